Source: an optimization exercise on an open RTL-to-GDS flow (aim: small area, a short achievable clock period and few clock cycles per item). Production flows keep margins and buffers that such runs may drop.
RTL that was checked went through simulation tests only; none was proved equivalent to the original.
The runs stand in the order in which they began. Some may have run side by side, so a run need not build on the results above it, and the first need not be the original design.
Some runs may be left out. An edit can pass the tests and still lose a function that they never use.
Function not checked in runs 2 to 7, 16, 17, 19, 20, 22, 24 and 28: the RTL went through the layout flow alone.

==> flow/design.v <==
module hft_macd_engine_mc #(
   parameter int N_CH            = 4,
   parameter int PRICE_W         = 32,
   parameter int FRAC_W          = 16,
   parameter int ALPHA_FAST      = 10181,
   parameter int ALPHA_SLOW      = 4854,
   parameter int ALPHA_SIG       = 13107,
   parameter int HYST            = 0,
   parameter int WARMUP_TICKS    = 26,
   parameter int STOP_LOSS_PTS   = 50,
   parameter int TAKE_PROFIT_PTS = 100
) (
   input  logic                              clk,
   input  logic                              reset,
   input  logic                              tick_valid,
   output logic                              tick_ready,
   input  logic [$clog2(N_CH)-1:0]           tick_ch,
   input  logic signed [PRICE_W-1:0]         tick_price,
   input  logic                              trade_en,
   output logic                              order_valid,
   input  logic                              order_ready,
   output logic [$clog2(N_CH)-1:0]           order_ch,
   output logic [1:0]                        order_side,
   output logic signed [PRICE_W-1:0]         order_price
);
   localparam int CH_W = $clog2(N_CH);
   localparam int E_W  = PRICE_W + FRAC_W;       
   localparam int M_W  = E_W + 1;                
   localparam int WARM_W = $clog2(WARMUP_TICKS + 1);
   localparam logic [WARM_W-1:0] WARM_MAX = WARM_W'(WARMUP_TICKS);
   localparam logic [1:0] POS_FLAT = 2'd0, POS_LONG = 2'd1, POS_SHORT = 2'd2;
   function automatic logic [E_W-1:0] ema_fast(input logic [E_W-1:0] acc, input logic [PRICE_W-1:0] px);
      logic signed [E_W:0]  d;
      logic signed [E_W+FRAC_W-1:0] s;
      d = $signed({px[PRICE_W-1], px, {FRAC_W{1'b0}}}) - $signed({acc[E_W-1], acc});
      s = ($signed(acc) <<< 16) + (d <<< 13) + (d <<< 11) - (d <<< 6) + (d <<< 2) + d;
      ema_fast = s[E_W+FRAC_W-1:FRAC_W];
   endfunction
   function automatic logic [E_W-1:0] ema_slow(input logic [E_W-1:0] acc, input logic [PRICE_W-1:0] px);
      logic signed [E_W:0]  d;
      logic signed [E_W+FRAC_W-1:0] s;
      d = $signed({px[PRICE_W-1], px, {FRAC_W{1'b0}}}) - $signed({acc[E_W-1], acc});
      s = ($signed(acc) <<< 16) + (d <<< 12) + (d <<< 9) + (d <<< 8) - (d <<< 3) - (d <<< 1);
      ema_slow = s[E_W+FRAC_W-1:FRAC_W];
   endfunction
   function automatic logic [M_W-1:0] ema_sig(input logic [M_W-1:0] acc, input logic [M_W:0] dd);
      logic signed [M_W+FRAC_W-1:0] s;
      s = ($signed(acc) <<< 16) + ($signed(dd) <<< 14) - ($signed(dd) <<< 12) + ($signed(dd) <<< 10)
        - ($signed(dd) <<< 8) + ($signed(dd) <<< 6) - ($signed(dd) <<< 4) + ($signed(dd) <<< 2) - $signed(dd);
      ema_sig = s[M_W+FRAC_W-1:FRAC_W];
   endfunction
   logic [E_W-1:0]     fast_q  [N_CH];
   logic [E_W-1:0]     slow_q  [N_CH];
   logic [M_W-1:0]     sig_q   [N_CH];
   logic [WARM_W-1:0]  warm_q  [N_CH];     
   logic [1:0]         pos_q   [N_CH];
   logic [PRICE_W-1:0] entry_q [N_CH];
   logic               rdy_q, qf_q;
   logic               v1_q, v2_q, v3_q;
   logic [CH_W-1:0]    ch1_q, ch2_q, ch3_q;
   logic [PRICE_W-1:0] px1_q, px2_q, px3_q;
   logic               te1_q, te2_q, te3_q;
   logic               first2_q, first3_q, ok2_q, ok3_q;
   logic [M_W-1:0]     macd3_q;
   logic               ov_q;
   logic [CH_W-1:0]    och_q, qch_q;
   logic [1:0]         oside_q, qside_q;
   logic [PRICE_W-1:0] opx_q, qpx_q;
   wire run = !qf_q;
   wire acc = tick_valid && rdy_q;
   assign tick_ready  = rdy_q;
   assign order_valid = ov_q;
   assign order_ch    = och_q;
   assign order_side  = oside_q;
   assign order_price = opx_q;
   logic [E_W-1:0]    f1, s1, fast_n, slow_n;
   logic [WARM_W-1:0] w1, warm_n;
   logic              seen1;
   always_comb begin
      f1     = fast_q[ch1_q];
      s1     = slow_q[ch1_q];
      w1     = warm_q[ch1_q];
      seen1  = (w1 != '0);
      fast_n = seen1 ? ema_fast(f1, px1_q) : {px1_q, {FRAC_W{1'b0}}};
      slow_n = seen1 ? ema_slow(s1, px1_q) : {px1_q, {FRAC_W{1'b0}}};
      warm_n = !seen1 ? WARM_W'(1) : (w1 == WARM_MAX) ? WARM_MAX : w1 + 1'b1;
   end
   logic [M_W-1:0] macd2;
   assign macd2 = $signed({fast_q[ch2_q][E_W-1], fast_q[ch2_q]}) - $signed({slow_q[ch2_q][E_W-1], slow_q[ch2_q]});
   logic [M_W-1:0]     g3, sig_n;
   logic [M_W:0]       dd3;
   logic [1:0]         p3, pos_n;
   logic [PRICE_W-1:0] e3;
   logic signed [PRICE_W:0] up3, dn3;
   logic               hpos, hneg, hit, is_long, is_short, is_flat, set_entry;
   logic [1:0]         side;
   always_comb begin
      g3    = sig_q[ch3_q];
      dd3   = $signed({macd3_q[M_W-1], macd3_q}) - $signed({g3[M_W-1], g3});
      sig_n = first3_q ? '0 : ema_sig(g3, dd3);
      hpos  = !dd3[M_W] && (dd3 != '0);
      hneg  = dd3[M_W] && !(&dd3);
      p3    = pos_q[ch3_q];
      e3    = entry_q[ch3_q];
      up3   = $signed({px3_q[PRICE_W-1], px3_q}) - $signed({e3[PRICE_W-1], e3});
      dn3   = $signed({e3[PRICE_W-1], e3}) - $signed({px3_q[PRICE_W-1], px3_q});
      is_long  = (p3 == POS_LONG);
      is_short = (p3 == POS_SHORT);
      is_flat  = (p3 == POS_FLAT);
      hit   = 1'b1;
      side  = 2'b11;
      pos_n = POS_FLAT;
      set_entry = 1'b0;
      if ((is_long && dn3 >= STOP_LOSS_PTS) || (is_short && up3 >= STOP_LOSS_PTS)) begin
      end else if ((is_long && up3 >= TAKE_PROFIT_PTS) || (is_short && dn3 >= TAKE_PROFIT_PTS)) begin
      end else if (is_long && hneg) begin
         side = 2'b10;
      end else if (is_short && hpos) begin
         side = 2'b01;
      end else if (is_flat && te3_q && hpos) begin
         side = 2'b01; pos_n = POS_LONG; set_entry = 1'b1;
      end else if (is_flat && te3_q && hneg) begin
         side = 2'b10; pos_n = POS_SHORT; set_entry = 1'b1;
      end else begin
         hit = 1'b0;
      end
      if (!(v3_q && ok3_q)) hit = 1'b0;
   end
   always_ff @(posedge clk) begin
      for (int i = 0; i < N_CH; i++) begin
         if (run && v1_q && ch1_q == i) begin
            fast_q[i] <= fast_n;
            slow_q[i] <= slow_n;
         end
         if (run && v3_q && ch3_q == i) sig_q[i] <= sig_n;
         if (run && hit && set_entry && ch3_q == i) entry_q[i] <= px3_q;
      end
   end
   always_ff @(posedge clk or posedge reset) begin
      if (reset) begin
         for (int i = 0; i < N_CH; i++) begin
            warm_q[i] <= '0;
            pos_q[i]  <= POS_FLAT;
         end
      end else begin
         for (int i = 0; i < N_CH; i++) begin
            if (run && v1_q && ch1_q == i) warm_q[i] <= warm_n;
            if (run && hit && ch3_q == i) pos_q[i] <= pos_n;
         end
      end
   end
   always_ff @(posedge clk) begin
      if (run) begin
         ch1_q <= tick_ch;  px1_q <= tick_price;  te1_q <= trade_en;
         ch2_q <= ch1_q;    px2_q <= px1_q;       te2_q <= te1_q;
         first2_q <= !seen1; ok2_q <= (warm_n == WARM_MAX);
         ch3_q <= ch2_q;    px3_q <= px2_q;       te3_q <= te2_q;
         first3_q <= first2_q; ok3_q <= ok2_q;
         macd3_q <= macd2;
      end
   end
   wire pop   = ov_q && order_ready;
   wire neword = run && hit;
   logic qf_n;
   always_comb begin
      if (qf_q) qf_n = !pop;
      else      qf_n = neword && ov_q && !pop;
   end
   always_ff @(posedge clk or posedge reset) begin
      if (reset) begin
         rdy_q <= 1'b0;
         qf_q  <= 1'b0;
         v1_q  <= 1'b0;
         v2_q  <= 1'b0;
         v3_q  <= 1'b0;
         ov_q  <= 1'b0;
      end else begin
         rdy_q <= !qf_n;
         qf_q  <= qf_n;
         if (run) begin
            v1_q <= acc;
            v2_q <= v1_q;
            v3_q <= v2_q;
         end
         if (qf_q) begin
            if (pop) ov_q <= 1'b1;
         end else if (neword) begin
            if (!ov_q || pop) ov_q <= 1'b1;
         end else if (pop) begin
            ov_q <= 1'b0;
         end
      end
   end
   always_ff @(posedge clk) begin
      if (qf_q) begin
         if (pop) begin
            och_q <= qch_q; oside_q <= qside_q; opx_q <= qpx_q;
         end
      end else if (neword) begin
         if (!ov_q || pop) begin
            och_q <= ch3_q; oside_q <= side; opx_q <= px3_q;
         end else begin
            qch_q <= ch3_q; qside_q <= side; qpx_q <= px3_q;
         end
      end
   end
endmodule
==> flow/run.sh <==
#!/bin/bash
# synth_recipe.tcl (not shown) runs the flow's synth.tcl, then flattens the netlist and writes it again
# the make line also repeats each setting of config.mk as NAME=value (left out here)
make -C /OpenROAD-flow-scripts/flow DESIGN_CONFIG=/design/flow/config.mk WORK_HOME=/design/flow/orfs CLKGATE_MAP_FILE= SYNTH_SCRIPT=/design/flow/synth_recipe.tcl finish
==> flow/config.mk <==
export PLATFORM = sky130hd
export DESIGN_NAME = hft_macd_engine_mc
export DESIGN_NICKNAME = hft_macd_engine_mc
export VERILOG_FILES = /design/flow/design.v
export SDC_FILE = /design/flow/constraint.sdc
export NUM_CORES = 4
export LEC_CHECK = 0
export CAP_MARGIN = 20
export CORE_MARGIN = 2
export CORE_UTILIZATION = 40
export SLEW_MARGIN = 20
==> flow/constraint.sdc <==
create_clock -name core_clock -period 17.0 [get_ports {clk}]
set_input_delay 3.4000 -clock core_clock [delete_from_list [all_inputs] [get_ports {clk}]]
set_output_delay 3.4000 -clock core_clock [all_outputs]
set_load 0.01 [all_outputs]
==> results of run 1 <==
cell usage in the layout (no fill, tap or decap), types with 13 or more instances in the layout:
cell	netlist	final
a211oi_1	36	32
o21ai_0	243	242
fa_1	649	649
o211ai_1	25	25
o21ai_1	14	15
a21oi_1	327	326
o31ai_1	23	23
o41ai_1	13	13
nand2b_1	51	51
ha_1	571	571
o21bai_1	71	71
nand4_1	65	65
edfxtp_1	938	938
nand3_1	95	95
clkbuf_16	0	109
mux4_2	279	279
buf_4	0	88
xor2_1	143	143
clkbuf_1	114	28
inv_1	1068	1065
and3_1	36	36
a21boi_0	14	14
or3_1	32	32
a31oi_1	34	34
clkdlybuf4s50_1	0	76
nor4_1	26	26
xnor2_1	224	224
clkinv_1	3	18
o21a_1	56	56
dfrtp_1	34	33
and2_1	28	28
a21o_1	189	189
nor2_1	262	258
nor3_1	108	103
nor2b_1	54	54
or2_2	21	21
nand2_1	260	260
flip-flops by register name (all words and copies together), names as in the netlist, 49 cells and up:
| name | cells |
|---|---|
| entry_q | 128 |
| slow_q | 192 |
| fast_q | 192 |
| sig_q | 196 |
| macd3_q | 49 |
final timing paths:
check	startpoint	to	slack (ns)	depth (start not counted)
setup / recovery	ch3_q[0]	sig_q[0][46]	5.28	31
hold / removal	px2_q[26]	px3_q[26]	0.42	0
setup reg to reg	ch3_q[0]	sig_q[0][46]	5.28	31
hold reg to reg	px2_q[26]	px3_q[26]	0.42	0
max in group asynchronous	reset	pos_q[3][1]	13.48	3
min in group asynchronous	reset	warm_q[0][3]	3.10	3
worst max-delay path, delay by kind of cell (launching register included):
family | cells | cell delay [ns]
multiplexers | 2 | 1.08
AO/OA/AOI/OAI | 13 | 3.69
AND/OR/NAND/NOR | 4 | 1.01
adder cells (fa/ha/maj) | 5 | 2.33
XOR/XNOR | 2 | 1.23
flip-flops | 1 | 0.33
buffers and inverters | 5 | 1.67
routing by layer:
metal	vias up	global-route usage [%]	share of wire (%)
li1	22900	-	-
met1	25300	29.7	46
met2	1297	32.5	46
met3	231	2.79	5.7
met4	0	5.01	2.5
met5	-	0	0
cells by family (layout without fill, tap and decap cells):
logic type,Yosys count,in the layout,synth area share (%)
buf+inv,1230,1435,6.04
fa+ha+maj,1223,1223,26.2
compound gates,1203,1203,10.2
simple gates,1104,1104,7.15
flops,972,972,37.7
xor+xnor,371,371,4.28
mux,299,299,8.45
other cells,0,2,0
per-stage QoR:
step,instances,hold WS (ns),util (%)
floorplan,6402,0.400,-
global placement,8922,0.401,42.5
detailed placement,8922,0.405,42.5
CTS,9118,0.416,44.4
global route,9118,0.420,44.4
finish,9120,0.417,44.4
cell type report:
class                   count  area [um2]  share of cell area [%]
inverters                1072        4030                    4.77
repair buffers            167        1480                    1.75
diodes                      2        5.00                 0.00592
well taps                2511        3140                    3.72
flip-flops and latches    972       29000                    34.3
clock inverters            53         561                   0.663
multi-input cells        4200       43400                    51.3
clock buffers             143        2920                    3.45
==> impl_metrics.csv, run 1 <==
group,metric,value,unit
sta,fin_skew,0.0722,ns
floorplanning,die_w,443,um
synthesis,synth_edf_count,938,
synthesis,yosysTopAreaCellShare,36.6,%
route,drc,0,
sta,fin_crit_sh,69.0,%
synthesis,synth_warnings,7,
setup_path,crit_arrival,12.17,ns
floorplanning,die_area,196000,um2
sta,worst_slack,5.28,ns
clocking,postCtsSetupBuffers,0,
floorplanning,row_count,160,
setup_path,worst_path_most_repeated_cell,"fa_1",
synthesis,synth_area_leaders,"edfxtp_1 37%, fa_1 17%, ha_1 9.3%, mux4_2 8.2%, inv_1 5.2%",
route,first_pass_iters,5,
sta,finalSetupViolations,0,
sta,finalMaxSlewViolations,0,
synthesis,yosys.area.top_type,"edfxtp_1",
sta,layout_min_cycle_time,11.72,ns
placed_design,place.gp.congestion,0.929,
floorplanning,pin_count,77,
synthesis,synth_seq_area_share,37.7,%
floorplanning,initial_core_util,40.4,%
sta,tightest_slew,1.08,ns
clocking,cts_hold_buf,0,
final_layout,area_growth,9.89,%
synthesis,postSynth.asyncResetShare,3.50,%
synthesis,syn-cell-area,76900,um2
placed_design,pre_cts_slack,5.30,ns
setup_path,crit_path_end_kind,"flop",
synthesis,avgSynthCellArea,12.0,um2
grt,grt_antenna_before_repair,4,
sta,finalHoldViolations,0,
route,wl_per_cell,22.0,um
grt,grt_pass1_vias,51000,
setup_path,critPathRequiredTime,17.45,ns
grt,grt_pass1_wl,309000,um
floorplanning,core-area,191000,um2
clocking,clk_latency,0.76,ns
floorplanning,die_height,443,um
synthesis,synthTopCellsByCount,"1068 x inv_1, 938 x edfxtp_1, 649 x fa_1",
placed_design,port_buffers,76,
clocking,htree_levels,3,
synthesis,netlist_instances,6402,
clocking,clock-sinks,972,
setup_path,crit_type,"reg2reg",
synthesis,ys_types,101,
route,num_vias,49700,
synthesis,ys.flop_type,"edfxtp_1",
setup_path,cp_slowest_stage_delay,0.81,ns
sta,relSlewSlack,27.2,%
grt,gr-total-overflow,0,
clocking,cts_root_buf,"clkbuf_16",
sta,rsz0062_at_grt,"no",
grt,grt_max_degree,97,
hold_path,hold_path.class,"reg2reg",
setup_path,slowest_stage,"buf_4",
placed_design,dp_hpwl,157000,um
grt,grtUsageTotal,20.5,%
clocking,cts_tree,"built",
clocking,clk_pin_slew,0.06,ns
clocking,numCtsBuffers,107,
synthesis,synth_seq_cells,972,
route,drt_iter0_markers,4020,
synthesis,synth_most_common_cell,"inv_1",
final_layout,fin_area,84600,um2
clocking,cts_resized,0,
final_layout,nets,7779,
sta,clock.fmax,0.0853,GHz
route,ant_nets,0,
route,via_per_inst,5.45,
route,totalWireLength,200000,um
clocking,cts.path.max_buffers,3,
sta,fin_tns_setup,0,ns
run,maxCapViolCount,0,
outcome,status,"complete, no violations",
final_layout,fillerInstances,17500,
setup_path,crit_fanout,46,
setup_path,start_kind,"flop",
final_layout,drive_above_1_share,9.20,%
placed_design,placement.cell_area,81100,um2
Testbench counts, summed over its fixed seeds: cycles 24,032, ticks 24,000.
Power of run 1 is not shown: default switching activity piles up to over one toggle a cycle in this logic, so the estimate is an artifact.
## Run 2: large edit since run 1, in outline
flow/design.v: 207 -> 3189 lines; modules unchanged: 0
  hft_macd_engine_mc: edited, 207 -> 195 lines
  csa_fast: new, 802 lines, not shown
  csa_slow: new, 810 lines, not shown
  csa_sig: new, 1382 lines, shown in part
==> module hft_macd_engine_mc, changes in run 2 <==
@@ -31,22 +31,2 @@
    localparam logic [1:0] POS_FLAT = 2'd0, POS_LONG = 2'd1, POS_SHORT = 2'd2;
-   function automatic logic [E_W-1:0] ema_fast(input logic [E_W-1:0] acc, input logic [PRICE_W-1:0] px);
-      logic signed [E_W:0]  d;
-      logic signed [E_W+FRAC_W-1:0] s;
-      d = $signed({px[PRICE_W-1], px, {FRAC_W{1'b0}}}) - $signed({acc[E_W-1], acc});
-      s = ($signed(acc) <<< 16) + (d <<< 13) + (d <<< 11) - (d <<< 6) + (d <<< 2) + d;
-      ema_fast = s[E_W+FRAC_W-1:FRAC_W];
-   endfunction
-   function automatic logic [E_W-1:0] ema_slow(input logic [E_W-1:0] acc, input logic [PRICE_W-1:0] px);
-      logic signed [E_W:0]  d;
-      logic signed [E_W+FRAC_W-1:0] s;
-      d = $signed({px[PRICE_W-1], px, {FRAC_W{1'b0}}}) - $signed({acc[E_W-1], acc});
-      s = ($signed(acc) <<< 16) + (d <<< 12) + (d <<< 9) + (d <<< 8) - (d <<< 3) - (d <<< 1);
-      ema_slow = s[E_W+FRAC_W-1:FRAC_W];
-   endfunction
-   function automatic logic [M_W-1:0] ema_sig(input logic [M_W-1:0] acc, input logic [M_W:0] dd);
-      logic signed [M_W+FRAC_W-1:0] s;
-      s = ($signed(acc) <<< 16) + ($signed(dd) <<< 14) - ($signed(dd) <<< 12) + ($signed(dd) <<< 10)
-        - ($signed(dd) <<< 8) + ($signed(dd) <<< 6) - ($signed(dd) <<< 4) + ($signed(dd) <<< 2) - $signed(dd);
-      ema_sig = s[M_W+FRAC_W-1:FRAC_W];
-   endfunction
    logic [E_W-1:0]     fast_q  [N_CH];
@@ -78,2 +58,8 @@
    logic              seen1;
+   logic [E_W:0]      df1, ds1;
+   logic [63:0]       sf1, ss1;
+   assign df1 = $signed({px1_q[PRICE_W-1], px1_q, {FRAC_W{1'b0}}}) - $signed({fast_q[ch1_q][E_W-1], fast_q[ch1_q]});
+   assign ds1 = $signed({px1_q[PRICE_W-1], px1_q, {FRAC_W{1'b0}}}) - $signed({slow_q[ch1_q][E_W-1], slow_q[ch1_q]});
+   csa_fast u_fast (.acc(fast_q[ch1_q]), .d(df1), .s(sf1));
+   csa_slow u_slow (.acc(slow_q[ch1_q]), .d(ds1), .s(ss1));
    always_comb begin
@@ -83,4 +69,4 @@
       seen1  = (w1 != '0);
-      fast_n = seen1 ? ema_fast(f1, px1_q) : {px1_q, {FRAC_W{1'b0}}};
-      slow_n = seen1 ? ema_slow(s1, px1_q) : {px1_q, {FRAC_W{1'b0}}};
+      fast_n = seen1 ? sf1[63:16] : {px1_q, {FRAC_W{1'b0}}};
+      slow_n = seen1 ? ss1[63:16] : {px1_q, {FRAC_W{1'b0}}};
       warm_n = !seen1 ? WARM_W'(1) : (w1 == WARM_MAX) ? WARM_MAX : w1 + 1'b1;
@@ -96,2 +82,4 @@
    logic [1:0]         side;
+   logic [64:0]        sg3;
+   csa_sig u_sig (.acc(sig_q[ch3_q]), .d($signed({macd3_q[M_W-1], macd3_q}) - $signed({sig_q[ch3_q][M_W-1], sig_q[ch3_q]})), .s(sg3));
    always_comb begin
@@ -99,3 +87,3 @@
       dd3   = $signed({macd3_q[M_W-1], macd3_q}) - $signed({g3[M_W-1], g3});
-      sig_n = first3_q ? '0 : ema_sig(g3, dd3);
+      sig_n = first3_q ? '0 : sg3[64:16];
       hpos  = !dd3[M_W] && (dd3 != '0);
==> module csa_sig as of run 2, first 125 of 1382 lines <==
module csa_sig (
   input  logic [48:0] acc,
   input  logic [49:0] d,
   output logic [64:0] s
);
   logic w1;
   logic w2;
   logic w3;
   logic w4;
   logic w5;
   logic w6;
   logic w7;
   logic w8;
   logic w9;
   logic w10;
   logic w11;
   logic w12;
   logic w13;
   logic w14;
   logic w15;
   logic w16;
   logic w17;
   logic w18;
   logic w19;
   logic w20;
   logic w21;
   logic w22;
   logic w23;
   logic w24;
   logic w25;
   logic w26;
   logic w27;
   logic w28;
   logic w29;
   logic w30;
   logic w31;
   logic w32;
   logic w33;
   logic w34;
   logic w35;
   logic w36;
   logic w37;
   logic w38;
   logic w39;
   logic w40;
   logic w41;
   logic w42;
   logic w43;
   logic w44;
   logic w45;
   logic w46;
   logic w47;
   logic w48;
   logic w49;
   logic w50;
   logic w51;
   logic w52;
   logic w53;
   logic w54;
   logic w55;
   logic w56;
   logic w57;
   logic w58;
   logic w59;
   logic w60;
   logic w61;
   logic w62;
   logic w63;
   logic w64;
   logic w65;
   logic w66;
   logic w67;
   logic w68;
   logic w69;
   logic w70;
   logic w71;
   logic w72;
   logic w73;
   logic w74;
   logic w75;
   logic w76;
   logic w77;
   logic w78;
   logic w79;
   logic w80;
   logic w81;
   logic w82;
   logic w83;
   logic w84;
   logic w85;
   logic w86;
   logic w87;
   logic w88;
   logic w89;
   logic w90;
   logic w91;
   logic w92;
   logic w93;
   logic w94;
   logic w95;
   logic w96;
   logic w97;
   logic w98;
   logic w99;
   logic w100;
   logic w101;
   logic w102;
   logic w103;
   logic w104;
   logic w105;
   logic w106;
   logic w107;
   logic w108;
   logic w109;
   logic w110;
   logic w111;
   logic w112;
   logic w113;
   logic w114;
   logic w115;
   logic w116;
   logic w117;
   logic w118;
   logic w119;
   logic w120;
--- a/flow/config.mk
+++ b/flow/config.mk
@@ -7,5 +7,5 @@
 export LEC_CHECK = 0
-export CAP_MARGIN = 20
+export CAP_MARGIN = 60
 export CORE_MARGIN = 2
 export CORE_UTILIZATION = 40
-export SLEW_MARGIN = 20
+export SLEW_MARGIN = 60
==> run 2 against run 1 <==
Compared with the run above: still clean; sequential share of layout area decreased by 0.91 points; global-route usage increased by 1.0 points; first-iteration DRC count increased by 3.0%; flip-flop and latch count unchanged; clock skew increased by 0.017 ns; clock-buffer cell count decreased by 16; worst setup slack improved by 1.0 ns; routed wire length increased by 6.3%; register-to-register slack improved by 1.0 ns; critical path depth increased by 7; via count increased by 5.0%; non-clock buffer count increased by 23; highest routed layer unchanged.
==> impl_metrics.csv, run 2 <==
group,metric,value,unit
outcome,status,"complete, no violations",
route,totalWireLength,213000,um
sta,worst_slack,6.28,ns
floorplanning,die_w,445,um
clocking,cts_hold_buf,0,
placed_design,dp_hpwl,167000,um
synthesis,synthAdderAreaFrac,23.8,%
grt,gr-max-usage-layer,"met2",
setup_path,slowest_stage,"fa_1",
synthesis,synthTopCellsByCount,"1160 x inv_1, 938 x edfxtp_1, 584 x fa_1",
sta,finalMaxSlewViolations,0,
synthesis,synth_seq_cells,972,
sta,fin_skew,0.0891,ns
synthesis,yosysTopAreaCellShare,36.1,%
clocking,cts_tree,"built",
synthesis,syn-cell-area,78000,um2
setup_path,critPathBufInv,8,
synthesis,synth_seq_area_share,37.2,%
synthesis,netlist_instances,6774,
synthesis,postSynth.asyncResetShare,3.50,%
floorplanning,pin_count,77,
synthesis,ys_types,98,
clocking,clk_pin_slew,0.07,ns
final_layout,largest_reg_flops,196,
sta,tightest_slew,0.619,ns
sta,fin_tns_setup,0,ns
sta,rsz0062_at_grt,"no",
sta,whs,0.365,ns
grt,grt_pass1_vias,53300,
floorplanning,die_area,198000,um2
sta,finalHoldViolations,0,
sta,finalSetupViolations,0,
route,ant_nets,0,
placed_design,port_buffers,76,
final_layout,reg_top3,"sig_q (196), fast_q (192), slow_q (192)",
setup_path,crit_fanout,42,
final_layout,multiInputGateArea,44800,um2
grt,grt_use_met1,32.0,%
clocking,clock-sinks,972,
final_layout,most-common-layout-cells,"1158 x inv_1, 938 x edfxtp_1, 584 x fa_1",
synthesis,synth_most_common_cell,"inv_1",
grt,globalRouteMet3Util,2.03,%
synthesis,avgSynthCellArea,11.5,um2
synthesis,synth_xor_area_share,5.27,%
setup_path,start_kind,"flop",
clocking,clk_latency,0.76,ns
clocking,numCtsBuffers,107,
floorplanning,die_height,445,um
route,first_pass_iters,7,
synthesis,synth_edf_count,938,
route,wl_per_cell,22.4,um
setup_path,crit_path_end_kind,"flop",
sta,clock.fmax,0.0932,GHz
final_layout,regMostFlops,"sig_q",
route,num_vias,52200,
sta,layout_min_cycle_time,10.73,ns
route,via_per_inst,5.48,
hold_path,hold_path.class,"reg2reg",
setup_path,critPathRequiredTime,17.47,ns
synthesis,synth_area_leaders,"edfxtp_1 36%, fa_1 15%, ha_1 8.6%, mux4_2 8.0%, inv_1 5.6%",
grt,grt_antenna_before_repair,3,
clocking,cts.path.max_buffers,3,
floorplanning,row_count,162,
route,drc,0,
final_layout,area_growth,11.4,%
grt,grt_pass1_wl,326000,um
route,drt_iter0_markers,4141,
synthesis,ys.flop_type,"edfxtp_1",
setup_path,crit_family,"adder cells",
synthesis,synth_compound_area_share,11.0,%
setup_path,crit_arrival,11.19,ns
sta,fin_crit_sh,63.1,%
final_layout,fillerInstances,17600,
placed_design,place.gp.congestion,0.944,
synthesis,yosys.area.top_type,"edfxtp_1",
grt,grt_max_degree,98,
floorplanning,core-area,194000,um2
sta,relSlewSlack,57.7,%
clocking,htree_levels,3,
final_layout,nets,8049,
final_layout,drive_above_1_share,11.3,%
setup_path,worst_path_most_repeated_cell,"inv_1",
floorplanning,initial_core_util,40.1,%
synthesis,muxShareOfSynthArea,8.59,%
synthesis,synth_warnings,13,
run,maxCapViolCount,0,
grt,gr-total-overflow,0,
setup_path,cp_slowest_stage_delay,0.61,ns
clocking,cts_resized,0,
grt,grtUsageTotal,21.5,%
grt,grt_use_met2,34.3,%
final_layout,seq_area,29000,um2
setup_path,crit_type,"reg2reg",
final_layout,layout_commonest_cell,"inv_1",
clocking,cts_root_buf,"clkbuf_16",
synthesis,synth-simple-area-share,7.55,%
clocking,postCtsSetupBuffers,0,
placed_design,pre_cts_slack,6.22,ns
synthesis,synth_comb_area_leader,"adder cells",
==> run 2: changes by cell type after synthesis, sizes merged, moves of 36 or more <==
cell and delta:
ha -36, fa -65, xor2 +50, o21ai +40
inv +94, nor2 +85, nand2 +41
==> run 2: final timing paths <==
| kind | start | cells after the start | endpoint | slack (ns) |
|---|---|---|---|---|
| max reg2reg | ch3_q[1] | 38 | sig_q[1][48] | 6.28 |
| max in group asynchronous | reset | 3 | ov_q | 13.65 |
| min in group asynchronous | reset | 3 | v1_q | 3.04 |
| min | px2_q[0] | 0 | px3_q[0] | 0.37 |
| min reg2reg | px2_q[0] | 0 | px3_q[0] | 0.37 |
| max | ch3_q[1] | 38 | sig_q[1][48] | 6.28 |
==> run 2: per-stage QoR <==
step / cells / area [um2] / utilization, %
finish: 9523 / 86900 / 44.7
global route: 9521 / 86800 / 44.7
CTS: 9515 / 86600 / 44.5
detailed placement: 9318 / 83000 / 42.7
global placement: 9306 / 82000 / 42.2
floorplan: 6774 / 78000 / -
==> run 2: kinds of logic (layout without fill, tap and decap cells) <==
| group | count (synthesis) | count (layout) |
|---|---|---|
| XOR/XNOR | 454 | 454 |
| flip-flops | 972 | 972 |
| other | 0 | 2 |
| multiplexers | 320 | 320 |
| AO/OA/AOI/OAI | 1333 | 1333 |
| buffers and inverters | 1346 | 1551 |
| AND/OR/NAND/NOR | 1213 | 1213 |
| adder cells (fa/ha/maj) | 1136 | 1136 |
==> run 2: worst register-to-register path, delay by kind of cell, from the launching register on <==
kind	cells	cell delay, ns
buf+inv	8	1.18
flops	1	0.42
mux	1	0.70
compound gates	15	3.34
simple gates	3	0.70
fa+ha+maj	9	3.51
xor+xnor	2	0.57
==> run 2: final cells by class <==
cell class	instances	share of cell area [%]
Inverter	1164	5.06
Clock inverter	70	0.866
Timing Repair Buffer	190	2.23
Clock buffer	127	3.19
Tap cell	2542	3.66
Multi-Input combinational cell	4456	51.6
Sequential cell	972	33.4
Antenna cell	2	0.00576
==> run 2: routing by layer <==
layer,vias to the layer above,wire length (um),part of all wire [%]
met4,0,3800,1.8
met3,210,11900,5.6
met1,26600,99100,47
li1,24100,-,-
met2,1380,98200,46
met5,-,0,0
Power of run 2 is left out for the same reason.
==> run 3: changes to the inputs <==
--- a/flow/config.mk
+++ b/flow/config.mk
@@ -7,5 +7,6 @@
 export LEC_CHECK = 0
-export CAP_MARGIN = 60
+export CAP_MARGIN = 85
 export CORE_MARGIN = 2
 export CORE_UTILIZATION = 40
-export SLEW_MARGIN = 60
+export SETUP_SLACK_MARGIN = 5
+export SLEW_MARGIN = 85
==> run 3 against run 2 <==
Compared with the run above: routed wire length up 13%; cell count increased by 12%; clock skew rose by 0.0020 ns; area after synthesis unchanged; via count rose by 13%; first-iteration DRC count is 15% higher; register-to-register slack got worse by 1.5 ns; sequential share of layout area fell by 6.6 points; non-clock buffer count grew 1178; die area stayed put; worst setup slack worse by 1.5 ns; critical path depth up 21; critical endpoint is now sig_q[0][38].
==> impl_metrics.csv, run 3 <==
group,metric,value,unit
clocking,cts_root_buf,"clkbuf_16",
setup_path,crit_path_end_kind,"flop",
setup_path,timing.rr.end,"sig_q[0][38]",
route,first_pass_iters,6,
setup_path,critPathRequiredTime,17.52,ns
grt,grt_pass1_wl,354000,um
setup_path,crit_fanout,8,
sta,finalSetupViolations,0,
grt,grt_max_degree,34,
setup_path,r2r_setup_slack,4.77,ns
route,totalWireLength,241000,um
sta,fin_skew,0.0911,ns
floorplanning,initial_core_util,40.1,%
placed_design,dp_hpwl,187000,um
setup_path,reg2reg_depth,59,
final_layout,most-common-layout-cells,"1060 x inv_1, 938 x edfxtp_1, 581 x fa_1",
final_layout,area_growth,39.1,%
clocking,clock-sinks,972,
synthesis,synth_seq_area_share,37.2,%
sta,layout_min_cycle_time,12.23,ns
placed_design,pre_cts_slack,-3.10,ns
setup_path,cp_slowest_stage_delay,0.56,ns
route,wl_met3,15900,um
sta,clock.fmax,0.0818,GHz
sta,relSlewSlack,76.9,%
synthesis,synth_warnings,13,
synthesis,yosys.area.top_type,"edfxtp_1",
synthesis,synth_most_common_cell,"inv_1",
final_layout,nets,9225,
setup_path,critPathBufInv,34,
synthesis,netlist_instances,6774,
sta,finalHoldViolations,0,
clocking,numCtsBuffers,105,
placed_design,place.gp.congestion,0.944,
final_layout,reg_top3,"sig_q (196), fast_q (192), slow_q (192)",
floorplanning,pin_count,77,
floorplanning,die_area,198000,um2
clocking,clk_latency,0.77,ns
synthesis,syn-cell-area,78000,um2
synthesis,postSynth.asyncResetShare,3.50,%
synthesis,ys.flop_type,"edfxtp_1",
grt,grtUsageTotal,23.1,%
floorplanning,die_height,445,um
floorplanning,core-area,194000,um2
setup_path,rr_startpoint,"ch3_q[1]",
hold_path,hold_path.class,"reg2reg",
setup_path,worst_path_most_repeated_cell,"dlymetal6s2s_1",
route,routed.top_layer,"met4",
setup_path,startpoint,"ch3_q[1]",
setup_path,crit_arrival,12.74,ns
sta,finalMaxSlewViolations,0,
grt,grt_antenna_before_repair,2,
placed_design,port_buffers,76,
setup_path,crit_family,"buffers and inverters",
route,drc,0,
run,maxCapViolCount,0,
final_layout,fillerInstances,15100,
sta,fin_tns_setup,0,ns
route,wl_met1,103000,um
sta,rsz0062_at_grt,"yes",
final_layout,drive_above_1_share,37.4,%
setup_path,slowest_stage,"fa_1",
route,num_vias,59200,
synthesis,synthTopCellsByCount,"1160 x inv_1, 938 x edfxtp_1, 584 x fa_1",
route,wl_per_cell,22.5,um
sta,worst_slack,4.77,ns
final_layout,layout_commonest_cell,"inv_1",
synthesis,synth_edf_count,938,
floorplanning,row_count,162,
clocking,cts_hold_buf,0,
sta,tightest_slew,0.344,ns
grt,grt_pass1_vias,59400,
final_layout,seq_area,29000,um2
route,ant_nets,0,
clocking,cts_tree,"built",
final_layout,multiInputGateArea,56700,um2
clocking,htree_levels,3,
synthesis,avgSynthCellArea,11.5,um2
final_layout,regMostFlops,"sig_q",
final_layout,largest_reg_flops,196,
route,drt_iter0_markers,4756,
route,wl_met2,115000,um
synthesis,yosysTopAreaCellShare,36.1,%
floorplanning,die_w,445,um
setup_path,start_kind,"flop",
synthesis,ys_types,98,
setup_path,cp.depth,59,
final_layout,fin_cells,10700,
clocking,cts.path.max_buffers,3,
clocking,clk_pin_slew,0.06,ns
grt,gr-total-overflow,0,
synthesis,synth_area_leaders,"edfxtp_1 36%, fa_1 15%, ha_1 8.6%, mux4_2 8.0%, inv_1 5.6%",
synthesis,synth_seq_cells,972,
setup_path,critPathCapture,"sig_q[0][38]",
placed_design,placed_cells,10200,
sta,fin_crit_sh,71.9,%
outcome,status,"complete, no violations",
setup_path,crit_type,"reg2reg",
final_layout,antenna_cells,0,
route,via_per_inst,5.53,
==> run 3: cell counts after synthesis <==
No cell type changed its count.
==> run 3: kinds of logic after synthesis <==
| logic type | after synthesis | share of synthesized area, % |
|---|---|---|
| compound gates | 1333 | 11.0 |
| xor+xnor | 454 | 5.27 |
| fa+ha+maj | 1136 | 23.8 |
| buf+inv | 1346 | 6.53 |
| flops | 972 | 37.2 |
| mux | 320 | 8.59 |
| simple gates | 1213 | 7.55 |
==> run 3: worst min path at each step <==
stage                     startpoint  depth (start not counted)   endpoint  slack [ns]
final                       px2_q[3]                          0   px3_q[3]        0.41
after global routing       px2_q[24]                          0  px3_q[24]        0.42
after CTS                   px2_q[3]                          0   px3_q[3]        0.41
after detailed placement   px2_q[24]                          0  px3_q[24]        0.41
after global placement     px2_q[22]                          0  px3_q[22]        0.40
after floorplan             first2_q                          0   first3_q        0.40
==> run 3: layout make-up <==
class | count | area share, %
multi-input combinational | 4456 | 52.3
timing repair buffer | 1368 | 10.6
inverter | 1164 | 4.13
clock buffer | 132 | 2.58
sequential | 972 | 26.8
clock inverter | 64 | 0.725
tap | 2542 | 2.93
==> run 3: metal layers <==
metal,global-route usage [%],vias up
met2,37.8,2126
li1,-,26400
met1,33.0,30200
met3,2.82,444
met4,5.13,0
met5,0,-
==> run 3: worst reg2reg max path, delay by kind of cell, from the launching register on <==
| kind | cells | cell delay [ns] |
|---|---|---|
| flip-flops | 1 | 0.43 |
| multiplexers | 2 | 0.58 |
| adder cells (fa/ha/maj) | 6 | 2.35 |
| buffers and inverters | 34 | 5.55 |
| AO/OA/AOI/OAI | 11 | 2.12 |
| AND/OR/NAND/NOR | 5 | 0.75 |
| XOR/XNOR | 1 | 0.18 |
==> run 3: per-stage QoR <==
| stage | hold WS (ns) | util [%] | cell area (um2) |
|---|---|---|---|
| floorplan | 0.400 | - | 78000 |
| global placement | 0.401 | 42.2 | 82000 |
| detailed placement | 0.405 | 50.4 | 97900 |
| CTS | 0.408 | 52.6 | 102000 |
| global route | 0.424 | 55.8 | 108000 |
| finish | 0.414 | 55.8 | 108000 |
==> run 3: what timing repair did <==
action                     CTS  global route
pin swaps                   34            87
gates cloned                 2             1
setup endpoints to repair  260           502
setup buffers               55           126
resized for setup          158           220
hold endpoints to repair     0             0
Power of run 3 is left out for the same reason.
==> run 4: too many edits to list; what changed since run 3 <==
flow/design.v: 3189 -> 7738 lines; modules unchanged: 0
  hft_macd_engine_mc: edited, 195 -> 205 lines
  csa_fast: edited, 802 -> 1478 lines, not shown
  csa_slow: edited, 810 -> 1454 lines, not shown
  csa_sig: edited, 1382 -> 2890 lines, shown in part
  adder_sk_64: new, 784 lines, not shown
  adder_sk_65: new, 927 lines, not shown
==> module hft_macd_engine_mc, changes in run 4 <==
@@ -25,5 +25,5 @@
 );
-   localparam int CH_W = $clog2(N_CH);
-   localparam int E_W  = PRICE_W + FRAC_W;       
-   localparam int M_W  = E_W + 1;                
+   localparam int CH_W   = $clog2(N_CH);
+   localparam int E_W    = PRICE_W + FRAC_W;       
+   localparam int M_W    = E_W + 1;                
    localparam int WARM_W = $clog2(WARMUP_TICKS + 1);
@@ -42,4 +42,8 @@
    logic               te1_q, te2_q, te3_q;
+   logic [E_W-1:0]     f1_q, s1_q;
+   logic [WARM_W-1:0]  w1_q;
    logic               first2_q, first3_q, ok2_q, ok3_q;
-   logic [M_W-1:0]     macd3_q;
+   logic [M_W-1:0]     macd3_q, g3_q;
+   logic [3:0]         fe3_q, fp3_q;
+   logic               fwd3_q;
    logic               ov_q;
@@ -55,35 +59,36 @@
    assign order_price = opx_q;
-   logic [E_W-1:0]    f1, s1, fast_n, slow_n;
-   logic [WARM_W-1:0] w1, warm_n;
+   logic [63:0]       sf1, ss1;
+   logic [E_W-1:0]    fast_n, slow_n;
+   logic [WARM_W-1:0] warm_n;
    logic              seen1;
-   logic [E_W:0]      df1, ds1;
-   logic [63:0]       sf1, ss1;
-   assign df1 = $signed({px1_q[PRICE_W-1], px1_q, {FRAC_W{1'b0}}}) - $signed({fast_q[ch1_q][E_W-1], fast_q[ch1_q]});
-   assign ds1 = $signed({px1_q[PRICE_W-1], px1_q, {FRAC_W{1'b0}}}) - $signed({slow_q[ch1_q][E_W-1], slow_q[ch1_q]});
-   csa_fast u_fast (.acc(fast_q[ch1_q]), .d(df1), .s(sf1));
-   csa_slow u_slow (.acc(slow_q[ch1_q]), .d(ds1), .s(ss1));
+   csa_fast u_fast (.acc(f1_q), .px(px1_q), .s(sf1));
+   csa_slow u_slow (.acc(s1_q), .px(px1_q), .s(ss1));
    always_comb begin
-      f1     = fast_q[ch1_q];
-      s1     = slow_q[ch1_q];
-      w1     = warm_q[ch1_q];
-      seen1  = (w1 != '0);
+      seen1  = (w1_q != '0);
       fast_n = seen1 ? sf1[63:16] : {px1_q, {FRAC_W{1'b0}}};
       slow_n = seen1 ? ss1[63:16] : {px1_q, {FRAC_W{1'b0}}};
-      warm_n = !seen1 ? WARM_W'(1) : (w1 == WARM_MAX) ? WARM_MAX : w1 + 1'b1;
-   end
-   logic [M_W-1:0] macd2;
+      warm_n = !seen1 ? WARM_W'(1) : (w1_q == WARM_MAX) ? WARM_MAX : w1_q + 1'b1;
+   end
+   wire fwd1 = v1_q && (ch1_q == tick_ch);
+   logic [M_W-1:0]  macd2;
+   logic [PRICE_W-1:0] e2;
+   logic signed [PRICE_W:0] de2, dp2;
+   logic [3:0]      fe2, fp2;
    assign macd2 = $signed({fast_q[ch2_q][E_W-1], fast_q[ch2_q]}) - $signed({slow_q[ch2_q][E_W-1], slow_q[ch2_q]});
-   logic [M_W-1:0]     g3, sig_n;
+   assign e2    = entry_q[ch2_q];
+   assign de2   = $signed({px2_q[PRICE_W-1], px2_q}) - $signed({e2[PRICE_W-1], e2});
+   assign dp2   = $signed({px2_q[PRICE_W-1], px2_q}) - $signed({px3_q[PRICE_W-1], px3_q});
+   assign fe2 = {de2 >= TAKE_PROFIT_PTS, de2 <= -TAKE_PROFIT_PTS, de2 >= STOP_LOSS_PTS, de2 <= -STOP_LOSS_PTS};
+   assign fp2 = {dp2 >= TAKE_PROFIT_PTS, dp2 <= -TAKE_PROFIT_PTS, dp2 >= STOP_LOSS_PTS, dp2 <= -STOP_LOSS_PTS};
+   logic [64:0]        sg3;
+   logic [M_W-1:0]     sig_n;
    logic [M_W:0]       dd3;
    logic [1:0]         p3, pos_n;
-   logic [PRICE_W-1:0] e3;
-   logic signed [PRICE_W:0] up3, dn3;
+   logic [3:0]         f3;
    logic               hpos, hneg, hit, is_long, is_short, is_flat, set_entry;
    logic [1:0]         side;
-   logic [64:0]        sg3;
-   csa_sig u_sig (.acc(sig_q[ch3_q]), .d($signed({macd3_q[M_W-1], macd3_q}) - $signed({sig_q[ch3_q][M_W-1], sig_q[ch3_q]})), .s(sg3));
+   csa_sig u_sig (.acc(g3_q), .m(macd3_q), .s(sg3));
    always_comb begin
-      g3    = sig_q[ch3_q];
-      dd3   = $signed({macd3_q[M_W-1], macd3_q}) - $signed({g3[M_W-1], g3});
       sig_n = first3_q ? '0 : sg3[64:16];
+      dd3   = $signed({macd3_q[M_W-1], macd3_q}) - $signed({g3_q[M_W-1], g3_q});
       hpos  = !dd3[M_W] && (dd3 != '0);
@@ -91,5 +96,3 @@
       p3    = pos_q[ch3_q];
-      e3    = entry_q[ch3_q];
-      up3   = $signed({px3_q[PRICE_W-1], px3_q}) - $signed({e3[PRICE_W-1], e3});
-      dn3   = $signed({e3[PRICE_W-1], e3}) - $signed({px3_q[PRICE_W-1], px3_q});
+      f3    = fwd3_q ? fp3_q : fe3_q;
       is_long  = (p3 == POS_LONG);
@@ -101,4 +104,4 @@
       set_entry = 1'b0;
-      if ((is_long && dn3 >= STOP_LOSS_PTS) || (is_short && up3 >= STOP_LOSS_PTS)) begin
-      end else if ((is_long && up3 >= TAKE_PROFIT_PTS) || (is_short && dn3 >= TAKE_PROFIT_PTS)) begin
+      if ((is_long && f3[0]) || (is_short && f3[1])) begin
+      end else if ((is_long && f3[3]) || (is_short && f3[2])) begin
       end else if (is_long && hneg) begin
@@ -142,2 +145,5 @@
          ch1_q <= tick_ch;  px1_q <= tick_price;  te1_q <= trade_en;
+         f1_q  <= fwd1 ? fast_n : fast_q[tick_ch];
+         s1_q  <= fwd1 ? slow_n : slow_q[tick_ch];
+         w1_q  <= fwd1 ? warm_n : warm_q[tick_ch];
          ch2_q <= ch1_q;    px2_q <= px1_q;       te2_q <= te1_q;
@@ -147,5 +153,9 @@
          macd3_q <= macd2;
-      end
-   end
-   wire pop   = ov_q && order_ready;
+         g3_q  <= (v3_q && ch3_q == ch2_q) ? sig_n : sig_q[ch2_q];
+         fe3_q <= fe2;
+         fp3_q <= fp2;
+         fwd3_q <= hit && set_entry && (ch3_q == ch2_q);
+      end
+   end
+   wire pop    = ov_q && order_ready;
    wire neword = run && hit;
==> module csa_sig as of run 4, first 125 of 2890 lines <==
module csa_sig (
   input  logic [48:0] acc,
   input  logic [48:0] m,
   output logic [64:0] s
);
   logic w1;
   logic w2;
   logic w3;
   logic w4;
   logic w5;
   logic w6;
   logic w7;
   logic w8;
   logic w9;
   logic w10;
   logic w11;
   logic w12;
   logic w13;
   logic w14;
   logic w15;
   logic w16;
   logic w17;
   logic w18;
   logic w19;
   logic w20;
   logic w21;
   logic w22;
   logic w23;
   logic w24;
   logic w25;
   logic w26;
   logic w27;
   logic w28;
   logic w29;
   logic w30;
   logic w31;
   logic w32;
   logic w33;
   logic w34;
   logic w35;
   logic w36;
   logic w37;
   logic w38;
   logic w39;
   logic w40;
   logic w41;
   logic w42;
   logic w43;
   logic w44;
   logic w45;
   logic w46;
   logic w47;
   logic w48;
   logic w49;
   logic w50;
   logic w51;
   logic w52;
   logic w53;
   logic w54;
   logic w55;
   logic w56;
   logic w57;
   logic w58;
   logic w59;
   logic w60;
   logic w61;
   logic w62;
   logic w63;
   logic w64;
   logic w65;
   logic w66;
   logic w67;
   logic w68;
   logic w69;
   logic w70;
   logic w71;
   logic w72;
   logic w73;
   logic w74;
   logic w75;
   logic w76;
   logic w77;
   logic w78;
   logic w79;
   logic w80;
   logic w81;
   logic w82;
   logic w83;
   logic w84;
   logic w85;
   logic w86;
   logic w87;
   logic w88;
   logic w89;
   logic w90;
   logic w91;
   logic w92;
   logic w93;
   logic w94;
   logic w95;
   logic w96;
   logic w97;
   logic w98;
   logic w99;
   logic w100;
   logic w101;
   logic w102;
   logic w103;
   logic w104;
   logic w105;
   logic w106;
   logic w107;
   logic w108;
   logic w109;
   logic w110;
   logic w111;
   logic w112;
   logic w113;
   logic w114;
   logic w115;
   logic w116;
   logic w117;
   logic w118;
   logic w119;
   logic w120;
--- a/flow/config.mk
+++ b/flow/config.mk
@@ -7,6 +7,5 @@
 export LEC_CHECK = 0
-export CAP_MARGIN = 85
+export CAP_MARGIN = 60
 export CORE_MARGIN = 2
 export CORE_UTILIZATION = 40
-export SETUP_SLACK_MARGIN = 5
-export SLEW_MARGIN = 85
+export SLEW_MARGIN = 60
==> run 4 against run 3 <==
Compared with the run above: die area up 21%; clock-buffer cell count up 14; non-clock buffer count down 1144; synthesized cell count up 11%; critical path type unchanged.
==> impl_metrics.csv, run 4 <==
group,metric,value,unit
outcome,status,"complete, no violations",
synthesis,synth_area_leaders,"edfxtp_1 35%, fa_1 29%, inv_1 7.4%, mux4_2 6.7%, ha_1 5.6%",
sta,clock.fmax,0.125,GHz
synthesis,ys_types,98,
final_layout,fin_cells,11000,
synthesis,syn-cell-area,94400,um2
placed_design,dp_hpwl,196000,um
grt,grt_pass1_vias,62000,
route,totalWireLength,251000,um
floorplanning,die_w,490,um
synthesis,synthTopCellsByCount,"1861 x inv_1, 1354 x fa_1, 1097 x edfxtp_1",
synthesis,synth-simple-area-share,5.07,%
synthesis,synth_seq_cells,1131,
sta,finalSetupViolations,0,
synthesis,ys.flop_type,"edfxtp_1",
sta,finalMaxSlewViolations,0,
synthesis,synth_compound_area_share,6.67,%
final_layout,layout_commonest_cell,"inv_1",
route,wl_per_cell,22.8,um
synthesis,muxShareOfSynthArea,7.68,%
clocking,cts.path.max_buffers,3,
final_layout,most-common-layout-cells,"1828 x inv_1, 1354 x fa_1, 1097 x edfxtp_1",
grt,grtUsageTotal,21.4,%
grt,grt_max_degree,77,
clocking,postCtsSetupBuffers,0,
route,first_pass_iters,5,
floorplanning,pin_count,77,
sta,fin_skew,0.0618,ns
synthesis,synth_warnings,7,
synthesis,yosysTopAreaCellShare,34.9,%
setup_path,crit_arrival,8.56,ns
final_layout,area_growth,10.7,%
synthesis,avgSynthCellArea,12.6,um2
grt,grt_antenna_before_repair,5,
synthesis,synth_seq_area_share,35.8,%
synthesis,synthAdderAreaFrac,34.3,%
floorplanning,die_area,240000,um2
setup_path,crit_path_end_kind,"flop",
setup_path,crit_fanout,6,
synthesis,synth_comb_area_leader,"adder cells",
grt,grt_pass1_wl,385000,um
setup_path,critPathRequiredTime,17.57,ns
route,ant_nets,0,
clocking,numCtsBuffers,119,
synthesis,synth_xor_area_share,2.46,%
route,via_per_inst,5.24,
sta,layout_min_cycle_time,7.99,ns
hold_path,hold_path.class,"reg2reg",
synthesis,netlist_instances,7510,
synthesis,synth_most_common_cell,"inv_1",
route,num_vias,57500,
grt,gr-total-overflow,0,
final_layout,fillerInstances,21300,
sta,fin_tns_setup,0,ns
route,drt_iter0_markers,4655,
run,maxCapViolCount,0,
clocking,cts_hold_buf,0,
floorplanning,row_count,178,
placed_design,place.gp.congestion,0.969,
floorplanning,die_height,490,um
route,drc,0,
sta,relSlewSlack,58.3,%
sta,rsz0062_at_grt,"no",
synthesis,yosys.area.top_type,"edfxtp_1",
sta,finalHoldViolations,0,
clocking,cts_tree,"built",
clocking,clk_latency,0.79,ns
setup_path,crit_type,"reg2reg",
placed_design,port_buffers,76,
sta,tightest_slew,0.619,ns
floorplanning,initial_core_util,40.2,%
final_layout,largest_reg_flops,196,
final_layout,nets,9521,
floorplanning,core-area,235000,um2
clocking,clk_pin_slew,0.06,ns
clocking,htree_levels,3,
sta,fin_crit_sh,47.0,%
clocking,clock-sinks,1131,
final_layout,regMostFlops,"sig_q",
clocking,cts_resized,0,
final_layout,reg_top3,"sig_q (196), fast_q (192), slow_q (192)",
synthesis,synth_edf_count,1097,
clocking,cts_root_buf,"clkbuf_16",
placed_design,placed_cells,10700,
synthesis,postSynth.asyncResetShare,3.01,%
final_layout,drive_above_1_share,10.4,%
setup_path,start_kind,"flop",
-- run 4: changes by cell type in the layout (fill, tap and decap cells not counted), moves of 147 or more --
cell and delta:
ha_2 -169, inv_1 +768, edfxtp_1 +159, buf_2 -174, ha_1 +147, buf_1 -291, fa_1 +773, buf_4 -153
-- run 4: cell families (layout without fill, tap and decap cells) --
logic type / count (synthesis) / in the layout
buffers and inverters: 2009 / 2313
xor gates and xnor gates: 265 / 265
and+or+nand+nor: 995 / 995
DFF: 1131 / 1131
muxes: 364 / 364
adders and majority gates: 1773 / 1773
AOI/OAI and AO/OA: 973 / 973
other: 0 / 4
-- run 4: final cells by class --
cell class	instances	area (um2)	share of cell area (%)
Tap cell	3150	3940	3.77
Antenna cell	4	10.0	0.00958
Clock inverter	80	937	0.897
Timing Repair Buffer	224	2320	2.22
Multi-Input combinational cell	4370	53300	51.0
Clock buffer	146	3160	3.02
Inverter	1863	7020	6.72
Sequential cell	1131	33800	32.4
-- run 4: routing by layer --
metal / GRT usage [%] / vias to the layer above / part of all wire, %
li1: - / 25400 / -
met1: 30.1 / 30100 / 44
met2: 34.3 / 1646 / 47
met3: 3.61 / 332 / 6.3
met4: 6.05 / 2 / 2.9
met5: 0 / - / 0.0052
-- run 4: metrics by stage --
stage / cell area [um2] / worst slack [ns] / hold slack (ns) / util (%)
6_report: 104000 / 9.01 / 0.424 / 44.5
5_1_grt: 104000 / 8.48 / 0.428 / 44.5
4_1_cts: 104000 / 8.84 / 0.425 / 44.3
3_5_place_dp: 100000 / 8.87 / 0.410 / 42.6
3_3_place_gp: 99200 / 8.70 / 0.404 / 42.2
2_1_floorplan: 94400 / 7.59 / 0.400 / -
-- run 4: final timing paths --
path	startpoint	to	slack [ns]	depth (start not counted)
setup / recovery	g3_q[4]	sig_q[1][48]	9.01	26
hold / removal	te1_q	te2_q	0.42	0
setup reg to reg	g3_q[4]	sig_q[1][48]	9.01	26
hold reg to reg	te1_q	te2_q	0.42	0
max in group asynchronous	reset	qf_q	13.63	3
min in group asynchronous	reset	v1_q	3.03	3
-- run 4: worst max-delay path, cell delays in order, from the launching register on --
cell	delay, ns
edfxtp_1	0.57
inv_1	0.27
fa_1	0.60
inv_1	0.06
fa_1	0.53
inv_1	0.05
fa_1	0.50
inv_1	0.05
fa_1	0.49
fa_1	0.55
inv_1	0.06
fa_1	0.49
inv_1	0.04
ha_1	0.20
or3_1	0.33
a2111oi_1	0.47
buf_4	0.20
nor3b_1	0.07
o21bai_2	0.40
a211o_1	0.25
a21o_1	0.21
a21boi_0	0.15
a21oi_1	0.34
o2111ai_1	0.23
a21oi_1	0.27
nor2b_1	0.10
nor3_1	0.30
Power of run 4 is left out for the same reason.
==> run 5: changes to the inputs <==
--- a/flow/config.mk
+++ b/flow/config.mk
@@ -7,5 +7,5 @@
 export LEC_CHECK = 0
-export CAP_MARGIN = 60
+export CAP_MARGIN = 20
 export CORE_MARGIN = 2
 export CORE_UTILIZATION = 40
-export SLEW_MARGIN = 60
+export SLEW_MARGIN = 20
==> run 5 against run 4 <==
Compared with the run above: critical endpoint is now sig_q[3][47]; worst setup slack worse by 0.42 ns; sequential share of layout area up 0.37 points; final area down 1.1%.
==> impl_metrics.csv, run 5 <==
group,metric,value,unit
outcome,status,"complete, no violations",
grt,grtUsageTotal,21.3,%
sta,clock.fmax,0.119,GHz
synthesis,ys_types,98,
clocking,cts_root_buf,"clkbuf_16",
grt,gr-total-overflow,0,
final_layout,regMostFlops,"sig_q",
grt,grt_pass1_wl,383000,um
route,ant_nets,0,
setup_path,rr_startpoint,"g3_q[4]",
clocking,cts_resized,0,
synthesis,synth_area_leaders,"edfxtp_1 35%, fa_1 29%, inv_1 7.4%, mux4_2 6.7%, ha_1 5.6%",
final_layout,most-common-layout-cells,"1859 x inv_1, 1354 x fa_1, 1097 x edfxtp_1",
sta,fin_skew,0.0388,ns
synthesis,ys.flop_type,"edfxtp_1",
synthesis,synthAdderAreaFrac,34.3,%
clocking,clk_latency,0.78,ns
synthesis,synth_most_common_cell,"inv_1",
synthesis,yosys.area.top_type,"edfxtp_1",
clocking,htree_levels,3,
route,drc,0,
floorplanning,die_height,490,um
synthesis,avgSynthCellArea,12.6,um2
sta,tightest_slew,1.13,ns
final_layout,layout_commonest_cell,"inv_1",
route,via_per_inst,5.25,
synthesis,syn-cell-area,94400,um2
grt,grt_pass1_vias,61300,
setup_path,cp_slowest_stage_delay,0.63,ns
hold_path,hold_path.class,"reg2reg",
final_layout,nets,9444,
hold_path,min_delay_path_depth,0,
sta,fin_tns_setup,0,ns
sta,rsz0062_at_grt,"no",
final_layout,largest_reg_flops,196,
synthesis,yosysTopAreaCellShare,34.9,%
synthesis,synth_seq_cells,1131,
setup_path,crit_type,"reg2reg",
floorplanning,row_count,178,
synthesis,synth-simple-area-share,5.07,%
clocking,clock-sinks,1131,
route,num_vias,57100,
placed_design,dp_hpwl,194000,um
setup_path,crit_arrival,8.88,ns
route,totalWireLength,250000,um
synthesis,synth_comb_area_leader,"adder cells",
floorplanning,core-area,235000,um2
synthesis,muxShareOfSynthArea,7.68,%
placed_design,port_buffers,76,
hold_path,hold_start,"te1_q",
final_layout,fillerInstances,21400,
clocking,clk_pin_slew,0.06,ns
route,first_pass_iters,6,
sta,layout_min_cycle_time,8.41,ns
sta,finalHoldViolations,0,
setup_path,crit_path_end_kind,"flop",
hold_path,hold_end,"te2_q",
floorplanning,initial_core_util,40.2,%
grt,grt_max_degree,107,
floorplanning,pin_count,77,
setup_path,crit_fanout,6,
sta,relSlewSlack,24.6,%
clocking,numCtsBuffers,117,
floorplanning,die_w,490,um
synthesis,postSynth.asyncResetShare,3.01,%
clocking,cts_tree,"built",
final_layout,area_growth,9.45,%
floorplanning,die_area,240000,um2
clocking,postCtsSetupBuffers,0,
setup_path,timing.rr.end,"sig_q[3][47]",
final_layout,reg_top3,"sig_q (196), fast_q (192), slow_q (192)",
final_layout,drive_above_1_share,8.86,%
sta,whs,0.426,ns
grt,grt_antenna_before_repair,3,
setup_path,reg2reg_depth,26,
sta,fin_crit_sh,49.4,%
clocking,cts.path.max_buffers,3,
synthesis,synth_xor_area_share,2.46,%
run,maxCapViolCount,0,
route,drt_iter0_markers,4915,
synthesis,netlist_instances,7510,
setup_path,critPathRequiredTime,17.47,ns
placed_design,place.gp.congestion,0.969,
sta,finalSetupViolations,0,
synthesis,synth_warnings,7,
clocking,cts_hold_buf,0,
route,wl_per_cell,23.0,um
synthesis,synth_seq_area_share,35.8,%
synthesis,synthTopCellsByCount,"1861 x inv_1, 1354 x fa_1, 1097 x edfxtp_1",
synthesis,synth_compound_area_share,6.67,%
sta,finalMaxSlewViolations,0,
setup_path,r2r_setup_slack,8.59,ns
setup_path,start_kind,"flop",
synthesis,synth_edf_count,1097,
setup_path,slowest_stage,"o21bai_1",
==> run 5: cell counts after synthesis <==
Identical to the previous run, type by type.
==> run 5: logic make-up (layout without fill, tap and decap cells) <==
group,Yosys count,count (layout)
AO/OA/AOI/OAI,973,973
other,0,2
adder cells (fa/ha/maj),1773,1773
flip-flops,1131,1131
buffers and inverters,2009,2231
XOR/XNOR,265,265
AND/OR/NAND/NOR,995,995
multiplexers,364,364
==> run 5: routing by layer <==
layer  part of all wire [%]  vias up  track usage [%]
met5                      0        -                0
met4                    2.8        0             5.73
met3                    6.7      308             3.58
met2                     47     1745             34.3
met1                     44    29800             30.0
li1                       -    25200                -
==> run 5: critical path: cells and delay by family (launching register included) <==
family / cells / cell delay (ns)
and+or+nand+nor: 3 / 0.51
buffers and inverters: 7 / 0.75
AOI/OAI and AO/OA: 8 / 2.71
adders and majority gates: 7 / 3.33
xor gates and xnor gates: 1 / 0.24
DFF: 1 / 0.56
==> run 5: cell type report <==
cell class | instances | area, um2 | share of cell area [%]
Tap cell | 3150 | 3940 | 3.82
Clock buffer | 137 | 3110 | 3.01
Antenna cell | 2 | 5.00 | 0.00485
Timing Repair Buffer | 149 | 1330 | 1.29
Inverter | 1863 | 7010 | 6.78
Multi-Input combinational cell | 4370 | 53100 | 51.4
Clock inverter | 82 | 981 | 0.950
Sequential cell | 1131 | 33800 | 32.7
==> run 5: worst max-delay path by stage <==
stage	startpoint	endpoint	slack, ns	cells past startpoint
2_1_floorplan	qf_q	och_q[0]	7.59	4
3_3_place_gp	g3_q[4]	sig_q[0][47]	8.70	26
3_5_place_dp	g3_q[4]	sig_q[0][47]	8.60	26
4_1_cts	g3_q[4]	sig_q[1][47]	8.57	26
5_1_grt	g3_q[4]	sig_q[0][48]	8.16	26
6_report	g3_q[4]	sig_q[3][47]	8.59	26
==> run 5: stage by stage <==
step	setup WS, ns	utilization (%)	area (um2)	instances
3_5_place_dp	8.60	42.2	99200	10700
5_1_grt	8.16	44.0	103000	10900
3_3_place_gp	8.70	42.2	99200	10700
4_1_cts	8.57	43.9	103000	10900
6_report	8.59	44.0	103000	10900
2_1_floorplan	7.59	-	94400	7510
Power of run 5 is left out for the same reason.
==> run 6: changes to the inputs <==
==> flow/flow/run.sh (new file) <==
#!/bin/bash
set -euo pipefail
cd "$(dirname "$0")/.."
bash standard.sh SETUP_SLACK_MARGIN=11 finish > flow_make.log 2>&1
==> flow/standard.sh (new file) <==
#!/bin/bash
# synth_recipe.tcl (not shown) runs the flow's synth.tcl, then flattens the netlist and writes it again
# the make line also repeats each setting of config.mk as NAME=value (left out here)
make -C /OpenROAD-flow-scripts/flow DESIGN_CONFIG=/design/flow/config.mk WORK_HOME=/design/flow/orfs CLKGATE_MAP_FILE= SYNTH_SCRIPT=/design/flow/synth_recipe.tcl "${@:-finish}"
--- a/flow/config.mk
+++ b/flow/config.mk
@@ -7,5 +7,5 @@
 export LEC_CHECK = 0
-export CAP_MARGIN = 20
+export CAP_MARGIN = 60
 export CORE_MARGIN = 2
 export CORE_UTILIZATION = 40
-export SLEW_MARGIN = 20
+export SLEW_MARGIN = 60
removed: flow/run.sh
==> run 6 against run 5 <==
Compared with the run above: area after synthesis stayed put; still clean; final area rose by 9.5%; clock skew up 0.023 ns; critical path depth is 1 higher; critical path type unchanged.
==> impl_metrics.csv, run 6 <==
group,metric,value,unit
sta,finalMaxSlewViolations,0,
clocking,cts.path.max_buffers,3,
final_layout,fillerInstances,20500,
route,wl_met3,16400,um
setup_path,worst_path_most_repeated_cell,"fa_1",
setup_path,crit_family,"adder cells",
route,wl_met1,115000,um
synthesis,synth_area_leaders,"edfxtp_1 35%, fa_1 29%, inv_1 7.4%, mux4_2 6.7%, ha_1 5.6%",
floorplanning,initial_core_util,40.2,%
sta,fin_crit_sh,41.2,%
floorplanning,die_area,240000,um2
outcome,status,"complete, no violations",
synthesis,ys_types,98,
floorplanning,die_w,490,um
floorplanning,core-area,235000,um2
sta,fin_tns_setup,0,ns
setup_path,crit_type,"reg2reg",
hold_path,hold_path.class,"reg2reg",
synthesis,synth_seq_cells,1131,
clocking,numCtsBuffers,119,
setup_path,startpoint,"g3_q[8]",
synthesis,synthTopCellsByCount,"1861 x inv_1, 1354 x fa_1, 1097 x edfxtp_1",
route,num_vias,60300,
synthesis,yosys.area.top_type,"edfxtp_1",
route,wl_per_cell,23.1,um
synthesis,synth_edf_count,1097,
setup_path,reg2reg_depth,27,
route,drt_iter0_markers,5131,
setup_path,crit_fanout,6,
clocking,cts_root_buf,"clkbuf_16",
route,routed.top_layer,"met4",
final_layout,regMostFlops,"sig_q",
grt,grt_pass1_vias,63700,
setup_path,cp.depth,27,
synthesis,synth_most_common_cell,"inv_1",
synthesis,netlist_instances,7510,
run,maxCapViolCount,0,
setup_path,critPathBufInv,8,
floorplanning,die_height,490,um
sta,finalSetupViolations,0,
setup_path,r2r_setup_slack,10.00,ns
setup_path,crit_path_end_kind,"flop",
route,drc,0,
synthesis,avgSynthCellArea,12.6,um2
synthesis,ys.flop_type,"edfxtp_1",
setup_path,critPathCapture,"sig_q[3][47]",
grt,grtUsageTotal,22.2,%
route,totalWireLength,265000,um
setup_path,cp_slowest_stage_delay,0.52,ns
route,ant_nets,0,
final_layout,most-common-layout-cells,"1690 x inv_1, 1299 x fa_1, 1097 x edfxtp_1",
final_layout,largest_reg_flops,196,
sta,fin_skew,0.0622,ns
final_layout,layout_commonest_cell,"inv_1",
placed_design,port_buffers,76,
setup_path,rr_startpoint,"g3_q[8]",
sta,layout_min_cycle_time,7.00,ns
sta,whs,0.424,ns
setup_path,slowest_stage,"fa_1",
clocking,clk_pin_slew,0.07,ns
clocking,htree_levels,3,
grt,grt_antenna_before_repair,8,
route,via_per_inst,5.26,
setup_path,crit_arrival,7.51,ns
clocking,cts_hold_buf,0,
placed_design,place.gp.congestion,0.949,
sta,finalHoldViolations,0,
grt,grt_max_degree,77,
sta,rsz0062_at_grt,"yes",
grt,gr-total-overflow,0,
final_layout,nets,10000,
floorplanning,pin_count,77,
hold_path,min_delay_path_depth,0,
setup_path,timing.rr.end,"sig_q[3][47]",
clocking,cts_tree,"built",
grt,grt_pass1_wl,400000,um
sta,relSlewSlack,55.9,%
sta,tightest_slew,0.662,ns
final_layout,area_growth,19.8,%
synthesis,postSynth.asyncResetShare,3.01,%
sta,clock.fmax,0.143,GHz
final_layout,drive_above_1_share,23.1,%
synthesis,synth_warnings,7,
clocking,clk_latency,0.80,ns
synthesis,syn-cell-area,94400,um2
synthesis,synth_seq_area_share,35.8,%
setup_path,critPathRequiredTime,17.51,ns
setup_path,start_kind,"flop",
clocking,clock-sinks,1131,
final_layout,reg_top3,"sig_q (196), fast_q (192), slow_q (192)",
synthesis,yosysTopAreaCellShare,34.9,%
route,wl_met2,124000,um
route,first_pass_iters,6,
floorplanning,row_count,178,
placed_design,dp_hpwl,197000,um
run 6: cell count changes in the layout (fill, tap and decap cells not counted), sizes merged:
cell / change
or4: +1
clkinv: +9
clkinvlp: +28
clkbuf: +4
bufbuf: +1
inv: -27
bufinv: +1
a32o: +1
buf: +562
dlymetal6s2s: +1
run 6: cells by family (layout without fill, tap and decap cells):
kind of cell	Yosys count	in the layout	synth area share [%]
buf+inv	2009	2810	8.03
fa+ha+maj	1773	1773	34.3
xor+xnor	265	265	2.46
other cells	0	2	0
simple gates	995	996	5.07
mux	364	364	7.68
flops	1131	1131	35.8
compound gates	973	974	6.67
run 6: how the worst min path moves through the flow:
stage / to / start
after floorplan: first3_q / first2_q
after global placement: ok3_q / ok2_q
after detailed placement: first3_q / first2_q
after CTS: first3_q / first2_q
after global routing: first3_q / first2_q
final: ok3_q / ok2_q
run 6: area by class of cell:
type / count / area, um2 / area share (%)
multi-input combinational: 4372 / 57100 / 50.5
sequential: 1131 / 33800 / 29.9
inverter: 1863 / 7230 / 6.39
timing repair buffer: 721 / 6920 / 6.12
tap: 3150 / 3940 / 3.49
clock buffer: 133 / 3050 / 2.70
clock inverter: 93 / 1070 / 0.947
antenna: 2 / 5.00 / 0.00443
run 6: metrics by stage:
step / area, um2 / instances / util (%) / worst slack, ns
after global routing: 113000 / 11500 / 48.1 / 9.78
after floorplan: 94800 / 7510 / - / 10.72
final: 113000 / 11500 / 48.1 / 10.00
after global placement: 99600 / 10700 / 42.4 / 9.19
after CTS: 109000 / 11300 / 46.5 / 9.94
after detailed placement: 101000 / 10700 / 42.8 / 9.38
run 6: metal layers:
metal  track usage (%)  vias up
met1              31.9    31500
met3              3.05      375
met5                 0        -
met2              35.0     1975
li1                  -    26400
met4              7.02        0
run 6: worst register-to-register path, cell delays in order (launching register included):
cell and delay, ns:
edfxtp_1 0.40, clkinvlp_4 0.19, buf_6 0.16, fa_1 0.48, inv_1 0.05, fa_1 0.48, inv_1 0.05, fa_1 0.50
inv_2 0.04, fa_1 0.46, fa_1 0.52, inv_1 0.05, fa_1 0.49, inv_2 0.05, ha_4 0.15, or3_4 0.39
o22ai_2 0.33, nor3b_4 0.12, o21bai_4 0.31, a211o_4 0.26, a21o_1 0.17, a21boi_2 0.09, a21oi_4 0.23, buf_12 0.13
o2111ai_4 0.13, a21oi_4 0.23, xor2_2 0.21, nor2_2 0.08
run 6: what timing repair did:
item                                   CTS  global route
resized for setup                      497           430
gates cloned                             2             4
setup endpoints to repair              635           641
setup buffers                          315           184
endpoints found under the hold margin    0             0
pin swaps                              252           268
Power of run 6 is left out for the same reason.
==> run 7: too many edits to list; what changed since run 6 <==
flow/design.v: 7738 -> 9325 lines; modules unchanged: 4
  hft_macd_engine_mc: edited, 205 -> 208 lines
  csa_sig: edited, 2890 -> 2218 lines, shown in part
  csa_m3: new, 586 lines, not shown
  csa_t3: new, 402 lines, not shown
  adder_sk_51: new, 628 lines, not shown
  adder_sk_52: new, 640 lines, not shown
==> module hft_macd_engine_mc, changes in run 7 <==
@@ -45,3 +45,4 @@
    logic               first2_q, first3_q, ok2_q, ok3_q;
-   logic [M_W-1:0]     macd3_q, g3_q;
+   logic [M_W+1:0]     m3_3_q;
+   logic [M_W-1:0]     g3_q;
    logic [3:0]         fe3_q, fp3_q;
@@ -67,4 +68,4 @@
       seen1  = (w1_q != '0);
-      fast_n = seen1 ? sf1[63:16] : {px1_q, {FRAC_W{1'b0}}};
-      slow_n = seen1 ? ss1[63:16] : {px1_q, {FRAC_W{1'b0}}};
+      fast_n = sf1[63:16];
+      slow_n = ss1[63:16];
       warm_n = !seen1 ? WARM_W'(1) : (w1_q == WARM_MAX) ? WARM_MAX : w1_q + 1'b1;
@@ -72,3 +73,5 @@
    wire fwd1 = v1_q && (ch1_q == tick_ch);
-   logic [M_W-1:0]  macd2;
+   wire seen0 = (warm_q[tick_ch] != '0);
+   wire [E_W-1:0] p0 = {tick_price, {FRAC_W{1'b0}}};
+   logic [M_W+1:0]  m3_2;
    logic [PRICE_W-1:0] e2;
@@ -76,3 +79,3 @@
    logic [3:0]      fe2, fp2;
-   assign macd2 = $signed({fast_q[ch2_q][E_W-1], fast_q[ch2_q]}) - $signed({slow_q[ch2_q][E_W-1], slow_q[ch2_q]});
+   csa_m3 u_m3 (.f(fast_q[ch2_q]), .s(slow_q[ch2_q]), .o(m3_2));
    assign e2    = entry_q[ch2_q];
@@ -84,3 +87,3 @@
    logic [M_W-1:0]     sig_n;
-   logic [M_W:0]       dd3;
+   logic [M_W+2:0]     t3;
    logic [1:0]         p3, pos_n;
@@ -89,8 +92,8 @@
    logic [1:0]         side;
-   csa_sig u_sig (.acc(g3_q), .m(macd3_q), .s(sg3));
+   csa_sig u_sig (.acc(g3_q), .m(m3_3_q), .s(sg3));
+   csa_t3 u_t3 (.m(m3_3_q), .g(g3_q), .o(t3));
    always_comb begin
-      sig_n = first3_q ? '0 : sg3[64:16];
-      dd3   = $signed({macd3_q[M_W-1], macd3_q}) - $signed({g3_q[M_W-1], g3_q});
-      hpos  = !dd3[M_W] && (dd3 != '0);
-      hneg  = dd3[M_W] && !(&dd3);
+      sig_n = sg3[64:16];    
+      hpos  = $signed(t3) >= 3;
+      hneg  = $signed(t3) <= -6;
       p3    = pos_q[ch3_q];
@@ -145,4 +148,4 @@
          ch1_q <= tick_ch;  px1_q <= tick_price;  te1_q <= trade_en;
-         f1_q  <= fwd1 ? fast_n : fast_q[tick_ch];
-         s1_q  <= fwd1 ? slow_n : slow_q[tick_ch];
+         f1_q  <= fwd1 ? fast_n : seen0 ? fast_q[tick_ch] : p0;
+         s1_q  <= fwd1 ? slow_n : seen0 ? slow_q[tick_ch] : p0;
          w1_q  <= fwd1 ? warm_n : warm_q[tick_ch];
@@ -152,4 +155,4 @@
          first3_q <= first2_q; ok3_q <= ok2_q;
-         macd3_q <= macd2;
-         g3_q  <= (v3_q && ch3_q == ch2_q) ? sig_n : sig_q[ch2_q];
+         m3_3_q <= m3_2;
+         g3_q  <= (v3_q && ch3_q == ch2_q) ? sig_n : first2_q ? '0 : sig_q[ch2_q];
          fe3_q <= fe2;
==> module csa_sig as of run 7, first 125 of 2218 lines <==
module csa_sig (
   input  logic [48:0] acc,
   input  logic [50:0] m,
   output logic [64:0] s
);
   logic w1;
   logic w2;
   logic w3;
   logic w4;
   logic w5;
   logic w6;
   logic w7;
   logic w8;
   logic w9;
   logic w10;
   logic w11;
   logic w12;
   logic w13;
   logic w14;
   logic w15;
   logic w16;
   logic w17;
   logic w18;
   logic w19;
   logic w20;
   logic w21;
   logic w22;
   logic w23;
   logic w24;
   logic w25;
   logic w26;
   logic w27;
   logic w28;
   logic w29;
   logic w30;
   logic w31;
   logic w32;
   logic w33;
   logic w34;
   logic w35;
   logic w36;
   logic w37;
   logic w38;
   logic w39;
   logic w40;
   logic w41;
   logic w42;
   logic w43;
   logic w44;
   logic w45;
   logic w46;
   logic w47;
   logic w48;
   logic w49;
   logic w50;
   logic w51;
   logic w52;
   logic w53;
   logic w54;
   logic w55;
   logic w56;
   logic w57;
   logic w58;
   logic w59;
   logic w60;
   logic w61;
   logic w62;
   logic w63;
   logic w64;
   logic w65;
   logic w66;
   logic w67;
   logic w68;
   logic w69;
   logic w70;
   logic w71;
   logic w72;
   logic w73;
   logic w74;
   logic w75;
   logic w76;
   logic w77;
   logic w78;
   logic w79;
   logic w80;
   logic w81;
   logic w82;
   logic w83;
   logic w84;
   logic w85;
   logic w86;
   logic w87;
   logic w88;
   logic w89;
   logic w90;
   logic w91;
   logic w92;
   logic w93;
   logic w94;
   logic w95;
   logic w96;
   logic w97;
   logic w98;
   logic w99;
   logic w100;
   logic w101;
   logic w102;
   logic w103;
   logic w104;
   logic w105;
   logic w106;
   logic w107;
   logic w108;
   logic w109;
   logic w110;
   logic w111;
   logic w112;
   logic w113;
   logic w114;
   logic w115;
   logic w116;
   logic w117;
   logic w118;
   logic w119;
   logic w120;
removed: flow/flow/run.sh
removed: flow/standard.sh
==> flow/run.sh (new file) <==
#!/bin/bash
# synth_recipe.tcl (not shown) runs the flow's synth.tcl, then flattens the netlist and writes it again
# the make line also repeats each setting of config.mk as NAME=value (left out here)
make -C /OpenROAD-flow-scripts/flow DESIGN_CONFIG=/design/flow/config.mk WORK_HOME=/design/flow/orfs CLKGATE_MAP_FILE= SYNTH_SCRIPT=/design/flow/synth_recipe.tcl finish
==> run 7 against run 6 <==
Compared with the run above: critical path depth increased by 1; die area is 0.71% higher; clock-buffer cell count is 20 higher; critical path type unchanged.
==> impl_metrics.csv, run 7 <==
group,metric,value,unit
route,drt_iter0_markers,4456,
setup_path,r2r_setup_slack,8.96,ns
placed_design,port_buffers,76,
sta,layout_min_cycle_time,8.04,ns
synthesis,ys_types,110,
grt,grtUsageTotal,21.7,%
setup_path,critPathRequiredTime,17.55,ns
floorplanning,pin_count,77,
synthesis,synth_most_common_cell,"inv_1",
synthesis,postSynth.asyncResetShare,3.00,%
sta,finalMaxSlewViolations,0,
synthesis,ys.flop_type,"edfxtp_1",
clocking,clk_latency,0.80,ns
synthesis,synth_seq_area_share,35.6,%
hold_path,hold_path.class,"reg2reg",
grt,grt_pass1_wl,393000,um
route,ant_nets,0,
clocking,postCtsSetupBuffers,0,
route,via_per_inst,5.26,
run,maxCapViolCount,0,
setup_path,crit_fanout,21,
synthesis,synth_edf_count,1098,
setup_path,slowest_stage,"edfxtp_1",
route,first_pass_iters,7,
synthesis,netlist_instances,7561,
hold_path,hold_start,"te2_q",
grt,grt_antenna_before_repair,8,
sta,tightest_slew,0.613,ns
sta,clock.fmax,0.124,GHz
clocking,cts_tree,"built",
final_layout,drive_above_1_share,10.4,%
floorplanning,initial_core_util,40.3,%
clocking,numCtsBuffers,134,
final_layout,area_growth,11.0,%
final_layout,reg_top3,"sig_q (196), fast_q (192), slow_q (192)",
synthesis,synth_area_leaders,"edfxtp_1 35%, fa_1 27%, ha_1 7.8%, inv_1 7.4%, mux4_2 6.6%",
final_layout,layout_commonest_cell,"inv_1",
setup_path,crit_path_end_kind,"flop",
final_layout,most-common-layout-cells,"1853 x inv_1, 1283 x fa_1, 1098 x edfxtp_1",
synthesis,synthTopCellsByCount,"1866 x inv_1, 1283 x fa_1, 1098 x edfxtp_1",
hold_path,min_delay_path_depth,0,
outcome,status,"complete, no violations",
setup_path,worst_path_most_repeated_cell,"ha_1",
sta,fin_crit_sh,47.3,%
sta,relSlewSlack,59.0,%
clocking,cts_hold_buf,0,
clocking,clock-sinks,1132,
synthesis,yosysTopAreaCellShare,34.7,%
grt,gr-total-overflow,0,
setup_path,timing.rr.end,"qpx_q[23]",
setup_path,crit_family,"compound AO/OA/AOI/OAI gates",
grt,grt_max_degree,69,
sta,finalSetupViolations,0,
floorplanning,row_count,178,
synthesis,syn-cell-area,95000,um2
route,totalWireLength,258000,um
route,num_vias,58000,
route,wl_per_cell,23.4,um
hold_path,hold_end,"te3_q",
clocking,cts_resized,0,
floorplanning,die_w,491,um
synthesis,avgSynthCellArea,12.6,um2
final_layout,largest_reg_flops,196,
clocking,cts.path.max_buffers,3,
synthesis,synth_seq_cells,1132,
final_layout,regMostFlops,"sig_q",
final_layout,nets,9679,
setup_path,reg2reg_depth,28,
setup_path,rr_startpoint,"g3_q[16]",
setup_path,crit_type,"reg2reg",
placed_design,dp_hpwl,204000,um
setup_path,critPathBufInv,5,
clocking,cts_root_buf,"clkbuf_16",
sta,finalHoldViolations,0,
route,drc,0,
setup_path,cp_slowest_stage_delay,0.60,ns
grt,grt_pass1_vias,62400,
clocking,htree_levels,4,
sta,fin_skew,0.0398,ns
floorplanning,core-area,236000,um2
synthesis,synth_warnings,13,
sta,rsz0062_at_grt,"no",
synthesis,yosys.area.top_type,"edfxtp_1",
placed_design,place.gp.congestion,0.961,
setup_path,start_kind,"flop",
floorplanning,die_height,491,um
clocking,clk_pin_slew,0.06,ns
sta,fin_tns_setup,0,ns
floorplanning,die_area,242000,um2
setup_path,crit_arrival,8.59,ns
run 7: changes by cell type after synthesis, sizes merged, moves of 61 or more:
| cell | delta |
|---|---|
| ha | +170 |
| o31ai | -79 |
| fa | -71 |
| mux2 | -66 |
| mux2i | +65 |
| nor2 | -61 |
run 7: through the flow:
step,util (%),instances,area [um2],worst slack [ns],hold slack [ns]
floorplan,-,7561,95000,3.14,0.400
finish,44.8,11000,106000,8.96,0.419
CTS,44.6,11000,105000,8.78,0.424
detailed placement,42.8,10800,101000,8.84,0.411
global placement,42.3,10700,99700,8.77,0.401
global route,44.8,11000,106000,8.35,0.435
run 7: cell families after synthesis:
family	synth area share, %
buffers and inverters	7.98
adders and majority gates	34.8
DFF	35.6
and+or+nand+nor	5.02
AOI/OAI and AO/OA	6.47
muxes	7.53
xor gates and xnor gates	2.63
run 7: worst max path at each step:
stage | from | endpoint | cells past startpoint
floorplan | qf_q | warm_q[2][1] | 4
global placement | g3_q[16] | opx_q[24] | 26
detailed placement | g3_q[8] | qpx_q[16] | 28
CTS | g3_q[8] | qpx_q[31] | 28
global route | g3_q[16] | qside_q[0] | 28
finish | g3_q[16] | qpx_q[23] | 28
run 7: metal layers:
layer | vias up | global-route usage [%] | wire [um] | share of wire (%)
met5 | - | 0 | 0 | 0
met3 | 353 | 3.17 | 15600 | 6.1
met2 | 1655 | 35.8 | 124000 | 48
li1 | 25600 | - | - | -
met1 | 30400 | 29.7 | 110000 | 43
met4 | 0 | 6.25 | 7960 | 3.1
run 7: final cells by class:
type                            instances  area [um2]
Clock buffer                          153        3420
Fill cell                           21500      130000
Multi-Input combinational cell       4424       54100
Timing Repair Buffer                  207        2280
Inverter                             1869        7030
Clock inverter                         86         876
Antenna cell                            2        5.00
Sequential cell                      1132       33800
Tap cell                             3150        3940
Power of run 7 is left out for the same reason.
==> run 8: changes to the inputs <==
--- a/flow/design.v
+++ b/flow/design.v
@@ -44,2 +44,3 @@
    logic [WARM_W-1:0]  w1_q;
+   logic [E_W-1:0]     f2_q, s2_q;
    logic               first2_q, first3_q, ok2_q, ok3_q;
@@ -79,3 +80,3 @@
    logic [3:0]      fe2, fp2;
-   csa_m3 u_m3 (.f(fast_q[ch2_q]), .s(slow_q[ch2_q]), .o(m3_2));
+   csa_m3 u_m3 (.f(f2_q), .s(s2_q), .o(m3_2));
    assign e2    = entry_q[ch2_q];
@@ -87,3 +88,4 @@
    logic [M_W-1:0]     sig_n;
-   logic [M_W+2:0]     t3;
+   logic [M_W+2:0]     t3a, t3b;
+   logic [M_W+2:0]     xp3, xn3;
    logic [1:0]         p3, pos_n;
@@ -93,7 +95,9 @@
    csa_sig u_sig (.acc(g3_q), .m(m3_3_q), .s(sg3));
-   csa_t3 u_t3 (.m(m3_3_q), .g(g3_q), .o(t3));
+   csa_t3 u_t3 (.m(m3_3_q), .g(g3_q), .ra(t3a), .rb(t3b));
+   assign xp3 = t3a + t3b - (M_W+3)'(3);    
+   assign xn3 = t3a + t3b + (M_W+3)'(5);    
    always_comb begin
       sig_n = sg3[64:16];    
-      hpos  = $signed(t3) >= 3;
-      hneg  = $signed(t3) <= -6;
+      hpos  = !xp3[M_W+2];
+      hneg  = xn3[M_W+2];
       p3    = pos_q[ch3_q];
@@ -129,3 +133,3 @@
          if (run && v3_q && ch3_q == i) sig_q[i] <= sig_n;
-         if (run && hit && set_entry && ch3_q == i) entry_q[i] <= px3_q;
+         if (run && v3_q && is_flat && ch3_q == i) entry_q[i] <= px3_q;
       end
@@ -153,2 +157,3 @@
          first2_q <= !seen1; ok2_q <= (warm_n == WARM_MAX);
+         f2_q  <= fast_n;   s2_q <= slow_n;
          ch3_q <= ch2_q;    px3_q <= px2_q;       te3_q <= te2_q;
@@ -159,3 +164,3 @@
          fp3_q <= fp2;
-         fwd3_q <= hit && set_entry && (ch3_q == ch2_q);
+         fwd3_q <= v3_q && is_flat && (ch3_q == ch2_q);
       end
@@ -199,8 +204,7 @@
          end
-      end else if (neword) begin
+      end else begin
          if (!ov_q || pop) begin
             och_q <= ch3_q; oside_q <= side; opx_q <= px3_q;
-         end else begin
-            qch_q <= ch3_q; qside_q <= side; qpx_q <= px3_q;
          end
+         qch_q <= ch3_q; qside_q <= side; qpx_q <= px3_q;
       end
@@ -5947,3 +5951,4 @@
    input  logic [48:0] g,
-   output logic [51:0] o
+   output logic [51:0] ra,
+   output logic [51:0] rb
 );
@@ -6341,6 +6346,4 @@
    assign w196 = (m[49] & g[48]) | (m[49] & w96) | (g[48] & w96);
-   logic [51:0] ra, rb;
    assign ra = {1'b1, ~m[50], w195, w193, w191, w189, w187, w185, w183, w181, w179, w177, w175, w173, w171, w169, w167, w165, w163, w161, w159, w157, w155, w153, w151, w149, w147, w145, w143, w141, w139, w137, w135, w133, w131, w129, w127, w125, w123, w121, w119, w117, w115, w113, w111, w109, w107, w105, w103, w101, w99, 1'b1};
    assign rb = {1'b0, w196, w194, w192, w190, w188, w186, w184, w182, w180, w178, w176, w174, w172, w170, w168, w166, w164, w162, w160, w158, w156, w154, w152, w150, w148, w146, w144, w142, w140, w138, w136, w134, w132, w130, w128, w126, w124, w122, w120, w118, w116, w114, w112, w110, w108, w106, w104, w102, w100, w98, w97};
-   adder_sk_52 u_add (.a(ra), .b(rb), .s(o));
 endmodule
==> run 8 against run 7 <==
Compared with the run above: non-clock buffer count up 24; routed wire length increased by 2.0%; worst setup slack gained 0.49 ns; cell count grew 3.2%; maximum frequency increased by 6.5%; critical endpoint is now g3_q[48].
==> impl_metrics.csv, run 8 <==
group,metric,value,unit
outcome,status,"complete, no violations",
setup_path,crit_type,"reg2reg",
clocking,cts.path.max_buffers,3,
clocking,clk_pin_slew,0.06,ns
placed_design,port_buffers,76,
sta,fin_crit_sh,44.4,%
clocking,cts_root_buf,"clkbuf_16",
sta,finalMaxSlewViolations,0,
sta,clock.fmax,0.132,GHz
route,num_vias,59500,
setup_path,crit_family,"adder cells",
clocking,htree_levels,4,
clocking,cts_hold_buf,0,
setup_path,slowest_stage,"edfxtp_1",
setup_path,crit_path_end_kind,"flop",
run,maxCapViolCount,0,
sta,layout_min_cycle_time,7.55,ns
route,totalWireLength,263000,um
setup_path,crit_fanout,7,
floorplanning,die_w,496,um
grt,grt_antenna_before_repair,9,
synthesis,ys.flop_type,"edfxtp_1",
clocking,postCtsSetupBuffers,0,
hold_path,hold_path.class,"reg2reg",
sta,fin_tns_setup,0,ns
grt,gr-total-overflow,0,
setup_path,critPathRequiredTime,17.64,ns
synthesis,netlist_instances,7837,
sta,relSlewSlack,59.4,%
clocking,numCtsBuffers,139,
setup_path,cp_slowest_stage_delay,0.67,ns
synthesis,syn-cell-area,97000,um2
floorplanning,die_area,246000,um2
synthesis,synth_area_leaders,"edfxtp_1 37%, fa_1 26%, ha_1 7.6%, inv_1 7.3%, mux4_2 4.2%",
final_layout,fin_area,108000,um2
clocking,clk_latency,0.79,ns
sta,fin_skew,0.0384,ns
setup_path,critPathBufInv,3,
clocking,clock-sinks,1228,
route,first_pass_iters,5,
synthesis,avgSynthCellArea,12.4,um2
final_layout,most-common-layout-cells,"1869 x inv_1, 1278 x fa_1, 1194 x edfxtp_1",
synthesis,synth_most_common_cell,"inv_1",
route,drc,0,
floorplanning,row_count,180,
synthesis,postSynth.asyncResetShare,2.77,%
setup_path,worst_path_most_repeated_cell,"fa_1",
floorplanning,die_height,496,um
synthesis,synthTopCellsByCount,"1879 x inv_1, 1278 x fa_1, 1194 x edfxtp_1",
synthesis,synth_edf_count,1194,
grt,grt_pass1_vias,63400,
synthesis,ys_types,99,
route,drt_iter0_markers,4903,
grt,grt_pass1_wl,402000,um
synthesis,yosysTopAreaCellShare,37.0,%
setup_path,start_kind,"flop",
clocking,cts_tree,"built",
grt,grt_max_degree,97,
synthesis,synth_warnings,7,
sta,tightest_slew,0.603,ns
final_layout,largest_reg_flops,196,
synthesis,synth_seq_area_share,37.8,%
floorplanning,initial_core_util,40.3,%
final_layout,drive_above_1_share,9.42,%
clocking,cts_resized,0,
setup_path,worstPathCellList,"inv_1, fa_1, fa_1, fa_1, fa_1, fa_1, inv_1, ha_1, nand3_1, nor3_1, nand2_1, a21oi_1, a21bo_2, a2111oi_0, buf_4, o2111ai_1, a21oi_1, o31a_1, a41oi_1, nor2b_1, xnor2_1, a21o_1",
route,wl_per_cell,23.1,um
final_layout,fillerInstances,21600,
final_layout,area_growth,11.7,%
placed_design,dp_hpwl,210000,um
route,via_per_inst,5.23,
route,ant_nets,0,
placed_design,placement.cell_area,103000,um2
final_layout,regMostFlops,"sig_q",
final_layout,layout_commonest_cell,"inv_1",
final_layout,reg_top3,"sig_q (196), fast_q (192), slow_q (192)",
placed_design,place.gp.congestion,0.935,
final_layout,nets,9978,
sta,finalHoldViolations,0,
setup_path,crit_arrival,8.19,ns
grt,grtUsageTotal,21.8,%
synthesis,yosys.area.top_type,"edfxtp_1",
floorplanning,core-area,241000,um2
floorplanning,pin_count,77,
sta,finalSetupViolations,0,
sta,rsz0062_at_grt,"no",
setup_path,r2r_setup_slack,9.45,ns
synthesis,synth_seq_cells,1228,
-- run 8: worst paths after layout --
path                           from      endpoint  cells after the start
setup reg to reg           g3_q[15]      g3_q[48]                     22
hold / removal                te1_q         te2_q                      0
min in group asynchronous     reset          v1_q                      3
max in group asynchronous     reset  warm_q[3][4]                      4
setup / recovery           g3_q[15]      g3_q[48]                     22
hold reg to reg               te1_q         te2_q                      0
-- run 8: worst register-to-register path, cell delays in order (launching register included) --
cell and delay, ns:
edfxtp_1 0.67, inv_1 0.31, fa_1 0.62, fa_1 0.44
fa_1 0.53, fa_1 0.52, fa_1 0.51, inv_1 0.05
ha_1 0.37, nand3_1 0.13, nor3_1 0.39, nand2_1 0.09
a21oi_1 0.11, a21bo_2 0.29, a2111oi_0 0.43, buf_4 0.21
o2111ai_1 0.20, a21oi_1 0.43, o31a_1 0.30, a41oi_1 0.13
nor2b_1 0.15, xnor2_1 0.36, a21o_1 0.18
-- run 8: per-layer routing --
layer | vias to the layer above | global-route usage [%] | share of wire, %
li1 | 26500 | - | -
met1 | 30900 | 31.3 | 44
met2 | 1750 | 35.3 | 47
met3 | 308 | 3.03 | 5.9
met4 | 2 | 5.03 | 2.3
met5 | - | 0 | 0.0030
-- run 8: layout make-up --
type / count / area (um2) / share of cell area (%)
multi-input cells: 4591 / 53600 / 49.5
flip-flops and latches: 1228 / 36700 / 33.9
inverters: 1881 / 7080 / 6.54
well taps: 3185 / 3990 / 3.68
clock buffers: 171 / 3680 / 3.40
repair buffers: 231 / 2480 / 2.29
clock inverters: 82 / 769 / 0.710
diodes: 4 / 10.0 / 0.00924
-- run 8: logic make-up after synthesis --
kind of cell,share of synthesized area (%)
multiplexers,5.15
flip-flops,37.8
adder cells (fa/ha/maj),34.0
XOR/XNOR,2.65
buffers and inverters,7.83
AND/OR/NAND/NOR,5.82
AO/OA/AOI/OAI,6.72
-- run 8: stage by stage --
| step | util, % | setup WS [ns] | hold slack [ns] | std cells |
|---|---|---|---|---|
| after global routing | 45.0 | 8.90 | 0.425 | 11400 |
| after detailed placement | 42.9 | 9.42 | 0.405 | 11100 |
| final | 45.0 | 9.45 | 0.416 | 11400 |
| after floorplan | - | 2.21 | 0.400 | 7837 |
| after CTS | 44.8 | 9.38 | 0.419 | 11300 |
| after global placement | 42.3 | 9.34 | 0.407 | 11000 |
Testbench counts for the RTL of run 8, summed over its fixed seeds: cycles 24,032, ticks 24,000.
Power of run 8 is left out for the same reason.
==> run 9: changes to the inputs <==
--- a/flow/config.mk
+++ b/flow/config.mk
@@ -7,5 +7,5 @@
 export LEC_CHECK = 0
-export CAP_MARGIN = 60
+export CAP_MARGIN = 40
 export CORE_MARGIN = 2
 export CORE_UTILIZATION = 40
-export SLEW_MARGIN = 60
+export SLEW_MARGIN = 40
==> run 9 against run 8 <==
Compared with the run above: still clean on timing, DRC and antenna; die area stayed put; worst setup slack lost 0.24 ns; non-clock buffer count decreased by 92; via count shrank 0.13%; largest cell class unchanged; cell count fell by 0.82%.
==> impl_metrics.csv, run 9 <==
group,metric,value,unit
route,totalWireLength,262000,um
grt,grt_max_degree,134,
sta,layout_min_cycle_time,7.78,ns
sta,fin_skew,0.0566,ns
sta,fin_crit_sh,45.8,%
floorplanning,row_count,180,
clocking,clk_latency,0.81,ns
setup_path,crit_path_end_kind,"flop",
floorplanning,core-area,241000,um2
synthesis,synth_area_leaders,"edfxtp_1 37%, fa_1 26%, ha_1 7.6%, inv_1 7.3%, mux4_2 4.2%",
route,ant_nets,0,
final_layout,final_core_util,44.3,%
floorplanning,initial_core_util,40.3,%
run,maxCapViolCount,0,
final_layout,nets,9886,
setup_path,rr_startpoint,"px1_q[3]",
clocking,cts_tree,"built",
synthesis,avgSynthCellArea,12.4,um2
route,drt_iter0_markers,4727,
placed_design,place.gp.congestion,0.935,
placed_design,port_buffers,76,
setup_path,slowest_stage,"edfxtp_1",
clocking,htree_levels,4,
setup_path,r2r_setup_slack,9.22,ns
setup_path,critPathRequiredTime,17.54,ns
synthesis,synth_seq_cells,1228,
grt,gr-total-overflow,0,
setup_path,crit_type,"reg2reg",
hold_path,min_delay_path_depth,0,
synthesis,synth_most_common_cell,"inv_1",
final_layout,regMostFlops,"sig_q",
final_layout,layout_commonest_cell,"inv_1",
clocking,postCtsSetupBuffers,0,
clocking,cts_hold_buf,0,
sta,worst_slack,9.22,ns
hold_path,hold_path.class,"reg2reg",
clocking,cts.path.max_buffers,3,
synthesis,ys.flop_type,"edfxtp_1",
clocking,cts_root_buf,"clkbuf_16",
sta,tightest_slew,1.02,ns
sta,clock.fmax,0.128,GHz
setup_path,crit_fanout,6,
setup_path,cp_slowest_stage_delay,0.87,ns
floorplanning,pin_count,77,
final_layout,reg_top3,"sig_q (196), fast_q (192), slow_q (192)",
synthesis,netlist_instances,7837,
final_layout,area_growth,9.88,%
setup_path,worstPathCellList,"inv_1, fa_1, inv_1, fa_1, fa_1, fa_1, inv_1, ha_1, a21o_1, a21oi_1, o21bai_1, a21oi_1, o21ai_0, a21oi_1, o31ai_1, buf_4, a31o_2, a41o_1, o41ai_1, o21bai_1, xnor2_1, mux2_2",
setup_path,worst_path_most_repeated_cell,"fa_1",
clocking,cts_resized,0,
sta,finalMaxSlewViolations,0,
placed_design,pre_cts_slack,9.30,ns
sta,fin_tns_setup,0,ns
final_layout,drive_above_1_share,7.34,%
sta,finalSetupViolations,0,
sta,whs,0.423,ns
placed_design,dp_hpwl,205000,um
final_layout,most-common-layout-cells,"1878 x inv_1, 1278 x fa_1, 1194 x edfxtp_1",
route,first_pass_iters,6,
route,drc,0,
sta,rsz0062_at_grt,"no",
sta,finalHoldViolations,0,
synthesis,yosysTopAreaCellShare,37.0,%
outcome,status,"complete, no violations",
synthesis,postSynth.asyncResetShare,2.77,%
clocking,numCtsBuffers,139,
route,num_vias,59500,
hold_path,hold_end,"te2_q",
grt,grt_antenna_before_repair,10,
synthesis,synth_warnings,7,
route,via_per_inst,5.27,
sta,relSlewSlack,32.3,%
floorplanning,die_height,496,um
synthesis,syn-cell-area,97000,um2
floorplanning,die_w,496,um
grt,grt_pass1_vias,63300,
synthesis,synthTopCellsByCount,"1879 x inv_1, 1278 x fa_1, 1194 x edfxtp_1",
synthesis,yosys.area.top_type,"edfxtp_1",
grt,grt_pass1_wl,401000,um
setup_path,reg2reg_depth,22,
final_layout,largest_reg_flops,196,
setup_path,crit_arrival,8.32,ns
setup_path,start_kind,"flop",
hold_path,hold_start,"te1_q",
grt,grtUsageTotal,21.8,%
route,wl_per_cell,23.3,um
final_layout,fillerInstances,21800,
synthesis,ys_types,99,
clocking,clk_pin_slew,0.06,ns
floorplanning,die_area,246000,um2
setup_path,timing.rr.end,"f1_q[47]",
synthesis,synth_edf_count,1194,
synthesis,synth_seq_area_share,37.8,%
clocking,clock-sinks,1228,
-- run 9: worst max-delay path by stage --
stage / from / to / slack (ns) / depth (start not counted)
final: px1_q[3] / f1_q[47] / 9.22 / 22
after global routing: px1_q[3] / f1_q[47] / 8.82 / 22
after CTS: px1_q[3] / f1_q[47] / 9.22 / 22
after detailed placement: px1_q[3] / f1_q[47] / 9.30 / 22
after global placement: px1_q[3] / f1_q[47] / 9.34 / 22
after floorplan: qf_q / warm_q[1][1] / 2.21 / 4
-- run 9: cell families after synthesis --
logic type / share of synthesized area [%]
xor gates and xnor gates: 2.65
AOI/OAI and AO/OA: 6.72
muxes: 5.15
adders and majority gates: 34.0
and+or+nand+nor: 5.82
buffers and inverters: 7.83
DFF: 37.8
-- run 9: metal layers --
metal / wire length, um / part of all wire, % / GRT usage [%] / up-vias
met4: 6240 / 2.4 / 5.20 / 0
li1: - / - / - / 26300
met5: 0 / 0 / 0 / -
met1: 117000 / 44 / 31.4 / 31100
met2: 125000 / 47 / 35.3 / 1681
met3: 15000 / 5.7 / 2.75 / 306
-- run 9: area by class of cell --
| cell class | count | area [um2] | area share [%] |
|---|---|---|---|
| Multi-Input combinational cell | 4591 | 53000 | 49.7 |
| Sequential cell | 1228 | 36700 | 34.4 |
| Inverter | 1881 | 7080 | 6.64 |
| Tap cell | 3185 | 3990 | 3.74 |
| Clock buffer | 161 | 3590 | 3.37 |
| Timing Repair Buffer | 139 | 1360 | 1.28 |
| Clock inverter | 91 | 833 | 0.782 |
| Antenna cell | 4 | 10.0 | 0.00939 |
-- run 9: metrics by stage --
stage	std cells	cell area (um2)
after detailed placement	11000	102000
after global placement	11000	102000
after global routing	11300	107000
after floorplan	7837	97000
after CTS	11300	106000
final	11300	107000
-- run 9: critical path, delay by kind of cell, from the launching register on --
kind            cells  cell delay (ns)
xor+xnor            1             0.23
fa+ha+maj           5             2.56
mux                 1             0.30
buf+inv             4             0.84
compound gates     11             2.72
flops               1             0.87
Power of run 9 is left out for the same reason.
==> run 10: changes to the inputs <==
--- a/flow/config.mk
+++ b/flow/config.mk
@@ -7,5 +7,5 @@
 export LEC_CHECK = 0
-export CAP_MARGIN = 40
+export CAP_MARGIN = 60
 export CORE_MARGIN = 2
-export CORE_UTILIZATION = 40
-export SLEW_MARGIN = 40
+export CORE_UTILIZATION = 60
+export SLEW_MARGIN = 60
==> run 10 against run 9 <==
Compared with the run above: area after synthesis unchanged; register-to-register slack gained 0.39 ns; clock-buffer cell count grew 8; clock skew fell by 0.011 ns; critical path depth down 1; still clean on timing, DRC and antenna; cell count down 8.5%; sequential share of layout area hardly changed; worst hold slack gained 0.0058 ns; non-clock buffer count increased by 81; first-iteration DRC count is 13% higher.
==> impl_metrics.csv, run 10 <==
group,metric,value,unit
route,routed.top_layer,"met4",
synthesis,synth_edf_count,1194,
synthesis,synth_area_leaders,"edfxtp_1 37%, fa_1 26%, ha_1 7.6%, inv_1 7.3%, mux4_2 4.2%",
clocking,cts_tree,"built",
sta,layout_min_cycle_time,7.39,ns
final_layout,layout_commonest_cell,"inv_1",
final_layout,fillerInstances,12000,
route,drc,0,
placed_design,placed_cells,10100,
clocking,cts_root_buf,"clkbuf_16",
setup_path,crit_type,"reg2reg",
setup_path,startpoint,"g3_q[15]",
setup_path,start_kind,"flop",
final_layout,fin_cells,10300,
route,via_per_inst,5.83,
clocking,clock-sinks,1228,
hold_path,min_delay_path_depth,0,
grt,grt_max_degree,88,
synthesis,yosys.area.top_type,"edfxtp_1",
synthesis,ys.flop_type,"edfxtp_1",
sta,finalMaxSlewViolations,0,
sta,whs,0.429,ns
final_layout,most-common-layout-cells,"1870 x inv_1, 1278 x fa_1, 1194 x edfxtp_1",
synthesis,synthTopCellsByCount,"1879 x inv_1, 1278 x fa_1, 1194 x edfxtp_1",
sta,finalSetupViolations,0,
synthesis,synth_warnings,7,
sta,tightest_slew,0.626,ns
route,num_vias,60200,
sta,fin_crit_sh,43.5,%
clocking,numCtsBuffers,137,
placed_design,dp_hpwl,201000,um
setup_path,crit_fanout,7,
floorplanning,row_count,147,
run,maxCapViolCount,0,
sta,relSlewSlack,57.8,%
sta,finalHoldViolations,0,
synthesis,avgSynthCellArea,12.4,um2
placed_design,port_buffers,76,
synthesis,synth_seq_cells,1228,
synthesis,ys_types,99,
route,ant_nets,0,
setup_path,critPathRequiredTime,17.65,ns
floorplanning,pin_count,77,
setup_path,rr_startpoint,"g3_q[15]",
floorplanning,core-area,161000,um2
clocking,clk_pin_slew,0.06,ns
floorplanning,die_height,406,um
final_layout,regMostFlops,"sig_q",
hold_path,hold_end,"te2_q",
sta,rsz0062_at_grt,"no",
floorplanning,die_area,165000,um2
clocking,htree_levels,4,
placed_design,place.gp.congestion,0.932,
route,drt_iter0_markers,5355,
hold_path,hold_path.class,"reg2reg",
placed_design,placement.cell_area,102000,um2
clocking,cts_resized,0,
grt,grtUsageTotal,32.1,%
route,wl_per_cell,24.6,um
setup_path,reg2reg_depth,21,
synthesis,syn-cell-area,97000,um2
setup_path,crit_path_end_kind,"flop",
final_layout,fin_area,107000,um2
final_layout,area_growth,9.99,%
setup_path,timing.rr.end,"g3_q[47]",
setup_path,r2r_setup_slack,9.61,ns
grt,grt_pass1_vias,63300,
clocking,cts_hold_buf,0,
grt,grt_antenna_before_repair,5,
hold_path,hold_start,"te1_q",
clocking,clk_latency,0.81,ns
final_layout,antenna_cells,0,
grt,gr-total-overflow,0,
sta,fin_skew,0.0452,ns
final_layout,largest_reg_flops,196,
final_layout,nets,9965,
synthesis,postSynth.asyncResetShare,2.77,%
synthesis,netlist_instances,7837,
floorplanning,initial_core_util,60.4,%
sta,clock.fmax,0.135,GHz
final_layout,reg_top3,"sig_q (196), fast_q (192), slow_q (192)",
outcome,status,"complete, no violations",
route,wl_met1,109000,um
route,wl_met2,117000,um
sta,fin_tns_setup,0,ns
route,wl_met3,19600,um
setup_path,crit_arrival,8.04,ns
clocking,postCtsSetupBuffers,0,
synthesis,yosysTopAreaCellShare,37.0,%
grt,grt_pass1_wl,389000,um
floorplanning,die_w,406,um
synthesis,synth_seq_area_share,37.8,%
synthesis,synth_most_common_cell,"inv_1",
clocking,cts.path.max_buffers,3,
route,first_pass_iters,6,
route,totalWireLength,254000,um
final_layout,drive_above_1_share,9.11,%
-- run 10: cell counts after synthesis --
Identical to the previous run, type by type.
-- run 10: kinds of logic (layout without fill, tap and decap cells) --
group	Yosys count	after routing	share of synthesized area [%]
xor gates and xnor gates	294	294	2.65
buffers and inverters	2018	2347	7.83
muxes	269	269	5.15
and+or+nand+nor	1164	1164	5.82
AOI/OAI and AO/OA	997	997	6.72
DFF	1228	1228	37.8
adders and majority gates	1867	1867	34.0
-- run 10: final cells by class --
type | instances | area (um2) | share of cell area [%]
multi-input combinational | 4591 | 53500 | 50.2
sequential | 1228 | 36700 | 34.4
inverter | 1881 | 7080 | 6.63
clock buffer | 169 | 3620 | 3.40
tap | 2160 | 2700 | 2.53
timing repair buffer | 220 | 2440 | 2.29
clock inverter | 77 | 622 | 0.583
-- run 10: worst max path at each step --
stage / depth (start not counted) / endpoint / slack, ns
after detailed placement: 21 / g3_q[47] / 9.59
after CTS: 21 / g3_q[47] / 9.60
after global placement: 21 / g3_q[48] / 9.28
after global routing: 21 / g3_q[47] / 9.09
final: 21 / g3_q[47] / 9.61
after floorplan: 4 / warm_q[1][1] / 2.21
-- run 10: worst max-delay path, stage by stage (launching register included) --
cell       delay, ns
edfxtp_1        0.62
inv_1           0.28
fa_1            0.64
fa_1            0.45
fa_1            0.52
fa_1            0.52
fa_1            0.53
inv_1           0.05
ha_1            0.38
nand3_1         0.17
nor3_1          0.33
nand2_1         0.13
a21oi_1         0.12
a21bo_2         0.30
a2111oi_2       0.53
o2111ai_1       0.23
a21oi_1         0.40
o31a_1          0.30
a21o_1          0.18
a21oi_1         0.09
xnor2_1         0.35
o2bb2ai_1       0.15
-- run 10: layer usage --
| layer | vias up | GRT usage, % |
|---|---|---|
| met1 | 31000 | 47.3 |
| met3 | 414 | 5.33 |
| met5 | - | 0 |
| li1 | 26500 | - |
| met2 | 2280 | 49.6 |
| met4 | 0 | 9.52 |
-- run 10: stage by stage --
stage / utilization, % / setup slack, ns
2_1_floorplan: - / 2.21
3_3_place_gp: 62.6 / 9.28
3_5_place_dp: 63.5 / 9.59
4_1_cts: 66.2 / 9.60
5_1_grt: 66.4 / 9.09
6_report: 66.4 / 9.61
Power of run 10 is left out for the same reason.
==> run 11: changes to the inputs <==
--- a/flow/config.mk
+++ b/flow/config.mk
@@ -7,5 +7,6 @@
 export LEC_CHECK = 0
+export ABC_CLOCK_PERIOD_IN_PS = 7000
 export CAP_MARGIN = 60
 export CORE_MARGIN = 2
-export CORE_UTILIZATION = 60
+export CORE_UTILIZATION = 40
 export SLEW_MARGIN = 60
==> run 11 against run 10 <==
Compared with the run above: clock skew decreased by 0.0068 ns; critical path depth increased by 1; routed wire length up 3.4%; utilization down 21 points; final area up 1.6%; worst setup slack got worse by 0.16 ns; critical path type unchanged; highest routed layer is now met5.
==> impl_metrics.csv, run 11 <==
group,metric,value,unit
floorplanning,die_area,246000,um2
setup_path,crit_arrival,8.19,ns
placed_design,place.gp.congestion,0.935,
final_layout,regMostFlops,"sig_q",
sta,fin_skew,0.0384,ns
outcome,status,"complete, no violations",
floorplanning,die_height,496,um
floorplanning,initial_core_util,40.3,%
sta,finalMaxSlewViolations,0,
placed_design,dp_hpwl,210000,um
final_layout,reg_top3,"sig_q (196), fast_q (192), slow_q (192)",
route,drt_iter0_markers,4903,
clocking,clk_latency,0.79,ns
route,via_per_inst,5.23,
sta,finalHoldViolations,0,
sta,finalSetupViolations,0,
synthesis,synth_seq_area_share,37.8,%
synthesis,ys_types,99,
setup_path,crit_type,"reg2reg",
hold_path,min_delay_path_depth,0,
hold_path,hold_end,"te2_q",
clocking,htree_levels,4,
synthesis,synthTopCellsByCount,"1879 x inv_1, 1278 x fa_1, 1194 x edfxtp_1",
sta,rsz0062_at_grt,"no",
sta,layout_min_cycle_time,7.55,ns
clocking,postCtsSetupBuffers,0,
hold_path,hold_start,"te1_q",
synthesis,yosysTopAreaCellShare,37.0,%
synthesis,synth_edf_count,1194,
final_layout,area_growth,11.7,%
setup_path,crit_fanout,7,
route,ant_nets,0,
sta,fin_tns_setup,0,ns
synthesis,synth_seq_cells,1228,
route,wl_per_cell,23.1,um
floorplanning,core-area,241000,um2
clocking,cts_tree,"built",
setup_path,startpoint,"g3_q[15]",
clocking,cts_root_buf,"clkbuf_16",
placed_design,port_buffers,76,
clocking,cts.path.max_buffers,3,
grt,grt_pass1_wl,402000,um
synthesis,ys.flop_type,"edfxtp_1",
synthesis,netlist_instances,7837,
final_layout,drive_above_1_share,9.42,%
setup_path,timing.rr.end,"g3_q[48]",
hold_path,hold_path.class,"reg2reg",
synthesis,synth_most_common_cell,"inv_1",
sta,tightest_slew,0.603,ns
synthesis,postSynth.asyncResetShare,2.77,%
clocking,cts_hold_buf,0,
sta,clock.fmax,0.132,GHz
route,num_vias,59500,
final_layout,largest_reg_flops,196,
grt,grt_pass1_vias,63400,
run,maxCapViolCount,0,
setup_path,crit_path_end_kind,"flop",
grt,grt_antenna_before_repair,9,
clocking,clock-sinks,1228,
clocking,cts_resized,0,
synthesis,syn-cell-area,97000,um2
synthesis,yosys.area.top_type,"edfxtp_1",
setup_path,reg2reg_depth,22,
final_layout,nets,9978,
route,totalWireLength,263000,um
final_layout,layout_commonest_cell,"inv_1",
setup_path,rr_startpoint,"g3_q[15]",
floorplanning,row_count,180,
route,first_pass_iters,5,
grt,grt_max_degree,97,
synthesis,synth_warnings,7,
clocking,clk_pin_slew,0.06,ns
sta,relSlewSlack,59.4,%
grt,grtUsageTotal,21.8,%
synthesis,synth_area_leaders,"edfxtp_1 37%, fa_1 26%, ha_1 7.6%, inv_1 7.3%, mux4_2 4.2%",
setup_path,r2r_setup_slack,9.45,ns
setup_path,start_kind,"flop",
sta,fin_crit_sh,44.4,%
grt,gr-total-overflow,0,
floorplanning,pin_count,77,
setup_path,critPathRequiredTime,17.64,ns
route,drc,0,
floorplanning,die_w,496,um
final_layout,most-common-layout-cells,"1869 x inv_1, 1278 x fa_1, 1194 x edfxtp_1",
clocking,numCtsBuffers,139,
synthesis,avgSynthCellArea,12.4,um2
==> run 11: cell counts after synthesis <==
No cell type changed its count.
==> run 11: worst max-delay path by stage <==
stage          cells after the start           end  slack (ns)
2_1_floorplan                      4  warm_q[1][1]        2.21
3_3_place_gp                      22      f1_q[47]        9.34
3_5_place_dp                      23      g3_q[48]        9.42
4_1_cts                           23      g3_q[48]        9.38
5_1_grt                           22      g3_q[48]        8.90
6_report                          22      g3_q[48]        9.45
==> run 11: cells by family (layout without fill, tap and decap cells) <==
group                      Yosys count  after routing  share of synthesized area (%)
AOI/OAI and AO/OA                  997            997                           6.72
xor gates and xnor gates           294            294                           2.65
adders and majority gates         1867           1867                           34.0
buffers and inverters             2018           2365                           7.83
DFF                               1228           1228                           37.8
muxes                              269            269                           5.15
other                                0              4                              0
and+or+nand+nor                   1164           1164                           5.82
==> run 11: layer usage <==
layer / track usage, % / wire length [um] / up-vias
met5: 0 / 8 / -
li1: - / - / 26500
met2: 35.3 / 124000 / 1750
met1: 31.3 / 117000 / 30900
met3: 3.03 / 15600 / 308
met4: 5.03 / 6170 / 2
==> run 11: stage by stage <==
step | hold WS, ns | cell area [um2] | util [%] | worst slack, ns | instances
2_1_floorplan | 0.400 | 97000 | - | 2.21 | 7837
3_3_place_gp | 0.407 | 102000 | 42.3 | 9.34 | 11000
3_5_place_dp | 0.405 | 103000 | 42.9 | 9.42 | 11100
4_1_cts | 0.419 | 108000 | 44.8 | 9.38 | 11300
5_1_grt | 0.425 | 108000 | 45.0 | 8.90 | 11400
6_report | 0.416 | 108000 | 45.0 | 9.45 | 11400
==> run 11: cell type report <==
| class | count | area, um2 |
|---|---|---|
| Sequential cell | 1228 | 36700 |
| Inverter | 1881 | 7080 |
| Fill cell | 21600 | 132000 |
| Tap cell | 3185 | 3990 |
| Clock buffer | 171 | 3680 |
| Timing Repair Buffer | 231 | 2480 |
| Clock inverter | 82 | 769 |
| Multi-Input combinational cell | 4591 | 53600 |
| Antenna cell | 4 | 10.0 |
==> run 11: worst max-delay path, cell delays in order (launching register included) <==
cell and delay (ns):
edfxtp_1 0.67, inv_1 0.31, fa_1 0.61, fa_1 0.44
fa_1 0.53, fa_1 0.52, fa_1 0.51, inv_1 0.05
ha_1 0.37, nand3_1 0.13, nor3_1 0.39, nand2_1 0.09
a21oi_1 0.11, a21bo_2 0.29, a2111oi_0 0.43, buf_4 0.21
o2111ai_1 0.20, a21oi_1 0.43, o31a_1 0.30, a41oi_1 0.13
nor2b_1 0.15, xnor2_1 0.36, a21o_1 0.18
Power of run 11 is left out for the same reason.
==> run 12: changes to the inputs <==
--- a/flow/config.mk
+++ b/flow/config.mk
@@ -7,3 +7,3 @@
 export LEC_CHECK = 0
-export ABC_CLOCK_PERIOD_IN_PS = 7000
+export ABC_AREA = 1
 export CAP_MARGIN = 60
==> run 12 against run 11 <==
Compared with the run above: still clean; critical path depth up 1; maximum frequency increased by 8.0%; synthesized cell count grew 24%; clock skew grew 0.030 ns; flip-flop and latch count unchanged; area after synthesis rose by 2.7%; via count grew 15%; non-clock buffer count increased by 12; critical endpoint is now g3_q[17]; largest cell class unchanged; highest routed layer unchanged.
==> impl_metrics.csv, run 12 <==
group,metric,value,unit
outcome,status,"complete, no violations",
floorplanning,die_w,503,um
sta,fin_crit_sh,41.1,%
sta,finalMaxSlewViolations,0,
setup_path,crit_fanout,32,
setup_path,crit_type,"reg2reg",
hold_path,hold_path.class,"reg2reg",
setup_path,worst_path_most_repeated_cell,"fa_1",
grt,grt_pass1_wl,439000,um
synthesis,syn-cell-area,99600,um2
grt,grt_pass1_vias,70500,
route,drt_iter0_markers,5540,
floorplanning,pin_count,77,
setup_path,critPathBufInv,6,
sta,finalHoldViolations,0,
clocking,cts_resized,0,
synthesis,synth-simple-area-share,12.4,%
synthesis,avgSynthCellArea,10.2,um2
setup_path,cp_slowest_stage_delay,0.68,ns
clocking,cts_root_buf,"clkbuf_16",
final_layout,nets,11900,
route,first_pass_iters,6,
synthesis,yosysTopAreaCellShare,36.0,%
setup_path,crit_path_end_kind,"flop",
final_layout,layout_commonest_cell,"inv_1",
run,maxCapViolCount,0,
floorplanning,row_count,183,
final_layout,most-common-layout-cells,"2357 x inv_1, 1695 x nand2_1, 1278 x fa_1",
route,wl_per_cell,21.4,um
final_layout,multiInputGateArea,53800,um2
sta,tightest_slew,0.647,ns
final_layout,largest_reg_flops,196,
clocking,clock-sinks,1228,
clocking,postCtsSetupBuffers,0,
final_layout,fillerInstances,23300,
sta,layout_min_cycle_time,6.99,ns
synthesis,yosys.area.top_type,"edfxtp_1",
grt,grt_max_degree,97,
sta,relSlewSlack,56.9,%
sta,fin_skew,0.0681,ns
setup_path,crit_arrival,7.60,ns
route,via_per_inst,5.08,
synthesis,synth_seq_cells,1228,
placed_design,dp_hpwl,226000,um
synthesis,synthAdderAreaFrac,33.1,%
setup_path,crit_family,"adder cells",
setup_path,start_kind,"flop",
clocking,cts.path.max_buffers,3,
grt,gr-total-overflow,0,
synthesis,ys.flop_type,"edfxtp_1",
clocking,htree_levels,4,
clocking,clk_latency,0.83,ns
floorplanning,die_area,253000,um2
route,drc,0,
grt,grt_antenna_before_repair,18,
clocking,numCtsBuffers,139,
floorplanning,initial_core_util,40.1,%
grt,grtUsageTotal,23.1,%
synthesis,ys_types,63,
setup_path,critPathRequiredTime,17.61,ns
synthesis,synth_warnings,7,
sta,clock.fmax,0.143,GHz
setup_path,worstPathCellList,"inv_1, fa_1, inv_1, fa_1, inv_1, fa_1, fa_1, fa_1, inv_1, ha_1, nand4_1, nor3_1, a221o_1, nand2_1, nand2_1, nand3_1, nand2_1, buf_4, inv_1, fa_1, xnor2_1, nand2_1, o21ai_0",
clocking,cts_tree,"built",
route,num_vias,68300,
final_layout,reg_top3,"sig_q (196), fast_q (192), slow_q (192)",
placed_design,port_buffers,76,
synthesis,netlist_instances,9752,
synthesis,synth_edf_count,1194,
synthesis,synth_area_leaders,"edfxtp_1 36%, fa_1 26%, inv_1 9.0%, ha_1 7.4%, nand2_1 6.4%",
clocking,clk_pin_slew,0.06,ns
synthesis,synth_comb_area_leader,"adder cells",
final_layout,regMostFlops,"sig_q",
route,ant_nets,0,
synthesis,synth_seq_area_share,36.9,%
synthesis,synth_xor_area_share,2.01,%
sta,rsz0062_at_grt,"no",
synthesis,muxShareOfSynthArea,0,%
setup_path,slowest_stage,"edfxtp_1",
synthesis,synth_most_common_cell,"inv_1",
sta,fin_tns_setup,0,ns
final_layout,area_growth,11.4,%
placed_design,place.gp.congestion,0.945,
clocking,cts_hold_buf,0,
synthesis,synthTopCellsByCount,"2376 x inv_1, 1696 x nand2_1, 1278 x fa_1",
floorplanning,die_height,503,um
sta,finalSetupViolations,0,
synthesis,synth_compound_area_share,6.03,%
route,totalWireLength,287000,um
final_layout,drive_above_1_share,6.10,%
synthesis,postSynth.asyncResetShare,2.77,%
final_layout,seq_area,36700,um2
floorplanning,core-area,248000,um2
run 12: final timing paths:
check	startpoint	end	slack (ns)	cells after the start
max	g3_q[11]	g3_q[17]	10.01	23
min	te2_q	te3_q	0.42	0
max reg2reg	g3_q[11]	g3_q[17]	10.01	23
min reg2reg	te2_q	te3_q	0.42	0
max in group asynchronous	reset	warm_q[3][1]	13.68	3
min in group asynchronous	reset	rdy_q	2.96	3
run 12: logic make-up (layout without fill, tap and decap cells):
group | count (synthesis) | after routing
XOR/XNOR | 229 | 229
adder cells (fa/ha/maj) | 1867 | 1867
AND/OR/NAND/NOR | 2872 | 2872
AO/OA/AOI/OAI | 1015 | 1015
flip-flops | 1228 | 1228
other | 0 | 10
buffers and inverters | 2541 | 2890
run 12: per-stage QoR:
stage | cell area (um2) | util (%) | instances | worst slack (ns) | hold WS, ns
after floorplan | 99600 | - | 9752 | 2.89 | 0.400
after global placement | 105000 | 42.2 | 13100 | 8.64 | 0.408
after detailed placement | 106000 | 42.7 | 13200 | 9.28 | 0.406
after CTS | 111000 | 44.5 | 13400 | 9.97 | 0.419
after global routing | 111000 | 44.7 | 13400 | 9.51 | 0.428
final | 111000 | 44.7 | 13400 | 10.01 | 0.418
run 12: layout make-up:
cell class	count	area share [%]
Clock buffer	160	3.22
Antenna cell	10	0.0226
Multi-Input combinational cell	5983	48.5
Sequential cell	1228	33.1
Timing Repair Buffer	243	2.34
Tap cell	3330	3.76
Inverter	2397	8.14
Clock inverter	90	0.901
run 12: per-layer routing:
metal	routed length [um]	vias up	share of wire [%]	global-route usage (%)
li1	-	31300	-	-
met1	125000	34300	43	32.5
met2	134000	2306	47	37.1
met3	20700	426	7.2	3.77
met4	7800	6	2.7	6.18
met5	45	-	0.016	0
run 12: worst register-to-register path, cell delays in order, from the launching register on:
cell,delay (ns)
edfxtp_1,0.68
inv_1,0.34
fa_1,0.66
inv_1,0.08
fa_1,0.51
inv_1,0.06
fa_1,0.48
fa_1,0.57
fa_1,0.55
inv_1,0.04
ha_1,0.29
nand4_1,0.13
nor3_1,0.16
a221o_1,0.20
nand2_1,0.06
nand2_1,0.32
nand3_1,0.14
nand2_1,0.09
buf_4,0.41
inv_1,0.14
fa_1,0.39
xnor2_1,0.34
nand2_1,0.09
o21ai_0,0.09
Power of run 12 is left out for the same reason.
==> run 13: changes to the inputs <==
--- a/flow/config.mk
+++ b/flow/config.mk
@@ -7,6 +7,6 @@
 export LEC_CHECK = 0
-export ABC_AREA = 1
 export CAP_MARGIN = 60
 export CORE_MARGIN = 2
-export CORE_UTILIZATION = 40
+export CORE_UTILIZATION = 60
+export CTS_BUF_LIST = sky130_fd_sc_hd__clkbuf_4 sky130_fd_sc_hd__clkbuf_8
 export SLEW_MARGIN = 60
==> run 13 against run 12 <==
Compared with the run above: still clean; critical path depth did not move; register-to-register slack got worse by 0.48 ns; maximum frequency fell by 6.5%; global-route usage rose by 9.1 points; via count fell by 11%; worst hold slack improved by 0.011 ns; sequential share of layout area rose by 1.3 points.
==> impl_metrics.csv, run 13 <==
group,metric,value,unit
outcome,status,"complete, no violations",
sta,fin_skew,0.0684,ns
synthesis,synth_seq_cells,1228,
synthesis,synth_most_common_cell,"inv_1",
clocking,htree_levels,4,
synthesis,synthAdderAreaFrac,34.0,%
grt,grt_antenna_before_repair,6,
setup_path,crit_arrival,8.27,ns
synthesis,yosys.area.top_type,"edfxtp_1",
synthesis,synth-simple-area-share,5.82,%
route,drt_iter0_markers,5256,
grt,grtUsageTotal,32.2,%
floorplanning,pin_count,77,
synthesis,synthTopCellsByCount,"1879 x inv_1, 1278 x fa_1, 1194 x edfxtp_1",
route,via_per_inst,5.79,
grt,grt_max_degree,88,
synthesis,synth_seq_area_share,37.8,%
clocking,cts_root_buf,"clkbuf_8",
clocking,clk_pin_slew,0.07,ns
route,drc,0,
route,totalWireLength,255000,um
placed_design,port_buffers,76,
floorplanning,initial_core_util,60.4,%
synthesis,syn-cell-area,97000,um2
sta,finalHoldViolations,0,
sta,clock.fmax,0.134,GHz
clocking,numCtsBuffers,206,
sta,finalMaxSlewViolations,0,
final_layout,drive_above_1_share,10.7,%
setup_path,reg2reg_depth,23,
route,ant_nets,0,
synthesis,synth_warnings,7,
synthesis,yosysTopAreaCellShare,37.0,%
floorplanning,core-area,161000,um2
synthesis,muxShareOfSynthArea,5.15,%
floorplanning,die_height,406,um
grt,grt_pass1_vias,63700,
synthesis,synth_xor_area_share,2.65,%
grt,gr-total-overflow,0,
synthesis,synth_comb_area_leader,"adder cells",
sta,fin_crit_sh,44.0,%
setup_path,startpoint,"s1_q[25]",
synthesis,postSynth.asyncResetShare,2.77,%
sta,finalSetupViolations,0,
placed_design,placement.cell_area,102000,um2
floorplanning,row_count,147,
synthesis,netlist_instances,7837,
setup_path,crit_path_end_kind,"flop",
final_layout,nets,10000,
synthesis,ys_types,99,
setup_path,crit_type,"reg2reg",
synthesis,synth_edf_count,1194,
setup_path,worstPathCellList,"inv_1, fa_1, inv_1, fa_1, fa_1, fa_1, fa_1, inv_1, ha_1, nand4_1, nor3_1, and3_1, and3_1, a32o_1, a21oi_1, o211ai_1, buf_2, a221o_1, nand2_1, a311oi_1, a21oi_1, xnor2_1, o21a_1",
route,first_pass_iters,6,
synthesis,synth_area_leaders,"edfxtp_1 37%, fa_1 26%, ha_1 7.6%, inv_1 7.3%, mux4_2 4.2%",
final_layout,reg_top3,"sig_q (196), fast_q (192), slow_q (192)",
hold_path,hold_start,"te1_q",
clocking,cts_tree,"built",
setup_path,critPathCapture,"s1_q[43]",
route,num_vias,60500,
clocking,cts.path.max_buffers,3,
setup_path,critPathBufInv,4,
sta,layout_min_cycle_time,7.47,ns
final_layout,layout_commonest_cell,"inv_1",
clocking,cts_hold_buf,0,
setup_path,r2r_setup_slack,9.53,ns
clocking,clock-sinks,1228,
final_layout,regMostFlops,"sig_q",
setup_path,crit_fanout,7,
floorplanning,die_area,165000,um2
setup_path,slowest_stage,"edfxtp_1",
final_layout,fin_area,107000,um2
setup_path,start_kind,"flop",
setup_path,crit_family,"adder cells",
setup_path,timing.rr.end,"s1_q[43]",
setup_path,critPathRequiredTime,17.80,ns
synthesis,avgSynthCellArea,12.4,um2
placed_design,place.gp.congestion,0.932,
synthesis,synth_compound_area_share,6.72,%
setup_path,cp.depth,23,
placed_design,dp_hpwl,201000,um
sta,rsz0062_at_grt,"no",
hold_path,hold_path.class,"reg2reg",
setup_path,rr_startpoint,"s1_q[25]",
clocking,postCtsSetupBuffers,0,
grt,grt_pass1_wl,390000,um
sta,tightest_slew,0.662,ns
sta,whs,0.429,ns
floorplanning,die_w,406,um
run,maxCapViolCount,0,
clocking,cts_resized,0,
final_layout,area_growth,10.0,%
setup_path,worst_path_most_repeated_cell,"fa_1",
final_layout,largest_reg_flops,196,
sta,fin_tns_setup,0,ns
setup_path,cp_slowest_stage_delay,0.65,ns
sta,relSlewSlack,55.6,%
synthesis,ys.flop_type,"edfxtp_1",
clocking,clk_latency,0.97,ns
final_layout,most-common-layout-cells,"1870 x inv_1, 1278 x fa_1, 1194 x edfxtp_1",
route,wl_per_cell,24.4,um
run 13: how the worst min path moves through the flow:
stage	to	slack, ns	depth (start not counted)
detailed placement	te2_q	0.41	0
CTS	te2_q	0.44	0
global placement	te2_q	0.42	0
finish	te2_q	0.43	0
global route	ok3_q	0.44	0
floorplan	ok3_q	0.40	0
run 13: cells by family after synthesis:
kind of cell | after synthesis
xor+xnor | 294
simple gates | 1164
compound gates | 997
mux | 269
flops | 1228
fa+ha+maj | 1867
buf+inv | 2018
run 13: final cells by class:
class / instances / area, um2
flip-flops and latches: 1228 / 36700
repair buffers: 219 / 2420
multi-input cells: 4591 / 53500
clock inverters: 92 / 873
diodes: 5 / 12.5
clock buffers: 277 / 3420
inverters: 1881 / 7080
fillers: 12100 / 53800
well taps: 2160 / 2700
run 13: routing by layer:
layer	vias to the layer above	GRT usage, %	wire [um]
met3	420	5.81	19400
met2	2290	49.9	118000
met5	-	0	31
met4	4	9.06	7290
met1	31100	47.0	110000
li1	26600	-	-
run 13: per-stage QoR:
stage	cells	util, %	worst slack [ns]
6_report	10500	66.5	9.53
5_1_grt	10500	66.5	9.10
4_1_cts	10400	66.2	9.58
3_5_place_dp	10100	63.5	9.59
3_3_place_gp	9986	62.6	9.28
2_1_floorplan	7837	-	2.21
run 13: worst reg2reg max path, delay by kind of cell (launching register included):
family / cells / cell delay (ns)
AOI/OAI and AO/OA: 7 / 1.40
xor gates and xnor gates: 1 / 0.48
adders and majority gates: 6 / 2.94
buffers and inverters: 4 / 0.54
DFF: 1 / 0.65
and+or+nand+nor: 5 / 1.28
Power of run 13 is left out for the same reason.
==> run 14: changes to the inputs <==
--- a/flow/config.mk
+++ b/flow/config.mk
@@ -7,2 +7,3 @@
 export LEC_CHECK = 0
+export ABC_AREA = 1
 export CAP_MARGIN = 60
@@ -10,3 +11,2 @@
 export CORE_UTILIZATION = 60
-export CTS_BUF_LIST = sky130_fd_sc_hd__clkbuf_4 sky130_fd_sc_hd__clkbuf_8
 export SLEW_MARGIN = 60
==> run 14 against run 13 <==
Compared with the run above: non-clock buffer count rose by 24; critical path depth fell by 1; critical path type unchanged; sequential share of layout area fell by 0.77 points; synthesized cell count rose by 24%; worst hold slack got worse by 0.0036 ns.
==> impl_metrics.csv, run 14 <==
group,metric,value,unit
clocking,cts_tree,"built",
final_layout,fillerInstances,13100,
synthesis,synthTopCellsByCount,"2376 x inv_1, 1696 x nand2_1, 1278 x fa_1",
run,maxCapViolCount,0,
final_layout,layout_commonest_cell,"inv_1",
setup_path,crit_path_end_kind,"flop",
grt,gr-total-overflow,0,
floorplanning,row_count,149,
final_layout,regMostFlops,"sig_q",
clocking,postCtsSetupBuffers,0,
synthesis,yosys.area.top_type,"edfxtp_1",
final_layout,largest_reg_flops,196,
sta,fin_crit_sh,41.2,%
setup_path,start_kind,"flop",
floorplanning,pin_count,77,
synthesis,synth_edf_count,1194,
final_layout,drive_above_1_share,5.93,%
route,drc,0,
synthesis,yosysTopAreaCellShare,36.0,%
synthesis,ys.flop_type,"edfxtp_1",
clocking,clock-sinks,1228,
placed_design,place.gp.congestion,0.979,
placed_design,dp_hpwl,217000,um
synthesis,syn-cell-area,99600,um2
clocking,numCtsBuffers,133,
final_layout,final_core_util,66.2,%
floorplanning,die_w,411,um
setup_path,r2r_setup_slack,9.99,ns
grt,grtUsageTotal,34.1,%
clocking,cts_resized,0,
setup_path,cp.depth,22,
route,first_pass_iters,25,
sta,tightest_slew,0.631,ns
route,via_per_inst,5.61,
clocking,cts.path.max_buffers,3,
placed_design,port_buffers,76,
route,num_vias,69000,
floorplanning,core-area,165000,um2
synthesis,postSynth.asyncResetShare,2.77,%
hold_path,hold_path.class,"reg2reg",
sta,fin_tns_setup,0,ns
setup_path,startpoint,"g3_q[12]",
floorplanning,die_height,411,um
final_layout,multiInputGateArea,53800,um2
setup_path,rr_startpoint,"g3_q[12]",
floorplanning,die_area,169000,um2
route,totalWireLength,279000,um
setup_path,critPathBufInv,5,
synthesis,ys_types,63,
route,drt_iter0_markers,6609,
grt,grt_pass1_vias,70600,
setup_path,crit_type,"reg2reg",
setup_path,reg2reg_depth,22,
sta,relSlewSlack,57.8,%
setup_path,timing.rr.end,"g3_q[17]",
final_layout,reg_top3,"sig_q (196), fast_q (192), slow_q (192)",
synthesis,synth_seq_cells,1228,
sta,rsz0062_at_grt,"no",
clocking,clk_pin_slew,0.06,ns
final_layout,seq_area,36700,um2
clocking,cts_root_buf,"clkbuf_16",
route,wl_per_cell,22.7,um
final_layout,most-common-layout-cells,"2359 x inv_1, 1693 x nand2_1, 1278 x fa_1",
synthesis,synth_warnings,7,
placed_design,placement.cell_area,104000,um2
sta,finalMaxSlewViolations,0,
setup_path,crit_family,"adder cells",
synthesis,synth_most_common_cell,"inv_1",
sta,finalSetupViolations,0,
clocking,clk_latency,0.81,ns
synthesis,avgSynthCellArea,10.2,um2
final_layout,fin_area,109000,um2
sta,layout_min_cycle_time,7.01,ns
final_layout,area_growth,9.61,%
setup_path,crit_fanout,32,
setup_path,cp_slowest_stage_delay,0.71,ns
clocking,cts_hold_buf,0,
route,ant_nets,0,
final_layout,nets,11900,
setup_path,critPathRequiredTime,17.63,ns
clocking,htree_levels,4,
sta,fin_skew,0.0508,ns
setup_path,crit_arrival,7.64,ns
grt,grt_antenna_before_repair,9,
setup_path,slowest_stage,"edfxtp_1",
synthesis,synth_seq_area_share,36.9,%
sta,clock.fmax,0.143,GHz
grt,grt_pass1_wl,429000,um
setup_path,worstPathCellList,"inv_1, fa_1, inv_1, fa_1, inv_1, fa_1, fa_1, fa_1, inv_1, ha_1, nand4_1, nor3_1, a221o_1, nand2_1, nand2_1, nand3_1, nand2_4, inv_1, fa_1, xnor2_1, nand2_1, o21ai_0",
sta,finalHoldViolations,0,
synthesis,synth_area_leaders,"edfxtp_1 36%, fa_1 26%, inv_1 9.0%, ha_1 7.4%, nand2_1 6.4%",
floorplanning,initial_core_util,60.4,%
synthesis,netlist_instances,9752,
grt,grt_max_degree,122,
setup_path,worst_path_most_repeated_cell,"fa_1",
outcome,status,"complete, no violations",
setup_path,critPathCapture,"g3_q[17]",
run 14: changes by cell type after synthesis, moves of 74 or more:
cell     previous run  this run
nand3_1            74       379
inv_1            1879      2376
nand2_1           423      1696
a21o_1            128        21
nor2_1            218       370
a21oi_1           219       368
mux4_2            183         0
o21ai_0           254       341
xnor2_1           158        58
mux2i_1            74         0
run 14: cell families after synthesis:
group / count (synthesis) / synth area share [%]
buffers and inverters: 2541 / 9.60
AO/OA/AOI/OAI: 1015 / 6.03
flip-flops: 1228 / 36.9
adder cells (fa/ha/maj): 1867 / 33.1
XOR/XNOR: 229 / 2.01
AND/OR/NAND/NOR: 2872 / 12.4
run 14: area by class of cell:
| class | count | share of cell area [%] |
|---|---|---|
| multi-input cells | 5983 | 49.3 |
| flip-flops and latches | 1228 | 33.6 |
| clock inverters | 79 | 0.870 |
| well taps | 2189 | 2.51 |
| diodes | 4 | 0.00917 |
| repair buffers | 243 | 2.18 |
| inverters | 2397 | 8.28 |
| clock buffers | 163 | 3.21 |
run 14: metrics by stage:
step / hold WS, ns / setup slack [ns] / std cells
2_1_floorplan: 0.400 / 2.89 / 9752
3_3_place_gp: 0.410 / 8.52 / 11900
3_5_place_dp: 0.410 / 9.33 / 12000
4_1_cts: 0.424 / 9.95 / 12300
5_1_grt: 0.446 / 9.55 / 12300
6_report: 0.426 / 9.99 / 12300
run 14: metal layers:
| layer | GRT usage, % | wire (um) | up-vias |
|---|---|---|---|
| met2 | 53.7 | 129000 | 2814 |
| li1 | - | - | 31300 |
| met5 | 0.339 | 119 | - |
| met1 | 47.9 | 115000 | 34300 |
| met3 | 6.16 | 24100 | 574 |
| met4 | 12.4 | 11200 | 8 |
run 14: worst min-delay path by stage:
stage	from	end	cells past startpoint
finish	te1_q	te2_q	0
global route	te2_q	te3_q	0
CTS	te1_q	te2_q	0
detailed placement	te1_q	te2_q	0
global placement	te2_q	te3_q	0
floorplan	ok2_q	ok3_q	0
Power of run 14 is left out for the same reason.
==> run 15: changes to the inputs <==
--- a/flow/config.mk
+++ b/flow/config.mk
@@ -12 +12,2 @@
 export SLEW_MARGIN = 60
+export SYNTH_HIERARCHICAL = 1
==> run 15 against run 14 <==
Compared with the run above: clock-buffer cell count decreased by 3; maximum frequency grew 8.6%; via count up 6.3%; cell count grew 9.3%; final area up 3.5%; register-to-register slack better by 0.56 ns; synthesized cell count grew 11%; utilization fell by 0.50 points; first-iteration DRC count is 5.7% lower; sequential share of layout area decreased by 1.1 points; clock skew grew 0.0096 ns; routed wire length increased by 0.15%.
==> impl_metrics.csv, run 15 <==
group,metric,value,unit
clocking,numCtsBuffers,130,
setup_path,crit_path_end_kind,"flop",
final_layout,reg_top3,"sig_q (196), fast_q (192), slow_q (192)",
route,totalWireLength,280000,um
synthesis,synth_warnings,13,
route,num_vias,73400,
setup_path,reg2reg_depth,20,
final_layout,largest_reg_flops,196,
final_layout,layout_commonest_cell,"nand2_1",
floorplanning,die_w,421,um
setup_path,critPathRequiredTime,17.56,ns
clocking,postCtsSetupBuffers,0,
grt,grt_pass1_vias,75600,
floorplanning,row_count,152,
floorplanning,die_area,177000,um2
clocking,clk_pin_slew,0.07,ns
final_layout,fin_cells,13400,
floorplanning,core-area,172000,um2
sta,tightest_slew,0.609,ns
route,via_per_inst,5.46,
sta,clock.fmax,0.155,GHz
floorplanning,die_height,421,um
final_layout,fillerInstances,13900,
sta,finalSetupViolations,0,
clocking,clock-sinks,1228,
sta,fin_crit_sh,38.0,%
synthesis,netlist_instances,10900,
clocking,cts_resized,0,
floorplanning,initial_core_util,60.5,%
setup_path,start_kind,"flop",
synthesis,syn-cell-area,104000,um2
setup_path,cp_slowest_stage_delay,0.70,ns
grt,grt_max_degree,103,
grt,gr-total-overflow,0,
clocking,clk_latency,0.81,ns
final_layout,regMostFlops,"sig_q",
floorplanning,pin_count,77,
setup_path,worstPathCellList,"inv_1, fa_1, inv_1, fa_1, inv_1, fa_1, fa_1, inv_1, fa_1, ha_1, nand2_1, nor2_2, nand2_2, inv_1, nand4_1, nor2_1, nand2_1, nand3_1, nand2_1, a32o_1",
clocking,cts.path.max_buffers,3,
clocking,cts_root_buf,"clkbuf_16",
placed_design,dp_hpwl,222000,um
sta,rsz0062_at_grt,"no",
setup_path,slowest_stage,"edfxtp_1",
sta,fin_skew,0.0604,ns
route,drt_iter0_markers,6235,
route,first_pass_iters,6,
sta,layout_min_cycle_time,6.45,ns
final_layout,drive_above_1_share,6.22,%
clocking,cts_tree,"built",
route,ant_nets,0,
clocking,htree_levels,4,
hold_path,min_delay_path_depth,0,
synthesis,avgSynthCellArea,9.59,um2
sta,finalMaxSlewViolations,0,
sta,fin_tns_setup,0,ns
final_layout,area_growth,8.46,%
setup_path,crit_type,"reg2reg",
grt,grt_pass1_wl,434000,um
final_layout,most-common-layout-cells,"2678 x nand2_1, 2457 x inv_1, 1271 x fa_1",
placed_design,port_buffers,76,
sta,finalHoldViolations,0,
grt,grt_antenna_before_repair,7,
setup_path,crit_fanout,7,
final_layout,nets,13000,
placed_design,place.gp.congestion,0.973,
grt,grtUsageTotal,32.7,%
sta,relSlewSlack,59.4,%
setup_path,crit_arrival,7.01,ns
placed_design,placed_cells,13200,
clocking,cts_hold_buf,0,
run,maxCapViolCount,0,
hold_path,hold_path.class,"reg2reg",
route,drc,0,
route,wl_per_cell,20.8,um
outcome,status,"complete, no violations",
run 15: path summary, 6_finish.rpt:
| path | start | endpoint | slack, ns |
|---|---|---|---|
| setup / recovery | g3_q[39] | g3_q[39] | 10.55 |
| hold / removal | te1_q | te2_q | 0.42 |
| setup reg to reg | g3_q[39] | g3_q[39] | 10.55 |
| hold reg to reg | te1_q | te2_q | 0.42 |
| max in group asynchronous | reset | warm_q[1][2] | 13.55 |
| min in group asynchronous | reset | rdy_q | 3.03 |
run 15: metrics by stage:
| step | utilization, % | instance area [um2] | setup slack (ns) | hold slack [ns] |
|---|---|---|---|---|
| after floorplan | - | 104000 | 7.22 | 0.400 |
| after global placement | 62.2 | 107000 | 9.80 | 0.403 |
| after detailed placement | 63.0 | 108000 | 10.14 | 0.405 |
| after CTS | 65.5 | 113000 | 10.60 | 0.420 |
| after global routing | 65.7 | 113000 | 10.23 | 0.431 |
| final | 65.7 | 113000 | 10.55 | 0.421 |
run 15: area by class of cell:
type | count | area [um2] | area share (%)
diodes | 1 | 2.50 | 0.00221
multi-input cells | 6891 | 57000 | 50.5
repair buffers | 270 | 2670 | 2.37
flip-flops and latches | 1228 | 36700 | 32.5
well taps | 2310 | 2890 | 2.56
clock inverters | 76 | 885 | 0.783
clock buffers | 160 | 3440 | 3.04
inverters | 2497 | 9400 | 8.32
run 15: critical path: cells and delay by family (launching register included):
family / cells / cell delay [ns]
adder cells (fa/ha/maj): 6 / 3.00
AND/OR/NAND/NOR: 8 / 1.49
buffers and inverters: 5 / 0.72
flip-flops: 1 / 0.70
AO/OA/AOI/OAI: 1 / 0.27
run 15: per-layer routing:
| layer | part of all wire (%) | GRT usage [%] | vias to the layer above |
|---|---|---|---|
| li1 | - | - | 34200 |
| met3 | 6.6 | 4.03 | 578 |
| met1 | 42 | 44.7 | 36100 |
| met4 | 4.6 | 13.7 | 6 |
| met5 | 0.016 | 0 | - |
| met2 | 47 | 53.4 | 2501 |
Power of run 15 is left out for the same reason.
==> run 16: changes to the inputs <==
--- a/flow/design.v
+++ b/flow/design.v
@@ -42,3 +42,3 @@
    logic               te1_q, te2_q, te3_q;
-   logic [E_W-1:0]     f1_q, s1_q;
+   logic [E_W-1:0]     f1n_q, s1n_q, f1_q, s1_q;    
    logic [WARM_W-1:0]  w1_q;
@@ -47,3 +47,3 @@
    logic [M_W+1:0]     m3_3_q;
-   logic [M_W-1:0]     g3_q;
+   logic [M_W-1:0]     g3n_q, g3_q;
    logic [3:0]         fe3_q, fp3_q;
@@ -55,2 +55,5 @@
    wire run = !qf_q;
+   assign f1_q = ~f1n_q;
+   assign s1_q = ~s1n_q;
+   assign g3_q = ~g3n_q;
    wire acc = tick_valid && rdy_q;
@@ -152,4 +155,4 @@
          ch1_q <= tick_ch;  px1_q <= tick_price;  te1_q <= trade_en;
-         f1_q  <= fwd1 ? fast_n : seen0 ? fast_q[tick_ch] : p0;
-         s1_q  <= fwd1 ? slow_n : seen0 ? slow_q[tick_ch] : p0;
+         f1n_q <= ~(fwd1 ? fast_n : seen0 ? fast_q[tick_ch] : p0);
+         s1n_q <= ~(fwd1 ? slow_n : seen0 ? slow_q[tick_ch] : p0);
          w1_q  <= fwd1 ? warm_n : warm_q[tick_ch];
@@ -161,3 +164,3 @@
          m3_3_q <= m3_2;
-         g3_q  <= (v3_q && ch3_q == ch2_q) ? sig_n : first2_q ? '0 : sig_q[ch2_q];
+         g3n_q <= ~((v3_q && ch3_q == ch2_q) ? sig_n : first2_q ? '0 : sig_q[ch2_q]);
          fe3_q <= fe2;
==> run 16 against run 15 <==
Compared with the run above: final area decreased by 0.41%; die area increased by 0.13%; flip-flop and latch count unchanged; clock skew decreased by 0.031 ns; worst hold slack improved by 0.0059 ns; critical path depth increased by 2.
==> impl_metrics.csv, run 16 <==
group,metric,value,unit
floorplanning,core-area,173000,um2
clocking,numCtsBuffers,130,
final_layout,seq_area,36700,um2
setup_path,crit_type,"reg2reg",
clocking,clock-sinks,1228,
clocking,clk_pin_slew,0.06,ns
sta,relSlewSlack,59.4,%
grt,grtUsageTotal,32.0,%
floorplanning,initial_core_util,60.2,%
floorplanning,row_count,153,
sta,fin_skew,0.0293,ns
setup_path,cp_slowest_stage_delay,0.58,ns
sta,rsz0062_at_grt,"no",
sta,clock.fmax,0.157,GHz
placed_design,placed_cells,13200,
final_layout,reg_top3,"sig_q (196), fast_q (192), slow_q (192)",
clocking,cts.path.max_buffers,3,
outcome,status,"complete, no violations",
setup_path,reg2reg_depth,22,
clocking,htree_levels,4,
final_layout,fin_cells,13400,
synthesis,synth_warnings,13,
setup_path,startpoint,"g3n_q[23]",
setup_path,start_kind,"flop",
floorplanning,pin_count,77,
setup_path,worstPathCellList,"inv_1, inv_1, fa_1, inv_1, fa_1, inv_1, fa_1, fa_1, inv_1, fa_1, ha_1, nand2_2, inv_1, nand2_1, nand2_1, nand2_1, nand2_1, a21oi_2, nand2_4, fa_1, xor2_1, a21oi_1",
placed_design,place.gp.congestion,0.972,
final_layout,largest_reg_flops,196,
sta,fin_tns_setup,0,ns
sta,layout_min_cycle_time,6.38,ns
grt,grt_antenna_before_repair,5,
final_layout,antenna_cells,0,
final_layout,fillerInstances,14100,
run,maxCapViolCount,0,
clocking,postCtsSetupBuffers,0,
final_layout,most-common-layout-cells,"2571 x inv_1, 2469 x nand2_1, 1271 x fa_1",
clocking,cts_tree,"built",
clocking,cts_root_buf,"clkbuf_16",
route,via_per_inst,5.44,
grt,grt_max_degree,86,
clocking,clk_latency,0.79,ns
final_layout,nets,13000,
floorplanning,die_w,421,um
setup_path,critPathRequiredTime,17.52,ns
sta,tightest_slew,0.603,ns
route,drc,0,
sta,fin_crit_sh,37.6,%
grt,grt_pass1_wl,433000,um
route,drt_iter0_markers,6087,
sta,finalSetupViolations,0,
final_layout,multiInputGateArea,56600,um2
clocking,cts_resized,0,
floorplanning,die_height,421,um
synthesis,avgSynthCellArea,9.56,um2
grt,gr-total-overflow,0,
placed_design,port_buffers,76,
sta,finalHoldViolations,0,
synthesis,syn-cell-area,104000,um2
clocking,cts_hold_buf,0,
route,ant_nets,0,
hold_path,hold_path.class,"reg2reg",
final_layout,layout_commonest_cell,"inv_1",
route,first_pass_iters,6,
setup_path,rr_startpoint,"g3n_q[23]",
setup_path,crit_fanout,32,
hold_path,hold_end,"te3_q",
final_layout,drive_above_1_share,5.76,%
route,wl_per_cell,20.6,um
hold_path,min_delay_path_depth,0,
setup_path,slowest_stage,"fa_1",
synthesis,netlist_instances,10900,
final_layout,final_core_util,65.0,%
placed_design,dp_hpwl,218000,um
route,num_vias,73100,
setup_path,r2r_setup_slack,10.62,ns
grt,grt_pass1_vias,74800,
route,totalWireLength,277000,um
sta,finalMaxSlewViolations,0,
setup_path,crit_arrival,6.90,ns
setup_path,timing.rr.end,"g3n_q[17]",
floorplanning,die_area,177000,um2
final_layout,area_growth,7.87,%
setup_path,crit_path_end_kind,"flop",
final_layout,regMostFlops,"sig_q",
hold_path,hold_start,"te2_q",
run 16: per-layer routing:
| metal | global-route usage, % | up-vias | wire length, um |
|---|---|---|---|
| li1 | - | 34000 | - |
| met1 | 44.7 | 36300 | 118000 |
| met2 | 52.8 | 2397 | 132000 |
| met3 | 4.66 | 419 | 19500 |
| met4 | 8.49 | 2 | 7540 |
| met5 | 0 | - | 18 |
run 16: worst max-delay path: cells and delay by family (launching register included):
family	cells	cell delay [ns]
XOR/XNOR	1	0.34
flip-flops	1	0.36
buffers and inverters	6	0.92
AND/OR/NAND/NOR	6	0.70
AO/OA/AOI/OAI	2	0.26
adder cells (fa/ha/maj)	7	3.53
run 16: cell type report:
type / instances / share of cell area (%)
clock inverters: 82 / 0.714
well taps: 2325 / 2.58
flip-flops and latches: 1228 / 32.6
clock buffers: 154 / 3.05
repair buffers: 213 / 1.97
multi-input cells: 6805 / 50.3
inverters: 2634 / 8.80
run 16: per-stage QoR:
stage	worst slack, ns	hold slack, ns	cell area [um2]
CTS	10.57	0.432	112000
finish	10.62	0.427	113000
global route	10.28	0.433	113000
detailed placement	9.93	0.420	108000
global placement	9.53	0.407	107000
floorplan	2.88	0.400	104000
run 16: worst max-delay path by stage:
stage            endpoint  slack, ns  cells after the start
2_1_floorplan  oside_q[0]       2.88                      4
3_3_place_gp    s1n_q[18]       9.53                     13
4_1_cts         g3n_q[17]      10.57                     22
6_report        g3n_q[17]      10.62                     22
3_5_place_dp    f1n_q[16]       9.93                     13
5_1_grt         g3n_q[17]      10.28                     22
Power of run 16 is left out for the same reason.
==> run 17: too many edits to list; what changed since run 16 <==
flow/design.v: 9331 -> 7234 lines; modules unchanged: 4
  csa_fast: edited, 1478 -> 1125 lines, not shown
  csa_slow: edited, 1454 -> 1108 lines, not shown
  csa_sig: edited, 2218 -> 1679 lines, shown in part
  csa_m3: edited, 586 -> 444 lines, not shown
  csa_t3: edited, 401 -> 305 lines, not shown
  macd_fa: new, 10 lines
  macd_ha: new, 9 lines
  removed: adder_sk_52
==> module csa_sig as of run 17, first 125 of 1679 lines <==
module csa_sig (
   input  logic [48:0] acc,
   input  logic [50:0] m,
   output logic [64:0] s
);
   logic w1;
   logic w2;
   logic w3;
   logic w4;
   logic w5;
   logic w6;
   logic w7;
   logic w8;
   logic w9;
   logic w10;
   logic w11;
   logic w12;
   logic w13;
   logic w14;
   logic w15;
   logic w16;
   logic w17;
   logic w18;
   logic w19;
   logic w20;
   logic w21;
   logic w22;
   logic w23;
   logic w24;
   logic w25;
   logic w26;
   logic w27;
   logic w28;
   logic w29;
   logic w30;
   logic w31;
   logic w32;
   logic w33;
   logic w34;
   logic w35;
   logic w36;
   logic w37;
   logic w38;
   logic w39;
   logic w40;
   logic w41;
   logic w42;
   logic w43;
   logic w44;
   logic w45;
   logic w46;
   logic w47;
   logic w48;
   logic w49;
   logic w50;
   logic w51;
   logic w52;
   logic w53;
   logic w54;
   logic w55;
   logic w56;
   logic w57;
   logic w58;
   logic w59;
   logic w60;
   logic w61;
   logic w62;
   logic w63;
   logic w64;
   logic w65;
   logic w66;
   logic w67;
   logic w68;
   logic w69;
   logic w70;
   logic w71;
   logic w72;
   logic w73;
   logic w74;
   logic w75;
   logic w76;
   logic w77;
   logic w78;
   logic w79;
   logic w80;
   logic w81;
   logic w82;
   logic w83;
   logic w84;
   logic w85;
   logic w86;
   logic w87;
   logic w88;
   logic w89;
   logic w90;
   logic w91;
   logic w92;
   logic w93;
   logic w94;
   logic w95;
   logic w96;
   logic w97;
   logic w98;
   logic w99;
   logic w100;
   logic w101;
   logic w102;
   logic w103;
   logic w104;
   logic w105;
   logic w106;
   logic w107;
   logic w108;
   logic w109;
   logic w110;
   logic w111;
   logic w112;
   logic w113;
   logic w114;
   logic w115;
   logic w116;
   logic w117;
   logic w118;
   logic w119;
   logic w120;
==> module macd_fa as of run 17 <==
module macd_fa (
   input  logic a,
   input  logic b,
   input  logic c,
   output logic s,
   output logic co
);
   assign s  = a ^ b ^ c;
   assign co = (a & b) | (a & c) | (b & c);
endmodule
==> module macd_ha as of run 17 <==
module macd_ha (
   input  logic a,
   input  logic b,
   output logic s,
   output logic co
);
   assign s  = a ^ b;
   assign co = a & b;
endmodule
==> run 17 against run 16 <==
Compared with the run above: worst setup slack got worse by 0.079 ns; non-clock buffer count decreased by 6; flip-flop and latch count unchanged; highest routed layer unchanged; clock-buffer cell count increased by 8; sequential share of layout area increased by 1.8 points; first-iteration DRC count decreased by 9.8%; maximum frequency decreased by 1.2%; critical path depth decreased by 9; register-to-register slack improved by 0.15 ns.
==> impl_metrics.csv, run 17 <==
group,metric,value,unit
outcome,status,"complete, no violations",
setup_path,critPathRequiredTime,17.50,ns
sta,fin_crit_sh,38.0,%
sta,finalHoldViolations,0,
sta,relSlewSlack,58.2,%
final_layout,most-common-layout-cells,"2204 x nand2_1, 1335 x fa_1, 1290 x inv_1",
setup_path,crit_path_end_kind,"flop",
sta,layout_min_cycle_time,6.46,ns
setup_path,startpoint,"tick_ch[0]",
clocking,postCtsSetupBuffers,0,
floorplanning,die_area,168000,um2
final_layout,nets,11300,
floorplanning,initial_core_util,60.5,%
clocking,cts_hold_buf,0,
synthesis,synth_warnings,13,
sta,worst_slack,10.54,ns
clocking,cts.path.max_buffers,3,
final_layout,largest_reg_flops,196,
placed_design,placement.cell_area,102000,um2
sta,clock.fmax,0.155,GHz
route,wl_per_cell,22.6,um
final_layout,final_core_util,65.4,%
final_layout,regMostFlops,"sig_q",
run,maxCapViolCount,0,
synthesis,avgSynthCellArea,10.6,um2
clocking,htree_levels,4,
placed_design,port_buffers,76,
synthesis,netlist_instances,9281,
clocking,cts_tree,"built",
setup_path,crit_arrival,6.96,ns
floorplanning,core-area,163000,um2
clocking,cts_resized,0,
placed_design,pre_cts_slack,9.81,ns
sta,fin_skew,0.0443,ns
grt,grt_pass1_vias,68400,
setup_path,crit_fanout,66,
grt,grtUsageTotal,32.3,%
setup_path,start_kind,"input pin",
sta,finalSetupViolations,0,
synthesis,syn-cell-area,98600,um2
grt,gr-total-overflow,0,
floorplanning,die_w,409,um
sta,tightest_slew,0.624,ns
grt,grt_max_degree,121,
route,totalWireLength,264000,um
setup_path,crit_type,"in2reg",
sta,rsz0062_at_grt,"no",
route,drt_iter0_markers,5490,
setup_path,r2r_setup_slack,10.77,ns
final_layout,layout_commonest_cell,"nand2_1",
sta,fin_tns_setup,0,ns
clocking,numCtsBuffers,136,
clocking,cts_root_buf,"clkbuf_16",
route,first_pass_iters,6,
final_layout,fin_area,107000,um2
final_layout,reg_top3,"sig_q (196), fast_q (192), slow_q (192)",
placed_design,dp_hpwl,203000,um
placed_design,place.gp.congestion,0.958,
hold_path,hold_path.class,"reg2reg",
grt,grt_pass1_wl,406000,um
route,num_vias,66700,
clocking,clk_latency,0.79,ns
hold_path,hold_start,"ok2_q",
final_layout,area_growth,8.16,%
sta,finalMaxSlewViolations,0,
floorplanning,pin_count,77,
floorplanning,die_height,409,um
route,ant_nets,0,
clocking,clk_pin_slew,0.06,ns
clocking,clock-sinks,1228,
route,via_per_inst,5.72,
grt,grt_antenna_before_repair,6,
floorplanning,row_count,148,
route,drc,0,
setup_path,rr_startpoint,"s1n_q[23]",
final_layout,drive_above_1_share,7.13,%
-- run 17: layout make-up --
| type | count | area [um2] |
|---|---|---|
| Clock inverter | 83 | 713 |
| Antenna cell | 1 | 2.50 |
| Sequential cell | 1228 | 36700 |
| Tap cell | 2175 | 2720 |
| Clock buffer | 162 | 3570 |
| Inverter | 1370 | 5170 |
| Timing Repair Buffer | 207 | 2190 |
| Fill cell | 12800 | 56400 |
| Multi-Input combinational cell | 6437 | 55500 |
-- run 17: worst paths after layout --
check	end	depth (start not counted)
setup / recovery	f1n_q[37]	13
hold / removal	ok3_q	0
setup reg to reg	s1n_q[17]	17
hold reg to reg	ok3_q	0
max in group asynchronous	qf_q	3
min in group asynchronous	rdy_q	3
-- run 17: worst max-delay path, cell delays in order --
cell             delay, ns
clkdlybuf4s50_1       0.70
inv_1                 0.15
nor2_4                0.30
buf_4                 0.50
nand2_1               0.10
nand4_1               0.14
nor3_1                0.07
nand3b_1              0.10
clkbuf_8              0.44
buf_6                 0.47
o21ai_0               0.20
a31oi_1               0.20
a21oi_1               0.06
-- run 17: per-stage QoR --
stage	cells	hold slack, ns
after floorplan	9287	0.400
after global placement	11400	0.401
after detailed placement	11400	0.406
after CTS	11600	0.420
after global routing	11700	0.433
final	11700	0.418
-- run 17: per-layer routing --
layer / routed length (um) / global-route usage (%)
met1: 107000 / 43.0
met2: 130000 / 53.9
met3: 17000 / 5.23
met4: 10100 / 11.8
met5: 13 / 0
Power of run 17 is left out for the same reason.
==> run 18: changes to the inputs <==
--- a/flow/design.v
+++ b/flow/design.v
@@ -76,4 +76,11 @@
    end
-   wire fwd1 = v1_q && (ch1_q == tick_ch);
-   wire seen0 = (warm_q[tick_ch] != '0);
+   logic [N_CH-1:0] fwdv, seenv;
+   always_comb begin
+      for (int i = 0; i < N_CH; i++) begin
+         fwdv[i]  = v1_q && (ch1_q == i);
+         seenv[i] = (warm_q[i] != '0);
+      end
+   end
+   wire fwd1  = fwdv[tick_ch];
+   wire seen0 = seenv[tick_ch];
    wire [E_W-1:0] p0 = {tick_price, {FRAC_W{1'b0}}};
==> run 18 against run 17 <==
Compared with the run above: largest cell class unchanged; via count is 0.35% lower; critical endpoint is now s1n_q[17]; clock-buffer cell count shrank 3; final area barely moved; die area shrank 0.14%; utilization hardly changed; flip-flop and latch count unchanged; synthesized cell count decreased by 1.5%; highest routed layer is now met4; first-iteration DRC count grew 8.8%; still clean on timing, DRC and antenna; sequential share of layout area hardly changed.
==> impl_metrics.csv, run 18 <==
group,metric,value,unit
clocking,postCtsSetupBuffers,0,
setup_path,critPathBufInv,3,
final_layout,most-common-layout-cells,"1985 x nand2_1, 1335 x fa_1, 1274 x inv_1",
run,maxCapViolCount,0,
final_layout,drive_above_1_share,7.32,%
clocking,numCtsBuffers,135,
final_layout,seq_area,36700,um2
route,drt_iter0_markers,5973,
setup_path,crit_arrival,6.89,ns
placed_design,dp_hpwl,205000,um
clocking,cts.path.max_buffers,3,
final_layout,final_core_util,65.4,%
sta,rsz0062_at_grt,"no",
placed_design,port_buffers,76,
clocking,cts_resized,0,
route,first_pass_iters,6,
route,wl_per_cell,23.3,um
synthesis,netlist_instances,9144,
grt,grtUsageTotal,33.0,%
final_layout,multiInputGateArea,55500,um2
sta,fin_tns_setup,0,ns
floorplanning,pin_count,77,
route,via_per_inst,5.78,
floorplanning,initial_core_util,60.5,%
sta,tightest_slew,0.646,ns
hold_path,hold_path.class,"reg2reg",
clocking,cts_hold_buf,0,
grt,grt_pass1_wl,412000,um
route,num_vias,66500,
setup_path,crit_fanout,31,
setup_path,worst_path_most_repeated_cell,"fa_1",
grt,grt_max_degree,79,
final_layout,nets,11200,
clocking,clock-sinks,1228,
setup_path,crit_path_end_kind,"flop",
sta,finalSetupViolations,0,
sta,layout_min_cycle_time,6.37,ns
floorplanning,row_count,148,
clocking,htree_levels,4,
setup_path,critPathRequiredTime,17.52,ns
final_layout,antenna_cells,0,
grt,gr-total-overflow,0,
sta,fin_crit_sh,37.5,%
sta,clock.fmax,0.157,GHz
clocking,clk_latency,0.81,ns
sta,finalHoldViolations,0,
setup_path,cp_slowest_stage_delay,0.58,ns
setup_path,crit_type,"reg2reg",
floorplanning,core-area,163000,um2
grt,grt_pass1_vias,68700,
route,totalWireLength,268000,um
synthesis,synth_warnings,13,
final_layout,layout_commonest_cell,"nand2_1",
sta,worst_slack,10.63,ns
sta,whs,0.420,ns
placed_design,pre_cts_slack,10.09,ns
sta,relSlewSlack,56.8,%
setup_path,slowest_stage,"fa_1",
synthesis,syn-cell-area,98400,um2
final_layout,regMostFlops,"sig_q",
floorplanning,die_area,167000,um2
route,ant_nets,0,
final_layout,reg_top3,"sig_q (196), fast_q (192), slow_q (192)",
synthesis,avgSynthCellArea,10.8,um2
clocking,cts_tree,"built",
placed_design,place.gp.congestion,0.965,
sta,fin_skew,0.0339,ns
floorplanning,die_w,409,um
outcome,status,"complete, no violations",
final_layout,largest_reg_flops,196,
floorplanning,die_height,409,um
clocking,clk_pin_slew,0.06,ns
grt,grt_antenna_before_repair,1,
final_layout,fillerInstances,12600,
final_layout,area_growth,8.21,%
sta,finalMaxSlewViolations,0,
route,drc,0,
setup_path,crit_family,"adder cells",
setup_path,start_kind,"flop",
clocking,cts_root_buf,"clkbuf_16",
setup_path,worstPathCellList,"inv_1, inv_1, fa_1, fa_1, fa_1, fa_1, fa_1, ha_1, nand2_1, nand2_1, inv_1, nor2_1, nor2_1, nand2_1, a21oi_2, nand2_8, fa_1, xor2_1, a22oi_1",
==> run 18: per-stage QoR <==
stage	instance area, um2	instances
final	106000	11500
after global routing	106000	11500
after CTS	106000	11500
after detailed placement	102000	11300
after global placement	101000	11200
after floorplan	98400	9150
==> run 18: routing by layer <==
| layer | routed length, um | up-vias | track usage [%] |
|---|---|---|---|
| met3 | 19600 | 465 | 6.38 |
| met1 | 108000 | 33500 | 44.0 |
| met4 | 11200 | 0 | 12.3 |
| met5 | 0 | - | 0 |
| li1 | - | 30100 | - |
| met2 | 130000 | 2441 | 54.0 |
==> run 18: layout make-up <==
cell class / count / share of cell area [%]
Inverter: 1355 / 4.79
Multi-Input combinational cell: 6313 / 52.1
Clock inverter: 83 / 0.761
Sequential cell: 1228 / 34.5
Clock buffer: 159 / 3.26
Timing Repair Buffer: 198 / 2.03
Tap cell: 2175 / 2.56
==> run 18: final timing paths <==
path                            cells after the start  slack, ns           end       from
worst max-delay path                               19      10.63     s1n_q[17]  s1n_q[21]
worst min-delay path                                0       0.42         te2_q      te1_q
worst max register to register                     19      10.63     s1n_q[17]  s1n_q[21]
worst min register to register                      0       0.42         te2_q      te1_q
max in group asynchronous                           3      13.62          qf_q      reset
min in group asynchronous                           3       3.02  warm_q[2][4]      reset
Testbench counts for the RTL of run 18, summed over its fixed seeds: cycles 24,032, ticks 24,000.
Power of run 18 is left out for the same reason.
==> run 19: changes to the inputs <==
--- a/flow/design.v
+++ b/flow/design.v
@@ -42,3 +42,3 @@
    logic               te1_q, te2_q, te3_q;
-   logic [E_W-1:0]     f1n_q, s1n_q, f1_q, s1_q;    
+   logic [E_W-1:0]     f1_q, s1_q, f1n_q, s1n_q;    
    logic [WARM_W-1:0]  w1_q;
@@ -47,3 +47,3 @@
    logic [M_W+1:0]     m3_3_q;
-   logic [M_W-1:0]     g3n_q, g3_q;
+   logic [M_W-1:0]     g3_q;
    logic [3:0]         fe3_q, fp3_q;
@@ -55,5 +55,2 @@
    wire run = !qf_q;
-   assign f1_q = ~f1n_q;
-   assign s1_q = ~s1n_q;
-   assign g3_q = ~g3n_q;
    wire acc = tick_valid && rdy_q;
@@ -68,4 +65,4 @@
    logic              seen1;
-   csa_fast u_fast (.acc(f1_q), .px(px1_q), .s(sf1));
-   csa_slow u_slow (.acc(s1_q), .px(px1_q), .s(ss1));
+   csa_fast u_fast (.acc(f1_q), .nacc(f1n_q), .px(px1_q), .s(sf1));
+   csa_slow u_slow (.acc(s1_q), .nacc(s1n_q), .px(px1_q), .s(ss1));
    always_comb begin
@@ -162,2 +159,4 @@
          ch1_q <= tick_ch;  px1_q <= tick_price;  te1_q <= trade_en;
+         f1_q  <= fwd1 ? fast_n : seen0 ? fast_q[tick_ch] : p0;
+         s1_q  <= fwd1 ? slow_n : seen0 ? slow_q[tick_ch] : p0;
          f1n_q <= ~(fwd1 ? fast_n : seen0 ? fast_q[tick_ch] : p0);
@@ -171,3 +170,3 @@
          m3_3_q <= m3_2;
-         g3n_q <= ~((v3_q && ch3_q == ch2_q) ? sig_n : first2_q ? '0 : sig_q[ch2_q]);
+         g3_q  <= (v3_q && ch3_q == ch2_q) ? sig_n : first2_q ? '0 : sig_q[ch2_q];
          fe3_q <= fe2;
@@ -224,2 +223,3 @@
    input  logic [47:0] acc,
+   input  logic [47:0] nacc,
    input  logic [31:0] px,
@@ -961,84 +961,84 @@
    logic w734;
-   macd_ha u_w1 (.a(acc[6]), .b(~acc[9]), .s(w1), .co(w2));
-   macd_ha u_w3 (.a(acc[7]), .b(~acc[10]), .s(w3), .co(w4));
-   macd_ha u_w5 (.a(acc[8]), .b(~acc[11]), .s(w5), .co(w6));
-   macd_ha u_w7 (.a(acc[9]), .b(~acc[12]), .s(w7), .co(w8));
-   macd_ha u_w9 (.a(acc[10]), .b(~acc[13]), .s(w9), .co(w10));
-   macd_fa u_w11 (.a(acc[11]), .b(~acc[14]), .c(~acc[16]), .s(w11), .co(w12));
-   macd_fa u_w13 (.a(acc[12]), .b(~acc[15]), .c(~acc[17]), .s(w13), .co(w14));
-   macd_fa u_w15 (.a(acc[13]), .b(~acc[16]), .c(~acc[18]), .s(w15), .co(w16));
-   macd_ha u_w17 (.a(acc[23]), .b(~acc[27]), .s(w17), .co(w18));
-   macd_fa u_w19 (.a(acc[14]), .b(~acc[17]), .c(~acc[19]), .s(w19), .co(w20));
-   macd_fa u_w21 (.a(acc[24]), .b(~acc[28]), .c(~acc[30]), .s(w21), .co(w22));
-   macd_fa u_w23 (.a(acc[15]), .b(~acc[18]), .c(~acc[20]), .s(w23), .co(w24));
-   macd_fa u_w25 (.a(acc[25]), .b(~acc[29]), .c(~acc[31]), .s(w25), .co(w26));
-   macd_fa u_w27 (.a(acc[16]), .b(~acc[19]), .c(~acc[21]), .s(w27), .co(w28));
-   macd_fa u_w29 (.a(acc[26]), .b(~acc[30]), .c(~acc[32]), .s(w29), .co(w30));
-   macd_fa u_w31 (.a(acc[17]), .b(~acc[20]), .c(~acc[22]), .s(w31), .co(w32));
-   macd_fa u_w33 (.a(acc[27]), .b(~acc[31]), .c(~acc[33]), .s(w33), .co(w34));
-   macd_fa u_w35 (.a(acc[18]), .b(~acc[21]), .c(~acc[23]), .s(w35), .co(w36));
-   macd_fa u_w37 (.a(acc[28]), .b(~acc[32]), .c(~acc[34]), .s(w37), .co(w38));
-   macd_fa u_w39 (.a(acc[19]), .b(~acc[22]), .c(~acc[24]), .s(w39), .co(w40));
-   macd_fa u_w41 (.a(acc[29]), .b(~acc[33]), .c(~acc[35]), .s(w41), .co(w42));
-   macd_fa u_w43 (.a(acc[20]), .b(~acc[23]), .c(~acc[25]), .s(w43), .co(w44));
-   macd_fa u_w45 (.a(acc[30]), .b(~acc[34]), .c(~acc[36]), .s(w45), .co(w46));
-   macd_fa u_w47 (.a(acc[21]), .b(~acc[24]), .c(~acc[26]), .s(w47), .co(w48));
-   macd_fa u_w49 (.a(acc[31]), .b(~acc[35]), .c(~acc[37]), .s(w49), .co(w50));
-   macd_fa u_w51 (.a(acc[22]), .b(~acc[25]), .c(~acc[27]), .s(w51), .co(w52));
-   macd_fa u_w53 (.a(acc[32]), .b(~acc[36]), .c(~acc[38]), .s(w53), .co(w54));
-   macd_fa u_w55 (.a(acc[23]), .b(~acc[26]), .c(~acc[28]), .s(w55), .co(w56));
-   macd_fa u_w57 (.a(acc[33]), .b(~acc[37]), .c(~acc[39]), .s(w57), .co(w58));
-   macd_fa u_w59 (.a(acc[24]), .b(~acc[27]), .c(~acc[29]), .s(w59), .co(w60));
-   macd_fa u_w61 (.a(acc[34]), .b(~acc[38]), .c(~acc[40]), .s(w61), .co(w62));
-   macd_fa u_w63 (.a(acc[25]), .b(~acc[28]), .c(~acc[30]), .s(w63), .co(w64));
-   macd_fa u_w65 (.a(acc[35]), .b(~acc[39]), .c(~acc[41]), .s(w65), .co(w66));
-   macd_fa u_w67 (.a(acc[26]), .b(~acc[29]), .c(~acc[31]), .s(w67), .co(w68));
-   macd_fa u_w69 (.a(acc[36]), .b(~acc[40]), .c(~acc[42]), .s(w69), .co(w70));
-   macd_fa u_w71 (.a(acc[27]), .b(~acc[30]), .c(~acc[32]), .s(w71), .co(w72));
-   macd_fa u_w73 (.a(acc[37]), .b(~acc[41]), .c(~acc[43]), .s(w73), .co(w74));
-   macd_fa u_w75 (.a(acc[28]), .b(~acc[31]), .c(~acc[33]), .s(w75), .co(w76));
-   macd_fa u_w77 (.a(acc[38]), .b(~acc[42]), .c(~acc[44]), .s(w77), .co(w78));
-   macd_fa u_w79 (.a(acc[29]), .b(~acc[32]), .c(~acc[34]), .s(w79), .co(w80));
-   macd_fa u_w81 (.a(acc[39]), .b(~acc[43]), .c(~acc[45]), .s(w81), .co(w82));
-   macd_fa u_w83 (.a(acc[30]), .b(~acc[33]), .c(~acc[35]), .s(w83), .co(w84));
-   macd_fa u_w85 (.a(acc[40]), .b(~acc[44]), .c(~acc[46]), .s(w85), .co(w86));
-   macd_fa u_w87 (.a(acc[31]), .b(~acc[34]), .c(~acc[36]), .s(w87), .co(w88));
-   macd_fa u_w89 (.a(acc[41]), .b(~acc[45]), .c(acc[47]), .s(w89), .co(w90));
-   macd_fa u_w91 (.a(acc[32]), .b(~acc[35]), .c(~acc[37]), .s(w91), .co(w92));
-   macd_ha u_w93 (.a(acc[42]), .b(~acc[46]), .s(w93), .co(w94));
-   macd_fa u_w95 (.a(acc[33]), .b(~acc[36]), .c(~acc[38]), .s(w95), .co(w96));
+   macd_ha u_w1 (.a(acc[6]), .b(nacc[9]), .s(w1), .co(w2));
+   macd_ha u_w3 (.a(acc[7]), .b(nacc[10]), .s(w3), .co(w4));
+   macd_ha u_w5 (.a(acc[8]), .b(nacc[11]), .s(w5), .co(w6));
+   macd_ha u_w7 (.a(acc[9]), .b(nacc[12]), .s(w7), .co(w8));
+   macd_ha u_w9 (.a(acc[10]), .b(nacc[13]), .s(w9), .co(w10));
+   macd_fa u_w11 (.a(acc[11]), .b(nacc[14]), .c(nacc[16]), .s(w11), .co(w12));
+   macd_fa u_w13 (.a(acc[12]), .b(nacc[15]), .c(nacc[17]), .s(w13), .co(w14));
+   macd_fa u_w15 (.a(acc[13]), .b(nacc[16]), .c(nacc[18]), .s(w15), .co(w16));
+   macd_ha u_w17 (.a(acc[23]), .b(nacc[27]), .s(w17), .co(w18));
+   macd_fa u_w19 (.a(acc[14]), .b(nacc[17]), .c(nacc[19]), .s(w19), .co(w20));
+   macd_fa u_w21 (.a(acc[24]), .b(nacc[28]), .c(nacc[30]), .s(w21), .co(w22));
+   macd_fa u_w23 (.a(acc[15]), .b(nacc[18]), .c(nacc[20]), .s(w23), .co(w24));
+   macd_fa u_w25 (.a(acc[25]), .b(nacc[29]), .c(nacc[31]), .s(w25), .co(w26));
+   macd_fa u_w27 (.a(acc[16]), .b(nacc[19]), .c(nacc[21]), .s(w27), .co(w28));
+   macd_fa u_w29 (.a(acc[26]), .b(nacc[30]), .c(nacc[32]), .s(w29), .co(w30));
+   macd_fa u_w31 (.a(acc[17]), .b(nacc[20]), .c(nacc[22]), .s(w31), .co(w32));
+   macd_fa u_w33 (.a(acc[27]), .b(nacc[31]), .c(nacc[33]), .s(w33), .co(w34));
+   macd_fa u_w35 (.a(acc[18]), .b(nacc[21]), .c(nacc[23]), .s(w35), .co(w36));
+   macd_fa u_w37 (.a(acc[28]), .b(nacc[32]), .c(nacc[34]), .s(w37), .co(w38));
+   macd_fa u_w39 (.a(acc[19]), .b(nacc[22]), .c(nacc[24]), .s(w39), .co(w40));
+   macd_fa u_w41 (.a(acc[29]), .b(nacc[33]), .c(nacc[35]), .s(w41), .co(w42));
+   macd_fa u_w43 (.a(acc[20]), .b(nacc[23]), .c(nacc[25]), .s(w43), .co(w44));
+   macd_fa u_w45 (.a(acc[30]), .b(nacc[34]), .c(nacc[36]), .s(w45), .co(w46));
+   macd_fa u_w47 (.a(acc[21]), .b(nacc[24]), .c(nacc[26]), .s(w47), .co(w48));
+   macd_fa u_w49 (.a(acc[31]), .b(nacc[35]), .c(nacc[37]), .s(w49), .co(w50));
+   macd_fa u_w51 (.a(acc[22]), .b(nacc[25]), .c(nacc[27]), .s(w51), .co(w52));
+   macd_fa u_w53 (.a(acc[32]), .b(nacc[36]), .c(nacc[38]), .s(w53), .co(w54));
+   macd_fa u_w55 (.a(acc[23]), .b(nacc[26]), .c(nacc[28]), .s(w55), .co(w56));
+   macd_fa u_w57 (.a(acc[33]), .b(nacc[37]), .c(nacc[39]), .s(w57), .co(w58));
+   macd_fa u_w59 (.a(acc[24]), .b(nacc[27]), .c(nacc[29]), .s(w59), .co(w60));
+   macd_fa u_w61 (.a(acc[34]), .b(nacc[38]), .c(nacc[40]), .s(w61), .co(w62));
+   macd_fa u_w63 (.a(acc[25]), .b(nacc[28]), .c(nacc[30]), .s(w63), .co(w64));
+   macd_fa u_w65 (.a(acc[35]), .b(nacc[39]), .c(nacc[41]), .s(w65), .co(w66));
+   macd_fa u_w67 (.a(acc[26]), .b(nacc[29]), .c(nacc[31]), .s(w67), .co(w68));
+   macd_fa u_w69 (.a(acc[36]), .b(nacc[40]), .c(nacc[42]), .s(w69), .co(w70));
+   macd_fa u_w71 (.a(acc[27]), .b(nacc[30]), .c(nacc[32]), .s(w71), .co(w72));
+   macd_fa u_w73 (.a(acc[37]), .b(nacc[41]), .c(nacc[43]), .s(w73), .co(w74));
+   macd_fa u_w75 (.a(acc[28]), .b(nacc[31]), .c(nacc[33]), .s(w75), .co(w76));
+   macd_fa u_w77 (.a(acc[38]), .b(nacc[42]), .c(nacc[44]), .s(w77), .co(w78));
+   macd_fa u_w79 (.a(acc[29]), .b(nacc[32]), .c(nacc[34]), .s(w79), .co(w80));
+   macd_fa u_w81 (.a(acc[39]), .b(nacc[43]), .c(nacc[45]), .s(w81), .co(w82));
+   macd_fa u_w83 (.a(acc[30]), .b(nacc[33]), .c(nacc[35]), .s(w83), .co(w84));
+   macd_fa u_w85 (.a(acc[40]), .b(nacc[44]), .c(nacc[46]), .s(w85), .co(w86));
+   macd_fa u_w87 (.a(acc[31]), .b(nacc[34]), .c(nacc[36]), .s(w87), .co(w88));
+   macd_fa u_w89 (.a(acc[41]), .b(nacc[45]), .c(acc[47]), .s(w89), .co(w90));
+   macd_fa u_w91 (.a(acc[32]), .b(nacc[35]), .c(nacc[37]), .s(w91), .co(w92));
+   macd_ha u_w93 (.a(acc[42]), .b(nacc[46]), .s(w93), .co(w94));
+   macd_fa u_w95 (.a(acc[33]), .b(nacc[36]), .c(nacc[38]), .s(w95), .co(w96));
    macd_ha u_w97 (.a(acc[43]), .b(acc[47]), .s(w97), .co(w98));
-   macd_ha u_w99 (.a(acc[0]), .b(~acc[3]), .s(w99), .co(w100));
-   macd_fa u_w101 (.a(acc[1]), .b(~acc[4]), .c(~acc[6]), .s(w101), .co(w102));
-   macd_fa u_w103 (.a(acc[2]), .b(~acc[5]), .c(~acc[7]), .s(w103), .co(w104));
-   macd_ha u_w105 (.a(acc[12]), .b(~acc[16]), .s(w105), .co(w106));
-   macd_fa u_w107 (.a(acc[3]), .b(~acc[6]), .c(~acc[8]), .s(w107), .co(w108));
-   macd_fa u_w109 (.a(acc[13]), .b(~acc[17]), .c(~acc[19]), .s(w109), .co(w110));
-   macd_fa u_w111 (.a(acc[4]), .b(~acc[7]), .c(~acc[9]), .s(w111), .co(w112));
-   macd_fa u_w113 (.a(acc[14]), .b(~acc[18]), .c(~acc[20]), .s(w113), .co(w114));
-   macd_fa u_w115 (.a(acc[5]), .b(~acc[8]), .c(~acc[10]), .s(w115), .co(w116));
-   macd_fa u_w117 (.a(acc[15]), .b(~acc[19]), .c(~acc[21]), .s(w117), .co(w118));
-   macd_fa u_w119 (.a(~acc[11]), .b(acc[16]), .c(~acc[20]), .s(w119), .co(w120));
-   macd_fa u_w121 (.a(~acc[22]), .b(~px[0]), .c(px[4]), .s(w121), .co(w122));
+   macd_ha u_w99 (.a(acc[0]), .b(nacc[3]), .s(w99), .co(w100));
+   macd_fa u_w101 (.a(acc[1]), .b(nacc[4]), .c(nacc[6]), .s(w101), .co(w102));
+   macd_fa u_w103 (.a(acc[2]), .b(nacc[5]), .c(nacc[7]), .s(w103), .co(w104));
+   macd_ha u_w105 (.a(acc[12]), .b(nacc[16]), .s(w105), .co(w106));
+   macd_fa u_w107 (.a(acc[3]), .b(nacc[6]), .c(nacc[8]), .s(w107), .co(w108));
+   macd_fa u_w109 (.a(acc[13]), .b(nacc[17]), .c(nacc[19]), .s(w109), .co(w110));
+   macd_fa u_w111 (.a(acc[4]), .b(nacc[7]), .c(nacc[9]), .s(w111), .co(w112));
+   macd_fa u_w113 (.a(acc[14]), .b(nacc[18]), .c(nacc[20]), .s(w113), .co(w114));
+   macd_fa u_w115 (.a(acc[5]), .b(nacc[8]), .c(nacc[10]), .s(w115), .co(w116));
+   macd_fa u_w117 (.a(acc[15]), .b(nacc[19]), .c(nacc[21]), .s(w117), .co(w118));
+   macd_fa u_w119 (.a(nacc[11]), .b(acc[16]), .c(nacc[20]), .s(w119), .co(w120));
+   macd_fa u_w121 (.a(nacc[22]), .b(~px[0]), .c(px[4]), .s(w121), .co(w122));
    assign w123 = px[6] ^ 1'b1;
    assign w124 = px[6] & 1'b1;
-   macd_fa u_w125 (.a(~acc[12]), .b(acc[17]), .c(~acc[21]), .s(w125), .co(w126));
-   macd_fa u_w127 (.a(~acc[23]), .b(~px[1]), .c(px[5]), .s(w127), .co(w128));
+   macd_fa u_w125 (.a(nacc[12]), .b(acc[17]), .c(nacc[21]), .s(w125), .co(w126));
+   macd_fa u_w127 (.a(nacc[23]), .b(~px[1]), .c(px[5]), .s(w127), .co(w128));
    macd_fa u_w129 (.a(px[7]), .b(w3), .c(w2), .s(w129), .co(w130));
-   macd_fa u_w131 (.a(~acc[13]), .b(acc[18]), .c(~acc[22]), .s(w131), .co(w132));
-   macd_fa u_w133 (.a(~acc[24]), .b(~px[2]), .c(px[6]), .s(w133), .co(w134));
+   macd_fa u_w131 (.a(nacc[13]), .b(acc[18]), .c(nacc[22]), .s(w131), .co(w132));
+   macd_fa u_w133 (.a(nacc[24]), .b(~px[2]), .c(px[6]), .s(w133), .co(w134));
    macd_fa u_w135 (.a(px[8]), .b(w5), .c(w4), .s(w135), .co(w136));
-   macd_fa u_w137 (.a(~acc[14]), .b(acc[19]), .c(~acc[23]), .s(w137), .co(w138));
-   macd_fa u_w139 (.a(~acc[25]), .b(~px[3]), .c(px[7]), .s(w139), .co(w140));
+   macd_fa u_w137 (.a(nacc[14]), .b(acc[19]), .c(nacc[23]), .s(w137), .co(w138));
+   macd_fa u_w139 (.a(nacc[25]), .b(~px[3]), .c(px[7]), .s(w139), .co(w140));
    macd_fa u_w141 (.a(px[9]), .b(w7), .c(w6), .s(w141), .co(w142));
-   macd_fa u_w143 (.a(~acc[15]), .b(acc[20]), .c(~acc[24]), .s(w143), .co(w144));
-   macd_fa u_w145 (.a(~acc[26]), .b(~px[4]), .c(px[8]), .s(w145), .co(w146));
+   macd_fa u_w143 (.a(nacc[15]), .b(acc[20]), .c(nacc[24]), .s(w143), .co(w144));
+   macd_fa u_w145 (.a(nacc[26]), .b(~px[4]), .c(px[8]), .s(w145), .co(w146));
    macd_fa u_w147 (.a(px[10]), .b(w9), .c(w8), .s(w147), .co(w148));
-   macd_fa u_w149 (.a(acc[21]), .b(~acc[25]), .c(~acc[27]), .s(w149), .co(w150));
+   macd_fa u_w149 (.a(acc[21]), .b(nacc[25]), .c(nacc[27]), .s(w149), .co(w150));
    macd_fa u_w151 (.a(px[0]), .b(~px[5]), .c(px[9]), .s(w151), .co(w152));
    macd_fa u_w153 (.a(px[11]), .b(w11), .c(w10), .s(w153), .co(w154));
-   macd_fa u_w155 (.a(acc[22]), .b(~acc[26]), .c(~acc[28]), .s(w155), .co(w156));
+   macd_fa u_w155 (.a(acc[22]), .b(nacc[26]), .c(nacc[28]), .s(w155), .co(w156));
    macd_fa u_w157 (.a(px[1]), .b(~px[6]), .c(px[10]), .s(w157), .co(w158));
    macd_fa u_w159 (.a(px[12]), .b(w13), .c(w12), .s(w159), .co(w160));
-   macd_fa u_w161 (.a(~acc[29]), .b(px[0]), .c(px[2]), .s(w161), .co(w162));
+   macd_fa u_w161 (.a(nacc[29]), .b(px[0]), .c(px[2]), .s(w161), .co(w162));
    macd_fa u_w163 (.a(~px[7]), .b(px[11]), .c(px[13]), .s(w163), .co(w164));
@@ -1107,6 +1107,6 @@
    macd_fa u_w285 (.a(w97), .b(w92), .c(w94), .s(w285), .co(w286));
-   macd_fa u_w287 (.a(acc[34]), .b(~acc[37]), .c(~acc[39]), .s(w287), .co(w288));
+   macd_fa u_w287 (.a(acc[34]), .b(nacc[37]), .c(nacc[39]), .s(w287), .co(w288));
    macd_fa u_w289 (.a(acc[44]), .b(px[21]), .c(px[23]), .s(w289), .co(w290));
    macd_fa u_w291 (.a(~px[28]), .b(w96), .c(w98), .s(w291), .co(w292));
-   macd_fa u_w293 (.a(acc[35]), .b(~acc[38]), .c(~acc[40]), .s(w293), .co(w294));
+   macd_fa u_w293 (.a(acc[35]), .b(nacc[38]), .c(nacc[40]), .s(w293), .co(w294));
    macd_fa u_w295 (.a(acc[45]), .b(px[22]), .c(px[24]), .s(w295), .co(w296));
@@ -1114,3 +1114,3 @@
    assign w298 = ~px[29] & 1'b1;
-   macd_fa u_w299 (.a(acc[36]), .b(~acc[39]), .c(~acc[41]), .s(w299), .co(w300));
+   macd_fa u_w299 (.a(acc[36]), .b(nacc[39]), .c(nacc[41]), .s(w299), .co(w300));
    macd_fa u_w301 (.a(acc[46]), .b(px[23]), .c(px[25]), .s(w301), .co(w302));
@@ -1118,24 +1118,24 @@
    assign w304 = ~px[30] & 1'b1;
-   macd_fa u_w305 (.a(acc[37]), .b(~acc[40]), .c(~acc[42]), .s(w305), .co(w306));
-   macd_fa u_w307 (.a(~acc[47]), .b(px[24]), .c(px[26]), .s(w307), .co(w308));
+   macd_fa u_w305 (.a(acc[37]), .b(nacc[40]), .c(nacc[42]), .s(w305), .co(w306));
+   macd_fa u_w307 (.a(nacc[47]), .b(px[24]), .c(px[26]), .s(w307), .co(w308));
    assign w309 = px[31] ^ 1'b1;
    assign w310 = px[31] & 1'b1;
-   macd_fa u_w311 (.a(acc[38]), .b(~acc[41]), .c(~acc[43]), .s(w311), .co(w312));
-   macd_ha u_w313 (.a(acc[39]), .b(~acc[42]), .s(w313), .co(w314));
-   macd_ha u_w315 (.a(acc[40]), .b(~acc[43]), .s(w315), .co(w316));
-   macd_ha u_w317 (.a(acc[41]), .b(~acc[44]), .s(w317), .co(w318));
-   macd_ha u_w319 (.a(acc[42]), .b(~acc[45]), .s(w319), .co(w320));
-   macd_ha u_w321 (.a(~acc[0]), .b(acc[5]), .s(w321), .co(w322));
-   macd_ha u_w323 (.a(~acc[1]), .b(acc[6]), .s(w323), .co(w324));
-   macd_fa u_w325 (.a(~acc[0]), .b(~acc[2]), .c(acc[7]), .s(w325), .co(w326));
-   macd_ha u_w327 (.a(~acc[11]), .b(~acc[13]), .s(w327), .co(w328));
-   macd_fa u_w329 (.a(~acc[1]), .b(~acc[3]), .c(acc[8]), .s(w329), .co(w330));
-   macd_ha u_w331 (.a(~acc[12]), .b(~acc[14]), .s(w331), .co(w332));
-   macd_fa u_w333 (.a(~acc[2]), .b(~acc[4]), .c(acc[9]), .s(w333), .co(w334));
-   macd_ha u_w335 (.a(~acc[13]), .b(~acc[15]), .s(w335), .co(w336));
-   macd_fa u_w337 (.a(~acc[5]), .b(acc[10]), .c(~acc[14]), .s(w337), .co(w338));
-   macd_fa u_w339 (.a(~acc[16]), .b(px[0]), .c(w99), .s(w339), .co(w340));
-   macd_fa u_w341 (.a(acc[11]), .b(~acc[15]), .c(~acc[17]), .s(w341), .co(w342));
+   macd_fa u_w311 (.a(acc[38]), .b(nacc[41]), .c(nacc[43]), .s(w311), .co(w312));
+   macd_ha u_w313 (.a(acc[39]), .b(nacc[42]), .s(w313), .co(w314));
+   macd_ha u_w315 (.a(acc[40]), .b(nacc[43]), .s(w315), .co(w316));
+   macd_ha u_w317 (.a(acc[41]), .b(nacc[44]), .s(w317), .co(w318));
+   macd_ha u_w319 (.a(acc[42]), .b(nacc[45]), .s(w319), .co(w320));
+   macd_ha u_w321 (.a(nacc[0]), .b(acc[5]), .s(w321), .co(w322));
+   macd_ha u_w323 (.a(nacc[1]), .b(acc[6]), .s(w323), .co(w324));
+   macd_fa u_w325 (.a(nacc[0]), .b(nacc[2]), .c(acc[7]), .s(w325), .co(w326));
+   macd_ha u_w327 (.a(nacc[11]), .b(nacc[13]), .s(w327), .co(w328));
+   macd_fa u_w329 (.a(nacc[1]), .b(nacc[3]), .c(acc[8]), .s(w329), .co(w330));
+   macd_ha u_w331 (.a(nacc[12]), .b(nacc[14]), .s(w331), .co(w332));
+   macd_fa u_w333 (.a(nacc[2]), .b(nacc[4]), .c(acc[9]), .s(w333), .co(w334));
+   macd_ha u_w335 (.a(nacc[13]), .b(nacc[15]), .s(w335), .co(w336));
+   macd_fa u_w337 (.a(nacc[5]), .b(acc[10]), .c(nacc[14]), .s(w337), .co(w338));
+   macd_fa u_w339 (.a(nacc[16]), .b(px[0]), .c(w99), .s(w339), .co(w340));
+   macd_fa u_w341 (.a(acc[11]), .b(nacc[15]), .c(nacc[17]), .s(w341), .co(w342));
    macd_fa u_w343 (.a(px[1]), .b(w101), .c(w100), .s(w343), .co(w344));
-   macd_fa u_w345 (.a(~acc[18]), .b(px[0]), .c(px[2]), .s(w345), .co(w346));
+   macd_fa u_w345 (.a(nacc[18]), .b(px[0]), .c(px[2]), .s(w345), .co(w346));
    macd_fa u_w347 (.a(w103), .b(w105), .c(w102), .s(w347), .co(w348));
@@ -1213,9 +1213,9 @@
    macd_fa u_w491 (.a(w306), .b(w308), .c(w310), .s(w491), .co(w492));
-   macd_fa u_w493 (.a(~acc[44]), .b(px[26]), .c(px[28]), .s(w493), .co(w494));
+   macd_fa u_w493 (.a(nacc[44]), .b(px[26]), .c(px[28]), .s(w493), .co(w494));
    assign w495 = ~(w313 ^ w312);
    assign w496 = w313 | w312;
-   macd_fa u_w497 (.a(~acc[45]), .b(px[27]), .c(px[29]), .s(w497), .co(w498));
+   macd_fa u_w497 (.a(nacc[45]), .b(px[27]), .c(px[29]), .s(w497), .co(w498));
    assign w499 = ~(w315 ^ w314);
    assign w500 = w315 | w314;
-   macd_fa u_w501 (.a(~acc[46]), .b(px[28]), .c(px[30]), .s(w501), .co(w502));
+   macd_fa u_w501 (.a(nacc[46]), .b(px[28]), .c(px[30]), .s(w501), .co(w502));
    assign w503 = ~(w317 ^ w316);
@@ -1225,6 +1225,6 @@
    assign w508 = w319 | w318;
-   macd_fa u_w509 (.a(acc[43]), .b(~acc[46]), .c(px[30]), .s(w509), .co(w510));
+   macd_fa u_w509 (.a(acc[43]), .b(nacc[46]), .c(px[30]), .s(w509), .co(w510));
    macd_ha u_w511 (.a(acc[44]), .b(acc[47]), .s(w511), .co(w512));
-   macd_ha u_w513 (.a(~acc[9]), .b(~acc[11]), .s(w513), .co(w514));
-   macd_fa u_w515 (.a(~acc[10]), .b(~acc[12]), .c(w323), .s(w515), .co(w516));
+   macd_ha u_w513 (.a(nacc[9]), .b(nacc[11]), .s(w513), .co(w514));
+   macd_fa u_w515 (.a(nacc[10]), .b(nacc[12]), .c(w323), .s(w515), .co(w516));
    assign w517 = ~(w325 ^ w327);
@@ -1279,11 +1279,11 @@
    assign w612 = ~px[31] | w511;
-   macd_ha u_w613 (.a(~acc[0]), .b(~acc[2]), .s(w613), .co(w614));
-   macd_ha u_w615 (.a(~acc[1]), .b(~acc[3]), .s(w615), .co(w616));
-   macd_ha u_w617 (.a(~acc[2]), .b(~acc[4]), .s(w617), .co(w618));
-   macd_ha u_w619 (.a(~acc[3]), .b(~acc[5]), .s(w619), .co(w620));
-   macd_fa u_w621 (.a(acc[0]), .b(~acc[4]), .c(~acc[6]), .s(w621), .co(w622));
-   macd_fa u_w623 (.a(acc[1]), .b(~acc[5]), .c(~acc[7]), .s(w623), .co(w624));
-   macd_fa u_w625 (.a(acc[2]), .b(~acc[6]), .c(~acc[8]), .s(w625), .co(w626));
-   macd_fa u_w627 (.a(acc[3]), .b(~acc[7]), .c(~acc[9]), .s(w627), .co(w628));
-   macd_fa u_w629 (.a(acc[4]), .b(~acc[8]), .c(~acc[10]), .s(w629), .co(w630));
+   macd_ha u_w613 (.a(nacc[0]), .b(nacc[2]), .s(w613), .co(w614));
+   macd_ha u_w615 (.a(nacc[1]), .b(nacc[3]), .s(w615), .co(w616));
+   macd_ha u_w617 (.a(nacc[2]), .b(nacc[4]), .s(w617), .co(w618));
+   macd_ha u_w619 (.a(nacc[3]), .b(nacc[5]), .s(w619), .co(w620));
+   macd_fa u_w621 (.a(acc[0]), .b(nacc[4]), .c(nacc[6]), .s(w621), .co(w622));
+   macd_fa u_w623 (.a(acc[1]), .b(nacc[5]), .c(nacc[7]), .s(w623), .co(w624));
+   macd_fa u_w625 (.a(acc[2]), .b(nacc[6]), .c(nacc[8]), .s(w625), .co(w626));
+   macd_fa u_w627 (.a(acc[3]), .b(nacc[7]), .c(nacc[9]), .s(w627), .co(w628));
+   macd_fa u_w629 (.a(acc[4]), .b(nacc[8]), .c(nacc[10]), .s(w629), .co(w630));
    assign w631 = ~(w321 ^ w513);
@@ -1343,3 +1343,3 @@
    logic [63:0] ra, rb;
-   assign ra = {~acc[47], w733, w731, w729, w727, w725, w723, w721, w719, w717, w715, w713, w711, w709, w707, w705, w703, w701, w699, w697, w695, w693, w691, w689, w687, w685, w683, w681, w679, w677, w675, w673, w671, w669, w667, w665, w663, w661, w659, w657, w655, w653, w651, w649, w647, w645, w643, w641, w639, w637, w635, w633, w631, w629, w627, w625, w623, w621, w619, w617, w615, 1'b1, ~acc[1], ~acc[0]};
+   assign ra = {nacc[47], w733, w731, w729, w727, w725, w723, w721, w719, w717, w715, w713, w711, w709, w707, w705, w703, w701, w699, w697, w695, w693, w691, w689, w687, w685, w683, w681, w679, w677, w675, w673, w671, w669, w667, w665, w663, w661, w659, w657, w655, w653, w651, w649, w647, w645, w643, w641, w639, w637, w635, w633, w631, w629, w627, w625, w623, w621, w619, w617, w615, 1'b1, nacc[1], nacc[0]};
    assign rb = {w734, w732, w730, w728, w726, w724, w722, w720, w718, w716, w714, w712, w710, w708, w706, w704, w702, w700, w698, w696, w694, w692, w690, w688, w686, w684, w682, w680, w678, w676, w674, w672, w670, w668, w666, w664, w662, w660, w658, w656, w654, w652, w650, w648, w646, w644, w642, w640, w638, w636, w634, w632, w630, w628, w626, w624, w622, w620, w618, w616, w614, w613, 1'b0, 1'b1};
@@ -1349,2 +1349,3 @@
    input  logic [47:0] acc,
+   input  logic [47:0] nacc,
    input  logic [31:0] px,
@@ -2074,73 +2075,73 @@
    logic w722;
-   macd_ha u_w1 (.a(acc[9]), .b(~acc[13]), .s(w1), .co(w2));
-   macd_fa u_w3 (.a(acc[10]), .b(~acc[14]), .c(~acc[17]), .s(w3), .co(w4));
-   macd_fa u_w5 (.a(acc[11]), .b(~acc[15]), .c(~acc[18]), .s(w5), .co(w6));
-   macd_fa u_w7 (.a(acc[12]), .b(~acc[16]), .c(~acc[19]), .s(w7), .co(w8));
-   macd_ha u_w9 (.a(~acc[20]), .b(acc[25]), .s(w9), .co(w10));
-   macd_fa u_w11 (.a(acc[13]), .b(~acc[17]), .c(~acc[20]), .s(w11), .co(w12));
-   macd_fa u_w13 (.a(~acc[21]), .b(acc[26]), .c(acc[28]), .s(w13), .co(w14));
-   macd_fa u_w15 (.a(acc[14]), .b(~acc[18]), .c(~acc[21]), .s(w15), .co(w16));
-   macd_fa u_w17 (.a(~acc[22]), .b(acc[27]), .c(acc[29]), .s(w17), .co(w18));
-   macd_fa u_w19 (.a(acc[15]), .b(~acc[19]), .c(~acc[22]), .s(w19), .co(w20));
-   macd_fa u_w21 (.a(~acc[23]), .b(acc[28]), .c(acc[30]), .s(w21), .co(w22));
-   macd_fa u_w23 (.a(acc[16]), .b(~acc[20]), .c(~acc[23]), .s(w23), .co(w24));
-   macd_fa u_w25 (.a(~acc[24]), .b(acc[29]), .c(acc[31]), .s(w25), .co(w26));
-   macd_fa u_w27 (.a(acc[17]), .b(~acc[21]), .c(~acc[24]), .s(w27), .co(w28));
-   macd_fa u_w29 (.a(~acc[25]), .b(acc[30]), .c(acc[32]), .s(w29), .co(w30));
-   macd_fa u_w31 (.a(acc[18]), .b(~acc[22]), .c(~acc[25]), .s(w31), .co(w32));
-   macd_fa u_w33 (.a(~acc[26]), .b(acc[31]), .c(acc[33]), .s(w33), .co(w34));
-   macd_fa u_w35 (.a(acc[19]), .b(~acc[23]), .c(~acc[26]), .s(w35), .co(w36));
-   macd_fa u_w37 (.a(~acc[27]), .b(acc[32]), .c(acc[34]), .s(w37), .co(w38));
-   macd_fa u_w39 (.a(acc[20]), .b(~acc[24]), .c(~acc[27]), .s(w39), .co(w40));
-   macd_fa u_w41 (.a(~acc[28]), .b(acc[33]), .c(acc[35]), .s(w41), .co(w42));
-   macd_fa u_w43 (.a(acc[21]), .b(~acc[25]), .c(~acc[28]), .s(w43), .co(w44));
-   macd_fa u_w45 (.a(~acc[29]), .b(acc[34]), .c(acc[36]), .s(w45), .co(w46));
-   macd_fa u_w47 (.a(acc[22]), .b(~acc[26]), .c(~acc[29]), .s(w47), .co(w48));
-   macd_fa u_w49 (.a(~acc[30]), .b(acc[35]), .c(acc[37]), .s(w49), .co(w50));
-   macd_fa u_w51 (.a(acc[23]), .b(~acc[27]), .c(~acc[30]), .s(w51), .co(w52));
-   macd_fa u_w53 (.a(~acc[31]), .b(acc[36]), .c(acc[38]), .s(w53), .co(w54));
-   macd_fa u_w55 (.a(acc[24]), .b(~acc[28]), .c(~acc[31]), .s(w55), .co(w56));
-   macd_fa u_w57 (.a(~acc[32]), .b(acc[37]), .c(acc[39]), .s(w57), .co(w58));
-   macd_fa u_w59 (.a(acc[25]), .b(~acc[29]), .c(~acc[32]), .s(w59), .co(w60));
-   macd_fa u_w61 (.a(~acc[33]), .b(acc[38]), .c(acc[40]), .s(w61), .co(w62));
-   macd_fa u_w63 (.a(acc[26]), .b(~acc[30]), .c(~acc[33]), .s(w63), .co(w64));
-   macd_fa u_w65 (.a(~acc[34]), .b(acc[39]), .c(acc[41]), .s(w65), .co(w66));
-   macd_fa u_w67 (.a(acc[27]), .b(~acc[31]), .c(~acc[34]), .s(w67), .co(w68));
-   macd_fa u_w69 (.a(~acc[35]), .b(acc[40]), .c(acc[42]), .s(w69), .co(w70));
-   macd_fa u_w71 (.a(acc[28]), .b(~acc[32]), .c(~acc[35]), .s(w71), .co(w72));
-   macd_fa u_w73 (.a(~acc[36]), .b(acc[41]), .c(acc[43]), .s(w73), .co(w74));
-   macd_fa u_w75 (.a(acc[29]), .b(~acc[33]), .c(~acc[36]), .s(w75), .co(w76));
-   macd_fa u_w77 (.a(~acc[37]), .b(acc[42]), .c(acc[44]), .s(w77), .co(w78));
-   macd_fa u_w79 (.a(acc[30]), .b(~acc[34]), .c(~acc[37]), .s(w79), .co(w80));
-   macd_fa u_w81 (.a(~acc[38]), .b(acc[43]), .c(acc[45]), .s(w81), .co(w82));
-   macd_fa u_w83 (.a(acc[31]), .b(~acc[35]), .c(~acc[38]), .s(w83), .co(w84));
-   macd_fa u_w85 (.a(~acc[39]), .b(acc[44]), .c(acc[46]), .s(w85), .co(w86));
-   macd_fa u_w87 (.a(acc[32]), .b(~acc[36]), .c(~acc[39]), .s(w87), .co(w88));
-   macd_fa u_w89 (.a(~acc[40]), .b(acc[45]), .c(~acc[47]), .s(w89), .co(w90));
-   macd_fa u_w91 (.a(acc[33]), .b(~acc[37]), .c(~acc[40]), .s(w91), .co(w92));
-   macd_ha u_w93 (.a(~acc[41]), .b(acc[46]), .s(w93), .co(w94));
-   macd_fa u_w95 (.a(acc[34]), .b(~acc[38]), .c(~acc[41]), .s(w95), .co(w96));
-   macd_ha u_w97 (.a(~acc[42]), .b(~acc[47]), .s(w97), .co(w98));
-   macd_fa u_w99 (.a(acc[1]), .b(~acc[5]), .c(~acc[8]), .s(w99), .co(w100));
-   macd_fa u_w101 (.a(acc[2]), .b(~acc[6]), .c(~acc[9]), .s(w101), .co(w102));
-   macd_fa u_w103 (.a(acc[3]), .b(~acc[7]), .c(~acc[10]), .s(w103), .co(w104));
-   macd_fa u_w105 (.a(~acc[11]), .b(acc[16]), .c(acc[18]), .s(w105), .co(w106));
-   macd_fa u_w107 (.a(acc[4]), .b(~acc[8]), .c(~acc[11]), .s(w107), .co(w108));
-   macd_fa u_w109 (.a(~acc[12]), .b(acc[17]), .c(acc[19]), .s(w109), .co(w110));
-   macd_fa u_w111 (.a(acc[5]), .b(~acc[9]), .c(~acc[12]), .s(w111), .co(w112));
-   macd_fa u_w113 (.a(~acc[13]), .b(acc[18]), .c(acc[20]), .s(w113), .co(w114));
-   macd_fa u_w115 (.a(acc[6]), .b(~acc[10]), .c(~acc[13]), .s(w115), .co(w116));
-   macd_fa u_w117 (.a(~acc[14]), .b(acc[19]), .c(acc[21]), .s(w117), .co(w118));
-   macd_fa u_w119 (.a(acc[7]), .b(~acc[11]), .c(~acc[14]), .s(w119), .co(w120));
-   macd_fa u_w121 (.a(~acc[15]), .b(acc[20]), .c(acc[22]), .s(w121), .co(w122));
-   macd_fa u_w123 (.a(acc[8]), .b(~acc[12]), .c(~acc[15]), .s(w123), .co(w124));
-   macd_fa u_w125 (.a(~acc[16]), .b(acc[21]), .c(acc[23]), .s(w125), .co(w126));
+   macd_ha u_w1 (.a(acc[9]), .b(nacc[13]), .s(w1), .co(w2));
+   macd_fa u_w3 (.a(acc[10]), .b(nacc[14]), .c(nacc[17]), .s(w3), .co(w4));
+   macd_fa u_w5 (.a(acc[11]), .b(nacc[15]), .c(nacc[18]), .s(w5), .co(w6));
+   macd_fa u_w7 (.a(acc[12]), .b(nacc[16]), .c(nacc[19]), .s(w7), .co(w8));
+   macd_ha u_w9 (.a(nacc[20]), .b(acc[25]), .s(w9), .co(w10));
+   macd_fa u_w11 (.a(acc[13]), .b(nacc[17]), .c(nacc[20]), .s(w11), .co(w12));
+   macd_fa u_w13 (.a(nacc[21]), .b(acc[26]), .c(acc[28]), .s(w13), .co(w14));
+   macd_fa u_w15 (.a(acc[14]), .b(nacc[18]), .c(nacc[21]), .s(w15), .co(w16));
+   macd_fa u_w17 (.a(nacc[22]), .b(acc[27]), .c(acc[29]), .s(w17), .co(w18));
+   macd_fa u_w19 (.a(acc[15]), .b(nacc[19]), .c(nacc[22]), .s(w19), .co(w20));
+   macd_fa u_w21 (.a(nacc[23]), .b(acc[28]), .c(acc[30]), .s(w21), .co(w22));
+   macd_fa u_w23 (.a(acc[16]), .b(nacc[20]), .c(nacc[23]), .s(w23), .co(w24));
+   macd_fa u_w25 (.a(nacc[24]), .b(acc[29]), .c(acc[31]), .s(w25), .co(w26));
+   macd_fa u_w27 (.a(acc[17]), .b(nacc[21]), .c(nacc[24]), .s(w27), .co(w28));
+   macd_fa u_w29 (.a(nacc[25]), .b(acc[30]), .c(acc[32]), .s(w29), .co(w30));
+   macd_fa u_w31 (.a(acc[18]), .b(nacc[22]), .c(nacc[25]), .s(w31), .co(w32));
+   macd_fa u_w33 (.a(nacc[26]), .b(acc[31]), .c(acc[33]), .s(w33), .co(w34));
+   macd_fa u_w35 (.a(acc[19]), .b(nacc[23]), .c(nacc[26]), .s(w35), .co(w36));
+   macd_fa u_w37 (.a(nacc[27]), .b(acc[32]), .c(acc[34]), .s(w37), .co(w38));
+   macd_fa u_w39 (.a(acc[20]), .b(nacc[24]), .c(nacc[27]), .s(w39), .co(w40));
+   macd_fa u_w41 (.a(nacc[28]), .b(acc[33]), .c(acc[35]), .s(w41), .co(w42));
+   macd_fa u_w43 (.a(acc[21]), .b(nacc[25]), .c(nacc[28]), .s(w43), .co(w44));
+   macd_fa u_w45 (.a(nacc[29]), .b(acc[34]), .c(acc[36]), .s(w45), .co(w46));
+   macd_fa u_w47 (.a(acc[22]), .b(nacc[26]), .c(nacc[29]), .s(w47), .co(w48));
+   macd_fa u_w49 (.a(nacc[30]), .b(acc[35]), .c(acc[37]), .s(w49), .co(w50));
+   macd_fa u_w51 (.a(acc[23]), .b(nacc[27]), .c(nacc[30]), .s(w51), .co(w52));
+   macd_fa u_w53 (.a(nacc[31]), .b(acc[36]), .c(acc[38]), .s(w53), .co(w54));
+   macd_fa u_w55 (.a(acc[24]), .b(nacc[28]), .c(nacc[31]), .s(w55), .co(w56));
+   macd_fa u_w57 (.a(nacc[32]), .b(acc[37]), .c(acc[39]), .s(w57), .co(w58));
+   macd_fa u_w59 (.a(acc[25]), .b(nacc[29]), .c(nacc[32]), .s(w59), .co(w60));
+   macd_fa u_w61 (.a(nacc[33]), .b(acc[38]), .c(acc[40]), .s(w61), .co(w62));
+   macd_fa u_w63 (.a(acc[26]), .b(nacc[30]), .c(nacc[33]), .s(w63), .co(w64));
+   macd_fa u_w65 (.a(nacc[34]), .b(acc[39]), .c(acc[41]), .s(w65), .co(w66));
+   macd_fa u_w67 (.a(acc[27]), .b(nacc[31]), .c(nacc[34]), .s(w67), .co(w68));
+   macd_fa u_w69 (.a(nacc[35]), .b(acc[40]), .c(acc[42]), .s(w69), .co(w70));
+   macd_fa u_w71 (.a(acc[28]), .b(nacc[32]), .c(nacc[35]), .s(w71), .co(w72));
+   macd_fa u_w73 (.a(nacc[36]), .b(acc[41]), .c(acc[43]), .s(w73), .co(w74));
+   macd_fa u_w75 (.a(acc[29]), .b(nacc[33]), .c(nacc[36]), .s(w75), .co(w76));
+   macd_fa u_w77 (.a(nacc[37]), .b(acc[42]), .c(acc[44]), .s(w77), .co(w78));
+   macd_fa u_w79 (.a(acc[30]), .b(nacc[34]), .c(nacc[37]), .s(w79), .co(w80));
+   macd_fa u_w81 (.a(nacc[38]), .b(acc[43]), .c(acc[45]), .s(w81), .co(w82));
+   macd_fa u_w83 (.a(acc[31]), .b(nacc[35]), .c(nacc[38]), .s(w83), .co(w84));
+   macd_fa u_w85 (.a(nacc[39]), .b(acc[44]), .c(acc[46]), .s(w85), .co(w86));
+   macd_fa u_w87 (.a(acc[32]), .b(nacc[36]), .c(nacc[39]), .s(w87), .co(w88));
+   macd_fa u_w89 (.a(nacc[40]), .b(acc[45]), .c(nacc[47]), .s(w89), .co(w90));
+   macd_fa u_w91 (.a(acc[33]), .b(nacc[37]), .c(nacc[40]), .s(w91), .co(w92));
+   macd_ha u_w93 (.a(nacc[41]), .b(acc[46]), .s(w93), .co(w94));
+   macd_fa u_w95 (.a(acc[34]), .b(nacc[38]), .c(nacc[41]), .s(w95), .co(w96));
+   macd_ha u_w97 (.a(nacc[42]), .b(nacc[47]), .s(w97), .co(w98));
+   macd_fa u_w99 (.a(acc[1]), .b(nacc[5]), .c(nacc[8]), .s(w99), .co(w100));
+   macd_fa u_w101 (.a(acc[2]), .b(nacc[6]), .c(nacc[9]), .s(w101), .co(w102));
+   macd_fa u_w103 (.a(acc[3]), .b(nacc[7]), .c(nacc[10]), .s(w103), .co(w104));
+   macd_fa u_w105 (.a(nacc[11]), .b(acc[16]), .c(acc[18]), .s(w105), .co(w106));
+   macd_fa u_w107 (.a(acc[4]), .b(nacc[8]), .c(nacc[11]), .s(w107), .co(w108));
+   macd_fa u_w109 (.a(nacc[12]), .b(acc[17]), .c(acc[19]), .s(w109), .co(w110));
+   macd_fa u_w111 (.a(acc[5]), .b(nacc[9]), .c(nacc[12]), .s(w111), .co(w112));
+   macd_fa u_w113 (.a(nacc[13]), .b(acc[18]), .c(acc[20]), .s(w113), .co(w114));
+   macd_fa u_w115 (.a(acc[6]), .b(nacc[10]), .c(nacc[13]), .s(w115), .co(w116));
+   macd_fa u_w117 (.a(nacc[14]), .b(acc[19]), .c(acc[21]), .s(w117), .co(w118));
+   macd_fa u_w119 (.a(acc[7]), .b(nacc[11]), .c(nacc[14]), .s(w119), .co(w120));
+   macd_fa u_w121 (.a(nacc[15]), .b(acc[20]), .c(acc[22]), .s(w121), .co(w122));
+   macd_fa u_w123 (.a(acc[8]), .b(nacc[12]), .c(nacc[15]), .s(w123), .co(w124));
+   macd_fa u_w125 (.a(nacc[16]), .b(acc[21]), .c(acc[23]), .s(w125), .co(w126));
    macd_ha u_w127 (.a(px[0]), .b(~px[5]), .s(w127), .co(w128));
-   macd_fa u_w129 (.a(~acc[16]), .b(~acc[17]), .c(acc[22]), .s(w129), .co(w130));
+   macd_fa u_w129 (.a(nacc[16]), .b(nacc[17]), .c(acc[22]), .s(w129), .co(w130));
    macd_fa u_w131 (.a(acc[24]), .b(px[0]), .c(px[1]), .s(w131), .co(w132));
    macd_fa u_w133 (.a(~px[6]), .b(~px[8]), .c(w1), .s(w133), .co(w134));
-   macd_fa u_w135 (.a(~acc[18]), .b(acc[23]), .c(acc[25]), .s(w135), .co(w136));
+   macd_fa u_w135 (.a(nacc[18]), .b(acc[23]), .c(acc[25]), .s(w135), .co(w136));
    macd_fa u_w137 (.a(px[1]), .b(px[2]), .c(~px[7]), .s(w137), .co(w138));
    macd_fa u_w139 (.a(~px[9]), .b(w3), .c(w2), .s(w139), .co(w140));
-   macd_fa u_w141 (.a(~acc[19]), .b(acc[24]), .c(acc[26]), .s(w141), .co(w142));
+   macd_fa u_w141 (.a(nacc[19]), .b(acc[24]), .c(acc[26]), .s(w141), .co(w142));
    macd_fa u_w143 (.a(px[2]), .b(px[3]), .c(~px[8]), .s(w143), .co(w144));
@@ -2218,18 +2219,18 @@
    macd_fa u_w283 (.a(w97), .b(w92), .c(w94), .s(w283), .co(w284));
-   macd_fa u_w285 (.a(acc[35]), .b(~acc[39]), .c(~acc[42]), .s(w285), .co(w286));
-   macd_fa u_w287 (.a(~acc[43]), .b(px[23]), .c(px[26]), .s(w287), .co(w288));
+   macd_fa u_w285 (.a(acc[35]), .b(nacc[39]), .c(nacc[42]), .s(w285), .co(w286));
+   macd_fa u_w287 (.a(nacc[43]), .b(px[23]), .c(px[26]), .s(w287), .co(w288));
    macd_fa u_w289 (.a(px[27]), .b(w96), .c(w98), .s(w289), .co(w290));
-   macd_fa u_w291 (.a(acc[36]), .b(~acc[40]), .c(~acc[43]), .s(w291), .co(w292));
-   macd_fa u_w293 (.a(~acc[44]), .b(px[24]), .c(px[27]), .s(w293), .co(w294));
+   macd_fa u_w291 (.a(acc[36]), .b(nacc[40]), .c(nacc[43]), .s(w291), .co(w292));
+   macd_fa u_w293 (.a(nacc[44]), .b(px[24]), .c(px[27]), .s(w293), .co(w294));
    assign w295 = px[28] ^ 1'b1;
    assign w296 = px[28] & 1'b1;
-   macd_fa u_w297 (.a(acc[37]), .b(~acc[41]), .c(~acc[44]), .s(w297), .co(w298));
-   macd_fa u_w299 (.a(~acc[45]), .b(px[25]), .c(px[28]), .s(w299), .co(w300));
+   macd_fa u_w297 (.a(acc[37]), .b(nacc[41]), .c(nacc[44]), .s(w297), .co(w298));
+   macd_fa u_w299 (.a(nacc[45]), .b(px[25]), .c(px[28]), .s(w299), .co(w300));
    assign w301 = px[29] ^ 1'b1;
    assign w302 = px[29] & 1'b1;
-   macd_fa u_w303 (.a(acc[38]), .b(~acc[42]), .c(~acc[45]), .s(w303), .co(w304));
-   macd_fa u_w305 (.a(~acc[46]), .b(px[26]), .c(px[29]), .s(w305), .co(w306));
+   macd_fa u_w303 (.a(acc[38]), .b(nacc[42]), .c(nacc[45]), .s(w303), .co(w304));
+   macd_fa u_w305 (.a(nacc[46]), .b(px[26]), .c(px[29]), .s(w305), .co(w306));
    assign w307 = px[30] ^ 1'b1;
    assign w308 = px[30] & 1'b1;
-   macd_fa u_w309 (.a(acc[39]), .b(~acc[43]), .c(~acc[46]), .s(w309), .co(w310));
+   macd_fa u_w309 (.a(acc[39]), .b(nacc[43]), .c(nacc[46]), .s(w309), .co(w310));
    macd_fa u_w311 (.a(acc[47]), .b(px[27]), .c(px[30]), .s(w311), .co(w312));
@@ -2237,20 +2238,20 @@
    assign w314 = ~px[31] & 1'b1;
-   macd_fa u_w315 (.a(acc[40]), .b(~acc[44]), .c(acc[47]), .s(w315), .co(w316));
-   macd_ha u_w317 (.a(~acc[0]), .b(~acc[1]), .s(w317), .co(w318));
-   macd_ha u_w319 (.a(~acc[1]), .b(~acc[2]), .s(w319), .co(w320));
-   macd_ha u_w321 (.a(~acc[2]), .b(~acc[3]), .s(w321), .co(w322));
-   macd_fa u_w323 (.a(~acc[0]), .b(~acc[3]), .c(~acc[4]), .s(w323), .co(w324));
+   macd_fa u_w315 (.a(acc[40]), .b(nacc[44]), .c(acc[47]), .s(w315), .co(w316));
+   macd_ha u_w317 (.a(nacc[0]), .b(nacc[1]), .s(w317), .co(w318));
+   macd_ha u_w319 (.a(nacc[1]), .b(nacc[2]), .s(w319), .co(w320));
+   macd_ha u_w321 (.a(nacc[2]), .b(nacc[3]), .s(w321), .co(w322));
+   macd_fa u_w323 (.a(nacc[0]), .b(nacc[3]), .c(nacc[4]), .s(w323), .co(w324));
    macd_ha u_w325 (.a(acc[9]), .b(acc[11]), .s(w325), .co(w326));
-   macd_fa u_w327 (.a(~acc[1]), .b(~acc[4]), .c(~acc[5]), .s(w327), .co(w328));
+   macd_fa u_w327 (.a(nacc[1]), .b(nacc[4]), .c(nacc[5]), .s(w327), .co(w328));
    macd_ha u_w329 (.a(acc[10]), .b(acc[12]), .s(w329), .co(w330));
-   macd_fa u_w331 (.a(~acc[2]), .b(~acc[5]), .c(~acc[6]), .s(w331), .co(w332));
+   macd_fa u_w331 (.a(nacc[2]), .b(nacc[5]), .c(nacc[6]), .s(w331), .co(w332));
    macd_ha u_w333 (.a(acc[11]), .b(acc[13]), .s(w333), .co(w334));
-   macd_fa u_w335 (.a(~acc[3]), .b(~acc[6]), .c(~acc[7]), .s(w335), .co(w336));
+   macd_fa u_w335 (.a(nacc[3]), .b(nacc[6]), .c(nacc[7]), .s(w335), .co(w336));
    macd_ha u_w337 (.a(acc[12]), .b(acc[14]), .s(w337), .co(w338));
-   macd_fa u_w339 (.a(acc[0]), .b(~acc[4]), .c(~acc[7]), .s(w339), .co(w340));
-   macd_fa u_w341 (.a(~acc[8]), .b(acc[13]), .c(acc[15]), .s(w341), .co(w342));
-   macd_fa u_w343 (.a(~acc[9]), .b(acc[14]), .c(acc[16]), .s(w343), .co(w344));
+   macd_fa u_w339 (.a(acc[0]), .b(nacc[4]), .c(nacc[7]), .s(w339), .co(w340));
+   macd_fa u_w341 (.a(nacc[8]), .b(acc[13]), .c(acc[15]), .s(w341), .co(w342));
+   macd_fa u_w343 (.a(nacc[9]), .b(acc[14]), .c(acc[16]), .s(w343), .co(w344));
    assign w345 = ~(~px[0] ^ w99);
    assign w346 = ~px[0] | w99;
-   macd_fa u_w347 (.a(~acc[10]), .b(acc[15]), .c(acc[17]), .s(w347), .co(w348));
+   macd_fa u_w347 (.a(nacc[10]), .b(acc[15]), .c(acc[17]), .s(w347), .co(w348));
    macd_fa u_w349 (.a(~px[1]), .b(w101), .c(w100), .s(w349), .co(w350));
@@ -2333,6 +2334,6 @@
    macd_fa u_w501 (.a(w310), .b(w312), .c(w314), .s(w501), .co(w502));
-   macd_fa u_w503 (.a(acc[41]), .b(~acc[45]), .c(px[29]), .s(w503), .co(w504));
-   macd_ha u_w505 (.a(acc[42]), .b(~acc[46]), .s(w505), .co(w506));
+   macd_fa u_w503 (.a(acc[41]), .b(nacc[45]), .c(px[29]), .s(w503), .co(w504));
+   macd_ha u_w505 (.a(acc[42]), .b(nacc[46]), .s(w505), .co(w506));
    macd_ha u_w507 (.a(acc[43]), .b(acc[47]), .s(w507), .co(w508));
-   macd_ha u_w509 (.a(~acc[0]), .b(acc[5]), .s(w509), .co(w510));
+   macd_ha u_w509 (.a(nacc[0]), .b(acc[5]), .s(w509), .co(w510));
    assign w511 = ~(acc[6] ^ acc[8]);
@@ -2451,3 +2452,3 @@
    logic [63:0] ra, rb;
-   assign ra = {~acc[47], w721, w719, w717, w715, w713, w711, w709, w707, w705, w703, w701, w699, w697, w695, w693, w691, w689, w687, w685, w683, w681, w679, w677, w675, w673, w671, w669, w667, w665, w663, w661, w659, w657, w655, w653, w651, w649, w647, w645, w643, w641, w639, w637, w635, w633, w631, w629, w627, w625, w623, w621, w619, w617, w615, w509, acc[4], acc[3], acc[2], acc[1], acc[0], acc[1], acc[0], 1'b0};
+   assign ra = {nacc[47], w721, w719, w717, w715, w713, w711, w709, w707, w705, w703, w701, w699, w697, w695, w693, w691, w689, w687, w685, w683, w681, w679, w677, w675, w673, w671, w669, w667, w665, w663, w661, w659, w657, w655, w653, w651, w649, w647, w645, w643, w641, w639, w637, w635, w633, w631, w629, w627, w625, w623, w621, w619, w617, w615, w509, acc[4], acc[3], acc[2], acc[1], acc[0], acc[1], acc[0], 1'b0};
    assign rb = {w722, w720, w718, w716, w714, w712, w710, w708, w706, w704, w702, w700, w698, w696, w694, w692, w690, w688, w686, w684, w682, w680, w678, w676, w674, w672, w670, w668, w666, w664, w662, w660, w658, w656, w654, w652, w650, w648, w646, w644, w642, w640, w638, w636, w634, w632, w630, w628, w626, w624, w622, w620, w618, w616, w614, w613, acc[6], acc[5], acc[4], acc[3], acc[2], 1'b0, 1'b0, 1'b0};
==> run 19 against run 18 <==
Compared with the run above: worst setup slack worse by 0.14 ns; maximum frequency fell by 2.2%; via count is 2.5% higher; critical endpoint is now f1_q[10]; clock-buffer cell count rose by 17; clock skew rose by 0.015 ns; critical path type is now in2reg; cell count grew 2.1%.
==> impl_metrics.csv, run 19 <==
group,metric,value,unit
placed_design,port_buffers,76,
floorplanning,row_count,150,
floorplanning,initial_core_util,60.4,%
route,totalWireLength,271000,um
route,wl_per_cell,23.0,um
placed_design,pre_cts_slack,9.73,ns
sta,rsz0062_at_grt,"no",
grt,grt_pass1_wl,415000,um
setup_path,reg2reg_depth,19,
grt,gr-total-overflow,0,
synthesis,netlist_instances,9245,
placed_design,dp_hpwl,210000,um
clocking,cts_root_buf,"clkbuf_16",
hold_path,hold_path.class,"reg2reg",
route,first_pass_iters,8,
sta,finalSetupViolations,0,
final_layout,antenna_cells,0,
run,maxCapViolCount,0,
floorplanning,pin_count,77,
route,num_vias,68200,
final_layout,fin_cells,11800,
setup_path,crit_fanout,54,
setup_path,critPathRequiredTime,17.54,ns
route,ant_nets,0,
grt,grtUsageTotal,32.2,%
sta,worst_slack,10.49,ns
synthesis,avgSynthCellArea,10.9,um2
clocking,postCtsSetupBuffers,0,
sta,fin_tns_setup,0,ns
outcome,status,"complete, no violations",
clocking,clock-sinks,1324,
sta,clock.fmax,0.154,GHz
sta,fin_skew,0.0487,ns
placed_design,place.gp.congestion,0.964,
synthesis,synth_warnings,13,
clocking,clk_latency,0.82,ns
route,drt_iter0_markers,6303,
clocking,htree_levels,4,
floorplanning,die_w,414,um
sta,finalHoldViolations,0,
sta,fin_crit_sh,38.3,%
grt,grt_max_degree,84,
hold_path,min_delay_path_depth,0,
placed_design,placed_cells,11500,
final_layout,regMostFlops,"sig_q",
synthesis,syn-cell-area,101000,um2
clocking,clk_pin_slew,0.06,ns
clocking,cts_tree,"built",
floorplanning,die_height,414,um
final_layout,largest_reg_flops,196,
setup_path,crit_path_end_kind,"flop",
route,via_per_inst,5.80,
setup_path,start_kind,"input pin",
route,drc,0,
setup_path,crit_arrival,7.05,ns
sta,layout_min_cycle_time,6.51,ns
final_layout,reg_top3,"sig_q (196), fast_q (192), slow_q (192)",
sta,relSlewSlack,58.4,%
final_layout,drive_above_1_share,7.70,%
clocking,cts.path.max_buffers,3,
final_layout,nets,11400,
clocking,cts_hold_buf,0,
final_layout,layout_commonest_cell,"nand2_1",
grt,grt_pass1_vias,69500,
clocking,cts_resized,0,
grt,grt_antenna_before_repair,5,
clocking,numCtsBuffers,143,
final_layout,area_growth,9.06,%
floorplanning,die_area,172000,um2
final_layout,most-common-layout-cells,"2276 x nand2_1, 1335 x fa_1, 1290 x edfxtp_1",
floorplanning,core-area,167000,um2
setup_path,crit_type,"in2reg",
sta,tightest_slew,0.623,ns
sta,finalMaxSlewViolations,0,
-- run 19: path summary, 6_finish.rpt --
check / startpoint / slack (ns) / endpoint
worst max-delay path: tick_ch[1] / 10.49 / f1_q[10]
worst min-delay path: ok2_q / 0.43 / ok3_q
worst max register to register: g3_q[18] / 10.85 / g3_q[17]
worst min register to register: ok2_q / 0.43 / ok3_q
max in group asynchronous: reset / 13.69 / qf_q
min in group asynchronous: reset / 2.99 / v3_q
-- run 19: critical path, stage by stage --
cell and delay (ns):
clkdlybuf4s50_1 0.71, inv_1 0.14, nor2_4 0.10, buf_4 0.46, inv_1 0.21, o311ai_4 0.31, buf_4 0.52, buf_6 0.50
nor2_4 0.11, buf_6 0.19, a22oi_1 0.22, inv_1 0.07
-- run 19: per-layer routing --
metal	track usage (%)	wire length (um)	up-vias
li1	-	-	30700
met1	45.6	113000	34100
met2	51.1	126000	2833
met3	5.20	21600	559
met4	11.3	10100	2
met5	0	9	-
-- run 19: cell type report --
| cell class | instances | area [um2] |
|---|---|---|
| sequential | 1324 | 39600 |
| inverter | 1264 | 4760 |
| clock buffer | 176 | 3780 |
| multi-input combinational | 6412 | 55600 |
| timing repair buffer | 295 | 2810 |
| clock inverter | 82 | 871 |
| fill | 13000 | 57000 |
| tap | 2204 | 2760 |
-- run 19: per-stage QoR --
stage / hold WS (ns) / instance area (um2) / util, %
6_report: 0.429 / 110000 / 65.9
5_1_grt: 0.434 / 110000 / 65.9
3_3_place_gp: 0.408 / 104000 / 62.1
2_1_floorplan: 0.400 / 101000 / -
4_1_cts: 0.432 / 110000 / 65.7
3_5_place_dp: 0.418 / 105000 / 63.0
Power of run 19 is left out for the same reason.
==> run 20: changes to the inputs <==
--- a/flow/design.v
+++ b/flow/design.v
@@ -38,6 +38,6 @@
    logic               rdy_q, qf_q;
-   logic               v1_q, v2_q, v3_q;
-   logic [CH_W-1:0]    ch1_q, ch2_q, ch3_q;
-   logic [PRICE_W-1:0] px1_q, px2_q, px3_q;
-   logic               te1_q, te2_q, te3_q;
+   logic               v0_q, v1_q, v2_q, v3_q;
+   logic [CH_W-1:0]    ch0_q, ch1_q, ch2_q, ch3_q;
+   logic [PRICE_W-1:0] px0_q, px1_q, px2_q, px3_q;
+   logic               te0_q, te1_q, te2_q, te3_q;
    logic [E_W-1:0]     f1_q, s1_q, f1n_q, s1n_q;    
@@ -80,5 +80,5 @@
    end
-   wire fwd1  = fwdv[tick_ch];
-   wire seen0 = seenv[tick_ch];
-   wire [E_W-1:0] p0 = {tick_price, {FRAC_W{1'b0}}};
+   wire fwd1  = fwdv[ch0_q];
+   wire seen0 = seenv[ch0_q];
+   wire [E_W-1:0] p0 = {px0_q, {FRAC_W{1'b0}}};
    logic [M_W+1:0]  m3_2;
@@ -158,8 +158,9 @@
       if (run) begin
-         ch1_q <= tick_ch;  px1_q <= tick_price;  te1_q <= trade_en;
-         f1_q  <= fwd1 ? fast_n : seen0 ? fast_q[tick_ch] : p0;
-         s1_q  <= fwd1 ? slow_n : seen0 ? slow_q[tick_ch] : p0;
-         f1n_q <= ~(fwd1 ? fast_n : seen0 ? fast_q[tick_ch] : p0);
-         s1n_q <= ~(fwd1 ? slow_n : seen0 ? slow_q[tick_ch] : p0);
-         w1_q  <= fwd1 ? warm_n : warm_q[tick_ch];
+         ch0_q <= tick_ch;  px0_q <= tick_price;  te0_q <= trade_en;
+         ch1_q <= ch0_q;    px1_q <= px0_q;       te1_q <= te0_q;
+         f1_q  <= fwd1 ? fast_n : seen0 ? fast_q[ch0_q] : p0;
+         s1_q  <= fwd1 ? slow_n : seen0 ? slow_q[ch0_q] : p0;
+         f1n_q <= ~(fwd1 ? fast_n : seen0 ? fast_q[ch0_q] : p0);
+         s1n_q <= ~(fwd1 ? slow_n : seen0 ? slow_q[ch0_q] : p0);
+         w1_q  <= fwd1 ? warm_n : warm_q[ch0_q];
          ch2_q <= ch1_q;    px2_q <= px1_q;       te2_q <= te1_q;
@@ -187,2 +188,3 @@
          qf_q  <= 1'b0;
+         v0_q  <= 1'b0;
          v1_q  <= 1'b0;
@@ -195,3 +197,4 @@
          if (run) begin
-            v1_q <= acc;
+            v0_q <= acc;
+            v1_q <= v0_q;
             v2_q <= v1_q;
==> run 20 against run 19 <==
Compared with the run above: global-route usage increased by 0.39 points; synthesized cell count increased by 0.72%; worst hold slack worse by 0.020 ns; via count is 0.56% higher; critical path depth rose by 7; sequential share of layout area up 0.46 points; still clean; largest cell class unchanged.
==> impl_metrics.csv, run 20 <==
group,metric,value,unit
outcome,status,"complete, no violations",
sta,relSlewSlack,54.8,%
floorplanning,die_height,417,um
grt,grt_pass1_wl,422000,um
final_layout,layout_commonest_cell,"nand2_1",
route,wl_per_cell,23.3,um
floorplanning,pin_count,77,
setup_path,startpoint,"g3_q[8]",
setup_path,rr_startpoint,"g3_q[8]",
route,num_vias,68600,
final_layout,reg_top3,"sig_q (196), fast_q (192), slow_q (192)",
run,maxCapViolCount,0,
sta,fin_crit_sh,36.8,%
final_layout,area_growth,9.36,%
grt,grt_max_degree,75,
grt,gr-total-overflow,0,
floorplanning,die_w,417,um
clocking,cts_tree,"built",
route,totalWireLength,276000,um
placed_design,port_buffers,76,
route,ant_nets,0,
grt,grt_pass1_vias,70300,
final_layout,regMostFlops,"sig_q",
synthesis,netlist_instances,9312,
final_layout,drive_above_1_share,7.64,%
setup_path,crit_arrival,6.81,ns
route,via_per_inst,5.78,
placed_design,dp_hpwl,213000,um
sta,finalHoldViolations,0,
setup_path,critPathRequiredTime,17.56,ns
clocking,cts_resized,0,
sta,finalSetupViolations,0,
sta,layout_min_cycle_time,6.25,ns
clocking,htree_levels,4,
clocking,clk_latency,0.84,ns
grt,grt_antenna_before_repair,4,
final_layout,seq_area,40700,um2
sta,rsz0062_at_grt,"no",
setup_path,start_kind,"flop",
route,first_pass_iters,5,
floorplanning,die_area,174000,um2
synthesis,syn-cell-area,102000,um2
sta,fin_tns_setup,0,ns
route,drt_iter0_markers,5694,
route,drc,0,
synthesis,avgSynthCellArea,11.0,um2
final_layout,multiInputGateArea,55600,um2
clocking,postCtsSetupBuffers,0,
final_layout,fillerInstances,12900,
clocking,cts.path.max_buffers,3,
clocking,numCtsBuffers,147,
clocking,cts_hold_buf,0,
setup_path,reg2reg_depth,19,
clocking,clk_pin_slew,0.06,ns
final_layout,most-common-layout-cells,"2295 x nand2_1, 1335 x fa_1, 1325 x edfxtp_1",
setup_path,crit_type,"reg2reg",
hold_path,hold_start,"px0_q[9]",
setup_path,crit_path_end_kind,"flop",
clocking,clock-sinks,1360,
sta,fin_skew,0.0541,ns
final_layout,nets,11400,
sta,tightest_slew,0.671,ns
setup_path,r2r_setup_slack,10.75,ns
setup_path,timing.rr.end,"g3_q[17]",
placed_design,place.gp.congestion,0.953,
hold_path,hold_path.class,"reg2reg",
setup_path,crit_fanout,32,
sta,clock.fmax,0.160,GHz
floorplanning,initial_core_util,60.4,%
clocking,cts_root_buf,"clkbuf_16",
floorplanning,core-area,169000,um2
sta,finalMaxSlewViolations,0,
final_layout,largest_reg_flops,196,
synthesis,synth_warnings,13,
setup_path,critPathCapture,"g3_q[17]",
floorplanning,row_count,151,
grt,grtUsageTotal,32.6,%
[run 20: cell type report]
| class | count | share of cell area (%) |
|---|---|---|
| Inverter | 1270 | 4.27 |
| Multi-Input combinational cell | 6435 | 49.7 |
| Clock inverter | 92 | 0.970 |
| Sequential cell | 1360 | 36.4 |
| Antenna cell | 1 | 0.00224 |
| Clock buffer | 172 | 3.41 |
| Tap cell | 2218 | 2.48 |
| Timing Repair Buffer | 307 | 2.72 |
[run 20: worst min-delay path by stage]
stage               cells past startpoint        to
floorplan                               0     ok3_q
global placement                        0     te1_q
detailed placement                      0     te1_q
CTS                                     0  px1_q[9]
global route                            0  px1_q[9]
finish                                  0  px1_q[9]
[run 20: per-stage QoR]
stage                     hold WS, ns  utilization (%)  setup slack [ns]  std cells  instance area (um2)
after floorplan                 0.400                -              7.18       9318               102000
after global placement          0.400             62.0             10.74      11400               105000
after detailed placement        0.407             63.0             10.80      11600               107000
after CTS                       0.401             65.9             10.74      11800               111000
after global routing            0.412             66.0             10.49      11900               112000
final                           0.410             66.0             10.75      11900               112000
[run 20: metal layers]
| metal | global-route usage [%] | vias to the layer above | share of wire [%] |
|---|---|---|---|
| met5 | 0 | - | 0.0072 |
| met4 | 9.73 | 2 | 3.0 |
| met3 | 5.88 | 426 | 7.8 |
| met2 | 52.1 | 2675 | 47 |
| met1 | 46.2 | 34500 | 42 |
| li1 | - | 31000 | - |
[run 20: critical path, stage by stage, from the launching register on]
cell and delay (ns):
edfxtp_1 0.46, buf_4 0.22, buf_6 0.14, fa_1 0.49
fa_1 0.57, fa_1 0.46, fa_1 0.60, fa_1 0.43
ha_1 0.32, nand2_1 0.12, inv_1 0.05, nand2_1 0.06
nand2_1 0.05, a21oi_1 0.12, nand2_1 0.34, nand2_1 0.25
nand2_4 0.31, fa_1 0.51, xor2_1 0.20, a32o_1 0.25
Power of run 20 is left out for the same reason.
## Run 21: large edit since run 20, in outline
flow/design.v: 7245 -> 7242 lines; modules unchanged: 8
  hft_macd_engine_mc: edited, 224 -> 225 lines
  csa_sig: edited, 1679 -> 1674 lines, shown in part
  csa_t3: edited, 305 -> 306 lines, not shown
==> module hft_macd_engine_mc, changes in run 21 <==
@@ -47,3 +47,3 @@
    logic [M_W+1:0]     m3_3_q;
-   logic [M_W-1:0]     g3_q;
+   logic [M_W-1:0]     g3_q, g3n_q;
    logic [3:0]         fe3_q, fp3_q;
@@ -101,4 +101,4 @@
    logic [1:0]         side;
-   csa_sig u_sig (.acc(g3_q), .m(m3_3_q), .s(sg3));
-   csa_t3 u_t3 (.m(m3_3_q), .g(g3_q), .ra(t3a), .rb(t3b));
+   csa_sig u_sig (.acc(g3_q), .nacc(g3n_q), .m(m3_3_q), .s(sg3));
+   csa_t3 u_t3 (.m(m3_3_q), .g(g3_q), .ng(g3n_q), .ra(t3a), .rb(t3b));
    assign xp3 = t3a + t3b - (M_W+3)'(3);    
@@ -172,2 +172,3 @@
          g3_q  <= (v3_q && ch3_q == ch2_q) ? sig_n : first2_q ? '0 : sig_q[ch2_q];
+         g3n_q <= ~((v3_q && ch3_q == ch2_q) ? sig_n : first2_q ? '0 : sig_q[ch2_q]);
          fe3_q <= fe2;
==> module csa_sig as of run 21, first 124 of 1674 lines <==
module csa_sig (
   input  logic [48:0] acc,
   input  logic [48:0] nacc,
   input  logic [50:0] m,
   output logic [64:0] s
);
   logic w1;
   logic w2;
   logic w3;
   logic w4;
   logic w5;
   logic w6;
   logic w7;
   logic w8;
   logic w9;
   logic w10;
   logic w11;
   logic w12;
   logic w13;
   logic w14;
   logic w15;
   logic w16;
   logic w17;
   logic w18;
   logic w19;
   logic w20;
   logic w21;
   logic w22;
   logic w23;
   logic w24;
   logic w25;
   logic w26;
   logic w27;
   logic w28;
   logic w29;
   logic w30;
   logic w31;
   logic w32;
   logic w33;
   logic w34;
   logic w35;
   logic w36;
   logic w37;
   logic w38;
   logic w39;
   logic w40;
   logic w41;
   logic w42;
   logic w43;
   logic w44;
   logic w45;
   logic w46;
   logic w47;
   logic w48;
   logic w49;
   logic w50;
   logic w51;
   logic w52;
   logic w53;
   logic w54;
   logic w55;
   logic w56;
   logic w57;
   logic w58;
   logic w59;
   logic w60;
   logic w61;
   logic w62;
   logic w63;
   logic w64;
   logic w65;
   logic w66;
   logic w67;
   logic w68;
   logic w69;
   logic w70;
   logic w71;
   logic w72;
   logic w73;
   logic w74;
   logic w75;
   logic w76;
   logic w77;
   logic w78;
   logic w79;
   logic w80;
   logic w81;
   logic w82;
   logic w83;
   logic w84;
   logic w85;
   logic w86;
   logic w87;
   logic w88;
   logic w89;
   logic w90;
   logic w91;
   logic w92;
   logic w93;
   logic w94;
   logic w95;
   logic w96;
   logic w97;
   logic w98;
   logic w99;
   logic w100;
   logic w101;
   logic w102;
   logic w103;
   logic w104;
   logic w105;
   logic w106;
   logic w107;
   logic w108;
   logic w109;
   logic w110;
   logic w111;
   logic w112;
   logic w113;
   logic w114;
   logic w115;
   logic w116;
   logic w117;
   logic w118;
==> run 21 against run 20 <==
Compared with the run above: first-iteration DRC count grew 15%; final area grew 0.72%; register-to-register slack gained 0.19 ns; utilization shrank 0.33 points; cell count grew 0.12%; global-route usage grew 0.14 points; critical endpoint is now g3_q[16].
==> impl_metrics.csv, run 21 <==
group,metric,value,unit
placed_design,place.gp.congestion,0.973,
setup_path,crit_type,"reg2reg",
clocking,clk_pin_slew,0.06,ns
clocking,cts_resized,0,
synthesis,syn-cell-area,103000,um2
grt,grt_pass1_wl,425000,um
final_layout,multiInputGateArea,55300,um2
floorplanning,die_area,175000,um2
floorplanning,pin_count,77,
setup_path,critPathRequiredTime,17.53,ns
setup_path,timing.rr.end,"g3_q[16]",
route,drt_iter0_markers,6559,
grt,grt_pass1_vias,70100,
final_layout,regMostFlops,"sig_q",
grt,grtUsageTotal,32.7,%
hold_path,hold_start,"px0_q[18]",
final_layout,nets,11300,
route,num_vias,68600,
placed_design,port_buffers,76,
floorplanning,die_w,419,um
floorplanning,die_height,419,um
synthesis,netlist_instances,9295,
grt,gr-total-overflow,0,
final_layout,layout_commonest_cell,"nand2_1",
sta,rsz0062_at_grt,"no",
sta,tightest_slew,0.616,ns
setup_path,reg2reg_depth,16,
sta,clock.fmax,0.165,GHz
sta,finalMaxSlewViolations,0,
final_layout,fillerInstances,13100,
route,totalWireLength,279000,um
clocking,clk_latency,0.83,ns
floorplanning,row_count,152,
synthesis,avgSynthCellArea,11.1,um2
hold_path,hold_end,"px1_q[18]",
sta,layout_min_cycle_time,6.06,ns
setup_path,crit_fanout,32,
final_layout,largest_reg_flops,196,
placed_design,dp_hpwl,220000,um
route,ant_nets,0,
synthesis,synth_warnings,13,
setup_path,crit_path_end_kind,"flop",
hold_path,min_delay_path_depth,0,
sta,fin_tns_setup,0,ns
clocking,cts.path.max_buffers,3,
sta,relSlewSlack,58.9,%
route,via_per_inst,5.78,
final_layout,most-common-layout-cells,"2272 x nand2_1, 1374 x edfxtp_1, 1336 x fa_1",
final_layout,seq_area,42100,um2
clocking,cts_root_buf,"clkbuf_16",
hold_path,hold_path.class,"reg2reg",
final_layout,area_growth,9.00,%
final_layout,reg_top3,"sig_q (196), fast_q (192), slow_q (192)",
setup_path,rr_startpoint,"g3n_q[13]",
clocking,clock-sinks,1409,
clocking,cts_hold_buf,0,
sta,finalSetupViolations,0,
clocking,numCtsBuffers,155,
setup_path,start_kind,"flop",
route,first_pass_iters,8,
floorplanning,initial_core_util,60.3,%
clocking,cts_tree,"built",
floorplanning,core-area,171000,um2
grt,grt_antenna_before_repair,7,
grt,grt_max_degree,92,
route,drc,0,
sta,fin_crit_sh,35.7,%
setup_path,crit_arrival,6.59,ns
sta,fin_skew,0.0514,ns
final_layout,drive_above_1_share,6.94,%
outcome,status,"complete, no violations",
run,maxCapViolCount,0,
clocking,postCtsSetupBuffers,0,
clocking,htree_levels,4,
sta,finalHoldViolations,0,
route,wl_per_cell,23.5,um
setup_path,r2r_setup_slack,10.94,ns
[run 21: worst max-delay path by stage]
stage	from	endpoint	slack (ns)	cells past startpoint
3_5_place_dp	g3n_q[13]	g3_q[16]	10.95	18
2_1_floorplan	qf_q	warm_q[1][2]	7.18	6
5_1_grt	g3n_q[5]	g3_q[16]	10.62	16
4_1_cts	g3n_q[13]	g3_q[16]	10.92	18
6_report	g3n_q[13]	g3_q[16]	10.94	16
3_3_place_gp	g3n_q[13]	g3_q[16]	10.93	16
[run 21: routing by layer]
layer / routed length (um) / vias to the layer above / share of wire, % / global-route usage [%]
met5: 20 / - / 0.0072 / 0
met3: 22900 / 456 / 8.2 / 5.73
li1: - / 30800 / - / -
met1: 117000 / 34500 / 42 / 46.8
met4: 8320 / 2 / 3.0 / 9.55
met2: 130000 / 2831 / 47 / 52.0
[run 21: layout make-up]
| type | instances | area share, % |
|---|---|---|
| diodes | 2 | 0.00445 |
| clock buffers | 181 | 3.55 |
| flip-flops and latches | 1409 | 37.4 |
| inverters | 1239 | 4.15 |
| repair buffers | 216 | 2.11 |
| clock inverters | 104 | 1.01 |
| well taps | 2310 | 2.57 |
| multi-input cells | 6408 | 49.2 |
[run 21: critical path, stage by stage, from the launching register on]
cell      delay [ns]
edfxtp_1        0.59
fa_1            0.66
fa_1            0.45
fa_1            0.50
fa_1            0.58
fa_1            0.43
ha_1            0.31
nand2_1         0.09
nor3_1          0.19
nand2_1         0.08
nand2_1         0.13
buf_4           0.22
nand2_1         0.11
nand2_4         0.35
fa_1            0.59
a22oi_1         0.42
inv_1           0.09
[run 21: metrics by stage]
stage / instances / hold slack (ns) / area [um2] / utilization, % / setup slack, ns
after global placement: 11500 / 0.409 / 106000 / 61.9 / 10.93
after CTS: 11900 / 0.422 / 112000 / 65.5 / 10.92
after floorplan: 9301 / 0.400 / 103000 / - / 7.18
after global routing: 11900 / 0.431 / 113000 / 65.7 / 10.62
after detailed placement: 11600 / 0.407 / 107000 / 62.5 / 10.95
final: 11900 / 0.416 / 113000 / 65.7 / 10.94
Testbench counts for the RTL of run 21, summed over its fixed seeds: cycles 24,040, ticks 24,000.
Power of run 21 is left out for the same reason.
==> run 22: changes to the inputs <==
--- a/flow/design.v
+++ b/flow/design.v
@@ -42,5 +42,4 @@
    logic               te0_q, te1_q, te2_q, te3_q;
-   logic [E_W-1:0]     f1_q, s1_q, f1n_q, s1n_q;    
+   logic [E_W-1:0]     f1_q, s1_q;
    logic [WARM_W-1:0]  w1_q;
-   logic [E_W-1:0]     f2_q, s2_q;
    logic               first2_q, first3_q, ok2_q, ok3_q;
@@ -65,4 +64,4 @@
    logic              seen1;
-   csa_fast u_fast (.acc(f1_q), .nacc(f1n_q), .px(px1_q), .s(sf1));
-   csa_slow u_slow (.acc(s1_q), .nacc(s1n_q), .px(px1_q), .s(ss1));
+   csa_fast u_fast (.acc(f1_q), .px(px1_q), .s(sf1));
+   csa_slow u_slow (.acc(s1_q), .px(px1_q), .s(ss1));
    always_comb begin
@@ -87,3 +86,3 @@
    logic [3:0]      fe2, fp2;
-   csa_m3 u_m3 (.f(f2_q), .s(s2_q), .o(m3_2));
+   csa_m3 u_m3 (.f(fast_q[ch2_q]), .s(slow_q[ch2_q]), .o(m3_2));
    assign e2    = entry_q[ch2_q];
@@ -162,4 +161,2 @@
          s1_q  <= fwd1 ? slow_n : seen0 ? slow_q[ch0_q] : p0;
-         f1n_q <= ~(fwd1 ? fast_n : seen0 ? fast_q[ch0_q] : p0);
-         s1n_q <= ~(fwd1 ? slow_n : seen0 ? slow_q[ch0_q] : p0);
          w1_q  <= fwd1 ? warm_n : warm_q[ch0_q];
@@ -167,3 +164,2 @@
          first2_q <= !seen1; ok2_q <= (warm_n == WARM_MAX);
-         f2_q  <= fast_n;   s2_q <= slow_n;
          ch3_q <= ch2_q;    px3_q <= px2_q;       te3_q <= te2_q;
@@ -227,3 +223,2 @@
    input  logic [47:0] acc,
-   input  logic [47:0] nacc,
    input  logic [31:0] px,
@@ -965,84 +960,84 @@
    logic w734;
-   macd_ha u_w1 (.a(acc[6]), .b(nacc[9]), .s(w1), .co(w2));
-   macd_ha u_w3 (.a(acc[7]), .b(nacc[10]), .s(w3), .co(w4));
-   macd_ha u_w5 (.a(acc[8]), .b(nacc[11]), .s(w5), .co(w6));
-   macd_ha u_w7 (.a(acc[9]), .b(nacc[12]), .s(w7), .co(w8));
-   macd_ha u_w9 (.a(acc[10]), .b(nacc[13]), .s(w9), .co(w10));
-   macd_fa u_w11 (.a(acc[11]), .b(nacc[14]), .c(nacc[16]), .s(w11), .co(w12));
-   macd_fa u_w13 (.a(acc[12]), .b(nacc[15]), .c(nacc[17]), .s(w13), .co(w14));
-   macd_fa u_w15 (.a(acc[13]), .b(nacc[16]), .c(nacc[18]), .s(w15), .co(w16));
-   macd_ha u_w17 (.a(acc[23]), .b(nacc[27]), .s(w17), .co(w18));
-   macd_fa u_w19 (.a(acc[14]), .b(nacc[17]), .c(nacc[19]), .s(w19), .co(w20));
-   macd_fa u_w21 (.a(acc[24]), .b(nacc[28]), .c(nacc[30]), .s(w21), .co(w22));
-   macd_fa u_w23 (.a(acc[15]), .b(nacc[18]), .c(nacc[20]), .s(w23), .co(w24));
-   macd_fa u_w25 (.a(acc[25]), .b(nacc[29]), .c(nacc[31]), .s(w25), .co(w26));
-   macd_fa u_w27 (.a(acc[16]), .b(nacc[19]), .c(nacc[21]), .s(w27), .co(w28));
-   macd_fa u_w29 (.a(acc[26]), .b(nacc[30]), .c(nacc[32]), .s(w29), .co(w30));
-   macd_fa u_w31 (.a(acc[17]), .b(nacc[20]), .c(nacc[22]), .s(w31), .co(w32));
-   macd_fa u_w33 (.a(acc[27]), .b(nacc[31]), .c(nacc[33]), .s(w33), .co(w34));
-   macd_fa u_w35 (.a(acc[18]), .b(nacc[21]), .c(nacc[23]), .s(w35), .co(w36));
-   macd_fa u_w37 (.a(acc[28]), .b(nacc[32]), .c(nacc[34]), .s(w37), .co(w38));
-   macd_fa u_w39 (.a(acc[19]), .b(nacc[22]), .c(nacc[24]), .s(w39), .co(w40));
-   macd_fa u_w41 (.a(acc[29]), .b(nacc[33]), .c(nacc[35]), .s(w41), .co(w42));
-   macd_fa u_w43 (.a(acc[20]), .b(nacc[23]), .c(nacc[25]), .s(w43), .co(w44));
-   macd_fa u_w45 (.a(acc[30]), .b(nacc[34]), .c(nacc[36]), .s(w45), .co(w46));
-   macd_fa u_w47 (.a(acc[21]), .b(nacc[24]), .c(nacc[26]), .s(w47), .co(w48));
-   macd_fa u_w49 (.a(acc[31]), .b(nacc[35]), .c(nacc[37]), .s(w49), .co(w50));
-   macd_fa u_w51 (.a(acc[22]), .b(nacc[25]), .c(nacc[27]), .s(w51), .co(w52));
-   macd_fa u_w53 (.a(acc[32]), .b(nacc[36]), .c(nacc[38]), .s(w53), .co(w54));
-   macd_fa u_w55 (.a(acc[23]), .b(nacc[26]), .c(nacc[28]), .s(w55), .co(w56));
-   macd_fa u_w57 (.a(acc[33]), .b(nacc[37]), .c(nacc[39]), .s(w57), .co(w58));
-   macd_fa u_w59 (.a(acc[24]), .b(nacc[27]), .c(nacc[29]), .s(w59), .co(w60));
-   macd_fa u_w61 (.a(acc[34]), .b(nacc[38]), .c(nacc[40]), .s(w61), .co(w62));
-   macd_fa u_w63 (.a(acc[25]), .b(nacc[28]), .c(nacc[30]), .s(w63), .co(w64));
-   macd_fa u_w65 (.a(acc[35]), .b(nacc[39]), .c(nacc[41]), .s(w65), .co(w66));
-   macd_fa u_w67 (.a(acc[26]), .b(nacc[29]), .c(nacc[31]), .s(w67), .co(w68));
-   macd_fa u_w69 (.a(acc[36]), .b(nacc[40]), .c(nacc[42]), .s(w69), .co(w70));
-   macd_fa u_w71 (.a(acc[27]), .b(nacc[30]), .c(nacc[32]), .s(w71), .co(w72));
-   macd_fa u_w73 (.a(acc[37]), .b(nacc[41]), .c(nacc[43]), .s(w73), .co(w74));
-   macd_fa u_w75 (.a(acc[28]), .b(nacc[31]), .c(nacc[33]), .s(w75), .co(w76));
-   macd_fa u_w77 (.a(acc[38]), .b(nacc[42]), .c(nacc[44]), .s(w77), .co(w78));
-   macd_fa u_w79 (.a(acc[29]), .b(nacc[32]), .c(nacc[34]), .s(w79), .co(w80));
-   macd_fa u_w81 (.a(acc[39]), .b(nacc[43]), .c(nacc[45]), .s(w81), .co(w82));
-   macd_fa u_w83 (.a(acc[30]), .b(nacc[33]), .c(nacc[35]), .s(w83), .co(w84));
-   macd_fa u_w85 (.a(acc[40]), .b(nacc[44]), .c(nacc[46]), .s(w85), .co(w86));
-   macd_fa u_w87 (.a(acc[31]), .b(nacc[34]), .c(nacc[36]), .s(w87), .co(w88));
-   macd_fa u_w89 (.a(acc[41]), .b(nacc[45]), .c(acc[47]), .s(w89), .co(w90));
-   macd_fa u_w91 (.a(acc[32]), .b(nacc[35]), .c(nacc[37]), .s(w91), .co(w92));
-   macd_ha u_w93 (.a(acc[42]), .b(nacc[46]), .s(w93), .co(w94));
-   macd_fa u_w95 (.a(acc[33]), .b(nacc[36]), .c(nacc[38]), .s(w95), .co(w96));
+   macd_ha u_w1 (.a(acc[6]), .b(~acc[9]), .s(w1), .co(w2));
+   macd_ha u_w3 (.a(acc[7]), .b(~acc[10]), .s(w3), .co(w4));
+   macd_ha u_w5 (.a(acc[8]), .b(~acc[11]), .s(w5), .co(w6));
+   macd_ha u_w7 (.a(acc[9]), .b(~acc[12]), .s(w7), .co(w8));
+   macd_ha u_w9 (.a(acc[10]), .b(~acc[13]), .s(w9), .co(w10));
+   macd_fa u_w11 (.a(acc[11]), .b(~acc[14]), .c(~acc[16]), .s(w11), .co(w12));
+   macd_fa u_w13 (.a(acc[12]), .b(~acc[15]), .c(~acc[17]), .s(w13), .co(w14));
+   macd_fa u_w15 (.a(acc[13]), .b(~acc[16]), .c(~acc[18]), .s(w15), .co(w16));
+   macd_ha u_w17 (.a(acc[23]), .b(~acc[27]), .s(w17), .co(w18));
+   macd_fa u_w19 (.a(acc[14]), .b(~acc[17]), .c(~acc[19]), .s(w19), .co(w20));
+   macd_fa u_w21 (.a(acc[24]), .b(~acc[28]), .c(~acc[30]), .s(w21), .co(w22));
+   macd_fa u_w23 (.a(acc[15]), .b(~acc[18]), .c(~acc[20]), .s(w23), .co(w24));
+   macd_fa u_w25 (.a(acc[25]), .b(~acc[29]), .c(~acc[31]), .s(w25), .co(w26));
+   macd_fa u_w27 (.a(acc[16]), .b(~acc[19]), .c(~acc[21]), .s(w27), .co(w28));
+   macd_fa u_w29 (.a(acc[26]), .b(~acc[30]), .c(~acc[32]), .s(w29), .co(w30));
+   macd_fa u_w31 (.a(acc[17]), .b(~acc[20]), .c(~acc[22]), .s(w31), .co(w32));
+   macd_fa u_w33 (.a(acc[27]), .b(~acc[31]), .c(~acc[33]), .s(w33), .co(w34));
+   macd_fa u_w35 (.a(acc[18]), .b(~acc[21]), .c(~acc[23]), .s(w35), .co(w36));
+   macd_fa u_w37 (.a(acc[28]), .b(~acc[32]), .c(~acc[34]), .s(w37), .co(w38));
+   macd_fa u_w39 (.a(acc[19]), .b(~acc[22]), .c(~acc[24]), .s(w39), .co(w40));
+   macd_fa u_w41 (.a(acc[29]), .b(~acc[33]), .c(~acc[35]), .s(w41), .co(w42));
+   macd_fa u_w43 (.a(acc[20]), .b(~acc[23]), .c(~acc[25]), .s(w43), .co(w44));
+   macd_fa u_w45 (.a(acc[30]), .b(~acc[34]), .c(~acc[36]), .s(w45), .co(w46));
+   macd_fa u_w47 (.a(acc[21]), .b(~acc[24]), .c(~acc[26]), .s(w47), .co(w48));
+   macd_fa u_w49 (.a(acc[31]), .b(~acc[35]), .c(~acc[37]), .s(w49), .co(w50));
+   macd_fa u_w51 (.a(acc[22]), .b(~acc[25]), .c(~acc[27]), .s(w51), .co(w52));
+   macd_fa u_w53 (.a(acc[32]), .b(~acc[36]), .c(~acc[38]), .s(w53), .co(w54));
+   macd_fa u_w55 (.a(acc[23]), .b(~acc[26]), .c(~acc[28]), .s(w55), .co(w56));
+   macd_fa u_w57 (.a(acc[33]), .b(~acc[37]), .c(~acc[39]), .s(w57), .co(w58));
+   macd_fa u_w59 (.a(acc[24]), .b(~acc[27]), .c(~acc[29]), .s(w59), .co(w60));
+   macd_fa u_w61 (.a(acc[34]), .b(~acc[38]), .c(~acc[40]), .s(w61), .co(w62));
+   macd_fa u_w63 (.a(acc[25]), .b(~acc[28]), .c(~acc[30]), .s(w63), .co(w64));
+   macd_fa u_w65 (.a(acc[35]), .b(~acc[39]), .c(~acc[41]), .s(w65), .co(w66));
+   macd_fa u_w67 (.a(acc[26]), .b(~acc[29]), .c(~acc[31]), .s(w67), .co(w68));
+   macd_fa u_w69 (.a(acc[36]), .b(~acc[40]), .c(~acc[42]), .s(w69), .co(w70));
+   macd_fa u_w71 (.a(acc[27]), .b(~acc[30]), .c(~acc[32]), .s(w71), .co(w72));
+   macd_fa u_w73 (.a(acc[37]), .b(~acc[41]), .c(~acc[43]), .s(w73), .co(w74));
+   macd_fa u_w75 (.a(acc[28]), .b(~acc[31]), .c(~acc[33]), .s(w75), .co(w76));
+   macd_fa u_w77 (.a(acc[38]), .b(~acc[42]), .c(~acc[44]), .s(w77), .co(w78));
+   macd_fa u_w79 (.a(acc[29]), .b(~acc[32]), .c(~acc[34]), .s(w79), .co(w80));
+   macd_fa u_w81 (.a(acc[39]), .b(~acc[43]), .c(~acc[45]), .s(w81), .co(w82));
+   macd_fa u_w83 (.a(acc[30]), .b(~acc[33]), .c(~acc[35]), .s(w83), .co(w84));
+   macd_fa u_w85 (.a(acc[40]), .b(~acc[44]), .c(~acc[46]), .s(w85), .co(w86));
+   macd_fa u_w87 (.a(acc[31]), .b(~acc[34]), .c(~acc[36]), .s(w87), .co(w88));
+   macd_fa u_w89 (.a(acc[41]), .b(~acc[45]), .c(acc[47]), .s(w89), .co(w90));
+   macd_fa u_w91 (.a(acc[32]), .b(~acc[35]), .c(~acc[37]), .s(w91), .co(w92));
+   macd_ha u_w93 (.a(acc[42]), .b(~acc[46]), .s(w93), .co(w94));
+   macd_fa u_w95 (.a(acc[33]), .b(~acc[36]), .c(~acc[38]), .s(w95), .co(w96));
    macd_ha u_w97 (.a(acc[43]), .b(acc[47]), .s(w97), .co(w98));
-   macd_ha u_w99 (.a(acc[0]), .b(nacc[3]), .s(w99), .co(w100));
-   macd_fa u_w101 (.a(acc[1]), .b(nacc[4]), .c(nacc[6]), .s(w101), .co(w102));
-   macd_fa u_w103 (.a(acc[2]), .b(nacc[5]), .c(nacc[7]), .s(w103), .co(w104));
-   macd_ha u_w105 (.a(acc[12]), .b(nacc[16]), .s(w105), .co(w106));
-   macd_fa u_w107 (.a(acc[3]), .b(nacc[6]), .c(nacc[8]), .s(w107), .co(w108));
-   macd_fa u_w109 (.a(acc[13]), .b(nacc[17]), .c(nacc[19]), .s(w109), .co(w110));
-   macd_fa u_w111 (.a(acc[4]), .b(nacc[7]), .c(nacc[9]), .s(w111), .co(w112));
-   macd_fa u_w113 (.a(acc[14]), .b(nacc[18]), .c(nacc[20]), .s(w113), .co(w114));
-   macd_fa u_w115 (.a(acc[5]), .b(nacc[8]), .c(nacc[10]), .s(w115), .co(w116));
-   macd_fa u_w117 (.a(acc[15]), .b(nacc[19]), .c(nacc[21]), .s(w117), .co(w118));
-   macd_fa u_w119 (.a(nacc[11]), .b(acc[16]), .c(nacc[20]), .s(w119), .co(w120));
-   macd_fa u_w121 (.a(nacc[22]), .b(~px[0]), .c(px[4]), .s(w121), .co(w122));
+   macd_ha u_w99 (.a(acc[0]), .b(~acc[3]), .s(w99), .co(w100));
+   macd_fa u_w101 (.a(acc[1]), .b(~acc[4]), .c(~acc[6]), .s(w101), .co(w102));
+   macd_fa u_w103 (.a(acc[2]), .b(~acc[5]), .c(~acc[7]), .s(w103), .co(w104));
+   macd_ha u_w105 (.a(acc[12]), .b(~acc[16]), .s(w105), .co(w106));
+   macd_fa u_w107 (.a(acc[3]), .b(~acc[6]), .c(~acc[8]), .s(w107), .co(w108));
+   macd_fa u_w109 (.a(acc[13]), .b(~acc[17]), .c(~acc[19]), .s(w109), .co(w110));
+   macd_fa u_w111 (.a(acc[4]), .b(~acc[7]), .c(~acc[9]), .s(w111), .co(w112));
+   macd_fa u_w113 (.a(acc[14]), .b(~acc[18]), .c(~acc[20]), .s(w113), .co(w114));
+   macd_fa u_w115 (.a(acc[5]), .b(~acc[8]), .c(~acc[10]), .s(w115), .co(w116));
+   macd_fa u_w117 (.a(acc[15]), .b(~acc[19]), .c(~acc[21]), .s(w117), .co(w118));
+   macd_fa u_w119 (.a(~acc[11]), .b(acc[16]), .c(~acc[20]), .s(w119), .co(w120));
+   macd_fa u_w121 (.a(~acc[22]), .b(~px[0]), .c(px[4]), .s(w121), .co(w122));
    assign w123 = px[6] ^ 1'b1;
    assign w124 = px[6] & 1'b1;
-   macd_fa u_w125 (.a(nacc[12]), .b(acc[17]), .c(nacc[21]), .s(w125), .co(w126));
-   macd_fa u_w127 (.a(nacc[23]), .b(~px[1]), .c(px[5]), .s(w127), .co(w128));
+   macd_fa u_w125 (.a(~acc[12]), .b(acc[17]), .c(~acc[21]), .s(w125), .co(w126));
+   macd_fa u_w127 (.a(~acc[23]), .b(~px[1]), .c(px[5]), .s(w127), .co(w128));
    macd_fa u_w129 (.a(px[7]), .b(w3), .c(w2), .s(w129), .co(w130));
-   macd_fa u_w131 (.a(nacc[13]), .b(acc[18]), .c(nacc[22]), .s(w131), .co(w132));
-   macd_fa u_w133 (.a(nacc[24]), .b(~px[2]), .c(px[6]), .s(w133), .co(w134));
+   macd_fa u_w131 (.a(~acc[13]), .b(acc[18]), .c(~acc[22]), .s(w131), .co(w132));
+   macd_fa u_w133 (.a(~acc[24]), .b(~px[2]), .c(px[6]), .s(w133), .co(w134));
    macd_fa u_w135 (.a(px[8]), .b(w5), .c(w4), .s(w135), .co(w136));
-   macd_fa u_w137 (.a(nacc[14]), .b(acc[19]), .c(nacc[23]), .s(w137), .co(w138));
-   macd_fa u_w139 (.a(nacc[25]), .b(~px[3]), .c(px[7]), .s(w139), .co(w140));
+   macd_fa u_w137 (.a(~acc[14]), .b(acc[19]), .c(~acc[23]), .s(w137), .co(w138));
+   macd_fa u_w139 (.a(~acc[25]), .b(~px[3]), .c(px[7]), .s(w139), .co(w140));
    macd_fa u_w141 (.a(px[9]), .b(w7), .c(w6), .s(w141), .co(w142));
-   macd_fa u_w143 (.a(nacc[15]), .b(acc[20]), .c(nacc[24]), .s(w143), .co(w144));
-   macd_fa u_w145 (.a(nacc[26]), .b(~px[4]), .c(px[8]), .s(w145), .co(w146));
+   macd_fa u_w143 (.a(~acc[15]), .b(acc[20]), .c(~acc[24]), .s(w143), .co(w144));
+   macd_fa u_w145 (.a(~acc[26]), .b(~px[4]), .c(px[8]), .s(w145), .co(w146));
    macd_fa u_w147 (.a(px[10]), .b(w9), .c(w8), .s(w147), .co(w148));
-   macd_fa u_w149 (.a(acc[21]), .b(nacc[25]), .c(nacc[27]), .s(w149), .co(w150));
+   macd_fa u_w149 (.a(acc[21]), .b(~acc[25]), .c(~acc[27]), .s(w149), .co(w150));
    macd_fa u_w151 (.a(px[0]), .b(~px[5]), .c(px[9]), .s(w151), .co(w152));
    macd_fa u_w153 (.a(px[11]), .b(w11), .c(w10), .s(w153), .co(w154));
-   macd_fa u_w155 (.a(acc[22]), .b(nacc[26]), .c(nacc[28]), .s(w155), .co(w156));
+   macd_fa u_w155 (.a(acc[22]), .b(~acc[26]), .c(~acc[28]), .s(w155), .co(w156));
    macd_fa u_w157 (.a(px[1]), .b(~px[6]), .c(px[10]), .s(w157), .co(w158));
    macd_fa u_w159 (.a(px[12]), .b(w13), .c(w12), .s(w159), .co(w160));
-   macd_fa u_w161 (.a(nacc[29]), .b(px[0]), .c(px[2]), .s(w161), .co(w162));
+   macd_fa u_w161 (.a(~acc[29]), .b(px[0]), .c(px[2]), .s(w161), .co(w162));
    macd_fa u_w163 (.a(~px[7]), .b(px[11]), .c(px[13]), .s(w163), .co(w164));
@@ -1111,6 +1106,6 @@
    macd_fa u_w285 (.a(w97), .b(w92), .c(w94), .s(w285), .co(w286));
-   macd_fa u_w287 (.a(acc[34]), .b(nacc[37]), .c(nacc[39]), .s(w287), .co(w288));
+   macd_fa u_w287 (.a(acc[34]), .b(~acc[37]), .c(~acc[39]), .s(w287), .co(w288));
    macd_fa u_w289 (.a(acc[44]), .b(px[21]), .c(px[23]), .s(w289), .co(w290));
    macd_fa u_w291 (.a(~px[28]), .b(w96), .c(w98), .s(w291), .co(w292));
-   macd_fa u_w293 (.a(acc[35]), .b(nacc[38]), .c(nacc[40]), .s(w293), .co(w294));
+   macd_fa u_w293 (.a(acc[35]), .b(~acc[38]), .c(~acc[40]), .s(w293), .co(w294));
    macd_fa u_w295 (.a(acc[45]), .b(px[22]), .c(px[24]), .s(w295), .co(w296));
@@ -1118,3 +1113,3 @@
    assign w298 = ~px[29] & 1'b1;
-   macd_fa u_w299 (.a(acc[36]), .b(nacc[39]), .c(nacc[41]), .s(w299), .co(w300));
+   macd_fa u_w299 (.a(acc[36]), .b(~acc[39]), .c(~acc[41]), .s(w299), .co(w300));
    macd_fa u_w301 (.a(acc[46]), .b(px[23]), .c(px[25]), .s(w301), .co(w302));
@@ -1122,24 +1117,24 @@
    assign w304 = ~px[30] & 1'b1;
-   macd_fa u_w305 (.a(acc[37]), .b(nacc[40]), .c(nacc[42]), .s(w305), .co(w306));
-   macd_fa u_w307 (.a(nacc[47]), .b(px[24]), .c(px[26]), .s(w307), .co(w308));
+   macd_fa u_w305 (.a(acc[37]), .b(~acc[40]), .c(~acc[42]), .s(w305), .co(w306));
+   macd_fa u_w307 (.a(~acc[47]), .b(px[24]), .c(px[26]), .s(w307), .co(w308));
    assign w309 = px[31] ^ 1'b1;
    assign w310 = px[31] & 1'b1;
-   macd_fa u_w311 (.a(acc[38]), .b(nacc[41]), .c(nacc[43]), .s(w311), .co(w312));
-   macd_ha u_w313 (.a(acc[39]), .b(nacc[42]), .s(w313), .co(w314));
-   macd_ha u_w315 (.a(acc[40]), .b(nacc[43]), .s(w315), .co(w316));
-   macd_ha u_w317 (.a(acc[41]), .b(nacc[44]), .s(w317), .co(w318));
-   macd_ha u_w319 (.a(acc[42]), .b(nacc[45]), .s(w319), .co(w320));
-   macd_ha u_w321 (.a(nacc[0]), .b(acc[5]), .s(w321), .co(w322));
-   macd_ha u_w323 (.a(nacc[1]), .b(acc[6]), .s(w323), .co(w324));
-   macd_fa u_w325 (.a(nacc[0]), .b(nacc[2]), .c(acc[7]), .s(w325), .co(w326));
-   macd_ha u_w327 (.a(nacc[11]), .b(nacc[13]), .s(w327), .co(w328));
-   macd_fa u_w329 (.a(nacc[1]), .b(nacc[3]), .c(acc[8]), .s(w329), .co(w330));
-   macd_ha u_w331 (.a(nacc[12]), .b(nacc[14]), .s(w331), .co(w332));
-   macd_fa u_w333 (.a(nacc[2]), .b(nacc[4]), .c(acc[9]), .s(w333), .co(w334));
-   macd_ha u_w335 (.a(nacc[13]), .b(nacc[15]), .s(w335), .co(w336));
-   macd_fa u_w337 (.a(nacc[5]), .b(acc[10]), .c(nacc[14]), .s(w337), .co(w338));
-   macd_fa u_w339 (.a(nacc[16]), .b(px[0]), .c(w99), .s(w339), .co(w340));
-   macd_fa u_w341 (.a(acc[11]), .b(nacc[15]), .c(nacc[17]), .s(w341), .co(w342));
+   macd_fa u_w311 (.a(acc[38]), .b(~acc[41]), .c(~acc[43]), .s(w311), .co(w312));
+   macd_ha u_w313 (.a(acc[39]), .b(~acc[42]), .s(w313), .co(w314));
+   macd_ha u_w315 (.a(acc[40]), .b(~acc[43]), .s(w315), .co(w316));
+   macd_ha u_w317 (.a(acc[41]), .b(~acc[44]), .s(w317), .co(w318));
+   macd_ha u_w319 (.a(acc[42]), .b(~acc[45]), .s(w319), .co(w320));
+   macd_ha u_w321 (.a(~acc[0]), .b(acc[5]), .s(w321), .co(w322));
+   macd_ha u_w323 (.a(~acc[1]), .b(acc[6]), .s(w323), .co(w324));
+   macd_fa u_w325 (.a(~acc[0]), .b(~acc[2]), .c(acc[7]), .s(w325), .co(w326));
+   macd_ha u_w327 (.a(~acc[11]), .b(~acc[13]), .s(w327), .co(w328));
+   macd_fa u_w329 (.a(~acc[1]), .b(~acc[3]), .c(acc[8]), .s(w329), .co(w330));
+   macd_ha u_w331 (.a(~acc[12]), .b(~acc[14]), .s(w331), .co(w332));
+   macd_fa u_w333 (.a(~acc[2]), .b(~acc[4]), .c(acc[9]), .s(w333), .co(w334));
+   macd_ha u_w335 (.a(~acc[13]), .b(~acc[15]), .s(w335), .co(w336));
+   macd_fa u_w337 (.a(~acc[5]), .b(acc[10]), .c(~acc[14]), .s(w337), .co(w338));
+   macd_fa u_w339 (.a(~acc[16]), .b(px[0]), .c(w99), .s(w339), .co(w340));
+   macd_fa u_w341 (.a(acc[11]), .b(~acc[15]), .c(~acc[17]), .s(w341), .co(w342));
    macd_fa u_w343 (.a(px[1]), .b(w101), .c(w100), .s(w343), .co(w344));
-   macd_fa u_w345 (.a(nacc[18]), .b(px[0]), .c(px[2]), .s(w345), .co(w346));
+   macd_fa u_w345 (.a(~acc[18]), .b(px[0]), .c(px[2]), .s(w345), .co(w346));
    macd_fa u_w347 (.a(w103), .b(w105), .c(w102), .s(w347), .co(w348));
@@ -1217,9 +1212,9 @@
    macd_fa u_w491 (.a(w306), .b(w308), .c(w310), .s(w491), .co(w492));
-   macd_fa u_w493 (.a(nacc[44]), .b(px[26]), .c(px[28]), .s(w493), .co(w494));
+   macd_fa u_w493 (.a(~acc[44]), .b(px[26]), .c(px[28]), .s(w493), .co(w494));
    assign w495 = ~(w313 ^ w312);
    assign w496 = w313 | w312;
-   macd_fa u_w497 (.a(nacc[45]), .b(px[27]), .c(px[29]), .s(w497), .co(w498));
+   macd_fa u_w497 (.a(~acc[45]), .b(px[27]), .c(px[29]), .s(w497), .co(w498));
    assign w499 = ~(w315 ^ w314);
    assign w500 = w315 | w314;
-   macd_fa u_w501 (.a(nacc[46]), .b(px[28]), .c(px[30]), .s(w501), .co(w502));
+   macd_fa u_w501 (.a(~acc[46]), .b(px[28]), .c(px[30]), .s(w501), .co(w502));
    assign w503 = ~(w317 ^ w316);
@@ -1229,6 +1224,6 @@
    assign w508 = w319 | w318;
-   macd_fa u_w509 (.a(acc[43]), .b(nacc[46]), .c(px[30]), .s(w509), .co(w510));
+   macd_fa u_w509 (.a(acc[43]), .b(~acc[46]), .c(px[30]), .s(w509), .co(w510));
    macd_ha u_w511 (.a(acc[44]), .b(acc[47]), .s(w511), .co(w512));
-   macd_ha u_w513 (.a(nacc[9]), .b(nacc[11]), .s(w513), .co(w514));
-   macd_fa u_w515 (.a(nacc[10]), .b(nacc[12]), .c(w323), .s(w515), .co(w516));
+   macd_ha u_w513 (.a(~acc[9]), .b(~acc[11]), .s(w513), .co(w514));
+   macd_fa u_w515 (.a(~acc[10]), .b(~acc[12]), .c(w323), .s(w515), .co(w516));
    assign w517 = ~(w325 ^ w327);
@@ -1283,11 +1278,11 @@
    assign w612 = ~px[31] | w511;
-   macd_ha u_w613 (.a(nacc[0]), .b(nacc[2]), .s(w613), .co(w614));
-   macd_ha u_w615 (.a(nacc[1]), .b(nacc[3]), .s(w615), .co(w616));
-   macd_ha u_w617 (.a(nacc[2]), .b(nacc[4]), .s(w617), .co(w618));
-   macd_ha u_w619 (.a(nacc[3]), .b(nacc[5]), .s(w619), .co(w620));
-   macd_fa u_w621 (.a(acc[0]), .b(nacc[4]), .c(nacc[6]), .s(w621), .co(w622));
-   macd_fa u_w623 (.a(acc[1]), .b(nacc[5]), .c(nacc[7]), .s(w623), .co(w624));
-   macd_fa u_w625 (.a(acc[2]), .b(nacc[6]), .c(nacc[8]), .s(w625), .co(w626));
-   macd_fa u_w627 (.a(acc[3]), .b(nacc[7]), .c(nacc[9]), .s(w627), .co(w628));
-   macd_fa u_w629 (.a(acc[4]), .b(nacc[8]), .c(nacc[10]), .s(w629), .co(w630));
+   macd_ha u_w613 (.a(~acc[0]), .b(~acc[2]), .s(w613), .co(w614));
+   macd_ha u_w615 (.a(~acc[1]), .b(~acc[3]), .s(w615), .co(w616));
+   macd_ha u_w617 (.a(~acc[2]), .b(~acc[4]), .s(w617), .co(w618));
+   macd_ha u_w619 (.a(~acc[3]), .b(~acc[5]), .s(w619), .co(w620));
+   macd_fa u_w621 (.a(acc[0]), .b(~acc[4]), .c(~acc[6]), .s(w621), .co(w622));
+   macd_fa u_w623 (.a(acc[1]), .b(~acc[5]), .c(~acc[7]), .s(w623), .co(w624));
+   macd_fa u_w625 (.a(acc[2]), .b(~acc[6]), .c(~acc[8]), .s(w625), .co(w626));
+   macd_fa u_w627 (.a(acc[3]), .b(~acc[7]), .c(~acc[9]), .s(w627), .co(w628));
+   macd_fa u_w629 (.a(acc[4]), .b(~acc[8]), .c(~acc[10]), .s(w629), .co(w630));
    assign w631 = ~(w321 ^ w513);
@@ -1347,3 +1342,3 @@
    logic [63:0] ra, rb;
-   assign ra = {nacc[47], w733, w731, w729, w727, w725, w723, w721, w719, w717, w715, w713, w711, w709, w707, w705, w703, w701, w699, w697, w695, w693, w691, w689, w687, w685, w683, w681, w679, w677, w675, w673, w671, w669, w667, w665, w663, w661, w659, w657, w655, w653, w651, w649, w647, w645, w643, w641, w639, w637, w635, w633, w631, w629, w627, w625, w623, w621, w619, w617, w615, 1'b1, nacc[1], nacc[0]};
+   assign ra = {~acc[47], w733, w731, w729, w727, w725, w723, w721, w719, w717, w715, w713, w711, w709, w707, w705, w703, w701, w699, w697, w695, w693, w691, w689, w687, w685, w683, w681, w679, w677, w675, w673, w671, w669, w667, w665, w663, w661, w659, w657, w655, w653, w651, w649, w647, w645, w643, w641, w639, w637, w635, w633, w631, w629, w627, w625, w623, w621, w619, w617, w615, 1'b1, ~acc[1], ~acc[0]};
    assign rb = {w734, w732, w730, w728, w726, w724, w722, w720, w718, w716, w714, w712, w710, w708, w706, w704, w702, w700, w698, w696, w694, w692, w690, w688, w686, w684, w682, w680, w678, w676, w674, w672, w670, w668, w666, w664, w662, w660, w658, w656, w654, w652, w650, w648, w646, w644, w642, w640, w638, w636, w634, w632, w630, w628, w626, w624, w622, w620, w618, w616, w614, w613, 1'b0, 1'b1};
@@ -1353,3 +1348,2 @@
    input  logic [47:0] acc,
-   input  logic [47:0] nacc,
    input  logic [31:0] px,
@@ -2079,73 +2073,73 @@
    logic w722;
-   macd_ha u_w1 (.a(acc[9]), .b(nacc[13]), .s(w1), .co(w2));
-   macd_fa u_w3 (.a(acc[10]), .b(nacc[14]), .c(nacc[17]), .s(w3), .co(w4));
-   macd_fa u_w5 (.a(acc[11]), .b(nacc[15]), .c(nacc[18]), .s(w5), .co(w6));
-   macd_fa u_w7 (.a(acc[12]), .b(nacc[16]), .c(nacc[19]), .s(w7), .co(w8));
-   macd_ha u_w9 (.a(nacc[20]), .b(acc[25]), .s(w9), .co(w10));
-   macd_fa u_w11 (.a(acc[13]), .b(nacc[17]), .c(nacc[20]), .s(w11), .co(w12));
-   macd_fa u_w13 (.a(nacc[21]), .b(acc[26]), .c(acc[28]), .s(w13), .co(w14));
-   macd_fa u_w15 (.a(acc[14]), .b(nacc[18]), .c(nacc[21]), .s(w15), .co(w16));
-   macd_fa u_w17 (.a(nacc[22]), .b(acc[27]), .c(acc[29]), .s(w17), .co(w18));
-   macd_fa u_w19 (.a(acc[15]), .b(nacc[19]), .c(nacc[22]), .s(w19), .co(w20));
-   macd_fa u_w21 (.a(nacc[23]), .b(acc[28]), .c(acc[30]), .s(w21), .co(w22));
-   macd_fa u_w23 (.a(acc[16]), .b(nacc[20]), .c(nacc[23]), .s(w23), .co(w24));
-   macd_fa u_w25 (.a(nacc[24]), .b(acc[29]), .c(acc[31]), .s(w25), .co(w26));
-   macd_fa u_w27 (.a(acc[17]), .b(nacc[21]), .c(nacc[24]), .s(w27), .co(w28));
-   macd_fa u_w29 (.a(nacc[25]), .b(acc[30]), .c(acc[32]), .s(w29), .co(w30));
-   macd_fa u_w31 (.a(acc[18]), .b(nacc[22]), .c(nacc[25]), .s(w31), .co(w32));
-   macd_fa u_w33 (.a(nacc[26]), .b(acc[31]), .c(acc[33]), .s(w33), .co(w34));
-   macd_fa u_w35 (.a(acc[19]), .b(nacc[23]), .c(nacc[26]), .s(w35), .co(w36));
-   macd_fa u_w37 (.a(nacc[27]), .b(acc[32]), .c(acc[34]), .s(w37), .co(w38));
-   macd_fa u_w39 (.a(acc[20]), .b(nacc[24]), .c(nacc[27]), .s(w39), .co(w40));
-   macd_fa u_w41 (.a(nacc[28]), .b(acc[33]), .c(acc[35]), .s(w41), .co(w42));
-   macd_fa u_w43 (.a(acc[21]), .b(nacc[25]), .c(nacc[28]), .s(w43), .co(w44));
-   macd_fa u_w45 (.a(nacc[29]), .b(acc[34]), .c(acc[36]), .s(w45), .co(w46));
-   macd_fa u_w47 (.a(acc[22]), .b(nacc[26]), .c(nacc[29]), .s(w47), .co(w48));
-   macd_fa u_w49 (.a(nacc[30]), .b(acc[35]), .c(acc[37]), .s(w49), .co(w50));
-   macd_fa u_w51 (.a(acc[23]), .b(nacc[27]), .c(nacc[30]), .s(w51), .co(w52));
-   macd_fa u_w53 (.a(nacc[31]), .b(acc[36]), .c(acc[38]), .s(w53), .co(w54));
-   macd_fa u_w55 (.a(acc[24]), .b(nacc[28]), .c(nacc[31]), .s(w55), .co(w56));
-   macd_fa u_w57 (.a(nacc[32]), .b(acc[37]), .c(acc[39]), .s(w57), .co(w58));
-   macd_fa u_w59 (.a(acc[25]), .b(nacc[29]), .c(nacc[32]), .s(w59), .co(w60));
-   macd_fa u_w61 (.a(nacc[33]), .b(acc[38]), .c(acc[40]), .s(w61), .co(w62));
-   macd_fa u_w63 (.a(acc[26]), .b(nacc[30]), .c(nacc[33]), .s(w63), .co(w64));
-   macd_fa u_w65 (.a(nacc[34]), .b(acc[39]), .c(acc[41]), .s(w65), .co(w66));
-   macd_fa u_w67 (.a(acc[27]), .b(nacc[31]), .c(nacc[34]), .s(w67), .co(w68));
-   macd_fa u_w69 (.a(nacc[35]), .b(acc[40]), .c(acc[42]), .s(w69), .co(w70));
-   macd_fa u_w71 (.a(acc[28]), .b(nacc[32]), .c(nacc[35]), .s(w71), .co(w72));
-   macd_fa u_w73 (.a(nacc[36]), .b(acc[41]), .c(acc[43]), .s(w73), .co(w74));
-   macd_fa u_w75 (.a(acc[29]), .b(nacc[33]), .c(nacc[36]), .s(w75), .co(w76));
-   macd_fa u_w77 (.a(nacc[37]), .b(acc[42]), .c(acc[44]), .s(w77), .co(w78));
-   macd_fa u_w79 (.a(acc[30]), .b(nacc[34]), .c(nacc[37]), .s(w79), .co(w80));
-   macd_fa u_w81 (.a(nacc[38]), .b(acc[43]), .c(acc[45]), .s(w81), .co(w82));
-   macd_fa u_w83 (.a(acc[31]), .b(nacc[35]), .c(nacc[38]), .s(w83), .co(w84));
-   macd_fa u_w85 (.a(nacc[39]), .b(acc[44]), .c(acc[46]), .s(w85), .co(w86));
-   macd_fa u_w87 (.a(acc[32]), .b(nacc[36]), .c(nacc[39]), .s(w87), .co(w88));
-   macd_fa u_w89 (.a(nacc[40]), .b(acc[45]), .c(nacc[47]), .s(w89), .co(w90));
-   macd_fa u_w91 (.a(acc[33]), .b(nacc[37]), .c(nacc[40]), .s(w91), .co(w92));
-   macd_ha u_w93 (.a(nacc[41]), .b(acc[46]), .s(w93), .co(w94));
-   macd_fa u_w95 (.a(acc[34]), .b(nacc[38]), .c(nacc[41]), .s(w95), .co(w96));
-   macd_ha u_w97 (.a(nacc[42]), .b(nacc[47]), .s(w97), .co(w98));
-   macd_fa u_w99 (.a(acc[1]), .b(nacc[5]), .c(nacc[8]), .s(w99), .co(w100));
-   macd_fa u_w101 (.a(acc[2]), .b(nacc[6]), .c(nacc[9]), .s(w101), .co(w102));
-   macd_fa u_w103 (.a(acc[3]), .b(nacc[7]), .c(nacc[10]), .s(w103), .co(w104));
-   macd_fa u_w105 (.a(nacc[11]), .b(acc[16]), .c(acc[18]), .s(w105), .co(w106));
-   macd_fa u_w107 (.a(acc[4]), .b(nacc[8]), .c(nacc[11]), .s(w107), .co(w108));
-   macd_fa u_w109 (.a(nacc[12]), .b(acc[17]), .c(acc[19]), .s(w109), .co(w110));
-   macd_fa u_w111 (.a(acc[5]), .b(nacc[9]), .c(nacc[12]), .s(w111), .co(w112));
-   macd_fa u_w113 (.a(nacc[13]), .b(acc[18]), .c(acc[20]), .s(w113), .co(w114));
-   macd_fa u_w115 (.a(acc[6]), .b(nacc[10]), .c(nacc[13]), .s(w115), .co(w116));
-   macd_fa u_w117 (.a(nacc[14]), .b(acc[19]), .c(acc[21]), .s(w117), .co(w118));
-   macd_fa u_w119 (.a(acc[7]), .b(nacc[11]), .c(nacc[14]), .s(w119), .co(w120));
-   macd_fa u_w121 (.a(nacc[15]), .b(acc[20]), .c(acc[22]), .s(w121), .co(w122));
-   macd_fa u_w123 (.a(acc[8]), .b(nacc[12]), .c(nacc[15]), .s(w123), .co(w124));
-   macd_fa u_w125 (.a(nacc[16]), .b(acc[21]), .c(acc[23]), .s(w125), .co(w126));
+   macd_ha u_w1 (.a(acc[9]), .b(~acc[13]), .s(w1), .co(w2));
+   macd_fa u_w3 (.a(acc[10]), .b(~acc[14]), .c(~acc[17]), .s(w3), .co(w4));
+   macd_fa u_w5 (.a(acc[11]), .b(~acc[15]), .c(~acc[18]), .s(w5), .co(w6));
+   macd_fa u_w7 (.a(acc[12]), .b(~acc[16]), .c(~acc[19]), .s(w7), .co(w8));
+   macd_ha u_w9 (.a(~acc[20]), .b(acc[25]), .s(w9), .co(w10));
+   macd_fa u_w11 (.a(acc[13]), .b(~acc[17]), .c(~acc[20]), .s(w11), .co(w12));
+   macd_fa u_w13 (.a(~acc[21]), .b(acc[26]), .c(acc[28]), .s(w13), .co(w14));
+   macd_fa u_w15 (.a(acc[14]), .b(~acc[18]), .c(~acc[21]), .s(w15), .co(w16));
+   macd_fa u_w17 (.a(~acc[22]), .b(acc[27]), .c(acc[29]), .s(w17), .co(w18));
+   macd_fa u_w19 (.a(acc[15]), .b(~acc[19]), .c(~acc[22]), .s(w19), .co(w20));
+   macd_fa u_w21 (.a(~acc[23]), .b(acc[28]), .c(acc[30]), .s(w21), .co(w22));
+   macd_fa u_w23 (.a(acc[16]), .b(~acc[20]), .c(~acc[23]), .s(w23), .co(w24));
+   macd_fa u_w25 (.a(~acc[24]), .b(acc[29]), .c(acc[31]), .s(w25), .co(w26));
+   macd_fa u_w27 (.a(acc[17]), .b(~acc[21]), .c(~acc[24]), .s(w27), .co(w28));
+   macd_fa u_w29 (.a(~acc[25]), .b(acc[30]), .c(acc[32]), .s(w29), .co(w30));
+   macd_fa u_w31 (.a(acc[18]), .b(~acc[22]), .c(~acc[25]), .s(w31), .co(w32));
+   macd_fa u_w33 (.a(~acc[26]), .b(acc[31]), .c(acc[33]), .s(w33), .co(w34));
+   macd_fa u_w35 (.a(acc[19]), .b(~acc[23]), .c(~acc[26]), .s(w35), .co(w36));
+   macd_fa u_w37 (.a(~acc[27]), .b(acc[32]), .c(acc[34]), .s(w37), .co(w38));
+   macd_fa u_w39 (.a(acc[20]), .b(~acc[24]), .c(~acc[27]), .s(w39), .co(w40));
+   macd_fa u_w41 (.a(~acc[28]), .b(acc[33]), .c(acc[35]), .s(w41), .co(w42));
+   macd_fa u_w43 (.a(acc[21]), .b(~acc[25]), .c(~acc[28]), .s(w43), .co(w44));
+   macd_fa u_w45 (.a(~acc[29]), .b(acc[34]), .c(acc[36]), .s(w45), .co(w46));
+   macd_fa u_w47 (.a(acc[22]), .b(~acc[26]), .c(~acc[29]), .s(w47), .co(w48));
+   macd_fa u_w49 (.a(~acc[30]), .b(acc[35]), .c(acc[37]), .s(w49), .co(w50));
+   macd_fa u_w51 (.a(acc[23]), .b(~acc[27]), .c(~acc[30]), .s(w51), .co(w52));
+   macd_fa u_w53 (.a(~acc[31]), .b(acc[36]), .c(acc[38]), .s(w53), .co(w54));
+   macd_fa u_w55 (.a(acc[24]), .b(~acc[28]), .c(~acc[31]), .s(w55), .co(w56));
+   macd_fa u_w57 (.a(~acc[32]), .b(acc[37]), .c(acc[39]), .s(w57), .co(w58));
+   macd_fa u_w59 (.a(acc[25]), .b(~acc[29]), .c(~acc[32]), .s(w59), .co(w60));
+   macd_fa u_w61 (.a(~acc[33]), .b(acc[38]), .c(acc[40]), .s(w61), .co(w62));
+   macd_fa u_w63 (.a(acc[26]), .b(~acc[30]), .c(~acc[33]), .s(w63), .co(w64));
+   macd_fa u_w65 (.a(~acc[34]), .b(acc[39]), .c(acc[41]), .s(w65), .co(w66));
+   macd_fa u_w67 (.a(acc[27]), .b(~acc[31]), .c(~acc[34]), .s(w67), .co(w68));
+   macd_fa u_w69 (.a(~acc[35]), .b(acc[40]), .c(acc[42]), .s(w69), .co(w70));
+   macd_fa u_w71 (.a(acc[28]), .b(~acc[32]), .c(~acc[35]), .s(w71), .co(w72));
+   macd_fa u_w73 (.a(~acc[36]), .b(acc[41]), .c(acc[43]), .s(w73), .co(w74));
+   macd_fa u_w75 (.a(acc[29]), .b(~acc[33]), .c(~acc[36]), .s(w75), .co(w76));
+   macd_fa u_w77 (.a(~acc[37]), .b(acc[42]), .c(acc[44]), .s(w77), .co(w78));
+   macd_fa u_w79 (.a(acc[30]), .b(~acc[34]), .c(~acc[37]), .s(w79), .co(w80));
+   macd_fa u_w81 (.a(~acc[38]), .b(acc[43]), .c(acc[45]), .s(w81), .co(w82));
+   macd_fa u_w83 (.a(acc[31]), .b(~acc[35]), .c(~acc[38]), .s(w83), .co(w84));
+   macd_fa u_w85 (.a(~acc[39]), .b(acc[44]), .c(acc[46]), .s(w85), .co(w86));
+   macd_fa u_w87 (.a(acc[32]), .b(~acc[36]), .c(~acc[39]), .s(w87), .co(w88));
+   macd_fa u_w89 (.a(~acc[40]), .b(acc[45]), .c(~acc[47]), .s(w89), .co(w90));
+   macd_fa u_w91 (.a(acc[33]), .b(~acc[37]), .c(~acc[40]), .s(w91), .co(w92));
+   macd_ha u_w93 (.a(~acc[41]), .b(acc[46]), .s(w93), .co(w94));
+   macd_fa u_w95 (.a(acc[34]), .b(~acc[38]), .c(~acc[41]), .s(w95), .co(w96));
+   macd_ha u_w97 (.a(~acc[42]), .b(~acc[47]), .s(w97), .co(w98));
+   macd_fa u_w99 (.a(acc[1]), .b(~acc[5]), .c(~acc[8]), .s(w99), .co(w100));
+   macd_fa u_w101 (.a(acc[2]), .b(~acc[6]), .c(~acc[9]), .s(w101), .co(w102));
+   macd_fa u_w103 (.a(acc[3]), .b(~acc[7]), .c(~acc[10]), .s(w103), .co(w104));
+   macd_fa u_w105 (.a(~acc[11]), .b(acc[16]), .c(acc[18]), .s(w105), .co(w106));
+   macd_fa u_w107 (.a(acc[4]), .b(~acc[8]), .c(~acc[11]), .s(w107), .co(w108));
+   macd_fa u_w109 (.a(~acc[12]), .b(acc[17]), .c(acc[19]), .s(w109), .co(w110));
+   macd_fa u_w111 (.a(acc[5]), .b(~acc[9]), .c(~acc[12]), .s(w111), .co(w112));
+   macd_fa u_w113 (.a(~acc[13]), .b(acc[18]), .c(acc[20]), .s(w113), .co(w114));
+   macd_fa u_w115 (.a(acc[6]), .b(~acc[10]), .c(~acc[13]), .s(w115), .co(w116));
+   macd_fa u_w117 (.a(~acc[14]), .b(acc[19]), .c(acc[21]), .s(w117), .co(w118));
+   macd_fa u_w119 (.a(acc[7]), .b(~acc[11]), .c(~acc[14]), .s(w119), .co(w120));
+   macd_fa u_w121 (.a(~acc[15]), .b(acc[20]), .c(acc[22]), .s(w121), .co(w122));
+   macd_fa u_w123 (.a(acc[8]), .b(~acc[12]), .c(~acc[15]), .s(w123), .co(w124));
+   macd_fa u_w125 (.a(~acc[16]), .b(acc[21]), .c(acc[23]), .s(w125), .co(w126));
    macd_ha u_w127 (.a(px[0]), .b(~px[5]), .s(w127), .co(w128));
-   macd_fa u_w129 (.a(nacc[16]), .b(nacc[17]), .c(acc[22]), .s(w129), .co(w130));
+   macd_fa u_w129 (.a(~acc[16]), .b(~acc[17]), .c(acc[22]), .s(w129), .co(w130));
    macd_fa u_w131 (.a(acc[24]), .b(px[0]), .c(px[1]), .s(w131), .co(w132));
    macd_fa u_w133 (.a(~px[6]), .b(~px[8]), .c(w1), .s(w133), .co(w134));
-   macd_fa u_w135 (.a(nacc[18]), .b(acc[23]), .c(acc[25]), .s(w135), .co(w136));
+   macd_fa u_w135 (.a(~acc[18]), .b(acc[23]), .c(acc[25]), .s(w135), .co(w136));
    macd_fa u_w137 (.a(px[1]), .b(px[2]), .c(~px[7]), .s(w137), .co(w138));
    macd_fa u_w139 (.a(~px[9]), .b(w3), .c(w2), .s(w139), .co(w140));
-   macd_fa u_w141 (.a(nacc[19]), .b(acc[24]), .c(acc[26]), .s(w141), .co(w142));
+   macd_fa u_w141 (.a(~acc[19]), .b(acc[24]), .c(acc[26]), .s(w141), .co(w142));
    macd_fa u_w143 (.a(px[2]), .b(px[3]), .c(~px[8]), .s(w143), .co(w144));
@@ -2223,18 +2217,18 @@
    macd_fa u_w283 (.a(w97), .b(w92), .c(w94), .s(w283), .co(w284));
-   macd_fa u_w285 (.a(acc[35]), .b(nacc[39]), .c(nacc[42]), .s(w285), .co(w286));
-   macd_fa u_w287 (.a(nacc[43]), .b(px[23]), .c(px[26]), .s(w287), .co(w288));
+   macd_fa u_w285 (.a(acc[35]), .b(~acc[39]), .c(~acc[42]), .s(w285), .co(w286));
+   macd_fa u_w287 (.a(~acc[43]), .b(px[23]), .c(px[26]), .s(w287), .co(w288));
    macd_fa u_w289 (.a(px[27]), .b(w96), .c(w98), .s(w289), .co(w290));
-   macd_fa u_w291 (.a(acc[36]), .b(nacc[40]), .c(nacc[43]), .s(w291), .co(w292));
-   macd_fa u_w293 (.a(nacc[44]), .b(px[24]), .c(px[27]), .s(w293), .co(w294));
+   macd_fa u_w291 (.a(acc[36]), .b(~acc[40]), .c(~acc[43]), .s(w291), .co(w292));
+   macd_fa u_w293 (.a(~acc[44]), .b(px[24]), .c(px[27]), .s(w293), .co(w294));
    assign w295 = px[28] ^ 1'b1;
    assign w296 = px[28] & 1'b1;
-   macd_fa u_w297 (.a(acc[37]), .b(nacc[41]), .c(nacc[44]), .s(w297), .co(w298));
-   macd_fa u_w299 (.a(nacc[45]), .b(px[25]), .c(px[28]), .s(w299), .co(w300));
+   macd_fa u_w297 (.a(acc[37]), .b(~acc[41]), .c(~acc[44]), .s(w297), .co(w298));
+   macd_fa u_w299 (.a(~acc[45]), .b(px[25]), .c(px[28]), .s(w299), .co(w300));
    assign w301 = px[29] ^ 1'b1;
    assign w302 = px[29] & 1'b1;
-   macd_fa u_w303 (.a(acc[38]), .b(nacc[42]), .c(nacc[45]), .s(w303), .co(w304));
-   macd_fa u_w305 (.a(nacc[46]), .b(px[26]), .c(px[29]), .s(w305), .co(w306));
+   macd_fa u_w303 (.a(acc[38]), .b(~acc[42]), .c(~acc[45]), .s(w303), .co(w304));
+   macd_fa u_w305 (.a(~acc[46]), .b(px[26]), .c(px[29]), .s(w305), .co(w306));
    assign w307 = px[30] ^ 1'b1;
    assign w308 = px[30] & 1'b1;
-   macd_fa u_w309 (.a(acc[39]), .b(nacc[43]), .c(nacc[46]), .s(w309), .co(w310));
+   macd_fa u_w309 (.a(acc[39]), .b(~acc[43]), .c(~acc[46]), .s(w309), .co(w310));
    macd_fa u_w311 (.a(acc[47]), .b(px[27]), .c(px[30]), .s(w311), .co(w312));
@@ -2242,20 +2236,20 @@
    assign w314 = ~px[31] & 1'b1;
-   macd_fa u_w315 (.a(acc[40]), .b(nacc[44]), .c(acc[47]), .s(w315), .co(w316));
-   macd_ha u_w317 (.a(nacc[0]), .b(nacc[1]), .s(w317), .co(w318));
-   macd_ha u_w319 (.a(nacc[1]), .b(nacc[2]), .s(w319), .co(w320));
-   macd_ha u_w321 (.a(nacc[2]), .b(nacc[3]), .s(w321), .co(w322));
-   macd_fa u_w323 (.a(nacc[0]), .b(nacc[3]), .c(nacc[4]), .s(w323), .co(w324));
+   macd_fa u_w315 (.a(acc[40]), .b(~acc[44]), .c(acc[47]), .s(w315), .co(w316));
+   macd_ha u_w317 (.a(~acc[0]), .b(~acc[1]), .s(w317), .co(w318));
+   macd_ha u_w319 (.a(~acc[1]), .b(~acc[2]), .s(w319), .co(w320));
+   macd_ha u_w321 (.a(~acc[2]), .b(~acc[3]), .s(w321), .co(w322));
+   macd_fa u_w323 (.a(~acc[0]), .b(~acc[3]), .c(~acc[4]), .s(w323), .co(w324));
    macd_ha u_w325 (.a(acc[9]), .b(acc[11]), .s(w325), .co(w326));
-   macd_fa u_w327 (.a(nacc[1]), .b(nacc[4]), .c(nacc[5]), .s(w327), .co(w328));
+   macd_fa u_w327 (.a(~acc[1]), .b(~acc[4]), .c(~acc[5]), .s(w327), .co(w328));
    macd_ha u_w329 (.a(acc[10]), .b(acc[12]), .s(w329), .co(w330));
-   macd_fa u_w331 (.a(nacc[2]), .b(nacc[5]), .c(nacc[6]), .s(w331), .co(w332));
+   macd_fa u_w331 (.a(~acc[2]), .b(~acc[5]), .c(~acc[6]), .s(w331), .co(w332));
    macd_ha u_w333 (.a(acc[11]), .b(acc[13]), .s(w333), .co(w334));
-   macd_fa u_w335 (.a(nacc[3]), .b(nacc[6]), .c(nacc[7]), .s(w335), .co(w336));
+   macd_fa u_w335 (.a(~acc[3]), .b(~acc[6]), .c(~acc[7]), .s(w335), .co(w336));
    macd_ha u_w337 (.a(acc[12]), .b(acc[14]), .s(w337), .co(w338));
-   macd_fa u_w339 (.a(acc[0]), .b(nacc[4]), .c(nacc[7]), .s(w339), .co(w340));
-   macd_fa u_w341 (.a(nacc[8]), .b(acc[13]), .c(acc[15]), .s(w341), .co(w342));
-   macd_fa u_w343 (.a(nacc[9]), .b(acc[14]), .c(acc[16]), .s(w343), .co(w344));
+   macd_fa u_w339 (.a(acc[0]), .b(~acc[4]), .c(~acc[7]), .s(w339), .co(w340));
+   macd_fa u_w341 (.a(~acc[8]), .b(acc[13]), .c(acc[15]), .s(w341), .co(w342));
+   macd_fa u_w343 (.a(~acc[9]), .b(acc[14]), .c(acc[16]), .s(w343), .co(w344));
    assign w345 = ~(~px[0] ^ w99);
    assign w346 = ~px[0] | w99;
-   macd_fa u_w347 (.a(nacc[10]), .b(acc[15]), .c(acc[17]), .s(w347), .co(w348));
+   macd_fa u_w347 (.a(~acc[10]), .b(acc[15]), .c(acc[17]), .s(w347), .co(w348));
    macd_fa u_w349 (.a(~px[1]), .b(w101), .c(w100), .s(w349), .co(w350));
@@ -2338,6 +2332,6 @@
    macd_fa u_w501 (.a(w310), .b(w312), .c(w314), .s(w501), .co(w502));
-   macd_fa u_w503 (.a(acc[41]), .b(nacc[45]), .c(px[29]), .s(w503), .co(w504));
-   macd_ha u_w505 (.a(acc[42]), .b(nacc[46]), .s(w505), .co(w506));
+   macd_fa u_w503 (.a(acc[41]), .b(~acc[45]), .c(px[29]), .s(w503), .co(w504));
+   macd_ha u_w505 (.a(acc[42]), .b(~acc[46]), .s(w505), .co(w506));
    macd_ha u_w507 (.a(acc[43]), .b(acc[47]), .s(w507), .co(w508));
-   macd_ha u_w509 (.a(nacc[0]), .b(acc[5]), .s(w509), .co(w510));
+   macd_ha u_w509 (.a(~acc[0]), .b(acc[5]), .s(w509), .co(w510));
    assign w511 = ~(acc[6] ^ acc[8]);
@@ -2456,3 +2450,3 @@
    logic [63:0] ra, rb;
-   assign ra = {nacc[47], w721, w719, w717, w715, w713, w711, w709, w707, w705, w703, w701, w699, w697, w695, w693, w691, w689, w687, w685, w683, w681, w679, w677, w675, w673, w671, w669, w667, w665, w663, w661, w659, w657, w655, w653, w651, w649, w647, w645, w643, w641, w639, w637, w635, w633, w631, w629, w627, w625, w623, w621, w619, w617, w615, w509, acc[4], acc[3], acc[2], acc[1], acc[0], acc[1], acc[0], 1'b0};
+   assign ra = {~acc[47], w721, w719, w717, w715, w713, w711, w709, w707, w705, w703, w701, w699, w697, w695, w693, w691, w689, w687, w685, w683, w681, w679, w677, w675, w673, w671, w669, w667, w665, w663, w661, w659, w657, w655, w653, w651, w649, w647, w645, w643, w641, w639, w637, w635, w633, w631, w629, w627, w625, w623, w621, w619, w617, w615, w509, acc[4], acc[3], acc[2], acc[1], acc[0], acc[1], acc[0], 1'b0};
    assign rb = {w722, w720, w718, w716, w714, w712, w710, w708, w706, w704, w702, w700, w698, w696, w694, w692, w690, w688, w686, w684, w682, w680, w678, w676, w674, w672, w670, w668, w666, w664, w662, w660, w658, w656, w654, w652, w650, w648, w646, w644, w642, w640, w638, w636, w634, w632, w630, w628, w626, w624, w622, w620, w618, w616, w614, w613, acc[6], acc[5], acc[4], acc[3], acc[2], 1'b0, 1'b0, 1'b0};
==> run 22 against run 21 <==
Compared with the run above: still clean on timing, DRC and antenna; synthesized cell count rose by 4.2%; register-to-register slack got worse by 0.43 ns; die area shrank 3.3%; maximum frequency decreased by 6.6%; clock skew grew 0.0066 ns; cell count up 1.8%; utilization decreased by 0.075 points; clock-buffer cell count decreased by 14; area after synthesis down 3.3%; sequential share of layout area shrank 3.9 points; final area shrank 3.7%; global-route usage rose by 1.7 points; largest cell class unchanged; highest routed layer unchanged.
==> impl_metrics.csv, run 22 <==
group,metric,value,unit
outcome,status,"complete, no violations",
setup_path,r2r_setup_slack,10.51,ns
sta,layout_min_cycle_time,6.49,ns
setup_path,critPathCapture,"m3_3_q[33]",
final_layout,fillerInstances,13000,
route,wl_per_cell,23.6,um
route,totalWireLength,285000,um
floorplanning,die_height,412,um
placed_design,dp_hpwl,220000,um
sta,fin_skew,0.0581,ns
clocking,clock-sinks,1217,
clocking,cts_root_buf,"clkbuf_16",
final_layout,most-common-layout-cells,"2700 x nand2_1, 1336 x fa_1, 1224 x inv_1",
setup_path,crit_fanout,61,
setup_path,startpoint,"ch2_q[1]",
clocking,cts_resized,0,
setup_path,cp_slowest_stage_delay,0.53,ns
final_layout,drive_above_1_share,6.20,%
floorplanning,die_w,412,um
sta,clock.fmax,0.154,GHz
sta,fin_tns_setup,0,ns
sta,tightest_slew,0.624,ns
route,first_pass_iters,8,
clocking,postCtsSetupBuffers,0,
route,drc,0,
clocking,clk_pin_slew,0.06,ns
setup_path,cp.depth,21,
floorplanning,initial_core_util,60.5,%
sta,finalHoldViolations,0,
grt,grt_pass1_vias,72100,
clocking,numCtsBuffers,139,
final_layout,reg_top3,"sig_q (196), fast_q (192), slow_q (192)",
setup_path,crit_family,"adder cells",
route,ant_nets,0,
setup_path,worstPathCellList,"buf_6, nand2_1, inv_4, buf_6, buf_6, a221oi_1, a22oi_1, ha_1, fa_1, fa_1, ha_1, nand2_1, inv_1, nand2_1, nand2_1, nand2_1, nand2_2, a21oi_2, nand2_4, fa_1, xor2_1",
final_layout,final_core_util,65.6,%
synthesis,netlist_instances,9685,
setup_path,slowest_stage,"buf_6",
setup_path,timing.rr.end,"m3_3_q[33]",
grt,grt_pass1_wl,435000,um
route,num_vias,70900,
placed_design,port_buffers,76,
hold_path,min_delay_path_depth,0,
grt,grt_max_degree,96,
route,drt_iter0_markers,7316,
placed_design,place.gp.congestion,0.949,
setup_path,crit_path_end_kind,"flop",
floorplanning,core-area,165000,um2
synthesis,avgSynthCellArea,10.3,um2
clocking,cts_hold_buf,0,
clocking,htree_levels,4,
setup_path,critPathRequiredTime,17.54,ns
final_layout,regMostFlops,"sig_q",
sta,rsz0062_at_grt,"no",
final_layout,layout_commonest_cell,"nand2_1",
final_layout,nets,11700,
synthesis,synth_warnings,19,
final_layout,largest_reg_flops,196,
floorplanning,pin_count,77,
final_layout,area_growth,8.52,%
synthesis,syn-cell-area,99900,um2
sta,fin_crit_sh,38.2,%
setup_path,reg2reg_depth,21,
clocking,cts.path.max_buffers,3,
setup_path,worst_path_most_repeated_cell,"nand2_1",
setup_path,crit_arrival,7.03,ns
setup_path,critPathBufInv,5,
clocking,clk_latency,0.81,ns
grt,gr-total-overflow,0,
clocking,cts_tree,"built",
sta,finalSetupViolations,0,
grt,grt_antenna_before_repair,12,
hold_path,hold_path.class,"reg2reg",
floorplanning,row_count,149,
sta,finalMaxSlewViolations,0,
sta,relSlewSlack,58.0,%
setup_path,crit_type,"reg2reg",
setup_path,start_kind,"flop",
route,via_per_inst,5.87,
run,maxCapViolCount,0,
grt,grtUsageTotal,34.4,%
floorplanning,die_area,170000,um2
setup_path,rr_startpoint,"ch2_q[1]",
==> run 22: final cells by class <==
cell class	instances	area, um2	share of cell area, %
well taps	2189	2740	2.53
clock inverters	82	1080	0.998
clock buffers	167	3650	3.37
inverters	1252	4720	4.36
diodes	4	10.0	0.00924
repair buffers	233	2340	2.16
multi-input cells	6934	57500	53.0
flip-flops and latches	1217	36400	33.6
==> run 22: layer usage <==
layer,vias up,routed length [um],GRT usage [%]
met2,3190,132000,53.8
met4,6,8640,10.2
met1,35400,119000,49.7
met3,494,25400,6.27
met5,-,26,0
li1,31800,-,-
==> run 22: how the worst min path moves through the flow <==
stage,to,from
after floorplan,ok3_q,ok2_q
after global placement,te2_q,te1_q
after detailed placement,te2_q,te1_q
after CTS,te2_q,te1_q
after global routing,te2_q,te1_q
final,te2_q,te1_q
==> run 22: metrics by stage <==
| step | hold WS [ns] | setup slack [ns] | cells | cell area (um2) |
|---|---|---|---|---|
| after CTS | 0.434 | 10.36 | 12100 | 108000 |
| after floorplan | 0.400 | 7.18 | 9691 | 99900 |
| after detailed placement | 0.422 | 10.39 | 11800 | 103000 |
| after global routing | 0.434 | 10.21 | 12100 | 108000 |
| after global placement | 0.415 | 10.03 | 11700 | 103000 |
| final | 0.431 | 10.51 | 12100 | 108000 |
Power of run 22 is left out for the same reason.
==> run 23: changes to the inputs <==
==> flow/design.v: back to that of run 21 <==
==> flow/flow/run.sh (new file) <==
#!/bin/bash
set -euo pipefail
cd "$(dirname "$0")/.."
bash standard.sh SETUP_SLACK_MARGIN=11.5 finish > flow_make.log 2>&1
==> flow/standard.sh (new file) <==
#!/bin/bash
# synth_recipe.tcl (not shown) runs the flow's synth.tcl, then flattens the netlist and writes it again
# the make line also repeats each setting of config.mk as NAME=value (left out here)
make -C /OpenROAD-flow-scripts/flow DESIGN_CONFIG=/design/flow/config.mk WORK_HOME=/design/flow/orfs CLKGATE_MAP_FILE= SYNTH_SCRIPT=/design/flow/synth_recipe.tcl "${@:-finish}"
removed: flow/run.sh
==> run 23 against run 22 <==
Compared with the run above: worst setup slack better by 0.99 ns; global-route usage down 0.94 points; worst hold slack worse by 0.0038 ns; synthesized cell count down 4.0%; maximum frequency up 18%; area after synthesis grew 3.4%; utilization is 3.6 points higher; flip-flop and latch count up 192.
==> impl_metrics.csv, run 23 <==
group,metric,value,unit
outcome,status,"complete, no violations",
clocking,cts_root_buf,"clkbuf_16",
sta,fin_crit_sh,32.4,%
setup_path,crit_type,"reg2reg",
setup_path,crit_fanout,7,
synthesis,synth_warnings,13,
route,via_per_inst,5.77,
sta,layout_min_cycle_time,5.50,ns
route,drt_iter0_markers,6538,
clocking,cts_tree,"built",
synthesis,syn-cell-area,103000,um2
sta,finalSetupViolations,0,
hold_path,min_delay_path_depth,0,
floorplanning,die_height,419,um
clocking,htree_levels,4,
final_layout,drive_above_1_share,15.1,%
hold_path,hold_start,"ok2_q",
hold_path,hold_end,"ok3_q",
sta,rsz0062_at_grt,"yes",
setup_path,timing.rr.end,"g3_q[37]",
placed_design,port_buffers,76,
final_layout,final_core_util,69.2,%
route,ant_nets,0,
final_layout,most-common-layout-cells,"2158 x nand2_1, 1374 x edfxtp_1, 1286 x fa_1",
grt,grt_antenna_before_repair,7,
grt,grtUsageTotal,33.5,%
placed_design,dp_hpwl,221000,um
setup_path,crit_arrival,6.07,ns
setup_path,slowest_stage,"fa_2",
floorplanning,core-area,171000,um2
sta,finalHoldViolations,0,
route,num_vias,71000,
clocking,clock-sinks,1409,
setup_path,worstPathCellList,"buf_6, fa_1, fa_2, fa_2, fa_2, fa_2, ha_4, nand2_1, nand2_1, a21oi_2, nand2_2, a21oi_4, nand2_8, buf_12, buf_4, nand2_1, nand2_1, nand2_2, nand2_4, a22oi_2, inv_1",
placed_design,place.gp.congestion,0.980,
floorplanning,initial_core_util,60.3,%
route,wl_per_cell,23.7,um
setup_path,start_kind,"flop",
route,first_pass_iters,7,
sta,tightest_slew,0.699,ns
final_layout,reg_top3,"sig_q (196), fast_q (192), slow_q (192)",
final_layout,layout_commonest_cell,"nand2_1",
clocking,clk_pin_slew,0.06,ns
synthesis,netlist_instances,9295,
final_layout,regMostFlops,"sig_q",
clocking,clk_latency,0.82,ns
final_layout,multiInputGateArea,57900,um2
clocking,numCtsBuffers,154,
grt,grt_pass1_vias,71400,
synthesis,avgSynthCellArea,11.1,um2
setup_path,crit_path_end_kind,"flop",
floorplanning,row_count,152,
setup_path,cp_slowest_stage_delay,0.62,ns
grt,grt_pass1_wl,434000,um
setup_path,critPathRequiredTime,17.56,ns
final_layout,nets,11800,
route,drc,0,
grt,grt_max_degree,89,
sta,relSlewSlack,53.4,%
floorplanning,die_w,419,um
final_layout,largest_reg_flops,196,
setup_path,rr_startpoint,"g3_q[11]",
final_layout,fillerInstances,12400,
sta,clock.fmax,0.182,GHz
setup_path,reg2reg_depth,21,
floorplanning,pin_count,77,
clocking,cts.path.max_buffers,3,
sta,fin_skew,0.0734,ns
sta,fin_tns_setup,0,ns
route,totalWireLength,292000,um
grt,gr-total-overflow,0,
run,maxCapViolCount,0,
floorplanning,die_area,175000,um2
sta,finalMaxSlewViolations,0,
hold_path,hold_path.class,"reg2reg",
setup_path,r2r_setup_slack,11.50,ns
final_layout,seq_area,42100,um2
final_layout,area_growth,14.9,%
run 23: timing repair:
item                                    CTS  global route
hold buffers                              0             0
endpoints found under the setup margin  305           374
cloned                                    5             4
pin swaps                                46           226
gates resized for setup                 118           389
setup buffers                           269           177
run 23: critical path: cells and delay by family, from the launching register on:
family / cells / cell delay (ns)
DFF: 1 / 0.52
buffers and inverters: 4 / 0.57
and+or+nand+nor: 8 / 0.65
AOI/OAI and AO/OA: 3 / 0.60
adders and majority gates: 6 / 2.92
run 23: cell type report:
class / instances / area share [%]
inverters: 1239 / 3.94
clock buffers: 185 / 3.39
repair buffers: 656 / 4.95
diodes: 2 / 0.00422
well taps: 2310 / 2.44
multi-input cells: 6417 / 48.8
flip-flops and latches: 1409 / 35.5
clock inverters: 93 / 0.951
run 23: worst max-delay path by stage:
stage	startpoint	end	cells after the start
after floorplan	qf_q	warm_q[0][2]	6
after global placement	px1_q[10]	s1n_q[17]	17
after detailed placement	g3_q[15]	g3_q[42]	17
after CTS	f1n_q[31]	f1_q[17]	17
after global routing	g3_q[21]	g3_q[41]	24
final	g3_q[11]	g3_q[37]	21
run 23: metrics by stage:
step / setup slack [ns] / instances / instance area [um2] / hold WS [ns]
CTS: 11.43 / 12100 / 115000 / 0.432
finish: 11.50 / 12300 / 119000 / 0.427
global route: 11.37 / 12300 / 119000 / 0.439
global placement: 10.90 / 11500 / 106000 / 0.405
floorplan: 11.36 / 9301 / 103000 / 0.400
detailed placement: 10.93 / 11600 / 107000 / 0.410
run 23: metal layers:
| layer | global-route usage [%] | vias to the layer above | share of wire (%) |
|---|---|---|---|
| met5 | 0 | - | 0.0086 |
| met4 | 11.1 | 4 | 3.6 |
| met3 | 6.78 | 555 | 8.7 |
| met2 | 53.4 | 2983 | 47 |
| met1 | 46.5 | 35700 | 40 |
| li1 | - | 31700 | - |
Testbench counts for the RTL of run 23, summed over its fixed seeds: cycles 24,040, ticks 24,000.
Power of run 23 is left out for the same reason.
==> run 24: changes to the inputs <==
--- a/flow/design.v
+++ b/flow/design.v
@@ -44,3 +44,2 @@
    logic [WARM_W-1:0]  w1_q;
-   logic [E_W-1:0]     f2_q, s2_q;
    logic               first2_q, first3_q, ok2_q, ok3_q;
@@ -87,3 +86,3 @@
    logic [3:0]      fe2, fp2;
-   csa_m3 u_m3 (.f(f2_q), .s(s2_q), .o(m3_2));
+   csa_m3 u_m3 (.f(fast_q[ch2_q]), .s(slow_q[ch2_q]), .o(m3_2));
    assign e2    = entry_q[ch2_q];
@@ -167,3 +166,2 @@
          first2_q <= !seen1; ok2_q <= (warm_n == WARM_MAX);
-         f2_q  <= fast_n;   s2_q <= slow_n;
          ch3_q <= ch2_q;    px3_q <= px2_q;       te3_q <= te2_q;
==> flow/run.sh (new file) <==
#!/bin/bash
# synth_recipe.tcl (not shown) runs the flow's synth.tcl, then flattens the netlist and writes it again
# the make line also repeats each setting of config.mk as NAME=value (left out here)
make -C /OpenROAD-flow-scripts/flow DESIGN_CONFIG=/design/flow/config.mk WORK_HOME=/design/flow/orfs CLKGATE_MAP_FILE= SYNTH_SCRIPT=/design/flow/synth_recipe.tcl finish
removed: flow/flow/run.sh
removed: flow/standard.sh
==> run 24 against run 23 <==
Compared with the run above: worst hold slack worse by 0.0046 ns; largest cell class unchanged; critical path depth is 1 lower; flip-flop and latch count is 96 lower; die area is 0.51% lower; register-to-register slack worse by 0.70 ns; final area is 6.1% lower; via count is 0.68% higher; worst setup slack worse by 0.70 ns; clock-buffer cell count is 14 lower; cell count is 0.99% lower.
==> impl_metrics.csv, run 24 <==
group,metric,value,unit
setup_path,crit_fanout,32,
clocking,cts_root_buf,"clkbuf_16",
floorplanning,pin_count,77,
clocking,cts_hold_buf,0,
final_layout,regMostFlops,"sig_q",
clocking,cts.path.max_buffers,3,
clocking,cts_resized,0,
placed_design,pre_cts_slack,10.83,ns
placed_design,place.gp.congestion,0.940,
setup_path,worst_path_most_repeated_cell,"nand2_1",
floorplanning,initial_core_util,60.5,%
setup_path,crit_family,"adder cells",
floorplanning,core-area,170000,um2
floorplanning,die_height,418,um
clocking,postCtsSetupBuffers,0,
floorplanning,die_area,175000,um2
sta,rsz0062_at_grt,"no",
final_layout,nets,11800,
outcome,status,"complete, no violations",
hold_path,hold_path.class,"reg2reg",
setup_path,critPathRequiredTime,17.53,ns
sta,whs,0.423,ns
sta,worst_slack,10.79,ns
final_layout,fin_cells,12200,
sta,layout_min_cycle_time,6.21,ns
final_layout,layout_commonest_cell,"nand2_1",
clocking,clk_latency,0.80,ns
setup_path,slowest_stage,"fa_1",
synthesis,netlist_instances,9768,
sta,finalSetupViolations,0,
grt,grt_pass1_vias,71900,
route,via_per_inst,5.87,
floorplanning,row_count,151,
synthesis,avgSynthCellArea,10.5,um2
sta,fin_crit_sh,36.5,%
route,ant_nets,0,
final_layout,largest_reg_flops,196,
grt,gr-total-overflow,0,
clocking,clock-sinks,1313,
route,drt_iter0_markers,6817,
synthesis,syn-cell-area,103000,um2
final_layout,reg_top3,"sig_q (196), fast_q (192), slow_q (192)",
placed_design,dp_hpwl,225000,um
final_layout,drive_above_1_share,6.66,%
sta,finalMaxSlewViolations,0,
setup_path,worstPathCellList,"fa_1, fa_1, fa_1, fa_1, fa_1, ha_1, nand2_1, inv_1, nand2_1, nand2_1, a21oi_1, nand2_2, nand2_2, nand2_4, nand2_1, nand2_1, nand2_1, nand2_1, a22oi_1, inv_1",
route,first_pass_iters,7,
route,drc,0,
run,maxCapViolCount,0,
floorplanning,die_w,418,um
placed_design,placed_cells,11900,
setup_path,crit_arrival,6.74,ns
grt,grt_max_degree,102,
setup_path,start_kind,"flop",
setup_path,crit_path_end_kind,"flop",
grt,grt_antenna_before_repair,3,
synthesis,synth_warnings,19,
route,wl_per_cell,23.6,um
setup_path,critPathBufInv,2,
grt,grtUsageTotal,33.8,%
grt,grt_pass1_wl,439000,um
setup_path,cp_slowest_stage_delay,0.66,ns
clocking,cts_tree,"built",
sta,finalHoldViolations,0,
route,totalWireLength,288000,um
sta,fin_tns_setup,0,ns
clocking,htree_levels,4,
route,num_vias,71500,
final_layout,antenna_cells,0,
sta,relSlewSlack,56.7,%
final_layout,area_growth,8.47,%
setup_path,crit_type,"reg2reg",
clocking,clk_pin_slew,0.06,ns
sta,fin_skew,0.0337,ns
clocking,numCtsBuffers,142,
final_layout,most-common-layout-cells,"2666 x nand2_1, 1336 x fa_1, 1278 x edfxtp_1",
placed_design,port_buffers,76,
sta,clock.fmax,0.161,GHz
sta,tightest_slew,0.650,ns
## run 24: final cells by class
type                    instances  area, um2
clock inverters                88        960
clock buffers                 171       3740
well taps                    2218       2780
flip-flops and latches       1313      39300
fillers                     13200      58200
inverters                    1269       4780
repair buffers                226       2420
multi-input cells            6904      57500
## run 24: worst register-to-register path, delay by kind of cell (launching register included)
| kind | cells | cell delay [ns] |
|---|---|---|
| DFF | 1 | 0.60 |
| buffers and inverters | 2 | 0.14 |
| and+or+nand+nor | 10 | 1.51 |
| adders and majority gates | 6 | 2.99 |
| AOI/OAI and AO/OA | 2 | 0.68 |
## run 24: final timing paths
kind / startpoint / endpoint / slack, ns / cells past startpoint
worst max-delay path: g3n_q[13] / g3_q[41] / 10.79 / 20
min in group asynchronous: reset / pos_q[3][1] / 3.02 / 3
worst min register to register: te1_q / te2_q / 0.42 / 0
worst min-delay path: te1_q / te2_q / 0.42 / 0
worst max register to register: g3n_q[13] / g3_q[41] / 10.79 / 20
max in group asynchronous: reset / warm_q[0][0] / 13.61 / 3
## run 24: stage by stage
stage	utilization, %	area, um2
global placement	62.1	105000
detailed placement	62.7	106000
finish	65.7	111000
CTS	65.5	111000
floorplan	-	103000
global route	65.7	111000
## run 24: metal layers
| layer | global-route usage [%] | vias up | routed length, um |
|---|---|---|---|
| li1 | - | 32200 | - |
| met1 | 47.5 | 35600 | 118000 |
| met2 | 52.8 | 3215 | 133000 |
| met3 | 7.31 | 544 | 26600 |
| met4 | 11.5 | 4 | 10300 |
| met5 | 0 | - | 33 |
Power of run 24 is left out for the same reason.
==> run 25: changes to the inputs <==
==> flow/design.v: back to that of run 18 <==
--- a/flow/config.mk
+++ b/flow/config.mk
@@ -11,2 +11,4 @@
 export CORE_UTILIZATION = 60
+export CTS_CLUSTER_DIAMETER = 120
+export CTS_CLUSTER_SIZE = 25
 export SLEW_MARGIN = 60
==> run 25 against run 24 <==
Compared with the run above: register-to-register slack worse by 0.21 ns; critical path type unchanged; utilization decreased by 1.6 points; worst hold slack gained 0.0093 ns; cell count is 6.8% lower; clock-buffer cell count shrank 95; critical endpoint is now s1n_q[17]; synthesized cell count down 6.4%; area after synthesis fell by 4.2%; final area fell by 6.4%; first-iteration DRC count decreased by 8.3%; still clean; routed wire length fell by 7.5%.
==> impl_metrics.csv, run 25 <==
group,metric,value,unit
sta,finalHoldViolations,0,
final_layout,most-common-layout-cells,"1985 x nand2_1, 1335 x fa_1, 1276 x inv_1",
floorplanning,die_w,409,um
sta,finalMaxSlewViolations,0,
clocking,cts_root_buf,"clkbuf_16",
final_layout,fillerInstances,12800,
setup_path,worst_path_most_repeated_cell,"fa_1",
route,num_vias,66300,
placed_design,place.gp.congestion,0.965,
setup_path,slowest_stage,"fa_1",
sta,layout_min_cycle_time,6.41,ns
sta,finalSetupViolations,0,
outcome,status,"complete, no violations",
final_layout,area_growth,5.93,%
grt,grt_max_degree,79,
setup_path,worstPathCellList,"inv_1, inv_1, fa_1, fa_1, fa_1, fa_1, fa_1, ha_1, nand2_1, nand2_1, inv_1, nor2_1, nor2_1, nand2_1, a21oi_2, nand2_8, fa_1, xor2_1, a22oi_1",
grt,grtUsageTotal,32.6,%
synthesis,syn-cell-area,98400,um2
placed_design,dp_hpwl,205000,um
setup_path,crit_family,"adder cells",
floorplanning,pin_count,77,
clocking,clock-sinks,1228,
sta,fin_crit_sh,37.7,%
clocking,cts_resized,0,
setup_path,critPathBufInv,3,
clocking,clk_pin_slew,0.11,ns
floorplanning,initial_core_util,60.5,%
sta,fin_skew,0.0336,ns
clocking,htree_levels,3,
clocking,postCtsSetupBuffers,0,
final_layout,largest_reg_flops,196,
grt,grt_pass1_wl,408000,um
setup_path,crit_fanout,31,
route,via_per_inst,5.83,
placed_design,port_buffers,76,
setup_path,crit_type,"reg2reg",
final_layout,drive_above_1_share,6.31,%
final_layout,regMostFlops,"sig_q",
clocking,numCtsBuffers,66,
grt,gr-total-overflow,0,
clocking,cts.path.max_buffers,3,
grt,grt_antenna_before_repair,2,
clocking,cts_hold_buf,0,
route,first_pass_iters,8,
clocking,clk_latency,0.72,ns
sta,fin_tns_setup,0,ns
route,drc,0,
setup_path,cp_slowest_stage_delay,0.58,ns
floorplanning,die_height,409,um
setup_path,start_kind,"flop",
clocking,cts_tree,"built",
sta,rsz0062_at_grt,"no",
run,maxCapViolCount,0,
final_layout,reg_top3,"sig_q (196), fast_q (192), slow_q (192)",
final_layout,layout_commonest_cell,"nand2_1",
route,wl_per_cell,23.4,um
setup_path,crit_path_end_kind,"flop",
final_layout,antenna_cells,0,
route,ant_nets,0,
synthesis,netlist_instances,9144,
sta,relSlewSlack,57.1,%
final_layout,nets,11100,
floorplanning,core-area,163000,um2
grt,grt_pass1_vias,67900,
hold_path,hold_path.class,"reg2reg",
floorplanning,row_count,148,
sta,tightest_slew,0.642,ns
setup_path,crit_arrival,6.82,ns
route,drt_iter0_markers,6252,
floorplanning,die_area,167000,um2
setup_path,critPathRequiredTime,17.40,ns
synthesis,avgSynthCellArea,10.8,um2
sta,clock.fmax,0.156,GHz
route,totalWireLength,266000,um
synthesis,synth_warnings,13,
run 25: final cells by class:
type                            instances  area, um2  share of cell area [%]
Multi-Input combinational cell       6313      55500                    53.3
Tap cell                             2175       2720                    2.61
Sequential cell                      1228      36700                    35.2
Clock buffer                           76       1730                    1.66
Timing Repair Buffer                  198       2150                    2.07
Clock inverter                         20        305                   0.293
Inverter                             1355       5100                    4.90
run 25: final timing paths:
check	start	end	slack [ns]	cells after the start
max in group asynchronous	reset	qf_q	13.54	3
hold reg to reg	te1_q	te2_q	0.43	0
hold / removal	te1_q	te2_q	0.43	0
setup / recovery	s1n_q[21]	s1n_q[17]	10.59	19
min in group asynchronous	reset	pos_q[1][0]	3.09	3
setup reg to reg	s1n_q[21]	s1n_q[17]	10.59	19
run 25: stage by stage:
| step | std cells | instance area [um2] | hold slack [ns] | utilization (%) | setup slack (ns) |
|---|---|---|---|---|---|
| finish | 11400 | 104000 | 0.432 | 64.0 | 10.59 |
| global route | 11400 | 104000 | 0.453 | 64.0 | 10.41 |
| CTS | 11400 | 104000 | 0.436 | 63.9 | 10.56 |
| detailed placement | 11300 | 102000 | 0.414 | 62.7 | 10.09 |
| global placement | 11200 | 101000 | 0.402 | 62.1 | 9.64 |
| floorplan | 9150 | 98400 | 0.400 | - | 2.88 |
run 25: routing by layer:
metal | up-vias | wire length (um) | GRT usage (%)
met5 | - | 0 | 0
met4 | 0 | 11200 | 11.5
met3 | 448 | 19700 | 6.25
met2 | 2421 | 129000 | 53.7
met1 | 33600 | 107000 | 43.6
li1 | 29800 | - | -
run 25: worst reg2reg max path: cells and delay by family (launching register included):
kind / cells / cell delay [ns]
adders and majority gates: 7 / 3.50
and+or+nand+nor: 6 / 0.55
xor gates and xnor gates: 1 / 0.53
AOI/OAI and AO/OA: 2 / 0.41
DFF: 1 / 0.37
buffers and inverters: 3 / 0.78
Testbench counts for the RTL of run 25, summed over its fixed seeds: cycles 24,032, ticks 24,000.
Power of run 25 is left out for the same reason.
==> run 26: changes to the inputs <==
==> flow/design.v: back to that of run 21 <==
==> run 26 against run 25 <==
Compared with the run above: still clean; via count up 2.0%; worst hold slack improved by 0.0088 ns; final area up 4.9%; worst setup slack better by 0.29 ns; synthesized cell count increased by 1.7%; clock skew rose by 0.011 ns; sequential share of layout area up 3.3 points.
==> impl_metrics.csv, run 26 <==
group,metric,value,unit
outcome,status,"complete, no violations",
route,first_pass_iters,8,
sta,relSlewSlack,55.9,%
route,wl_per_cell,23.6,um
clocking,postCtsSetupBuffers,0,
setup_path,rr_startpoint,"g3n_q[13]",
setup_path,cp_slowest_stage_delay,0.66,ns
sta,tightest_slew,0.661,ns
grt,grt_pass1_wl,420000,um
final_layout,multiInputGateArea,55300,um2
final_layout,area_growth,5.96,%
clocking,clock-sinks,1409,
grt,grt_antenna_before_repair,8,
placed_design,placed_cells,11600,
sta,clock.fmax,0.163,GHz
route,totalWireLength,275000,um
floorplanning,die_w,419,um
floorplanning,initial_core_util,60.3,%
setup_path,critPathRequiredTime,17.47,ns
clocking,clk_pin_slew,0.10,ns
sta,fin_crit_sh,36.0,%
grt,gr-max-usage-layer,"met2",
sta,finalMaxSlewViolations,0,
grt,grtUsageTotal,32.3,%
route,drc,0,
clocking,cts.path.max_buffers,3,
final_layout,nets,11300,
final_layout,layout_commonest_cell,"nand2_1",
route,drt_iter0_markers,6571,
setup_path,worst_path_most_repeated_cell,"fa_1",
floorplanning,row_count,152,
synthesis,netlist_instances,9295,
sta,fin_tns_setup,0,ns
synthesis,avgSynthCellArea,11.1,um2
grt,grt_max_degree,92,
grt,grt_use_met1,46.7,%
grt,globalRouteMet3Util,4.88,%
final_layout,seq_area,42100,um2
route,num_vias,67600,
final_layout,largest_reg_flops,196,
hold_path,hold_path.class,"reg2reg",
setup_path,startpoint,"g3n_q[13]",
sta,rsz0062_at_grt,"no",
route,ant_nets,0,
clocking,htree_levels,3,
clocking,cts_tree,"built",
final_layout,reg_top3,"sig_q (196), fast_q (192), slow_q (192)",
sta,layout_min_cycle_time,6.12,ns
hold_path,hold_start,"ok2_q",
synthesis,synth_warnings,13,
final_layout,most-common-layout-cells,"2272 x nand2_1, 1374 x edfxtp_1, 1336 x fa_1",
setup_path,crit_fanout,32,
clocking,cts_root_buf,"clkbuf_16",
setup_path,slowest_stage,"fa_1",
synthesis,syn-cell-area,103000,um2
clocking,cts_hold_buf,0,
clocking,numCtsBuffers,68,
clocking,cts_resized,0,
final_layout,fin_cells,11700,
grt,grt_pass1_vias,68700,
route,via_per_inst,5.79,
run,maxCapViolCount,0,
floorplanning,core-area,171000,um2
setup_path,worstPathCellList,"fa_1, fa_1, fa_1, fa_1, fa_1, ha_1, nand2_1, nor3_1, nand2_1, nand2_1, buf_4, nand2_1, nand2_4, fa_1, a22oi_1, inv_1",
clocking,clk_latency,0.74,ns
final_layout,fillerInstances,13400,
setup_path,crit_arrival,6.59,ns
final_layout,regMostFlops,"sig_q",
setup_path,crit_path_end_kind,"flop",
final_layout,drive_above_1_share,5.41,%
grt,grt_use_met2,51.7,%
grt,gr-total-overflow,0,
placed_design,dp_hpwl,220000,um
placed_design,place.gp.congestion,0.973,
sta,finalSetupViolations,0,
floorplanning,pin_count,77,
setup_path,start_kind,"flop",
placed_design,port_buffers,76,
setup_path,crit_type,"reg2reg",
floorplanning,die_area,175000,um2
sta,fin_skew,0.0442,ns
sta,finalHoldViolations,0,
floorplanning,die_height,419,um
[run 26: layout make-up]
| cell class | count | share of cell area, % |
|---|---|---|
| Antenna cell | 2 | 0.00457 |
| Clock buffer | 85 | 1.67 |
| Clock inverter | 12 | 0.143 |
| Inverter | 1239 | 4.27 |
| Multi-Input combinational cell | 6408 | 50.6 |
| Sequential cell | 1409 | 38.5 |
| Tap cell | 2310 | 2.64 |
| Timing Repair Buffer | 216 | 2.18 |
[run 26: stage by stage]
| stage | hold slack [ns] | setup slack, ns | utilization (%) | cell area [um2] |
|---|---|---|---|---|
| 3_5_place_dp | 0.407 | 10.95 | 62.5 | 107000 |
| 6_report | 0.441 | 10.88 | 63.8 | 109000 |
| 4_1_cts | 0.440 | 10.92 | 63.7 | 109000 |
| 2_1_floorplan | 0.400 | 7.18 | - | 103000 |
| 5_1_grt | 0.452 | 10.60 | 63.8 | 109000 |
| 3_3_place_gp | 0.409 | 10.93 | 61.9 | 106000 |
[run 26: critical path: cells and delay by family, from the launching register on]
kind	cells	cell delay [ns]
AO/OA/AOI/OAI	1	0.48
adder cells (fa/ha/maj)	7	3.51
buffers and inverters	2	0.30
flip-flops	1	0.60
AND/OR/NAND/NOR	6	0.95
[run 26: path summary, 6_finish.rpt]
path	to	slack, ns	cells past startpoint
hold / removal	ok3_q	0.44	0
hold reg to reg	ok3_q	0.44	0
min in group asynchronous	warm_q[1][1]	3.04	3
max in group asynchronous	qf_q	13.65	3
setup reg to reg	g3_q[16]	10.88	16
setup / recovery	g3_q[16]	10.88	16
[run 26: routing by layer]
layer / share of wire [%] / vias to the layer above
met1: 42 / 34000
met2: 47 / 2751
met3: 7.8 / 384
met5: 0.016 / -
met4: 2.8 / 6
li1: - / 30500
Testbench counts for the RTL of run 26, summed over its fixed seeds: cycles 24,040, ticks 24,000.
Power of run 26 is left out for the same reason.
==> run 27: changes to the inputs <==
==> flow/design.v: back to that of run 18 <==
--- a/flow/config.mk
+++ b/flow/config.mk
@@ -10,3 +10,3 @@
 export CORE_MARGIN = 2
-export CORE_UTILIZATION = 60
+export CORE_UTILIZATION = 70
 export CTS_CLUSTER_DIAMETER = 120
==> run 27 against run 26 <==
Compared with the run above: still clean; global-route usage rose by 5.1 points; routed wire length fell by 5.2%; worst setup slack got worse by 0.43 ns; cell count fell by 5.4%; utilization rose by 10 points; final area fell by 5.5%; register-to-register slack got worse by 0.07 ns; first-iteration DRC count rose by 2.6%; critical path type is now in2reg; highest routed layer unchanged.
==> impl_metrics.csv, run 27 <==
group,metric,value,unit
sta,finalSetupViolations,0,
setup_path,cp.depth,13,
setup_path,crit_arrival,7.07,ns
sta,relSlewSlack,58.0,%
floorplanning,die_w,379,um
synthesis,avgSynthCellArea,10.8,um2
grt,grt_pass1_wl,400000,um
route,ant_nets,0,
grt,grt_max_degree,122,
final_layout,most-common-layout-cells,"1985 x nand2_1, 1335 x fa_1, 1270 x inv_1",
final_layout,regMostFlops,"sig_q",
route,drc,0,
floorplanning,core-area,140000,um2
sta,tightest_slew,0.629,ns
sta,rsz0062_at_grt,"no",
clocking,clock-sinks,1228,
final_layout,layout_commonest_cell,"nand2_1",
sta,fin_skew,0.0621,ns
sta,whs,0.430,ns
hold_path,min_delay_path_depth,0,
sta,fin_tns_setup,0,ns
route,first_pass_iters,6,
setup_path,reg2reg_depth,19,
setup_path,slowest_stage,"clkdlybuf4s50_1",
clocking,postCtsSetupBuffers,0,
floorplanning,die_area,144000,um2
sta,finalMaxSlewViolations,0,
final_layout,fillerInstances,9695,
final_layout,drive_above_1_share,5.99,%
setup_path,crit_type,"in2reg",
outcome,status,"complete, no violations",
final_layout,nets,11100,
synthesis,synth_warnings,13,
route,wl_per_cell,23.6,um
setup_path,worstPathCellList,"clkdlybuf4s50_1, clkinv_1, buf_4, nor2_4, nand3_1, nor4_1, a31oi_1, nand2_8, buf_6, inv_4, nor2_1, nor2_1, a22oi_1",
hold_path,hold_path.class,"reg2reg",
setup_path,crit_path_end_kind,"flop",
final_layout,largest_reg_flops,196,
clocking,cts.path.max_buffers,3,
route,via_per_inst,6.13,
grt,grt_pass1_vias,68700,
setup_path,worst_path_most_repeated_cell,"nor2_1",
floorplanning,die_height,379,um
synthesis,syn-cell-area,98400,um2
final_layout,multiInputGateArea,55400,um2
route,drt_iter0_markers,6745,
placed_design,port_buffers,76,
setup_path,critPathBufInv,5,
route,num_vias,67700,
route,totalWireLength,261000,um
clocking,htree_levels,2,
final_layout,area_growth,5.04,%
placed_design,dp_hpwl,202000,um
floorplanning,row_count,137,
clocking,numCtsBuffers,57,
grt,grtUsageTotal,37.4,%
clocking,cts_tree,"built",
setup_path,cp_slowest_stage_delay,0.73,ns
final_layout,seq_area,36700,um2
setup_path,crit_family,"buffers and inverters",
placed_design,place.gp.congestion,0.995,
grt,grt_antenna_before_repair,13,
clocking,cts_hold_buf,0,
sta,fin_crit_sh,38.6,%
sta,layout_min_cycle_time,6.56,ns
run,maxCapViolCount,0,
sta,worst_slack,10.44,ns
setup_path,crit_fanout,55,
clocking,clk_pin_slew,0.10,ns
synthesis,netlist_instances,9144,
setup_path,critPathRequiredTime,17.51,ns
grt,gr-total-overflow,0,
sta,finalHoldViolations,0,
placed_design,pre_cts_slack,9.85,ns
clocking,cts_root_buf,"clkbuf_16",
sta,clock.fmax,0.153,GHz
floorplanning,initial_core_util,70.5,%
final_layout,reg_top3,"sig_q (196), fast_q (192), slow_q (192)",
setup_path,start_kind,"input pin",
clocking,cts_resized,0,
clocking,clk_latency,0.75,ns
final_layout,final_core_util,74.1,%
floorplanning,pin_count,77,
==> run 27: path summary, 6_finish.rpt <==
kind / to / slack [ns] / startpoint
worst min register to register: ok3_q / 0.43 / ok2_q
max in group asynchronous: qf_q / 13.55 / reset
min in group asynchronous: pos_q[2][1] / 3.11 / reset
worst max register to register: s1n_q[43] / 10.81 / s1n_q[27]
worst max-delay path: f1n_q[42] / 10.44 / tick_ch[1]
worst min-delay path: ok3_q / 0.43 / ok2_q
==> run 27: layout make-up <==
cell class | count | area share [%]
Multi-Input combinational cell | 6313 | 53.6
Sequential cell | 1228 | 35.5
Inverter | 1355 | 4.94
Tap cell | 1876 | 2.27
Timing Repair Buffer | 199 | 2.08
Clock buffer | 65 | 1.41
Clock inverter | 10 | 0.183
Antenna cell | 1 | 0.00242
==> run 27: metrics by stage <==
step	cells	area (um2)
after floorplan	9150	98400
after global placement	10900	101000
after detailed placement	11000	101000
after CTS	11000	103000
after global routing	11000	103000
final	11000	103000
==> run 27: per-layer routing <==
metal	part of all wire, %	global-route usage, %	vias up
li1	-	-	29800
met1	38	50.8	33700
met2	47	59.0	3465
met3	9.8	7.46	642
met4	5.5	17.2	4
met5	0.0096	0	-
Testbench counts for the RTL of run 27, summed over its fixed seeds: cycles 24,032, ticks 24,000.
Power of run 27 is left out for the same reason.
--- run 28: outline of the changes from run 27 ---
flow/design.v: 7241 -> 7238 lines; modules unchanged: 6
  hft_macd_engine_mc: edited, 222 -> 221 lines
  csa_fast: edited, 1125 -> 1126 lines, not shown
  csa_slow: edited, 1108 -> 1109 lines, not shown
  csa_sig: edited, 1679 -> 1674 lines, shown in part
  csa_t3: edited, 305 -> 306 lines, not shown
==> module hft_macd_engine_mc, changes in run 28 <==
@@ -38,7 +38,7 @@
    logic               rdy_q, qf_q;
-   logic               v1_q, v2_q, v3_q;
-   logic [CH_W-1:0]    ch1_q, ch2_q, ch3_q;
-   logic [PRICE_W-1:0] px1_q, px2_q, px3_q;
-   logic               te1_q, te2_q, te3_q;
-   logic [E_W-1:0]     f1n_q, s1n_q, f1_q, s1_q;    
+   logic               v0_q, v1_q, v2_q, v3_q;
+   logic [CH_W-1:0]    ch0_q, ch1_q, ch2_q, ch3_q;
+   logic [PRICE_W-1:0] px0_q, px1_q, px2_q, px3_q;
+   logic               te0_q, te1_q, te2_q, te3_q;
+   logic [E_W-1:0]     f1_q, s1_q, f1n_q, s1n_q;    
    logic [WARM_W-1:0]  w1_q;
@@ -47,5 +47,4 @@
    logic [M_W+1:0]     m3_3_q;
-   logic [M_W-1:0]     g3n_q, g3_q;
-   logic [3:0]         fe3_q, fp3_q;
-   logic               fwd3_q;
+   logic [M_W-1:0]     g3_q, g3n_q;
+   logic [3:0]         fe3_q;
    logic               ov_q;
@@ -55,5 +54,2 @@
    wire run = !qf_q;
-   assign f1_q = ~f1n_q;
-   assign s1_q = ~s1n_q;
-   assign g3_q = ~g3n_q;
    wire acc = tick_valid && rdy_q;
@@ -68,4 +64,4 @@
    logic              seen1;
-   csa_fast u_fast (.acc(f1_q), .px(px1_q), .s(sf1));
-   csa_slow u_slow (.acc(s1_q), .px(px1_q), .s(ss1));
+   csa_fast u_fast (.acc(f1_q), .nacc(f1n_q), .px(px1_q), .s(sf1));
+   csa_slow u_slow (.acc(s1_q), .nacc(s1n_q), .px(px1_q), .s(ss1));
    always_comb begin
@@ -83,15 +79,14 @@
    end
-   wire fwd1  = fwdv[tick_ch];
-   wire seen0 = seenv[tick_ch];
-   wire [E_W-1:0] p0 = {tick_price, {FRAC_W{1'b0}}};
+   wire fwd1  = fwdv[ch0_q];
+   wire seen0 = seenv[ch0_q];
+   wire [E_W-1:0] p0 = {px0_q, {FRAC_W{1'b0}}};
    logic [M_W+1:0]  m3_2;
    logic [PRICE_W-1:0] e2;
-   logic signed [PRICE_W:0] de2, dp2;
-   logic [3:0]      fe2, fp2;
+   logic signed [PRICE_W:0] de2;
+   logic [3:0]      fe2;
    csa_m3 u_m3 (.f(f2_q), .s(s2_q), .o(m3_2));
-   assign e2    = entry_q[ch2_q];
+   wire   flat3 = (pos_q[ch3_q] == POS_FLAT);
+   assign e2    = (v3_q && flat3 && ch3_q == ch2_q) ? px3_q : entry_q[ch2_q];
    assign de2   = $signed({px2_q[PRICE_W-1], px2_q}) - $signed({e2[PRICE_W-1], e2});
-   assign dp2   = $signed({px2_q[PRICE_W-1], px2_q}) - $signed({px3_q[PRICE_W-1], px3_q});
    assign fe2 = {de2 >= TAKE_PROFIT_PTS, de2 <= -TAKE_PROFIT_PTS, de2 >= STOP_LOSS_PTS, de2 <= -STOP_LOSS_PTS};
-   assign fp2 = {dp2 >= TAKE_PROFIT_PTS, dp2 <= -TAKE_PROFIT_PTS, dp2 >= STOP_LOSS_PTS, dp2 <= -STOP_LOSS_PTS};
    logic [64:0]        sg3;
@@ -104,4 +99,4 @@
    logic [1:0]         side;
-   csa_sig u_sig (.acc(g3_q), .m(m3_3_q), .s(sg3));
-   csa_t3 u_t3 (.m(m3_3_q), .g(g3_q), .ra(t3a), .rb(t3b));
+   csa_sig u_sig (.acc(g3_q), .nacc(g3n_q), .m(m3_3_q), .s(sg3));
+   csa_t3 u_t3 (.m(m3_3_q), .g(g3_q), .ng(g3n_q), .ra(t3a), .rb(t3b));
    assign xp3 = t3a + t3b - (M_W+3)'(3);    
@@ -113,3 +108,3 @@
       p3    = pos_q[ch3_q];
-      f3    = fwd3_q ? fp3_q : fe3_q;
+      f3    = fe3_q;
       is_long  = (p3 == POS_LONG);
@@ -161,6 +156,9 @@
       if (run) begin
-         ch1_q <= tick_ch;  px1_q <= tick_price;  te1_q <= trade_en;
-         f1n_q <= ~(fwd1 ? fast_n : seen0 ? fast_q[tick_ch] : p0);
-         s1n_q <= ~(fwd1 ? slow_n : seen0 ? slow_q[tick_ch] : p0);
-         w1_q  <= fwd1 ? warm_n : warm_q[tick_ch];
+         ch0_q <= tick_ch;  px0_q <= tick_price;  te0_q <= trade_en;
+         ch1_q <= ch0_q;    px1_q <= px0_q;       te1_q <= te0_q;
+         f1_q  <= fwd1 ? fast_n : seen0 ? fast_q[ch0_q] : p0;
+         s1_q  <= fwd1 ? slow_n : seen0 ? slow_q[ch0_q] : p0;
+         f1n_q <= ~(fwd1 ? fast_n : seen0 ? fast_q[ch0_q] : p0);
+         s1n_q <= ~(fwd1 ? slow_n : seen0 ? slow_q[ch0_q] : p0);
+         w1_q  <= fwd1 ? warm_n : warm_q[ch0_q];
          ch2_q <= ch1_q;    px2_q <= px1_q;       te2_q <= te1_q;
@@ -171,6 +169,5 @@
          m3_3_q <= m3_2;
+         g3_q  <= (v3_q && ch3_q == ch2_q) ? sig_n : first2_q ? '0 : sig_q[ch2_q];
          g3n_q <= ~((v3_q && ch3_q == ch2_q) ? sig_n : first2_q ? '0 : sig_q[ch2_q]);
          fe3_q <= fe2;
-         fp3_q <= fp2;
-         fwd3_q <= v3_q && is_flat && (ch3_q == ch2_q);
       end
@@ -188,2 +185,3 @@
          qf_q  <= 1'b0;
+         v0_q  <= 1'b0;
          v1_q  <= 1'b0;
@@ -196,3 +194,4 @@
          if (run) begin
-            v1_q <= acc;
+            v0_q <= acc;
+            v1_q <= v0_q;
             v2_q <= v1_q;
==> module csa_sig as of run 28, first 124 of 1674 lines <==
module csa_sig (
   input  logic [48:0] acc,
   input  logic [48:0] nacc,
   input  logic [50:0] m,
   output logic [64:0] s
);
   logic w1;
   logic w2;
   logic w3;
   logic w4;
   logic w5;
   logic w6;
   logic w7;
   logic w8;
   logic w9;
   logic w10;
   logic w11;
   logic w12;
   logic w13;
   logic w14;
   logic w15;
   logic w16;
   logic w17;
   logic w18;
   logic w19;
   logic w20;
   logic w21;
   logic w22;
   logic w23;
   logic w24;
   logic w25;
   logic w26;
   logic w27;
   logic w28;
   logic w29;
   logic w30;
   logic w31;
   logic w32;
   logic w33;
   logic w34;
   logic w35;
   logic w36;
   logic w37;
   logic w38;
   logic w39;
   logic w40;
   logic w41;
   logic w42;
   logic w43;
   logic w44;
   logic w45;
   logic w46;
   logic w47;
   logic w48;
   logic w49;
   logic w50;
   logic w51;
   logic w52;
   logic w53;
   logic w54;
   logic w55;
   logic w56;
   logic w57;
   logic w58;
   logic w59;
   logic w60;
   logic w61;
   logic w62;
   logic w63;
   logic w64;
   logic w65;
   logic w66;
   logic w67;
   logic w68;
   logic w69;
   logic w70;
   logic w71;
   logic w72;
   logic w73;
   logic w74;
   logic w75;
   logic w76;
   logic w77;
   logic w78;
   logic w79;
   logic w80;
   logic w81;
   logic w82;
   logic w83;
   logic w84;
   logic w85;
   logic w86;
   logic w87;
   logic w88;
   logic w89;
   logic w90;
   logic w91;
   logic w92;
   logic w93;
   logic w94;
   logic w95;
   logic w96;
   logic w97;
   logic w98;
   logic w99;
   logic w100;
   logic w101;
   logic w102;
   logic w103;
   logic w104;
   logic w105;
   logic w106;
   logic w107;
   logic w108;
   logic w109;
   logic w110;
   logic w111;
   logic w112;
   logic w113;
   logic w114;
   logic w115;
   logic w116;
   logic w117;
   logic w118;
--- a/flow/config.mk
+++ b/flow/config.mk
@@ -10,3 +10,3 @@
 export CORE_MARGIN = 2
-export CORE_UTILIZATION = 70
+export CORE_UTILIZATION = 60
 export CTS_CLUSTER_DIAMETER = 120
==> run 28 against run 27 <==
Compared with the run above: still clean; worst setup slack better by 0.46 ns; sequential share of layout area is 3.7 points higher; synthesized cell count is 1.5% lower.
==> impl_metrics.csv, run 28 <==
group,metric,value,unit
outcome,status,"complete, no violations",
final_layout,antenna_cells,0,
sta,layout_min_cycle_time,6.10,ns
sta,fin_tns_setup,0,ns
synthesis,avgSynthCellArea,11.2,um2
final_layout,layout_commonest_cell,"nand2_1",
final_layout,regMostFlops,"sig_q",
floorplanning,row_count,150,
final_layout,largest_reg_flops,196,
sta,clock.fmax,0.164,GHz
synthesis,syn-cell-area,101000,um2
final_layout,final_core_util,64.0,%
final_layout,area_growth,5.75,%
floorplanning,initial_core_util,60.5,%
floorplanning,core-area,167000,um2
sta,finalMaxSlewViolations,0,
clocking,clock-sinks,1404,
sta,fin_crit_sh,35.9,%
clocking,cts_root_buf,"clkbuf_16",
route,totalWireLength,269000,um
setup_path,crit_path_end_kind,"flop",
final_layout,most-common-layout-cells,"2382 x nand2_1, 1369 x edfxtp_1, 1335 x fa_1",
clocking,htree_levels,3,
clocking,cts.path.max_buffers,3,
clocking,clk_pin_slew,0.10,ns
clocking,cts_tree,"built",
synthesis,netlist_instances,9008,
sta,fin_skew,0.0443,ns
route,first_pass_iters,6,
setup_path,crit_fanout,32,
clocking,clk_latency,0.75,ns
sta,tightest_slew,0.641,ns
floorplanning,pin_count,77,
route,num_vias,65200,
sta,finalHoldViolations,0,
placed_design,place.gp.congestion,0.975,
clocking,numCtsBuffers,66,
placed_design,placement.cell_area,105000,um2
grt,grtUsageTotal,32.0,%
final_layout,fin_area,107000,um2
grt,gr-total-overflow,0,
setup_path,crit_arrival,6.53,ns
floorplanning,die_w,415,um
final_layout,nets,10900,
final_layout,reg_top3,"sig_q (196), fast_q (192), slow_q (192)",
route,drt_iter0_markers,5571,
synthesis,synth_warnings,13,
sta,relSlewSlack,56.8,%
floorplanning,die_height,415,um
setup_path,crit_type,"reg2reg",
placed_design,port_buffers,76,
placed_design,dp_hpwl,212000,um
route,wl_per_cell,23.8,um
clocking,postCtsSetupBuffers,0,
clocking,cts_hold_buf,0,
clocking,cts_resized,0,
hold_path,hold_path.class,"reg2reg",
grt,grt_max_degree,107,
grt,grt_pass1_vias,66600,
route,ant_nets,0,
sta,finalSetupViolations,0,
final_layout,drive_above_1_share,5.16,%
grt,grt_antenna_before_repair,5,
setup_path,start_kind,"flop",
sta,rsz0062_at_grt,"no",
grt,grt_pass1_wl,408000,um
floorplanning,die_area,172000,um2
route,via_per_inst,5.78,
run,maxCapViolCount,0,
final_layout,fillerInstances,13100,
setup_path,critPathRequiredTime,17.43,ns
route,drc,0,
==> run 28: layer usage <==
layer	GRT usage [%]	share of wire, %	wire length [um]	up-vias
li1	-	-	-	29500
met3	5.36	7.3	19700	376
met2	51.9	48	128000	2356
met4	8.92	3.0	8150	6
met5	0	0.018	48	-
met1	45.0	42	113000	32900
==> run 28: stage by stage <==
stage               setup WS, ns  cells  hold WS [ns]
CTS                        10.89  11300         0.436
detailed placement         10.96  11200         0.413
floorplan                   7.23   9014         0.400
finish                     10.90  11300         0.435
global placement           11.00  11100         0.414
global route               10.53  11300         0.445
==> run 28: final timing paths <==
| kind | from | end | slack (ns) | cells past startpoint |
|---|---|---|---|---|
| worst max-delay path | g3n_q[5] | g3n_q[17] | 10.90 | 17 |
| worst min-delay path | te0_q | te1_q | 0.43 | 0 |
| worst max register to register | g3n_q[5] | g3n_q[17] | 10.90 | 17 |
| worst min register to register | te0_q | te1_q | 0.43 | 0 |
| max in group asynchronous | reset | warm_q[3][1] | 13.63 | 3 |
| min in group asynchronous | reset | v3_q | 3.07 | 3 |
==> run 28: layout make-up <==
cell class / instances / area, um2 / share of cell area [%]
clock inverter: 7 / 61.3 / 0.0573
timing repair buffer: 210 / 2360 / 2.20
inverter: 1184 / 4470 / 4.18
clock buffer: 85 / 1730 / 1.62
sequential: 1404 / 42000 / 39.3
multi-input combinational: 6177 / 53600 / 50.1
tap: 2204 / 2760 / 2.58
==> run 28: worst max-delay path, cell delays in order (launching register included) <==
cell	delay, ns
edfxtp_1	0.66
fa_1	0.53
fa_1	0.57
fa_1	0.47
fa_1	0.61
fa_1	0.44
ha_1	0.32
nand2_1	0.13
inv_1	0.05
nand2_1	0.06
nand2_1	0.05
a21oi_1	0.15
nand2_2	0.24
nand2_2	0.16
nand2_4	0.27
fa_1	0.51
xor2_1	0.38
a22oi_1	0.19
Power of run 28 is left out for the same reason.
==> run 29: too many edits to list; what changed since run 28 <==
flow/design.v: 7238 -> 7237 lines; modules unchanged: 6
  hft_macd_engine_mc: edited, 221 -> 218 lines
  csa_fast: edited, 1126 -> 1125 lines, not shown
  csa_slow: edited, 1109 -> 1108 lines, not shown
  csa_sig: edited, 1674 -> 1679 lines, shown in part
  csa_t3: edited, 306 -> 305 lines, not shown
==> module hft_macd_engine_mc, changes in run 29 <==
@@ -38,7 +38,7 @@
    logic               rdy_q, qf_q;
-   logic               v0_q, v1_q, v2_q, v3_q;
-   logic [CH_W-1:0]    ch0_q, ch1_q, ch2_q, ch3_q;
-   logic [PRICE_W-1:0] px0_q, px1_q, px2_q, px3_q;
-   logic               te0_q, te1_q, te2_q, te3_q;
-   logic [E_W-1:0]     f1_q, s1_q, f1n_q, s1n_q;    
+   logic               v1_q, v2_q, v3_q;
+   logic [CH_W-1:0]    ch1_q, ch2_q, ch3_q;
+   logic [PRICE_W-1:0] px1_q, px2_q, px3_q;
+   logic               te1_q, te2_q, te3_q;
+   logic [E_W-1:0]     f1n_q, s1n_q, f1_q, s1_q;    
    logic [WARM_W-1:0]  w1_q;
@@ -47,3 +47,3 @@
    logic [M_W+1:0]     m3_3_q;
-   logic [M_W-1:0]     g3_q, g3n_q;
+   logic [M_W-1:0]     g3n_q, g3_q;
    logic [3:0]         fe3_q;
@@ -54,2 +54,5 @@
    wire run = !qf_q;
+   assign f1_q = ~f1n_q;
+   assign s1_q = ~s1n_q;
+   assign g3_q = ~g3n_q;
    wire acc = tick_valid && rdy_q;
@@ -64,4 +67,4 @@
    logic              seen1;
-   csa_fast u_fast (.acc(f1_q), .nacc(f1n_q), .px(px1_q), .s(sf1));
-   csa_slow u_slow (.acc(s1_q), .nacc(s1n_q), .px(px1_q), .s(ss1));
+   csa_fast u_fast (.acc(f1_q), .px(px1_q), .s(sf1));
+   csa_slow u_slow (.acc(s1_q), .px(px1_q), .s(ss1));
    always_comb begin
@@ -79,5 +82,5 @@
    end
-   wire fwd1  = fwdv[ch0_q];
-   wire seen0 = seenv[ch0_q];
-   wire [E_W-1:0] p0 = {px0_q, {FRAC_W{1'b0}}};
+   wire fwd1  = fwdv[tick_ch];
+   wire seen0 = seenv[tick_ch];
+   wire [E_W-1:0] p0 = {tick_price, {FRAC_W{1'b0}}};
    logic [M_W+1:0]  m3_2;
@@ -99,4 +102,4 @@
    logic [1:0]         side;
-   csa_sig u_sig (.acc(g3_q), .nacc(g3n_q), .m(m3_3_q), .s(sg3));
-   csa_t3 u_t3 (.m(m3_3_q), .g(g3_q), .ng(g3n_q), .ra(t3a), .rb(t3b));
+   csa_sig u_sig (.acc(g3_q), .m(m3_3_q), .s(sg3));
+   csa_t3 u_t3 (.m(m3_3_q), .g(g3_q), .ra(t3a), .rb(t3b));
    assign xp3 = t3a + t3b - (M_W+3)'(3);    
@@ -156,9 +159,6 @@
       if (run) begin
-         ch0_q <= tick_ch;  px0_q <= tick_price;  te0_q <= trade_en;
-         ch1_q <= ch0_q;    px1_q <= px0_q;       te1_q <= te0_q;
-         f1_q  <= fwd1 ? fast_n : seen0 ? fast_q[ch0_q] : p0;
-         s1_q  <= fwd1 ? slow_n : seen0 ? slow_q[ch0_q] : p0;
-         f1n_q <= ~(fwd1 ? fast_n : seen0 ? fast_q[ch0_q] : p0);
-         s1n_q <= ~(fwd1 ? slow_n : seen0 ? slow_q[ch0_q] : p0);
-         w1_q  <= fwd1 ? warm_n : warm_q[ch0_q];
+         ch1_q <= tick_ch;  px1_q <= tick_price;  te1_q <= trade_en;
+         f1n_q <= ~(fwd1 ? fast_n : seen0 ? fast_q[tick_ch] : p0);
+         s1n_q <= ~(fwd1 ? slow_n : seen0 ? slow_q[tick_ch] : p0);
+         w1_q  <= fwd1 ? warm_n : warm_q[tick_ch];
          ch2_q <= ch1_q;    px2_q <= px1_q;       te2_q <= te1_q;
@@ -169,3 +169,2 @@
          m3_3_q <= m3_2;
-         g3_q  <= (v3_q && ch3_q == ch2_q) ? sig_n : first2_q ? '0 : sig_q[ch2_q];
          g3n_q <= ~((v3_q && ch3_q == ch2_q) ? sig_n : first2_q ? '0 : sig_q[ch2_q]);
@@ -185,3 +184,2 @@
          qf_q  <= 1'b0;
-         v0_q  <= 1'b0;
          v1_q  <= 1'b0;
@@ -194,4 +192,3 @@
          if (run) begin
-            v0_q <= acc;
-            v1_q <= v0_q;
+            v1_q <= acc;
             v2_q <= v1_q;
==> module csa_sig, changes in run 29, first 31 of 1004 lines <==
@@ -2,3 +2,2 @@
    input  logic [48:0] acc,
-   input  logic [48:0] nacc,
    input  logic [50:0] m,
@@ -1106,152 +1105,156 @@
    logic w1100;
-   macd_ha u_w1 (.a(acc[32]), .b(nacc[34]), .s(w1), .co(w2));
-   macd_ha u_w3 (.a(acc[33]), .b(nacc[35]), .s(w3), .co(w4));
-   macd_ha u_w5 (.a(acc[34]), .b(nacc[36]), .s(w5), .co(w6));
-   macd_ha u_w7 (.a(nacc[0]), .b(acc[2]), .s(w7), .co(w8));
-   macd_ha u_w9 (.a(nacc[1]), .b(acc[3]), .s(w9), .co(w10));
-   macd_fa u_w11 (.a(acc[0]), .b(nacc[2]), .c(acc[4]), .s(w11), .co(w12));
-   macd_ha u_w13 (.a(nacc[6]), .b(acc[8]), .s(w13), .co(w14));
-   macd_fa u_w15 (.a(acc[1]), .b(nacc[3]), .c(acc[5]), .s(w15), .co(w16));
-   macd_fa u_w17 (.a(nacc[7]), .b(acc[9]), .c(nacc[11]), .s(w17), .co(w18));
-   macd_fa u_w19 (.a(nacc[0]), .b(acc[2]), .c(nacc[4]), .s(w19), .co(w20));
-   macd_fa u_w21 (.a(acc[6]), .b(nacc[8]), .c(acc[10]), .s(w21), .co(w22));
-   macd_fa u_w23 (.a(nacc[12]), .b(acc[14]), .c(m[14]), .s(w23), .co(w24));
-   macd_fa u_w25 (.a(nacc[1]), .b(acc[3]), .c(nacc[5]), .s(w25), .co(w26));
-   macd_fa u_w27 (.a(acc[7]), .b(nacc[9]), .c(acc[11]), .s(w27), .co(w28));
-   macd_fa u_w29 (.a(nacc[13]), .b(acc[15]), .c(m[15]), .s(w29), .co(w30));
-   macd_fa u_w31 (.a(acc[0]), .b(nacc[2]), .c(acc[4]), .s(w31), .co(w32));
-   macd_fa u_w33 (.a(nacc[6]), .b(acc[8]), .c(nacc[10]), .s(w33), .co(w34));
-   macd_fa u_w35 (.a(acc[12]), .b(nacc[14]), .c(acc[16]), .s(w35), .co(w36));
-   macd_ha u_w37 (.a(m[16]), .b(m[12]), .s(w37), .co(w38));
-   macd_fa u_w39 (.a(acc[1]), .b(nacc[3]), .c(acc[5]), .s(w39), .co(w40));
-   macd_fa u_w41 (.a(nacc[7]), .b(acc[9]), .c(nacc[11]), .s(w41), .co(w42));
-   macd_fa u_w43 (.a(acc[13]), .b(nacc[15]), .c(acc[17]), .s(w43), .co(w44));
+   logic w1101;
+   logic w1102;
+   logic w1103;
==> run 29 against run 28 <==
Compared with the run above: still clean; non-clock buffer count shrank 12; sequential share of layout area shrank 3.2 points; routed wire length fell by 4.5%; maximum frequency shrank 3.1%; die area is 4.9% lower; critical path depth decreased by 3; synthesized cell count shrank 2.1%; clock skew increased by 0.025 ns; worst setup slack worse by 0.20 ns; via count fell by 1.8%; critical path type is now in2reg; critical endpoint is now s1n_q[16].
==> impl_metrics.csv, run 29 <==
group,metric,value,unit
outcome,status,"complete, no violations",
clocking,htree_levels,2,
final_layout,fin_area,101000,um2
setup_path,critPathBufInv,7,
sta,relSlewSlack,59.9,%
route,totalWireLength,257000,um
setup_path,r2r_setup_slack,10.80,ns
setup_path,worstPathCellList,"clkdlybuf4s50_1, buf_4, clkinv_1, nor2_4, buf_6, inv_1, nor4_1, a31oi_1, nand2_4, clkinv_2, buf_4, nor2_1, nor2_1, a22oi_1",
clocking,cts_resized,0,
floorplanning,core-area,159000,um2
clocking,postCtsSetupBuffers,0,
grt,grtUsageTotal,32.0,%
floorplanning,pin_count,77,
sta,fin_skew,0.0691,ns
route,first_pass_iters,6,
setup_path,crit_family,"buffers and inverters",
clocking,cts_root_buf,"clkbuf_16",
synthesis,netlist_instances,8823,
sta,fin_tns_setup,0,ns
sta,clock.fmax,0.159,GHz
final_layout,reg_top3,"sig_q (196), fast_q (192), slow_q (192)",
run,maxCapViolCount,0,
setup_path,timing.rr.end,"s1n_q[17]",
hold_path,hold_path.class,"reg2reg",
clocking,cts.path.max_buffers,3,
route,wl_per_cell,23.4,um
setup_path,critPathRequiredTime,17.55,ns
grt,grt_pass1_vias,64900,
route,wl_met2,118000,um
setup_path,crit_fanout,28,
grt,grt_antenna_before_repair,13,
setup_path,rr_startpoint,"s1n_q[17]",
route,wl_met3,20900,um
setup_path,startpoint,"tick_ch[1]",
route,routed.top_layer,"met5",
clocking,clk_pin_slew,0.10,ns
synthesis,syn-cell-area,96100,um2
synthesis,synth_warnings,13,
final_layout,largest_reg_flops,196,
hold_path,hold_end,"te2_q",
setup_path,crit_type,"in2reg",
placed_design,port_buffers,76,
synthesis,avgSynthCellArea,10.9,um2
sta,layout_min_cycle_time,6.30,ns
floorplanning,row_count,146,
sta,finalHoldViolations,0,
sta,tightest_slew,0.601,ns
setup_path,start_kind,"input pin",
sta,fin_crit_sh,37.0,%
final_layout,regMostFlops,"sig_q",
clocking,numCtsBuffers,57,
floorplanning,die_w,404,um
hold_path,min_delay_path_depth,0,
grt,grt_pass1_wl,392000,um
hold_path,hold_start,"te1_q",
floorplanning,die_height,404,um
clocking,cts_hold_buf,0,
setup_path,cp_slowest_stage_delay,0.46,ns
setup_path,reg2reg_depth,19,
route,drt_iter0_markers,5917,
route,via_per_inst,5.85,
final_layout,area_growth,5.56,%
grt,grt_max_degree,83,
setup_path,crit_path_end_kind,"flop",
final_layout,layout_commonest_cell,"nand2_1",
clocking,clock-sinks,1223,
final_layout,most-common-layout-cells,"2099 x nand2_1, 1334 x fa_1, 1199 x inv_1",
placed_design,placement.cell_area,99500,um2
clocking,clk_latency,0.75,ns
placed_design,dp_hpwl,198000,um
final_layout,drive_above_1_share,5.75,%
final_layout,nets,10700,
sta,rsz0062_at_grt,"no",
sta,finalSetupViolations,0,
placed_design,place.gp.congestion,0.974,
setup_path,slowest_stage,"clkdlybuf4s50_1",
floorplanning,die_area,163000,um2
route,ant_nets,0,
sta,finalMaxSlewViolations,0,
clocking,cts_tree,"built",
floorplanning,initial_core_util,60.6,%
route,wl_met1,110000,um
route,drc,0,
setup_path,crit_arrival,6.85,ns
grt,gr-total-overflow,0,
route,num_vias,64000,
==> run 29: cell count changes in the layout (fill, tap and decap cells not counted), moves of 58 or more <==
| cell | before | now |
|---|---|---|
| a22oi_1 | 145 | 64 |
| nand2_1 | 2382 | 2099 |
| nor2_1 | 336 | 428 |
| nand4_1 | 211 | 134 |
| a21oi_1 | 357 | 415 |
| a221oi_1 | 35 | 116 |
| edfxtp_1 | 1369 | 1189 |
==> run 29: how the worst max path moves through the flow <==
| stage | endpoint | slack (ns) | cells past startpoint |
|---|---|---|---|
| after floorplan | ch1_q[0] | 3.24 | 3 |
| after global placement | f1n_q[42] | 9.30 | 13 |
| after detailed placement | s1n_q[16] | 9.99 | 14 |
| after CTS | f1n_q[17] | 10.76 | 19 |
| after global routing | s1n_q[46] | 10.45 | 19 |
| final | s1n_q[16] | 10.70 | 14 |
==> run 29: metal layers <==
metal  GRT usage (%)  vias up
li1                -    28800
met1            47.3    32200
met2            50.2     2600
met3            4.90      415
met4            8.44        4
met5               0        -
==> run 29: metrics by stage <==
step	worst slack, ns	hold slack [ns]	util (%)	cells
after floorplan	3.24	0.400	-	8829
after global placement	9.30	0.431	62.2	10800
after detailed placement	9.99	0.419	62.7	10800
after CTS	10.76	0.453	63.8	10900
after global routing	10.45	0.469	63.9	10900
final	10.70	0.449	63.9	10900
==> run 29: layout make-up <==
type                       count  area [um2]
multi-input combinational   6074       53700
inverter                    1276        4810
fill                       12500       57300
clock buffer                  86        1560
antenna                        2        5.00
clock inverter                11         143
timing repair buffer         198        2090
sequential                  1223       36600
tap                         2072        2590
Testbench counts for the RTL of run 29, summed over its fixed seeds: cycles 24,032, ticks 24,000.
Power of run 29 is left out for the same reason.
==> run 30: changes to the inputs <==
--- a/flow/design.v
+++ b/flow/design.v
@@ -38,6 +38,6 @@
    logic               rdy_q, qf_q;
-   logic               v1_q, v2_q, v3_q;
-   logic [CH_W-1:0]    ch1_q, ch2_q, ch3_q;
-   logic [PRICE_W-1:0] px1_q, px2_q, px3_q;
-   logic               te1_q, te2_q, te3_q;
+   logic               v0_q, v1_q, v2_q, v3_q;
+   logic [CH_W-1:0]    ch0_q, ch1_q, ch2_q, ch3_q;
+   logic [PRICE_W-1:0] px0_q, px1_q, px2_q, px3_q;
+   logic               te0_q, te1_q, te2_q, te3_q;
    logic [E_W-1:0]     f1n_q, s1n_q, f1_q, s1_q;    
@@ -82,5 +82,5 @@
    end
-   wire fwd1  = fwdv[tick_ch];
-   wire seen0 = seenv[tick_ch];
-   wire [E_W-1:0] p0 = {tick_price, {FRAC_W{1'b0}}};
+   wire fwd1  = fwdv[ch0_q];
+   wire seen0 = seenv[ch0_q];
+   wire [E_W-1:0] p0 = {px0_q, {FRAC_W{1'b0}}};
    logic [M_W+1:0]  m3_2;
@@ -159,6 +159,7 @@
       if (run) begin
-         ch1_q <= tick_ch;  px1_q <= tick_price;  te1_q <= trade_en;
-         f1n_q <= ~(fwd1 ? fast_n : seen0 ? fast_q[tick_ch] : p0);
-         s1n_q <= ~(fwd1 ? slow_n : seen0 ? slow_q[tick_ch] : p0);
-         w1_q  <= fwd1 ? warm_n : warm_q[tick_ch];
+         ch0_q <= tick_ch;  px0_q <= tick_price;  te0_q <= trade_en;
+         ch1_q <= ch0_q;    px1_q <= px0_q;       te1_q <= te0_q;
+         f1n_q <= ~(fwd1 ? fast_n : seen0 ? fast_q[ch0_q] : p0);
+         s1n_q <= ~(fwd1 ? slow_n : seen0 ? slow_q[ch0_q] : p0);
+         w1_q  <= fwd1 ? warm_n : warm_q[ch0_q];
          ch2_q <= ch1_q;    px2_q <= px1_q;       te2_q <= te1_q;
@@ -184,2 +185,3 @@
          qf_q  <= 1'b0;
+         v0_q  <= 1'b0;
          v1_q  <= 1'b0;
@@ -192,3 +194,4 @@
          if (run) begin
-            v1_q <= acc;
+            v0_q <= acc;
+            v1_q <= v0_q;
             v2_q <= v1_q;
==> run 30 against run 29 <==
Compared with the run above: worst setup slack better by 0.32 ns; routed wire length up 3.8%; cell count is 1.7% higher; global-route usage is 0.96 points higher; non-clock buffer count increased by 43; synthesized cell count increased by 0.54%; register-to-register slack gained 0.23 ns; worst hold slack lost 0.015 ns; sequential share of layout area rose by 0.44 points; flip-flop and latch count rose by 36; clock-buffer cell count grew 2; largest cell class unchanged.
==> impl_metrics.csv, run 30 <==
group,metric,value,unit
outcome,status,"complete, no violations",
route,drc,0,
final_layout,seq_area,37600,um2
final_layout,antenna_cells,0,
route,drt_iter0_markers,6026,
clocking,cts_hold_buf,0,
sta,relSlewSlack,57.9,%
final_layout,nets,10800,
final_layout,layout_commonest_cell,"nand2_1",
synthesis,synth_warnings,13,
clocking,cts.path.max_buffers,3,
grt,grtUsageTotal,33.0,%
sta,fin_tns_setup,0,ns
route,ant_nets,0,
placed_design,port_buffers,76,
setup_path,worstPathCellList,"inv_1, inv_1, fa_1, fa_1, fa_1, fa_1, fa_1, ha_1, nand2_1, nor2_1, nand2_1, nor2_1, nand3_1, nor2_1, a21oi_1, nor2_1, a22oi_1",
sta,finalMaxSlewViolations,0,
floorplanning,pin_count,77,
grt,gr-total-overflow,0,
clocking,numCtsBuffers,61,
placed_design,placement.cell_area,101000,um2
clocking,cts_resized,0,
sta,whs,0.434,ns
setup_path,crit_fanout,6,
final_layout,final_core_util,64.2,%
final_layout,reg_top3,"sig_q (196), fast_q (192), slow_q (192)",
sta,finalSetupViolations,0,
setup_path,start_kind,"flop",
clocking,cts_root_buf,"clkbuf_16",
floorplanning,core-area,161000,um2
floorplanning,initial_core_util,60.4,%
grt,grt_pass1_wl,404000,um
sta,layout_min_cycle_time,5.97,ns
route,num_vias,64800,
clocking,clk_pin_slew,0.10,ns
placed_design,dp_hpwl,208000,um
floorplanning,die_height,406,um
setup_path,crit_path_end_kind,"flop",
synthesis,netlist_instances,8871,
sta,clock.fmax,0.167,GHz
floorplanning,die_w,406,um
sta,finalHoldViolations,0,
route,wl_per_cell,23.9,um
setup_path,cp_slowest_stage_delay,0.62,ns
final_layout,fin_area,103000,um2
hold_path,hold_path.class,"reg2reg",
clocking,cts_tree,"built",
synthesis,syn-cell-area,97200,um2
floorplanning,row_count,147,
grt,grt_max_degree,122,
setup_path,crit_arrival,6.43,ns
grt,grt_antenna_before_repair,8,
sta,rsz0062_at_grt,"no",
route,via_per_inst,5.82,
route,totalWireLength,266000,um
final_layout,regMostFlops,"sig_q",
clocking,clock-sinks,1259,
setup_path,r2r_setup_slack,11.03,ns
placed_design,place.gp.congestion,0.971,
sta,tightest_slew,0.628,ns
synthesis,avgSynthCellArea,11.0,um2
clocking,htree_levels,2,
grt,grt_pass1_vias,66200,
setup_path,worst_path_most_repeated_cell,"fa_1",
route,first_pass_iters,5,
final_layout,multiInputGateArea,53600,um2
setup_path,critPathRequiredTime,17.46,ns
final_layout,drive_above_1_share,5.82,%
run,maxCapViolCount,0,
sta,fin_crit_sh,35.1,%
setup_path,crit_type,"reg2reg",
floorplanning,die_area,165000,um2
final_layout,area_growth,6.22,%
clocking,postCtsSetupBuffers,0,
final_layout,most-common-layout-cells,"2105 x nand2_1, 1334 x fa_1, 1224 x edfxtp_1",
sta,fin_skew,0.0502,ns
clocking,clk_latency,0.77,ns
setup_path,slowest_stage,"fa_1",
final_layout,fillerInstances,12900,
final_layout,largest_reg_flops,196,
-- run 30: area by class of cell --
class | instances | area share, %
clock buffers | 88 | 1.58
multi-input cells | 6084 | 51.9
flip-flops and latches | 1259 | 36.5
inverters | 1277 | 4.67
repair buffers | 241 | 2.49
well taps | 2160 | 2.62
clock inverters | 16 | 0.230
-- run 30: worst paths after layout --
check | startpoint | end | cells after the start
setup / recovery | s1n_q[31] | s1n_q[28] | 17
hold / removal | te1_q | te2_q | 0
setup reg to reg | s1n_q[31] | s1n_q[28] | 17
hold reg to reg | te1_q | te2_q | 0
max in group asynchronous | reset | warm_q[3][4] | 3
min in group asynchronous | reset | pos_q[3][1] | 3
-- run 30: per-layer routing --
| metal | up-vias | routed length, um | part of all wire, % | GRT usage, % |
|---|---|---|---|---|
| li1 | 29000 | - | - | - |
| met1 | 32700 | 110000 | 41 | 46.2 |
| met2 | 2619 | 123000 | 46 | 52.0 |
| met3 | 406 | 25000 | 9.4 | 7.73 |
| met4 | 8 | 8090 | 3.0 | 9.43 |
| met5 | - | 100 | 0.038 | 0 |
-- run 30: worst max-delay path, delay by kind of cell, from the launching register on --
kind                     cells  cell delay, ns
buffers and inverters        2            0.62
adder cells (fa/ha/maj)      6            3.04
AND/OR/NAND/NOR              7            1.35
AO/OA/AOI/OAI                2            0.30
flip-flops                   1            0.39
-- run 30: stage by stage --
| step | cells | worst slack (ns) |
|---|---|---|
| 2_1_floorplan | 8877 | 2.23 |
| 3_3_place_gp | 10900 | 10.99 |
| 3_5_place_dp | 11000 | 11.12 |
| 4_1_cts | 11100 | 11.10 |
| 5_1_grt | 11100 | 10.75 |
| 6_report | 11100 | 11.03 |
Testbench counts for the RTL of run 30, summed over its fixed seeds: cycles 24,040, ticks 24,000.
Power of run 30 is left out for the same reason.
==> run 31: changes to the inputs <==
--- a/flow/config.mk
+++ b/flow/config.mk
@@ -8,3 +8,3 @@
 export ABC_AREA = 1
-export CAP_MARGIN = 60
+export CAP_MARGIN = 50
 export CORE_MARGIN = 2
@@ -13,3 +13,3 @@
 export CTS_CLUSTER_SIZE = 25
-export SLEW_MARGIN = 60
+export SLEW_MARGIN = 50
 export SYNTH_HIERARCHICAL = 1
==> run 31 against run 30 <==
Compared with the run above: still clean on timing, DRC and antenna; non-clock buffer count decreased by 48; global-route usage decreased by 0.097 points; utilization fell by 0.37 points; clock skew up 0.011 ns; cell count decreased by 0.42%; largest cell class unchanged.
==> impl_metrics.csv, run 31 <==
group,metric,value,unit
outcome,status,"complete, no violations",
route,wl_per_cell,24.0,um
synthesis,synth_warnings,13,
final_layout,regMostFlops,"sig_q",
grt,grt_pass1_wl,402000,um
placed_design,dp_hpwl,207000,um
grt,grt_use_met1,46.1,%
hold_path,hold_path.class,"reg2reg",
sta,rsz0062_at_grt,"no",
synthesis,avgSynthCellArea,11.0,um2
sta,layout_min_cycle_time,6.20,ns
floorplanning,die_area,165000,um2
floorplanning,row_count,147,
sta,relSlewSlack,49.4,%
route,drt_iter0_markers,5876,
setup_path,crit_arrival,6.67,ns
final_layout,final_core_util,63.8,%
grt,grt_use_met2,52.7,%
clocking,cts.path.max_buffers,3,
final_layout,layout_commonest_cell,"nand2_1",
clocking,clk_latency,0.76,ns
setup_path,start_kind,"flop",
grt,gr-max-usage-layer,"met2",
final_layout,largest_reg_flops,196,
final_layout,area_growth,5.61,%
route,ant_nets,0,
sta,tightest_slew,0.759,ns
final_layout,most-common-layout-cells,"2105 x nand2_1, 1334 x fa_1, 1224 x edfxtp_1",
clocking,cts_hold_buf,0,
final_layout,reg_top3,"sig_q (196), fast_q (192), slow_q (192)",
clocking,clock-sinks,1259,
setup_path,reg2reg_depth,18,
final_layout,multiInputGateArea,53500,um2
hold_path,min_delay_path_depth,0,
run,maxCapViolCount,0,
route,num_vias,64300,
sta,finalMaxSlewViolations,0,
final_layout,drive_above_1_share,4.86,%
clocking,cts_tree,"built",
clocking,cts_resized,0,
sta,finalSetupViolations,0,
floorplanning,pin_count,77,
clocking,cts_root_buf,"clkbuf_16",
grt,grt_max_degree,122,
floorplanning,initial_core_util,60.4,%
clocking,htree_levels,2,
sta,fin_tns_setup,0,ns
grt,grt_antenna_before_repair,7,
grt,grt_pass1_vias,65600,
final_layout,nets,10800,
synthesis,syn-cell-area,97200,um2
grt,grtUsageTotal,32.9,%
route,first_pass_iters,6,
route,totalWireLength,265000,um
setup_path,r2r_setup_slack,10.80,ns
synthesis,netlist_instances,8871,
setup_path,worstPathCellList,"clkinv_1, fa_1, fa_1, fa_1, fa_1, fa_1, ha_1, nand2_1, inv_1, nand2_1, nand2_1, a21oi_1, nand2_2, nand2_1, nand2_4, fa_1, xor2_1, a21oi_1",
setup_path,crit_path_end_kind,"flop",
route,via_per_inst,5.81,
floorplanning,core-area,161000,um2
setup_path,critPathBufInv,2,
setup_path,critPathRequiredTime,17.47,ns
sta,fin_skew,0.0616,ns
final_layout,fillerInstances,12800,
setup_path,cp.depth,18,
grt,gr-total-overflow,0,
sta,fin_crit_sh,36.5,%
final_layout,seq_area,37600,um2
setup_path,crit_type,"reg2reg",
sta,clock.fmax,0.161,GHz
route,drc,0,
sta,whs,0.430,ns
setup_path,cp_slowest_stage_delay,0.79,ns
setup_path,slowest_stage,"fa_1",
clocking,clk_pin_slew,0.10,ns
floorplanning,die_height,406,um
setup_path,crit_fanout,32,
clocking,numCtsBuffers,61,
sta,finalHoldViolations,0,
setup_path,worst_path_most_repeated_cell,"fa_1",
grt,globalRouteMet3Util,7.56,%
placed_design,port_buffers,76,
floorplanning,die_w,406,um
placed_design,place.gp.congestion,0.971,
setup_path,crit_family,"adder cells",
clocking,postCtsSetupBuffers,0,
-- run 31: final timing paths --
| kind | from | end |
|---|---|---|
| worst max register to register | g3n_q[13] | g3n_q[17] |
| worst min register to register | ok2_q | ok3_q |
| min in group asynchronous | reset | warm_q[3][1] |
| max in group asynchronous | reset | qf_q |
| worst min-delay path | ok2_q | ok3_q |
| worst max-delay path | g3n_q[13] | g3n_q[17] |
-- run 31: area by class of cell --
class	count	area share [%]
multi-input combinational	6084	52.2
tap	2160	2.63
sequential	1259	36.7
clock buffer	89	1.59
inverter	1277	4.69
clock inverter	15	0.205
timing repair buffer	193	2.03
antenna	1	0.00244
-- run 31: metrics by stage --
stage,worst slack [ns],std cells,cell area [um2]
after global routing,10.48,11100,103000
after CTS,10.90,11100,102000
final,10.80,11100,103000
after detailed placement,10.91,11000,101000
after floorplan,2.23,8877,97200
after global placement,10.99,10900,99800
-- run 31: routing by layer --
| layer | routed length [um] | vias up |
|---|---|---|
| li1 | - | 29000 |
| met1 | 110000 | 32500 |
| met2 | 124000 | 2521 |
| met3 | 24800 | 330 |
| met4 | 6530 | 4 |
| met5 | 37 | - |
Power of run 31 is left out for the same reason.
==> run 32: changes to the inputs <==
--- a/flow/config.mk
+++ b/flow/config.mk
@@ -8,3 +8,3 @@
 export ABC_AREA = 1
-export CAP_MARGIN = 50
+export CAP_MARGIN = 70
 export CORE_MARGIN = 2
@@ -13,3 +13,3 @@
 export CTS_CLUSTER_SIZE = 25
-export SLEW_MARGIN = 50
+export SLEW_MARGIN = 70
 export SYNTH_HIERARCHICAL = 1
==> run 32 against run 31 <==
Compared with the run above: worst setup slack improved by 0.21 ns; sequential share of layout area decreased by 0.62 points; critical path type unchanged; critical path depth increased by 1; largest cell class unchanged; maximum frequency increased by 3.5%; worst hold slack got worse by 0.0015 ns; routed wire length increased by 0.29%; final area increased by 1.7%; utilization increased by 1.1 points; non-clock buffer count increased by 145; highest routed layer unchanged; synthesized cell count unchanged.
==> impl_metrics.csv, run 32 <==
group,metric,value,unit
sta,finalMaxSlewViolations,0,
placed_design,dp_hpwl,211000,um
final_layout,regMostFlops,"sig_q",
route,totalWireLength,266000,um
setup_path,critPathBufInv,3,
route,num_vias,64700,
clocking,clock-sinks,1259,
route,wl_per_cell,23.7,um
setup_path,crit_type,"reg2reg",
final_layout,layout_commonest_cell,"nand2_1",
setup_path,crit_arrival,6.47,ns
grt,gr-total-overflow,0,
grt,grtUsageTotal,33.0,%
final_layout,largest_reg_flops,196,
setup_path,critPathRequiredTime,17.48,ns
clocking,cts_hold_buf,0,
floorplanning,initial_core_util,60.4,%
final_layout,drive_above_1_share,7.30,%
floorplanning,row_count,147,
final_layout,most-common-layout-cells,"2103 x nand2_1, 1334 x fa_1, 1224 x edfxtp_1",
setup_path,crit_fanout,6,
setup_path,crit_path_end_kind,"flop",
sta,finalHoldViolations,0,
setup_path,worst_path_most_repeated_cell,"nand2_1",
clocking,clk_pin_slew,0.10,ns
route,drc,0,
route,via_per_inst,5.77,
setup_path,start_kind,"flop",
clocking,cts_tree,"built",
placed_design,place.gp.congestion,0.971,
run,maxCapViolCount,0,
floorplanning,pin_count,77,
clocking,cts_root_buf,"clkbuf_16",
synthesis,synth_warnings,13,
final_layout,multiInputGateArea,53900,um2
floorplanning,die_area,165000,um2
setup_path,slowest_stage,"fa_1",
floorplanning,die_height,406,um
synthesis,syn-cell-area,97200,um2
final_layout,final_core_util,64.9,%
synthesis,netlist_instances,8871,
outcome,status,"complete, no violations",
setup_path,worstPathCellList,"inv_1, inv_1, fa_1, fa_1, fa_1, fa_1, fa_1, ha_1, nand2_1, nor2_1, nand2_1, inv_2, nand4_1, nor2_1, nand2_1, nand2_1, nand2_1, nand2_1, a22oi_1",
clocking,postCtsSetupBuffers,0,
clocking,cts_resized,0,
placed_design,placement.cell_area,102000,um2
sta,fin_tns_setup,0,ns
grt,grt_antenna_before_repair,6,
final_layout,area_growth,7.43,%
grt,grt_max_degree,66,
floorplanning,die_w,406,um
final_layout,nets,10900,
clocking,cts.path.max_buffers,3,
route,ant_nets,0,
sta,rsz0062_at_grt,"no",
hold_path,hold_path.class,"reg2reg",
route,drt_iter0_markers,5420,
sta,clock.fmax,0.167,GHz
grt,grt_pass1_vias,65900,
setup_path,crit_family,"adder cells",
final_layout,seq_area,37600,um2
sta,fin_skew,0.0508,ns
clocking,clk_latency,0.76,ns
floorplanning,core-area,161000,um2
clocking,numCtsBuffers,61,
sta,layout_min_cycle_time,5.99,ns
final_layout,fillerInstances,12700,
setup_path,cp_slowest_stage_delay,0.59,ns
synthesis,avgSynthCellArea,11.0,um2
final_layout,reg_top3,"sig_q (196), fast_q (192), slow_q (192)",
placed_design,port_buffers,76,
final_layout,fin_area,104000,um2
grt,grt_pass1_wl,403000,um
route,first_pass_iters,6,
sta,fin_crit_sh,35.3,%
sta,finalSetupViolations,0,
clocking,htree_levels,2,
run 32: metrics by stage:
stage,hold WS [ns],setup slack [ns],instances
2_1_floorplan,0.400,2.23,8877
3_3_place_gp,0.415,10.99,10900
3_5_place_dp,0.406,11.07,11100
4_1_cts,0.426,11.05,11200
5_1_grt,0.433,10.80,11200
6_report,0.429,11.01,11200
run 32: final timing paths:
| check | end | depth (start not counted) | slack [ns] | startpoint |
|---|---|---|---|---|
| worst max-delay path | f1n_q[46] | 19 | 11.01 | f1n_q[20] |
| worst min-delay path | ok3_q | 0 | 0.43 | ok2_q |
| worst max register to register | f1n_q[46] | 19 | 11.01 | f1n_q[20] |
| worst min register to register | ok3_q | 0 | 0.43 | ok2_q |
| max in group asynchronous | warm_q[2][0] | 4 | 13.65 | reset |
| min in group asynchronous | ov_q | 3 | 2.97 | reset |
run 32: area by class of cell:
| class | count | area share, % |
|---|---|---|
| repair buffers | 338 | 3.25 |
| multi-input cells | 6084 | 51.6 |
| inverters | 1277 | 4.65 |
| clock buffers | 90 | 1.59 |
| diodes | 2 | 0.00479 |
| well taps | 2160 | 2.59 |
| flip-flops and latches | 1259 | 36.1 |
| clock inverters | 15 | 0.228 |
run 32: per-layer routing:
layer,vias to the layer above,track usage (%),routed length [um]
li1,29200,-,-
met1,32700,46.0,110000
met2,2333,51.8,123000
met3,404,8.09,24600
met4,4,9.63,8730
met5,-,0,23
run 32: worst register-to-register path: cells and delay by family (launching register included):
kind                       cells  cell delay (ns)
adders and majority gates      6             2.91
and+or+nand+nor                9             1.58
buffers and inverters          3             0.73
DFF                            1             0.38
AOI/OAI and AO/OA              1             0.15
Power of run 32 is left out for the same reason.

-- what the ideal ports hide --
In the flow no input, the clock included, has a driving cell. The finished layouts below were timed again as built, in two steps. Step 1 sets driving cells, clkbuf_16 on the clock port and buf_2 on the other inputs (assumed; they add their load-dependent delay and slew). Step 2 times the ports against the registers' clock, not the clock port: input delays grow and output delays shrink by t, the midpoint of the rising clock arrivals with the driver on. Slacks: ideal ports / drivers / drivers and shift; pairs: ideal ports / drivers.
| run | t (ns) | slack for setup (ns) | hold slack, ns | worst register clock-pin slew, ns | pins driven straight from the clock port |
|---|---|---|---|---|---|
| run 1 | 0.810 | 5.277 / 5.277 / 5.277 | 0.417 / 0.417 / 0.417 | 0.07 / 0.07 | 1 |
| run 2 | 0.804 | 6.275 / 6.275 / 6.275 | 0.365 / 0.365 / 0.365 | 0.07 / 0.07 | 1 |
| run 3 | 0.817 | 4.773 / 4.773 / 4.773 | 0.414 / 0.414 / 0.414 | 0.08 / 0.08 | 1 |
| run 4 | 0.846 | 9.010 / 9.010 / 9.010 | 0.424 / 0.424 / 0.424 | 0.08 / 0.08 | 1 |
| run 5 | 0.843 | 8.594 / 8.594 / 8.594 | 0.426 / 0.426 / 0.426 | 0.07 / 0.07 | 1 |
| run 6 | 0.844 | 10.000 / 10.000 / 10.000 | 0.424 / 0.424 / 0.424 | 0.07 / 0.07 | 1 |
| run 7 | 0.855 | 8.962 / 8.962 / 8.962 | 0.419 / 0.419 / 0.419 | 0.07 / 0.07 | 1 |
| run 8 | 0.847 | 9.452 / 9.452 / 9.452 | 0.416 / 0.416 / 0.416 | 0.07 / 0.07 | 1 |
| run 9 | 0.857 | 9.216 / 9.216 / 9.216 | 0.423 / 0.423 / 0.423 | 0.07 / 0.07 | 1 |
| run 10 | 0.868 | 9.608 / 9.608 / 9.608 | 0.429 / 0.429 / 0.429 | 0.07 / 0.07 | 1 |
| run 11 | 0.847 | 9.452 / 9.452 / 9.452 | 0.416 / 0.416 / 0.416 | 0.07 / 0.07 | 1 |
| run 12 | 0.874 | 10.009 / 10.009 / 9.205 | 0.418 / 0.418 / 0.418 | 0.08 / 0.08 | 1 |
| run 13 | 1.008 | 9.527 / 9.527 / 9.527 | 0.429 / 0.429 / 0.429 | 0.07 / 0.07 | 1 |
| run 14 | 0.863 | 9.988 / 9.988 / 9.185 | 0.426 / 0.426 / 0.426 | 0.08 / 0.08 | 1 |
| run 15 | 0.855 | 10.546 / 10.546 / 10.123 | 0.421 / 0.421 / 0.421 | 0.09 / 0.09 | 1 |
| run 16 | 0.859 | 10.616 / 10.616 / 10.017 | 0.427 / 0.427 / 0.427 | 0.07 / 0.07 | 1 |
| run 17 | 0.862 | 10.538 / 10.575 / 9.713 | 0.418 / 0.418 / 0.418 | 0.07 / 0.07 | 1 |
| run 18 | 0.874 | 10.633 / 10.633 / 9.943 | 0.420 / 0.420 / 0.420 | 0.07 / 0.07 | 1 |
| run 19 | 0.888 | 10.491 / 10.556 / 9.668 | 0.429 / 0.429 / 0.429 | 0.07 / 0.07 | 1 |
| run 20 | 0.910 | 10.746 / 10.746 / 10.746 | 0.410 / 0.410 / 0.410 | 0.08 / 0.08 | 1 |
| run 21 | 0.899 | 10.936 / 10.936 / 10.936 | 0.416 / 0.416 / 0.416 | 0.07 / 0.07 | 1 |
| run 22 | 0.865 | 10.505 / 10.505 / 10.505 | 0.431 / 0.431 / 0.431 | 0.07 / 0.07 | 1 |
| run 23 | 0.879 | 11.496 / 11.496 / 11.496 | 0.427 / 0.427 / 0.427 | 0.07 / 0.07 | 1 |
| run 24 | 0.875 | 10.791 / 10.791 / 10.791 | 0.423 / 0.423 / 0.423 | 0.07 / 0.07 | 1 |
| run 25 | 0.786 | 10.586 / 10.586 / 10.015 | 0.432 / 0.432 / 0.432 | 0.11 / 0.11 | 1 |
| run 26 | 0.822 | 10.878 / 10.878 / 10.878 | 0.441 / 0.441 / 0.441 | 0.11 / 0.11 | 1 |
| run 27 | 0.801 | 10.443 / 10.449 / 9.648 | 0.430 / 0.430 / 0.430 | 0.11 / 0.11 | 1 |
| run 28 | 0.799 | 10.900 / 10.900 / 10.900 | 0.435 / 0.435 / 0.435 | 0.12 / 0.12 | 1 |
| run 29 | 0.800 | 10.704 / 10.760 / 9.960 | 0.449 / 0.449 / 0.449 | 0.11 / 0.11 | 1 |
| run 30 | 0.834 | 11.028 / 11.028 / 11.028 | 0.434 / 0.434 / 0.434 | 0.11 / 0.11 | 1 |
| run 31 | 0.831 | 10.800 / 10.800 / 10.800 | 0.430 / 0.430 / 0.430 | 0.11 / 0.11 | 1 |
| run 32 | 0.832 | 11.007 / 11.007 / 11.007 | 0.429 / 0.429 / 0.429 | 0.11 / 0.11 | 1 |
After both steps every run listed still meets setup and hold. For run 17, which loses most, drivers alone change the setup slack by +0.037 ns; drivers and shift together by -0.825 ns.
